This is an optimization exercise on Yosys and OpenROAD, whose aim is small area, a short achievable clock period and few clock cycles per item, not a production implementation.
Only simulation tests tie the RTL to the original design; equivalence was not proved.
The runs stand in the order in which they began. Some may have run side by side, so a run need not build on the results above it, and the first need not be the original design.
The series may have gaps, and a smaller design here may also do less where the tests do not look.

<file path="flow/design.v">
package pid_pkg;
    localparam int FRAC_BITS_DEF = 16;
    localparam int WORD_SP = 0;
    localparam int WORD_KP = 1;
    localparam int WORD_KI = 2;
    localparam int WORD_KD = 3;
    typedef enum logic [2:0] {
        ST_IDLE  = 3'd0,
        ST_ERR   = 3'd1,
        ST_MUL_P = 3'd2,
        ST_MUL_I = 3'd3,
        ST_MUL_D = 3'd4,
        ST_SUM   = 3'd5,
        ST_OUT   = 3'd6
    } pid_state_e;
endpackage
module sat_mul #(
    parameter int DATA_WIDTH = 32,
    parameter int FRAC_BITS  = 16
) (
    input  logic signed [DATA_WIDTH-1:0] a,
    input  logic signed [DATA_WIDTH-1:0] b,
    output logic signed [DATA_WIDTH-1:0] y
);
    localparam int W = DATA_WIDTH;
    logic signed [2*W-1:0] prod;
    logic signed [2*W-1:0] shifted;
    logic        [W:0]     upper;
    always_comb begin
        prod    = $signed({{W{a[W-1]}}, a}) * $signed({{W{b[W-1]}}, b});
        shifted = prod >>> FRAC_BITS;
        upper   = shifted[2*W-1:W-1];
        if ((&upper) || !(|upper)) begin
            y = shifted[W-1:0];
        end else if (shifted[2*W-1]) begin
            y = {1'b1, {(W-1){1'b0}}};
        end else begin
            y = {1'b0, {(W-1){1'b1}}};
        end
    end
endmodule
module pid_cell #(
    parameter int                     DATA_WIDTH = 32,
    parameter int                     DATA_SIZE  = 128,
    parameter int                     FRAC_BITS  = pid_pkg::FRAC_BITS_DEF,
    parameter logic signed [DATA_WIDTH-1:0] OUT_MAX = 32'h7FFFFFFF,
    parameter logic signed [DATA_WIDTH-1:0] OUT_MIN = 32'h80000000
) (
    input  logic                  aclk,
    input  logic                  aresetn,
    input  logic [DATA_SIZE-1:0]  regs_in,
    input  logic                  param_en,
    input  logic [DATA_WIDTH-1:0] s_data,
    input  logic                  s_valid,
    output logic                  s_ready,
    output logic [DATA_WIDTH-1:0] m_data,
    output logic                  m_valid,
    input  logic                  m_ready,
    output logic                  busy
);
    localparam int W = DATA_WIDTH;
    pid_pkg::pid_state_e state;
    logic       pending;
    logic signed [W-1:0] sp, kp, ki, kd;
    logic signed [W-1:0] y, e, e_prev, p, integ, d;
    logic signed [W-1:0] mul_a, mul_b, mul_y;
    logic signed [W:0]   err_wide, de_wide;
    logic signed [W+1:0] integ_wide, sum_wide;
    logic signed [W-1:0] err_sat, de_sat, integ_next, sum_clamped;
    function automatic logic signed [W-1:0] sat_full(input logic signed [W:0] v);
        if (v[W] == v[W-1]) begin
            sat_full = v[W-1:0];
        end else if (v[W]) begin
            sat_full = {1'b1, {(W-1){1'b0}}};
        end else begin
            sat_full = {1'b0, {(W-1){1'b1}}};
        end
    endfunction
    function automatic logic signed [W-1:0] clamp_out(input logic signed [W+1:0] v);
        if (v > $signed({{2{OUT_MAX[W-1]}}, OUT_MAX})) begin
            clamp_out = OUT_MAX;
        end else if (v < $signed({{2{OUT_MIN[W-1]}}, OUT_MIN})) begin
            clamp_out = OUT_MIN;
        end else begin
            clamp_out = v[W-1:0];
        end
    endfunction
    always_comb begin
        err_wide    = $signed({sp[W-1], sp}) - $signed({y[W-1], y});
        err_sat     = sat_full(err_wide);
        de_wide     = $signed({e[W-1], e}) - $signed({e_prev[W-1], e_prev});
        de_sat      = sat_full(de_wide);
        integ_wide  = $signed({{2{integ[W-1]}}, integ}) + $signed({{2{mul_y[W-1]}}, mul_y});
        integ_next  = clamp_out(integ_wide);
        sum_wide    = $signed({{2{p[W-1]}}, p}) + $signed({{2{integ[W-1]}}, integ})
                    + $signed({{2{d[W-1]}}, d});
        sum_clamped = clamp_out(sum_wide);
    end
    always_comb begin
        mul_a = kp;
        mul_b = e;
        case (state)
            pid_pkg::ST_MUL_I: mul_a = ki;
            pid_pkg::ST_MUL_D: begin
                mul_a = kd;
                mul_b = de_sat;
            end
            default: ;
        endcase
    end
    sat_mul #(
        .DATA_WIDTH (W),
        .FRAC_BITS  (FRAC_BITS)
    ) u_sat_mul (
        .a (mul_a),
        .b (mul_b),
        .y (mul_y)
    );
    always_ff @(posedge aclk or negedge aresetn) begin
        if (!aresetn) begin
            state   <= pid_pkg::ST_IDLE;
            pending <= 1'b0;
            s_ready <= 1'b0;
            m_valid <= 1'b0;
            m_data  <= '0;
            busy    <= 1'b0;
            sp      <= '0;
            kp      <= '0;
            ki      <= '0;
            kd      <= '0;
            y       <= '0;
            e       <= '0;
            e_prev  <= '0;
            p       <= '0;
            integ   <= '0;
            d       <= '0;
        end else begin
            if (param_en && state != pid_pkg::ST_IDLE) begin
                pending <= 1'b1;
            end
            case (state)
                pid_pkg::ST_IDLE: begin
                    if (pending) begin
                        sp      <= regs_in[pid_pkg::WORD_SP*W +: W];
                        kp      <= regs_in[pid_pkg::WORD_KP*W +: W];
                        ki      <= regs_in[pid_pkg::WORD_KI*W +: W];
                        kd      <= regs_in[pid_pkg::WORD_KD*W +: W];
                        pending <= 1'b0;
                        s_ready <= 1'b1;
                    end else if (s_valid && s_ready) begin
                        y       <= s_data;
                        pending <= param_en;
                        s_ready <= 1'b0;
                        busy    <= 1'b1;
                        state   <= pid_pkg::ST_ERR;
                    end else begin
                        if (param_en) begin
                            sp <= regs_in[pid_pkg::WORD_SP*W +: W];
                            kp <= regs_in[pid_pkg::WORD_KP*W +: W];
                            ki <= regs_in[pid_pkg::WORD_KI*W +: W];
                            kd <= regs_in[pid_pkg::WORD_KD*W +: W];
                        end
                        s_ready <= 1'b1;
                    end
                end
                pid_pkg::ST_ERR: begin
                    e     <= err_sat;
                    state <= pid_pkg::ST_MUL_P;
                end
                pid_pkg::ST_MUL_P: begin
                    p     <= mul_y;
                    state <= pid_pkg::ST_MUL_I;
                end
                pid_pkg::ST_MUL_I: begin
                    integ <= integ_next;
                    state <= pid_pkg::ST_MUL_D;
                end
                pid_pkg::ST_MUL_D: begin
                    d      <= mul_y;
                    e_prev <= e;
                    state  <= pid_pkg::ST_SUM;
                end
                pid_pkg::ST_SUM: begin
                    m_data  <= sum_clamped;
                    m_valid <= 1'b1;
                    state   <= pid_pkg::ST_OUT;
                end
                pid_pkg::ST_OUT: begin
                    if (m_ready) begin
                        m_valid <= 1'b0;
                        busy    <= 1'b0;
                        s_ready <= !(pending || param_en);
                        state   <= pid_pkg::ST_IDLE;
                    end
                end
                default: begin
                    state   <= pid_pkg::ST_IDLE;
                    busy    <= 1'b0;
                    m_valid <= 1'b0;
                    s_ready <= 1'b0;
                end
            endcase
        end
    end
endmodule
</file>
<file path="flow/run.sh">
#!/bin/bash
# synth_recipe.tcl (not shown) runs the flow's synth.tcl, then flattens the netlist and writes it again
# the make line also repeats each setting of config.mk as NAME=value (left out here)
make -C /OpenROAD-flow-scripts/flow DESIGN_CONFIG=/design/flow/config.mk WORK_HOME=/design/flow/orfs CLKGATE_MAP_FILE= SYNTH_SCRIPT=/design/flow/synth_recipe.tcl finish
</file>
<file path="flow/config.mk">
export PLATFORM = sky130hd
export DESIGN_NAME = pid_cell
export DESIGN_NICKNAME = pid_cell
export VERILOG_FILES = /design/flow/design.v
export SDC_FILE = /design/flow/constraint.sdc
export NUM_CORES = 4
export LEC_CHECK = 0
export CAP_MARGIN = 20
export CORE_MARGIN = 2
export CORE_UTILIZATION = 40
export SLEW_MARGIN = 20
</file>
<file path="flow/constraint.sdc">
create_clock -name core_clock -period 16.0 [get_ports {aclk}]
set_input_delay 3.2000 -clock core_clock [delete_from_list [all_inputs] [get_ports {aclk}]]
set_output_delay 3.2000 -clock core_clock [all_outputs]
set_load 0.01 [all_outputs]
</file>
==> results of run 1 <==
kinds of logic after synthesis:
logic type      Yosys count  share of synthesized area (%)
compound gates          956                           10.2
xor+xnor                151                           2.31
fa+ha+maj              1447                           46.1
buf+inv                1374                           9.04
flops                   359                           15.7
mux                     198                           3.81
simple gates           1784                           12.9
through the flow:
| step | hold slack, ns | util (%) | TNS, ns |
|---|---|---|---|
| floorplan | 0.454 | - | 0 |
| global placement | 0.469 | 44.7 | -12.00 |
| detailed placement | 0.485 | 44.7 | -19.40 |
| CTS | 0.498 | 45.8 | 0 |
| global route | 0.520 | 46.7 | -2.16 |
| finish | 0.493 | 46.7 | 0 |
layer usage:
layer  wire, um  part of all wire [%]  up-vias
li1           -                     -    20200
met1      82500                    41    23700
met2      89700                    45     1864
met3      17000                   8.5      475
met4      11100                   5.5        0
met5          0                     0        -
area by class of cell:
type                    count  area, um2  area share, %
clock inverters            16        153          0.230
repair buffers            563       5460           8.24
well taps                1890       2360           3.57
diodes                      1       2.50        0.00378
multi-input cells        4537      44100           66.6
clock buffers              56       1130           1.71
flip-flops and latches    359       8980           13.6
inverters                1078       4050           6.12
flip-flops by register name, summed over array words and instances (netlist names):
register  flops
state         3
integ        32
d            32
sp           32
kp           32
y            32
m_valid       1
ki           32
e_prev       32
s_ready       1
pending       1
kd           32
m_data       32
e            32
busy          1
p            32
critical path: cells and delay by family, from the launching register on:
kind / cells / cell delay [ns]
compound gates: 27 / 5.75
mux: 1 / 0.18
fa+ha+maj: 12 / 5.37
xor+xnor: 2 / 0.42
simple gates: 6 / 1.50
flops: 1 / 0.42
buf+inv: 12 / 1.74
path summary, 6_finish.rpt:
check / endpoint / slack, ns / depth (start not counted)
min in group asynchronous: m_data[3] / 2.60 / 1
max in group asynchronous: kd[18] / 11.34 / 3
hold reg to reg: m_data[0] / 0.49 / 2
setup / recovery: integ[19] / 0.44 / 60
hold / removal: m_data[0] / 0.49 / 2
setup reg to reg: integ[19] / 0.44 / 60
cells in the final DEF (no fill, tap or decap), drive strengths merged, types with 49 or more instances in the layout:
cell type / instances
clkdlybuf4s50: 198
fa: 1118
clkbuf: 67
buf: 354
ha: 309
a21o: 108
nand2: 821
mux2: 162
inv: 1080
xor2: 55
o21ai: 285
a21oi: 298
o21a: 49
nor2: 674
xnor2: 96
dfrtp: 359
what timing repair did:
action | CTS | global route
setup buffers | 12 | 39
cloned | 2 | 11
gates resized for setup | 31 | 160
hold endpoints to repair | 0 | 0
setup endpoints to repair | 32 | 32
pin swaps | 5 | 57
==> results.toml, run 1 <==
[sta]
fin_ws_ns = 0.442
period_minus_slack_ns = 15.56
period_share_pct = 97.2
hold_viol = 0
fin_worst_skew_ns = 0.0209
slew_viol_final = 0
relSlewSlack_pct = 17.3
tightestPinTransition_ns = 1.24
fmax_ghz = 0.0643
setup_violations = 0

[synthesis]
synth_cells = 6269
yosysTopAreaCell = "fa_1"
ys_async_sr_fraction_pct = 100
synth_ff_type = "dfrtp_1"
synth_cell_type_count = 81
yosys_warnings = 2
yosysTopAreaCellShare_pct = 39.0
yosys-top-cells-area = "fa_1, dfrtp_1, inv_1, ha_1, nand2_1"
netlist_area_um2 = 57300
postSynthAreaPerCell_um2 = 9.15
synth_edf_count = 0
synthTopCellsByCount = "fa_1, inv_1, nand2_1, nor2_1, dfrtp_1"
synth_most_common_cell = "fa_1"
yosysSeqAreaShare_pct = 15.7
ys_ff_latch = 359

[placed_design]
io_buffers = 199
dp.cells = 8363
dpl_cell_area_um2 = 63400
detailedPlace.worstSlack_ns = -0.694
dp_hpwl_um = 158000
place_congestion = 0.984

[clock_tree]
cts_buffer_depth = 3
htreeDepth = 2
clk_pin_slew_ns = 0.06
clk_latency_ns = 0.59
cts_sinks = 359
cts_made_buffers = 40
cts_hold_buf = 0
cts_tree = "done"
clock-root-buffer = "clkbuf_16"

[critical_path]
r2r_start = "e[10]"
crit_type = "flop to flop"
slowest_delay_ns = 0.57
crit_required_ns = 16.47
critPathSlowestCell = "fa_1"
startpoint_type = "flop"
cp.arrival_ns = 16.02
critPathMaxFanout = 18
timing.critical_path.to_type = "flop"
cpMostUsedCell = "fa_1"
crit_path_start = "e[10]"

[global_route]
grt-ovfl-total = 0
grt-busiest-layer = "met2"
grt_use_met1_pct = 36.9
grt_pass1_wl_um = 301000
met3_usage_pct = 5.21
gr-usage-all-layers_pct = 27.3
grt_pass1_vias = 48200
globalRouteMet2Util_pct = 42.9
antenna_found_initial = 3
grt_max_degree = 161

[detailed_routing]
drc = 0
ant_nets = 0
vias = 46200
firstDrtPassIters = 5
wirelength_um = 200000
viasPerCell = 5.43
wl_per_cell_um = 23.6
drtIter0Drc = 3715

[worst_hold_path]
hold_start = "m_data[0]"
worstHoldPathType = "flop to flop"

[final_layout]
finalNonFillerCells = 8500
area_growth_pct = 15.6
post_route_cells_drive_above_1_share_pct = 11.8
fillers = 13600
final_nets = 8171
final_area_um2 = 66300

[floorplanning]
ios = 200
coreArea_um2 = 142000
die_area_um2 = 146000
floorplan.rows = 138
start_util_pct = 40.4
die_y_um = 383
die_w_um = 383

[outcome]
status = "timing/DRC/antenna clean"

[job]
cap_viol_max_count = 0
Testbench counts, summed over its fixed seeds: cycles 14,368, items 2,048.
Power of run 1 is not shown: default switching activity piles up to over one toggle a cycle in this logic, so the estimate is an artifact.
==> run 2: changes to the inputs <==
==> flow/design.v (replaced) <==
package pid_pkg;
    localparam int FRAC_BITS_DEF = 16;
    localparam int WORD_SP = 0;
    localparam int WORD_KP = 1;
    localparam int WORD_KI = 2;
    localparam int WORD_KD = 3;
    typedef enum logic [2:0] {
        ST_IDLE  = 3'd0,
        ST_ERR   = 3'd1,
        ST_MUL_P = 3'd2,
        ST_MUL_I = 3'd3,
        ST_MUL_D = 3'd4,
        ST_SUM   = 3'd5,
        ST_OUT   = 3'd6
    } pid_state_e;
endpackage
module sat_mul #(
    parameter int DATA_WIDTH = 32,
    parameter int FRAC_BITS  = 16
) (
    input  logic signed [DATA_WIDTH-1:0] a,
    input  logic signed [DATA_WIDTH-1:0] b,
    output logic signed [DATA_WIDTH-1:0] y
);
    logic [15:0] bo, bt, bn;    
    logic [32:0] bx;
    assign bx = {b, 1'b0};
    genvar g;
    generate for (g = 0; g < 16; g++) begin : g_enc
        assign bo[g] = bx[2*g+1] ^ bx[2*g];
        assign bt[g] = (bx[2*g+2] & ~bx[2*g+1] & ~bx[2*g]) | (~bx[2*g+2] & bx[2*g+1] & bx[2*g]);
        assign bn[g] = bx[2*g+2];
    end endgenerate
    logic [32:0] ax;
    assign ax = {a[31], a};
    logic [32:0] pp [16];
    generate for (g = 0; g < 16; g++) begin : g_pp
        assign pp[g] = (({33{bo[g]}} & ax) | ({33{bt[g]}} & {ax[31:0], 1'b0})) ^ {33{bn[g]}};
    end endgenerate
    logic t1, t2, t3, t4, t5, t6, t7, t8, t9, t10, t11, t12, t13, t14, t15, t16, t17, t18, t19, t20, t21, t22, t23, t24, t25, t26, t27, t28, t29, t30, t31, t32, t33, t34, t35, t36, t37, t38, t39, t40, t41, t42, t43, t44, t45, t46, t47, t48, t49, t50, t51, t52, t53, t54, t55, t56, t57, t58, t59, t60, t61, t62, t63, t64, t65, t66, t67, t68, t69, t70, t71, t72, t73, t74, t75, t76, t77, t78, t79, t80, t81, t82, t83, t84, t85, t86, t87, t88, t89, t90, t91, t92, t93, t94, t95, t96, t97, t98, t99, t100, t101, t102, t103, t104, t105, t106, t107, t108, t109, t110, t111, t112, t113, t114, t115, t116, t117, t118, t119, t120, t121, t122, t123, t124, t125, t126, t127, t128, t129, t130, t131, t132, t133, t134, t135, t136, t137, t138, t139, t140, t141, t142, t143, t144, t145, t146, t147, t148, t149, t150, t151, t152, t153, t154, t155, t156, t157, t158, t159, t160, t161, t162, t163, t164, t165, t166, t167, t168, t169, t170, t171, t172, t173, t174, t175, t176, t177, t178, t179, t180, t181, t182, t183, t184, t185, t186, t187, t188, t189, t190, t191, t192, t193, t194, t195, t196, t197, t198, t199, t200, t201, t202, t203, t204, t205, t206, t207, t208, t209, t210, t211, t212, t213, t214, t215, t216, t217, t218, t219, t220, t221, t222, t223, t224, t225, t226, t227, t228, t229, t230, t231, t232, t233, t234, t235, t236, t237, t238, t239, t240, t241, t242, t243, t244, t245, t246, t247, t248, t249, t250, t251, t252, t253, t254, t255, t256, t257, t258, t259, t260, t261, t262, t263, t264, t265, t266, t267, t268, t269, t270, t271, t272, t273, t274, t275, t276, t277, t278, t279, t280, t281, t282, t283, t284, t285, t286, t287, t288, t289, t290, t291, t292, t293, t294, t295, t296, t297, t298, t299, t300, t301, t302, t303, t304, t305, t306, t307, t308, t309, t310, t311, t312, t313, t314, t315, t316, t317, t318, t319, t320, t321, t322, t323, t324, t325, t326, t327, t328, t329, t330, t331, t332, t333, t334, t335, t336, t337, t338, t339, t340, t341, t342, t343, t344, t345, t346, t347, t348, t349, t350, t351, t352, t353, t354, t355, t356, t357, t358, t359, t360, t361, t362, t363, t364, t365, t366, t367, t368, t369, t370, t371, t372, t373, t374, t375, t376, t377, t378, t379, t380, t381, t382, t383, t384, t385, t386, t387, t388, t389, t390, t391, t392, t393, t394, t395, t396, t397, t398, t399, t400, t401, t402, t403, t404, t405, t406, t407, t408, t409, t410, t411, t412, t413, t414, t415, t416, t417, t418, t419, t420, t421, t422, t423, t424, t425, t426, t427, t428, t429, t430, t431, t432, t433, t434, t435, t436, t437, t438, t439, t440, t441, t442, t443, t444, t445, t446, t447, t448, t449, t450, t451, t452, t453, t454, t455, t456, t457, t458, t459, t460, t461, t462, t463, t464, t465, t466, t467, t468, t469, t470, t471, t472, t473, t474, t475, t476, t477, t478, t479, t480, t481, t482, t483, t484, t485, t486, t487, t488, t489, t490, t491, t492, t493, t494, t495, t496, t497, t498, t499, t500, t501, t502, t503, t504, t505, t506, t507, t508, t509, t510, t511, t512, t513, t514, t515, t516, t517, t518, t519, t520, t521, t522, t523, t524, t525, t526, t527, t528, t529, t530, t531, t532, t533, t534, t535, t536, t537, t538, t539, t540, t541, t542, t543, t544, t545, t546, t547, t548, t549, t550, t551, t552, t553, t554, t555, t556, t557, t558, t559, t560, t561, t562, t563, t564, t565, t566, t567, t568, t569, t570, t571, t572, t573, t574, t575, t576, t577, t578, t579, t580, t581, t582, t583, t584, t585, t586, t587, t588, t589, t590, t591, t592, t593, t594, t595, t596, t597, t598, t599, t600, t601, t602, t603, t604, t605, t606, t607, t608, t609, t610, t611, t612, t613, t614, t615, t616, t617, t618, t619, t620, t621, t622, t623, t624, t625, t626, t627, t628, t629, t630, t631, t632, t633, t634, t635, t636, t637, t638, t639, t640, t641, t642, t643, t644, t645, t646, t647, t648, t649, t650, t651, t652, t653, t654, t655, t656, t657, t658, t659, t660, t661, t662, t663, t664, t665, t666, t667, t668, t669, t670, t671, t672, t673, t674, t675, t676, t677, t678, t679, t680, t681, t682, t683, t684, t685, t686, t687, t688, t689, t690, t691, t692, t693, t694, t695, t696, t697, t698, t699, t700, t701, t702, t703, t704, t705, t706, t707, t708, t709, t710, t711, t712, t713, t714, t715, t716, t717, t718, t719, t720, t721, t722, t723, t724, t725, t726, t727, t728, t729, t730, t731, t732, t733, t734, t735, t736, t737, t738, t739, t740, t741, t742, t743, t744, t745, t746, t747, t748, t749, t750, t751, t752, t753, t754, t755, t756, t757, t758, t759, t760, t761, t762, t763, t764, t765, t766, t767, t768, t769, t770, t771, t772, t773, t774, t775, t776, t777, t778, t779, t780, t781, t782, t783, t784, t785, t786, t787, t788, t789, t790, t791, t792, t793, t794, t795, t796, t797, t798, t799, t800, t801, t802, t803, t804, t805, t806, t807, t808, t809, t810, t811, t812, t813, t814, t815, t816, t817, t818, t819, t820, t821, t822, t823, t824, t825, t826, t827, t828, t829, t830, t831, t832, t833, t834, t835, t836, t837, t838, t839, t840, t841, t842, t843, t844, t845, t846, t847, t848, t849, t850, t851, t852, t853, t854, t855, t856, t857, t858, t859, t860, t861, t862, t863, t864, t865, t866, t867, t868, t869, t870, t871, t872, t873, t874, t875, t876, t877, t878, t879, t880, t881, t882, t883, t884, t885, t886, t887, t888, t889, t890, t891, t892, t893, t894, t895, t896, t897, t898, t899, t900, t901, t902, t903, t904, t905, t906, t907, t908, t909, t910, t911, t912, t913, t914, t915, t916, t917, t918, t919, t920, t921, t922, t923, t924, t925, t926, t927, t928, t929, t930, t931, t932, t933, t934, t935, t936, t937, t938, t939, t940, t941, t942, t943, t944, t945, t946, t947, t948, t949, t950, t951, t952, t953, t954, t955, t956, t957, t958, t959, t960;
    assign t1 = pp[0][24] ^ pp[1][22];
    assign t2 = pp[0][24] & pp[1][22];
    assign t3 = pp[0][25] ^ pp[1][23];
    assign t4 = pp[0][25] & pp[1][23];
    assign t5 = pp[0][26] ^ pp[1][24] ^ pp[2][22];
    assign t6 = (pp[0][26] & pp[1][24]) | (pp[0][26] & pp[2][22]) | (pp[1][24] & pp[2][22]);
    assign t7 = pp[3][20] ^ pp[4][18];
    assign t8 = pp[3][20] & pp[4][18];
    assign t9 = pp[0][27] ^ pp[1][25] ^ pp[2][23];
    assign t10 = (pp[0][27] & pp[1][25]) | (pp[0][27] & pp[2][23]) | (pp[1][25] & pp[2][23]);
    assign t11 = pp[3][21] ^ pp[4][19];
    assign t12 = pp[3][21] & pp[4][19];
    assign t13 = pp[0][28] ^ pp[1][26] ^ pp[2][24];
    assign t14 = (pp[0][28] & pp[1][26]) | (pp[0][28] & pp[2][24]) | (pp[1][26] & pp[2][24]);
    assign t15 = pp[3][22] ^ pp[4][20] ^ pp[5][18];
    assign t16 = (pp[3][22] & pp[4][20]) | (pp[3][22] & pp[5][18]) | (pp[4][20] & pp[5][18]);
    assign t17 = pp[6][16] ^ pp[7][14];
    assign t18 = pp[6][16] & pp[7][14];
    assign t19 = pp[0][29] ^ pp[1][27] ^ pp[2][25];
    assign t20 = (pp[0][29] & pp[1][27]) | (pp[0][29] & pp[2][25]) | (pp[1][27] & pp[2][25]);
    assign t21 = pp[3][23] ^ pp[4][21] ^ pp[5][19];
    assign t22 = (pp[3][23] & pp[4][21]) | (pp[3][23] & pp[5][19]) | (pp[4][21] & pp[5][19]);
    assign t23 = pp[6][17] ^ pp[7][15];
    assign t24 = pp[6][17] & pp[7][15];
    assign t25 = pp[0][30] ^ pp[1][28] ^ pp[2][26];
    assign t26 = (pp[0][30] & pp[1][28]) | (pp[0][30] & pp[2][26]) | (pp[1][28] & pp[2][26]);
    assign t27 = pp[3][24] ^ pp[4][22] ^ pp[5][20];
    assign t28 = (pp[3][24] & pp[4][22]) | (pp[3][24] & pp[5][20]) | (pp[4][22] & pp[5][20]);
    assign t29 = pp[6][18] ^ pp[7][16] ^ pp[8][14];
    assign t30 = (pp[6][18] & pp[7][16]) | (pp[6][18] & pp[8][14]) | (pp[7][16] & pp[8][14]);
    assign t31 = pp[9][12] ^ pp[10][10];
    assign t32 = pp[9][12] & pp[10][10];
    assign t33 = pp[0][31] ^ pp[1][29] ^ pp[2][27];
    assign t34 = (pp[0][31] & pp[1][29]) | (pp[0][31] & pp[2][27]) | (pp[1][29] & pp[2][27]);
    assign t35 = pp[3][25] ^ pp[4][23] ^ pp[5][21];
    assign t36 = (pp[3][25] & pp[4][23]) | (pp[3][25] & pp[5][21]) | (pp[4][23] & pp[5][21]);
    assign t37 = pp[6][19] ^ pp[7][17] ^ pp[8][15];
    assign t38 = (pp[6][19] & pp[7][17]) | (pp[6][19] & pp[8][15]) | (pp[7][17] & pp[8][15]);
    assign t39 = pp[9][13] ^ pp[10][11];
    assign t40 = pp[9][13] & pp[10][11];
    assign t41 = ~pp[0][32] ^ pp[1][30] ^ pp[2][28];
    assign t42 = (~pp[0][32] & pp[1][30]) | (~pp[0][32] & pp[2][28]) | (pp[1][30] & pp[2][28]);
    assign t43 = pp[3][26] ^ pp[4][24] ^ pp[5][22];
    assign t44 = (pp[3][26] & pp[4][24]) | (pp[3][26] & pp[5][22]) | (pp[4][24] & pp[5][22]);
    assign t45 = pp[6][20] ^ pp[7][18] ^ pp[8][16];
    assign t46 = (pp[6][20] & pp[7][18]) | (pp[6][20] & pp[8][16]) | (pp[7][18] & pp[8][16]);
    assign t47 = pp[9][14] ^ pp[10][12] ^ pp[11][10];
    assign t48 = (pp[9][14] & pp[10][12]) | (pp[9][14] & pp[11][10]) | (pp[10][12] & pp[11][10]);
    assign t49 = pp[1][31] ^ pp[2][29] ^ pp[3][27];
    assign t50 = (pp[1][31] & pp[2][29]) | (pp[1][31] & pp[3][27]) | (pp[2][29] & pp[3][27]);
    assign t51 = pp[4][25] ^ pp[5][23] ^ pp[6][21];
    assign t52 = (pp[4][25] & pp[5][23]) | (pp[4][25] & pp[6][21]) | (pp[5][23] & pp[6][21]);
    assign t53 = pp[7][19] ^ pp[8][17] ^ pp[9][15];
    assign t54 = (pp[7][19] & pp[8][17]) | (pp[7][19] & pp[9][15]) | (pp[8][17] & pp[9][15]);
    assign t55 = pp[10][13] ^ pp[11][11];
    assign t56 = pp[10][13] & pp[11][11];
    assign t57 = ~pp[1][32] ^ pp[2][30] ^ pp[3][28];
    assign t58 = (~pp[1][32] & pp[2][30]) | (~pp[1][32] & pp[3][28]) | (pp[2][30] & pp[3][28]);
    assign t59 = pp[4][26] ^ pp[5][24] ^ pp[6][22];
    assign t60 = (pp[4][26] & pp[5][24]) | (pp[4][26] & pp[6][22]) | (pp[5][24] & pp[6][22]);
    assign t61 = pp[7][20] ^ pp[8][18] ^ pp[9][16];
    assign t62 = (pp[7][20] & pp[8][18]) | (pp[7][20] & pp[9][16]) | (pp[8][18] & pp[9][16]);
    assign t63 = pp[2][31] ^ pp[3][29] ^ pp[4][27];
    assign t64 = (pp[2][31] & pp[3][29]) | (pp[2][31] & pp[4][27]) | (pp[3][29] & pp[4][27]);
    assign t65 = pp[5][25] ^ pp[6][23] ^ pp[7][21];
    assign t66 = (pp[5][25] & pp[6][23]) | (pp[5][25] & pp[7][21]) | (pp[6][23] & pp[7][21]);
    assign t67 = pp[8][19] ^ pp[9][17];
    assign t68 = pp[8][19] & pp[9][17];
    assign t69 = ~pp[2][32] ^ pp[3][30] ^ pp[4][28];
    assign t70 = (~pp[2][32] & pp[3][30]) | (~pp[2][32] & pp[4][28]) | (pp[3][30] & pp[4][28]);
    assign t71 = pp[5][26] ^ pp[6][24] ^ pp[7][22];
    assign t72 = (pp[5][26] & pp[6][24]) | (pp[5][26] & pp[7][22]) | (pp[6][24] & pp[7][22]);
    assign t73 = pp[3][31] ^ pp[4][29] ^ pp[5][27];
    assign t74 = (pp[3][31] & pp[4][29]) | (pp[3][31] & pp[5][27]) | (pp[4][29] & pp[5][27]);
    assign t75 = pp[6][25] ^ pp[7][23];
    assign t76 = pp[6][25] & pp[7][23];
    assign t77 = ~pp[3][32] ^ pp[4][30] ^ pp[5][28];
    assign t78 = (~pp[3][32] & pp[4][30]) | (~pp[3][32] & pp[5][28]) | (pp[4][30] & pp[5][28]);
    assign t79 = pp[4][31] ^ pp[5][29];
    assign t80 = pp[4][31] & pp[5][29];
    assign t81 = pp[0][16] ^ pp[1][14];
    assign t82 = pp[0][16] & pp[1][14];
    assign t83 = pp[0][17] ^ pp[1][15];
    assign t84 = pp[0][17] & pp[1][15];
    assign t85 = pp[0][18] ^ pp[1][16] ^ pp[2][14];
    assign t86 = (pp[0][18] & pp[1][16]) | (pp[0][18] & pp[2][14]) | (pp[1][16] & pp[2][14]);
    assign t87 = pp[3][12] ^ pp[4][10];
    assign t88 = pp[3][12] & pp[4][10];
    assign t89 = pp[0][19] ^ pp[1][17] ^ pp[2][15];
    assign t90 = (pp[0][19] & pp[1][17]) | (pp[0][19] & pp[2][15]) | (pp[1][17] & pp[2][15]);
    assign t91 = pp[3][13] ^ pp[4][11];
    assign t92 = pp[3][13] & pp[4][11];
    assign t93 = pp[0][20] ^ pp[1][18] ^ pp[2][16];
    assign t94 = (pp[0][20] & pp[1][18]) | (pp[0][20] & pp[2][16]) | (pp[1][18] & pp[2][16]);
    assign t95 = pp[3][14] ^ pp[4][12] ^ pp[5][10];
    assign t96 = (pp[3][14] & pp[4][12]) | (pp[3][14] & pp[5][10]) | (pp[4][12] & pp[5][10]);
    assign t97 = pp[6][8] ^ pp[7][6];
    assign t98 = pp[6][8] & pp[7][6];
    assign t99 = pp[0][21] ^ pp[1][19] ^ pp[2][17];
    assign t100 = (pp[0][21] & pp[1][19]) | (pp[0][21] & pp[2][17]) | (pp[1][19] & pp[2][17]);
    assign t101 = pp[3][15] ^ pp[4][13] ^ pp[5][11];
    assign t102 = (pp[3][15] & pp[4][13]) | (pp[3][15] & pp[5][11]) | (pp[4][13] & pp[5][11]);
    assign t103 = pp[6][9] ^ pp[7][7];
    assign t104 = pp[6][9] & pp[7][7];
    assign t105 = pp[0][22] ^ pp[1][20] ^ pp[2][18];
    assign t106 = (pp[0][22] & pp[1][20]) | (pp[0][22] & pp[2][18]) | (pp[1][20] & pp[2][18]);
    assign t107 = pp[3][16] ^ pp[4][14] ^ pp[5][12];
    assign t108 = (pp[3][16] & pp[4][14]) | (pp[3][16] & pp[5][12]) | (pp[4][14] & pp[5][12]);
    assign t109 = pp[6][10] ^ pp[7][8] ^ pp[8][6];
    assign t110 = (pp[6][10] & pp[7][8]) | (pp[6][10] & pp[8][6]) | (pp[7][8] & pp[8][6]);
    assign t111 = pp[9][4] ^ pp[10][2];
    assign t112 = pp[9][4] & pp[10][2];
    assign t113 = pp[0][23] ^ pp[1][21] ^ pp[2][19];
    assign t114 = (pp[0][23] & pp[1][21]) | (pp[0][23] & pp[2][19]) | (pp[1][21] & pp[2][19]);
    assign t115 = pp[3][17] ^ pp[4][15] ^ pp[5][13];
    assign t116 = (pp[3][17] & pp[4][15]) | (pp[3][17] & pp[5][13]) | (pp[4][15] & pp[5][13]);
    assign t117 = pp[6][11] ^ pp[7][9] ^ pp[8][7];
    assign t118 = (pp[6][11] & pp[7][9]) | (pp[6][11] & pp[8][7]) | (pp[7][9] & pp[8][7]);
    assign t119 = pp[9][5] ^ pp[10][3];
    assign t120 = pp[9][5] & pp[10][3];
    assign t121 = t1 ^ pp[2][20] ^ pp[3][18];
    assign t122 = (t1 & pp[2][20]) | (t1 & pp[3][18]) | (pp[2][20] & pp[3][18]);
    assign t123 = pp[4][16] ^ pp[5][14] ^ pp[6][12];
    assign t124 = (pp[4][16] & pp[5][14]) | (pp[4][16] & pp[6][12]) | (pp[5][14] & pp[6][12]);
    assign t125 = pp[7][10] ^ pp[8][8] ^ pp[9][6];
    assign t126 = (pp[7][10] & pp[8][8]) | (pp[7][10] & pp[9][6]) | (pp[8][8] & pp[9][6]);
    assign t127 = pp[10][4] ^ pp[11][2] ^ pp[12][0];
    assign t128 = (pp[10][4] & pp[11][2]) | (pp[10][4] & pp[12][0]) | (pp[11][2] & pp[12][0]);
    assign t129 = t2 ^ t3 ^ pp[2][21];
    assign t130 = (t2 & t3) | (t2 & pp[2][21]) | (t3 & pp[2][21]);
    assign t131 = pp[3][19] ^ pp[4][17] ^ pp[5][15];
    assign t132 = (pp[3][19] & pp[4][17]) | (pp[3][19] & pp[5][15]) | (pp[4][17] & pp[5][15]);
    assign t133 = pp[6][13] ^ pp[7][11] ^ pp[8][9];
    assign t134 = (pp[6][13] & pp[7][11]) | (pp[6][13] & pp[8][9]) | (pp[7][11] & pp[8][9]);
    assign t135 = pp[9][7] ^ pp[10][5] ^ pp[11][3];
    assign t136 = (pp[9][7] & pp[10][5]) | (pp[9][7] & pp[11][3]) | (pp[10][5] & pp[11][3]);
    assign t137 = t4 ^ t5 ^ t7;
    assign t138 = (t4 & t5) | (t4 & t7) | (t5 & t7);
    assign t139 = pp[5][16] ^ pp[6][14] ^ pp[7][12];
    assign t140 = (pp[5][16] & pp[6][14]) | (pp[5][16] & pp[7][12]) | (pp[6][14] & pp[7][12]);
    assign t141 = pp[8][10] ^ pp[9][8] ^ pp[10][6];
    assign t142 = (pp[8][10] & pp[9][8]) | (pp[8][10] & pp[10][6]) | (pp[9][8] & pp[10][6]);
    assign t143 = pp[11][4] ^ pp[12][2] ^ pp[13][0];
    assign t144 = (pp[11][4] & pp[12][2]) | (pp[11][4] & pp[13][0]) | (pp[12][2] & pp[13][0]);
    assign t145 = t6 ^ t8 ^ t9;
    assign t146 = (t6 & t8) | (t6 & t9) | (t8 & t9);
    assign t147 = t11 ^ pp[5][17] ^ pp[6][15];
    assign t148 = (t11 & pp[5][17]) | (t11 & pp[6][15]) | (pp[5][17] & pp[6][15]);
    assign t149 = pp[7][13] ^ pp[8][11] ^ pp[9][9];
    assign t150 = (pp[7][13] & pp[8][11]) | (pp[7][13] & pp[9][9]) | (pp[8][11] & pp[9][9]);
    assign t151 = pp[10][7] ^ pp[11][5] ^ pp[12][3];
    assign t152 = (pp[10][7] & pp[11][5]) | (pp[10][7] & pp[12][3]) | (pp[11][5] & pp[12][3]);
    assign t153 = t10 ^ t12 ^ t13;
    assign t154 = (t10 & t12) | (t10 & t13) | (t12 & t13);
    assign t155 = t15 ^ t17 ^ pp[8][12];
    assign t156 = (t15 & t17) | (t15 & pp[8][12]) | (t17 & pp[8][12]);
    assign t157 = pp[9][10] ^ pp[10][8] ^ pp[11][6];
    assign t158 = (pp[9][10] & pp[10][8]) | (pp[9][10] & pp[11][6]) | (pp[10][8] & pp[11][6]);
    assign t159 = pp[12][4] ^ pp[13][2] ^ pp[14][0];
    assign t160 = (pp[12][4] & pp[13][2]) | (pp[12][4] & pp[14][0]) | (pp[13][2] & pp[14][0]);
    assign t161 = t14 ^ t16 ^ t18;
    assign t162 = (t14 & t16) | (t14 & t18) | (t16 & t18);
    assign t163 = t19 ^ t21 ^ t23;
    assign t164 = (t19 & t21) | (t19 & t23) | (t21 & t23);
    assign t165 = pp[8][13] ^ pp[9][11] ^ pp[10][9];
    assign t166 = (pp[8][13] & pp[9][11]) | (pp[8][13] & pp[10][9]) | (pp[9][11] & pp[10][9]);
    assign t167 = pp[11][7] ^ pp[12][5] ^ pp[13][3];
    assign t168 = (pp[11][7] & pp[12][5]) | (pp[11][7] & pp[13][3]) | (pp[12][5] & pp[13][3]);
    assign t169 = t20 ^ t22 ^ t24;
    assign t170 = (t20 & t22) | (t20 & t24) | (t22 & t24);
    assign t171 = t25 ^ t27 ^ t29;
    assign t172 = (t25 & t27) | (t25 & t29) | (t27 & t29);
    assign t173 = t31 ^ pp[11][8] ^ pp[12][6];
    assign t174 = (t31 & pp[11][8]) | (t31 & pp[12][6]) | (pp[11][8] & pp[12][6]);
    assign t175 = pp[13][4] ^ pp[14][2] ^ pp[15][0];
    assign t176 = (pp[13][4] & pp[14][2]) | (pp[13][4] & pp[15][0]) | (pp[14][2] & pp[15][0]);
    assign t177 = t26 ^ t28 ^ t30;
    assign t178 = (t26 & t28) | (t26 & t30) | (t28 & t30);
    assign t179 = t32 ^ t33 ^ t35;
    assign t180 = (t32 & t33) | (t32 & t35) | (t33 & t35);
    assign t181 = t37 ^ t39 ^ pp[11][9];
    assign t182 = (t37 & t39) | (t37 & pp[11][9]) | (t39 & pp[11][9]);
    assign t183 = pp[12][7] ^ pp[13][5] ^ pp[14][3];
    assign t184 = (pp[12][7] & pp[13][5]) | (pp[12][7] & pp[14][3]) | (pp[13][5] & pp[14][3]);
    assign t185 = t34 ^ t36 ^ t38;
    assign t186 = (t34 & t36) | (t34 & t38) | (t36 & t38);
    assign t187 = t40 ^ t41 ^ t43;
    assign t188 = (t40 & t41) | (t40 & t43) | (t41 & t43);
    assign t189 = t45 ^ t47 ^ pp[12][8];
    assign t190 = (t45 & t47) | (t45 & pp[12][8]) | (t47 & pp[12][8]);
    assign t191 = pp[13][6] ^ pp[14][4] ^ pp[15][2];
    assign t192 = (pp[13][6] & pp[14][4]) | (pp[13][6] & pp[15][2]) | (pp[14][4] & pp[15][2]);
    assign t193 = t42 ^ t44 ^ t46;
    assign t194 = (t42 & t44) | (t42 & t46) | (t44 & t46);
    assign t195 = t48 ^ t49 ^ t51;
    assign t196 = (t48 & t49) | (t48 & t51) | (t49 & t51);
    assign t197 = t53 ^ t55 ^ pp[12][9];
    assign t198 = (t53 & t55) | (t53 & pp[12][9]) | (t55 & pp[12][9]);
    assign t199 = pp[13][7] ^ pp[14][5] ^ pp[15][3];
    assign t200 = (pp[13][7] & pp[14][5]) | (pp[13][7] & pp[15][3]) | (pp[14][5] & pp[15][3]);
    assign t201 = t50 ^ t52 ^ t54;
    assign t202 = (t50 & t52) | (t50 & t54) | (t52 & t54);
    assign t203 = t56 ^ t57 ^ t59;
    assign t204 = (t56 & t57) | (t56 & t59) | (t57 & t59);
    assign t205 = t61 ^ pp[10][14] ^ pp[11][12];
    assign t206 = (t61 & pp[10][14]) | (t61 & pp[11][12]) | (pp[10][14] & pp[11][12]);
    assign t207 = pp[12][10] ^ pp[13][8] ^ pp[14][6];
    assign t208 = (pp[12][10] & pp[13][8]) | (pp[12][10] & pp[14][6]) | (pp[13][8] & pp[14][6]);
    assign t209 = t58 ^ t60 ^ t62;
    assign t210 = (t58 & t60) | (t58 & t62) | (t60 & t62);
    assign t211 = t63 ^ t65 ^ t67;
    assign t212 = (t63 & t65) | (t63 & t67) | (t65 & t67);
    assign t213 = pp[10][15] ^ pp[11][13] ^ pp[12][11];
    assign t214 = (pp[10][15] & pp[11][13]) | (pp[10][15] & pp[12][11]) | (pp[11][13] & pp[12][11]);
    assign t215 = pp[13][9] ^ pp[14][7] ^ pp[15][5];
    assign t216 = (pp[13][9] & pp[14][7]) | (pp[13][9] & pp[15][5]) | (pp[14][7] & pp[15][5]);
    assign t217 = t64 ^ t66 ^ t68;
    assign t218 = (t64 & t66) | (t64 & t68) | (t66 & t68);
    assign t219 = t69 ^ t71 ^ pp[8][20];
    assign t220 = (t69 & t71) | (t69 & pp[8][20]) | (t71 & pp[8][20]);
    assign t221 = pp[9][18] ^ pp[10][16] ^ pp[11][14];
    assign t222 = (pp[9][18] & pp[10][16]) | (pp[9][18] & pp[11][14]) | (pp[10][16] & pp[11][14]);
    assign t223 = pp[12][12] ^ pp[13][10] ^ pp[14][8];
    assign t224 = (pp[12][12] & pp[13][10]) | (pp[12][12] & pp[14][8]) | (pp[13][10] & pp[14][8]);
    assign t225 = t70 ^ t72 ^ t73;
    assign t226 = (t70 & t72) | (t70 & t73) | (t72 & t73);
    assign t227 = t75 ^ pp[8][21] ^ pp[9][19];
    assign t228 = (t75 & pp[8][21]) | (t75 & pp[9][19]) | (pp[8][21] & pp[9][19]);
    assign t229 = pp[10][17] ^ pp[11][15] ^ pp[12][13];
    assign t230 = (pp[10][17] & pp[11][15]) | (pp[10][17] & pp[12][13]) | (pp[11][15] & pp[12][13]);
    assign t231 = pp[13][11] ^ pp[14][9] ^ pp[15][7];
    assign t232 = (pp[13][11] & pp[14][9]) | (pp[13][11] & pp[15][7]) | (pp[14][9] & pp[15][7]);
    assign t233 = t74 ^ t76 ^ t77;
    assign t234 = (t74 & t76) | (t74 & t77) | (t76 & t77);
    assign t235 = pp[6][26] ^ pp[7][24] ^ pp[8][22];
    assign t236 = (pp[6][26] & pp[7][24]) | (pp[6][26] & pp[8][22]) | (pp[7][24] & pp[8][22]);
    assign t237 = pp[9][20] ^ pp[10][18] ^ pp[11][16];
    assign t238 = (pp[9][20] & pp[10][18]) | (pp[9][20] & pp[11][16]) | (pp[10][18] & pp[11][16]);
    assign t239 = pp[12][14] ^ pp[13][12] ^ pp[14][10];
    assign t240 = (pp[12][14] & pp[13][12]) | (pp[12][14] & pp[14][10]) | (pp[13][12] & pp[14][10]);
    assign t241 = t78 ^ t79 ^ pp[6][27];
    assign t242 = (t78 & t79) | (t78 & pp[6][27]) | (t79 & pp[6][27]);
    assign t243 = pp[7][25] ^ pp[8][23] ^ pp[9][21];
    assign t244 = (pp[7][25] & pp[8][23]) | (pp[7][25] & pp[9][21]) | (pp[8][23] & pp[9][21]);
    assign t245 = pp[10][19] ^ pp[11][17] ^ pp[12][15];
    assign t246 = (pp[10][19] & pp[11][17]) | (pp[10][19] & pp[12][15]) | (pp[11][17] & pp[12][15]);
    assign t247 = pp[13][13] ^ pp[14][11] ^ pp[15][9];
    assign t248 = (pp[13][13] & pp[14][11]) | (pp[13][13] & pp[15][9]) | (pp[14][11] & pp[15][9]);
    assign t249 = t80 ^ ~pp[4][32] ^ pp[5][30];
    assign t250 = (t80 & ~pp[4][32]) | (t80 & pp[5][30]) | (~pp[4][32] & pp[5][30]);
    assign t251 = pp[6][28] ^ pp[7][26] ^ pp[8][24];
    assign t252 = (pp[6][28] & pp[7][26]) | (pp[6][28] & pp[8][24]) | (pp[7][26] & pp[8][24]);
    assign t253 = pp[9][22] ^ pp[10][20] ^ pp[11][18];
    assign t254 = (pp[9][22] & pp[10][20]) | (pp[9][22] & pp[11][18]) | (pp[10][20] & pp[11][18]);
    assign t255 = pp[12][16] ^ pp[13][14] ^ pp[14][12];
    assign t256 = (pp[12][16] & pp[13][14]) | (pp[12][16] & pp[14][12]) | (pp[13][14] & pp[14][12]);
    assign t257 = pp[5][31] ^ pp[6][29] ^ pp[7][27];
    assign t258 = (pp[5][31] & pp[6][29]) | (pp[5][31] & pp[7][27]) | (pp[6][29] & pp[7][27]);
    assign t259 = pp[8][25] ^ pp[9][23] ^ pp[10][21];
    assign t260 = (pp[8][25] & pp[9][23]) | (pp[8][25] & pp[10][21]) | (pp[9][23] & pp[10][21]);
    assign t261 = pp[11][19] ^ pp[12][17] ^ pp[13][15];
    assign t262 = (pp[11][19] & pp[12][17]) | (pp[11][19] & pp[13][15]) | (pp[12][17] & pp[13][15]);
    assign t263 = pp[14][13] ^ pp[15][11];
    assign t264 = pp[14][13] & pp[15][11];
    assign t265 = ~pp[5][32] ^ pp[6][30] ^ pp[7][28];
    assign t266 = (~pp[5][32] & pp[6][30]) | (~pp[5][32] & pp[7][28]) | (pp[6][30] & pp[7][28]);
    assign t267 = pp[8][26] ^ pp[9][24] ^ pp[10][22];
    assign t268 = (pp[8][26] & pp[9][24]) | (pp[8][26] & pp[10][22]) | (pp[9][24] & pp[10][22]);
    assign t269 = pp[11][20] ^ pp[12][18] ^ pp[13][16];
    assign t270 = (pp[11][20] & pp[12][18]) | (pp[11][20] & pp[13][16]) | (pp[12][18] & pp[13][16]);
    assign t271 = pp[6][31] ^ pp[7][29] ^ pp[8][27];
    assign t272 = (pp[6][31] & pp[7][29]) | (pp[6][31] & pp[8][27]) | (pp[7][29] & pp[8][27]);
    assign t273 = pp[9][25] ^ pp[10][23] ^ pp[11][21];
    assign t274 = (pp[9][25] & pp[10][23]) | (pp[9][25] & pp[11][21]) | (pp[10][23] & pp[11][21]);
    assign t275 = pp[12][19] ^ pp[13][17];
    assign t276 = pp[12][19] & pp[13][17];
    assign t277 = ~pp[6][32] ^ pp[7][30] ^ pp[8][28];
    assign t278 = (~pp[6][32] & pp[7][30]) | (~pp[6][32] & pp[8][28]) | (pp[7][30] & pp[8][28]);
    assign t279 = pp[9][26] ^ pp[10][24] ^ pp[11][22];
    assign t280 = (pp[9][26] & pp[10][24]) | (pp[9][26] & pp[11][22]) | (pp[10][24] & pp[11][22]);
    assign t281 = pp[7][31] ^ pp[8][29] ^ pp[9][27];
    assign t282 = (pp[7][31] & pp[8][29]) | (pp[7][31] & pp[9][27]) | (pp[8][29] & pp[9][27]);
    assign t283 = pp[10][25] ^ pp[11][23];
    assign t284 = pp[10][25] & pp[11][23];
    assign t285 = ~pp[7][32] ^ pp[8][30] ^ pp[9][28];
    assign t286 = (~pp[7][32] & pp[8][30]) | (~pp[7][32] & pp[9][28]) | (pp[8][30] & pp[9][28]);
    assign t287 = pp[8][31] ^ pp[9][29];
    assign t288 = pp[8][31] & pp[9][29];
    assign t289 = pp[0][10] ^ pp[1][8];
    assign t290 = pp[0][10] & pp[1][8];
    assign t291 = pp[0][11] ^ pp[1][9];
    assign t292 = pp[0][11] & pp[1][9];
    assign t293 = pp[0][12] ^ pp[1][10] ^ pp[2][8];
    assign t294 = (pp[0][12] & pp[1][10]) | (pp[0][12] & pp[2][8]) | (pp[1][10] & pp[2][8]);
    assign t295 = pp[3][6] ^ pp[4][4];
    assign t296 = pp[3][6] & pp[4][4];
    assign t297 = pp[0][13] ^ pp[1][11] ^ pp[2][9];
    assign t298 = (pp[0][13] & pp[1][11]) | (pp[0][13] & pp[2][9]) | (pp[1][11] & pp[2][9]);
    assign t299 = pp[3][7] ^ pp[4][5];
    assign t300 = pp[3][7] & pp[4][5];
    assign t301 = pp[0][14] ^ pp[1][12] ^ pp[2][10];
    assign t302 = (pp[0][14] & pp[1][12]) | (pp[0][14] & pp[2][10]) | (pp[1][12] & pp[2][10]);
    assign t303 = pp[3][8] ^ pp[4][6] ^ pp[5][4];
    assign t304 = (pp[3][8] & pp[4][6]) | (pp[3][8] & pp[5][4]) | (pp[4][6] & pp[5][4]);
    assign t305 = pp[6][2] ^ pp[7][0];
    assign t306 = pp[6][2] & pp[7][0];
    assign t307 = pp[0][15] ^ pp[1][13] ^ pp[2][11];
    assign t308 = (pp[0][15] & pp[1][13]) | (pp[0][15] & pp[2][11]) | (pp[1][13] & pp[2][11]);
    assign t309 = pp[3][9] ^ pp[4][7] ^ pp[5][5];
    assign t310 = (pp[3][9] & pp[4][7]) | (pp[3][9] & pp[5][5]) | (pp[4][7] & pp[5][5]);
    assign t311 = pp[6][3] ^ pp[7][1];
    assign t312 = pp[6][3] & pp[7][1];
    assign t313 = t81 ^ pp[2][12] ^ pp[3][10];
    assign t314 = (t81 & pp[2][12]) | (t81 & pp[3][10]) | (pp[2][12] & pp[3][10]);
    assign t315 = pp[4][8] ^ pp[5][6] ^ pp[6][4];
    assign t316 = (pp[4][8] & pp[5][6]) | (pp[4][8] & pp[6][4]) | (pp[5][6] & pp[6][4]);
    assign t317 = pp[7][2] ^ pp[8][0] ^ bn[8];
    assign t318 = (pp[7][2] & pp[8][0]) | (pp[7][2] & bn[8]) | (pp[8][0] & bn[8]);
    assign t319 = t82 ^ t83 ^ pp[2][13];
    assign t320 = (t82 & t83) | (t82 & pp[2][13]) | (t83 & pp[2][13]);
    assign t321 = pp[3][11] ^ pp[4][9] ^ pp[5][7];
    assign t322 = (pp[3][11] & pp[4][9]) | (pp[3][11] & pp[5][7]) | (pp[4][9] & pp[5][7]);
    assign t323 = pp[6][5] ^ pp[7][3] ^ pp[8][1];
    assign t324 = (pp[6][5] & pp[7][3]) | (pp[6][5] & pp[8][1]) | (pp[7][3] & pp[8][1]);
    assign t325 = t84 ^ t85 ^ t87;
    assign t326 = (t84 & t85) | (t84 & t87) | (t85 & t87);
    assign t327 = pp[5][8] ^ pp[6][6] ^ pp[7][4];
    assign t328 = (pp[5][8] & pp[6][6]) | (pp[5][8] & pp[7][4]) | (pp[6][6] & pp[7][4]);
    assign t329 = pp[8][2] ^ pp[9][0] ^ bn[9];
    assign t330 = (pp[8][2] & pp[9][0]) | (pp[8][2] & bn[9]) | (pp[9][0] & bn[9]);
    assign t331 = t86 ^ t88 ^ t89;
    assign t332 = (t86 & t88) | (t86 & t89) | (t88 & t89);
    assign t333 = t91 ^ pp[5][9] ^ pp[6][7];
    assign t334 = (t91 & pp[5][9]) | (t91 & pp[6][7]) | (pp[5][9] & pp[6][7]);
    assign t335 = pp[7][5] ^ pp[8][3] ^ pp[9][1];
    assign t336 = (pp[7][5] & pp[8][3]) | (pp[7][5] & pp[9][1]) | (pp[8][3] & pp[9][1]);
    assign t337 = t90 ^ t92 ^ t93;
    assign t338 = (t90 & t92) | (t90 & t93) | (t92 & t93);
    assign t339 = t95 ^ t97 ^ pp[8][4];
    assign t340 = (t95 & t97) | (t95 & pp[8][4]) | (t97 & pp[8][4]);
    assign t341 = pp[9][2] ^ pp[10][0] ^ bn[10];
    assign t342 = (pp[9][2] & pp[10][0]) | (pp[9][2] & bn[10]) | (pp[10][0] & bn[10]);
    assign t343 = t94 ^ t96 ^ t98;
    assign t344 = (t94 & t96) | (t94 & t98) | (t96 & t98);
    assign t345 = t99 ^ t101 ^ t103;
    assign t346 = (t99 & t101) | (t99 & t103) | (t101 & t103);
    assign t347 = pp[8][5] ^ pp[9][3] ^ pp[10][1];
    assign t348 = (pp[8][5] & pp[9][3]) | (pp[8][5] & pp[10][1]) | (pp[9][3] & pp[10][1]);
    assign t349 = t100 ^ t102 ^ t104;
    assign t350 = (t100 & t102) | (t100 & t104) | (t102 & t104);
    assign t351 = t105 ^ t107 ^ t109;
    assign t352 = (t105 & t107) | (t105 & t109) | (t107 & t109);
    assign t353 = t111 ^ pp[11][0] ^ bn[11];
    assign t354 = (t111 & pp[11][0]) | (t111 & bn[11]) | (pp[11][0] & bn[11]);
    assign t355 = t106 ^ t108 ^ t110;
    assign t356 = (t106 & t108) | (t106 & t110) | (t108 & t110);
    assign t357 = t112 ^ t113 ^ t115;
    assign t358 = (t112 & t113) | (t112 & t115) | (t113 & t115);
    assign t359 = t117 ^ t119 ^ pp[11][1];
    assign t360 = (t117 & t119) | (t117 & pp[11][1]) | (t119 & pp[11][1]);
    assign t361 = t114 ^ t116 ^ t118;
    assign t362 = (t114 & t116) | (t114 & t118) | (t116 & t118);
    assign t363 = t120 ^ t121 ^ t123;
    assign t364 = (t120 & t121) | (t120 & t123) | (t121 & t123);
    assign t365 = t125 ^ t127 ^ bn[12];
    assign t366 = (t125 & t127) | (t125 & bn[12]) | (t127 & bn[12]);
    assign t367 = t122 ^ t124 ^ t126;
    assign t368 = (t122 & t124) | (t122 & t126) | (t124 & t126);
    assign t369 = t128 ^ t129 ^ t131;
    assign t370 = (t128 & t129) | (t128 & t131) | (t129 & t131);
    assign t371 = t133 ^ t135 ^ pp[12][1];
    assign t372 = (t133 & t135) | (t133 & pp[12][1]) | (t135 & pp[12][1]);
    assign t373 = t130 ^ t132 ^ t134;
    assign t374 = (t130 & t132) | (t130 & t134) | (t132 & t134);
    assign t375 = t136 ^ t137 ^ t139;
    assign t376 = (t136 & t137) | (t136 & t139) | (t137 & t139);
    assign t377 = t141 ^ t143 ^ bn[13];
    assign t378 = (t141 & t143) | (t141 & bn[13]) | (t143 & bn[13]);
    assign t379 = t138 ^ t140 ^ t142;
    assign t380 = (t138 & t140) | (t138 & t142) | (t140 & t142);
    assign t381 = t144 ^ t145 ^ t147;
    assign t382 = (t144 & t145) | (t144 & t147) | (t145 & t147);
    assign t383 = t149 ^ t151 ^ pp[13][1];
    assign t384 = (t149 & t151) | (t149 & pp[13][1]) | (t151 & pp[13][1]);
    assign t385 = t146 ^ t148 ^ t150;
    assign t386 = (t146 & t148) | (t146 & t150) | (t148 & t150);
    assign t387 = t152 ^ t153 ^ t155;
    assign t388 = (t152 & t153) | (t152 & t155) | (t153 & t155);
    assign t389 = t157 ^ t159 ^ bn[14];
    assign t390 = (t157 & t159) | (t157 & bn[14]) | (t159 & bn[14]);
    assign t391 = t154 ^ t156 ^ t158;
    assign t392 = (t154 & t156) | (t154 & t158) | (t156 & t158);
    assign t393 = t160 ^ t161 ^ t163;
    assign t394 = (t160 & t161) | (t160 & t163) | (t161 & t163);
    assign t395 = t165 ^ t167 ^ pp[14][1];
    assign t396 = (t165 & t167) | (t165 & pp[14][1]) | (t167 & pp[14][1]);
    assign t397 = t162 ^ t164 ^ t166;
    assign t398 = (t162 & t164) | (t162 & t166) | (t164 & t166);
    assign t399 = t168 ^ t169 ^ t171;
    assign t400 = (t168 & t169) | (t168 & t171) | (t169 & t171);
    assign t401 = t173 ^ t175 ^ bn[15];
    assign t402 = (t173 & t175) | (t173 & bn[15]) | (t175 & bn[15]);
    assign t403 = t170 ^ t172 ^ t174;
    assign t404 = (t170 & t172) | (t170 & t174) | (t172 & t174);
    assign t405 = t176 ^ t177 ^ t179;
    assign t406 = (t176 & t177) | (t176 & t179) | (t177 & t179);
    assign t407 = t181 ^ t183 ^ pp[15][1];
    assign t408 = (t181 & t183) | (t181 & pp[15][1]) | (t183 & pp[15][1]);
    assign t409 = t178 ^ t180 ^ t182;
    assign t410 = (t178 & t180) | (t178 & t182) | (t180 & t182);
    assign t411 = t184 ^ t185 ^ t187;
    assign t412 = (t184 & t185) | (t184 & t187) | (t185 & t187);
    assign t413 = t189 ^ t191 ^ 1'b1;
    assign t414 = (t189 & t191) | (t189 & 1'b1) | (t191 & 1'b1);
    assign t415 = t186 ^ t188 ^ t190;
    assign t416 = (t186 & t188) | (t186 & t190) | (t188 & t190);
    assign t417 = t192 ^ t193 ^ t195;
    assign t418 = (t192 & t193) | (t192 & t195) | (t193 & t195);
    assign t419 = t197 ^ t199 ^ 1'b1;
    assign t420 = (t197 & t199) | (t197 & 1'b1) | (t199 & 1'b1);
    assign t421 = t194 ^ t196 ^ t198;
    assign t422 = (t194 & t196) | (t194 & t198) | (t196 & t198);
    assign t423 = t200 ^ t201 ^ t203;
    assign t424 = (t200 & t201) | (t200 & t203) | (t201 & t203);
    assign t425 = t205 ^ t207 ^ pp[15][4];
    assign t426 = (t205 & t207) | (t205 & pp[15][4]) | (t207 & pp[15][4]);
    assign t427 = t202 ^ t204 ^ t206;
    assign t428 = (t202 & t204) | (t202 & t206) | (t204 & t206);
    assign t429 = t208 ^ t209 ^ t211;
    assign t430 = (t208 & t209) | (t208 & t211) | (t209 & t211);
    assign t431 = t213 ^ t215 ^ 1'b1;
    assign t432 = (t213 & t215) | (t213 & 1'b1) | (t215 & 1'b1);
    assign t433 = t210 ^ t212 ^ t214;
    assign t434 = (t210 & t212) | (t210 & t214) | (t212 & t214);
    assign t435 = t216 ^ t217 ^ t219;
    assign t436 = (t216 & t217) | (t216 & t219) | (t217 & t219);
    assign t437 = t221 ^ t223 ^ pp[15][6];
    assign t438 = (t221 & t223) | (t221 & pp[15][6]) | (t223 & pp[15][6]);
    assign t439 = t218 ^ t220 ^ t222;
    assign t440 = (t218 & t220) | (t218 & t222) | (t220 & t222);
    assign t441 = t224 ^ t225 ^ t227;
    assign t442 = (t224 & t225) | (t224 & t227) | (t225 & t227);
    assign t443 = t229 ^ t231 ^ 1'b1;
    assign t444 = (t229 & t231) | (t229 & 1'b1) | (t231 & 1'b1);
    assign t445 = t226 ^ t228 ^ t230;
    assign t446 = (t226 & t228) | (t226 & t230) | (t228 & t230);
    assign t447 = t232 ^ t233 ^ t235;
    assign t448 = (t232 & t233) | (t232 & t235) | (t233 & t235);
    assign t449 = t237 ^ t239 ^ pp[15][8];
    assign t450 = (t237 & t239) | (t237 & pp[15][8]) | (t239 & pp[15][8]);
    assign t451 = t234 ^ t236 ^ t238;
    assign t452 = (t234 & t236) | (t234 & t238) | (t236 & t238);
    assign t453 = t240 ^ t241 ^ t243;
    assign t454 = (t240 & t241) | (t240 & t243) | (t241 & t243);
    assign t455 = t245 ^ t247 ^ 1'b1;
    assign t456 = (t245 & t247) | (t245 & 1'b1) | (t247 & 1'b1);
    assign t457 = t242 ^ t244 ^ t246;
    assign t458 = (t242 & t244) | (t242 & t246) | (t244 & t246);
    assign t459 = t248 ^ t249 ^ t251;
    assign t460 = (t248 & t249) | (t248 & t251) | (t249 & t251);
    assign t461 = t253 ^ t255 ^ pp[15][10];
    assign t462 = (t253 & t255) | (t253 & pp[15][10]) | (t255 & pp[15][10]);
    assign t463 = t250 ^ t252 ^ t254;
    assign t464 = (t250 & t252) | (t250 & t254) | (t252 & t254);
    assign t465 = t256 ^ t257 ^ t259;
    assign t466 = (t256 & t257) | (t256 & t259) | (t257 & t259);
    assign t467 = t261 ^ t263 ^ 1'b1;
    assign t468 = (t261 & t263) | (t261 & 1'b1) | (t263 & 1'b1);
    assign t469 = t258 ^ t260 ^ t262;
    assign t470 = (t258 & t260) | (t258 & t262) | (t260 & t262);
    assign t471 = t264 ^ t265 ^ t267;
    assign t472 = (t264 & t265) | (t264 & t267) | (t265 & t267);
    assign t473 = t269 ^ pp[14][14] ^ pp[15][12];
    assign t474 = (t269 & pp[14][14]) | (t269 & pp[15][12]) | (pp[14][14] & pp[15][12]);
    assign t475 = t266 ^ t268 ^ t270;
    assign t476 = (t266 & t268) | (t266 & t270) | (t268 & t270);
    assign t477 = t271 ^ t273 ^ t275;
    assign t478 = (t271 & t273) | (t271 & t275) | (t273 & t275);
    assign t479 = pp[14][15] ^ pp[15][13] ^ 1'b1;
    assign t480 = (pp[14][15] & pp[15][13]) | (pp[14][15] & 1'b1) | (pp[15][13] & 1'b1);
    assign t481 = t272 ^ t274 ^ t276;
    assign t482 = (t272 & t274) | (t272 & t276) | (t274 & t276);
    assign t483 = t277 ^ t279 ^ pp[12][20];
    assign t484 = (t277 & t279) | (t277 & pp[12][20]) | (t279 & pp[12][20]);
    assign t485 = pp[13][18] ^ pp[14][16] ^ pp[15][14];
    assign t486 = (pp[13][18] & pp[14][16]) | (pp[13][18] & pp[15][14]) | (pp[14][16] & pp[15][14]);
    assign t487 = t278 ^ t280 ^ t281;
    assign t488 = (t278 & t280) | (t278 & t281) | (t280 & t281);
    assign t489 = t283 ^ pp[12][21] ^ pp[13][19];
    assign t490 = (t283 & pp[12][21]) | (t283 & pp[13][19]) | (pp[12][21] & pp[13][19]);
    assign t491 = pp[14][17] ^ pp[15][15] ^ 1'b1;
    assign t492 = (pp[14][17] & pp[15][15]) | (pp[14][17] & 1'b1) | (pp[15][15] & 1'b1);
    assign t493 = t282 ^ t284 ^ t285;
    assign t494 = (t282 & t284) | (t282 & t285) | (t284 & t285);
    assign t495 = pp[10][26] ^ pp[11][24] ^ pp[12][22];
    assign t496 = (pp[10][26] & pp[11][24]) | (pp[10][26] & pp[12][22]) | (pp[11][24] & pp[12][22]);
    assign t497 = pp[13][20] ^ pp[14][18] ^ pp[15][16];
    assign t498 = (pp[13][20] & pp[14][18]) | (pp[13][20] & pp[15][16]) | (pp[14][18] & pp[15][16]);
    assign t499 = t286 ^ t287 ^ pp[10][27];
    assign t500 = (t286 & t287) | (t286 & pp[10][27]) | (t287 & pp[10][27]);
    assign t501 = pp[11][25] ^ pp[12][23] ^ pp[13][21];
    assign t502 = (pp[11][25] & pp[12][23]) | (pp[11][25] & pp[13][21]) | (pp[12][23] & pp[13][21]);
    assign t503 = pp[14][19] ^ pp[15][17] ^ 1'b1;
    assign t504 = (pp[14][19] & pp[15][17]) | (pp[14][19] & 1'b1) | (pp[15][17] & 1'b1);
    assign t505 = t288 ^ ~pp[8][32] ^ pp[9][30];
    assign t506 = (t288 & ~pp[8][32]) | (t288 & pp[9][30]) | (~pp[8][32] & pp[9][30]);
    assign t507 = pp[10][28] ^ pp[11][26] ^ pp[12][24];
    assign t508 = (pp[10][28] & pp[11][26]) | (pp[10][28] & pp[12][24]) | (pp[11][26] & pp[12][24]);
    assign t509 = pp[13][22] ^ pp[14][20] ^ pp[15][18];
    assign t510 = (pp[13][22] & pp[14][20]) | (pp[13][22] & pp[15][18]) | (pp[14][20] & pp[15][18]);
    assign t511 = pp[9][31] ^ pp[10][29] ^ pp[11][27];
    assign t512 = (pp[9][31] & pp[10][29]) | (pp[9][31] & pp[11][27]) | (pp[10][29] & pp[11][27]);
    assign t513 = pp[12][25] ^ pp[13][23] ^ pp[14][21];
    assign t514 = (pp[12][25] & pp[13][23]) | (pp[12][25] & pp[14][21]) | (pp[13][23] & pp[14][21]);
    assign t515 = pp[15][19] ^ 1'b1;
    assign t516 = pp[15][19] & 1'b1;
    assign t517 = ~pp[9][32] ^ pp[10][30] ^ pp[11][28];
    assign t518 = (~pp[9][32] & pp[10][30]) | (~pp[9][32] & pp[11][28]) | (pp[10][30] & pp[11][28]);
    assign t519 = pp[12][26] ^ pp[13][24] ^ pp[14][22];
    assign t520 = (pp[12][26] & pp[13][24]) | (pp[12][26] & pp[14][22]) | (pp[13][24] & pp[14][22]);
    assign t521 = pp[10][31] ^ pp[11][29] ^ pp[12][27];
    assign t522 = (pp[10][31] & pp[11][29]) | (pp[10][31] & pp[12][27]) | (pp[11][29] & pp[12][27]);
    assign t523 = pp[13][25] ^ pp[14][23];
    assign t524 = pp[13][25] & pp[14][23];
    assign t525 = ~pp[10][32] ^ pp[11][30] ^ pp[12][28];
    assign t526 = (~pp[10][32] & pp[11][30]) | (~pp[10][32] & pp[12][28]) | (pp[11][30] & pp[12][28]);
    assign t527 = pp[11][31] ^ pp[12][29];
    assign t528 = pp[11][31] & pp[12][29];
    assign t529 = pp[0][6] ^ pp[1][4];
    assign t530 = pp[0][6] & pp[1][4];
    assign t531 = pp[0][7] ^ pp[1][5];
    assign t532 = pp[0][7] & pp[1][5];
    assign t533 = pp[0][8] ^ pp[1][6] ^ pp[2][4];
    assign t534 = (pp[0][8] & pp[1][6]) | (pp[0][8] & pp[2][4]) | (pp[1][6] & pp[2][4]);
    assign t535 = pp[3][2] ^ pp[4][0];
    assign t536 = pp[3][2] & pp[4][0];
    assign t537 = pp[0][9] ^ pp[1][7] ^ pp[2][5];
    assign t538 = (pp[0][9] & pp[1][7]) | (pp[0][9] & pp[2][5]) | (pp[1][7] & pp[2][5]);
    assign t539 = pp[3][3] ^ pp[4][1];
    assign t540 = pp[3][3] & pp[4][1];
    assign t541 = t289 ^ pp[2][6] ^ pp[3][4];
    assign t542 = (t289 & pp[2][6]) | (t289 & pp[3][4]) | (pp[2][6] & pp[3][4]);
    assign t543 = pp[4][2] ^ pp[5][0] ^ bn[5];
    assign t544 = (pp[4][2] & pp[5][0]) | (pp[4][2] & bn[5]) | (pp[5][0] & bn[5]);
    assign t545 = t290 ^ t291 ^ pp[2][7];
    assign t546 = (t290 & t291) | (t290 & pp[2][7]) | (t291 & pp[2][7]);
    assign t547 = pp[3][5] ^ pp[4][3] ^ pp[5][1];
    assign t548 = (pp[3][5] & pp[4][3]) | (pp[3][5] & pp[5][1]) | (pp[4][3] & pp[5][1]);
    assign t549 = t292 ^ t293 ^ t295;
    assign t550 = (t292 & t293) | (t292 & t295) | (t293 & t295);
    assign t551 = pp[5][2] ^ pp[6][0] ^ bn[6];
    assign t552 = (pp[5][2] & pp[6][0]) | (pp[5][2] & bn[6]) | (pp[6][0] & bn[6]);
    assign t553 = t294 ^ t296 ^ t297;
    assign t554 = (t294 & t296) | (t294 & t297) | (t296 & t297);
    assign t555 = t299 ^ pp[5][3] ^ pp[6][1];
    assign t556 = (t299 & pp[5][3]) | (t299 & pp[6][1]) | (pp[5][3] & pp[6][1]);
    assign t557 = t298 ^ t300 ^ t301;
    assign t558 = (t298 & t300) | (t298 & t301) | (t300 & t301);
    assign t559 = t303 ^ t305 ^ bn[7];
    assign t560 = (t303 & t305) | (t303 & bn[7]) | (t305 & bn[7]);
    assign t561 = t302 ^ t304 ^ t306;
    assign t562 = (t302 & t304) | (t302 & t306) | (t304 & t306);
    assign t563 = t307 ^ t309 ^ t311;
    assign t564 = (t307 & t309) | (t307 & t311) | (t309 & t311);
    assign t565 = t308 ^ t310 ^ t312;
    assign t566 = (t308 & t310) | (t308 & t312) | (t310 & t312);
    assign t567 = t313 ^ t315 ^ t317;
    assign t568 = (t313 & t315) | (t313 & t317) | (t315 & t317);
    assign t569 = t314 ^ t316 ^ t318;
    assign t570 = (t314 & t316) | (t314 & t318) | (t316 & t318);
    assign t571 = t319 ^ t321 ^ t323;
    assign t572 = (t319 & t321) | (t319 & t323) | (t321 & t323);
    assign t573 = t320 ^ t322 ^ t324;
    assign t574 = (t320 & t322) | (t320 & t324) | (t322 & t324);
    assign t575 = t325 ^ t327 ^ t329;
    assign t576 = (t325 & t327) | (t325 & t329) | (t327 & t329);
    assign t577 = t326 ^ t328 ^ t330;
    assign t578 = (t326 & t328) | (t326 & t330) | (t328 & t330);
    assign t579 = t331 ^ t333 ^ t335;
    assign t580 = (t331 & t333) | (t331 & t335) | (t333 & t335);
    assign t581 = t332 ^ t334 ^ t336;
    assign t582 = (t332 & t334) | (t332 & t336) | (t334 & t336);
    assign t583 = t337 ^ t339 ^ t341;
    assign t584 = (t337 & t339) | (t337 & t341) | (t339 & t341);
    assign t585 = t338 ^ t340 ^ t342;
    assign t586 = (t338 & t340) | (t338 & t342) | (t340 & t342);
    assign t587 = t343 ^ t345 ^ t347;
    assign t588 = (t343 & t345) | (t343 & t347) | (t345 & t347);
    assign t589 = t344 ^ t346 ^ t348;
    assign t590 = (t344 & t346) | (t344 & t348) | (t346 & t348);
    assign t591 = t349 ^ t351 ^ t353;
    assign t592 = (t349 & t351) | (t349 & t353) | (t351 & t353);
    assign t593 = t350 ^ t352 ^ t354;
    assign t594 = (t350 & t352) | (t350 & t354) | (t352 & t354);
    assign t595 = t355 ^ t357 ^ t359;
    assign t596 = (t355 & t357) | (t355 & t359) | (t357 & t359);
    assign t597 = t356 ^ t358 ^ t360;
    assign t598 = (t356 & t358) | (t356 & t360) | (t358 & t360);
    assign t599 = t361 ^ t363 ^ t365;
    assign t600 = (t361 & t363) | (t361 & t365) | (t363 & t365);
    assign t601 = t362 ^ t364 ^ t366;
    assign t602 = (t362 & t364) | (t362 & t366) | (t364 & t366);
    assign t603 = t367 ^ t369 ^ t371;
    assign t604 = (t367 & t369) | (t367 & t371) | (t369 & t371);
    assign t605 = t368 ^ t370 ^ t372;
    assign t606 = (t368 & t370) | (t368 & t372) | (t370 & t372);
    assign t607 = t373 ^ t375 ^ t377;
    assign t608 = (t373 & t375) | (t373 & t377) | (t375 & t377);
    assign t609 = t374 ^ t376 ^ t378;
    assign t610 = (t374 & t376) | (t374 & t378) | (t376 & t378);
    assign t611 = t379 ^ t381 ^ t383;
    assign t612 = (t379 & t381) | (t379 & t383) | (t381 & t383);
    assign t613 = t380 ^ t382 ^ t384;
    assign t614 = (t380 & t382) | (t380 & t384) | (t382 & t384);
    assign t615 = t385 ^ t387 ^ t389;
    assign t616 = (t385 & t387) | (t385 & t389) | (t387 & t389);
    assign t617 = t386 ^ t388 ^ t390;
    assign t618 = (t386 & t388) | (t386 & t390) | (t388 & t390);
    assign t619 = t391 ^ t393 ^ t395;
    assign t620 = (t391 & t393) | (t391 & t395) | (t393 & t395);
    assign t621 = t392 ^ t394 ^ t396;
    assign t622 = (t392 & t394) | (t392 & t396) | (t394 & t396);
    assign t623 = t397 ^ t399 ^ t401;
    assign t624 = (t397 & t399) | (t397 & t401) | (t399 & t401);
    assign t625 = t398 ^ t400 ^ t402;
    assign t626 = (t398 & t400) | (t398 & t402) | (t400 & t402);
    assign t627 = t403 ^ t405 ^ t407;
    assign t628 = (t403 & t405) | (t403 & t407) | (t405 & t407);
    assign t629 = t404 ^ t406 ^ t408;
    assign t630 = (t404 & t406) | (t404 & t408) | (t406 & t408);
    assign t631 = t409 ^ t411 ^ t413;
    assign t632 = (t409 & t411) | (t409 & t413) | (t411 & t413);
    assign t633 = t410 ^ t412 ^ t414;
    assign t634 = (t410 & t412) | (t410 & t414) | (t412 & t414);
    assign t635 = t415 ^ t417 ^ t419;
    assign t636 = (t415 & t417) | (t415 & t419) | (t417 & t419);
    assign t637 = t416 ^ t418 ^ t420;
    assign t638 = (t416 & t418) | (t416 & t420) | (t418 & t420);
    assign t639 = t421 ^ t423 ^ t425;
    assign t640 = (t421 & t423) | (t421 & t425) | (t423 & t425);
    assign t641 = t422 ^ t424 ^ t426;
    assign t642 = (t422 & t424) | (t422 & t426) | (t424 & t426);
    assign t643 = t427 ^ t429 ^ t431;
    assign t644 = (t427 & t429) | (t427 & t431) | (t429 & t431);
    assign t645 = t428 ^ t430 ^ t432;
    assign t646 = (t428 & t430) | (t428 & t432) | (t430 & t432);
    assign t647 = t433 ^ t435 ^ t437;
    assign t648 = (t433 & t435) | (t433 & t437) | (t435 & t437);
    assign t649 = t434 ^ t436 ^ t438;
    assign t650 = (t434 & t436) | (t434 & t438) | (t436 & t438);
    assign t651 = t439 ^ t441 ^ t443;
    assign t652 = (t439 & t441) | (t439 & t443) | (t441 & t443);
    assign t653 = t440 ^ t442 ^ t444;
    assign t654 = (t440 & t442) | (t440 & t444) | (t442 & t444);
    assign t655 = t445 ^ t447 ^ t449;
    assign t656 = (t445 & t447) | (t445 & t449) | (t447 & t449);
    assign t657 = t446 ^ t448 ^ t450;
    assign t658 = (t446 & t448) | (t446 & t450) | (t448 & t450);
    assign t659 = t451 ^ t453 ^ t455;
    assign t660 = (t451 & t453) | (t451 & t455) | (t453 & t455);
    assign t661 = t452 ^ t454 ^ t456;
    assign t662 = (t452 & t454) | (t452 & t456) | (t454 & t456);
    assign t663 = t457 ^ t459 ^ t461;
    assign t664 = (t457 & t459) | (t457 & t461) | (t459 & t461);
    assign t665 = t458 ^ t460 ^ t462;
    assign t666 = (t458 & t460) | (t458 & t462) | (t460 & t462);
    assign t667 = t463 ^ t465 ^ t467;
    assign t668 = (t463 & t465) | (t463 & t467) | (t465 & t467);
    assign t669 = t464 ^ t466 ^ t468;
    assign t670 = (t464 & t466) | (t464 & t468) | (t466 & t468);
    assign t671 = t469 ^ t471 ^ t473;
    assign t672 = (t469 & t471) | (t469 & t473) | (t471 & t473);
    assign t673 = t470 ^ t472 ^ t474;
    assign t674 = (t470 & t472) | (t470 & t474) | (t472 & t474);
    assign t675 = t475 ^ t477 ^ t479;
    assign t676 = (t475 & t477) | (t475 & t479) | (t477 & t479);
    assign t677 = t476 ^ t478 ^ t480;
    assign t678 = (t476 & t478) | (t476 & t480) | (t478 & t480);
    assign t679 = t481 ^ t483 ^ t485;
    assign t680 = (t481 & t483) | (t481 & t485) | (t483 & t485);
    assign t681 = t482 ^ t484 ^ t486;
    assign t682 = (t482 & t484) | (t482 & t486) | (t484 & t486);
    assign t683 = t487 ^ t489 ^ t491;
    assign t684 = (t487 & t489) | (t487 & t491) | (t489 & t491);
    assign t685 = t488 ^ t490 ^ t492;
    assign t686 = (t488 & t490) | (t488 & t492) | (t490 & t492);
    assign t687 = t493 ^ t495 ^ t497;
    assign t688 = (t493 & t495) | (t493 & t497) | (t495 & t497);
    assign t689 = t494 ^ t496 ^ t498;
    assign t690 = (t494 & t496) | (t494 & t498) | (t496 & t498);
    assign t691 = t499 ^ t501 ^ t503;
    assign t692 = (t499 & t501) | (t499 & t503) | (t501 & t503);
    assign t693 = t500 ^ t502 ^ t504;
    assign t694 = (t500 & t502) | (t500 & t504) | (t502 & t504);
    assign t695 = t505 ^ t507 ^ t509;
    assign t696 = (t505 & t507) | (t505 & t509) | (t507 & t509);
    assign t697 = t506 ^ t508 ^ t510;
    assign t698 = (t506 & t508) | (t506 & t510) | (t508 & t510);
    assign t699 = t511 ^ t513 ^ t515;
    assign t700 = (t511 & t513) | (t511 & t515) | (t513 & t515);
    assign t701 = t512 ^ t514 ^ t516;
    assign t702 = (t512 & t514) | (t512 & t516) | (t514 & t516);
    assign t703 = t517 ^ t519 ^ pp[15][20];
    assign t704 = (t517 & t519) | (t517 & pp[15][20]) | (t519 & pp[15][20]);
    assign t705 = t518 ^ t520 ^ t521;
    assign t706 = (t518 & t520) | (t518 & t521) | (t520 & t521);
    assign t707 = t523 ^ pp[15][21] ^ 1'b1;
    assign t708 = (t523 & pp[15][21]) | (t523 & 1'b1) | (pp[15][21] & 1'b1);
    assign t709 = t522 ^ t524 ^ t525;
    assign t710 = (t522 & t524) | (t522 & t525) | (t524 & t525);
    assign t711 = pp[13][26] ^ pp[14][24] ^ pp[15][22];
    assign t712 = (pp[13][26] & pp[14][24]) | (pp[13][26] & pp[15][22]) | (pp[14][24] & pp[15][22]);
    assign t713 = t526 ^ t527 ^ pp[13][27];
    assign t714 = (t526 & t527) | (t526 & pp[13][27]) | (t527 & pp[13][27]);
    assign t715 = pp[14][25] ^ pp[15][23] ^ 1'b1;
    assign t716 = (pp[14][25] & pp[15][23]) | (pp[14][25] & 1'b1) | (pp[15][23] & 1'b1);
    assign t717 = t528 ^ ~pp[11][32] ^ pp[12][30];
    assign t718 = (t528 & ~pp[11][32]) | (t528 & pp[12][30]) | (~pp[11][32] & pp[12][30]);
    assign t719 = pp[13][28] ^ pp[14][26] ^ pp[15][24];
    assign t720 = (pp[13][28] & pp[14][26]) | (pp[13][28] & pp[15][24]) | (pp[14][26] & pp[15][24]);
    assign t721 = pp[12][31] ^ pp[13][29] ^ pp[14][27];
    assign t722 = (pp[12][31] & pp[13][29]) | (pp[12][31] & pp[14][27]) | (pp[13][29] & pp[14][27]);
    assign t723 = pp[15][25] ^ 1'b1;
    assign t724 = pp[15][25] & 1'b1;
    assign t725 = ~pp[12][32] ^ pp[13][30] ^ pp[14][28];
    assign t726 = (~pp[12][32] & pp[13][30]) | (~pp[12][32] & pp[14][28]) | (pp[13][30] & pp[14][28]);
    assign t727 = pp[13][31] ^ pp[14][29];
    assign t728 = pp[13][31] & pp[14][29];
    assign t729 = pp[0][4] ^ pp[1][2];
    assign t730 = pp[0][4] & pp[1][2];
    assign t731 = pp[0][5] ^ pp[1][3];
    assign t732 = pp[0][5] & pp[1][3];
    assign t733 = t529 ^ pp[2][2] ^ pp[3][0];
    assign t734 = (t529 & pp[2][2]) | (t529 & pp[3][0]) | (pp[2][2] & pp[3][0]);
    assign t735 = t530 ^ t531 ^ pp[2][3];
    assign t736 = (t530 & t531) | (t530 & pp[2][3]) | (t531 & pp[2][3]);
    assign t737 = t532 ^ t533 ^ t535;
    assign t738 = (t532 & t533) | (t532 & t535) | (t533 & t535);
    assign t739 = t534 ^ t536 ^ t537;
    assign t740 = (t534 & t536) | (t534 & t537) | (t536 & t537);
    assign t741 = t538 ^ t540 ^ t541;
    assign t742 = (t538 & t540) | (t538 & t541) | (t540 & t541);
    assign t743 = t542 ^ t544 ^ t545;
    assign t744 = (t542 & t544) | (t542 & t545) | (t544 & t545);
    assign t745 = t546 ^ t548 ^ t549;
    assign t746 = (t546 & t548) | (t546 & t549) | (t548 & t549);
    assign t747 = t550 ^ t552 ^ t553;
    assign t748 = (t550 & t552) | (t550 & t553) | (t552 & t553);
    assign t749 = t554 ^ t556 ^ t557;
    assign t750 = (t554 & t556) | (t554 & t557) | (t556 & t557);
    assign t751 = t558 ^ t560 ^ t561;
    assign t752 = (t558 & t560) | (t558 & t561) | (t560 & t561);
    assign t753 = t562 ^ t564 ^ t565;
    assign t754 = (t562 & t564) | (t562 & t565) | (t564 & t565);
    assign t755 = t566 ^ t568 ^ t569;
    assign t756 = (t566 & t568) | (t566 & t569) | (t568 & t569);
    assign t757 = t570 ^ t572 ^ t573;
    assign t758 = (t570 & t572) | (t570 & t573) | (t572 & t573);
    assign t759 = t574 ^ t576 ^ t577;
    assign t760 = (t574 & t576) | (t574 & t577) | (t576 & t577);
    assign t761 = t578 ^ t580 ^ t581;
    assign t762 = (t578 & t580) | (t578 & t581) | (t580 & t581);
    assign t763 = t582 ^ t584 ^ t585;
    assign t764 = (t582 & t584) | (t582 & t585) | (t584 & t585);
    assign t765 = t586 ^ t588 ^ t589;
    assign t766 = (t586 & t588) | (t586 & t589) | (t588 & t589);
    assign t767 = t590 ^ t592 ^ t593;
    assign t768 = (t590 & t592) | (t590 & t593) | (t592 & t593);
    assign t769 = t594 ^ t596 ^ t597;
    assign t770 = (t594 & t596) | (t594 & t597) | (t596 & t597);
    assign t771 = t598 ^ t600 ^ t601;
    assign t772 = (t598 & t600) | (t598 & t601) | (t600 & t601);
    assign t773 = t602 ^ t604 ^ t605;
    assign t774 = (t602 & t604) | (t602 & t605) | (t604 & t605);
    assign t775 = t606 ^ t608 ^ t609;
    assign t776 = (t606 & t608) | (t606 & t609) | (t608 & t609);
    assign t777 = t610 ^ t612 ^ t613;
    assign t778 = (t610 & t612) | (t610 & t613) | (t612 & t613);
    assign t779 = t614 ^ t616 ^ t617;
    assign t780 = (t614 & t616) | (t614 & t617) | (t616 & t617);
    assign t781 = t618 ^ t620 ^ t621;
    assign t782 = (t618 & t620) | (t618 & t621) | (t620 & t621);
    assign t783 = t622 ^ t624 ^ t625;
    assign t784 = (t622 & t624) | (t622 & t625) | (t624 & t625);
    assign t785 = t626 ^ t628 ^ t629;
    assign t786 = (t626 & t628) | (t626 & t629) | (t628 & t629);
    assign t787 = t630 ^ t632 ^ t633;
    assign t788 = (t630 & t632) | (t630 & t633) | (t632 & t633);
    assign t789 = t634 ^ t636 ^ t637;
    assign t790 = (t634 & t636) | (t634 & t637) | (t636 & t637);
    assign t791 = t638 ^ t640 ^ t641;
    assign t792 = (t638 & t640) | (t638 & t641) | (t640 & t641);
    assign t793 = t642 ^ t644 ^ t645;
    assign t794 = (t642 & t644) | (t642 & t645) | (t644 & t645);
    assign t795 = t646 ^ t648 ^ t649;
    assign t796 = (t646 & t648) | (t646 & t649) | (t648 & t649);
    assign t797 = t650 ^ t652 ^ t653;
    assign t798 = (t650 & t652) | (t650 & t653) | (t652 & t653);
    assign t799 = t654 ^ t656 ^ t657;
    assign t800 = (t654 & t656) | (t654 & t657) | (t656 & t657);
    assign t801 = t658 ^ t660 ^ t661;
    assign t802 = (t658 & t660) | (t658 & t661) | (t660 & t661);
    assign t803 = t662 ^ t664 ^ t665;
    assign t804 = (t662 & t664) | (t662 & t665) | (t664 & t665);
    assign t805 = t666 ^ t668 ^ t669;
    assign t806 = (t666 & t668) | (t666 & t669) | (t668 & t669);
    assign t807 = t670 ^ t672 ^ t673;
    assign t808 = (t670 & t672) | (t670 & t673) | (t672 & t673);
    assign t809 = t674 ^ t676 ^ t677;
    assign t810 = (t674 & t676) | (t674 & t677) | (t676 & t677);
    assign t811 = t678 ^ t680 ^ t681;
    assign t812 = (t678 & t680) | (t678 & t681) | (t680 & t681);
    assign t813 = t682 ^ t684 ^ t685;
    assign t814 = (t682 & t684) | (t682 & t685) | (t684 & t685);
    assign t815 = t686 ^ t688 ^ t689;
    assign t816 = (t686 & t688) | (t686 & t689) | (t688 & t689);
    assign t817 = t690 ^ t692 ^ t693;
    assign t818 = (t690 & t692) | (t690 & t693) | (t692 & t693);
    assign t819 = t694 ^ t696 ^ t697;
    assign t820 = (t694 & t696) | (t694 & t697) | (t696 & t697);
    assign t821 = t698 ^ t700 ^ t701;
    assign t822 = (t698 & t700) | (t698 & t701) | (t700 & t701);
    assign t823 = t702 ^ t704 ^ t705;
    assign t824 = (t702 & t704) | (t702 & t705) | (t704 & t705);
    assign t825 = t706 ^ t708 ^ t709;
    assign t826 = (t706 & t708) | (t706 & t709) | (t708 & t709);
    assign t827 = t710 ^ t712 ^ t713;
    assign t828 = (t710 & t712) | (t710 & t713) | (t712 & t713);
    assign t829 = t714 ^ t716 ^ t717;
    assign t830 = (t714 & t716) | (t714 & t717) | (t716 & t717);
    assign t831 = t718 ^ t720 ^ t721;
    assign t832 = (t718 & t720) | (t718 & t721) | (t720 & t721);
    assign t833 = t722 ^ t724 ^ t725;
    assign t834 = (t722 & t724) | (t722 & t725) | (t724 & t725);
    assign t835 = t726 ^ t727 ^ pp[15][27];
    assign t836 = (t726 & t727) | (t726 & pp[15][27]) | (t727 & pp[15][27]);
    assign t837 = t728 ^ ~pp[13][32] ^ pp[14][30];
    assign t838 = (t728 & ~pp[13][32]) | (t728 & pp[14][30]) | (~pp[13][32] & pp[14][30]);
    assign t839 = pp[14][31] ^ pp[15][29];
    assign t840 = pp[14][31] & pp[15][29];
    assign t841 = pp[0][2] ^ pp[1][0];
    assign t842 = pp[0][2] & pp[1][0];
    assign t843 = pp[0][3] ^ pp[1][1];
    assign t844 = pp[0][3] & pp[1][1];
    assign t845 = t729 ^ pp[2][0] ^ bn[2];
    assign t846 = (t729 & pp[2][0]) | (t729 & bn[2]) | (pp[2][0] & bn[2]);
    assign t847 = t730 ^ t731 ^ pp[2][1];
    assign t848 = (t730 & t731) | (t730 & pp[2][1]) | (t731 & pp[2][1]);
    assign t849 = t732 ^ t733 ^ bn[3];
    assign t850 = (t732 & t733) | (t732 & bn[3]) | (t733 & bn[3]);
    assign t851 = t734 ^ t735 ^ pp[3][1];
    assign t852 = (t734 & t735) | (t734 & pp[3][1]) | (t735 & pp[3][1]);
    assign t853 = t736 ^ t737 ^ bn[4];
    assign t854 = (t736 & t737) | (t736 & bn[4]) | (t737 & bn[4]);
    assign t855 = t738 ^ t739 ^ t539;
    assign t856 = (t738 & t739) | (t738 & t539) | (t739 & t539);
    assign t857 = t740 ^ t741 ^ t543;
    assign t858 = (t740 & t741) | (t740 & t543) | (t741 & t543);
    assign t859 = t742 ^ t743 ^ t547;
    assign t860 = (t742 & t743) | (t742 & t547) | (t743 & t547);
    assign t861 = t744 ^ t745 ^ t551;
    assign t862 = (t744 & t745) | (t744 & t551) | (t745 & t551);
    assign t863 = t746 ^ t747 ^ t555;
    assign t864 = (t746 & t747) | (t746 & t555) | (t747 & t555);
    assign t865 = t748 ^ t749 ^ t559;
    assign t866 = (t748 & t749) | (t748 & t559) | (t749 & t559);
    assign t867 = t750 ^ t751 ^ t563;
    assign t868 = (t750 & t751) | (t750 & t563) | (t751 & t563);
    assign t869 = t752 ^ t753 ^ t567;
    assign t870 = (t752 & t753) | (t752 & t567) | (t753 & t567);
    assign t871 = t754 ^ t755 ^ t571;
    assign t872 = (t754 & t755) | (t754 & t571) | (t755 & t571);
    assign t873 = t756 ^ t757 ^ t575;
    assign t874 = (t756 & t757) | (t756 & t575) | (t757 & t575);
    assign t875 = t758 ^ t759 ^ t579;
    assign t876 = (t758 & t759) | (t758 & t579) | (t759 & t579);
    assign t877 = t760 ^ t761 ^ t583;
    assign t878 = (t760 & t761) | (t760 & t583) | (t761 & t583);
    assign t879 = t762 ^ t763 ^ t587;
    assign t880 = (t762 & t763) | (t762 & t587) | (t763 & t587);
    assign t881 = t764 ^ t765 ^ t591;
    assign t882 = (t764 & t765) | (t764 & t591) | (t765 & t591);
    assign t883 = t766 ^ t767 ^ t595;
    assign t884 = (t766 & t767) | (t766 & t595) | (t767 & t595);
    assign t885 = t768 ^ t769 ^ t599;
    assign t886 = (t768 & t769) | (t768 & t599) | (t769 & t599);
    assign t887 = t770 ^ t771 ^ t603;
    assign t888 = (t770 & t771) | (t770 & t603) | (t771 & t603);
    assign t889 = t772 ^ t773 ^ t607;
    assign t890 = (t772 & t773) | (t772 & t607) | (t773 & t607);
    assign t891 = t774 ^ t775 ^ t611;
    assign t892 = (t774 & t775) | (t774 & t611) | (t775 & t611);
    assign t893 = t776 ^ t777 ^ t615;
    assign t894 = (t776 & t777) | (t776 & t615) | (t777 & t615);
    assign t895 = t778 ^ t779 ^ t619;
    assign t896 = (t778 & t779) | (t778 & t619) | (t779 & t619);
    assign t897 = t780 ^ t781 ^ t623;
    assign t898 = (t780 & t781) | (t780 & t623) | (t781 & t623);
    assign t899 = t782 ^ t783 ^ t627;
    assign t900 = (t782 & t783) | (t782 & t627) | (t783 & t627);
    assign t901 = t784 ^ t785 ^ t631;
    assign t902 = (t784 & t785) | (t784 & t631) | (t785 & t631);
    assign t903 = t786 ^ t787 ^ t635;
    assign t904 = (t786 & t787) | (t786 & t635) | (t787 & t635);
    assign t905 = t788 ^ t789 ^ t639;
    assign t906 = (t788 & t789) | (t788 & t639) | (t789 & t639);
    assign t907 = t790 ^ t791 ^ t643;
    assign t908 = (t790 & t791) | (t790 & t643) | (t791 & t643);
    assign t909 = t792 ^ t793 ^ t647;
    assign t910 = (t792 & t793) | (t792 & t647) | (t793 & t647);
    assign t911 = t794 ^ t795 ^ t651;
    assign t912 = (t794 & t795) | (t794 & t651) | (t795 & t651);
    assign t913 = t796 ^ t797 ^ t655;
    assign t914 = (t796 & t797) | (t796 & t655) | (t797 & t655);
    assign t915 = t798 ^ t799 ^ t659;
    assign t916 = (t798 & t799) | (t798 & t659) | (t799 & t659);
    assign t917 = t800 ^ t801 ^ t663;
    assign t918 = (t800 & t801) | (t800 & t663) | (t801 & t663);
    assign t919 = t802 ^ t803 ^ t667;
    assign t920 = (t802 & t803) | (t802 & t667) | (t803 & t667);
    assign t921 = t804 ^ t805 ^ t671;
    assign t922 = (t804 & t805) | (t804 & t671) | (t805 & t671);
    assign t923 = t806 ^ t807 ^ t675;
    assign t924 = (t806 & t807) | (t806 & t675) | (t807 & t675);
    assign t925 = t808 ^ t809 ^ t679;
    assign t926 = (t808 & t809) | (t808 & t679) | (t809 & t679);
    assign t927 = t810 ^ t811 ^ t683;
    assign t928 = (t810 & t811) | (t810 & t683) | (t811 & t683);
    assign t929 = t812 ^ t813 ^ t687;
    assign t930 = (t812 & t813) | (t812 & t687) | (t813 & t687);
    assign t931 = t814 ^ t815 ^ t691;
    assign t932 = (t814 & t815) | (t814 & t691) | (t815 & t691);
    assign t933 = t816 ^ t817 ^ t695;
    assign t934 = (t816 & t817) | (t816 & t695) | (t817 & t695);
    assign t935 = t818 ^ t819 ^ t699;
    assign t936 = (t818 & t819) | (t818 & t699) | (t819 & t699);
    assign t937 = t820 ^ t821 ^ t703;
    assign t938 = (t820 & t821) | (t820 & t703) | (t821 & t703);
    assign t939 = t822 ^ t823 ^ t707;
    assign t940 = (t822 & t823) | (t822 & t707) | (t823 & t707);
    assign t941 = t824 ^ t825 ^ t711;
    assign t942 = (t824 & t825) | (t824 & t711) | (t825 & t711);
    assign t943 = t826 ^ t827 ^ t715;
    assign t944 = (t826 & t827) | (t826 & t715) | (t827 & t715);
    assign t945 = t828 ^ t829 ^ t719;
    assign t946 = (t828 & t829) | (t828 & t719) | (t829 & t719);
    assign t947 = t830 ^ t831 ^ t723;
    assign t948 = (t830 & t831) | (t830 & t723) | (t831 & t723);
    assign t949 = t832 ^ t833 ^ pp[15][26];
    assign t950 = (t832 & t833) | (t832 & pp[15][26]) | (t833 & pp[15][26]);
    assign t951 = t834 ^ t835 ^ 1'b1;
    assign t952 = (t834 & t835) | (t834 & 1'b1) | (t835 & 1'b1);
    assign t953 = t836 ^ t837 ^ pp[15][28];
    assign t954 = (t836 & t837) | (t836 & pp[15][28]) | (t837 & pp[15][28]);
    assign t955 = t838 ^ t839 ^ 1'b1;
    assign t956 = (t838 & t839) | (t838 & 1'b1) | (t839 & 1'b1);
    assign t957 = t840 ^ ~pp[14][32] ^ pp[15][30];
    assign t958 = (t840 & ~pp[14][32]) | (t840 & pp[15][30]) | (~pp[14][32] & pp[15][30]);
    assign t959 = pp[15][31] ^ 1'b1;
    assign t960 = pp[15][31] & 1'b1;
    logic [63:0] ra, rb, prod;
    assign ra = {1'b1, t960, t958, t956, t954, t952, t950, t948, t946, t944, t942, t940, t938, t936, t934, t932, t930, t928, t926, t924, t922, t920, t918, t916, t914, t912, t910, t908, t906, t904, t902, t900, t898, t896, t894, t892, t890, t888, t886, t884, t882, t880, t878, t876, t874, t872, t870, t868, t866, t864, t862, t860, t858, t856, t854, t852, t850, t848, t846, t844, t842, t841, pp[0][1], pp[0][0]};
    assign rb = {1'b0, ~pp[15][32], t959, t957, t955, t953, t951, t949, t947, t945, t943, t941, t939, t937, t935, t933, t931, t929, t927, t925, t923, t921, t919, t917, t915, t913, t911, t909, t907, t905, t903, t901, t899, t897, t895, t893, t891, t889, t887, t885, t883, t881, t879, t877, t875, t873, t871, t869, t867, t865, t863, t861, t859, t857, t855, t853, t851, t849, t847, t845, t843, bn[1], 1'b0, bn[0]};
    assign prod = ra + rb;
    logic [16:0] upper;
    assign upper = prod[63:47];
    always_comb begin
        if ((&upper) || !(|upper)) begin
            y = prod[47:16];
        end else if (prod[63]) begin
            y = {1'b1, {(31){1'b0}}};
        end else begin
            y = {1'b0, {(31){1'b1}}};
        end
    end
endmodule
module pid_cell #(
    parameter int                     DATA_WIDTH = 32,
    parameter int                     DATA_SIZE  = 128,
    parameter int                     FRAC_BITS  = pid_pkg::FRAC_BITS_DEF,
    parameter logic signed [DATA_WIDTH-1:0] OUT_MAX = 32'h7FFFFFFF,
    parameter logic signed [DATA_WIDTH-1:0] OUT_MIN = 32'h80000000
) (
    input  logic                  aclk,
    input  logic                  aresetn,
    input  logic [DATA_SIZE-1:0]  regs_in,
    input  logic                  param_en,
    input  logic [DATA_WIDTH-1:0] s_data,
    input  logic                  s_valid,
    output logic                  s_ready,
    output logic [DATA_WIDTH-1:0] m_data,
    output logic                  m_valid,
    input  logic                  m_ready,
    output logic                  busy
);
    localparam int W = DATA_WIDTH;
    localparam logic signed [W-1:0] SMAX = {1'b0, {(W-1){1'b1}}};
    localparam logic signed [W-1:0] SMIN = {1'b1, {(W-1){1'b0}}};
    logic signed [W-1:0] sp, kp, ki, kd;
    logic signed [W-1:0] e_prev, integ;
    logic                pending;
    logic                v0;
    logic signed [W-1:0] e0, de0;
    logic                v1;
    logic signed [W-1:0] p1, i1, d1;
    logic                skid_v;
    logic [W-1:0]        skid;
    logic adv, acc, out_free, load_g;
    assign adv      = !skid_v;
    assign acc      = s_valid && s_ready;
    assign out_free = !m_valid || m_ready;
    function automatic logic signed [W-1:0] sat_n(input logic signed [W+2:0] v);
        if (v > $signed({{3{SMAX[W-1]}}, SMAX})) begin
            sat_n = SMAX;
        end else if (v < $signed({{3{SMIN[W-1]}}, SMIN})) begin
            sat_n = SMIN;
        end else begin
            sat_n = v[W-1:0];
        end
    endfunction
    function automatic logic signed [W-1:0] clamp_out(input logic signed [W+2:0] v);
        if (v > $signed({{3{OUT_MAX[W-1]}}, OUT_MAX})) begin
            clamp_out = OUT_MAX;
        end else if (v < $signed({{3{OUT_MIN[W-1]}}, OUT_MIN})) begin
            clamp_out = OUT_MIN;
        end else begin
            clamp_out = v[W-1:0];
        end
    endfunction
    logic signed [W+2:0] d_sy, k_se, d_ky, d_max, d_min;
    logic signed [W-1:0] e_in, de_in;
    logic                ovf_p, ovf_n;
    always_comb begin
        d_sy  = $signed({{3{sp[W-1]}}, sp}) - $signed({{3{s_data[W-1]}}, s_data});
        k_se  = $signed({{3{sp[W-1]}}, sp}) - $signed({{3{e_prev[W-1]}}, e_prev});
        d_ky  = k_se - $signed({{3{s_data[W-1]}}, s_data});
        d_max = $signed({{3{SMAX[W-1]}}, SMAX}) - $signed({{3{e_prev[W-1]}}, e_prev});
        d_min = $signed({{3{SMIN[W-1]}}, SMIN}) - $signed({{3{e_prev[W-1]}}, e_prev});
        ovf_p = !d_sy[W+2] && (d_sy[W+1:W-1] != 3'b000);
        ovf_n =  d_sy[W+2] && (d_sy[W+1:W-1] != 3'b111);
        e_in  = sat_n(d_sy);
        if (ovf_p)      de_in = sat_n(d_max);
        else if (ovf_n) de_in = sat_n(d_min);
        else            de_in = sat_n(d_ky);
    end
    logic signed [W-1:0] p_m, i_m, d_m;
    sat_mul #(.DATA_WIDTH(W), .FRAC_BITS(FRAC_BITS)) u_mul_p (.a(kp), .b(e0),  .y(p_m));
    sat_mul #(.DATA_WIDTH(W), .FRAC_BITS(FRAC_BITS)) u_mul_i (.a(ki), .b(e0),  .y(i_m));
    sat_mul #(.DATA_WIDTH(W), .FRAC_BITS(FRAC_BITS)) u_mul_d (.a(kd), .b(de0), .y(d_m));
    logic signed [W-1:0] integ_next, res;
    always_comb begin
        integ_next = clamp_out($signed({{3{integ[W-1]}}, integ}) + $signed({{3{i1[W-1]}}, i1}));
        res        = clamp_out($signed({{3{p1[W-1]}}, p1}) + $signed({{3{integ_next[W-1]}}, integ_next})
                             + $signed({{3{d1[W-1]}}, d1}));
    end
    assign load_g = (param_en || pending) && !acc && !(v0 && !adv);
    logic pending_n, skid_v_n;
    always_comb begin
        pending_n = (param_en || pending) && !load_g;
        skid_v_n  = skid_v ? !out_free : (v1 && !out_free);
    end
    always_ff @(posedge aclk or negedge aresetn) begin
        if (!aresetn) begin
            sp      <= '0;
            kp      <= '0;
            ki      <= '0;
            kd      <= '0;
            e_prev  <= '0;
            integ   <= '0;
            pending <= 1'b0;
            v0      <= 1'b0;
            v1      <= 1'b0;
            skid_v  <= 1'b0;
            m_valid <= 1'b0;
            s_ready <= 1'b1;
            busy    <= 1'b0;
        end else begin
            if (param_en) sp <= regs_in[pid_pkg::WORD_SP*W +: W];
            if (load_g) begin
                kp <= regs_in[pid_pkg::WORD_KP*W +: W];
                ki <= regs_in[pid_pkg::WORD_KI*W +: W];
                kd <= regs_in[pid_pkg::WORD_KD*W +: W];
            end
            pending <= pending_n;
            if (acc) e_prev <= e_in;
            if (adv) begin
                v0 <= acc;
                v1 <= v0;
                if (v1) integ <= integ_next;
            end
            skid_v  <= skid_v_n;
            if (out_free) m_valid <= skid_v || v1;
            s_ready <= !skid_v_n && !pending_n;
            busy    <= (adv ? (acc || v0) : (v0 || v1)) || (m_valid && !m_ready) || skid_v || v1;
        end
    end
    always_ff @(posedge aclk) begin
        if (adv) begin
            e0  <= e_in;
            de0 <= de_in;
            p1  <= p_m;
            i1  <= i_m;
            d1  <= d_m;
        end
        if (!skid_v && v1 && !out_free) skid <= res;
        if (out_free) m_data <= skid_v ? skid : res;
    end
endmodule
==> run 2 against run 1 <==
Critical endpoint is now p1[15]. Maximum frequency grew 41%. Core utilization down 5.0 points. Critical path depth down 33. Register-to-register slack improved by 4.6 ns.
==> results.toml, run 2 <==
[floorplanning]
floorplan.rows = 201
ios = 200
die_w_um = 553
coreArea_um2 = 300000
die_area_um2 = 306000
die_y_um = 553
start_util_pct = 40.2

[critical_path]
startpoint_type = "flop"
cp.arrival_ns = 11.56
reg2reg_to = "p1[15]"
r2r_cells = 27
crit_cells = 27
cpMostUsedCell = "fa_1"
crit_type = "flop to flop"
reg2reg_slack_ns = 5.00
crit_buf_inv = 5
slowest_delay_ns = 0.70
timing.critical_path.to_type = "flop"
critPathMaxFanout = 84
crit_required_ns = 16.56
worst_path_dominant_cell_family = "compound AO/OA/AOI/OAI gates"
r2r_start = "e0[8]"
critPathSlowestCell = "buf_4"

[clock_tree]
cts_made_buffers = 61
clk_pin_slew_ns = 0.08
cts_buffer_depth = 3
htreeDepth = 2
cts_sinks = 423
cts_tree = "done"
post_cts_buffers = 0
clk_latency_ns = 0.87
clock-root-buffer = "clkbuf_16"
ctsResizeCount = 0
cts_hold_buf = 0

[detailed_routing]
viasPerCell = 6.49
drc = 0
ant_nets = 0
drtIter0Drc = 17900
wirelength_um = 514000
wl_per_cell_um = 26.6
vias = 125000
firstDrtPassIters = 10

[final_layout]
seq_area_um2 = 11800
fillers = 30700
multiInputGateArea_um2 = 95300
layout_common_cells = "a21oi_1, o21ai_0, inv_1"
final_common_cell = "a21oi_1"
post_route_cells_drive_above_1_share_pct = 5.75
final_nets = 17300
area_growth_pct = 3.67

[sta]
relSlewSlack_pct = 9.98
period_minus_slack_ns = 11.00
fmax_ghz = 0.0909
setup_violations = 0
rsz0062_at_grt = "false"
slew_viol_final = 0
period_share_pct = 68.7
tightestPinTransition_ns = 1.35
hold_viol = 0
fin_worst_skew_ns = 0.140
fin_tns_setup_ns = 0

[global_route]
grt-busiest-layer = "met2"
grt_use_met1_pct = 44.8
grt_pass1_wl_um = 765000
antenna_found_initial = 27
globalRouteMet2Util_pct = 47.3
gr-usage-all-layers_pct = 32.3
grt_pass1_vias = 114000
grt-ovfl-total = 0
grt_max_degree = 208
met3_usage_pct = 6.74

[placed_design]
io_buffers = 199
dp_hpwl_um = 356000
place_congestion = 0.990

[synthesis]
synth_ff_type = "edfxtp_1"
yosys_warnings = 3
postSynthAreaPerCell_um2 = 7.19
synth_most_common_cell = "clkbuf_1"
synth_cell_type_count = 92
yosysSeqAreaShare_pct = 9.71
yosys-top-cells-area = "fa_1, a21oi_1, o21ai_0, a22oi_1, clkbuf_1"
yosysTopAreaCell = "fa_1"
ys_ff_latch = 423
ys_async_sr_fraction_pct = 47.0
synthTopCellsByCount = "clkbuf_1, a21oi_1, o21ai_0, inv_1, nor2_1"
synth_cells = 16800
netlist_area_um2 = 121000
synth_edf_count = 224
yosysTopAreaCellShare_pct = 21.8

[worst_hold_path]
min_to = "integ[0]"
worstHoldPathType = "flop to flop"
holdPathStages = 2
hold_start = "integ[0]"

[outcome]
status = "timing/DRC/antenna clean"

[job]
cap_viol_max_count = 0
==> run 2: changes by cell type in the layout (fill, tap and decap cells not counted), sizes merged, moves of 171 or more <==
cell and change:
a22oi +1009, ha +171, maj3 +199, o21ai +1327
fa +194, edfxtp +224, nor2 +836, nand2 +583
o22ai +930, inv +491, a21oi +1463, a221oi +241
==> run 2: stage by stage <==
| stage | instances | util, % | hold WS [ns] | cell area, um2 | setup slack (ns) |
|---|---|---|---|---|---|
| after detailed placement | 19200 | 41.0 | 0.487 | 123000 | 5.34 |
| after CTS | 19300 | 41.7 | 0.501 | 125000 | 5.32 |
| final | 19300 | 41.7 | 0.502 | 125000 | 5.00 |
| after global placement | 19200 | 41.0 | 0.470 | 123000 | 5.54 |
| after global routing | 19300 | 41.7 | 0.524 | 125000 | 4.54 |
| after floorplan | 16800 | - | 0.453 | 121000 | 7.51 |
==> run 2: kinds of logic after synthesis <==
logic type / synth area share, %
multiplexers: 2.24
AO/OA/AOI/OAI: 32.9
adder cells (fa/ha/maj): 28.6
buffers and inverters: 11.5
flip-flops: 9.71
XOR/XNOR: 2.56
AND/OR/NAND/NOR: 12.5
==> run 2: final cells by class <==
type | instances | share of cell area (%)
tap | 3958 | 3.96
sequential | 423 | 9.46
clock inverter | 48 | 0.416
inverter | 1567 | 4.71
antenna | 11 | 0.0220
timing repair buffer | 571 | 3.95
multi-input combinational | 12700 | 76.2
clock buffer | 68 | 1.26
==> run 2: metal layers <==
metal / share of wire [%] / vias up
li1: - / 55600
met2: 42 / 7987
met4: 5.9 / 26
met3: 12 / 1354
met5: 0.061 / -
met1: 41 / 60400
==> run 2: worst register-to-register path, stage by stage, from the launching register on <==
cell and delay, ns:
edfxtp_1 0.33, buf_4 0.66, xor2_1 0.43, and2_2 0.69, buf_4 0.72, a22oi_1 0.15, o21ai_0 0.18, fa_1 0.52
fa_1 0.55, inv_1 0.05, fa_1 0.38, inv_1 0.08, fa_1 0.44, fa_1 0.56, inv_1 0.06, fa_1 0.45
ha_1 0.44, a21oi_1 0.30, o21ai_0 0.25, a221o_1 0.38, or2_2 0.31, o31ai_1 0.56, o21ai_0 0.26, a211o_1 0.33
nand3b_1 0.16, nor4_1 0.42, a41oi_4 0.57, o21ai_0 0.47
==> run 2: worst max path at each step <==
stage,endpoint,slack [ns],startpoint
after floorplan,d1[21],7.51,de0[9]
after global placement,p1[15],5.54,e0[5]
after detailed placement,p1[15],5.34,e0[5]
after CTS,p1[15],5.32,e0[5]
after global routing,p1[15],4.54,e0[5]
final,p1[15],5.00,e0[8]
Testbench counts for the RTL of run 2, summed over its fixed seeds: cycles 2,176, items 2,048.
Power of run 2 is left out for the same reason.
==> run 3: changes to the inputs <==
==> flow/design.v (replaced) <==
package pid_pkg;
    localparam int FRAC_BITS_DEF = 16;
    localparam int WORD_SP = 0;
    localparam int WORD_KP = 1;
    localparam int WORD_KI = 2;
    localparam int WORD_KD = 3;
    typedef enum logic [2:0] {
        ST_IDLE  = 3'd0,
        ST_ERR   = 3'd1,
        ST_MUL_P = 3'd2,
        ST_MUL_I = 3'd3,
        ST_MUL_D = 3'd4,
        ST_SUM   = 3'd5,
        ST_OUT   = 3'd6
    } pid_state_e;
endpackage
module sat_mul #(
    parameter int DATA_WIDTH = 32,
    parameter int FRAC_BITS  = 16
) (
    input  logic signed [DATA_WIDTH-1:0] a,
    input  logic signed [DATA_WIDTH-1:0] b,
    output logic signed [DATA_WIDTH-1:0] y
);
    logic [15:0] bo, bt, bn;    
    logic [32:0] bx;
    assign bx = {b, 1'b0};
    genvar g;
    generate for (g = 0; g < 16; g++) begin : g_enc
        assign bo[g] = bx[2*g+1] ^ bx[2*g];
        assign bt[g] = (bx[2*g+2] & ~bx[2*g+1] & ~bx[2*g]) | (~bx[2*g+2] & bx[2*g+1] & bx[2*g]);
        assign bn[g] = bx[2*g+2];
    end endgenerate
    logic [32:0] ax;
    assign ax = {a[31], a};
    logic [32:0] pp [16];
    generate for (g = 0; g < 16; g++) begin : g_pp
        assign pp[g] = (({33{bo[g]}} & ax) | ({33{bt[g]}} & {ax[31:0], 1'b0})) ^ {33{bn[g]}};
    end endgenerate
    logic t1, t2, t3, t4, t5, t6, t7, t8, t9, t10, t11, t12, t13, t14, t15, t16, t17, t18, t19, t20, t21, t22, t23, t24, t25, t26, t27, t28, t29, t30, t31, t32, t33, t34, t35, t36, t37, t38, t39, t40, t41, t42, t43, t44, t45, t46, t47, t48, t49, t50, t51, t52, t53, t54, t55, t56, t57, t58, t59, t60, t61, t62, t63, t64, t65, t66, t67, t68, t69, t70, t71, t72, t73, t74, t75, t76, t77, t78, t79, t80, t81, t82, t83, t84, t85, t86, t87, t88, t89, t90, t91, t92, t93, t94, t95, t96, t97, t98, t99, t100, t101, t102, t103, t104, t105, t106, t107, t108, t109, t110, t111, t112, t113, t114, t115, t116, t117, t118, t119, t120, t121, t122, t123, t124, t125, t126, t127, t128, t129, t130, t131, t132, t133, t134, t135, t136, t137, t138, t139, t140, t141, t142, t143, t144, t145, t146, t147, t148, t149, t150, t151, t152, t153, t154, t155, t156, t157, t158, t159, t160, t161, t162, t163, t164, t165, t166, t167, t168, t169, t170, t171, t172, t173, t174, t175, t176, t177, t178, t179, t180, t181, t182, t183, t184, t185, t186, t187, t188, t189, t190, t191, t192, t193, t194, t195, t196, t197, t198, t199, t200, t201, t202, t203, t204, t205, t206, t207, t208, t209, t210, t211, t212, t213, t214, t215, t216, t217, t218, t219, t220, t221, t222, t223, t224, t225, t226, t227, t228, t229, t230, t231, t232, t233, t234, t235, t236, t237, t238, t239, t240, t241, t242, t243, t244, t245, t246, t247, t248, t249, t250, t251, t252, t253, t254, t255, t256, t257, t258, t259, t260, t261, t262, t263, t264, t265, t266, t267, t268, t269, t270, t271, t272, t273, t274, t275, t276, t277, t278, t279, t280, t281, t282, t283, t284, t285, t286, t287, t288, t289, t290, t291, t292, t293, t294, t295, t296, t297, t298, t299, t300, t301, t302, t303, t304, t305, t306, t307, t308, t309, t310, t311, t312, t313, t314, t315, t316, t317, t318, t319, t320, t321, t322, t323, t324, t325, t326, t327, t328, t329, t330, t331, t332, t333, t334, t335, t336, t337, t338, t339, t340, t341, t342, t343, t344, t345, t346, t347, t348, t349, t350, t351, t352, t353, t354, t355, t356, t357, t358, t359, t360, t361, t362, t363, t364, t365, t366, t367, t368, t369, t370, t371, t372, t373, t374, t375, t376, t377, t378, t379, t380, t381, t382, t383, t384, t385, t386, t387, t388, t389, t390, t391, t392, t393, t394, t395, t396, t397, t398, t399, t400, t401, t402, t403, t404, t405, t406, t407, t408, t409, t410, t411, t412, t413, t414, t415, t416, t417, t418, t419, t420, t421, t422, t423, t424, t425, t426, t427, t428, t429, t430, t431, t432, t433, t434, t435, t436, t437, t438, t439, t440, t441, t442, t443, t444, t445, t446, t447, t448, t449, t450, t451, t452, t453, t454, t455, t456, t457, t458, t459, t460, t461, t462, t463, t464, t465, t466, t467, t468, t469, t470, t471, t472, t473, t474, t475, t476, t477, t478, t479, t480, t481, t482, t483, t484, t485, t486, t487, t488, t489, t490, t491, t492, t493, t494, t495, t496, t497, t498, t499, t500, t501, t502, t503, t504, t505, t506, t507, t508, t509, t510, t511, t512, t513, t514, t515, t516, t517, t518, t519, t520, t521, t522, t523, t524, t525, t526, t527, t528, t529, t530, t531, t532, t533, t534, t535, t536, t537, t538, t539, t540, t541, t542, t543, t544, t545, t546, t547, t548, t549, t550, t551, t552, t553, t554, t555, t556, t557, t558, t559, t560, t561, t562, t563, t564, t565, t566, t567, t568, t569, t570, t571, t572, t573, t574, t575, t576, t577, t578, t579, t580, t581, t582, t583, t584, t585, t586, t587, t588, t589, t590, t591, t592, t593, t594, t595, t596, t597, t598, t599, t600, t601, t602, t603, t604, t605, t606, t607, t608, t609, t610, t611, t612, t613, t614, t615, t616, t617, t618, t619, t620, t621, t622, t623, t624, t625, t626, t627, t628, t629, t630, t631, t632, t633, t634, t635, t636, t637, t638, t639, t640, t641, t642, t643, t644, t645, t646, t647, t648, t649, t650, t651, t652, t653, t654, t655, t656, t657, t658, t659, t660, t661, t662, t663, t664, t665, t666, t667, t668, t669, t670, t671, t672, t673, t674, t675, t676, t677, t678, t679, t680, t681, t682, t683, t684, t685, t686, t687, t688, t689, t690, t691, t692, t693, t694, t695, t696, t697, t698, t699, t700, t701, t702, t703, t704, t705, t706, t707, t708, t709, t710, t711, t712, t713, t714, t715, t716, t717, t718, t719, t720, t721, t722, t723, t724, t725, t726, t727, t728, t729, t730, t731, t732, t733, t734, t735, t736, t737, t738, t739, t740, t741, t742, t743, t744, t745, t746, t747, t748, t749, t750, t751, t752, t753, t754, t755, t756, t757, t758, t759, t760, t761, t762, t763, t764, t765, t766, t767, t768, t769, t770, t771, t772, t773, t774, t775, t776, t777, t778, t779, t780, t781, t782, t783, t784, t785, t786, t787, t788, t789, t790, t791, t792, t793, t794, t795, t796, t797, t798, t799, t800, t801, t802, t803, t804, t805, t806, t807, t808, t809, t810, t811, t812, t813, t814, t815, t816, t817, t818, t819, t820, t821, t822, t823, t824, t825, t826, t827, t828, t829, t830, t831, t832, t833, t834, t835, t836, t837, t838, t839, t840, t841, t842, t843, t844, t845, t846, t847, t848, t849, t850, t851, t852, t853, t854, t855, t856, t857, t858, t859, t860, t861, t862, t863, t864, t865, t866, t867, t868, t869, t870, t871, t872, t873, t874, t875, t876, t877, t878, t879, t880, t881, t882, t883, t884, t885, t886, t887, t888, t889, t890, t891, t892, t893, t894, t895, t896, t897, t898, t899, t900, t901, t902, t903, t904, t905, t906, t907, t908, t909, t910, t911, t912, t913, t914, t915, t916, t917, t918, t919, t920, t921, t922, t923, t924, t925, t926, t927, t928, t929, t930, t931, t932, t933, t934, t935, t936, t937, t938, t939, t940, t941, t942, t943, t944, t945, t946, t947, t948, t949, t950, t951, t952, t953, t954, t955, t956, t957, t958, t959, t960;
    pid_ha u_t1 (.a(pp[0][24]), .b(pp[1][22]), .s(t1), .co(t2));
    pid_ha u_t3 (.a(pp[0][25]), .b(pp[1][23]), .s(t3), .co(t4));
    pid_fa u_t5 (.a(pp[0][26]), .b(pp[1][24]), .c(pp[2][22]), .s(t5), .co(t6));
    pid_ha u_t7 (.a(pp[3][20]), .b(pp[4][18]), .s(t7), .co(t8));
    pid_fa u_t9 (.a(pp[0][27]), .b(pp[1][25]), .c(pp[2][23]), .s(t9), .co(t10));
    pid_ha u_t11 (.a(pp[3][21]), .b(pp[4][19]), .s(t11), .co(t12));
    pid_fa u_t13 (.a(pp[0][28]), .b(pp[1][26]), .c(pp[2][24]), .s(t13), .co(t14));
    pid_fa u_t15 (.a(pp[3][22]), .b(pp[4][20]), .c(pp[5][18]), .s(t15), .co(t16));
    pid_ha u_t17 (.a(pp[6][16]), .b(pp[7][14]), .s(t17), .co(t18));
    pid_fa u_t19 (.a(pp[0][29]), .b(pp[1][27]), .c(pp[2][25]), .s(t19), .co(t20));
    pid_fa u_t21 (.a(pp[3][23]), .b(pp[4][21]), .c(pp[5][19]), .s(t21), .co(t22));
    pid_ha u_t23 (.a(pp[6][17]), .b(pp[7][15]), .s(t23), .co(t24));
    pid_fa u_t25 (.a(pp[0][30]), .b(pp[1][28]), .c(pp[2][26]), .s(t25), .co(t26));
    pid_fa u_t27 (.a(pp[3][24]), .b(pp[4][22]), .c(pp[5][20]), .s(t27), .co(t28));
    pid_fa u_t29 (.a(pp[6][18]), .b(pp[7][16]), .c(pp[8][14]), .s(t29), .co(t30));
    pid_ha u_t31 (.a(pp[9][12]), .b(pp[10][10]), .s(t31), .co(t32));
    pid_fa u_t33 (.a(pp[0][31]), .b(pp[1][29]), .c(pp[2][27]), .s(t33), .co(t34));
    pid_fa u_t35 (.a(pp[3][25]), .b(pp[4][23]), .c(pp[5][21]), .s(t35), .co(t36));
    pid_fa u_t37 (.a(pp[6][19]), .b(pp[7][17]), .c(pp[8][15]), .s(t37), .co(t38));
    pid_ha u_t39 (.a(pp[9][13]), .b(pp[10][11]), .s(t39), .co(t40));
    pid_fa u_t41 (.a(~pp[0][32]), .b(pp[1][30]), .c(pp[2][28]), .s(t41), .co(t42));
    pid_fa u_t43 (.a(pp[3][26]), .b(pp[4][24]), .c(pp[5][22]), .s(t43), .co(t44));
    pid_fa u_t45 (.a(pp[6][20]), .b(pp[7][18]), .c(pp[8][16]), .s(t45), .co(t46));
    pid_fa u_t47 (.a(pp[9][14]), .b(pp[10][12]), .c(pp[11][10]), .s(t47), .co(t48));
    pid_fa u_t49 (.a(pp[1][31]), .b(pp[2][29]), .c(pp[3][27]), .s(t49), .co(t50));
    pid_fa u_t51 (.a(pp[4][25]), .b(pp[5][23]), .c(pp[6][21]), .s(t51), .co(t52));
    pid_fa u_t53 (.a(pp[7][19]), .b(pp[8][17]), .c(pp[9][15]), .s(t53), .co(t54));
    pid_ha u_t55 (.a(pp[10][13]), .b(pp[11][11]), .s(t55), .co(t56));
    pid_fa u_t57 (.a(~pp[1][32]), .b(pp[2][30]), .c(pp[3][28]), .s(t57), .co(t58));
    pid_fa u_t59 (.a(pp[4][26]), .b(pp[5][24]), .c(pp[6][22]), .s(t59), .co(t60));
    pid_fa u_t61 (.a(pp[7][20]), .b(pp[8][18]), .c(pp[9][16]), .s(t61), .co(t62));
    pid_fa u_t63 (.a(pp[2][31]), .b(pp[3][29]), .c(pp[4][27]), .s(t63), .co(t64));
    pid_fa u_t65 (.a(pp[5][25]), .b(pp[6][23]), .c(pp[7][21]), .s(t65), .co(t66));
    pid_ha u_t67 (.a(pp[8][19]), .b(pp[9][17]), .s(t67), .co(t68));
    pid_fa u_t69 (.a(~pp[2][32]), .b(pp[3][30]), .c(pp[4][28]), .s(t69), .co(t70));
    pid_fa u_t71 (.a(pp[5][26]), .b(pp[6][24]), .c(pp[7][22]), .s(t71), .co(t72));
    pid_fa u_t73 (.a(pp[3][31]), .b(pp[4][29]), .c(pp[5][27]), .s(t73), .co(t74));
    pid_ha u_t75 (.a(pp[6][25]), .b(pp[7][23]), .s(t75), .co(t76));
    pid_fa u_t77 (.a(~pp[3][32]), .b(pp[4][30]), .c(pp[5][28]), .s(t77), .co(t78));
    pid_ha u_t79 (.a(pp[4][31]), .b(pp[5][29]), .s(t79), .co(t80));
    pid_ha u_t81 (.a(pp[0][16]), .b(pp[1][14]), .s(t81), .co(t82));
    pid_ha u_t83 (.a(pp[0][17]), .b(pp[1][15]), .s(t83), .co(t84));
    pid_fa u_t85 (.a(pp[0][18]), .b(pp[1][16]), .c(pp[2][14]), .s(t85), .co(t86));
    pid_ha u_t87 (.a(pp[3][12]), .b(pp[4][10]), .s(t87), .co(t88));
    pid_fa u_t89 (.a(pp[0][19]), .b(pp[1][17]), .c(pp[2][15]), .s(t89), .co(t90));
    pid_ha u_t91 (.a(pp[3][13]), .b(pp[4][11]), .s(t91), .co(t92));
    pid_fa u_t93 (.a(pp[0][20]), .b(pp[1][18]), .c(pp[2][16]), .s(t93), .co(t94));
    pid_fa u_t95 (.a(pp[3][14]), .b(pp[4][12]), .c(pp[5][10]), .s(t95), .co(t96));
    pid_ha u_t97 (.a(pp[6][8]), .b(pp[7][6]), .s(t97), .co(t98));
    pid_fa u_t99 (.a(pp[0][21]), .b(pp[1][19]), .c(pp[2][17]), .s(t99), .co(t100));
    pid_fa u_t101 (.a(pp[3][15]), .b(pp[4][13]), .c(pp[5][11]), .s(t101), .co(t102));
    pid_ha u_t103 (.a(pp[6][9]), .b(pp[7][7]), .s(t103), .co(t104));
    pid_fa u_t105 (.a(pp[0][22]), .b(pp[1][20]), .c(pp[2][18]), .s(t105), .co(t106));
    pid_fa u_t107 (.a(pp[3][16]), .b(pp[4][14]), .c(pp[5][12]), .s(t107), .co(t108));
    pid_fa u_t109 (.a(pp[6][10]), .b(pp[7][8]), .c(pp[8][6]), .s(t109), .co(t110));
    pid_ha u_t111 (.a(pp[9][4]), .b(pp[10][2]), .s(t111), .co(t112));
    pid_fa u_t113 (.a(pp[0][23]), .b(pp[1][21]), .c(pp[2][19]), .s(t113), .co(t114));
    pid_fa u_t115 (.a(pp[3][17]), .b(pp[4][15]), .c(pp[5][13]), .s(t115), .co(t116));
    pid_fa u_t117 (.a(pp[6][11]), .b(pp[7][9]), .c(pp[8][7]), .s(t117), .co(t118));
    pid_ha u_t119 (.a(pp[9][5]), .b(pp[10][3]), .s(t119), .co(t120));
    pid_fa u_t121 (.a(t1), .b(pp[2][20]), .c(pp[3][18]), .s(t121), .co(t122));
    pid_fa u_t123 (.a(pp[4][16]), .b(pp[5][14]), .c(pp[6][12]), .s(t123), .co(t124));
    pid_fa u_t125 (.a(pp[7][10]), .b(pp[8][8]), .c(pp[9][6]), .s(t125), .co(t126));
    pid_fa u_t127 (.a(pp[10][4]), .b(pp[11][2]), .c(pp[12][0]), .s(t127), .co(t128));
    pid_fa u_t129 (.a(t2), .b(t3), .c(pp[2][21]), .s(t129), .co(t130));
    pid_fa u_t131 (.a(pp[3][19]), .b(pp[4][17]), .c(pp[5][15]), .s(t131), .co(t132));
    pid_fa u_t133 (.a(pp[6][13]), .b(pp[7][11]), .c(pp[8][9]), .s(t133), .co(t134));
    pid_fa u_t135 (.a(pp[9][7]), .b(pp[10][5]), .c(pp[11][3]), .s(t135), .co(t136));
    pid_fa u_t137 (.a(t4), .b(t5), .c(t7), .s(t137), .co(t138));
    pid_fa u_t139 (.a(pp[5][16]), .b(pp[6][14]), .c(pp[7][12]), .s(t139), .co(t140));
    pid_fa u_t141 (.a(pp[8][10]), .b(pp[9][8]), .c(pp[10][6]), .s(t141), .co(t142));
    pid_fa u_t143 (.a(pp[11][4]), .b(pp[12][2]), .c(pp[13][0]), .s(t143), .co(t144));
    pid_fa u_t145 (.a(t6), .b(t8), .c(t9), .s(t145), .co(t146));
    pid_fa u_t147 (.a(t11), .b(pp[5][17]), .c(pp[6][15]), .s(t147), .co(t148));
    pid_fa u_t149 (.a(pp[7][13]), .b(pp[8][11]), .c(pp[9][9]), .s(t149), .co(t150));
    pid_fa u_t151 (.a(pp[10][7]), .b(pp[11][5]), .c(pp[12][3]), .s(t151), .co(t152));
    pid_fa u_t153 (.a(t10), .b(t12), .c(t13), .s(t153), .co(t154));
    pid_fa u_t155 (.a(t15), .b(t17), .c(pp[8][12]), .s(t155), .co(t156));
    pid_fa u_t157 (.a(pp[9][10]), .b(pp[10][8]), .c(pp[11][6]), .s(t157), .co(t158));
    pid_fa u_t159 (.a(pp[12][4]), .b(pp[13][2]), .c(pp[14][0]), .s(t159), .co(t160));
    pid_fa u_t161 (.a(t14), .b(t16), .c(t18), .s(t161), .co(t162));
    pid_fa u_t163 (.a(t19), .b(t21), .c(t23), .s(t163), .co(t164));
    pid_fa u_t165 (.a(pp[8][13]), .b(pp[9][11]), .c(pp[10][9]), .s(t165), .co(t166));
    pid_fa u_t167 (.a(pp[11][7]), .b(pp[12][5]), .c(pp[13][3]), .s(t167), .co(t168));
    pid_fa u_t169 (.a(t20), .b(t22), .c(t24), .s(t169), .co(t170));
    pid_fa u_t171 (.a(t25), .b(t27), .c(t29), .s(t171), .co(t172));
    pid_fa u_t173 (.a(t31), .b(pp[11][8]), .c(pp[12][6]), .s(t173), .co(t174));
    pid_fa u_t175 (.a(pp[13][4]), .b(pp[14][2]), .c(pp[15][0]), .s(t175), .co(t176));
    pid_fa u_t177 (.a(t26), .b(t28), .c(t30), .s(t177), .co(t178));
    pid_fa u_t179 (.a(t32), .b(t33), .c(t35), .s(t179), .co(t180));
    pid_fa u_t181 (.a(t37), .b(t39), .c(pp[11][9]), .s(t181), .co(t182));
    pid_fa u_t183 (.a(pp[12][7]), .b(pp[13][5]), .c(pp[14][3]), .s(t183), .co(t184));
    pid_fa u_t185 (.a(t34), .b(t36), .c(t38), .s(t185), .co(t186));
    pid_fa u_t187 (.a(t40), .b(t41), .c(t43), .s(t187), .co(t188));
    pid_fa u_t189 (.a(t45), .b(t47), .c(pp[12][8]), .s(t189), .co(t190));
    pid_fa u_t191 (.a(pp[13][6]), .b(pp[14][4]), .c(pp[15][2]), .s(t191), .co(t192));
    pid_fa u_t193 (.a(t42), .b(t44), .c(t46), .s(t193), .co(t194));
    pid_fa u_t195 (.a(t48), .b(t49), .c(t51), .s(t195), .co(t196));
    pid_fa u_t197 (.a(t53), .b(t55), .c(pp[12][9]), .s(t197), .co(t198));
    pid_fa u_t199 (.a(pp[13][7]), .b(pp[14][5]), .c(pp[15][3]), .s(t199), .co(t200));
    pid_fa u_t201 (.a(t50), .b(t52), .c(t54), .s(t201), .co(t202));
    pid_fa u_t203 (.a(t56), .b(t57), .c(t59), .s(t203), .co(t204));
    pid_fa u_t205 (.a(t61), .b(pp[10][14]), .c(pp[11][12]), .s(t205), .co(t206));
    pid_fa u_t207 (.a(pp[12][10]), .b(pp[13][8]), .c(pp[14][6]), .s(t207), .co(t208));
    pid_fa u_t209 (.a(t58), .b(t60), .c(t62), .s(t209), .co(t210));
    pid_fa u_t211 (.a(t63), .b(t65), .c(t67), .s(t211), .co(t212));
    pid_fa u_t213 (.a(pp[10][15]), .b(pp[11][13]), .c(pp[12][11]), .s(t213), .co(t214));
    pid_fa u_t215 (.a(pp[13][9]), .b(pp[14][7]), .c(pp[15][5]), .s(t215), .co(t216));
    pid_fa u_t217 (.a(t64), .b(t66), .c(t68), .s(t217), .co(t218));
    pid_fa u_t219 (.a(t69), .b(t71), .c(pp[8][20]), .s(t219), .co(t220));
    pid_fa u_t221 (.a(pp[9][18]), .b(pp[10][16]), .c(pp[11][14]), .s(t221), .co(t222));
    pid_fa u_t223 (.a(pp[12][12]), .b(pp[13][10]), .c(pp[14][8]), .s(t223), .co(t224));
    pid_fa u_t225 (.a(t70), .b(t72), .c(t73), .s(t225), .co(t226));
    pid_fa u_t227 (.a(t75), .b(pp[8][21]), .c(pp[9][19]), .s(t227), .co(t228));
    pid_fa u_t229 (.a(pp[10][17]), .b(pp[11][15]), .c(pp[12][13]), .s(t229), .co(t230));
    pid_fa u_t231 (.a(pp[13][11]), .b(pp[14][9]), .c(pp[15][7]), .s(t231), .co(t232));
    pid_fa u_t233 (.a(t74), .b(t76), .c(t77), .s(t233), .co(t234));
    pid_fa u_t235 (.a(pp[6][26]), .b(pp[7][24]), .c(pp[8][22]), .s(t235), .co(t236));
    pid_fa u_t237 (.a(pp[9][20]), .b(pp[10][18]), .c(pp[11][16]), .s(t237), .co(t238));
    pid_fa u_t239 (.a(pp[12][14]), .b(pp[13][12]), .c(pp[14][10]), .s(t239), .co(t240));
    pid_fa u_t241 (.a(t78), .b(t79), .c(pp[6][27]), .s(t241), .co(t242));
    pid_fa u_t243 (.a(pp[7][25]), .b(pp[8][23]), .c(pp[9][21]), .s(t243), .co(t244));
    pid_fa u_t245 (.a(pp[10][19]), .b(pp[11][17]), .c(pp[12][15]), .s(t245), .co(t246));
    pid_fa u_t247 (.a(pp[13][13]), .b(pp[14][11]), .c(pp[15][9]), .s(t247), .co(t248));
    pid_fa u_t249 (.a(t80), .b(~pp[4][32]), .c(pp[5][30]), .s(t249), .co(t250));
    pid_fa u_t251 (.a(pp[6][28]), .b(pp[7][26]), .c(pp[8][24]), .s(t251), .co(t252));
    pid_fa u_t253 (.a(pp[9][22]), .b(pp[10][20]), .c(pp[11][18]), .s(t253), .co(t254));
    pid_fa u_t255 (.a(pp[12][16]), .b(pp[13][14]), .c(pp[14][12]), .s(t255), .co(t256));
    pid_fa u_t257 (.a(pp[5][31]), .b(pp[6][29]), .c(pp[7][27]), .s(t257), .co(t258));
    pid_fa u_t259 (.a(pp[8][25]), .b(pp[9][23]), .c(pp[10][21]), .s(t259), .co(t260));
    pid_fa u_t261 (.a(pp[11][19]), .b(pp[12][17]), .c(pp[13][15]), .s(t261), .co(t262));
    pid_ha u_t263 (.a(pp[14][13]), .b(pp[15][11]), .s(t263), .co(t264));
    pid_fa u_t265 (.a(~pp[5][32]), .b(pp[6][30]), .c(pp[7][28]), .s(t265), .co(t266));
    pid_fa u_t267 (.a(pp[8][26]), .b(pp[9][24]), .c(pp[10][22]), .s(t267), .co(t268));
    pid_fa u_t269 (.a(pp[11][20]), .b(pp[12][18]), .c(pp[13][16]), .s(t269), .co(t270));
    pid_fa u_t271 (.a(pp[6][31]), .b(pp[7][29]), .c(pp[8][27]), .s(t271), .co(t272));
    pid_fa u_t273 (.a(pp[9][25]), .b(pp[10][23]), .c(pp[11][21]), .s(t273), .co(t274));
    pid_ha u_t275 (.a(pp[12][19]), .b(pp[13][17]), .s(t275), .co(t276));
    pid_fa u_t277 (.a(~pp[6][32]), .b(pp[7][30]), .c(pp[8][28]), .s(t277), .co(t278));
    pid_fa u_t279 (.a(pp[9][26]), .b(pp[10][24]), .c(pp[11][22]), .s(t279), .co(t280));
    pid_fa u_t281 (.a(pp[7][31]), .b(pp[8][29]), .c(pp[9][27]), .s(t281), .co(t282));
    pid_ha u_t283 (.a(pp[10][25]), .b(pp[11][23]), .s(t283), .co(t284));
    pid_fa u_t285 (.a(~pp[7][32]), .b(pp[8][30]), .c(pp[9][28]), .s(t285), .co(t286));
    pid_ha u_t287 (.a(pp[8][31]), .b(pp[9][29]), .s(t287), .co(t288));
    pid_ha u_t289 (.a(pp[0][10]), .b(pp[1][8]), .s(t289), .co(t290));
    pid_ha u_t291 (.a(pp[0][11]), .b(pp[1][9]), .s(t291), .co(t292));
    pid_fa u_t293 (.a(pp[0][12]), .b(pp[1][10]), .c(pp[2][8]), .s(t293), .co(t294));
    pid_ha u_t295 (.a(pp[3][6]), .b(pp[4][4]), .s(t295), .co(t296));
    pid_fa u_t297 (.a(pp[0][13]), .b(pp[1][11]), .c(pp[2][9]), .s(t297), .co(t298));
    pid_ha u_t299 (.a(pp[3][7]), .b(pp[4][5]), .s(t299), .co(t300));
    pid_fa u_t301 (.a(pp[0][14]), .b(pp[1][12]), .c(pp[2][10]), .s(t301), .co(t302));
    pid_fa u_t303 (.a(pp[3][8]), .b(pp[4][6]), .c(pp[5][4]), .s(t303), .co(t304));
    pid_ha u_t305 (.a(pp[6][2]), .b(pp[7][0]), .s(t305), .co(t306));
    pid_fa u_t307 (.a(pp[0][15]), .b(pp[1][13]), .c(pp[2][11]), .s(t307), .co(t308));
    pid_fa u_t309 (.a(pp[3][9]), .b(pp[4][7]), .c(pp[5][5]), .s(t309), .co(t310));
    pid_ha u_t311 (.a(pp[6][3]), .b(pp[7][1]), .s(t311), .co(t312));
    pid_fa u_t313 (.a(t81), .b(pp[2][12]), .c(pp[3][10]), .s(t313), .co(t314));
    pid_fa u_t315 (.a(pp[4][8]), .b(pp[5][6]), .c(pp[6][4]), .s(t315), .co(t316));
    pid_fa u_t317 (.a(pp[7][2]), .b(pp[8][0]), .c(bn[8]), .s(t317), .co(t318));
    pid_fa u_t319 (.a(t82), .b(t83), .c(pp[2][13]), .s(t319), .co(t320));
    pid_fa u_t321 (.a(pp[3][11]), .b(pp[4][9]), .c(pp[5][7]), .s(t321), .co(t322));
    pid_fa u_t323 (.a(pp[6][5]), .b(pp[7][3]), .c(pp[8][1]), .s(t323), .co(t324));
    pid_fa u_t325 (.a(t84), .b(t85), .c(t87), .s(t325), .co(t326));
    pid_fa u_t327 (.a(pp[5][8]), .b(pp[6][6]), .c(pp[7][4]), .s(t327), .co(t328));
    pid_fa u_t329 (.a(pp[8][2]), .b(pp[9][0]), .c(bn[9]), .s(t329), .co(t330));
    pid_fa u_t331 (.a(t86), .b(t88), .c(t89), .s(t331), .co(t332));
    pid_fa u_t333 (.a(t91), .b(pp[5][9]), .c(pp[6][7]), .s(t333), .co(t334));
    pid_fa u_t335 (.a(pp[7][5]), .b(pp[8][3]), .c(pp[9][1]), .s(t335), .co(t336));
    pid_fa u_t337 (.a(t90), .b(t92), .c(t93), .s(t337), .co(t338));
    pid_fa u_t339 (.a(t95), .b(t97), .c(pp[8][4]), .s(t339), .co(t340));
    pid_fa u_t341 (.a(pp[9][2]), .b(pp[10][0]), .c(bn[10]), .s(t341), .co(t342));
    pid_fa u_t343 (.a(t94), .b(t96), .c(t98), .s(t343), .co(t344));
    pid_fa u_t345 (.a(t99), .b(t101), .c(t103), .s(t345), .co(t346));
    pid_fa u_t347 (.a(pp[8][5]), .b(pp[9][3]), .c(pp[10][1]), .s(t347), .co(t348));
    pid_fa u_t349 (.a(t100), .b(t102), .c(t104), .s(t349), .co(t350));
    pid_fa u_t351 (.a(t105), .b(t107), .c(t109), .s(t351), .co(t352));
    pid_fa u_t353 (.a(t111), .b(pp[11][0]), .c(bn[11]), .s(t353), .co(t354));
    pid_fa u_t355 (.a(t106), .b(t108), .c(t110), .s(t355), .co(t356));
    pid_fa u_t357 (.a(t112), .b(t113), .c(t115), .s(t357), .co(t358));
    pid_fa u_t359 (.a(t117), .b(t119), .c(pp[11][1]), .s(t359), .co(t360));
    pid_fa u_t361 (.a(t114), .b(t116), .c(t118), .s(t361), .co(t362));
    pid_fa u_t363 (.a(t120), .b(t121), .c(t123), .s(t363), .co(t364));
    pid_fa u_t365 (.a(t125), .b(t127), .c(bn[12]), .s(t365), .co(t366));
    pid_fa u_t367 (.a(t122), .b(t124), .c(t126), .s(t367), .co(t368));
    pid_fa u_t369 (.a(t128), .b(t129), .c(t131), .s(t369), .co(t370));
    pid_fa u_t371 (.a(t133), .b(t135), .c(pp[12][1]), .s(t371), .co(t372));
    pid_fa u_t373 (.a(t130), .b(t132), .c(t134), .s(t373), .co(t374));
    pid_fa u_t375 (.a(t136), .b(t137), .c(t139), .s(t375), .co(t376));
    pid_fa u_t377 (.a(t141), .b(t143), .c(bn[13]), .s(t377), .co(t378));
    pid_fa u_t379 (.a(t138), .b(t140), .c(t142), .s(t379), .co(t380));
    pid_fa u_t381 (.a(t144), .b(t145), .c(t147), .s(t381), .co(t382));
    pid_fa u_t383 (.a(t149), .b(t151), .c(pp[13][1]), .s(t383), .co(t384));
    pid_fa u_t385 (.a(t146), .b(t148), .c(t150), .s(t385), .co(t386));
    pid_fa u_t387 (.a(t152), .b(t153), .c(t155), .s(t387), .co(t388));
    pid_fa u_t389 (.a(t157), .b(t159), .c(bn[14]), .s(t389), .co(t390));
    pid_fa u_t391 (.a(t154), .b(t156), .c(t158), .s(t391), .co(t392));
    pid_fa u_t393 (.a(t160), .b(t161), .c(t163), .s(t393), .co(t394));
    pid_fa u_t395 (.a(t165), .b(t167), .c(pp[14][1]), .s(t395), .co(t396));
    pid_fa u_t397 (.a(t162), .b(t164), .c(t166), .s(t397), .co(t398));
    pid_fa u_t399 (.a(t168), .b(t169), .c(t171), .s(t399), .co(t400));
    pid_fa u_t401 (.a(t173), .b(t175), .c(bn[15]), .s(t401), .co(t402));
    pid_fa u_t403 (.a(t170), .b(t172), .c(t174), .s(t403), .co(t404));
    pid_fa u_t405 (.a(t176), .b(t177), .c(t179), .s(t405), .co(t406));
    pid_fa u_t407 (.a(t181), .b(t183), .c(pp[15][1]), .s(t407), .co(t408));
    pid_fa u_t409 (.a(t178), .b(t180), .c(t182), .s(t409), .co(t410));
    pid_fa u_t411 (.a(t184), .b(t185), .c(t187), .s(t411), .co(t412));
    pid_fa u_t413 (.a(t189), .b(t191), .c(1'b1), .s(t413), .co(t414));
    pid_fa u_t415 (.a(t186), .b(t188), .c(t190), .s(t415), .co(t416));
    pid_fa u_t417 (.a(t192), .b(t193), .c(t195), .s(t417), .co(t418));
    pid_fa u_t419 (.a(t197), .b(t199), .c(1'b1), .s(t419), .co(t420));
    pid_fa u_t421 (.a(t194), .b(t196), .c(t198), .s(t421), .co(t422));
    pid_fa u_t423 (.a(t200), .b(t201), .c(t203), .s(t423), .co(t424));
    pid_fa u_t425 (.a(t205), .b(t207), .c(pp[15][4]), .s(t425), .co(t426));
    pid_fa u_t427 (.a(t202), .b(t204), .c(t206), .s(t427), .co(t428));
    pid_fa u_t429 (.a(t208), .b(t209), .c(t211), .s(t429), .co(t430));
    pid_fa u_t431 (.a(t213), .b(t215), .c(1'b1), .s(t431), .co(t432));
    pid_fa u_t433 (.a(t210), .b(t212), .c(t214), .s(t433), .co(t434));
    pid_fa u_t435 (.a(t216), .b(t217), .c(t219), .s(t435), .co(t436));
    pid_fa u_t437 (.a(t221), .b(t223), .c(pp[15][6]), .s(t437), .co(t438));
    pid_fa u_t439 (.a(t218), .b(t220), .c(t222), .s(t439), .co(t440));
    pid_fa u_t441 (.a(t224), .b(t225), .c(t227), .s(t441), .co(t442));
    pid_fa u_t443 (.a(t229), .b(t231), .c(1'b1), .s(t443), .co(t444));
    pid_fa u_t445 (.a(t226), .b(t228), .c(t230), .s(t445), .co(t446));
    pid_fa u_t447 (.a(t232), .b(t233), .c(t235), .s(t447), .co(t448));
    pid_fa u_t449 (.a(t237), .b(t239), .c(pp[15][8]), .s(t449), .co(t450));
    pid_fa u_t451 (.a(t234), .b(t236), .c(t238), .s(t451), .co(t452));
    pid_fa u_t453 (.a(t240), .b(t241), .c(t243), .s(t453), .co(t454));
    pid_fa u_t455 (.a(t245), .b(t247), .c(1'b1), .s(t455), .co(t456));
    pid_fa u_t457 (.a(t242), .b(t244), .c(t246), .s(t457), .co(t458));
    pid_fa u_t459 (.a(t248), .b(t249), .c(t251), .s(t459), .co(t460));
    pid_fa u_t461 (.a(t253), .b(t255), .c(pp[15][10]), .s(t461), .co(t462));
    pid_fa u_t463 (.a(t250), .b(t252), .c(t254), .s(t463), .co(t464));
    pid_fa u_t465 (.a(t256), .b(t257), .c(t259), .s(t465), .co(t466));
    pid_fa u_t467 (.a(t261), .b(t263), .c(1'b1), .s(t467), .co(t468));
    pid_fa u_t469 (.a(t258), .b(t260), .c(t262), .s(t469), .co(t470));
    pid_fa u_t471 (.a(t264), .b(t265), .c(t267), .s(t471), .co(t472));
    pid_fa u_t473 (.a(t269), .b(pp[14][14]), .c(pp[15][12]), .s(t473), .co(t474));
    pid_fa u_t475 (.a(t266), .b(t268), .c(t270), .s(t475), .co(t476));
    pid_fa u_t477 (.a(t271), .b(t273), .c(t275), .s(t477), .co(t478));
    pid_fa u_t479 (.a(pp[14][15]), .b(pp[15][13]), .c(1'b1), .s(t479), .co(t480));
    pid_fa u_t481 (.a(t272), .b(t274), .c(t276), .s(t481), .co(t482));
    pid_fa u_t483 (.a(t277), .b(t279), .c(pp[12][20]), .s(t483), .co(t484));
    pid_fa u_t485 (.a(pp[13][18]), .b(pp[14][16]), .c(pp[15][14]), .s(t485), .co(t486));
    pid_fa u_t487 (.a(t278), .b(t280), .c(t281), .s(t487), .co(t488));
    pid_fa u_t489 (.a(t283), .b(pp[12][21]), .c(pp[13][19]), .s(t489), .co(t490));
    pid_fa u_t491 (.a(pp[14][17]), .b(pp[15][15]), .c(1'b1), .s(t491), .co(t492));
    pid_fa u_t493 (.a(t282), .b(t284), .c(t285), .s(t493), .co(t494));
    pid_fa u_t495 (.a(pp[10][26]), .b(pp[11][24]), .c(pp[12][22]), .s(t495), .co(t496));
    pid_fa u_t497 (.a(pp[13][20]), .b(pp[14][18]), .c(pp[15][16]), .s(t497), .co(t498));
    pid_fa u_t499 (.a(t286), .b(t287), .c(pp[10][27]), .s(t499), .co(t500));
    pid_fa u_t501 (.a(pp[11][25]), .b(pp[12][23]), .c(pp[13][21]), .s(t501), .co(t502));
    pid_fa u_t503 (.a(pp[14][19]), .b(pp[15][17]), .c(1'b1), .s(t503), .co(t504));
    pid_fa u_t505 (.a(t288), .b(~pp[8][32]), .c(pp[9][30]), .s(t505), .co(t506));
    pid_fa u_t507 (.a(pp[10][28]), .b(pp[11][26]), .c(pp[12][24]), .s(t507), .co(t508));
    pid_fa u_t509 (.a(pp[13][22]), .b(pp[14][20]), .c(pp[15][18]), .s(t509), .co(t510));
    pid_fa u_t511 (.a(pp[9][31]), .b(pp[10][29]), .c(pp[11][27]), .s(t511), .co(t512));
    pid_fa u_t513 (.a(pp[12][25]), .b(pp[13][23]), .c(pp[14][21]), .s(t513), .co(t514));
    pid_ha u_t515 (.a(pp[15][19]), .b(1'b1), .s(t515), .co(t516));
    pid_fa u_t517 (.a(~pp[9][32]), .b(pp[10][30]), .c(pp[11][28]), .s(t517), .co(t518));
    pid_fa u_t519 (.a(pp[12][26]), .b(pp[13][24]), .c(pp[14][22]), .s(t519), .co(t520));
    pid_fa u_t521 (.a(pp[10][31]), .b(pp[11][29]), .c(pp[12][27]), .s(t521), .co(t522));
    pid_ha u_t523 (.a(pp[13][25]), .b(pp[14][23]), .s(t523), .co(t524));
    pid_fa u_t525 (.a(~pp[10][32]), .b(pp[11][30]), .c(pp[12][28]), .s(t525), .co(t526));
    pid_ha u_t527 (.a(pp[11][31]), .b(pp[12][29]), .s(t527), .co(t528));
    pid_ha u_t529 (.a(pp[0][6]), .b(pp[1][4]), .s(t529), .co(t530));
    pid_ha u_t531 (.a(pp[0][7]), .b(pp[1][5]), .s(t531), .co(t532));
    pid_fa u_t533 (.a(pp[0][8]), .b(pp[1][6]), .c(pp[2][4]), .s(t533), .co(t534));
    pid_ha u_t535 (.a(pp[3][2]), .b(pp[4][0]), .s(t535), .co(t536));
    pid_fa u_t537 (.a(pp[0][9]), .b(pp[1][7]), .c(pp[2][5]), .s(t537), .co(t538));
    pid_ha u_t539 (.a(pp[3][3]), .b(pp[4][1]), .s(t539), .co(t540));
    pid_fa u_t541 (.a(t289), .b(pp[2][6]), .c(pp[3][4]), .s(t541), .co(t542));
    pid_fa u_t543 (.a(pp[4][2]), .b(pp[5][0]), .c(bn[5]), .s(t543), .co(t544));
    pid_fa u_t545 (.a(t290), .b(t291), .c(pp[2][7]), .s(t545), .co(t546));
    pid_fa u_t547 (.a(pp[3][5]), .b(pp[4][3]), .c(pp[5][1]), .s(t547), .co(t548));
    pid_fa u_t549 (.a(t292), .b(t293), .c(t295), .s(t549), .co(t550));
    pid_fa u_t551 (.a(pp[5][2]), .b(pp[6][0]), .c(bn[6]), .s(t551), .co(t552));
    pid_fa u_t553 (.a(t294), .b(t296), .c(t297), .s(t553), .co(t554));
    pid_fa u_t555 (.a(t299), .b(pp[5][3]), .c(pp[6][1]), .s(t555), .co(t556));
    pid_fa u_t557 (.a(t298), .b(t300), .c(t301), .s(t557), .co(t558));
    pid_fa u_t559 (.a(t303), .b(t305), .c(bn[7]), .s(t559), .co(t560));
    pid_fa u_t561 (.a(t302), .b(t304), .c(t306), .s(t561), .co(t562));
    pid_fa u_t563 (.a(t307), .b(t309), .c(t311), .s(t563), .co(t564));
    pid_fa u_t565 (.a(t308), .b(t310), .c(t312), .s(t565), .co(t566));
    pid_fa u_t567 (.a(t313), .b(t315), .c(t317), .s(t567), .co(t568));
    pid_fa u_t569 (.a(t314), .b(t316), .c(t318), .s(t569), .co(t570));
    pid_fa u_t571 (.a(t319), .b(t321), .c(t323), .s(t571), .co(t572));
    pid_fa u_t573 (.a(t320), .b(t322), .c(t324), .s(t573), .co(t574));
    pid_fa u_t575 (.a(t325), .b(t327), .c(t329), .s(t575), .co(t576));
    pid_fa u_t577 (.a(t326), .b(t328), .c(t330), .s(t577), .co(t578));
    pid_fa u_t579 (.a(t331), .b(t333), .c(t335), .s(t579), .co(t580));
    pid_fa u_t581 (.a(t332), .b(t334), .c(t336), .s(t581), .co(t582));
    pid_fa u_t583 (.a(t337), .b(t339), .c(t341), .s(t583), .co(t584));
    pid_fa u_t585 (.a(t338), .b(t340), .c(t342), .s(t585), .co(t586));
    pid_fa u_t587 (.a(t343), .b(t345), .c(t347), .s(t587), .co(t588));
    pid_fa u_t589 (.a(t344), .b(t346), .c(t348), .s(t589), .co(t590));
    pid_fa u_t591 (.a(t349), .b(t351), .c(t353), .s(t591), .co(t592));
    pid_fa u_t593 (.a(t350), .b(t352), .c(t354), .s(t593), .co(t594));
    pid_fa u_t595 (.a(t355), .b(t357), .c(t359), .s(t595), .co(t596));
    pid_fa u_t597 (.a(t356), .b(t358), .c(t360), .s(t597), .co(t598));
    pid_fa u_t599 (.a(t361), .b(t363), .c(t365), .s(t599), .co(t600));
    pid_fa u_t601 (.a(t362), .b(t364), .c(t366), .s(t601), .co(t602));
    pid_fa u_t603 (.a(t367), .b(t369), .c(t371), .s(t603), .co(t604));
    pid_fa u_t605 (.a(t368), .b(t370), .c(t372), .s(t605), .co(t606));
    pid_fa u_t607 (.a(t373), .b(t375), .c(t377), .s(t607), .co(t608));
    pid_fa u_t609 (.a(t374), .b(t376), .c(t378), .s(t609), .co(t610));
    pid_fa u_t611 (.a(t379), .b(t381), .c(t383), .s(t611), .co(t612));
    pid_fa u_t613 (.a(t380), .b(t382), .c(t384), .s(t613), .co(t614));
    pid_fa u_t615 (.a(t385), .b(t387), .c(t389), .s(t615), .co(t616));
    pid_fa u_t617 (.a(t386), .b(t388), .c(t390), .s(t617), .co(t618));
    pid_fa u_t619 (.a(t391), .b(t393), .c(t395), .s(t619), .co(t620));
    pid_fa u_t621 (.a(t392), .b(t394), .c(t396), .s(t621), .co(t622));
    pid_fa u_t623 (.a(t397), .b(t399), .c(t401), .s(t623), .co(t624));
    pid_fa u_t625 (.a(t398), .b(t400), .c(t402), .s(t625), .co(t626));
    pid_fa u_t627 (.a(t403), .b(t405), .c(t407), .s(t627), .co(t628));
    pid_fa u_t629 (.a(t404), .b(t406), .c(t408), .s(t629), .co(t630));
    pid_fa u_t631 (.a(t409), .b(t411), .c(t413), .s(t631), .co(t632));
    pid_fa u_t633 (.a(t410), .b(t412), .c(t414), .s(t633), .co(t634));
    pid_fa u_t635 (.a(t415), .b(t417), .c(t419), .s(t635), .co(t636));
    pid_fa u_t637 (.a(t416), .b(t418), .c(t420), .s(t637), .co(t638));
    pid_fa u_t639 (.a(t421), .b(t423), .c(t425), .s(t639), .co(t640));
    pid_fa u_t641 (.a(t422), .b(t424), .c(t426), .s(t641), .co(t642));
    pid_fa u_t643 (.a(t427), .b(t429), .c(t431), .s(t643), .co(t644));
    pid_fa u_t645 (.a(t428), .b(t430), .c(t432), .s(t645), .co(t646));
    pid_fa u_t647 (.a(t433), .b(t435), .c(t437), .s(t647), .co(t648));
    pid_fa u_t649 (.a(t434), .b(t436), .c(t438), .s(t649), .co(t650));
    pid_fa u_t651 (.a(t439), .b(t441), .c(t443), .s(t651), .co(t652));
    pid_fa u_t653 (.a(t440), .b(t442), .c(t444), .s(t653), .co(t654));
    pid_fa u_t655 (.a(t445), .b(t447), .c(t449), .s(t655), .co(t656));
    pid_fa u_t657 (.a(t446), .b(t448), .c(t450), .s(t657), .co(t658));
    pid_fa u_t659 (.a(t451), .b(t453), .c(t455), .s(t659), .co(t660));
    pid_fa u_t661 (.a(t452), .b(t454), .c(t456), .s(t661), .co(t662));
    pid_fa u_t663 (.a(t457), .b(t459), .c(t461), .s(t663), .co(t664));
    pid_fa u_t665 (.a(t458), .b(t460), .c(t462), .s(t665), .co(t666));
    pid_fa u_t667 (.a(t463), .b(t465), .c(t467), .s(t667), .co(t668));
    pid_fa u_t669 (.a(t464), .b(t466), .c(t468), .s(t669), .co(t670));
    pid_fa u_t671 (.a(t469), .b(t471), .c(t473), .s(t671), .co(t672));
    pid_fa u_t673 (.a(t470), .b(t472), .c(t474), .s(t673), .co(t674));
    pid_fa u_t675 (.a(t475), .b(t477), .c(t479), .s(t675), .co(t676));
    pid_fa u_t677 (.a(t476), .b(t478), .c(t480), .s(t677), .co(t678));
    pid_fa u_t679 (.a(t481), .b(t483), .c(t485), .s(t679), .co(t680));
    pid_fa u_t681 (.a(t482), .b(t484), .c(t486), .s(t681), .co(t682));
    pid_fa u_t683 (.a(t487), .b(t489), .c(t491), .s(t683), .co(t684));
    pid_fa u_t685 (.a(t488), .b(t490), .c(t492), .s(t685), .co(t686));
    pid_fa u_t687 (.a(t493), .b(t495), .c(t497), .s(t687), .co(t688));
    pid_fa u_t689 (.a(t494), .b(t496), .c(t498), .s(t689), .co(t690));
    pid_fa u_t691 (.a(t499), .b(t501), .c(t503), .s(t691), .co(t692));
    pid_fa u_t693 (.a(t500), .b(t502), .c(t504), .s(t693), .co(t694));
    pid_fa u_t695 (.a(t505), .b(t507), .c(t509), .s(t695), .co(t696));
    pid_fa u_t697 (.a(t506), .b(t508), .c(t510), .s(t697), .co(t698));
    pid_fa u_t699 (.a(t511), .b(t513), .c(t515), .s(t699), .co(t700));
    pid_fa u_t701 (.a(t512), .b(t514), .c(t516), .s(t701), .co(t702));
    pid_fa u_t703 (.a(t517), .b(t519), .c(pp[15][20]), .s(t703), .co(t704));
    pid_fa u_t705 (.a(t518), .b(t520), .c(t521), .s(t705), .co(t706));
    pid_fa u_t707 (.a(t523), .b(pp[15][21]), .c(1'b1), .s(t707), .co(t708));
    pid_fa u_t709 (.a(t522), .b(t524), .c(t525), .s(t709), .co(t710));
    pid_fa u_t711 (.a(pp[13][26]), .b(pp[14][24]), .c(pp[15][22]), .s(t711), .co(t712));
    pid_fa u_t713 (.a(t526), .b(t527), .c(pp[13][27]), .s(t713), .co(t714));
    pid_fa u_t715 (.a(pp[14][25]), .b(pp[15][23]), .c(1'b1), .s(t715), .co(t716));
    pid_fa u_t717 (.a(t528), .b(~pp[11][32]), .c(pp[12][30]), .s(t717), .co(t718));
    pid_fa u_t719 (.a(pp[13][28]), .b(pp[14][26]), .c(pp[15][24]), .s(t719), .co(t720));
    pid_fa u_t721 (.a(pp[12][31]), .b(pp[13][29]), .c(pp[14][27]), .s(t721), .co(t722));
    pid_ha u_t723 (.a(pp[15][25]), .b(1'b1), .s(t723), .co(t724));
    pid_fa u_t725 (.a(~pp[12][32]), .b(pp[13][30]), .c(pp[14][28]), .s(t725), .co(t726));
    pid_ha u_t727 (.a(pp[13][31]), .b(pp[14][29]), .s(t727), .co(t728));
    pid_ha u_t729 (.a(pp[0][4]), .b(pp[1][2]), .s(t729), .co(t730));
    pid_ha u_t731 (.a(pp[0][5]), .b(pp[1][3]), .s(t731), .co(t732));
    pid_fa u_t733 (.a(t529), .b(pp[2][2]), .c(pp[3][0]), .s(t733), .co(t734));
    pid_fa u_t735 (.a(t530), .b(t531), .c(pp[2][3]), .s(t735), .co(t736));
    pid_fa u_t737 (.a(t532), .b(t533), .c(t535), .s(t737), .co(t738));
    pid_fa u_t739 (.a(t534), .b(t536), .c(t537), .s(t739), .co(t740));
    pid_fa u_t741 (.a(t538), .b(t540), .c(t541), .s(t741), .co(t742));
    pid_fa u_t743 (.a(t542), .b(t544), .c(t545), .s(t743), .co(t744));
    pid_fa u_t745 (.a(t546), .b(t548), .c(t549), .s(t745), .co(t746));
    pid_fa u_t747 (.a(t550), .b(t552), .c(t553), .s(t747), .co(t748));
    pid_fa u_t749 (.a(t554), .b(t556), .c(t557), .s(t749), .co(t750));
    pid_fa u_t751 (.a(t558), .b(t560), .c(t561), .s(t751), .co(t752));
    pid_fa u_t753 (.a(t562), .b(t564), .c(t565), .s(t753), .co(t754));
    pid_fa u_t755 (.a(t566), .b(t568), .c(t569), .s(t755), .co(t756));
    pid_fa u_t757 (.a(t570), .b(t572), .c(t573), .s(t757), .co(t758));
    pid_fa u_t759 (.a(t574), .b(t576), .c(t577), .s(t759), .co(t760));
    pid_fa u_t761 (.a(t578), .b(t580), .c(t581), .s(t761), .co(t762));
    pid_fa u_t763 (.a(t582), .b(t584), .c(t585), .s(t763), .co(t764));
    pid_fa u_t765 (.a(t586), .b(t588), .c(t589), .s(t765), .co(t766));
    pid_fa u_t767 (.a(t590), .b(t592), .c(t593), .s(t767), .co(t768));
    pid_fa u_t769 (.a(t594), .b(t596), .c(t597), .s(t769), .co(t770));
    pid_fa u_t771 (.a(t598), .b(t600), .c(t601), .s(t771), .co(t772));
    pid_fa u_t773 (.a(t602), .b(t604), .c(t605), .s(t773), .co(t774));
    pid_fa u_t775 (.a(t606), .b(t608), .c(t609), .s(t775), .co(t776));
    pid_fa u_t777 (.a(t610), .b(t612), .c(t613), .s(t777), .co(t778));
    pid_fa u_t779 (.a(t614), .b(t616), .c(t617), .s(t779), .co(t780));
    pid_fa u_t781 (.a(t618), .b(t620), .c(t621), .s(t781), .co(t782));
    pid_fa u_t783 (.a(t622), .b(t624), .c(t625), .s(t783), .co(t784));
    pid_fa u_t785 (.a(t626), .b(t628), .c(t629), .s(t785), .co(t786));
    pid_fa u_t787 (.a(t630), .b(t632), .c(t633), .s(t787), .co(t788));
    pid_fa u_t789 (.a(t634), .b(t636), .c(t637), .s(t789), .co(t790));
    pid_fa u_t791 (.a(t638), .b(t640), .c(t641), .s(t791), .co(t792));
    pid_fa u_t793 (.a(t642), .b(t644), .c(t645), .s(t793), .co(t794));
    pid_fa u_t795 (.a(t646), .b(t648), .c(t649), .s(t795), .co(t796));
    pid_fa u_t797 (.a(t650), .b(t652), .c(t653), .s(t797), .co(t798));
    pid_fa u_t799 (.a(t654), .b(t656), .c(t657), .s(t799), .co(t800));
    pid_fa u_t801 (.a(t658), .b(t660), .c(t661), .s(t801), .co(t802));
    pid_fa u_t803 (.a(t662), .b(t664), .c(t665), .s(t803), .co(t804));
    pid_fa u_t805 (.a(t666), .b(t668), .c(t669), .s(t805), .co(t806));
    pid_fa u_t807 (.a(t670), .b(t672), .c(t673), .s(t807), .co(t808));
    pid_fa u_t809 (.a(t674), .b(t676), .c(t677), .s(t809), .co(t810));
    pid_fa u_t811 (.a(t678), .b(t680), .c(t681), .s(t811), .co(t812));
    pid_fa u_t813 (.a(t682), .b(t684), .c(t685), .s(t813), .co(t814));
    pid_fa u_t815 (.a(t686), .b(t688), .c(t689), .s(t815), .co(t816));
    pid_fa u_t817 (.a(t690), .b(t692), .c(t693), .s(t817), .co(t818));
    pid_fa u_t819 (.a(t694), .b(t696), .c(t697), .s(t819), .co(t820));
    pid_fa u_t821 (.a(t698), .b(t700), .c(t701), .s(t821), .co(t822));
    pid_fa u_t823 (.a(t702), .b(t704), .c(t705), .s(t823), .co(t824));
    pid_fa u_t825 (.a(t706), .b(t708), .c(t709), .s(t825), .co(t826));
    pid_fa u_t827 (.a(t710), .b(t712), .c(t713), .s(t827), .co(t828));
    pid_fa u_t829 (.a(t714), .b(t716), .c(t717), .s(t829), .co(t830));
    pid_fa u_t831 (.a(t718), .b(t720), .c(t721), .s(t831), .co(t832));
    pid_fa u_t833 (.a(t722), .b(t724), .c(t725), .s(t833), .co(t834));
    pid_fa u_t835 (.a(t726), .b(t727), .c(pp[15][27]), .s(t835), .co(t836));
    pid_fa u_t837 (.a(t728), .b(~pp[13][32]), .c(pp[14][30]), .s(t837), .co(t838));
    pid_ha u_t839 (.a(pp[14][31]), .b(pp[15][29]), .s(t839), .co(t840));
    pid_ha u_t841 (.a(pp[0][2]), .b(pp[1][0]), .s(t841), .co(t842));
    pid_ha u_t843 (.a(pp[0][3]), .b(pp[1][1]), .s(t843), .co(t844));
    pid_fa u_t845 (.a(t729), .b(pp[2][0]), .c(bn[2]), .s(t845), .co(t846));
    pid_fa u_t847 (.a(t730), .b(t731), .c(pp[2][1]), .s(t847), .co(t848));
    pid_fa u_t849 (.a(t732), .b(t733), .c(bn[3]), .s(t849), .co(t850));
    pid_fa u_t851 (.a(t734), .b(t735), .c(pp[3][1]), .s(t851), .co(t852));
    pid_fa u_t853 (.a(t736), .b(t737), .c(bn[4]), .s(t853), .co(t854));
    pid_fa u_t855 (.a(t738), .b(t739), .c(t539), .s(t855), .co(t856));
    pid_fa u_t857 (.a(t740), .b(t741), .c(t543), .s(t857), .co(t858));
    pid_fa u_t859 (.a(t742), .b(t743), .c(t547), .s(t859), .co(t860));
    pid_fa u_t861 (.a(t744), .b(t745), .c(t551), .s(t861), .co(t862));
    pid_fa u_t863 (.a(t746), .b(t747), .c(t555), .s(t863), .co(t864));
    pid_fa u_t865 (.a(t748), .b(t749), .c(t559), .s(t865), .co(t866));
    pid_fa u_t867 (.a(t750), .b(t751), .c(t563), .s(t867), .co(t868));
    pid_fa u_t869 (.a(t752), .b(t753), .c(t567), .s(t869), .co(t870));
    pid_fa u_t871 (.a(t754), .b(t755), .c(t571), .s(t871), .co(t872));
    pid_fa u_t873 (.a(t756), .b(t757), .c(t575), .s(t873), .co(t874));
    pid_fa u_t875 (.a(t758), .b(t759), .c(t579), .s(t875), .co(t876));
    pid_fa u_t877 (.a(t760), .b(t761), .c(t583), .s(t877), .co(t878));
    pid_fa u_t879 (.a(t762), .b(t763), .c(t587), .s(t879), .co(t880));
    pid_fa u_t881 (.a(t764), .b(t765), .c(t591), .s(t881), .co(t882));
    pid_fa u_t883 (.a(t766), .b(t767), .c(t595), .s(t883), .co(t884));
    pid_fa u_t885 (.a(t768), .b(t769), .c(t599), .s(t885), .co(t886));
    pid_fa u_t887 (.a(t770), .b(t771), .c(t603), .s(t887), .co(t888));
    pid_fa u_t889 (.a(t772), .b(t773), .c(t607), .s(t889), .co(t890));
    pid_fa u_t891 (.a(t774), .b(t775), .c(t611), .s(t891), .co(t892));
    pid_fa u_t893 (.a(t776), .b(t777), .c(t615), .s(t893), .co(t894));
    pid_fa u_t895 (.a(t778), .b(t779), .c(t619), .s(t895), .co(t896));
    pid_fa u_t897 (.a(t780), .b(t781), .c(t623), .s(t897), .co(t898));
    pid_fa u_t899 (.a(t782), .b(t783), .c(t627), .s(t899), .co(t900));
    pid_fa u_t901 (.a(t784), .b(t785), .c(t631), .s(t901), .co(t902));
    pid_fa u_t903 (.a(t786), .b(t787), .c(t635), .s(t903), .co(t904));
    pid_fa u_t905 (.a(t788), .b(t789), .c(t639), .s(t905), .co(t906));
    pid_fa u_t907 (.a(t790), .b(t791), .c(t643), .s(t907), .co(t908));
    pid_fa u_t909 (.a(t792), .b(t793), .c(t647), .s(t909), .co(t910));
    pid_fa u_t911 (.a(t794), .b(t795), .c(t651), .s(t911), .co(t912));
    pid_fa u_t913 (.a(t796), .b(t797), .c(t655), .s(t913), .co(t914));
    pid_fa u_t915 (.a(t798), .b(t799), .c(t659), .s(t915), .co(t916));
    pid_fa u_t917 (.a(t800), .b(t801), .c(t663), .s(t917), .co(t918));
    pid_fa u_t919 (.a(t802), .b(t803), .c(t667), .s(t919), .co(t920));
    pid_fa u_t921 (.a(t804), .b(t805), .c(t671), .s(t921), .co(t922));
    pid_fa u_t923 (.a(t806), .b(t807), .c(t675), .s(t923), .co(t924));
    pid_fa u_t925 (.a(t808), .b(t809), .c(t679), .s(t925), .co(t926));
    pid_fa u_t927 (.a(t810), .b(t811), .c(t683), .s(t927), .co(t928));
    pid_fa u_t929 (.a(t812), .b(t813), .c(t687), .s(t929), .co(t930));
    pid_fa u_t931 (.a(t814), .b(t815), .c(t691), .s(t931), .co(t932));
    pid_fa u_t933 (.a(t816), .b(t817), .c(t695), .s(t933), .co(t934));
    pid_fa u_t935 (.a(t818), .b(t819), .c(t699), .s(t935), .co(t936));
    pid_fa u_t937 (.a(t820), .b(t821), .c(t703), .s(t937), .co(t938));
    pid_fa u_t939 (.a(t822), .b(t823), .c(t707), .s(t939), .co(t940));
    pid_fa u_t941 (.a(t824), .b(t825), .c(t711), .s(t941), .co(t942));
    pid_fa u_t943 (.a(t826), .b(t827), .c(t715), .s(t943), .co(t944));
    pid_fa u_t945 (.a(t828), .b(t829), .c(t719), .s(t945), .co(t946));
    pid_fa u_t947 (.a(t830), .b(t831), .c(t723), .s(t947), .co(t948));
    pid_fa u_t949 (.a(t832), .b(t833), .c(pp[15][26]), .s(t949), .co(t950));
    pid_fa u_t951 (.a(t834), .b(t835), .c(1'b1), .s(t951), .co(t952));
    pid_fa u_t953 (.a(t836), .b(t837), .c(pp[15][28]), .s(t953), .co(t954));
    pid_fa u_t955 (.a(t838), .b(t839), .c(1'b1), .s(t955), .co(t956));
    pid_fa u_t957 (.a(t840), .b(~pp[14][32]), .c(pp[15][30]), .s(t957), .co(t958));
    pid_ha u_t959 (.a(pp[15][31]), .b(1'b1), .s(t959), .co(t960));
    logic [63:0] ra, rb, prod;
    assign ra = {1'b1, t960, t958, t956, t954, t952, t950, t948, t946, t944, t942, t940, t938, t936, t934, t932, t930, t928, t926, t924, t922, t920, t918, t916, t914, t912, t910, t908, t906, t904, t902, t900, t898, t896, t894, t892, t890, t888, t886, t884, t882, t880, t878, t876, t874, t872, t870, t868, t866, t864, t862, t860, t858, t856, t854, t852, t850, t848, t846, t844, t842, t841, pp[0][1], pp[0][0]};
    assign rb = {1'b0, ~pp[15][32], t959, t957, t955, t953, t951, t949, t947, t945, t943, t941, t939, t937, t935, t933, t931, t929, t927, t925, t923, t921, t919, t917, t915, t913, t911, t909, t907, t905, t903, t901, t899, t897, t895, t893, t891, t889, t887, t885, t883, t881, t879, t877, t875, t873, t871, t869, t867, t865, t863, t861, t859, t857, t855, t853, t851, t849, t847, t845, t843, bn[1], 1'b0, bn[0]};
    assign prod = ra + rb;
    logic [16:0] upper;
    assign upper = prod[63:47];
    always_comb begin
        if ((&upper) || !(|upper)) begin
            y = prod[47:16];
        end else if (prod[63]) begin
            y = {1'b1, {(31){1'b0}}};
        end else begin
            y = {1'b0, {(31){1'b1}}};
        end
    end
endmodule
module pid_fa (input logic a, input logic b, input logic c, output logic s, output logic co);
    assign s  = a ^ b ^ c;
    assign co = (a & b) | (a & c) | (b & c);
endmodule
module pid_ha (input logic a, input logic b, output logic s, output logic co);
    assign s  = a ^ b;
    assign co = a & b;
endmodule
module pid_cell #(
    parameter int                     DATA_WIDTH = 32,
    parameter int                     DATA_SIZE  = 128,
    parameter int                     FRAC_BITS  = pid_pkg::FRAC_BITS_DEF,
    parameter logic signed [DATA_WIDTH-1:0] OUT_MAX = 32'h7FFFFFFF,
    parameter logic signed [DATA_WIDTH-1:0] OUT_MIN = 32'h80000000
) (
    input  logic                  aclk,
    input  logic                  aresetn,
    input  logic [DATA_SIZE-1:0]  regs_in,
    input  logic                  param_en,
    input  logic [DATA_WIDTH-1:0] s_data,
    input  logic                  s_valid,
    output logic                  s_ready,
    output logic [DATA_WIDTH-1:0] m_data,
    output logic                  m_valid,
    input  logic                  m_ready,
    output logic                  busy
);
    localparam int W = DATA_WIDTH;
    localparam logic signed [W-1:0] SMAX = {1'b0, {(W-1){1'b1}}};
    localparam logic signed [W-1:0] SMIN = {1'b1, {(W-1){1'b0}}};
    logic signed [W-1:0] sp, kp, ki, kd;
    logic signed [W-1:0] e_prev, integ;
    logic                pending;
    logic                v0;
    logic signed [W-1:0] e0, de0;
    logic                v1;
    logic signed [W-1:0] p1, i1, d1;
    logic                skid_v;
    logic [W-1:0]        skid;
    logic adv, acc, out_free, load_g;
    assign adv      = !skid_v;
    assign acc      = s_valid && s_ready;
    assign out_free = !m_valid || m_ready;
    function automatic logic signed [W-1:0] sat_n(input logic signed [W+2:0] v);
        if (v > $signed({{3{SMAX[W-1]}}, SMAX})) begin
            sat_n = SMAX;
        end else if (v < $signed({{3{SMIN[W-1]}}, SMIN})) begin
            sat_n = SMIN;
        end else begin
            sat_n = v[W-1:0];
        end
    endfunction
    function automatic logic signed [W-1:0] clamp_out(input logic signed [W+2:0] v);
        if (v > $signed({{3{OUT_MAX[W-1]}}, OUT_MAX})) begin
            clamp_out = OUT_MAX;
        end else if (v < $signed({{3{OUT_MIN[W-1]}}, OUT_MIN})) begin
            clamp_out = OUT_MIN;
        end else begin
            clamp_out = v[W-1:0];
        end
    endfunction
    logic signed [W+2:0] d_sy, k_se, d_ky, d_max, d_min;
    logic signed [W-1:0] e_in, de_in;
    logic                ovf_p, ovf_n;
    always_comb begin
        d_sy  = $signed({{3{sp[W-1]}}, sp}) - $signed({{3{s_data[W-1]}}, s_data});
        k_se  = $signed({{3{sp[W-1]}}, sp}) - $signed({{3{e_prev[W-1]}}, e_prev});
        d_ky  = k_se - $signed({{3{s_data[W-1]}}, s_data});
        d_max = e_prev[W-1] ? $signed({3'b000, SMAX}) : $signed({3'b000, ~e_prev[W-2:0]});
        d_min = $signed({{3{SMIN[W-1]}}, SMIN}) - $signed({{3{e_prev[W-1]}}, e_prev});
        ovf_p = !d_sy[W+2] && (d_sy[W+1:W-1] != 3'b000);
        ovf_n =  d_sy[W+2] && (d_sy[W+1:W-1] != 3'b111);
        e_in  = sat_n(d_sy);
        if (ovf_p)      de_in = sat_n(d_max);
        else if (ovf_n) de_in = sat_n(d_min);
        else            de_in = sat_n(d_ky);
    end
    logic signed [W-1:0] p_m, i_m, d_m;
    sat_mul #(.DATA_WIDTH(W), .FRAC_BITS(FRAC_BITS)) u_mul_p (.a(kp), .b(e0),  .y(p_m));
    sat_mul #(.DATA_WIDTH(W), .FRAC_BITS(FRAC_BITS)) u_mul_i (.a(ki), .b(e0),  .y(i_m));
    sat_mul #(.DATA_WIDTH(W), .FRAC_BITS(FRAC_BITS)) u_mul_d (.a(kd), .b(de0), .y(d_m));
    logic signed [W-1:0] integ_next, res;
    always_comb begin
        integ_next = clamp_out($signed({{3{integ[W-1]}}, integ}) + $signed({{3{i1[W-1]}}, i1}));
        res        = clamp_out($signed({{3{p1[W-1]}}, p1}) + $signed({{3{integ_next[W-1]}}, integ_next})
                             + $signed({{3{d1[W-1]}}, d1}));
    end
    assign load_g = (param_en || pending) && !acc && !(v0 && !adv);
    logic pending_n, skid_v_n;
    always_comb begin
        pending_n = (param_en || pending) && !load_g;
        skid_v_n  = skid_v ? !out_free : (v1 && !out_free);
    end
    always_ff @(posedge aclk or negedge aresetn) begin
        if (!aresetn) begin
            sp      <= '0;
            kp      <= '0;
            ki      <= '0;
            kd      <= '0;
            e_prev  <= '0;
            integ   <= '0;
            pending <= 1'b0;
            v0      <= 1'b0;
            v1      <= 1'b0;
            skid_v  <= 1'b0;
            m_valid <= 1'b0;
            s_ready <= 1'b1;
            busy    <= 1'b0;
        end else begin
            if (param_en) sp <= regs_in[pid_pkg::WORD_SP*W +: W];
            if (load_g) begin
                kp <= regs_in[pid_pkg::WORD_KP*W +: W];
                ki <= regs_in[pid_pkg::WORD_KI*W +: W];
                kd <= regs_in[pid_pkg::WORD_KD*W +: W];
            end
            pending <= pending_n;
            if (acc) e_prev <= e_in;
            if (adv) begin
                v0 <= acc;
                v1 <= v0;
                if (v1) integ <= integ_next;
            end
            skid_v  <= skid_v_n;
            if (out_free) m_valid <= skid_v || v1;
            s_ready <= !skid_v_n && !pending_n;
            busy    <= (adv ? (acc || v0) : (v0 || v1)) || (m_valid && !m_ready) || skid_v || v1;
        end
    end
    always_ff @(posedge aclk) begin
        if (adv) begin
            e0  <= e_in;
            de0 <= de_in;
            p1  <= p_m;
            i1  <= i_m;
            d1  <= d_m;
        end
        if (!skid_v && v1 && !out_free) skid <= res;
        if (out_free) m_data <= skid_v ? skid : res;
    end
endmodule
--- a/flow/config.mk
+++ b/flow/config.mk
@@ -5,7 +5,10 @@
 export SDC_FILE = /design/flow/constraint.sdc
 export NUM_CORES = 4
 export LEC_CHECK = 0
+export ABC_AREA = 1
 export CAP_MARGIN = 20
 export CORE_MARGIN = 2
 export CORE_UTILIZATION = 40
 export SLEW_MARGIN = 20
+export SYNTH_HIERARCHICAL = 1
+export SYNTH_MINIMUM_KEEP_SIZE = 0
==> run 3 against run 2 <==
Clock skew decreased by 0.048 ns. Via count shrank 27%. Register-to-register slack better by 1.8 ns. Design area decreased by 14%. Final cell count decreased by 19%. Routed wire length fell by 23%. Sequential share of layout area is 1.5 points higher. Still clean on timing, DRC and antenna. Critical endpoint is now i1[18].
==> results.toml, run 3 <==
[clock_tree]
post_cts_buffers = 0
cts_buffer_depth = 3
clk_latency_ns = 0.75
cts_tree = "done"
clk_pin_slew_ns = 0.08
cts_sinks = 423
cts_made_buffers = 55
ctsResizeCount = 0
clock-root-buffer = "clkbuf_16"
htreeDepth = 2
cts_hold_buf = 0

[final_layout]
post_route_cells_drive_above_1_share_pct = 7.03
layout_common_cells = "nand2_1, xor2_1, o22ai_1"
fin_util_pct = 43.0
final_nets = 14200
area_growth_pct = 6.77
final_common_cell = "nand2_1"

[sta]
period_minus_slack_ns = 9.20
fin_tns_setup_ns = 0
setup_violations = 0
tightestPinTransition_ns = 1.08
period_share_pct = 57.5
fin_worst_skew_ns = 0.0920
relSlewSlack_pct = 28.0
fmax_ghz = 0.109
rsz0062_at_grt = "false"
hold_viol = 0
slew_viol_final = 0

[detailed_routing]
firstDrtPassIters = 8
drc = 0
viasPerCell = 5.85
vias = 91300
drtIter0Drc = 11000
wirelength_um = 394000
wl_per_cell_um = 25.3
ant_nets = 0

[synthesis]
yosysTopAreaCellShare_pct = 27.4
synth_ff_type = "edfxtp_1"
yosysTopAreaCell = "fa_1"
synth_cells = 12500
netlist_area_um2 = 100000
ys_ff_latch = 423
postSynthAreaPerCell_um2 = 7.99
synth_most_common_cell = "nand2_1"
yosysSeqAreaShare_pct = 11.7
synthTopCellsByCount = "nand2_1, xor2_1, o22ai_1, fa_1, inv_1"
ys_async_sr_fraction_pct = 47.0
synth_cell_type_count = 64
yosys_warnings = 10
yosys-top-cells-area = "fa_1, xor2_1, nand2_1, o22ai_1, edfxtp_1"
synth_edf_count = 224

[floorplanning]
coreArea_um2 = 249000
floorplan.rows = 183
ios = 200
start_util_pct = 40.2
die_y_um = 504
die_area_um2 = 254000
die_w_um = 504

[global_route]
met3_usage_pct = 8.03
grt-busiest-layer = "met2"
grt_use_met1_pct = 41.1
grt_pass1_vias = 89800
grt_max_degree = 131
grt-ovfl-total = 0
globalRouteMet2Util_pct = 43.8
grt_pass1_wl_um = 583000
gr-usage-all-layers_pct = 29.9
antenna_found_initial = 8

[placed_design]
place_congestion = 0.978
dp_hpwl_um = 286000
io_buffers = 199

[critical_path]
r2r_cells = 28
cpMostUsedCell = "nand2_1"
timing.critical_path.to_type = "flop"
reg2reg_slack_ns = 6.80
slowest_delay_ns = 0.76
critPathMaxFanout = 50
r2r_start = "e0[5]"
crit_type = "flop to flop"
cp.arrival_ns = 9.58
critPathSlowestCell = "buf_4"
reg2reg_to = "i1[18]"
startpoint_type = "flop"
crit_required_ns = 16.38

[worst_hold_path]
worstHoldPathType = "flop to flop"
min_to = "integ[29]"
holdPathStages = 2
hold_start = "integ[29]"

[job]
cap_viol_max_count = 0

[outcome]
status = "timing/DRC/antenna clean"
==> run 3: cell count changes in the layout (fill, tap and decap cells not counted), moves of 340 or more <==
cell | previous run | this run
a22oi_1 | 1013 | 0
a21oi_1 | 1760 | 367
nor2_1 | 1487 | 532
o21ai_0 | 1568 | 186
xor2_1 | 179 | 1633
nand2_1 | 1388 | 2838
o22ai_1 | 947 | 1482
inv_1 | 1560 | 1220
==> run 3: worst max-delay path: cells and delay by family, from the launching register on <==
family | cells | cell delay, ns
fa+ha+maj | 7 | 3.56
simple gates | 14 | 2.39
buf+inv | 4 | 1.92
compound gates | 2 | 0.40
flops | 1 | 0.32
xor+xnor | 1 | 0.19
==> run 3: metal layers <==
metal | wire length [um] | share of wire, % | vias up
met4 | 20400 | 5.2 | 6
met5 | 59 | 0.015 | -
met3 | 46100 | 12 | 999
li1 | - | - | 40300
met1 | 162000 | 41 | 44200
met2 | 166000 | 42 | 5785
==> run 3: logic make-up (layout without fill, tap and decap cells) <==
family	count (synthesis)	in the layout	share of synthesized area, %
XOR/XNOR	1723	1723	15.1
flip-flops	423	423	11.7
multiplexers	127	127	1.43
AND/OR/NAND/NOR	3985	3985	16.6
buffers and inverters	2185	1871	8.56
AO/OA/AOI/OAI	2267	2267	13.6
adder cells (fa/ha/maj)	1822	1822	33.0
other	3	56	0.0112
==> run 3: worst max-delay path by stage <==
stage / startpoint / end / slack [ns] / depth (start not counted)
after floorplan: e0[13] / i1[10] / 9.46 / 29
after global placement: e0[5] / i1[2] / 7.00 / 28
after detailed placement: e0[5] / i1[3] / 6.98 / 28
after CTS: e0[5] / i1[18] / 6.92 / 28
after global routing: e0[5] / i1[18] / 6.31 / 28
final: e0[5] / i1[18] / 6.80 / 28
==> run 3: area by class of cell <==
| class | instances | area (um2) |
|---|---|---|
| Antenna cell | 8 | 20.0 |
| Clock buffer | 71 | 1560 |
| Clock inverter | 32 | 283 |
| Fill cell | 25300 | 142000 |
| Inverter | 1321 | 4980 |
| Multi-Input combinational cell | 9972 | 80300 |
| Sequential cell | 423 | 11700 |
| Tap cell | 3330 | 4170 |
| Timing Repair Buffer | 447 | 3930 |
==> run 3: per-stage QoR <==
| step | setup slack, ns | cell area (um2) | hold WS, ns | instances |
|---|---|---|---|---|
| finish | 6.80 | 107000 | 0.493 | 15600 |
| global route | 6.31 | 107000 | 0.515 | 15600 |
| CTS | 6.92 | 107000 | 0.492 | 15600 |
| detailed placement | 6.98 | 105000 | 0.476 | 15500 |
| global placement | 7.00 | 105000 | 0.475 | 15500 |
| floorplan | 9.46 | 100000 | 0.455 | 12600 |
==> run 3: modules after synthesis, one instance, submodules excluded, excerpt <==
module	area [um2]	cells inside	flip-flops and latches	times used
pid_cell	26800	2989	423	1
pid_fa	20.0	1	0	1305
pid_ha	12.5	1	0	135
Testbench counts for the RTL of run 3, summed over its fixed seeds: cycles 2,176, items 2,048.
Power of run 3 is left out for the same reason.
## Run 4: large edit since run 3, in outline
flow/design.v: 676 -> 794 lines; modules unchanged: 2
  pid_booth: new, 15 lines
  pid_mul: new, 594 lines, shown in part
  sat_mul: edited, 520 -> 12 lines
  pid_cell: edited, 132 -> 149 lines
==> module pid_booth as of run 4 <==
module pid_booth (
    input  logic [31:0] b,
    output logic [15:0] bo,
    output logic [15:0] bt,
    output logic [15:0] bn
);
    logic [32:0] bx;
    assign bx = {b, 1'b0};
    genvar g;
    generate for (g = 0; g < 16; g++) begin : g_enc
        assign bo[g] = bx[2*g+1] ^ bx[2*g];
        assign bt[g] = (bx[2*g+2] & ~bx[2*g+1] & ~bx[2*g]) | (~bx[2*g+2] & bx[2*g+1] & bx[2*g]);
        assign bn[g] = bx[2*g+2] & ~(bx[2*g+1] & bx[2*g]);
    end endgenerate
endmodule
==> module pid_mul as of run 4, first 28 of 594 lines <==
module pid_mul (
    input  logic [31:0] a,
    input  logic [15:0] bo,
    input  logic [15:0] bt,
    input  logic [15:0] bn,
    output logic [31:0] y
);
    genvar g;
    logic [32:0] ax;
    assign ax = {a[31], a};
    logic [32:0] pp [16];
    generate for (g = 0; g < 16; g++) begin : g_pp
        assign pp[g] = (({33{bo[g]}} & ax) | ({33{bt[g]}} & {ax[31:0], 1'b0})) ^ {33{bn[g]}};
    end endgenerate
    logic t1, t2, t3, t4, t5, t6, t7, t8, t9, t10, t11, t12, t13, t14, t15, t16;
    logic t17, t18, t19, t20, t21, t22, t23, t24, t25, t26, t27, t28, t29, t30, t31, t32;
    logic t33, t34, t35, t36, t37, t38, t39, t40, t41, t42, t43, t44, t45, t46, t47, t48;
    logic t49, t50, t51, t52, t53, t54, t55, t56, t57, t58, t59, t60, t61, t62, t63, t64;
    logic t65, t66, t67, t68, t69, t70, t71, t72, t73, t74, t75, t76, t77, t78, t79, t80;
    logic t81, t82, t83, t84, t85, t86, t87, t88, t89, t90, t91, t92, t93, t94, t95, t96;
    logic t97, t98, t99, t100, t101, t102, t103, t104, t105, t106, t107, t108, t109, t110, t111, t112;
    logic t113, t114, t115, t116, t117, t118, t119, t120, t121, t122, t123, t124, t125, t126, t127, t128;
    logic t129, t130, t131, t132, t133, t134, t135, t136, t137, t138, t139, t140, t141, t142, t143, t144;
    logic t145, t146, t147, t148, t149, t150, t151, t152, t153, t154, t155, t156, t157, t158, t159, t160;
    logic t161, t162, t163, t164, t165, t166, t167, t168, t169, t170, t171, t172, t173, t174, t175, t176;
    logic t177, t178, t179, t180, t181, t182, t183, t184, t185, t186, t187, t188, t189, t190, t191, t192;
    logic t193, t194, t195, t196, t197, t198, t199, t200, t201, t202, t203, t204, t205, t206, t207, t208;
    logic t209, t210, t211, t212, t213, t214, t215, t216, t217, t218, t219, t220, t221, t222, t223, t224;
==> module sat_mul as of run 4 <==
module sat_mul #(
    parameter int DATA_WIDTH = 32,
    parameter int FRAC_BITS  = 16
) (
    input  logic signed [DATA_WIDTH-1:0] a,
    input  logic signed [DATA_WIDTH-1:0] b,
    output logic signed [DATA_WIDTH-1:0] y
);
    logic [15:0] bo, bt, bn;
    pid_booth u_enc (.b(b), .bo(bo), .bt(bt), .bn(bn));
    pid_mul   u_mul (.a(a), .bo(bo), .bt(bt), .bn(bn), .y(y));
endmodule
==> module pid_cell, changes in run 4 <==
@@ -20,7 +20,9 @@
     localparam int W = DATA_WIDTH;
     localparam logic signed [W-1:0] SMAX = {1'b0, {(W-1){1'b1}}};
     localparam logic signed [W-1:0] SMIN = {1'b1, {(W-1){1'b0}}};
-    logic signed [W-1:0] sp, kp, ki, kd;
+    logic signed [W-1:0] sp;
+    logic [W/2-1:0]      kp_o, kp_t, kp_n, ki_o, ki_t, ki_n, kd_o, kd_t, kd_n;
+    logic [W/2-1:0]      rp_o, rp_t, rp_n, ri_o, ri_t, ri_n, rd_o, rd_t, rd_n;
     logic signed [W-1:0] e_prev, integ;
     logic                pending;
     logic                v0;
@@ -67,10 +69,13 @@
         else if (ovf_n) de_in = sat_n(d_min);
         else            de_in = sat_n(d_ky);
     end
+    pid_booth u_enc_p (.b(regs_in[pid_pkg::WORD_KP*W +: W]), .bo(rp_o), .bt(rp_t), .bn(rp_n));
+    pid_booth u_enc_i (.b(regs_in[pid_pkg::WORD_KI*W +: W]), .bo(ri_o), .bt(ri_t), .bn(ri_n));
+    pid_booth u_enc_d (.b(regs_in[pid_pkg::WORD_KD*W +: W]), .bo(rd_o), .bt(rd_t), .bn(rd_n));
     logic signed [W-1:0] p_m, i_m, d_m;
-    sat_mul #(.DATA_WIDTH(W), .FRAC_BITS(FRAC_BITS)) u_mul_p (.a(kp), .b(e0),  .y(p_m));
-    sat_mul #(.DATA_WIDTH(W), .FRAC_BITS(FRAC_BITS)) u_mul_i (.a(ki), .b(e0),  .y(i_m));
-    sat_mul #(.DATA_WIDTH(W), .FRAC_BITS(FRAC_BITS)) u_mul_d (.a(kd), .b(de0), .y(d_m));
+    pid_mul u_mul_p (.a(e0),  .bo(kp_o), .bt(kp_t), .bn(kp_n), .y(p_m));
+    pid_mul u_mul_i (.a(e0),  .bo(ki_o), .bt(ki_t), .bn(ki_n), .y(i_m));
+    pid_mul u_mul_d (.a(de0), .bo(kd_o), .bt(kd_t), .bn(kd_n), .y(d_m));
     logic signed [W-1:0] integ_next, res;
     always_comb begin
         integ_next = clamp_out($signed({{3{integ[W-1]}}, integ}) + $signed({{3{i1[W-1]}}, i1}));
@@ -86,9 +91,15 @@
     always_ff @(posedge aclk or negedge aresetn) begin
         if (!aresetn) begin
             sp      <= '0;
-            kp      <= '0;
-            ki      <= '0;
-            kd      <= '0;
+            kp_o    <= '0;
+            kp_t    <= '0;
+            kp_n    <= '0;
+            ki_o    <= '0;
+            ki_t    <= '0;
+            ki_n    <= '0;
+            kd_o    <= '0;
+            kd_t    <= '0;
+            kd_n    <= '0;
             e_prev  <= '0;
             integ   <= '0;
             pending <= 1'b0;
@@ -101,9 +112,15 @@
         end else begin
             if (param_en) sp <= regs_in[pid_pkg::WORD_SP*W +: W];
             if (load_g) begin
-                kp <= regs_in[pid_pkg::WORD_KP*W +: W];
-                ki <= regs_in[pid_pkg::WORD_KI*W +: W];
-                kd <= regs_in[pid_pkg::WORD_KD*W +: W];
+                kp_o <= rp_o;
+                kp_t <= rp_t;
+                kp_n <= rp_n;
+                ki_o <= ri_o;
+                ki_t <= ri_t;
+                ki_n <= ri_n;
+                kd_o <= rd_o;
+                kd_t <= rd_t;
+                kd_n <= rd_n;
             end
             pending <= pending_n;
             if (acc) e_prev <= e_in;
--- a/flow/config.mk
+++ b/flow/config.mk
@@ -8,7 +8,7 @@
 export ABC_AREA = 1
 export CAP_MARGIN = 20
 export CORE_MARGIN = 2
-export CORE_UTILIZATION = 40
+export CORE_UTILIZATION = 65
 export SLEW_MARGIN = 20
 export SYNTH_HIERARCHICAL = 1
 export SYNTH_MINIMUM_KEEP_SIZE = 0
==> run 4 against run 3 <==
Global-route usage is 20 points higher. Register-to-register slack improved by 0.37 ns. Worst hold slack got worse by 0.0010 ns. Synthesized area shrank 2.6%. Largest cell class unchanged. Critical path type unchanged.
==> results.toml, run 4 <==
[outcome]
status = "timing/DRC/antenna clean"

[critical_path]
critPathMaxFanout = 31
slowest_delay_ns = 0.92
critPathSlowestCell = "edfxtp_1"
crit_type = "flop to flop"
cp_cell_sequence = "buf_4, clkinv_1, o22ai_1, xor2_1, fa_1, fa_1, fa_1, fa_1, fa_1, fa_1, ha_1, a21oi_1, o21ai_0, a21o_1, o21bai_1, nand2_1, nand3_1, a21oi_1, nand2_2, nand2_1, nand2_1"
cp.arrival_ns = 9.29
startpoint_type = "flop"
timing.critical_path.to_type = "flop"
crit_required_ns = 16.46
cpMostUsedCell = "fa_1"

[global_route]
grt-ovfl-total = 0
grt_max_degree = 101
gr-usage-all-layers_pct = 50.2
grt_pass1_wl_um = 578000
grt_pass1_vias = 94800
antenna_found_initial = 25

[synthesis]
synth_edf_count = 224
yosysTopAreaCell = "fa_1"
muxShareOfSynthArea_pct = 2.02
synth_xor_area_share_pct = 16.0
yosysTopAreaCellShare_pct = 27.5
synth_comb_area_leader = "adder cells"
synthAdderAreaFrac_pct = 34.2
synth_most_common_cell = "nand2_1"
netlist_area_um2 = 97600
ys_async_sr_fraction_pct = 52.4
yosys_warnings = 10
yosys.area_share.simple_pct = 12.4
synthTopCellsByCount = "nand2_1, xor2_1, o22ai_1, fa_1, inv_1"
yosysSeqAreaShare_pct = 13.2
synth_cells = 11400
postSynthAreaPerCell_um2 = 8.57
synth_ff_type = "dfrtp_1"
ys_ff_latch = 471
synth_cell_type_count = 57
synth-compound-area-share_pct = 14.9
yosys-top-cells-area = "fa_1, xor2_1, o22ai_1, edfxtp_1, nand2_1"

[final_layout]
seq_area_um2 = 13000
final_common_cell = "nand2_1"
layout_common_cells = "nand2_1, xor2_1, o22ai_1"
fillers = 11800
area_growth_pct = 4.87
multiInputGateArea_um2 = 77600
post_route_cells_drive_above_1_share_pct = 6.76
final_nets = 13100

[job]
cap_viol_max_count = 0

[detailed_routing]
drtIter0Drc = 16800
ant_nets = 0
wirelength_um = 395000
vias = 94900
drc = 0
wl_per_cell_um = 30.1
firstDrtPassIters = 30
viasPerCell = 7.24

[floorplanning]
coreArea_um2 = 149000
die_w_um = 391
floorplan.rows = 142
start_util_pct = 65.3
die_area_um2 = 153000
ios = 200
die_y_um = 391

[placed_design]
place_congestion = 1.11
dp_hpwl_um = 274000
io_buffers = 199

[sta]
tightestPinTransition_ns = 1.31
relSlewSlack_pct = 12.1
period_minus_slack_ns = 8.84
period_share_pct = 55.2
hold_viol = 0
fin_worst_skew_ns = 0.0849
fmax_ghz = 0.113
whs_ns = 0.492
slew_viol_final = 0
rsz0062_at_grt = "false"
fin_tns_setup_ns = 0
setup_violations = 0

[clock_tree]
cts_sinks = 471
ctsResizeCount = 0
cts_tree = "done"
clk_latency_ns = 0.76
cts_hold_buf = 0
clk_pin_slew_ns = 0.06
cts_buffer_depth = 3
clock-root-buffer = "clkbuf_16"
post_cts_buffers = 0
htreeDepth = 2
cts_made_buffers = 56

[worst_hold_path]
worstHoldPathType = "flop to flop"
[run 4: changes by cell type after synthesis, moves of 44 or more]
cell,delta
inv_1,-374
nand2_2,-46
nor2_2,-44
mux2_2,+48
ha_1,+72
dfrtp_1,+48
o21ai_0,+64
nand3_1,+116
buf_1,+55
o21ai_1,+46
a21oi_1,+101
nand2_1,-1061
clkbuf_1,-69
[run 4: final cells by class]
class,count,share of cell area [%]
Tap cell,2016,2.46
Timing Repair Buffer,450,3.79
Clock buffer,75,1.49
Sequential cell,471,12.7
Inverter,919,3.39
Antenna cell,12,0.0293
Multi-Input combinational cell,9133,75.8
Clock inverter,31,0.336
[run 4: cells by family after synthesis]
logic type | count (synthesis)
compound gates | 2448
simple gates | 2867
xor+xnor | 1779
mux | 175
fa+ha+maj | 1864
flops | 471
buf+inv | 1783
[run 4: per-stage QoR]
stage / cells / util [%] / setup slack, ns / instance area [um2]
2_1_floorplan: 11400 / - / 9.75 / 97600
3_3_place_gp: 13000 / 67.2 / 7.59 / 100000
3_5_place_dp: 13000 / 67.2 / 7.47 / 100000
4_1_cts: 13100 / 68.5 / 7.44 / 102000
5_1_grt: 13100 / 68.5 / 6.95 / 102000
6_report: 13100 / 68.5 / 7.16 / 102000
[run 4: Yosys stat by module, one instance, submodules excluded]
module,cells,cell area (um2)
pid_fa,1,20.0
pid_mul,2179,13500
pid_ha,1,12.5
pid_cell,3122,28400
pid_booth,109,586
[run 4: final timing paths]
path,startpoint,to,slack (ns),depth (start not counted)
worst max-delay path,e0[31],i1[24],7.16,21
worst min-delay path,integ[7],integ[7],0.49,2
worst max register to register,e0[31],i1[24],7.16,21
worst min register to register,integ[7],integ[7],0.49,2
max in group asynchronous,aresetn,kp_n[13],10.46,4
min in group asynchronous,aresetn,kd_n[3],2.49,1
[run 4: layer usage]
layer | up-vias | routed length [um] | part of all wire [%] | global-route usage [%]
met3 | 3293 | 67200 | 17 | 26.1
li1 | 37500 | - | - | -
met1 | 44600 | 136000 | 34 | 61.3
met2 | 9475 | 158000 | 40 | 70.0
met5 | - | 911 | 0.23 | 2.71
met4 | 46 | 33100 | 8.4 | 29.9
[run 4: critical path, delay by kind of cell (launching register included)]
kind / cells / cell delay (ns)
AOI/OAI and AO/OA: 6 / 1.96
xor gates and xnor gates: 1 / 0.26
adders and majority gates: 7 / 3.18
and+or+nand+nor: 5 / 1.04
DFF: 1 / 0.92
buffers and inverters: 2 / 1.15
Testbench counts for the RTL of run 4, summed over its fixed seeds: cycles 2,176, items 2,048.
Power of run 4 is left out for the same reason.
==> run 5: changes to the inputs <==
--- a/flow/design.v
+++ b/flow/design.v
@@ -18,8 +18,10 @@
     input  logic [31:0] b,
     output logic [15:0] bo,
     output logic [15:0] bt,
-    output logic [15:0] bn
+    output logic [15:0] bn,
+    output logic        bs
 );
+    assign bs = b[31];
     logic [32:0] bx;
     assign bx = {b, 1'b0};
     genvar g;
@@ -34,6 +36,7 @@
     input  logic [15:0] bo,
     input  logic [15:0] bt,
     input  logic [15:0] bn,
+    input  logic        bs,
     output logic [31:0] y
 );
     genvar g;
@@ -607,21 +610,329 @@
     logic [63:16] ra, rb;
     assign ra = {1'b1, t962, t960, t958, t956, t954, t952, t950, t948, t946, t944, t942, t940, t938, t936, t934, t932, t930, t928, t926, t924, t922, t920, t918, t916, t914, t912, t910, t908, t906, t904, t902, t900, t898, t896, t894, t892, t890, t888, t886, t884, t882, t880, t878, t876, t874, t872, t870};
     assign rb = {1'b0, ~pp[15][32], t961, t959, t957, t955, t953, t951, t949, t947, t945, t943, t941, t939, t937, t935, t933, t931, t929, t927, t925, t923, t921, t919, t917, t915, t913, t911, t909, t907, t905, t903, t901, t899, t897, t895, t893, t891, t889, t887, t885, t883, t881, t879, t877, t875, t873, t871};
-    logic [48:0] hsum;
-    logic [63:16] prod;
-    assign hsum = {ra, 1'b1} + {rb, lsum[16]};
-    assign prod = hsum[48:1];
-    logic [16:0] upper;
-    assign upper = prod[63:47];
-    always_comb begin
-        if ((&upper) || !(|upper)) begin
-            y = prod[47:16];
-        end else if (prod[63]) begin
-            y = {1'b1, {(31){1'b0}}};
-        end else begin
-            y = {1'b0, {(31){1'b1}}};
-        end
-    end
+    logic [32:0] g0, p0;
+    assign g0 = {ra[47:16] & rb[47:16], lsum[16]};
+    assign p0 = {ra[47:16] ^ rb[47:16], 1'b0};
+    logic [32:1] g1, p1;
+    assign g1[1] = g0[1] | (p0[1] & g0[0]);
+    assign p1[1] = p0[1] & p0[0];
+    assign g1[2] = g0[2] | (p0[2] & g0[1]);
+    assign p1[2] = p0[2] & p0[1];
+    assign g1[3] = g0[3] | (p0[3] & g0[2]);
+    assign p1[3] = p0[3] & p0[2];
+    assign g1[4] = g0[4] | (p0[4] & g0[3]);
+    assign p1[4] = p0[4] & p0[3];
+    assign g1[5] = g0[5] | (p0[5] & g0[4]);
+    assign p1[5] = p0[5] & p0[4];
+    assign g1[6] = g0[6] | (p0[6] & g0[5]);
+    assign p1[6] = p0[6] & p0[5];
+    assign g1[7] = g0[7] | (p0[7] & g0[6]);
+    assign p1[7] = p0[7] & p0[6];
+    assign g1[8] = g0[8] | (p0[8] & g0[7]);
+    assign p1[8] = p0[8] & p0[7];
+    assign g1[9] = g0[9] | (p0[9] & g0[8]);
+    assign p1[9] = p0[9] & p0[8];
+    assign g1[10] = g0[10] | (p0[10] & g0[9]);
+    assign p1[10] = p0[10] & p0[9];
+    assign g1[11] = g0[11] | (p0[11] & g0[10]);
+    assign p1[11] = p0[11] & p0[10];
+    assign g1[12] = g0[12] | (p0[12] & g0[11]);
+    assign p1[12] = p0[12] & p0[11];
+    assign g1[13] = g0[13] | (p0[13] & g0[12]);
+    assign p1[13] = p0[13] & p0[12];
+    assign g1[14] = g0[14] | (p0[14] & g0[13]);
+    assign p1[14] = p0[14] & p0[13];
+    assign g1[15] = g0[15] | (p0[15] & g0[14]);
+    assign p1[15] = p0[15] & p0[14];
+    assign g1[16] = g0[16] | (p0[16] & g0[15]);
+    assign p1[16] = p0[16] & p0[15];
+    assign g1[17] = g0[17] | (p0[17] & g0[16]);
+    assign p1[17] = p0[17] & p0[16];
+    assign g1[18] = g0[18] | (p0[18] & g0[17]);
+    assign p1[18] = p0[18] & p0[17];
+    assign g1[19] = g0[19] | (p0[19] & g0[18]);
+    assign p1[19] = p0[19] & p0[18];
+    assign g1[20] = g0[20] | (p0[20] & g0[19]);
+    assign p1[20] = p0[20] & p0[19];
+    assign g1[21] = g0[21] | (p0[21] & g0[20]);
+    assign p1[21] = p0[21] & p0[20];
+    assign g1[22] = g0[22] | (p0[22] & g0[21]);
+    assign p1[22] = p0[22] & p0[21];
+    assign g1[23] = g0[23] | (p0[23] & g0[22]);
+    assign p1[23] = p0[23] & p0[22];
+    assign g1[24] = g0[24] | (p0[24] & g0[23]);
+    assign p1[24] = p0[24] & p0[23];
+    assign g1[25] = g0[25] | (p0[25] & g0[24]);
+    assign p1[25] = p0[25] & p0[24];
+    assign g1[26] = g0[26] | (p0[26] & g0[25]);
+    assign p1[26] = p0[26] & p0[25];
+    assign g1[27] = g0[27] | (p0[27] & g0[26]);
+    assign p1[27] = p0[27] & p0[26];
+    assign g1[28] = g0[28] | (p0[28] & g0[27]);
+    assign p1[28] = p0[28] & p0[27];
+    assign g1[29] = g0[29] | (p0[29] & g0[28]);
+    assign p1[29] = p0[29] & p0[28];
+    assign g1[30] = g0[30] | (p0[30] & g0[29]);
+    assign p1[30] = p0[30] & p0[29];
+    assign g1[31] = g0[31] | (p0[31] & g0[30]);
+    assign p1[31] = p0[31] & p0[30];
+    assign g1[32] = g0[32] | (p0[32] & g0[31]);
+    assign p1[32] = p0[32] & p0[31];
+    logic [32:2] g2, p2;
+    assign g2[2] = g1[2] | (p1[2] & g0[0]);
+    assign p2[2] = p1[2] & p0[0];
+    assign g2[3] = g1[3] | (p1[3] & g1[1]);
+    assign p2[3] = p1[3] & p1[1];
+    assign g2[4] = g1[4] | (p1[4] & g1[2]);
+    assign p2[4] = p1[4] & p1[2];
+    assign g2[5] = g1[5] | (p1[5] & g1[3]);
+    assign p2[5] = p1[5] & p1[3];
+    assign g2[6] = g1[6] | (p1[6] & g1[4]);
+    assign p2[6] = p1[6] & p1[4];
+    assign g2[7] = g1[7] | (p1[7] & g1[5]);
+    assign p2[7] = p1[7] & p1[5];
+    assign g2[8] = g1[8] | (p1[8] & g1[6]);
+    assign p2[8] = p1[8] & p1[6];
+    assign g2[9] = g1[9] | (p1[9] & g1[7]);
+    assign p2[9] = p1[9] & p1[7];
+    assign g2[10] = g1[10] | (p1[10] & g1[8]);
+    assign p2[10] = p1[10] & p1[8];
+    assign g2[11] = g1[11] | (p1[11] & g1[9]);
+    assign p2[11] = p1[11] & p1[9];
+    assign g2[12] = g1[12] | (p1[12] & g1[10]);
+    assign p2[12] = p1[12] & p1[10];
+    assign g2[13] = g1[13] | (p1[13] & g1[11]);
+    assign p2[13] = p1[13] & p1[11];
+    assign g2[14] = g1[14] | (p1[14] & g1[12]);
+    assign p2[14] = p1[14] & p1[12];
+    assign g2[15] = g1[15] | (p1[15] & g1[13]);
+    assign p2[15] = p1[15] & p1[13];
+    assign g2[16] = g1[16] | (p1[16] & g1[14]);
+    assign p2[16] = p1[16] & p1[14];
+    assign g2[17] = g1[17] | (p1[17] & g1[15]);
+    assign p2[17] = p1[17] & p1[15];
+    assign g2[18] = g1[18] | (p1[18] & g1[16]);
+    assign p2[18] = p1[18] & p1[16];
+    assign g2[19] = g1[19] | (p1[19] & g1[17]);
+    assign p2[19] = p1[19] & p1[17];
+    assign g2[20] = g1[20] | (p1[20] & g1[18]);
+    assign p2[20] = p1[20] & p1[18];
+    assign g2[21] = g1[21] | (p1[21] & g1[19]);
+    assign p2[21] = p1[21] & p1[19];
+    assign g2[22] = g1[22] | (p1[22] & g1[20]);
+    assign p2[22] = p1[22] & p1[20];
+    assign g2[23] = g1[23] | (p1[23] & g1[21]);
+    assign p2[23] = p1[23] & p1[21];
+    assign g2[24] = g1[24] | (p1[24] & g1[22]);
+    assign p2[24] = p1[24] & p1[22];
+    assign g2[25] = g1[25] | (p1[25] & g1[23]);
+    assign p2[25] = p1[25] & p1[23];
+    assign g2[26] = g1[26] | (p1[26] & g1[24]);
+    assign p2[26] = p1[26] & p1[24];
+    assign g2[27] = g1[27] | (p1[27] & g1[25]);
+    assign p2[27] = p1[27] & p1[25];
+    assign g2[28] = g1[28] | (p1[28] & g1[26]);
+    assign p2[28] = p1[28] & p1[26];
+    assign g2[29] = g1[29] | (p1[29] & g1[27]);
+    assign p2[29] = p1[29] & p1[27];
+    assign g2[30] = g1[30] | (p1[30] & g1[28]);
+    assign p2[30] = p1[30] & p1[28];
+    assign g2[31] = g1[31] | (p1[31] & g1[29]);
+    assign p2[31] = p1[31] & p1[29];
+    assign g2[32] = g1[32] | (p1[32] & g1[30]);
+    assign p2[32] = p1[32] & p1[30];
+    logic [32:4] g3, p3;
+    assign g3[4] = g2[4] | (p2[4] & g0[0]);
+    assign p3[4] = p2[4] & p0[0];
+    assign g3[5] = g2[5] | (p2[5] & g1[1]);
+    assign p3[5] = p2[5] & p1[1];
+    assign g3[6] = g2[6] | (p2[6] & g2[2]);
+    assign p3[6] = p2[6] & p2[2];
+    assign g3[7] = g2[7] | (p2[7] & g2[3]);
+    assign p3[7] = p2[7] & p2[3];
+    assign g3[8] = g2[8] | (p2[8] & g2[4]);
+    assign p3[8] = p2[8] & p2[4];
+    assign g3[9] = g2[9] | (p2[9] & g2[5]);
+    assign p3[9] = p2[9] & p2[5];
+    assign g3[10] = g2[10] | (p2[10] & g2[6]);
+    assign p3[10] = p2[10] & p2[6];
+    assign g3[11] = g2[11] | (p2[11] & g2[7]);
+    assign p3[11] = p2[11] & p2[7];
+    assign g3[12] = g2[12] | (p2[12] & g2[8]);
+    assign p3[12] = p2[12] & p2[8];
+    assign g3[13] = g2[13] | (p2[13] & g2[9]);
+    assign p3[13] = p2[13] & p2[9];
+    assign g3[14] = g2[14] | (p2[14] & g2[10]);
+    assign p3[14] = p2[14] & p2[10];
+    assign g3[15] = g2[15] | (p2[15] & g2[11]);
+    assign p3[15] = p2[15] & p2[11];
+    assign g3[16] = g2[16] | (p2[16] & g2[12]);
+    assign p3[16] = p2[16] & p2[12];
+    assign g3[17] = g2[17] | (p2[17] & g2[13]);
+    assign p3[17] = p2[17] & p2[13];
+    assign g3[18] = g2[18] | (p2[18] & g2[14]);
+    assign p3[18] = p2[18] & p2[14];
+    assign g3[19] = g2[19] | (p2[19] & g2[15]);
+    assign p3[19] = p2[19] & p2[15];
+    assign g3[20] = g2[20] | (p2[20] & g2[16]);
+    assign p3[20] = p2[20] & p2[16];
+    assign g3[21] = g2[21] | (p2[21] & g2[17]);
+    assign p3[21] = p2[21] & p2[17];
+    assign g3[22] = g2[22] | (p2[22] & g2[18]);
+    assign p3[22] = p2[22] & p2[18];
+    assign g3[23] = g2[23] | (p2[23] & g2[19]);
+    assign p3[23] = p2[23] & p2[19];
+    assign g3[24] = g2[24] | (p2[24] & g2[20]);
+    assign p3[24] = p2[24] & p2[20];
+    assign g3[25] = g2[25] | (p2[25] & g2[21]);
+    assign p3[25] = p2[25] & p2[21];
+    assign g3[26] = g2[26] | (p2[26] & g2[22]);
+    assign p3[26] = p2[26] & p2[22];
+    assign g3[27] = g2[27] | (p2[27] & g2[23]);
+    assign p3[27] = p2[27] & p2[23];
+    assign g3[28] = g2[28] | (p2[28] & g2[24]);
+    assign p3[28] = p2[28] & p2[24];
+    assign g3[29] = g2[29] | (p2[29] & g2[25]);
+    assign p3[29] = p2[29] & p2[25];
+    assign g3[30] = g2[30] | (p2[30] & g2[26]);
+    assign p3[30] = p2[30] & p2[26];
+    assign g3[31] = g2[31] | (p2[31] & g2[27]);
+    assign p3[31] = p2[31] & p2[27];
+    assign g3[32] = g2[32] | (p2[32] & g2[28]);
+    assign p3[32] = p2[32] & p2[28];
+    logic [32:8] g4, p4;
+    assign g4[8] = g3[8] | (p3[8] & g0[0]);
+    assign p4[8] = p3[8] & p0[0];
+    assign g4[9] = g3[9] | (p3[9] & g1[1]);
+    assign p4[9] = p3[9] & p1[1];
+    assign g4[10] = g3[10] | (p3[10] & g2[2]);
+    assign p4[10] = p3[10] & p2[2];
+    assign g4[11] = g3[11] | (p3[11] & g2[3]);
+    assign p4[11] = p3[11] & p2[3];
+    assign g4[12] = g3[12] | (p3[12] & g3[4]);
+    assign p4[12] = p3[12] & p3[4];
+    assign g4[13] = g3[13] | (p3[13] & g3[5]);
+    assign p4[13] = p3[13] & p3[5];
+    assign g4[14] = g3[14] | (p3[14] & g3[6]);
+    assign p4[14] = p3[14] & p3[6];
+    assign g4[15] = g3[15] | (p3[15] & g3[7]);
+    assign p4[15] = p3[15] & p3[7];
+    assign g4[16] = g3[16] | (p3[16] & g3[8]);
+    assign p4[16] = p3[16] & p3[8];
+    assign g4[17] = g3[17] | (p3[17] & g3[9]);
+    assign p4[17] = p3[17] & p3[9];
+    assign g4[18] = g3[18] | (p3[18] & g3[10]);
+    assign p4[18] = p3[18] & p3[10];
+    assign g4[19] = g3[19] | (p3[19] & g3[11]);
+    assign p4[19] = p3[19] & p3[11];
+    assign g4[20] = g3[20] | (p3[20] & g3[12]);
+    assign p4[20] = p3[20] & p3[12];
+    assign g4[21] = g3[21] | (p3[21] & g3[13]);
+    assign p4[21] = p3[21] & p3[13];
+    assign g4[22] = g3[22] | (p3[22] & g3[14]);
+    assign p4[22] = p3[22] & p3[14];
+    assign g4[23] = g3[23] | (p3[23] & g3[15]);
+    assign p4[23] = p3[23] & p3[15];
+    assign g4[24] = g3[24] | (p3[24] & g3[16]);
+    assign p4[24] = p3[24] & p3[16];
+    assign g4[25] = g3[25] | (p3[25] & g3[17]);
+    assign p4[25] = p3[25] & p3[17];
+    assign g4[26] = g3[26] | (p3[26] & g3[18]);
+    assign p4[26] = p3[26] & p3[18];
+    assign g4[27] = g3[27] | (p3[27] & g3[19]);
+    assign p4[27] = p3[27] & p3[19];
+    assign g4[28] = g3[28] | (p3[28] & g3[20]);
+    assign p4[28] = p3[28] & p3[20];
+    assign g4[29] = g3[29] | (p3[29] & g3[21]);
+    assign p4[29] = p3[29] & p3[21];
+    assign g4[30] = g3[30] | (p3[30] & g3[22]);
+    assign p4[30] = p3[30] & p3[22];
+    assign g4[31] = g3[31] | (p3[31] & g3[23]);
+    assign p4[31] = p3[31] & p3[23];
+    assign g4[32] = g3[32] | (p3[32] & g3[24]);
+    assign p4[32] = p3[32] & p3[24];
+    logic [32:16] g5, p5;
+    assign g5[16] = g4[16] | (p4[16] & g0[0]);
+    assign p5[16] = p4[16] & p0[0];
+    assign g5[17] = g4[17] | (p4[17] & g1[1]);
+    assign p5[17] = p4[17] & p1[1];
+    assign g5[18] = g4[18] | (p4[18] & g2[2]);
+    assign p5[18] = p4[18] & p2[2];
+    assign g5[19] = g4[19] | (p4[19] & g2[3]);
+    assign p5[19] = p4[19] & p2[3];
+    assign g5[20] = g4[20] | (p4[20] & g3[4]);
+    assign p5[20] = p4[20] & p3[4];
+    assign g5[21] = g4[21] | (p4[21] & g3[5]);
+    assign p5[21] = p4[21] & p3[5];
+    assign g5[22] = g4[22] | (p4[22] & g3[6]);
+    assign p5[22] = p4[22] & p3[6];
+    assign g5[23] = g4[23] | (p4[23] & g3[7]);
+    assign p5[23] = p4[23] & p3[7];
+    assign g5[24] = g4[24] | (p4[24] & g4[8]);
+    assign p5[24] = p4[24] & p4[8];
+    assign g5[25] = g4[25] | (p4[25] & g4[9]);
+    assign p5[25] = p4[25] & p4[9];
+    assign g5[26] = g4[26] | (p4[26] & g4[10]);
+    assign p5[26] = p4[26] & p4[10];
+    assign g5[27] = g4[27] | (p4[27] & g4[11]);
+    assign p5[27] = p4[27] & p4[11];
+    assign g5[28] = g4[28] | (p4[28] & g4[12]);
+    assign p5[28] = p4[28] & p4[12];
+    assign g5[29] = g4[29] | (p4[29] & g4[13]);
+    assign p5[29] = p4[29] & p4[13];
+    assign g5[30] = g4[30] | (p4[30] & g4[14]);
+    assign p5[30] = p4[30] & p4[14];
+    assign g5[31] = g4[31] | (p4[31] & g4[15]);
+    assign p5[31] = p4[31] & p4[15];
+    assign g5[32] = g4[32] | (p4[32] & g4[16]);
+    assign p5[32] = p4[32] & p4[16];
+    logic [32:32] g6, p6;
+    assign g6[32] = g5[32] | (p5[32] & g0[0]);
+    assign p6[32] = p5[32] & p0[0];
+    logic [31:0] sw;
+    assign sw[0] = p0[1] ^ g0[0];
+    assign sw[1] = p0[2] ^ g1[1];
+    assign sw[2] = p0[3] ^ g2[2];
+    assign sw[3] = p0[4] ^ g2[3];
+    assign sw[4] = p0[5] ^ g3[4];
+    assign sw[5] = p0[6] ^ g3[5];
+    assign sw[6] = p0[7] ^ g3[6];
+    assign sw[7] = p0[8] ^ g3[7];
+    assign sw[8] = p0[9] ^ g4[8];
+    assign sw[9] = p0[10] ^ g4[9];
+    assign sw[10] = p0[11] ^ g4[10];
+    assign sw[11] = p0[12] ^ g4[11];
+    assign sw[12] = p0[13] ^ g4[12];
+    assign sw[13] = p0[14] ^ g4[13];
+    assign sw[14] = p0[15] ^ g4[14];
+    assign sw[15] = p0[16] ^ g4[15];
+    assign sw[16] = p0[17] ^ g5[16];
+    assign sw[17] = p0[18] ^ g5[17];
+    assign sw[18] = p0[19] ^ g5[18];
+    assign sw[19] = p0[20] ^ g5[19];
+    assign sw[20] = p0[21] ^ g5[20];
+    assign sw[21] = p0[22] ^ g5[21];
+    assign sw[22] = p0[23] ^ g5[22];
+    assign sw[23] = p0[24] ^ g5[23];
+    assign sw[24] = p0[25] ^ g5[24];
+    assign sw[25] = p0[26] ^ g5[25];
+    assign sw[26] = p0[27] ^ g5[26];
+    assign sw[27] = p0[28] ^ g5[27];
+    assign sw[28] = p0[29] ^ g5[28];
+    assign sw[29] = p0[30] ^ g5[29];
+    assign sw[30] = p0[31] ^ g5[30];
+    assign sw[31] = p0[32] ^ g5[31];
+    logic [63:47] hx, ho, hn;
+    assign hx = ra[63:47] ^ rb[63:47];
+    assign ho = ra[63:47] | rb[63:47];
+    assign hn = ra[63:47] & rb[63:47];
+    logic all0, all1, inr;
+    assign all0 = (ho[62:47] == hx[63:48]) && (g5[31] == hx[47]);
+    assign all1 = (hn[62:47] == ~hx[63:48]) && (g5[31] != hx[47]);
+    assign inr  = all0 || all1;
+    logic sgn;
+    assign sgn = a[31] ^ bs;
+    assign y = inr ? sw : {sgn, {(31){~sgn}}};
 endmodule
 module sat_mul #(
     parameter int DATA_WIDTH = 32,
@@ -632,8 +943,9 @@
     output logic signed [DATA_WIDTH-1:0] y
 );
     logic [15:0] bo, bt, bn;
-    pid_booth u_enc (.b(b), .bo(bo), .bt(bt), .bn(bn));
-    pid_mul   u_mul (.a(a), .bo(bo), .bt(bt), .bn(bn), .y(y));
+    logic        bs;
+    pid_booth u_enc (.b(b), .bo(bo), .bt(bt), .bn(bn), .bs(bs));
+    pid_mul   u_mul (.a(a), .bo(bo), .bt(bt), .bn(bn), .bs(bs), .y(y));
 endmodule
 module pid_fa (input logic a, input logic b, input logic c, output logic s, output logic co);
     assign s  = a ^ b ^ c;
@@ -668,6 +980,7 @@
     logic signed [W-1:0] sp;
     logic [W/2-1:0]      kp_o, kp_t, kp_n, ki_o, ki_t, ki_n, kd_o, kd_t, kd_n;
     logic [W/2-1:0]      rp_o, rp_t, rp_n, ri_o, ri_t, ri_n, rd_o, rd_t, rd_n;
+    logic                kp_s, ki_s, kd_s, rp_s, ri_s, rd_s;    
     logic signed [W-1:0] e_prev, integ;
     logic                pending;
     logic                v0;
@@ -680,52 +993,55 @@
     assign adv      = !skid_v;
     assign acc      = s_valid && s_ready;
     assign out_free = !m_valid || m_ready;
-    function automatic logic signed [W-1:0] sat_n(input logic signed [W+2:0] v);
-        if (v > $signed({{3{SMAX[W-1]}}, SMAX})) begin
-            sat_n = SMAX;
-        end else if (v < $signed({{3{SMIN[W-1]}}, SMIN})) begin
-            sat_n = SMIN;
-        end else begin
-            sat_n = v[W-1:0];
-        end
+    localparam bit FULL_RANGE = (OUT_MAX == SMAX) && (OUT_MIN == SMIN);
+    function automatic logic signed [W-1:0] sat1(input logic signed [W:0] v);
+        sat1 = (v[W] == v[W-1]) ? v[W-1:0] : {v[W], {(W-1){~v[W]}}};
+    endfunction
+    function automatic logic signed [W-1:0] sat2(input logic signed [W+1:0] v);
+        sat2 = (v[W+1:W-1] == 3'b000 || v[W+1:W-1] == 3'b111) ? v[W-1:0]
+             : {v[W+1], {(W-1){~v[W+1]}}};
     endfunction
-    function automatic logic signed [W-1:0] clamp_out(input logic signed [W+2:0] v);
-        if (v > $signed({{3{OUT_MAX[W-1]}}, OUT_MAX})) begin
+    function automatic logic signed [W-1:0] clamp_out(input logic signed [W+1:0] v);
+        if (FULL_RANGE) begin
+            clamp_out = sat2(v);
+        end else if (v > $signed({{2{OUT_MAX[W-1]}}, OUT_MAX})) begin
             clamp_out = OUT_MAX;
-        end else if (v < $signed({{3{OUT_MIN[W-1]}}, OUT_MIN})) begin
+        end else if (v < $signed({{2{OUT_MIN[W-1]}}, OUT_MIN})) begin
             clamp_out = OUT_MIN;
         end else begin
             clamp_out = v[W-1:0];
         end
     endfunction
-    logic signed [W+2:0] d_sy, k_se, d_ky, d_max, d_min;
-    logic signed [W-1:0] e_in, de_in;
+    logic signed [W:0]   d_sy, d_mn;
+    logic signed [W+1:0] d_ky;
+    logic signed [W-1:0] e_in, de_in, d_max, d_min;
     logic                ovf_p, ovf_n;
     always_comb begin
-        d_sy  = $signed({{3{sp[W-1]}}, sp}) - $signed({{3{s_data[W-1]}}, s_data});
-        k_se  = $signed({{3{sp[W-1]}}, sp}) - $signed({{3{e_prev[W-1]}}, e_prev});
-        d_ky  = k_se - $signed({{3{s_data[W-1]}}, s_data});
-        d_max = e_prev[W-1] ? $signed({3'b000, SMAX}) : $signed({3'b000, ~e_prev[W-2:0]});
-        d_min = $signed({{3{SMIN[W-1]}}, SMIN}) - $signed({{3{e_prev[W-1]}}, e_prev});
-        ovf_p = !d_sy[W+2] && (d_sy[W+1:W-1] != 3'b000);
-        ovf_n =  d_sy[W+2] && (d_sy[W+1:W-1] != 3'b111);
-        e_in  = sat_n(d_sy);
-        if (ovf_p)      de_in = sat_n(d_max);
-        else if (ovf_n) de_in = sat_n(d_min);
-        else            de_in = sat_n(d_ky);
+        d_sy  = $signed({sp[W-1], sp}) - $signed({s_data[W-1], s_data});
+        d_ky  = $signed({{2{sp[W-1]}}, sp}) - $signed({{2{e_prev[W-1]}}, e_prev})
+              - $signed({{2{s_data[W-1]}}, s_data});
+        d_max = e_prev[W-1] ? SMAX : {1'b0, ~e_prev[W-2:0]};
+        d_mn  = $signed({SMIN[W-1], SMIN}) - $signed({e_prev[W-1], e_prev});
+        d_min = sat1(d_mn);
+        ovf_p = !d_sy[W] &&  d_sy[W-1];
+        ovf_n =  d_sy[W] && !d_sy[W-1];
+        e_in  = sat1(d_sy);
+        if (ovf_p)      de_in = d_max;
+        else if (ovf_n) de_in = d_min;
+        else            de_in = sat2(d_ky);
     end
-    pid_booth u_enc_p (.b(regs_in[pid_pkg::WORD_KP*W +: W]), .bo(rp_o), .bt(rp_t), .bn(rp_n));
-    pid_booth u_enc_i (.b(regs_in[pid_pkg::WORD_KI*W +: W]), .bo(ri_o), .bt(ri_t), .bn(ri_n));
-    pid_booth u_enc_d (.b(regs_in[pid_pkg::WORD_KD*W +: W]), .bo(rd_o), .bt(rd_t), .bn(rd_n));
+    pid_booth u_enc_p (.b(regs_in[pid_pkg::WORD_KP*W +: W]), .bo(rp_o), .bt(rp_t), .bn(rp_n), .bs(rp_s));
+    pid_booth u_enc_i (.b(regs_in[pid_pkg::WORD_KI*W +: W]), .bo(ri_o), .bt(ri_t), .bn(ri_n), .bs(ri_s));
+    pid_booth u_enc_d (.b(regs_in[pid_pkg::WORD_KD*W +: W]), .bo(rd_o), .bt(rd_t), .bn(rd_n), .bs(rd_s));
     logic signed [W-1:0] p_m, i_m, d_m;
-    pid_mul u_mul_p (.a(e0),  .bo(kp_o), .bt(kp_t), .bn(kp_n), .y(p_m));
-    pid_mul u_mul_i (.a(e0),  .bo(ki_o), .bt(ki_t), .bn(ki_n), .y(i_m));
-    pid_mul u_mul_d (.a(de0), .bo(kd_o), .bt(kd_t), .bn(kd_n), .y(d_m));
+    pid_mul u_mul_p (.a(e0),  .bo(kp_o), .bt(kp_t), .bn(kp_n), .bs(kp_s), .y(p_m));
+    pid_mul u_mul_i (.a(e0),  .bo(ki_o), .bt(ki_t), .bn(ki_n), .bs(ki_s), .y(i_m));
+    pid_mul u_mul_d (.a(de0), .bo(kd_o), .bt(kd_t), .bn(kd_n), .bs(kd_s), .y(d_m));
     logic signed [W-1:0] integ_next, res;
     always_comb begin
-        integ_next = clamp_out($signed({{3{integ[W-1]}}, integ}) + $signed({{3{i1[W-1]}}, i1}));
-        res        = clamp_out($signed({{3{p1[W-1]}}, p1}) + $signed({{3{integ_next[W-1]}}, integ_next})
-                             + $signed({{3{d1[W-1]}}, d1}));
+        integ_next = clamp_out($signed({{2{integ[W-1]}}, integ}) + $signed({{2{i1[W-1]}}, i1}));
+        res        = clamp_out($signed({{2{p1[W-1]}}, p1}) + $signed({{2{integ_next[W-1]}}, integ_next})
+                             + $signed({{2{d1[W-1]}}, d1}));
     end
     assign load_g = (param_en || pending) && !acc && !(v0 && !adv);
     logic pending_n, skid_v_n;
@@ -739,12 +1055,15 @@
             kp_o    <= '0;
             kp_t    <= '0;
             kp_n    <= '0;
+            kp_s    <= 1'b0;
             ki_o    <= '0;
             ki_t    <= '0;
             ki_n    <= '0;
+            ki_s    <= 1'b0;
             kd_o    <= '0;
             kd_t    <= '0;
             kd_n    <= '0;
+            kd_s    <= 1'b0;
             e_prev  <= '0;
             integ   <= '0;
             pending <= 1'b0;
@@ -760,12 +1079,15 @@
                 kp_o <= rp_o;
                 kp_t <= rp_t;
                 kp_n <= rp_n;
+                kp_s <= rp_s;
                 ki_o <= ri_o;
                 ki_t <= ri_t;
                 ki_n <= ri_n;
+                ki_s <= ri_s;
                 kd_o <= rd_o;
                 kd_t <= rd_t;
                 kd_n <= rd_n;
+                kd_s <= rd_s;
             end
             pending <= pending_n;
             if (acc) e_prev <= e_in;
==> flow/flow/run.sh (new file) <==
#!/bin/bash
set -euo pipefail
bash standard.sh finish SETUP_SLACK_MARGIN=10 > standard_finish.log 2>&1
==> flow/standard.sh (new file) <==
#!/bin/bash
# synth_recipe.tcl (not shown) runs the flow's synth.tcl, then flattens the netlist and writes it again
# the make line also repeats each setting of config.mk as NAME=value (left out here)
make -C /OpenROAD-flow-scripts/flow DESIGN_CONFIG=/design/flow/config.mk WORK_HOME=/design/flow/orfs CLKGATE_MAP_FILE= SYNTH_SCRIPT=/design/flow/synth_recipe.tcl "${@:-finish}"
--- a/flow/config.mk
+++ b/flow/config.mk
@@ -8,7 +8,7 @@
 export ABC_AREA = 1
 export CAP_MARGIN = 20
 export CORE_MARGIN = 2
-export CORE_UTILIZATION = 65
+export CORE_UTILIZATION = 55
 export SLEW_MARGIN = 20
 export SYNTH_HIERARCHICAL = 1
 export SYNTH_MINIMUM_KEEP_SIZE = 0
removed: flow/run.sh
==> run 5 against run 4 <==
Register-to-register slack better by 2.4 ns. Sequential share of layout area fell by 1.3 points. Critical path type unchanged. Clock skew about the same. Core utilization decreased by 2.5 points. First-iteration DRC count down 25%. Die area up 17%. Routed wire length grew 6.5%. Synthesized cell count decreased by 3.6%.
==> results.toml, run 5 <==
[outcome]
status = "timing/DRC/antenna clean"

[clock_tree]
cts_buffer_depth = 3
cts_hold_buf = 0
cts_tree = "done"
clk_pin_slew_ns = 0.06
cts_made_buffers = 60
cts_sinks = 474
clk_latency_ns = 0.80
clock-root-buffer = "clkbuf_16"
htreeDepth = 2

[critical_path]
timing.critical_path.to_type = "flop"
startpoint_type = "flop"
slowest_delay_ns = 0.66
cpMostUsedCell = "fa_2"
crit_type = "flop to flop"
worst_path_dominant_cell_family = "adder cells"
crit_buf_inv = 3
cp_cell_sequence = "buf_4, inv_2, buf_12, o22ai_1, xor2_1, fa_2, fa_1, fa_2, fa_2, fa_1, fa_2, ha_4, a21oi_4, a21boi_4, o21bai_4, a21oi_4, nand2_2, nand2_2, nand2_4, o31ai_4, nand2_8, nand2_8, o21ai_4"
crit_required_ns = 16.52
cp.arrival_ns = 6.98
critPathMaxFanout = 10
reg2reg_slack_ns = 9.53
critPathSlowestCell = "fa_2"

[synthesis]
synth_most_common_cell = "xor2_1"
synth_cell_type_count = 61
yosysSeqAreaShare_pct = 13.5
netlist_area_um2 = 96400
synthTopCellsByCount = "xor2_1, nand2_1, o22ai_1, fa_1, inv_1"
synth_cells = 11000
ys_ff_latch = 474
postSynthAreaPerCell_um2 = 8.78
yosys-top-cells-area = "fa_1, xor2_1, o22ai_1, ha_1, edfxtp_1"
yosysTopAreaCell = "fa_1"
yosys_warnings = 10
ys_async_sr_fraction_pct = 52.7
synth_edf_count = 224
yosysTopAreaCellShare_pct = 27.9
synth_ff_type = "dfrtp_1"

[job]
cap_viol_max_count = 0

[detailed_routing]
vias = 91200
firstDrtPassIters = 14
viasPerCell = 6.77
wl_per_cell_um = 31.2
drtIter0Drc = 12700
wirelength_um = 420000
drc = 0
ant_nets = 0

[floorplanning]
floorplan.rows = 153
die_w_um = 423
ios = 200
die_y_um = 423
start_util_pct = 55.4
die_area_um2 = 179000
coreArea_um2 = 174000

[final_layout]
final_nets = 13200
final_common_cell = "xor2_1"
layout_common_cells = "xor2_1, nand2_1, o22ai_1"
area_growth_pct = 19.0
post_route_cells_drive_above_1_share_pct = 18.9

[sta]
fin_worst_skew_ns = 0.0853
period_share_pct = 40.4
fin_tns_setup_ns = 0
relSlewSlack_pct = 19.9
setup_violations = 0
rsz0062_at_grt = "true"
period_minus_slack_ns = 6.47
slew_viol_final = 0
tightestPinTransition_ns = 1.20
hold_viol = 0
fmax_ghz = 0.155

[global_route]
grt-ovfl-total = 0
gr-usage-all-layers_pct = 44.7
antenna_found_initial = 16
grt_pass1_vias = 92600
grt_max_degree = 132
grt_pass1_wl_um = 598000

[placed_design]
dp_hpwl_um = 262000
io_buffers = 199
place_congestion = 0.987

[worst_hold_path]
worstHoldPathType = "flop to flop"
==> run 5: changes by cell type after synthesis, sizes merged, moves of 10 or more <==
cell    previous run  this run
nand3b            19         6
a21oi            479       329
nor4              27        17
buf              163       181
inv              911       970
nand2           1862      1605
clkbuf           701       684
ha               522       572
a21o              30        13
or2                3        21
o21ai            351       299
and3               0        13
nor2             509       427
a21boi             8        21
==> run 5: final cells by class <==
type                            instances  area, um2
Clock inverter                         38        423
Fill cell                           14000      59300
Sequential cell                       474      13100
Multi-Input combinational cell       8688      81000
Antenna cell                            3       7.51
Clock buffer                           76       1690
Timing Repair inverter                  2       15.0
Inverter                              980       4110
Tap cell                             2325       2910
Timing Repair Buffer                  889      11500
==> run 5: per-layer routing <==
layer | wire, um | GRT usage, % | vias up
li1 | - | - | 37000
met1 | 144000 | 53.1 | 44300
met2 | 180000 | 67.2 | 7329
met4 | 38600 | 30.3 | 24
met5 | 232 | 0.188 | -
met3 | 56800 | 16.9 | 2447
==> run 5: repair_timing <==
item | in CTS | in global routing
hold endpoints to repair | 0 | 0
pin swaps | 244 | 279
cloned | 78 | 30
setup buffers | 228 | 133
resized for setup | 1028 | 603
setup endpoints to repair | 252 | 329
==> run 5: kinds of logic (layout without fill, tap and decap cells) <==
group / count (synthesis) / after routing / synth area share, %
xor+xnor: 1781 / 1781 / 16.2
compound gates: 2241 / 2243 / 14.3
other cells: 0 / 3 / 0
buf+inv: 1845 / 1985 / 7.59
flops: 474 / 474 / 13.5
mux: 177 / 177 / 2.07
simple gates: 2550 / 2573 / 11.2
fa+ha+maj: 1914 / 1914 / 35.3
==> run 5: path summary, 6_finish.rpt <==
check	from	endpoint	cells past startpoint
max reg2reg	e0[30]	p1[24]	23
max in group asynchronous	aresetn	kp_n[0]	2
min in group asynchronous	aresetn	ki_o[14]	1
min reg2reg	integ[5]	integ[5]	2
max	e0[30]	p1[24]	23
min	integ[5]	integ[5]	2
==> run 5: per-stage QoR <==
stage                     instances  cell area (um2)  hold WS, ns  util [%]  setup slack (ns)
final                         13500           115000        0.495      65.9              9.53
after floorplan               11000            96500        0.455         -             10.05
after detailed placement      12900            99700        0.477      57.3              7.81
after global routing          13500           115000        0.507      65.9              9.53
after CTS                     13300           110000        0.494      63.3              9.74
after global placement        12900            99600        0.473      57.3              7.80
==> run 5: per-module statistics from Yosys (local to each module, per instance) <==
| module | cells inside | flops+latches |
|---|---|---|
| pid_cell | 3281 | 474 |
| pid_fa | 1 | 0 |
| pid_booth | 110 | 0 |
| pid_mul | 1990 | 0 |
| pid_ha | 1 | 0 |
==> run 5: worst min-delay path: cells and delay by family (launching register included) <==
family	cells	cell delay [ns]
DFF	1	0.35
and+or+nand+nor	2	0.11
Testbench counts for the RTL of run 5, summed over its fixed seeds: cycles 2,176, items 2,048.
Power of run 5 is left out for the same reason.
==> run 6: changes to the inputs <==
--- a/flow/design.v
+++ b/flow/design.v
@@ -37,7 +37,9 @@
     input  logic [15:0] bt,
     input  logic [15:0] bn,
     input  logic        bs,
-    output logic [31:0] y
+    output logic [31:0] sw,    
+    output logic        inr,   
+    output logic        sgn    
 );
     genvar g;
     logic [32:0] ax;
@@ -889,7 +891,6 @@
     logic [32:32] g6, p6;
     assign g6[32] = g5[32] | (p5[32] & g0[0]);
     assign p6[32] = p5[32] & p0[0];
-    logic [31:0] sw;
     assign sw[0] = p0[1] ^ g0[0];
     assign sw[1] = p0[2] ^ g1[1];
     assign sw[2] = p0[3] ^ g2[2];
@@ -926,13 +927,11 @@
     assign hx = ra[63:47] ^ rb[63:47];
     assign ho = ra[63:47] | rb[63:47];
     assign hn = ra[63:47] & rb[63:47];
-    logic all0, all1, inr;
+    logic all0, all1;
     assign all0 = (ho[62:47] == hx[63:48]) && (g5[31] == hx[47]);
     assign all1 = (hn[62:47] == ~hx[63:48]) && (g5[31] != hx[47]);
     assign inr  = all0 || all1;
-    logic sgn;
     assign sgn = a[31] ^ bs;
-    assign y = inr ? sw : {sgn, {(31){~sgn}}};
 endmodule
 module sat_mul #(
     parameter int DATA_WIDTH = 32,
@@ -945,7 +944,10 @@
     logic [15:0] bo, bt, bn;
     logic        bs;
     pid_booth u_enc (.b(b), .bo(bo), .bt(bt), .bn(bn), .bs(bs));
-    pid_mul   u_mul (.a(a), .bo(bo), .bt(bt), .bn(bn), .bs(bs), .y(y));
+    logic [31:0] sw;
+    logic        inr, sgn;
+    pid_mul   u_mul (.a(a), .bo(bo), .bt(bt), .bn(bn), .bs(bs), .sw(sw), .inr(inr), .sgn(sgn));
+    assign y = inr ? sw : {sgn, {(31){~sgn}}};
 endmodule
 module pid_fa (input logic a, input logic b, input logic c, output logic s, output logic co);
     assign s  = a ^ b ^ c;
@@ -982,11 +984,14 @@
     logic [W/2-1:0]      rp_o, rp_t, rp_n, ri_o, ri_t, ri_n, rd_o, rd_t, rd_n;
     logic                kp_s, ki_s, kd_s, rp_s, ri_s, rd_s;    
     logic signed [W-1:0] e_prev, integ;
+    logic signed [W+1:0] k_se;          
     logic                pending;
     logic                v0;
     logic signed [W-1:0] e0, de0;
     logic                v1;
-    logic signed [W-1:0] p1, i1, d1;
+    logic [W-1:0]        p1w, i1w, d1w;    
+    logic                p1r, i1r, d1r;    
+    logic                p1s, i1s, d1s;    
     logic                skid_v;
     logic [W-1:0]        skid;
     logic adv, acc, out_free, load_g;
@@ -1001,6 +1006,10 @@
         sat2 = (v[W+1:W-1] == 3'b000 || v[W+1:W-1] == 3'b111) ? v[W-1:0]
              : {v[W+1], {(W-1){~v[W+1]}}};
     endfunction
+    function automatic logic signed [W-1:0] sat3(input logic signed [W+2:0] v);
+        sat3 = (v[W+2:W-1] == 4'b0000 || v[W+2:W-1] == 4'b1111) ? v[W-1:0]
+             : {v[W+2], {(W-1){~v[W+2]}}};
+    endfunction
     function automatic logic signed [W-1:0] clamp_out(input logic signed [W+1:0] v);
         if (FULL_RANGE) begin
             clamp_out = sat2(v);
@@ -1013,13 +1022,13 @@
         end
     endfunction
     logic signed [W:0]   d_sy, d_mn;
-    logic signed [W+1:0] d_ky;
+    logic signed [W+2:0] d_ky;
+    logic signed [W+1:0] k_max, k_min, k_ld;
     logic signed [W-1:0] e_in, de_in, d_max, d_min;
     logic                ovf_p, ovf_n;
     always_comb begin
         d_sy  = $signed({sp[W-1], sp}) - $signed({s_data[W-1], s_data});
-        d_ky  = $signed({{2{sp[W-1]}}, sp}) - $signed({{2{e_prev[W-1]}}, e_prev})
-              - $signed({{2{s_data[W-1]}}, s_data});
+        d_ky  = $signed({k_se[W+1], k_se}) - $signed({{3{s_data[W-1]}}, s_data});
         d_max = e_prev[W-1] ? SMAX : {1'b0, ~e_prev[W-2:0]};
         d_mn  = $signed({SMIN[W-1], SMIN}) - $signed({e_prev[W-1], e_prev});
         d_min = sat1(d_mn);
@@ -1028,17 +1037,25 @@
         e_in  = sat1(d_sy);
         if (ovf_p)      de_in = d_max;
         else if (ovf_n) de_in = d_min;
-        else            de_in = sat2(d_ky);
+        else            de_in = sat3(d_ky);
+        k_max = $signed({{2{sp[W-1]}}, sp}) - $signed({2'b00, SMAX});
+        k_min = $signed({{2{sp[W-1]}}, sp}) - $signed({2'b11, SMIN});
+        k_ld  = $signed({{2{regs_in[pid_pkg::WORD_SP*W+W-1]}}, regs_in[pid_pkg::WORD_SP*W +: W]})
+              - $signed({{2{e_prev[W-1]}}, e_prev});
     end
     pid_booth u_enc_p (.b(regs_in[pid_pkg::WORD_KP*W +: W]), .bo(rp_o), .bt(rp_t), .bn(rp_n), .bs(rp_s));
     pid_booth u_enc_i (.b(regs_in[pid_pkg::WORD_KI*W +: W]), .bo(ri_o), .bt(ri_t), .bn(ri_n), .bs(ri_s));
     pid_booth u_enc_d (.b(regs_in[pid_pkg::WORD_KD*W +: W]), .bo(rd_o), .bt(rd_t), .bn(rd_n), .bs(rd_s));
-    logic signed [W-1:0] p_m, i_m, d_m;
-    pid_mul u_mul_p (.a(e0),  .bo(kp_o), .bt(kp_t), .bn(kp_n), .bs(kp_s), .y(p_m));
-    pid_mul u_mul_i (.a(e0),  .bo(ki_o), .bt(ki_t), .bn(ki_n), .bs(ki_s), .y(i_m));
-    pid_mul u_mul_d (.a(de0), .bo(kd_o), .bt(kd_t), .bn(kd_n), .bs(kd_s), .y(d_m));
-    logic signed [W-1:0] integ_next, res;
+    logic [W-1:0] p_w, i_w, d_w;
+    logic         p_r, i_r, d_r, p_s, i_s, d_s;
+    pid_mul u_mul_p (.a(e0),  .bo(kp_o), .bt(kp_t), .bn(kp_n), .bs(kp_s), .sw(p_w), .inr(p_r), .sgn(p_s));
+    pid_mul u_mul_i (.a(e0),  .bo(ki_o), .bt(ki_t), .bn(ki_n), .bs(ki_s), .sw(i_w), .inr(i_r), .sgn(i_s));
+    pid_mul u_mul_d (.a(de0), .bo(kd_o), .bt(kd_t), .bn(kd_n), .bs(kd_s), .sw(d_w), .inr(d_r), .sgn(d_s));
+    logic signed [W-1:0] p1, i1, d1, integ_next, res;
     always_comb begin
+        p1         = p1r ? p1w : {p1s, {(W-1){~p1s}}};
+        i1         = i1r ? i1w : {i1s, {(W-1){~i1s}}};
+        d1         = d1r ? d1w : {d1s, {(W-1){~d1s}}};
         integ_next = clamp_out($signed({{2{integ[W-1]}}, integ}) + $signed({{2{i1[W-1]}}, i1}));
         res        = clamp_out($signed({{2{p1[W-1]}}, p1}) + $signed({{2{integ_next[W-1]}}, integ_next})
                              + $signed({{2{d1[W-1]}}, d1}));
@@ -1065,6 +1082,7 @@
             kd_n    <= '0;
             kd_s    <= 1'b0;
             e_prev  <= '0;
+            k_se    <= '0;
             integ   <= '0;
             pending <= 1'b0;
             v0      <= 1'b0;
@@ -1074,8 +1092,9 @@
             s_ready <= 1'b1;
             busy    <= 1'b0;
         end else begin
-            if (param_en) sp <= regs_in[pid_pkg::WORD_SP*W +: W];
             if (load_g) begin
+                sp <= regs_in[pid_pkg::WORD_SP*W +: W];
+                k_se <= k_ld;
                 kp_o <= rp_o;
                 kp_t <= rp_t;
                 kp_n <= rp_n;
@@ -1090,7 +1109,10 @@
                 kd_s <= rd_s;
             end
             pending <= pending_n;
-            if (acc) e_prev <= e_in;
+            if (acc) begin
+                e_prev <= e_in;
+                k_se   <= ovf_p ? k_max : ovf_n ? k_min : $signed({{2{s_data[W-1]}}, s_data});
+            end
             if (adv) begin
                 v0 <= acc;
                 v1 <= v0;
@@ -1106,9 +1128,15 @@
         if (adv) begin
             e0  <= e_in;
             de0 <= de_in;
-            p1  <= p_m;
-            i1  <= i_m;
-            d1  <= d_m;
+            p1w <= p_w;
+            p1r <= p_r;
+            p1s <= p_s;
+            i1w <= i_w;
+            i1r <= i_r;
+            i1s <= i_s;
+            d1w <= d_w;
+            d1r <= d_r;
+            d1s <= d_s;
         end
         if (!skid_v && v1 && !out_free) skid <= res;
         if (out_free) m_data <= skid_v ? skid : res;
==> run 6 against run 5 <==
Largest cell class unchanged. Maximum frequency up 3.9%. Clock skew down 0.038 ns. Synthesized area up 2.9%.
==> results.toml, run 6 <==
[outcome]
status = "timing/DRC/antenna clean"

[clock_tree]
clk_pin_slew_ns = 0.06
cts_sinks = 513
cts_made_buffers = 68
clk_latency_ns = 0.72
cts_hold_buf = 0
cts_tree = "done"
htreeDepth = 3
cts_buffer_depth = 3
clock-root-buffer = "clkbuf_16"

[critical_path]
crit_required_ns = 16.43
r2r_cells = 17
crit_type = "flop to flop"
r2r_start = "ki_o[9]"
startpoint_type = "flop"
reg2reg_slack_ns = 9.77
critPathMaxFanout = 31
reg2reg_to = "i1w[25]"
timing.critical_path.to_type = "flop"
cp.arrival_ns = 6.66

[placed_design]
dp.cells = 13700
io_buffers = 199
dp_hpwl_um = 269000
place_congestion = 1.00

[detailed_routing]
drc = 0
wirelength_um = 425000
firstDrtPassIters = 10
ant_nets = 0
drtIter0Drc = 13900
vias = 96300
wl_per_cell_um = 29.8
viasPerCell = 6.75

[sta]
period_minus_slack_ns = 6.23
setup_violations = 0
hold_viol = 0
period_share_pct = 38.9
fin_tns_setup_ns = 0
tightestPinTransition_ns = 1.10
fmax_ghz = 0.161
slew_viol_final = 0
rsz0062_at_grt = "true"
relSlewSlack_pct = 26.4
fin_worst_skew_ns = 0.0471

[synthesis]
ys_ff_latch = 513
yosysTopAreaCellShare_pct = 26.5
synth_most_common_cell = "nand2_1"
synth_edf_count = 230
synthTopCellsByCount = "nand2_1, xor2_1, o22ai_1, fa_1, inv_1"
yosysTopAreaCell = "fa_1"
yosys_warnings = 10
ys_async_sr_fraction_pct = 55.2
synth_cell_type_count = 56
synth_ff_type = "dfrtp_1"
yosys-top-cells-area = "fa_1, xor2_1, o22ai_1, ha_1, dfrtp_1"
netlist_area_um2 = 99200
synth_cells = 11800
yosysSeqAreaShare_pct = 14.1
postSynthAreaPerCell_um2 = 8.41

[final_layout]
post_route_cells_drive_above_1_share_pct = 15.0
fillers = 15000
final_nets = 13900
layout_common_cells = "nand2_1, xor2_1, o22ai_1"
top_register = "k_se"
area_growth_pct = 17.2
finalNonFillerCells = 14300
largest_reg_flops = 33
final_common_cell = "nand2_1"

[global_route]
grt-ovfl-total = 0
grt_pass1_wl_um = 602000
grt_pass1_vias = 94600
gr-usage-all-layers_pct = 43.0
grt_max_degree = 77
antenna_found_initial = 19

[floorplanning]
die_area_um2 = 184000
coreArea_um2 = 179000
floorplan.rows = 155
ios = 200
die_w_um = 429
die_y_um = 429
start_util_pct = 55.5

[worst_hold_path]
holdPathStages = 2
hold_start = "kp_t[15]"
worstHoldPathType = "flop to flop"
min_to = "kp_t[15]"

[job]
cap_viol_max_count = 0
==> run 6: changes by cell type after synthesis, sizes merged, moves of 73 or more <==
cell / change
a21oi: +153
mux2: -177
nand2: +334
nor2: +73
o21ai: +166
xor2: +74
==> run 6: worst max-delay path, stage by stage (launching register included) <==
cell and delay (ns):
dfrtp_1 0.47, inv_1 0.10, buf_6 0.35, o22ai_1 0.15, xor2_1 0.25, fa_1 0.49, fa_1 0.55, fa_1 0.51
fa_1 0.41, fa_1 0.52, fa_2 0.65, ha_4 0.26, a21oi_4 0.18, o21ai_0 0.14, a211oi_1 0.36, o311ai_2 0.23
buf_4 0.18, xor2_1 0.13
==> run 6: worst max path at each step <==
stage | from | end | slack, ns | cells past startpoint
after floorplan | s_data[22] | e0[29] | 10.01 | 17
after global placement | i1r | m_data[28] | 7.88 | 37
after detailed placement | i1r | m_data[0] | 7.87 | 37
after CTS | e0[18] | p1w[30] | 9.89 | 21
after global routing | e0[25] | i1r | 9.73 | 21
final | ki_o[9] | i1w[25] | 9.77 | 17
==> run 6: what timing repair did <==
action                                  4_1_cts  5_1_grt
gates resized for setup                     598     1037
setup buffers                               115      193
pin swaps                                    42      265
cloned                                       42       57
endpoints found under the setup margin      262      250
==> run 6: cells by family after synthesis <==
group                    after synthesis  synth area share [%]
AND/OR/NAND/NOR                     2944                  12.2
AO/OA/AOI/OAI                       2632                  15.7
buffers and inverters               1969                  7.78
adder cells (fa/ha/maj)             1915                  34.1
XOR/XNOR                            1830                  16.2
flip-flops                           513                  14.1
==> run 6: layout make-up <==
cell class,instances,area [um2],area share (%)
repair inverters,5,37.5,0.0323
inverters,1051,4240,3.65
clock buffers,89,1850,1.59
repair buffers,866,10900,9.39
diodes,18,45.0,0.0387
clock inverters,35,373,0.321
multi-input cells,9325,81800,70.3
well taps,2355,2950,2.53
flip-flops and latches,513,14100,12.1
==> run 6: layer usage <==
layer	global-route usage, %	up-vias	routed length (um)
li1	-	39600	-
met1	55.1	46700	156000
met2	63.8	7784	177000
met3	14.6	2144	59400
met4	23.8	10	31800
met5	0.781	-	171
==> run 6: through the flow <==
step	hold slack [ns]	area, um2	setup slack [ns]	utilization [%]
5_1_grt	0.486	116000	9.73	65.0
6_report	0.479	116000	9.77	65.1
3_5_place_dp	0.466	103000	7.87	57.3
4_1_cts	0.481	109000	9.89	61.0
3_3_place_gp	0.467	102000	7.88	57.3
2_1_floorplan	0.449	99200	10.01	-
==> run 6: per-module statistics from Yosys (local to each module, per instance) <==
module,cells,times used
pid_mul,1890,3
pid_ha,1,129
pid_cell,4402,1
pid_booth,110,3
pid_fa,1,1272
Testbench counts for the RTL of run 6, summed over its fixed seeds: cycles 2,176, items 2,048.
Power of run 6 is left out for the same reason.
==> run 7: changes to the inputs <==
==> flow/design.v: back to that of run 5 <==
--- a/flow/config.mk
+++ b/flow/config.mk
@@ -12,3 +12,4 @@
 export SLEW_MARGIN = 20
 export SYNTH_HIERARCHICAL = 1
 export SYNTH_MINIMUM_KEEP_SIZE = 0
+export TNS_END_PERCENT = 5
==> run 7 against run 6 <==
Core utilization shrank 0.67 points. Synthesized cell count shrank 7.0%. Routed wire length shrank 2.6%. Via count shrank 6.3%. Worst hold slack gained 0.016 ns. Critical path type unchanged. Setup slack lost 0.24 ns. Flip-flop and latch count shrank 39. Synthesized area shrank 2.8%. Maximum frequency shrank 3.7%. Register-to-register slack lost 0.24 ns. Critical path depth grew 5.
==> results.toml, run 7 <==
[outcome]
status = "timing/DRC/antenna clean"

[detailed_routing]
drtIter0Drc = 12400
firstDrtPassIters = 15
vias = 90200
viasPerCell = 6.74
wl_per_cell_um = 30.9
ant_nets = 0
wirelength_um = 414000
drc = 0

[sta]
period_share_pct = 40.4
setup_violations = 0
fin_worst_skew_ns = 0.0879
fmax_ghz = 0.155
period_minus_slack_ns = 6.46
rsz0062_at_grt = "true"
slew_viol_final = 0
tightestPinTransition_ns = 1.22
fin_tns_setup_ns = 0
relSlewSlack_pct = 18.9
hold_viol = 0

[critical_path]
reg2reg_to = "d1[9]"
cp_cell_sequence = "clkinv_2, buf_12, o22ai_4, xor2_2, fa_1, fa_1, fa_2, fa_1, fa_1, fa_2, ha_4, a21oi_4, a21boi_4, o21bai_4, a21oi_2, nand2_1, nand2_2, nand2_4, o31ai_4, nand2_8, nand2_4, o21ai_2"
critPathSlowestCell = "fa_2"
startpoint_type = "flop"
r2r_start = "de0[17]"
crit_type = "flop to flop"
cp.arrival_ns = 6.99
reg2reg_slack_ns = 9.54
crit_required_ns = 16.53
slowest_delay_ns = 0.69
r2r_cells = 22
timing.critical_path.to_type = "flop"
cpMostUsedCell = "fa_1"
critPathMaxFanout = 16

[placed_design]
place_congestion = 0.987
io_buffers = 199
dp_hpwl_um = 262000

[clock_tree]
cts_sinks = 474
htreeDepth = 2
cts_made_buffers = 60
cts_hold_buf = 0
clock-root-buffer = "clkbuf_16"
clk_pin_slew_ns = 0.07
cts_tree = "done"
clk_latency_ns = 0.80
cts_buffer_depth = 3

[synthesis]
ys_async_sr_fraction_pct = 52.7
synth_edf_count = 224
yosysTopAreaCell = "fa_1"
yosysSeqAreaShare_pct = 13.5
yosysTopAreaCellShare_pct = 27.9
yosys_warnings = 10
netlist_area_um2 = 96400
synth_cells = 11000
synth_ff_type = "dfrtp_1"
ys_ff_latch = 474
synth_most_common_cell = "xor2_1"
synth_cell_type_count = 61
postSynthAreaPerCell_um2 = 8.78
yosys-top-cells-area = "fa_1, xor2_1, o22ai_1, ha_1, edfxtp_1"
synthTopCellsByCount = "xor2_1, nand2_1, o22ai_1, fa_1, inv_1"

[global_route]
globalRouteMet2Util_pct = 67.0
grt-busiest-layer = "met2"
gr-usage-all-layers_pct = 44.4
grt_pass1_vias = 92100
grt_pass1_wl_um = 594000
antenna_found_initial = 16
grt-ovfl-total = 0
grt_use_met1_pct = 52.8
met3_usage_pct = 16.5
grt_max_degree = 132

[final_layout]
final_common_cell = "xor2_1"
final_nets = 13100
fillers = 14300
area_growth_pct = 16.2
post_route_cells_drive_above_1_share_pct = 16.0
layout_common_cells = "xor2_1, nand2_1, o22ai_1"

[floorplanning]
start_util_pct = 55.4
die_area_um2 = 179000
floorplan.rows = 153
die_w_um = 423
coreArea_um2 = 174000
die_y_um = 423
ios = 200

[job]
cap_viol_max_count = 0

[worst_hold_path]
worstHoldPathType = "flop to flop"
hold_start = "integ[0]"
min_to = "integ[0]"
holdPathStages = 2
[run 7: changes by cell type after synthesis, moves of 72 or more]
cell,delta
a21oi_1,-147
buf_1,+81
buf_2,-117
mux2_2,+177
nand2_1,-344
nor2_1,-74
o21ai_0,-209
o21ai_2,+72
xor2_1,-73
[run 7: kinds of logic after synthesis]
group | share of synthesized area [%]
multiplexers | 2.07
adder cells (fa/ha/maj) | 35.3
flip-flops | 13.5
AO/OA/AOI/OAI | 14.3
AND/OR/NAND/NOR | 11.2
buffers and inverters | 7.59
XOR/XNOR | 16.2
[run 7: through the flow]
| step | cell area, um2 | cells | hold WS, ns | setup WS [ns] | util [%] |
|---|---|---|---|---|---|
| floorplan | 96500 | 11000 | 0.455 | 10.05 | - |
| detailed placement | 99700 | 12900 | 0.477 | 7.81 | 57.3 |
| CTS | 109000 | 13300 | 0.494 | 9.74 | 62.5 |
| global placement | 99600 | 12900 | 0.473 | 7.80 | 57.3 |
| global route | 112000 | 13400 | 0.507 | 9.48 | 64.4 |
| finish | 112000 | 13400 | 0.495 | 9.54 | 64.4 |
[run 7: worst max path at each step]
stage	startpoint	to	slack (ns)	cells past startpoint
CTS	e0[30]	p1[16]	9.74	26
finish	de0[17]	d1[9]	9.54	22
detailed placement	s_data[9]	e0[25]	7.81	17
global route	e0[24]	i1[24]	9.48	25
global placement	s_data[15]	e0[23]	7.80	15
floorplan	kd_n[8]	d1[15]	10.05	22
[run 7: layout make-up]
| class | count | area (um2) | area share (%) |
|---|---|---|---|
| inverter | 980 | 4070 | 3.63 |
| timing repair buffer | 808 | 10500 | 9.36 |
| tap | 2325 | 2910 | 2.60 |
| timing repair inverter | 2 | 15.0 | 0.0134 |
| antenna | 5 | 12.5 | 0.0112 |
| multi-input combinational | 8680 | 79400 | 70.8 |
| clock buffer | 76 | 1690 | 1.50 |
| clock inverter | 38 | 423 | 0.377 |
| sequential | 474 | 13100 | 11.7 |
[run 7: layer usage]
metal	vias up	wire, um
met5	-	358
met4	28	35900
met3	2219	55800
met2	7295	178000
met1	43800	144000
li1	36800	-
[run 7: what timing repair did]
item	4_1_cts	5_1_grt
resized for setup	843	409
cloned	71	25
setup endpoints to repair	252	330
pin swaps	148	203
setup buffers	176	108
[run 7: Yosys stat by module, one instance, submodules excluded]
module / flip-flops and latches / times used
pid_mul: 0 / 3
pid_booth: 0 / 3
pid_cell: 474 / 1
pid_ha: 0 / 129
pid_fa: 0 / 1272
[run 7: worst max-delay path, delay by kind of cell (launching register included)]
kind / cells / cell delay, ns
buffers and inverters: 2 / 0.32
and+or+nand+nor: 5 / 0.67
adders and majority gates: 7 / 3.46
xor gates and xnor gates: 1 / 0.11
DFF: 1 / 0.49
AOI/OAI and AO/OA: 7 / 1.12
Testbench counts for the RTL of run 7, summed over its fixed seeds: cycles 2,176, items 2,048.
Power of run 7 is left out for the same reason.
==> run 8: changes to the inputs <==
--- a/flow/design.v
+++ b/flow/design.v
@@ -31,13 +31,18 @@
         assign bn[g] = bx[2*g+2] & ~(bx[2*g+1] & bx[2*g]);
     end endgenerate
 endmodule
-module pid_mul (
+module pid_mul_t (
     input  logic [31:0] a,
     input  logic [15:0] bo,
     input  logic [15:0] bt,
     input  logic [15:0] bn,
     input  logic        bs,
-    output logic [31:0] y
+    output logic [47:16] ra,
+    output logic [47:16] rb,
+    output logic        cin,
+    output logic        ok0,
+    output logic        ok1,
+    output logic        sgn
 );
     genvar g;
     logic [32:0] ax;
@@ -607,12 +612,31 @@
     assign la = {t868, t866, t864, t862, t860, t858, t856, t854, t852, t850, t848, t846, t844, t843, pp[0][1], pp[0][0]};
     assign lb = {t869, t867, t865, t863, t861, t859, t857, t855, t853, t851, t849, t847, t845, bn[1], 1'b0, bn[0]};
     assign lsum = {1'b0, la} + {1'b0, lb};
-    logic [63:16] ra, rb;
-    assign ra = {1'b1, t962, t960, t958, t956, t954, t952, t950, t948, t946, t944, t942, t940, t938, t936, t934, t932, t930, t928, t926, t924, t922, t920, t918, t916, t914, t912, t910, t908, t906, t904, t902, t900, t898, t896, t894, t892, t890, t888, t886, t884, t882, t880, t878, t876, t874, t872, t870};
-    assign rb = {1'b0, ~pp[15][32], t961, t959, t957, t955, t953, t951, t949, t947, t945, t943, t941, t939, t937, t935, t933, t931, t929, t927, t925, t923, t921, t919, t917, t915, t913, t911, t909, t907, t905, t903, t901, t899, t897, t895, t893, t891, t889, t887, t885, t883, t881, t879, t877, t875, t873, t871};
+    assign cin = lsum[16];
+    assign ra = {t932, t930, t928, t926, t924, t922, t920, t918, t916, t914, t912, t910, t908, t906, t904, t902, t900, t898, t896, t894, t892, t890, t888, t886, t884, t882, t880, t878, t876, t874, t872, t870};
+    assign rb = {t933, t931, t929, t927, t925, t923, t921, t919, t917, t915, t913, t911, t909, t907, t905, t903, t901, t899, t897, t895, t893, t891, t889, t887, t885, t883, t881, t879, t877, t875, t873, t871};
+    logic [63:47] ha, hb, hx, ho, hn;
+    assign ha = {1'b1, t962, t960, t958, t956, t954, t952, t950, t948, t946, t944, t942, t940, t938, t936, t934, t932};
+    assign hb = {1'b0, ~pp[15][32], t961, t959, t957, t955, t953, t951, t949, t947, t945, t943, t941, t939, t937, t935, t933};
+    assign hx = ha ^ hb;
+    assign ho = ha | hb;
+    assign hn = ha & hb;
+    assign ok0 = (ho[62:47] == hx[63:48]);
+    assign ok1 = (hn[62:47] == ~hx[63:48]);
+    assign sgn = a[31] ^ bs;
+endmodule
+module pid_mul_a (
+    input  logic [47:16] ra,
+    input  logic [47:16] rb,
+    input  logic        cin,
+    input  logic        ok0,
+    input  logic        ok1,
+    output logic [31:0] sw,
+    output logic        inr
+);
     logic [32:0] g0, p0;
-    assign g0 = {ra[47:16] & rb[47:16], lsum[16]};
-    assign p0 = {ra[47:16] ^ rb[47:16], 1'b0};
+    assign g0 = {ra & rb, cin};
+    assign p0 = {ra ^ rb, 1'b0};
     logic [32:1] g1, p1;
     assign g1[1] = g0[1] | (p0[1] & g0[0]);
     assign p1[1] = p0[1] & p0[0];
@@ -889,7 +913,6 @@
     logic [32:32] g6, p6;
     assign g6[32] = g5[32] | (p5[32] & g0[0]);
     assign p6[32] = p5[32] & p0[0];
-    logic [31:0] sw;
     assign sw[0] = p0[1] ^ g0[0];
     assign sw[1] = p0[2] ^ g1[1];
     assign sw[2] = p0[3] ^ g2[2];
@@ -922,17 +945,7 @@
     assign sw[29] = p0[30] ^ g5[29];
     assign sw[30] = p0[31] ^ g5[30];
     assign sw[31] = p0[32] ^ g5[31];
-    logic [63:47] hx, ho, hn;
-    assign hx = ra[63:47] ^ rb[63:47];
-    assign ho = ra[63:47] | rb[63:47];
-    assign hn = ra[63:47] & rb[63:47];
-    logic all0, all1, inr;
-    assign all0 = (ho[62:47] == hx[63:48]) && (g5[31] == hx[47]);
-    assign all1 = (hn[62:47] == ~hx[63:48]) && (g5[31] != hx[47]);
-    assign inr  = all0 || all1;
-    logic sgn;
-    assign sgn = a[31] ^ bs;
-    assign y = inr ? sw : {sgn, {(31){~sgn}}};
+    assign inr = (ok0 && (g5[31] == p0[32])) || (ok1 && (g5[31] != p0[32]));
 endmodule
 module sat_mul #(
     parameter int DATA_WIDTH = 32,
@@ -945,7 +958,13 @@
     logic [15:0] bo, bt, bn;
     logic        bs;
     pid_booth u_enc (.b(b), .bo(bo), .bt(bt), .bn(bn), .bs(bs));
-    pid_mul   u_mul (.a(a), .bo(bo), .bt(bt), .bn(bn), .bs(bs), .y(y));
+    logic [47:16] ra, rb;
+    logic [31:0] sw;
+    logic        cin, ok0, ok1, inr, sgn;
+    pid_mul_t u_mt  (.a(a), .bo(bo), .bt(bt), .bn(bn), .bs(bs), .ra(ra), .rb(rb), .cin(cin),
+                     .ok0(ok0), .ok1(ok1), .sgn(sgn));
+    pid_mul_a u_ma  (.ra(ra), .rb(rb), .cin(cin), .ok0(ok0), .ok1(ok1), .sw(sw), .inr(inr));
+    assign y = inr ? sw : {sgn, {(31){~sgn}}};
 endmodule
 module pid_fa (input logic a, input logic b, input logic c, output logic s, output logic co);
     assign s  = a ^ b ^ c;
@@ -974,26 +993,30 @@
     input  logic                  m_ready,
     output logic                  busy
 );
-    localparam int W = DATA_WIDTH;
+    localparam int W  = DATA_WIDTH;
+    localparam int NG = W / 2;           
+    localparam int CS = 32;              
     localparam logic signed [W-1:0] SMAX = {1'b0, {(W-1){1'b1}}};
     localparam logic signed [W-1:0] SMIN = {1'b1, {(W-1){1'b0}}};
+    localparam bit FULL_RANGE = (OUT_MAX == SMAX) && (OUT_MIN == SMIN);
     logic signed [W-1:0] sp;
-    logic [W/2-1:0]      kp_o, kp_t, kp_n, ki_o, ki_t, ki_n, kd_o, kd_t, kd_n;
-    logic [W/2-1:0]      rp_o, rp_t, rp_n, ri_o, ri_t, ri_n, rd_o, rd_t, rd_n;
-    logic                kp_s, ki_s, kd_s, rp_s, ri_s, rd_s;    
+    logic [NG-1:0]       kp_o, kp_t, kp_n, ki_o, ki_t, ki_n, kd_o, kd_t, kd_n;
+    logic                kp_s, ki_s, kd_s;             
     logic signed [W-1:0] e_prev, integ;
+    logic signed [W+1:0] k_se;                         
     logic                pending;
-    logic                v0;
-    logic signed [W-1:0] e0, de0;
-    logic                v1;
-    logic signed [W-1:0] p1, i1, d1;
+    logic                v0, v1, v2, v3;
+    logic [W-1:0]        y0;
+    logic signed [W-1:0] e1, de1;
+    logic [CS-1:0]       pa2, pb2, ia2, ib2, da2, db2;
+    logic                pc2, ic2, dc2, pz2, iz2, dz2, pu2, iu2, du2, ps2, is2, ds2;
+    logic signed [W-1:0] p3, in3, d3;
     logic                skid_v;
     logic [W-1:0]        skid;
     logic adv, acc, out_free, load_g;
     assign adv      = !skid_v;
     assign acc      = s_valid && s_ready;
     assign out_free = !m_valid || m_ready;
-    localparam bit FULL_RANGE = (OUT_MAX == SMAX) && (OUT_MIN == SMIN);
     function automatic logic signed [W-1:0] sat1(input logic signed [W:0] v);
         sat1 = (v[W] == v[W-1]) ? v[W-1:0] : {v[W], {(W-1){~v[W]}}};
     endfunction
@@ -1001,6 +1024,10 @@
         sat2 = (v[W+1:W-1] == 3'b000 || v[W+1:W-1] == 3'b111) ? v[W-1:0]
              : {v[W+1], {(W-1){~v[W+1]}}};
     endfunction
+    function automatic logic signed [W-1:0] sat3(input logic signed [W+2:0] v);
+        sat3 = (v[W+2:W-1] == 4'b0000 || v[W+2:W-1] == 4'b1111) ? v[W-1:0]
+             : {v[W+2], {(W-1){~v[W+2]}}};
+    endfunction
     function automatic logic signed [W-1:0] clamp_out(input logic signed [W+1:0] v);
         if (FULL_RANGE) begin
             clamp_out = sat2(v);
@@ -1013,41 +1040,60 @@
         end
     endfunction
     logic signed [W:0]   d_sy, d_mn;
-    logic signed [W+1:0] d_ky;
-    logic signed [W-1:0] e_in, de_in, d_max, d_min;
+    logic signed [W+2:0] d_ky;
+    logic signed [W+1:0] k_max, k_min, k_reg;
+    logic signed [W-1:0] e_c, de_c, d_max, d_min;
     logic                ovf_p, ovf_n;
     always_comb begin
-        d_sy  = $signed({sp[W-1], sp}) - $signed({s_data[W-1], s_data});
-        d_ky  = $signed({{2{sp[W-1]}}, sp}) - $signed({{2{e_prev[W-1]}}, e_prev})
-              - $signed({{2{s_data[W-1]}}, s_data});
+        d_sy  = $signed({sp[W-1], sp}) - $signed({y0[W-1], y0});
+        d_ky  = $signed({k_se[W+1], k_se}) - $signed({{3{y0[W-1]}}, y0});
         d_max = e_prev[W-1] ? SMAX : {1'b0, ~e_prev[W-2:0]};
         d_mn  = $signed({SMIN[W-1], SMIN}) - $signed({e_prev[W-1], e_prev});
         d_min = sat1(d_mn);
         ovf_p = !d_sy[W] &&  d_sy[W-1];
         ovf_n =  d_sy[W] && !d_sy[W-1];
-        e_in  = sat1(d_sy);
-        if (ovf_p)      de_in = d_max;
-        else if (ovf_n) de_in = d_min;
-        else            de_in = sat2(d_ky);
+        e_c   = sat1(d_sy);
+        if (ovf_p)      de_c = d_max;
+        else if (ovf_n) de_c = d_min;
+        else            de_c = sat3(d_ky);
+        k_max = $signed({{2{sp[W-1]}}, sp}) - $signed({2'b00, SMAX});
+        k_min = $signed({{2{sp[W-1]}}, sp}) - $signed({2'b11, SMIN});
+        k_reg = $signed({{2{sp[W-1]}}, sp}) - $signed({{2{e_prev[W-1]}}, e_prev});
     end
+    logic [NG-1:0] rp_o, rp_t, rp_n, ri_o, ri_t, ri_n, rd_o, rd_t, rd_n;
+    logic          rp_s, ri_s, rd_s;
     pid_booth u_enc_p (.b(regs_in[pid_pkg::WORD_KP*W +: W]), .bo(rp_o), .bt(rp_t), .bn(rp_n), .bs(rp_s));
     pid_booth u_enc_i (.b(regs_in[pid_pkg::WORD_KI*W +: W]), .bo(ri_o), .bt(ri_t), .bn(ri_n), .bs(ri_s));
     pid_booth u_enc_d (.b(regs_in[pid_pkg::WORD_KD*W +: W]), .bo(rd_o), .bt(rd_t), .bn(rd_n), .bs(rd_s));
-    logic signed [W-1:0] p_m, i_m, d_m;
-    pid_mul u_mul_p (.a(e0),  .bo(kp_o), .bt(kp_t), .bn(kp_n), .bs(kp_s), .y(p_m));
-    pid_mul u_mul_i (.a(e0),  .bo(ki_o), .bt(ki_t), .bn(ki_n), .bs(ki_s), .y(i_m));
-    pid_mul u_mul_d (.a(de0), .bo(kd_o), .bt(kd_t), .bn(kd_n), .bs(kd_s), .y(d_m));
-    logic signed [W-1:0] integ_next, res;
+    logic [CS-1:0] pa_t, pb_t, ia_t, ib_t, da_t, db_t;
+    logic          pc_t, ic_t, dc_t, pz_t, iz_t, dz_t, pu_t, iu_t, du_t, ps_t, is_t, ds_t;
+    pid_mul_t u_mt_p (.a(e1),  .bo(kp_o), .bt(kp_t), .bn(kp_n), .bs(kp_s), .ra(pa_t), .rb(pb_t),
+                      .cin(pc_t), .ok0(pz_t), .ok1(pu_t), .sgn(ps_t));
+    pid_mul_t u_mt_i (.a(e1),  .bo(ki_o), .bt(ki_t), .bn(ki_n), .bs(ki_s), .ra(ia_t), .rb(ib_t),
+                      .cin(ic_t), .ok0(iz_t), .ok1(iu_t), .sgn(is_t));
+    pid_mul_t u_mt_d (.a(de1), .bo(kd_o), .bt(kd_t), .bn(kd_n), .bs(kd_s), .ra(da_t), .rb(db_t),
+                      .cin(dc_t), .ok0(dz_t), .ok1(du_t), .sgn(ds_t));
+    logic [W-1:0] p_w, i_w, d_w;
+    logic         p_r, i_r, d_r;
+    pid_mul_a u_ma_p (.ra(pa2), .rb(pb2), .cin(pc2), .ok0(pz2), .ok1(pu2), .sw(p_w), .inr(p_r));
+    pid_mul_a u_ma_i (.ra(ia2), .rb(ib2), .cin(ic2), .ok0(iz2), .ok1(iu2), .sw(i_w), .inr(i_r));
+    pid_mul_a u_ma_d (.ra(da2), .rb(db2), .cin(dc2), .ok0(dz2), .ok1(du2), .sw(d_w), .inr(d_r));
+    logic signed [W-1:0] p_c, i_c, d_c, integ_next;
     always_comb begin
-        integ_next = clamp_out($signed({{2{integ[W-1]}}, integ}) + $signed({{2{i1[W-1]}}, i1}));
-        res        = clamp_out($signed({{2{p1[W-1]}}, p1}) + $signed({{2{integ_next[W-1]}}, integ_next})
-                             + $signed({{2{d1[W-1]}}, d1}));
+        p_c        = p_r ? p_w : {ps2, {(W-1){~ps2}}};
+        i_c        = i_r ? i_w : {is2, {(W-1){~is2}}};
+        d_c        = d_r ? d_w : {ds2, {(W-1){~ds2}}};
+        integ_next = clamp_out($signed({{2{integ[W-1]}}, integ}) + $signed({{2{i_c[W-1]}}, i_c}));
     end
-    assign load_g = (param_en || pending) && !acc && !(v0 && !adv);
-    logic pending_n, skid_v_n;
+    logic signed [W-1:0] res;
+    assign res = clamp_out($signed({{2{p3[W-1]}}, p3}) + $signed({{2{in3[W-1]}}, in3})
+                         + $signed({{2{d3[W-1]}}, d3}));
+    assign load_g = (param_en || pending) && !acc && !v0 && !(v1 && !adv);
+    logic pending_n, skid_v_n, mvalid_n;
     always_comb begin
         pending_n = (param_en || pending) && !load_g;
-        skid_v_n  = skid_v ? !out_free : (v1 && !out_free);
+        skid_v_n  = skid_v ? !out_free : (v3 && !out_free);
+        mvalid_n  = out_free ? (skid_v || v3) : m_valid;
     end
     always_ff @(posedge aclk or negedge aresetn) begin
         if (!aresetn) begin
@@ -1065,17 +1111,20 @@
             kd_n    <= '0;
             kd_s    <= 1'b0;
             e_prev  <= '0;
+            k_se    <= '0;
             integ   <= '0;
             pending <= 1'b0;
             v0      <= 1'b0;
             v1      <= 1'b0;
+            v2      <= 1'b0;
+            v3      <= 1'b0;
             skid_v  <= 1'b0;
             m_valid <= 1'b0;
             s_ready <= 1'b1;
             busy    <= 1'b0;
         end else begin
-            if (param_en) sp <= regs_in[pid_pkg::WORD_SP*W +: W];
             if (load_g) begin
+                sp   <= regs_in[pid_pkg::WORD_SP*W +: W];
                 kp_o <= rp_o;
                 kp_t <= rp_t;
                 kp_n <= rp_n;
@@ -1090,27 +1139,54 @@
                 kd_s <= rd_s;
             end
             pending <= pending_n;
-            if (acc) e_prev <= e_in;
             if (adv) begin
                 v0 <= acc;
                 v1 <= v0;
-                if (v1) integ <= integ_next;
+                v2 <= v1;
+                v3 <= v2;
+                if (v0) e_prev <= e_c;
+                if (v2) integ <= integ_next;
+            end
+            if (adv && v0) begin
+                k_se <= ovf_p ? k_max : ovf_n ? k_min : $signed({{2{y0[W-1]}}, y0});
+            end else begin
+                k_se <= k_reg;
             end
             skid_v  <= skid_v_n;
-            if (out_free) m_valid <= skid_v || v1;
+            m_valid <= mvalid_n;
             s_ready <= !skid_v_n && !pending_n;
-            busy    <= (adv ? (acc || v0) : (v0 || v1)) || (m_valid && !m_ready) || skid_v || v1;
+            busy    <= (adv ? (acc || v0 || v1 || v2) : (v0 || v1 || v2 || v3))
+                    || mvalid_n || skid_v_n;
         end
     end
     always_ff @(posedge aclk) begin
         if (adv) begin
-            e0  <= e_in;
-            de0 <= de_in;
-            p1  <= p_m;
-            i1  <= i_m;
-            d1  <= d_m;
+            y0  <= s_data;
+            e1  <= e_c;
+            de1 <= de_c;
+            pa2 <= pa_t;
+            pb2 <= pb_t;
+            pc2 <= pc_t;
+            pz2 <= pz_t;
+            pu2 <= pu_t;
+            ps2 <= ps_t;
+            ia2 <= ia_t;
+            ib2 <= ib_t;
+            ic2 <= ic_t;
+            iz2 <= iz_t;
+            iu2 <= iu_t;
+            is2 <= is_t;
+            da2 <= da_t;
+            db2 <= db_t;
+            dc2 <= dc_t;
+            dz2 <= dz_t;
+            du2 <= du_t;
+            ds2 <= ds_t;
+            p3  <= p_c;
+            in3 <= integ_next;
+            d3  <= d_c;
         end
-        if (!skid_v && v1 && !out_free) skid <= res;
+        if (!skid_v && v3 && !out_free) skid <= res;
         if (out_free) m_data <= skid_v ? skid : res;
     end
 endmodule
==> flow/flow/run.sh (replaced) <==
#!/bin/bash
set -euo pipefail
bash standard.sh finish SETUP_SLACK_MARGIN=11.5 > standard_finish.log 2>&1
==> run 8 against run 7 <==
Still clean. Global-route usage shrank 2.8 points. Flip-flop and latch count grew 271. Synthesized area grew 14%. Maximum frequency grew 32%. Core utilization shrank 3.5 points. Critical path type unchanged. Highest routed layer unchanged.
==> results.toml, run 8 <==
[outcome]
status = "timing/DRC/antenna clean"

[clock_tree]
cts_tree = "done"
clk_pin_slew_ns = 0.07
cts_sinks = 745
cts_made_buffers = 94
htreeDepth = 3
cts_hold_buf = 0
cts_buffer_depth = 3
clk_latency_ns = 0.78
clock-root-buffer = "clkbuf_16"

[sta]
relSlewSlack_pct = 11.5
hold_viol = 0
rsz0062_at_grt = "true"
slew_viol_final = 0
fin_worst_skew_ns = 0.0694
period_share_pct = 30.7
period_minus_slack_ns = 4.91
fin_tns_setup_ns = 0
whs_ns = 0.483
fmax_ghz = 0.203
setup_violations = 0
tightestPinTransition_ns = 1.31

[placed_design]
dpl_cell_area_um2 = 111000
place_congestion = 0.983
dp_hpwl_um = 288000
io_buffers = 199
dp.cells = 14500

[final_layout]
area_growth_pct = 9.75
final_nets = 14200
layout_common_cells = "nand2_1, xor2_1, o22ai_1"
finalNonFillerCells = 14900
post_route_cells_drive_above_1_share_pct = 10.9
largest_reg_flops = 33
final_common_cell = "nand2_1"
final_area_um2 = 120000
top_register = "k_se"
fillers = 17300

[worst_hold_path]
hold_start = "ki_t[15]"
worstHoldPathType = "flop to flop"

[floorplanning]
die_w_um = 450
start_util_pct = 55.5
coreArea_um2 = 198000
floorplan.rows = 163
ios = 200
die_area_um2 = 203000
die_y_um = 450

[critical_path]
slowest_delay_ns = 0.60
crit_required_ns = 16.42
startpoint_type = "flop"
crit_type = "flop to flop"
critPathSlowestCell = "fa_1"
cp.arrival_ns = 5.34
r2r_start = "e1[12]"
cp_cell_sequence = "inv_1, buf_4, o22ai_1, xor2_1, ha_1, fa_1, fa_1, fa_1, fa_1, fa_1"
critPathMaxFanout = 32
timing.critical_path.to_type = "flop"
cpMostUsedCell = "fa_1"
crit_path_start = "e1[12]"

[global_route]
grt-ovfl-total = 0
grt_max_degree = 140
grt_pass1_vias = 100000
antenna_found_initial = 15
gr-usage-all-layers_pct = 41.6
grt_pass1_wl_um = 635000

[synthesis]
yosys-top-cells-area = "fa_1, xor2_1, edfxtp_1, o22ai_1, nand2_1"
yosysSeqAreaShare_pct = 19.1
yosysTopAreaCell = "fa_1"
ys_async_sr_fraction_pct = 38.3
synth_edf_count = 460
synth_most_common_cell = "nand2_1"
postSynthAreaPerCell_um2 = 8.78
synth_cell_type_count = 66
yosys_warnings = 10
ys_ff_latch = 745
netlist_area_um2 = 110000
synth_cells = 12500
synthTopCellsByCount = "nand2_1, xor2_1, o22ai_1, fa_1, inv_1"
synth_ff_type = "edfxtp_1"
yosysTopAreaCellShare_pct = 24.0

[detailed_routing]
vias = 97900
drc = 0
viasPerCell = 6.57
drtIter0Drc = 13000
ant_nets = 0
wirelength_um = 436000
wl_per_cell_um = 29.3
firstDrtPassIters = 10

[job]
cap_viol_max_count = 0
==> run 8: cell count changes after synthesis, sizes merged, moves of 25 or more <==
cell,delta
buf,+828
nand2,+746
clkbuf,-595
edfxtp,+236
mux2,-177
a21oi,+118
nor2,+87
inv,+73
o21ai,+45
xnor2,-41
xor2,+38
dfrtp,+35
fa,-30
ha,+25
==> run 8: stage by stage <==
stage,util [%],worst slack (ns)
floorplan,-,10.46
global placement,56.1,9.22
finish,60.9,11.09
CTS,59.4,11.28
detailed placement,56.1,9.15
global route,60.9,11.04
==> run 8: path summary, 6_finish.rpt <==
path | to | slack [ns] | cells past startpoint
worst max-delay path | pb2[15] | 11.09 | 10
min in group asynchronous | ki_o[14] | 2.45 | 1
worst max register to register | pb2[15] | 11.09 | 10
worst min-delay path | ki_t[15] | 0.48 | 2
worst min register to register | ki_t[15] | 0.48 | 2
max in group asynchronous | e_prev[1] | 11.65 | 3
==> run 8: critical path: cells and delay by family (launching register included) <==
kind                     cells  cell delay [ns]
AO/OA/AOI/OAI                1             0.25
XOR/XNOR                     1             0.21
adder cells (fa/ha/maj)      6             2.94
buffers and inverters        2             0.65
flip-flops                   1             0.50
==> run 8: per-module statistics from Yosys, one instance, submodules excluded <==
module     times used  cells  area [um2]  flops+latches
pid_cell            1   4572       40000            745
pid_fa           1272      1        20.0              0
pid_mul_a           3    386        2130              0
pid_booth           3    110         593              0
pid_mul_t           3   1673       11500              0
pid_ha            129      1        12.5              0
==> run 8: layout make-up <==
class	instances	area, um2	share of cell area [%]
antenna	7	17.5	0.0146
timing repair buffer	677	7630	6.34
tap	2640	3300	2.75
clock inverter	58	683	0.568
multi-input combinational	9584	80900	67.3
sequential	745	21000	17.5
timing repair inverter	4	33.8	0.0281
clock buffer	118	2500	2.08
inverter	1056	4180	3.48
==> run 8: logic make-up after synthesis <==
family | after synthesis | share of synthesized area [%]
AO/OA/AOI/OAI | 2490 | 14.0
XOR/XNOR | 1778 | 14.2
adder cells (fa/ha/maj) | 1909 | 30.8
buffers and inverters | 2154 | 9.19
flip-flops | 745 | 19.1
AND/OR/NAND/NOR | 3404 | 12.7
==> run 8: layer usage <==
| layer | track usage [%] | up-vias | share of wire (%) |
|---|---|---|---|
| met1 | 51.8 | 47600 | 36 |
| li1 | - | 40800 | - |
| met3 | 14.1 | 2061 | 13 |
| met5 | 0.426 | - | 0.079 |
| met4 | 25.7 | 18 | 7.5 |
| met2 | 62.1 | 7345 | 43 |
==> run 8: what timing repair did <==
action                                 in CTS  in global routing
endpoints found under the hold margin       0                  0
setup buffers                              83                 80
setup endpoints to repair                 539                610
pin swaps                                  54                145
cloned                                     33                 16
gates resized for setup                   463                457
Testbench counts for the RTL of run 8, summed over its fixed seeds: cycles 2,240, items 2,048.
Power of run 8 is left out for the same reason.
==> run 9: changes to the inputs <==
--- a/flow/design.v
+++ b/flow/design.v
@@ -1002,15 +1002,15 @@
     logic signed [W-1:0] sp;
     logic [NG-1:0]       kp_o, kp_t, kp_n, ki_o, ki_t, ki_n, kd_o, kd_t, kd_n;
     logic                kp_s, ki_s, kd_s;             
-    logic signed [W-1:0] e_prev, integ;
+    logic signed [W-1:0] e_prev, integ;     
     logic signed [W+1:0] k_se;                         
     logic                pending;
     logic                v0, v1, v2, v3;
     logic [W-1:0]        y0;
-    logic signed [W-1:0] e1, de1;
+    logic signed [W-1:0] de1;
     logic [CS-1:0]       pa2, pb2, ia2, ib2, da2, db2;
     logic                pc2, ic2, dc2, pz2, iz2, dz2, pu2, iu2, du2, ps2, is2, ds2;
-    logic signed [W-1:0] p3, in3, d3;
+    logic signed [W:0]   pd3;              
     logic                skid_v;
     logic [W-1:0]        skid;
     logic adv, acc, out_free, load_g;
@@ -1067,9 +1067,9 @@
     pid_booth u_enc_d (.b(regs_in[pid_pkg::WORD_KD*W +: W]), .bo(rd_o), .bt(rd_t), .bn(rd_n), .bs(rd_s));
     logic [CS-1:0] pa_t, pb_t, ia_t, ib_t, da_t, db_t;
     logic          pc_t, ic_t, dc_t, pz_t, iz_t, dz_t, pu_t, iu_t, du_t, ps_t, is_t, ds_t;
-    pid_mul_t u_mt_p (.a(e1),  .bo(kp_o), .bt(kp_t), .bn(kp_n), .bs(kp_s), .ra(pa_t), .rb(pb_t),
+    pid_mul_t u_mt_p (.a(e_prev),  .bo(kp_o), .bt(kp_t), .bn(kp_n), .bs(kp_s), .ra(pa_t), .rb(pb_t),
                       .cin(pc_t), .ok0(pz_t), .ok1(pu_t), .sgn(ps_t));
-    pid_mul_t u_mt_i (.a(e1),  .bo(ki_o), .bt(ki_t), .bn(ki_n), .bs(ki_s), .ra(ia_t), .rb(ib_t),
+    pid_mul_t u_mt_i (.a(e_prev),  .bo(ki_o), .bt(ki_t), .bn(ki_n), .bs(ki_s), .ra(ia_t), .rb(ib_t),
                       .cin(ic_t), .ok0(iz_t), .ok1(iu_t), .sgn(is_t));
     pid_mul_t u_mt_d (.a(de1), .bo(kd_o), .bt(kd_t), .bn(kd_n), .bs(kd_s), .ra(da_t), .rb(db_t),
                       .cin(dc_t), .ok0(dz_t), .ok1(du_t), .sgn(ds_t));
@@ -1079,15 +1079,16 @@
     pid_mul_a u_ma_i (.ra(ia2), .rb(ib2), .cin(ic2), .ok0(iz2), .ok1(iu2), .sw(i_w), .inr(i_r));
     pid_mul_a u_ma_d (.ra(da2), .rb(db2), .cin(dc2), .ok0(dz2), .ok1(du2), .sw(d_w), .inr(d_r));
     logic signed [W-1:0] p_c, i_c, d_c, integ_next;
+    logic signed [W:0]   pd_c;
     always_comb begin
         p_c        = p_r ? p_w : {ps2, {(W-1){~ps2}}};
         i_c        = i_r ? i_w : {is2, {(W-1){~is2}}};
         d_c        = d_r ? d_w : {ds2, {(W-1){~ds2}}};
         integ_next = clamp_out($signed({{2{integ[W-1]}}, integ}) + $signed({{2{i_c[W-1]}}, i_c}));
+        pd_c       = $signed({p_c[W-1], p_c}) + $signed({d_c[W-1], d_c});
     end
     logic signed [W-1:0] res;
-    assign res = clamp_out($signed({{2{p3[W-1]}}, p3}) + $signed({{2{in3[W-1]}}, in3})
-                         + $signed({{2{d3[W-1]}}, d3}));
+    assign res = clamp_out($signed({pd3[W], pd3}) + $signed({{2{integ[W-1]}}, integ}));
     assign load_g = (param_en || pending) && !acc && !v0 && !(v1 && !adv);
     logic pending_n, skid_v_n, mvalid_n;
     always_comb begin
@@ -1162,7 +1163,6 @@
     always_ff @(posedge aclk) begin
         if (adv) begin
             y0  <= s_data;
-            e1  <= e_c;
             de1 <= de_c;
             pa2 <= pa_t;
             pb2 <= pb_t;
@@ -1182,9 +1182,7 @@
             dz2 <= dz_t;
             du2 <= du_t;
             ds2 <= ds_t;
-            p3  <= p_c;
-            in3 <= integ_next;
-            d3  <= d_c;
+            pd3 <= pd_c;
         end
         if (!skid_v && v3 && !out_free) skid <= res;
         if (out_free) m_data <= skid_v ? skid : res;
==> run 9 against run 8 <==
Critical endpoint is now ib2[21]. Clock skew is 0.011 ns lower. Largest cell class unchanged. Sequential share of layout area fell by 2.2 points. Global-route usage increased by 0.46 points. Via count up 0.46%. Setup slack better by 0.14 ns. Count of clock-buffer cells in the layout shrank 14. Non-clock buffer count is 17 higher. Core utilization up 0.46 points. Critical path type unchanged.
==> results.toml, run 9 <==
[floorplanning]
die_area_um2 = 199000
start_util_pct = 55.3
coreArea_um2 = 195000
die_y_um = 446
floorplan.rows = 162
ios = 200
die_w_um = 446

[final_layout]
final_common_cell = "nand2_1"
post_route_cells_drive_above_1_share_pct = 12.6
layout_common_cells = "nand2_1, xor2_1, o22ai_1"
final_nets = 14300
area_growth_pct = 10.9
final_area_um2 = 119000
top_regs = "k_se (33), pd3 (33)"

[synthesis]
synth_cell_type_count = 64
yosys_warnings = 10
yosysTopAreaCellShare_pct = 23.8
synth_most_common_cell = "nand2_1"
yosysTopAreaCell = "fa_1"
netlist_area_um2 = 108000
yosys-top-cells-area = "fa_1, xor2_1, edfxtp_1, o22ai_1, nand2_1"
ys_ff_latch = 650
synth_edf_count = 365
synthTopCellsByCount = "nand2_1, xor2_1, o22ai_1, fa_1, inv_1"
ys_async_sr_fraction_pct = 43.8
yosysSeqAreaShare_pct = 16.8
synth_cells = 12500
synth_ff_type = "edfxtp_1"
postSynthAreaPerCell_um2 = 8.58

[critical_path]
reg2reg_slack_ns = 11.23
critPathSlowestCell = "dfrtp_2"
cp.arrival_ns = 5.23
r2r_start = "ki_o[10]"
r2r_cells = 11
cp_cell_sequence = "clkinvlp_4, buf_12, buf_4, o22ai_1, xor2_1, fa_1, fa_1, fa_1, fa_1, fa_1, fa_1"
crit_required_ns = 16.46
startpoint_type = "flop"
crit_type = "flop to flop"
reg2reg_to = "ib2[21]"
critPathMaxFanout = 10
cpMostUsedCell = "fa_1"
slowest_delay_ns = 0.54
timing.critical_path.to_type = "flop"

[detailed_routing]
drtIter0Drc = 12700
wl_per_cell_um = 29.3
firstDrtPassIters = 11
drc = 0
wirelength_um = 436000
viasPerCell = 6.61
vias = 98300
ant_nets = 0

[worst_hold_path]
min_to = "ki_t[15]"
holdPathStages = 2
worstHoldPathType = "flop to flop"
hold_start = "ki_t[15]"

[placed_design]
detailedPlace.worstSlack_ns = 9.31
place_congestion = 0.969
dpl_cell_area_um2 = 109000
io_buffers = 199
dp_hpwl_um = 287000

[sta]
period_minus_slack_ns = 4.77
setup_violations = 0
relSlewSlack_pct = 3.95
fmax_ghz = 0.209
fin_tns_setup_ns = 0
fin_ws_ns = 11.23
hold_viol = 0
tightestPinTransition_ns = 1.44
whs_ns = 0.490
slew_viol_final = 0
rsz0062_at_grt = "true"
period_share_pct = 29.8
fin_worst_skew_ns = 0.0586

[clock_tree]
cts_sinks = 650
cts_hold_buf = 0
htreeDepth = 3
cts_made_buffers = 82
clk_pin_slew_ns = 0.05
clock-root-buffer = "clkbuf_16"
cts_tree = "done"
cts_buffer_depth = 3
clk_latency_ns = 0.78

[job]
cap_viol_max_count = 0

[global_route]
antenna_found_initial = 20
grt_pass1_vias = 98700
grt_pass1_wl_um = 628000
gr-usage-all-layers_pct = 42.0
grt-ovfl-total = 0
grt_max_degree = 168

[outcome]
status = "timing/DRC/antenna clean"
## run 9: cell types whose count changed in the layout (fill, tap and decap cells not counted), sizes merged, moves of 33 or more
cell,before,now
inv,1016,1059
a21oi,447,499
edfxtp,460,365
ha,597,630
xor2,1690,1731
nor2,514,600
nand2,2354,2235
o21ai,344,377
## run 9: worst max-delay path by stage
stage	start	endpoint	slack (ns)
after global routing	de1[28]	du2	11.21
after floorplan	m_ready	skid[0]	10.91
after global placement	ia2[0]	integ[30]	9.35
after detailed placement	ia2[0]	integ[4]	9.31
after CTS	e_prev[25]	pz2	11.31
final	ki_o[10]	ib2[21]	11.23
## run 9: metal layers
layer	global-route usage, %	share of wire (%)	wire [um]
met1	52.1	37	160000
met2	63.0	43	188000
met3	12.9	12	52300
met4	28.3	8.2	35700
met5	0	0.022	96
## run 9: cell families (layout without fill, tap and decap cells)
kind of cell / count (synthesis) / count (layout) / synth area share (%)
flip-flops: 650 / 650 / 16.8
adder cells (fa/ha/maj): 1911 / 1911 / 31.2
AND/OR/NAND/NOR: 3359 / 3372 / 12.9
AO/OA/AOI/OAI: 2597 / 2597 / 14.7
other: 0 / 12 / 0
buffers and inverters: 2204 / 1960 / 9.57
XOR/XNOR: 1821 / 1821 / 14.8
## run 9: critical path: cells and delay by family, from the launching register on
kind | cells | cell delay [ns]
fa+ha+maj | 6 | 2.94
flops | 1 | 0.54
buf+inv | 3 | 0.52
xor+xnor | 1 | 0.24
compound gates | 1 | 0.22
## run 9: through the flow
| step | utilization (%) | std cells |
|---|---|---|
| after detailed placement | 55.8 | 14400 |
| final | 61.3 | 14900 |
| after global placement | 55.8 | 14400 |
| after global routing | 61.3 | 14900 |
| after CTS | 58.9 | 14700 |
| after floorplan | - | 12500 |
## run 9: per-module statistics from Yosys (local to each module, per instance)
| module | times used | flip-flops and latches |
|---|---|---|
| pid_cell | 1 | 650 |
| pid_mul_t | 3 | 0 |
| pid_mul_a | 3 | 0 |
| pid_booth | 3 | 0 |
| pid_fa | 1272 | 0 |
| pid_ha | 129 | 0 |
## run 9: area by class of cell
cell class                      instances  area [um2]
Clock inverter                         49         534
Timing Repair Buffer                  694        8130
Timing Repair inverter                  4        30.0
Clock buffer                          104        2240
Tap cell                             2542        3180
Inverter                             1109        4370
Sequential cell                       650       18200
Fill cell                           16900       75300
Multi-Input combinational cell       9701       82600
Antenna cell                           12        30.0
## run 9: repair_timing
action                     CTS  global route
pin swaps                   32           211
setup buffers               95           108
gates resized for setup    481           743
setup endpoints to repair  464           548
gates cloned                31            25
Testbench counts for the RTL of run 9, summed over its fixed seeds: cycles 2,240, items 2,048.
Power of run 9 is left out for the same reason.
==> run 10: changes to the inputs <==
--- a/flow/design.v
+++ b/flow/design.v
@@ -1007,7 +1007,7 @@
     logic                pending;
     logic                v0, v1, v2, v3;
     logic [W-1:0]        y0;
-    logic signed [W-1:0] de1;
+    logic signed [W-1:0] de1, ei1;
     logic [CS-1:0]       pa2, pb2, ia2, ib2, da2, db2;
     logic                pc2, ic2, dc2, pz2, iz2, dz2, pu2, iu2, du2, ps2, is2, ds2;
     logic signed [W:0]   pd3;              
@@ -1069,7 +1069,7 @@
     logic          pc_t, ic_t, dc_t, pz_t, iz_t, dz_t, pu_t, iu_t, du_t, ps_t, is_t, ds_t;
     pid_mul_t u_mt_p (.a(e_prev),  .bo(kp_o), .bt(kp_t), .bn(kp_n), .bs(kp_s), .ra(pa_t), .rb(pb_t),
                       .cin(pc_t), .ok0(pz_t), .ok1(pu_t), .sgn(ps_t));
-    pid_mul_t u_mt_i (.a(e_prev),  .bo(ki_o), .bt(ki_t), .bn(ki_n), .bs(ki_s), .ra(ia_t), .rb(ib_t),
+    pid_mul_t u_mt_i (.a(ei1),     .bo(ki_o), .bt(ki_t), .bn(ki_n), .bs(ki_s), .ra(ia_t), .rb(ib_t),
                       .cin(ic_t), .ok0(iz_t), .ok1(iu_t), .sgn(is_t));
     pid_mul_t u_mt_d (.a(de1), .bo(kd_o), .bt(kd_t), .bn(kd_n), .bs(kd_s), .ra(da_t), .rb(db_t),
                       .cin(dc_t), .ok0(dz_t), .ok1(du_t), .sgn(ds_t));
@@ -1121,7 +1121,7 @@
             v3      <= 1'b0;
             skid_v  <= 1'b0;
             m_valid <= 1'b0;
-            s_ready <= 1'b1;
+            s_ready <= 1'b0;
             busy    <= 1'b0;
         end else begin
             if (load_g) begin
@@ -1164,6 +1164,7 @@
         if (adv) begin
             y0  <= s_data;
             de1 <= de_c;
+            if (v0) ei1 <= e_c;
             pa2 <= pa_t;
             pb2 <= pb_t;
             pc2 <= pc_t;
==> run 10 against run 9 <==
Count of clock-buffer cells in the layout rose by 3. Critical path depth fell by 3. Synthesized area rose by 0.95%. Global-route usage fell by 1.1 points. Sequential share of layout area rose by 0.88 points. Synthesized cell count barely moved. Routed wire length fell by 2.9%. Final cell count rose by 0.40%.
==> results.toml, run 10 <==
[outcome]
status = "timing/DRC/antenna clean"

[synthesis]
synth-compound-area-share_pct = 14.6
ys_async_sr_fraction_pct = 41.8
ys_ff_latch = 682
yosys.area_share.simple_pct = 12.8
postSynthAreaPerCell_um2 = 8.66
muxShareOfSynthArea_pct = 0
yosysSeqAreaShare_pct = 17.5
yosysTopAreaCell = "fa_1"
synth_edf_count = 397
synthAdderAreaFrac_pct = 30.9
yosysTopAreaCellShare_pct = 23.6
synth_cells = 12500
synth_cell_type_count = 65
synth_ff_type = "edfxtp_1"
yosys_warnings = 10
synth_most_common_cell = "nand2_1"
synth_xor_area_share_pct = 14.7
synth_comb_area_leader = "adder cells"
netlist_area_um2 = 109000
yosys-top-cells-area = "fa_1, xor2_1, edfxtp_1, o22ai_1, nand2_1"
synthTopCellsByCount = "nand2_1, xor2_1, o22ai_1, fa_1, inv_1"

[floorplanning]
ios = 200
die_area_um2 = 201000
floorplan.rows = 163
die_w_um = 448
start_util_pct = 55.2
coreArea_um2 = 197000
die_y_um = 448

[clock_tree]
clk_pin_slew_ns = 0.06
clock-root-buffer = "clkbuf_16"
cts_sinks = 682
cts_hold_buf = 0
cts_made_buffers = 84
cts_buffer_depth = 3
htreeDepth = 3
cts_tree = "done"
clk_latency_ns = 0.76

[critical_path]
cp.arrival_ns = 5.18
crit_buf_inv = 2
worst_path_dominant_cell_family = "adder cells"
r2r_start = "kd_n[14]"
crit_required_ns = 16.43
cp_cell_sequence = "buf_4, clkinvlp_4, xor2_2, fa_1, fa_1, fa_1, fa_1, fa_1"
startpoint_type = "flop"
critical_path.endpoint = "db2[13]"
critPathMaxFanout = 31
slowest_delay_ns = 0.60
crit_type = "flop to flop"
timing.critical_path.to_type = "flop"
critPathSlowestCell = "fa_1"
r2r_cells = 8
reg2reg_slack_ns = 11.26
crit_path_start = "kd_n[14]"
crit_cells = 8
reg2reg_to = "db2[13]"
cpMostUsedCell = "fa_1"

[placed_design]
io_buffers = 199
place_congestion = 0.949
dp_hpwl_um = 279000

[global_route]
grt_pass1_wl_um = 619000
grt_max_degree = 101
grt-ovfl-total = 0
antenna_found_initial = 25
grt_pass1_vias = 98500
gr-usage-all-layers_pct = 41.0

[final_layout]
area_growth_pct = 9.15
final_nets = 14300
final_common_cell = "nand2_1"
layout_common_cells = "nand2_1, xor2_1, o22ai_1"
top_regs = "k_se (33), pd3 (33)"
post_route_cells_drive_above_1_share_pct = 10.7

[sta]
tightestPinTransition_ns = 1.13
fmax_ghz = 0.211
fin_tns_setup_ns = 0
period_minus_slack_ns = 4.74
slew_viol_final = 0
period_share_pct = 29.7
whs_ns = 0.478
relSlewSlack_pct = 24.4
setup_violations = 0
hold_viol = 0
fin_worst_skew_ns = 0.0632
rsz0062_at_grt = "true"

[detailed_routing]
vias = 97500
drtIter0Drc = 12500
wirelength_um = 423000
viasPerCell = 6.53
wl_per_cell_um = 28.4
drc = 0
firstDrtPassIters = 9
ant_nets = 0

[worst_hold_path]
worstHoldPathType = "flop to flop"

[job]
cap_viol_max_count = 0
==> run 10: modules after synthesis (local to each module, per instance) <==
module     copies in the design  area, um2  flip-flops and latches  cells
pid_cell                      1      39000                     682   4635
pid_mul_t                     3      11500                       0   1673
pid_mul_a                     3       2130                       0    386
pid_booth                     3        593                       0    110
pid_fa                     1272       20.0                       0      1
pid_ha                      129       12.5                       0      1
==> run 10: worst min-delay path, cell delays in order, from the launching register on <==
cell     delay [ns]
dfrtp_1        0.34
nand2_1        0.05
nand2_1        0.05
==> run 10: through the flow <==
stage / area, um2 / util, % / std cells / setup WS [ns]
after floorplan: 109000 / - / 12500 / 10.91
after global placement: 110000 / 55.8 / 14600 / 9.49
after detailed placement: 110000 / 55.8 / 14600 / 9.41
after CTS: 116000 / 58.7 / 14800 / 11.32
after global routing: 119000 / 60.2 / 14900 / 11.21
final: 119000 / 60.2 / 14900 / 11.26
==> run 10: what timing repair did <==
action	CTS	global route
setup buffers	75	71
pin swaps	25	88
setup endpoints to repair	507	526
resized for setup	398	468
gates cloned	35	18
==> run 10: worst min-delay path by stage <==
stage	startpoint	to	slack [ns]	cells past startpoint
CTS	kp_t[15]	kp_t[15]	0.48	2
global route	kp_t[15]	kp_t[15]	0.51	2
global placement	kp_t[15]	kp_t[15]	0.46	2
detailed placement	kp_t[15]	kp_t[15]	0.46	2
floorplan	kd_n[0]	kd_n[0]	0.44	2
finish	kp_t[15]	kp_t[15]	0.48	2
==> run 10: kinds of logic after synthesis <==
kind of cell | after synthesis
fa+ha+maj | 1911
flops | 682
simple gates | 3336
compound gates | 2613
buf+inv | 2177
xor+xnor | 1824
==> run 10: cell type report <==
class / count / area, um2
Multi-Input combinational cell: 9691 / 81500
Clock buffer: 107 / 2290
Inverter: 1085 / 4300
Sequential cell: 682 / 19100
Timing Repair inverter: 8 / 58.8
Timing Repair Buffer: 648 / 7270
Fill cell: 17400 / 78300
Tap cell: 2640 / 3300
Antenna cell: 15 / 37.5
Clock inverter: 49 / 634
==> run 10: routing by layer <==
metal	GRT usage, %	share of wire [%]
met4	24.6	7.1
met2	62.8	44
met1	50.7	37
met5	0	0.022
met3	12.9	12
Testbench counts for the RTL of run 10, summed over its fixed seeds: cycles 2,240, items 2,048.
Power of run 10 is left out for the same reason.
==> run 11: changes to the inputs <==
--- a/flow/config.mk
+++ b/flow/config.mk
@@ -8,7 +8,7 @@
 export ABC_AREA = 1
 export CAP_MARGIN = 20
 export CORE_MARGIN = 2
-export CORE_UTILIZATION = 55
+export CORE_UTILIZATION = 62
 export SLEW_MARGIN = 20
 export SYNTH_HIERARCHICAL = 1
 export SYNTH_MINIMUM_KEEP_SIZE = 0
==> run 11 against run 10 <==
The flow now stops in detailed routing. Global-route usage up 3.2 points. Synthesized cell count unchanged. Synthesized area unchanged.
==> results.toml, run 11 <==
[synthesis]
ys_async_sr_fraction_pct = 41.8
synth_edf_count = 397
synth_cell_type_count = 65
synth_ff_type = "edfxtp_1"
yosys_warnings = 10
synth_cells = 12500
yosysTopAreaCellShare_pct = 23.6
yosysTopAreaCell = "fa_1"
ys_ff_latch = 682
synthTopCellsByCount = "nand2_1, xor2_1, o22ai_1, fa_1, inv_1"
synth_most_common_cell = "nand2_1"
yosysSeqAreaShare_pct = 17.5
netlist_area_um2 = 109000
yosys-top-cells-area = "fa_1, xor2_1, edfxtp_1, o22ai_1, nand2_1"
postSynthAreaPerCell_um2 = 8.66

[global_route]
grt_max_degree = 92
antenna_found_initial = 9
grt-ovfl-total = 0
grt_pass1_wl_um = 602000
gr-usage-all-layers_pct = 44.2
grt_pass1_vias = 100000

[clock_tree]
htreeDepth = 3
cts_sinks = 682
clock-root-buffer = "clkbuf_16"
cts_buffer_depth = 3
cts_made_buffers = 86

[placed_design]
dp.cells = 14200
io_buffers = 199
place_congestion = 1.01
dp_hpwl_um = 272000

[outcome]
status = "aborted with a tool error"
firstError = "Error: u_mt_i.t570 1 pin not visited #guides = 7"
stop_stage = "detailed routing"

[sta]
worst_endpoint_kind = "register input"
crit_endpoint = "integ[15]$_DFFE_PN0P_/D"

[floorplanning]
die_w_um = 423
floorplan.rows = 153
start_util_pct = 62.4
ios = 200
die_y_um = 423
-- run 11: how the worst max path moves through the flow --
| stage | to | start | cells past startpoint | slack [ns] |
|---|---|---|---|---|
| after global routing | pb2[15] | e_prev[18] | 10 | 11.14 |
| after CTS | ei1[18] | y0[29] | 14 | 11.28 |
| after detailed placement | sp[14] | param_en | 7 | 9.85 |
| after global placement | sp[1] | param_en | 7 | 9.97 |
| after floorplan | skid[0] | m_ready | 3 | 10.91 |
-- run 11: logic make-up after synthesis --
| kind of cell | Yosys count | synth area share, % |
|---|---|---|
| xor+xnor | 1824 | 14.7 |
| compound gates | 2613 | 14.6 |
| fa+ha+maj | 1911 | 30.9 |
| simple gates | 3336 | 12.8 |
| buf+inv | 2177 | 9.40 |
| flops | 682 | 17.5 |
-- run 11: metal layers --
layer,GRT usage [%]
met3,15.3
met2,67.2
met1,54.2
met4,26.6
met5,0.323
-- run 11: timing repair --
| action | in CTS | in global routing |
|---|---|---|
| pin swaps | 14 | 69 |
| gates resized for setup | 316 | 468 |
| setup buffers | 59 | 75 |
| cloned | 18 | 19 |
| setup endpoints to repair | 462 | 537 |
| hold buffers | 0 | 0 |
-- run 11: modules after synthesis, one instance, submodules excluded --
module	cells	times used	flip-flops and latches	area (um2)
pid_fa	1	1272	0	20.0
pid_cell	4635	1	682	39000
pid_mul_a	386	3	0	2130
pid_booth	110	3	0	593
pid_mul_t	1673	3	0	11500
pid_ha	1	129	0	12.5
-- run 11: through the flow --
step	worst slack [ns]	cell area, um2
2_1_floorplan	10.91	109000
3_3_place_gp	9.97	109000
3_5_place_dp	9.85	109000
4_1_cts	11.28	114000
5_1_grt	11.14	117000
==> run 12: changes to the inputs <==
--- a/flow/config.mk
+++ b/flow/config.mk
@@ -8,8 +8,8 @@
 export ABC_AREA = 1
 export CAP_MARGIN = 20
 export CORE_MARGIN = 2
-export CORE_UTILIZATION = 62
+export CORE_UTILIZATION = 55
 export SLEW_MARGIN = 20
 export SYNTH_HIERARCHICAL = 1
 export SYNTH_MINIMUM_KEEP_SIZE = 0
-export TNS_END_PERCENT = 5
+export TNS_END_PERCENT = 0
==> run 12 against run 11 <==
The run now finishes clean. Global-route usage shrank 3.3 points. Synthesized area is the same. Synthesized cell count did not move.
==> results.toml, run 12 <==
[critical_path]
cp_cell_sequence = "buf_4, clkinvlp_4, xor2_2, fa_1, fa_1, fa_1, fa_1, fa_1"
worst_path_dominant_cell_family = "adder cells"
crit_required_ns = 16.43
startpoint_type = "flop"
crit_cells = 8
cpMostUsedCell = "fa_1"
crit_type = "flop to flop"
timing.critical_path.to_type = "flop"
reg2reg_slack_ns = 11.27
critPathMaxFanout = 31
reg2reg_to = "db2[13]"
crit_buf_inv = 2
cp.arrival_ns = 5.17
r2r_start = "kd_n[14]"
slowest_delay_ns = 0.59
r2r_cells = 8
critPathSlowestCell = "fa_1"

[synthesis]
ys_ff_latch = 682
yosysTopAreaCell = "fa_1"
yosysTopAreaCellShare_pct = 23.6
ys_async_sr_fraction_pct = 41.8
yosys-top-cells-area = "fa_1, xor2_1, edfxtp_1, o22ai_1, nand2_1"
synth_ff_type = "edfxtp_1"
netlist_area_um2 = 109000
synth_most_common_cell = "nand2_1"
synth_cell_type_count = 65
postSynthAreaPerCell_um2 = 8.66
synth_edf_count = 397
yosysSeqAreaShare_pct = 17.5
synthTopCellsByCount = "nand2_1, xor2_1, o22ai_1, fa_1, inv_1"
synth_cells = 12500
yosys_warnings = 10

[clock_tree]
cts_sinks = 682
cts_made_buffers = 84
cts_buffer_depth = 3
cts_hold_buf = 0
clock-root-buffer = "clkbuf_16"
clk_latency_ns = 0.76
clk_pin_slew_ns = 0.06
cts_tree = "done"
htreeDepth = 3

[global_route]
grt_pass1_wl_um = 618000
grt-ovfl-total = 0
grt_pass1_vias = 98500
gr-usage-all-layers_pct = 40.9
grt_max_degree = 101
antenna_found_initial = 22

[detailed_routing]
wl_per_cell_um = 28.2
vias = 96800
ant_nets = 0
wirelength_um = 419000
firstDrtPassIters = 10
viasPerCell = 6.50
drc = 0
drtIter0Drc = 12700

[sta]
relSlewSlack_pct = 25.1
fmax_ghz = 0.211
hold_viol = 0
period_minus_slack_ns = 4.73
rsz0062_at_grt = "true"
fin_ws_ns = 11.27
slew_viol_final = 0
setup_violations = 0
period_share_pct = 29.6
fin_worst_skew_ns = 0.0601
tightestPinTransition_ns = 1.12
whs_ns = 0.479
fin_tns_setup_ns = 0

[final_layout]
top_regs = "k_se (33), pd3 (33)"
finalNonFillerCells = 14900
final_common_cell = "nand2_1"
final_nets = 14200
area_growth_pct = 7.61
layout_common_cells = "nand2_1, xor2_1, o22ai_1"
post_route_cells_drive_above_1_share_pct = 9.01
fillers = 17600

[placed_design]
io_buffers = 199
place_congestion = 0.949
dp.cells = 14600
detailedPlace.worstSlack_ns = 9.41
dp_hpwl_um = 279000

[worst_hold_path]
hold_start = "kp_t[15]"
worstHoldPathType = "flop to flop"
holdPathStages = 2
min_to = "kp_t[15]"

[floorplanning]
coreArea_um2 = 197000
ios = 200
die_area_um2 = 201000
die_w_um = 448
die_y_um = 448
start_util_pct = 55.2
floorplan.rows = 163

[job]
cap_viol_max_count = 0

[outcome]
status = "timing/DRC/antenna clean"
[run 12: timing repair]
item                                    in CTS  in global routing
pin swaps                                   18                 43
cloned                                      33                 11
gates resized for setup                    369                236
setup buffers                               68                 44
endpoints found under the setup margin     507                529
[run 12: stage by stage]
| step | util, % | area, um2 |
|---|---|---|
| final | 59.4 | 117000 |
| after global routing | 59.4 | 117000 |
| after CTS | 58.6 | 115000 |
| after detailed placement | 55.8 | 110000 |
| after global placement | 55.8 | 110000 |
| after floorplan | - | 109000 |
[run 12: cell type report]
cell class	count	area [um2]	share of cell area (%)
multi-input combinational	9690	80400	68.8
sequential	682	19100	16.4
timing repair buffer	606	6770	5.80
inverter	1085	4270	3.66
tap	2640	3300	2.83
clock buffer	107	2290	1.96
clock inverter	49	634	0.543
timing repair inverter	8	61.3	0.0525
antenna	13	32.5	0.0278
[run 12: worst max path at each step]
stage / slack (ns) / from / to
floorplan: 10.91 / m_ready / skid[0]
global placement: 9.49 / param_en / sp[29]
detailed placement: 9.41 / param_en / sp[29]
CTS: 11.32 / aresetn / kp_n[10]
global route: 11.20 / dc2 / pd3[30]
finish: 11.27 / kd_n[14] / db2[13]
[run 12: Yosys stat by module (local to each module, per instance)]
module	area, um2	cells inside	flops+latches
pid_mul_a	2130	386	0
pid_ha	12.5	1	0
pid_mul_t	11500	1673	0
pid_fa	20.0	1	0
pid_booth	593	110	0
pid_cell	39000	4635	682
[run 12: worst reg2reg max path, cell delays in order, from the launching register on]
cell	delay, ns
dfrtp_1	0.33
buf_4	0.56
clkinvlp_4	0.53
xor2_2	0.46
fa_1	0.53
fa_1	0.51
fa_1	0.40
fa_1	0.52
fa_1	0.59
[run 12: kinds of logic after synthesis]
kind of cell	share of synthesized area, %
flops	17.5
simple gates	12.8
fa+ha+maj	30.9
buf+inv	9.40
xor+xnor	14.7
compound gates	14.6
[run 12: per-layer routing]
layer  global-route usage [%]  vias to the layer above  wire, um
met5                        0                        -       226
met4                     24.5                       12     29700
li1                         -                    40900         -
met1                     50.5                    47100    156000
met3                     12.9                     1978     49100
met2                     62.7                     6711    184000
Power of run 12 is left out for the same reason.
==> run 13: changes to the inputs <==
==> flow/flow/run.sh (replaced) <==
#!/bin/bash
set -euo pipefail
bash standard.sh finish SETUP_SLACK_MARGIN=12 > standard_finish.log 2>&1
==> run 13 against run 12 <==
Design area grew 1.2%. Flip-flop and latch count is the same. Routed wire length grew 0.81%. Highest routed layer unchanged.
==> results.toml, run 13 <==
[outcome]
status = "timing/DRC/antenna clean"

[floorplanning]
start_util_pct = 55.2
die_area_um2 = 201000
floorplan.rows = 163
coreArea_um2 = 197000
die_w_um = 448
ios = 200
die_y_um = 448

[clock_tree]
htreeDepth = 3
clk_latency_ns = 0.76
cts_buffer_depth = 3
cts_sinks = 682
cts_hold_buf = 0
cts_made_buffers = 84
cts_tree = "done"
clk_pin_slew_ns = 0.07
clock-root-buffer = "clkbuf_16"

[final_layout]
final_nets = 14300
final_common_cell = "nand2_1"
post_route_cells_drive_above_1_share_pct = 11.1
top_regs = "k_se (33), pd3 (33)"
layout_common_cells = "nand2_1, xor2_1, o22ai_1"
area_growth_pct = 8.94

[critical_path]
slowest_delay_ns = 0.54
critPathSlowestCell = "fa_1"
crit_buf_inv = 2
crit_cells = 10
crit_required_ns = 16.47
timing.critical_path.to_type = "flop"
critPathMaxFanout = 32
r2r_cells = 10
worst_path_dominant_cell_family = "adder cells"
cp.arrival_ns = 5.14
crit_type = "flop to flop"
cp_cell_sequence = "inv_1, buf_12, o22ai_1, xor2_1, fa_1, fa_1, fa_1, fa_1, fa_1, fa_1"
cpMostUsedCell = "fa_1"
startpoint_type = "flop"

[detailed_routing]
drtIter0Drc = 12500
firstDrtPassIters = 10
viasPerCell = 6.52
drc = 0
vias = 97200
wirelength_um = 423000
ant_nets = 0
wl_per_cell_um = 28.3

[sta]
fin_tns_setup_ns = 0
rsz0062_at_grt = "true"
period_minus_slack_ns = 4.67
tightestPinTransition_ns = 1.12
fin_ws_ns = 11.33
whs_ns = 0.478
fin_worst_skew_ns = 0.0644
hold_viol = 0
period_share_pct = 29.2
setup_violations = 0
slew_viol_final = 0
relSlewSlack_pct = 25.2
fmax_ghz = 0.214

[synthesis]
synth_ff_type = "edfxtp_1"
ys_async_sr_fraction_pct = 41.8
postSynthAreaPerCell_um2 = 8.66
netlist_area_um2 = 109000
ys_ff_latch = 682
synth_edf_count = 397
yosysTopAreaCell = "fa_1"
synth_cells = 12500
yosysTopAreaCellShare_pct = 23.6
synth_cell_type_count = 65
yosysSeqAreaShare_pct = 17.5
yosys-top-cells-area = "fa_1, xor2_1, edfxtp_1, o22ai_1, nand2_1"
yosys_warnings = 10
synthTopCellsByCount = "nand2_1, xor2_1, o22ai_1, fa_1, inv_1"
synth_most_common_cell = "nand2_1"

[global_route]
grt_pass1_vias = 99100
antenna_found_initial = 27
gr-usage-all-layers_pct = 41.3
grt_max_degree = 101
grt_pass1_wl_um = 623000
grt-ovfl-total = 0

[placed_design]
detailedPlace.worstSlack_ns = 9.41
place_congestion = 0.949
io_buffers = 199
dp_hpwl_um = 279000

[job]
cap_viol_max_count = 0

[worst_hold_path]
worstHoldPathType = "flop to flop"
holdPathStages = 2
-- run 13: cell counts after synthesis --
No cell type changed its count.
-- run 13: final cells by class --
class / count / area [um2]
Multi-Input combinational cell: 9691 / 81300
Fill cell: 17400 / 78500
Antenna cell: 12 / 30.0
Clock inverter: 49 / 634
Timing Repair Buffer: 633 / 7280
Tap cell: 2640 / 3300
Timing Repair inverter: 9 / 66.3
Clock buffer: 107 / 2290
Sequential cell: 682 / 19100
Inverter: 1085 / 4290
-- run 13: metal layers --
layer | track usage [%] | up-vias | part of all wire, %
li1 | - | 41000 | -
met1 | 50.8 | 47400 | 37
met2 | 63.0 | 6840 | 44
met3 | 13.0 | 1956 | 12
met4 | 25.9 | 22 | 7.3
met5 | 0.337 | - | 0.056
-- run 13: repair_timing --
item	CTS	global route
pin swaps	101	71
setup endpoints to repair	699	711
resized for setup	689	341
setup buffers	113	24
gates cloned	40	8
-- run 13: worst reg2reg max path, cell delays in order, from the launching register on --
cell,delay (ns)
dfrtp_2,0.47
inv_1,0.10
buf_12,0.19
o22ai_1,0.34
xor2_1,0.33
fa_1,0.49
fa_1,0.44
fa_1,0.53
fa_1,0.48
fa_1,0.51
fa_1,0.54
-- run 13: Yosys stat by module (local to each module, per instance) --
module     copies in the design  area (um2)  cells
pid_cell                      1       39000   4635
pid_mul_t                     3       11500   1673
pid_fa                     1272        20.0      1
pid_mul_a                     3        2130    386
pid_booth                     3         593    110
pid_ha                      129        12.5      1
-- run 13: kinds of logic after synthesis --
| group | count (synthesis) | synth area share, % |
|---|---|---|
| AND/OR/NAND/NOR | 3336 | 12.8 |
| AO/OA/AOI/OAI | 2613 | 14.6 |
| buffers and inverters | 2177 | 9.40 |
| adder cells (fa/ha/maj) | 1911 | 30.9 |
| XOR/XNOR | 1824 | 14.7 |
| flip-flops | 682 | 17.5 |
-- run 13: through the flow --
step | area (um2) | util, % | cells
finish | 118000 | 60.1 | 14900
global route | 118000 | 60.1 | 14900
CTS | 117000 | 59.3 | 14900
detailed placement | 110000 | 55.8 | 14600
global placement | 110000 | 55.8 | 14600
floorplan | 109000 | - | 12500
-- run 13: worst paths after layout --
kind                             from       end  slack (ns)
max                        e_prev[24]   pb2[16]       11.33
max in group asynchronous     aresetn  kp_n[10]       11.79
min reg2reg                  kp_t[15]  kp_t[15]        0.48
min                          kp_t[15]  kp_t[15]        0.48
max reg2reg                e_prev[24]   pb2[16]       11.33
min in group asynchronous     aresetn  ki_t[13]        2.44
Power of run 13 is left out for the same reason.
==> run 14: changes to the inputs <==
==> flow/flow/run.sh (replaced) <==
#!/bin/bash
set -euo pipefail
bash standard.sh finish SETUP_SLACK_MARGIN=11.5 > standard_finish.log 2>&1
--- a/flow/config.mk
+++ b/flow/config.mk
@@ -9,6 +9,8 @@
 export CAP_MARGIN = 20
 export CORE_MARGIN = 2
 export CORE_UTILIZATION = 55
+export CTS_CLUSTER_DIAMETER = 100
+export CTS_CLUSTER_SIZE = 20
 export SLEW_MARGIN = 20
 export SYNTH_HIERARCHICAL = 1
 export SYNTH_MINIMUM_KEEP_SIZE = 0
==> run 14 against run 13 <==
Still clean on timing, DRC and antenna. Setup slack worse by 0.11 ns. Critical endpoint is now pb2[14]. Via count shrank 0.74%. Synthesized area unchanged. Flip-flop and latch count stayed put. Design area fell by 2.9%. Critical path depth did not move.
==> results.toml, run 14 <==
[outcome]
status = "timing/DRC/antenna clean"

[floorplanning]
ios = 200
die_area_um2 = 201000
die_y_um = 448
floorplan.rows = 163
start_util_pct = 55.2
coreArea_um2 = 197000
die_w_um = 448

[final_layout]
layout_common_cells = "nand2_1, xor2_1, o22ai_1"
top_regs = "k_se (33), pd3 (33)"
fillers = 17800
area_growth_pct = 5.83
post_route_cells_drive_above_1_share_pct = 7.95
final_nets = 14200
final_common_cell = "nand2_1"

[critical_path]
crit_required_ns = 16.44
reg2reg_to = "pb2[14]"
crit_type = "flop to flop"
critPathMaxFanout = 31
cp.arrival_ns = 5.23
reg2reg_slack_ns = 11.21
r2r_start = "kp_o[5]"
r2r_cells = 10
timing.critical_path.to_type = "flop"
startpoint_type = "flop"

[synthesis]
yosys-top-cells-area = "fa_1, xor2_1, edfxtp_1, o22ai_1, nand2_1"
synth_cells = 12500
yosysSeqAreaShare_pct = 17.5
synth_ff_type = "edfxtp_1"
ys_ff_latch = 682
yosys_warnings = 10
synth_most_common_cell = "nand2_1"
yosysTopAreaCell = "fa_1"
synth_edf_count = 397
ys_async_sr_fraction_pct = 41.8
netlist_area_um2 = 109000
synthTopCellsByCount = "nand2_1, xor2_1, o22ai_1, fa_1, inv_1"
yosysTopAreaCellShare_pct = 23.6
synth_cell_type_count = 65
postSynthAreaPerCell_um2 = 8.66

[detailed_routing]
drtIter0Drc = 12300
drc = 0
wirelength_um = 417000
viasPerCell = 6.52
ant_nets = 0
firstDrtPassIters = 9
vias = 96500
wl_per_cell_um = 28.2

[sta]
fmax_ghz = 0.209
hold_viol = 0
tightestPinTransition_ns = 1.11
setup_violations = 0
period_minus_slack_ns = 4.79
relSlewSlack_pct = 25.9
period_share_pct = 29.9
slew_viol_final = 0
rsz0062_at_grt = "true"
fin_worst_skew_ns = 0.0345
fin_tns_setup_ns = 0

[worst_hold_path]
holdPathStages = 2
worstHoldPathType = "flop to flop"
min_to = "kp_t[15]"
hold_start = "kp_t[15]"

[clock_tree]
cts_hold_buf = 0
clk_pin_slew_ns = 0.09
htreeDepth = 2
cts_sinks = 682
cts_made_buffers = 50
clock-root-buffer = "clkbuf_16"
clk_latency_ns = 0.74
cts_tree = "done"
cts_buffer_depth = 3

[global_route]
antenna_found_initial = 22
grt_max_degree = 101
grt-ovfl-total = 0
gr-usage-all-layers_pct = 40.7
grt_pass1_wl_um = 615000
grt_pass1_vias = 98100

[placed_design]
place_congestion = 0.949
io_buffers = 199
dp_hpwl_um = 279000

[job]
cap_viol_max_count = 0
## run 14: cell counts after synthesis
Identical to the previous run, type by type.
## run 14: repair_timing
action | 4_1_cts | 5_1_grt
endpoints found under the setup margin | 508 | 539
gates resized for setup | 376 | 121
setup buffers | 69 | 27
pin swaps | 18 | 17
cloned | 33 | 5
## run 14: cell families after synthesis
| logic type | Yosys count | synth area share (%) |
|---|---|---|
| simple gates | 3336 | 12.8 |
| compound gates | 2613 | 14.6 |
| buf+inv | 2177 | 9.40 |
| fa+ha+maj | 1911 | 30.9 |
| xor+xnor | 1824 | 14.7 |
| flops | 682 | 17.5 |
## run 14: worst max-delay path, cell delays in order (launching register included)
cell	delay, ns
dfrtp_1	0.52
inv_1	0.10
buf_4	0.43
o22ai_1	0.15
xor2_1	0.25
fa_1	0.50
fa_1	0.56
fa_1	0.44
fa_1	0.45
fa_1	0.50
fa_1	0.57
## run 14: how the worst max path moves through the flow
stage / start / end / depth (start not counted)
CTS: sp[10] / ei1[21] / 15
global route: ia2[0] / integ[25] / 28
floorplan: m_ready / skid[0] / 3
global placement: param_en / sp[29] / 8
detailed placement: param_en / sp[29] / 8
finish: kp_o[5] / pb2[14] / 10
## run 14: metal layers
metal	vias up	part of all wire, %	global-route usage (%)
li1	40800	-	-
met1	47000	37	50.6
met2	6771	44	62.6
met3	1871	12	12.3
met4	14	7.1	24.2
met5	-	0.022	0
## run 14: metrics by stage
stage	instances	area [um2]	setup slack [ns]	hold slack, ns	utilization (%)
after detailed placement	14600	110000	9.41	0.465	55.8
after floorplan	12500	109000	10.91	0.444	-
after CTS	14700	114000	11.32	0.488	58.0
after global routing	14800	115000	11.12	0.517	58.4
after global placement	14600	110000	9.49	0.463	55.8
final	14800	115000	11.21	0.485	58.4
## run 14: layout make-up
class / count / area [um2] / area share [%]
diodes: 11 / 27.5 / 0.0240
clock buffers: 69 / 1390 / 1.21
clock inverters: 24 / 333 / 0.290
inverters: 1085 / 4260 / 3.71
multi-input cells: 9690 / 80000 / 69.6
flip-flops and latches: 682 / 19100 / 16.6
well taps: 2640 / 3300 / 2.87
repair buffers: 585 / 6400 / 5.57
repair inverters: 7 / 51.3 / 0.0446
## run 14: per-module statistics from Yosys, one instance, submodules excluded
module / flops+latches / times used / cell area, um2
pid_booth: 0 / 3 / 593
pid_cell: 682 / 1 / 39000
pid_mul_a: 0 / 3 / 2130
pid_mul_t: 0 / 3 / 11500
pid_fa: 0 / 1272 / 20.0
pid_ha: 0 / 129 / 12.5
Power of run 14 is left out for the same reason.

==> separate check: timing with driven ports <==
How much do the figures lean on ideal ports? The routed layouts below were timed once more, with nothing changed but the port constraints. Step 1: set_driving_cell puts a clkbuf_16 on aclk and a buf_2 on each other input, an assumption about the parent block. Step 2 also shifts input and output timing later by t, the mid clock arrival at the registers, as if the neighbouring blocks saw the same clock. Slacks: ideal ports / drivers / drivers and shift; pairs: ideal ports / drivers.
| run | shift t [ns] | slack for setup (ns) | worst data-port slew with drivers (ns) |
|---|---|---|---|
| run 1 | 0.651 | 0.442 / 0.442 / 0.442 | 0.09 |
| run 2 | 0.912 | 5.001 / 5.001 / 5.001 | 0.14 |
| run 3 | 0.799 | 6.799 / 6.799 / 6.799 | 0.07 |
| run 4 | 0.814 | 7.164 / 7.164 / 7.164 | 0.14 |
| run 5 | 0.845 | 9.531 / 9.531 / 9.210 | 0.07 |
| run 6 | 0.789 | 9.773 / 9.773 / 9.408 | 0.34 |
| run 7 | 0.836 | 9.536 / 9.536 / 9.000 | 0.07 |
| run 8 | 0.836 | 11.085 / 11.085 / 10.499 | 0.26 |
| run 9 | 0.841 | 11.226 / 11.226 / 10.614 | 0.17 |
| run 10 | 0.824 | 11.256 / 11.256 / 10.650 | 0.13 |
| run 12 | 0.821 | 11.267 / 11.267 / 10.559 | 0.11 |
| run 13 | 0.823 | 11.326 / 11.326 / 10.775 | 0.12 |
| run 14 | 0.815 | 11.212 / 11.212 / 10.573 | 0.11 |
After both steps every run listed still meets setup and hold. For run 12, which loses most, drivers alone change the setup slack by 0.000 ns; drivers and shift together by -0.708 ns.
